Background: an optimization exercise with open tools, aiming at small area, a short achievable clock period and few clock cycles per item. Do not read the settings as production practice. At most, simulation tests tie the RTL to the original design; equivalence was not proved. The runs stand in the order in which they began. Some may have run side by side, so a run need not build on the results above it, and the first need not be the original design. The series may have gaps, and a smaller design here may also do less where the tests do not look. For runs 3, 4, 7, 8, 12 to 15, 18 to 22, 24 and 25, only the layout was checked, not whether the RTL still works.

### design/flow/design.v
package tfdr_pkg;
  localparam logic [1:0] CMD_SET     = 2'd0;
  localparam logic [1:0] CMD_RESTART = 2'd1;
  localparam logic [1:0] CMD_TICK    = 2'd2;
  localparam int        FAN_COUNT   = 3;
  localparam logic [1:0] FAN_LIMIT  = 2'd3;
  localparam logic [15:0] PASSTHROUGH = 16'hFFFF;
  localparam logic [15:0] FAN0_RESET  = 16'h0020;
  localparam logic [16:0] ELAPSED_MAX = 17'h1FFFF;
  localparam logic [15:0] MOD321_RECIP = 16'd52266;
  localparam int          MOD321_SHIFT = 24;
  localparam logic [16:0] MOD321       = 17'd321;
  localparam int DIV_W     = 16;
  localparam int DIV_CNT_W = $clog2(DIV_W + 1);
  typedef struct packed {
    logic init;
    logic step;
  } div_ctrl_t;
  localparam int PC_W = 5;
  typedef logic [PC_W-1:0] pc_t;
  typedef enum logic [3:0] {
    OP_NOP,
    OP_MODQ,
    OP_WRITE,
    OP_LOAD,
    OP_MUL,
    OP_DINIT,
    OP_DSTEP,
    OP_STORE,
    OP_EMIT
  } op_t;
  typedef enum logic [2:0] {
    JMP_NEXT,
    JMP_ALWAYS,
    JMP_DISPATCH,
    JMP_DIV_LOOP,
    JMP_OUT_WAIT
  } jmp_t;
  typedef struct packed {
    op_t        op;
    logic [1:0] fan;
    jmp_t       jmp;
    pc_t        target;
  } uword_t;
  localparam pc_t PC_IDLE = 5'd0;
  localparam pc_t PC_SET  = 5'd1;
  localparam pc_t PC_TICK = 5'd3;
  localparam pc_t PC_LAST = 5'd18;
  function automatic uword_t ucode(pc_t pc);
    uword_t w;
    unique case (pc)
      5'd0:    w = {tfdr_pkg::OP_NOP,   2'd0, tfdr_pkg::JMP_DISPATCH, tfdr_pkg::PC_IDLE};
      5'd1:    w = {tfdr_pkg::OP_MODQ,  2'd0, tfdr_pkg::JMP_NEXT,     tfdr_pkg::PC_IDLE};
      5'd2:    w = {tfdr_pkg::OP_WRITE, 2'd0, tfdr_pkg::JMP_ALWAYS,   tfdr_pkg::PC_IDLE};
      5'd3:    w = {tfdr_pkg::OP_LOAD,  2'd0, tfdr_pkg::JMP_NEXT,     tfdr_pkg::PC_IDLE};
      5'd4:    w = {tfdr_pkg::OP_MUL,   2'd0, tfdr_pkg::JMP_NEXT,     tfdr_pkg::PC_IDLE};
      5'd5:    w = {tfdr_pkg::OP_DINIT, 2'd0, tfdr_pkg::JMP_NEXT,     tfdr_pkg::PC_IDLE};
      5'd6:    w = {tfdr_pkg::OP_DSTEP, 2'd0, tfdr_pkg::JMP_DIV_LOOP, pc};
      5'd7:    w = {tfdr_pkg::OP_STORE, 2'd0, tfdr_pkg::JMP_NEXT,     tfdr_pkg::PC_IDLE};
      5'd8:    w = {tfdr_pkg::OP_LOAD,  2'd1, tfdr_pkg::JMP_NEXT,     tfdr_pkg::PC_IDLE};
      5'd9:    w = {tfdr_pkg::OP_MUL,   2'd1, tfdr_pkg::JMP_NEXT,     tfdr_pkg::PC_IDLE};
      5'd10:   w = {tfdr_pkg::OP_DINIT, 2'd1, tfdr_pkg::JMP_NEXT,     tfdr_pkg::PC_IDLE};
      5'd11:   w = {tfdr_pkg::OP_DSTEP, 2'd1, tfdr_pkg::JMP_DIV_LOOP, pc};
      5'd12:   w = {tfdr_pkg::OP_STORE, 2'd1, tfdr_pkg::JMP_NEXT,     tfdr_pkg::PC_IDLE};
      5'd13:   w = {tfdr_pkg::OP_LOAD,  2'd2, tfdr_pkg::JMP_NEXT,     tfdr_pkg::PC_IDLE};
      5'd14:   w = {tfdr_pkg::OP_MUL,   2'd2, tfdr_pkg::JMP_NEXT,     tfdr_pkg::PC_IDLE};
      5'd15:   w = {tfdr_pkg::OP_DINIT, 2'd2, tfdr_pkg::JMP_NEXT,     tfdr_pkg::PC_IDLE};
      5'd16:   w = {tfdr_pkg::OP_DSTEP, 2'd2, tfdr_pkg::JMP_DIV_LOOP, pc};
      5'd17:   w = {tfdr_pkg::OP_STORE, 2'd2, tfdr_pkg::JMP_NEXT,     tfdr_pkg::PC_IDLE};
      5'd18:   w = {tfdr_pkg::OP_EMIT,  2'd0, tfdr_pkg::JMP_OUT_WAIT, tfdr_pkg::PC_IDLE};
      default: w = {tfdr_pkg::OP_NOP,   2'd0, tfdr_pkg::JMP_ALWAYS,   tfdr_pkg::PC_IDLE};
    endcase
    ucode = w;
  endfunction
endpackage
module tfdr_divider (
  input  logic                              clk,
  input  logic                              rst,
  input  tfdr_pkg::div_ctrl_t               ctrl,
  input  logic [2*tfdr_pkg::DIV_W-1:0]      dividend,
  input  logic [tfdr_pkg::DIV_W-1:0]        divisor,
  output logic [tfdr_pkg::DIV_W-1:0]        quotient,
  output logic                              last
);
  localparam int W = tfdr_pkg::DIV_W;
  logic [W-1:0]                   rem;
  logic [W-1:0]                   quo;
  logic [tfdr_pkg::DIV_CNT_W-1:0] cnt;
  logic [W:0]                     trial;
  assign trial = {rem, quo[W-1]} - {1'b0, divisor};
  always_ff @(posedge clk) begin
    if (rst) begin
      cnt <= '0;
    end else if (ctrl.init) begin
      cnt <= tfdr_pkg::DIV_CNT_W'(W);
    end else if (ctrl.step && cnt != '0) begin
      cnt <= cnt - 1'b1;
    end
  end
  always_ff @(posedge clk) begin
    if (ctrl.init) begin
      rem <= dividend[2*W-1:W];
      quo <= dividend[W-1:0];
    end else if (ctrl.step) begin
      if (!trial[W]) begin
        rem <= trial[W-1:0];
      end else begin
        rem <= {rem[W-2:0], quo[W-1]};
      end
      quo <= {quo[W-2:0], ~trial[W]};
    end
  end
  assign quotient = quo;
  assign last     = (cnt == tfdr_pkg::DIV_CNT_W'(1));
endmodule
module three_fan_duty_ramp_unit (
  input  logic        clk,
  input  logic        rst,
  input  logic        cfg_we,
  input  logic [15:0] cfg_data,
  input  logic        s_tvalid,
  output logic        s_tready,
  input  logic [15:0] s_tdata,    
  input  logic [3:0]  s_tuser,    
  output logic        m_tvalid,
  input  logic        m_tready,
  output logic [31:0] m_tdata,    
  output logic [1:0]  m_tuser     
);
  logic [15:0] dur;
  always_ff @(posedge clk) begin
    if (rst) begin
      dur <= '0;
    end else if (cfg_we) begin
      dur <= cfg_data;
    end
  end
  tfdr_pkg::pc_t    pc;
  tfdr_pkg::pc_t    pc_next;
  tfdr_pkg::uword_t uw;
  logic             in_acc;
  logic             out_free;
  logic [1:0]       cmd;
  logic [1:0]       fan_in;
  logic             div_last;
  assign uw       = tfdr_pkg::ucode(pc);
  assign cmd      = s_tuser[1:0];
  assign fan_in   = s_tuser[3:2];
  assign s_tready = (pc == tfdr_pkg::PC_IDLE);
  assign in_acc   = s_tvalid && s_tready;
  assign out_free = !m_tvalid || m_tready;
  always_comb begin
    pc_next = pc + 1'b1;
    unique case (uw.jmp)
      tfdr_pkg::JMP_NEXT: begin
        pc_next = pc + 1'b1;
      end
      tfdr_pkg::JMP_ALWAYS: begin
        pc_next = uw.target;
      end
      tfdr_pkg::JMP_DISPATCH: begin
        pc_next = uw.target;
        if (in_acc && cmd == tfdr_pkg::CMD_TICK) begin
          pc_next = tfdr_pkg::PC_TICK;
        end else if (in_acc && cmd == tfdr_pkg::CMD_SET && fan_in != tfdr_pkg::FAN_LIMIT) begin
          pc_next = tfdr_pkg::PC_SET;
        end
      end
      tfdr_pkg::JMP_DIV_LOOP: begin
        pc_next = div_last ? pc + 1'b1 : uw.target;
      end
      tfdr_pkg::JMP_OUT_WAIT: begin
        pc_next = out_free ? uw.target : pc;
      end
      default: begin
        pc_next = tfdr_pkg::PC_IDLE;
      end
    endcase
  end
  always_ff @(posedge clk) begin
    if (rst) begin
      pc <= tfdr_pkg::PC_IDLE;
    end else begin
      pc <= pc_next;
    end
  end
  logic                modq_en;
  logic                write_en;
  logic                load_en;
  logic                mul_en;
  logic                store_en;
  logic                emit_en;
  tfdr_pkg::div_ctrl_t div_ctrl;
  always_comb begin
    modq_en       = 1'b0;
    write_en      = 1'b0;
    load_en       = 1'b0;
    mul_en        = 1'b0;
    store_en      = 1'b0;
    emit_en       = 1'b0;
    div_ctrl      = '0;
    unique case (uw.op)
      tfdr_pkg::OP_NOP:   begin end
      tfdr_pkg::OP_MODQ:  modq_en       = 1'b1;
      tfdr_pkg::OP_WRITE: write_en      = 1'b1;
      tfdr_pkg::OP_LOAD:  load_en       = 1'b1;
      tfdr_pkg::OP_MUL:   mul_en        = 1'b1;
      tfdr_pkg::OP_DINIT: div_ctrl.init = 1'b1;
      tfdr_pkg::OP_DSTEP: div_ctrl.step = 1'b1;
      tfdr_pkg::OP_STORE: store_en      = 1'b1;
      tfdr_pkg::OP_EMIT:  emit_en       = out_free;
      default:            begin end
    endcase
  end
  logic [1:0]  fan_r;
  logic [15:0] speed_r;
  logic [16:0] elapsed;
  always_ff @(posedge clk) begin
    if (in_acc) begin
      fan_r   <= fan_in;
      speed_r <= s_tdata;
    end
  end
  always_ff @(posedge clk) begin
    if (rst) begin
      elapsed <= '0;
    end else if (in_acc && cmd == tfdr_pkg::CMD_RESTART) begin
      elapsed <= '0;
    end else if (in_acc && cmd == tfdr_pkg::CMD_TICK && elapsed != tfdr_pkg::ELAPSED_MAX) begin
      elapsed <= elapsed + 1'b1;
    end
  end
  logic [15:0] target   [tfdr_pkg::FAN_COUNT];
  logic [15:0] previous [tfdr_pkg::FAN_COUNT];
  logic [31:0] modq_prod;
  logic [7:0]  mod_q;
  logic [16:0] mod_rem;
  logic [15:0] wr_val;
  assign modq_prod = 32'(speed_r) * 32'(tfdr_pkg::MOD321_RECIP);
  always_ff @(posedge clk) begin
    if (modq_en) begin
      mod_q <= modq_prod[tfdr_pkg::MOD321_SHIFT +: 8];
    end
  end
  assign mod_rem = {1'b0, speed_r} - 17'(17'(mod_q) * tfdr_pkg::MOD321);
  always_comb begin
    if (fan_r == 2'd0) begin
      wr_val = {7'd0, mod_rem[8:0]};
    end else if (speed_r == tfdr_pkg::PASSTHROUGH) begin
      wr_val = tfdr_pkg::PASSTHROUGH;
    end else if (fan_r == 2'd1) begin
      wr_val = {8'd0, speed_r[7:0]};
    end else begin
      wr_val = {7'd0, mod_rem[8:0]};
    end
  end
  always_ff @(posedge clk) begin
    if (rst) begin
      target[0]   <= tfdr_pkg::FAN0_RESET;
      target[1]   <= tfdr_pkg::PASSTHROUGH;
      target[2]   <= tfdr_pkg::PASSTHROUGH;
      previous[0] <= tfdr_pkg::FAN0_RESET;
      previous[1] <= tfdr_pkg::PASSTHROUGH;
      previous[2] <= tfdr_pkg::PASSTHROUGH;
    end else if (write_en) begin
      previous[fan_r] <= target[fan_r];
      target[fan_r]   <= wr_val;
    end
  end
  logic [15:0]        rd_to;
  logic [15:0]        rd_from;
  logic signed [16:0] diff;
  logic [16:0]        diff_neg;
  logic               load_bypass;
  logic [15:0] op_to;
  logic [15:0] op_from;
  logic        op_neg;
  logic [15:0] op_mag;
  logic        op_bypass;
  logic [31:0] prod;
  logic [15:0] quo;
  assign rd_to       = target[uw.fan];
  assign rd_from     = previous[uw.fan];
  assign diff        = $signed({rd_to[15], rd_to}) - $signed({rd_from[15], rd_from});
  assign diff_neg    = 17'(-diff);
  assign load_bypass = (dur == '0) || (elapsed > {1'b0, dur});
  always_ff @(posedge clk) begin
    if (load_en) begin
      op_to     <= rd_to;
      op_from   <= rd_from;
      op_neg    <= diff[16];
      op_mag    <= diff[16] ? diff_neg[15:0] : diff[15:0];
      op_bypass <= load_bypass;
    end
  end
  always_ff @(posedge clk) begin
    if (mul_en) begin
      prod <= 32'(op_mag) * 32'(elapsed[15:0]);
    end
  end
  tfdr_divider u_div (
    .clk      (clk),
    .rst      (rst),
    .ctrl     (div_ctrl),
    .dividend (prod),
    .divisor  (dur),
    .quotient (quo),
    .last     (div_last)
  );
  logic [17:0] quo_x;
  logic [17:0] ramp;
  assign quo_x = {2'd0, quo};
  assign ramp  = op_bypass ? {{2{op_to[15]}}, op_to}
                           : {{2{op_from[15]}}, op_from} + (op_neg ? 18'(-quo_x) : quo_x);
  logic [9:0] duty0;
  logic [8:0] duty1;
  logic [9:0] duty2;
  always_ff @(posedge clk) begin
    if (store_en) begin
      case (uw.fan)
        2'd0:    duty0 <= ramp[9:0];
        2'd1:    duty1 <= ramp[8:0];
        default: duty2 <= ramp[9:0];
      endcase
    end
  end
  logic pass1;
  logic pass2;
  assign pass1 = (target[1] == tfdr_pkg::PASSTHROUGH);
  assign pass2 = (target[2] == tfdr_pkg::PASSTHROUGH);
  always_ff @(posedge clk) begin
    if (rst) begin
      m_tvalid <= 1'b0;
    end else if (emit_en) begin
      m_tvalid <= 1'b1;
    end else if (m_tready) begin
      m_tvalid <= 1'b0;
    end
  end
  always_ff @(posedge clk) begin
    if (emit_en) begin
      m_tdata <= {3'd0, pass2 ? 10'd0 : duty2, pass1 ? 9'd0 : duty1, duty0};
      m_tuser <= {pass2, pass1};
    end
  end
endmodule
### design/flow/run.sh
#!/bin/bash
# synth_recipe.tcl (not shown) runs the flow's synth.tcl, then flattens the netlist and writes it again
# the make line also repeats each setting of config.mk as NAME=value (left out here)
make -C /OpenROAD-flow-scripts/flow DESIGN_CONFIG=/design/flow/config.mk WORK_HOME=/design/flow/orfs CLKGATE_MAP_FILE= SYNTH_SCRIPT=/design/flow/synth_recipe.tcl finish
### design/flow/config.mk
export PLATFORM = sky130hd
export DESIGN_NAME = three_fan_duty_ramp_unit
export DESIGN_NICKNAME = three_fan_duty_ramp_unit
export VERILOG_FILES = /design/flow/design.v
export SDC_FILE = /design/flow/constraint.sdc
export NUM_CORES = 4
export LEC_CHECK = 0
export CAP_MARGIN = 20
export CORE_MARGIN = 2
export CORE_UTILIZATION = 40
export PLACE_DENSITY = 0.6
export SLEW_MARGIN = 20
### design/flow/constraint.sdc
create_clock -name core_clock -period 7.5 [get_ports {clk}]
set_input_delay 1.5000 -clock core_clock [delete_from_list [all_inputs] [get_ports {clk}]]
set_output_delay 1.5000 -clock core_clock [all_outputs]
set_load 0.01 [all_outputs]
==> results.tsv, run 1 <==
metric	value	unit
fin_crit	6.71	ns
core_area	68700	um2
cts_resized	0	
fin_worst_hold_slack	0.411	ns
ff_latch_area	8970	um2
std_cell_rows	96	
synth_cells	2708	
fin_crit_sh	89.5	%
drv_slew	0	
layout-drive-gt1-share	4.96	%
slowest_stage	dfxtp_1	
antenna_found_initial	1	
ys_types	93	
area_growth	11.3	%
grt_max_degree	50	
avgRoutedWirePerCell	17.0	um
globalRouteOverflowTotal	0	
routed_wirelength	63100	um
cts_buffers	39	
ys_warn_count	2	
critPathMostFrequentCell	fa_1	
final_common_cell	inv_1	
mostFrequentLayoutCells	inv_1, ha_1, nand2_1	
drc	0	
slowest_delay	0.90	ns
dp_hpwl	49500	um
min_path_cells	0	
gr-usage-all-layers	18.1	%
nets	3366	
tightest_slew	1.09	ns
fin_tns_setup	0	ns
fillCellCount	6455	
worstSetupPathType	flop to flop	
yosysSeqAreaShare	32.2	%
finalSetupViolCount	0	
die_y	268	um
skew	0.0160	ns
start_kind	flop	
grt_pass1_vias	19500	
cp.arrival	7.14	ns
path_cells	nand2_1, fa_1, fa_1, fa_1, fa_1, inv_1, fa_1, inv_1, fa_1, inv_1, ha_1, and3_1, and3_1, and2_1, o311a_1, or3_1, nand2_1, o21ai_1, or4b_1, nand3_1	
dr.pass1.iters	5	
synth.avg_cell_area	10.3	um2
cts_hold_buf	0	
worstPathRequired	7.93	ns
clockRootBuffer	clkbuf_16	
synth-async-reset-ratio	0	%
multiInputGateArea	16900	um2
ant_nets	0	
relSlewSlack	27.0	%
clk_latency	0.57	ns
cts_tree	built	
clockBufferDepth	3	
place.gp.congestion	0.874	
rsz0062_at_grt	false	
fmax	0.149	GHz
hold_viol_final	0	
vias_per_cell	5.07	
first_iter_violations	1112	
synth_edf_count	268	
synth_top_flop_cell	edfxtp_1	
dieArea	71700	um2
hold_path_class	flop to flop	
clk_pin_slew_worst_paths	0.06	ns
antenna_cells	0	
synth_area	27800	um2
floorplan.initialDensity	40.5	%
cts_max_level	2	
grt_pass1_wl	103000	um
synth_seq_cells	314	
fp.dieW	268	um
r2r_cells	20	
vias	18800	
cap_violations	0	
fin_cells	3712	
postCtsSetupBuffers	0	
crit_path_end_kind	flop	
numPortBuffers	73	
crit_fanout	22	
placed_cells	3637	
io_pins	77	
cts.sinks	314	
status	no timing/DRC/antenna violations	
## sequential cells by signal, summed over array words and instances (netlist names), 5 cells and up, named ones only
| name | cells |
|---|---|
| dur | 16 |
| duty0 | 10 |
| duty1 | 9 |
| duty2 | 10 |
| elapsed | 17 |
| m_tdata | 29 |
| mod_q | 8 |
| op_from | 10 |
| op_mag | 16 |
| op_to | 10 |
| pc | 5 |
| previous | 40 |
| prod | 32 |
| speed_r | 16 |
| target | 40 |
| u_div.cnt | 5 |
| u_div.quo | 16 |
| u_div.rem | 16 |
## Yosys cell counts (5+ instances only)
cell type,n,area [um2]
inv_1,412,1550
ha_1,326,4080
nand2_1,325,1220
edfxtp_1,268,8050
fa_1,249,4980
and2_1,141,882
nor2_1,123,462
a21oi_1,80,400
clkbuf_1,75,282
xnor2_1,66,578
o21ai_0,54,270
nand2b_1,49,307
dfxtp_1,46,921
mux2i_1,45,450
xor2_1,44,385
nor2b_1,36,225
nor3_1,33,165
o21ai_1,25,125
a211oi_1,23,173
a21o_1,20,150
nand4_1,19,119
and3_1,18,113
nand3_1,18,90.1
o21a_1,18,135
a31oi_1,15,93.8
buf_2,10,50.1
mux4_2,10,225
o21bai_1,10,75.1
or3_1,9,56.3
buf_1,7,26.3
nor4_1,7,43.8
buf_4,6,45.0
o31a_1,6,52.6
o41ai_1,6,52.6
or2_1,6,37.5
o31ai_1,5,37.5
## final timing paths
check,slack [ns],startpoint,end
worst max-delay path,0.79,elapsed[3]$_SDFFE_PP0P_,prod[24]$_DFFE_PN_
worst min-delay path,0.41,duty0[2]$_DFFE_PP_,m_tdata[2]$_DFFE_PP_
worst max register to register,0.79,elapsed[3]$_SDFFE_PP0P_,prod[24]$_DFFE_PN_
worst min register to register,0.41,duty0[2]$_DFFE_PP_,m_tdata[2]$_DFFE_PP_
## per-stage QoR
step                setup WS, ns  util (%)  cell area (um2)
floorplan                   1.21         -            27800
global placement           0.906      42.9            29500
detailed placement         0.808      43.0            29500
CTS                        0.786      45.0            30900
global route               0.472      45.1            31000
finish                     0.790      45.1            31000
## per-layer routing
layer / share of wire [%] / GRT usage [%] / vias up
met5: 0.021 / 0 / -
met4: 2.4 / 5.03 / 2
met3: 4.8 / 2.85 / 98
met2: 46 / 29.7 / 424
met1: 47 / 25.0 / 9240
li1: - / - / 9046
## worst max-delay path, delay by kind of cell, from the launching register on
family	cells	cell delay (ns)
flops	1	0.90
compound gates	2	0.25
buf+inv	3	0.15
fa+ha+maj	7	3.39
simple gates	8	1.88
## cell families after synthesis
group                    Yosys count  share of synthesized area (%)
multiplexers                      59                           2.59
adder cells (fa/ha/maj)          575                           32.6
XOR/XNOR                         110                           3.46
AND/OR/NAND/NOR                  824                           14.7
flip-flops                       314                           32.2
buffers and inverters            517                           7.18
AO/OA/AOI/OAI                    308                           7.21
other                              1                         0.0135
## cell type report
| type | instances | share of cell area (%) |
|---|---|---|
| Tap cell | 931 | 3.76 |
| Clock buffer | 50 | 3.48 |
| Timing Repair Buffer | 97 | 3.15 |
| Multi-Input combinational cell | 1882 | 54.7 |
| Inverter | 416 | 5.04 |
| Clock inverter | 22 | 0.925 |
| Sequential cell | 314 | 29.0 |
Testbench counts, summed over its fixed seeds: cycles 167,922, items 2,684.
Power of run 1 is not shown: the default activity estimate is doubtful for this run.
==> run 2, diff against run 1 <==
==> design/flow/design.v (replaced) <==
package tfdr_pkg;
  localparam logic [1:0] CMD_SET     = 2'd0;
  localparam logic [1:0] CMD_RESTART = 2'd1;
  localparam logic [1:0] CMD_TICK    = 2'd2;
  localparam logic [1:0]  FAN_LIMIT   = 2'd3;
  localparam logic [15:0] PASSTHROUGH = 16'hFFFF;
  localparam logic [8:0]  FAN0_RESET  = 9'h020;
  localparam logic [16:0] ELAPSED_MAX = 17'h1FFFF;
  localparam logic [2:0] PH_IDLE = 3'd0;   
  localparam logic [2:0] PH_MOD1 = 3'd1;   
  localparam logic [2:0] PH_MOD2 = 3'd2;   
  localparam logic [2:0] PH_INIT = 3'd3;   
  localparam logic [2:0] PH_STEP = 3'd4;   
endpackage
module tfdr_divider (
  input  logic [15:0] rem,
  input  logic [15:0] mrem,
  input  logic        mbit,
  input  logic [16:0] ela,
  input  logic [15:0] dur,
  output logic [1:0]  qd,
  output logic [15:0] rem_n,
  output logic        abit,
  output logic [15:0] mrem_n
);
  logic [18:0] base;
  logic [18:0] em;
  logic [18:0] s0;
  logic [18:0] s1;
  logic [18:0] s2;
  assign base = {2'b0, rem, 1'b0};
  assign em   = mbit ? {2'b0, ela} : 19'd0;
  assign s0   = base + em;
  assign s1   = base + em - {3'b0, dur};
  assign s2   = base + em - {2'b0, dur, 1'b0};
  always_comb begin
    if (!s2[18]) begin
      qd    = 2'd2;
      rem_n = s2[15:0];
    end else if (!s1[18]) begin
      qd    = 2'd1;
      rem_n = s1[15:0];
    end else begin
      qd    = 2'd0;
      rem_n = s0[15:0];
    end
  end
  logic [16:0] x;
  logic [17:0] xd;
  assign x      = {mrem, ~mbit};
  assign xd     = {1'b0, x} - {2'b0, dur};
  assign abit   = xd[17];
  assign mrem_n = abit ? x[15:0] : xd[15:0];
endmodule
module three_fan_duty_ramp_unit (
  input  logic        clk,
  input  logic        rst,
  input  logic        cfg_we,
  input  logic [15:0] cfg_data,
  input  logic        s_tvalid,
  output logic        s_tready,
  input  logic [15:0] s_tdata,    
  input  logic [3:0]  s_tuser,    
  output logic        m_tvalid,
  input  logic        m_tready,
  output logic [31:0] m_tdata,    
  output logic [1:0]  m_tuser     
);
  logic [15:0] dur;
  logic [16:0] elapsed;
  logic [8:0]  t0, p0;
  logic [7:0]  t1, p1;
  logic        t1x, p1x;
  logic [8:0]  t2, p2;
  logic        t2x, p2x;
  logic [9:0]  fy0, fy2;
  logic [8:0]  fy1;
  logic [15:0] fr [3];
  logic [8:0]  fa [3];
  logic [15:0] fm [3];
  logic        fs [3];
  logic [2:0]  phase;
  logic [3:0]  cnt;
  logic [1:0]  efan;
  logic [2:0]  dirty;
  logic [15:0] spd;
  logic [15:0] er;      
  logic [15:0] em;      
  logic [8:0]  eq;      
  logic [9:0]  ey;      
  logic [7:0]  emg;     
  logic        esg;     
  logic        pend;
  logic [1:0] cmd;
  logic [1:0] fan_in;
  logic       acc;
  logic       tick_acc;
  logic       rst_acc;
  logic       set_acc;
  logic       out_free;
  assign cmd      = s_tuser[1:0];
  assign fan_in   = s_tuser[3:2];
  assign s_tready = (phase == tfdr_pkg::PH_IDLE) && (dirty == 3'b000) && !pend;
  assign acc      = s_tvalid && s_tready;
  assign tick_acc = acc && (cmd == tfdr_pkg::CMD_TICK);
  assign rst_acc  = acc && (cmd == tfdr_pkg::CMD_RESTART);
  assign set_acc  = acc && (cmd == tfdr_pkg::CMD_SET) && (fan_in != tfdr_pkg::FAN_LIMIT);
  assign out_free = !m_tvalid || m_tready;
  logic [10:0] tv [3];
  logic [10:0] pv [3];
  assign tv[0] = {2'b00, t0};
  assign tv[1] = t1x ? 11'h7FF : {3'b000, t1};
  assign tv[2] = t2x ? 11'h7FF : {2'b00, t2};
  assign pv[0] = {2'b00, p0};
  assign pv[1] = p1x ? 11'h7FF : {3'b000, p1};
  assign pv[2] = p2x ? 11'h7FF : {2'b00, p2};
  always_ff @(posedge clk) begin
    if (rst) begin
      dur <= '0;
    end else if (cfg_we) begin
      dur <= cfg_data;
    end
  end
  always_ff @(posedge clk) begin
    if (rst) begin
      elapsed <= '0;
    end else if (rst_acc) begin
      elapsed <= '0;
    end else if (tick_acc && elapsed != tfdr_pkg::ELAPSED_MAX) begin
      elapsed <= elapsed + 1'b1;
    end
  end
  logic [16:0] tk_t  [3];
  logic [15:0] tk_u  [3];
  logic        tk_c  [3];
  logic [15:0] tk_r  [3];
  logic [9:0]  tk_y  [3];
  logic [9:0]  fy_w  [3];
  assign fy_w[0] = fy0;
  assign fy_w[1] = {1'b0, fy1};
  assign fy_w[2] = fy2;
  for (genvar f = 0; f < 3; f++) begin : g_tick
    assign tk_t[f] = {1'b0, fr[f]} + {1'b0, ~fm[f]};
    assign tk_u[f] = fr[f] + ~fm[f] + dur;
    assign tk_c[f] = tk_t[f][16];
    assign tk_r[f] = tk_c[f] ? tk_t[f][15:0] : tk_u[f];
    assign tk_y[f] = fy_w[f] + ({10{fs[f]}} ^ {1'b0, fa[f]}) + {9'd0, fs[f] ^ tk_c[f]};
  end
  logic        first;
  logic        last;
  logic        mbit;
  logic [1:0]  qd;
  logic [15:0] er_n;
  logic        abit;
  logic [15:0] em_n;
  logic [8:0]  eq_n;
  logic [9:0]  ey_n;
  logic        step_en;
  logic [10:0] sel_t;
  logic [10:0] sel_p;
  logic [10:0] dif_a;
  logic [10:0] dif_b;
  logic        mag_neg;
  logic [8:0]  mag;
  assign first = (cnt == 4'd8);
  assign last  = (cnt == 4'd0);
  assign mbit  = first ? 1'b1 : emg[7];
  assign sel_t   = tv[efan];
  assign sel_p   = pv[efan];
  assign dif_a   = sel_t - sel_p;
  assign dif_b   = sel_p - sel_t;
  assign mag_neg = dif_a[10];
  assign mag     = mag_neg ? dif_b[8:0] : dif_a[8:0];
  tfdr_divider u_div (
    .rem    (er),
    .mrem   (em),
    .mbit   (mbit),
    .ela    (elapsed),
    .dur    (dur),
    .qd     (qd),
    .rem_n  (er_n),
    .abit   (abit),
    .mrem_n (em_n)
  );
  assign step_en = first ? mag[8] : 1'b1;
  assign eq_n    = {eq[7:0], abit};
  logic [9:0] w1;
  logic [9:0] w2;
  logic [9:0] y1;
  logic [9:0] y2;
  logic [1:0] kk;
  assign w1 = 10'd1 << cnt;
  assign w2 = 10'd2 << cnt;
  assign y1 = esg ? ey - w1 : ey + w1;
  assign y2 = esg ? ey - w2 : ey + w2;
  assign kk = mag_neg ? 2'(-qd) : qd;
  always_comb begin
    if (first) begin
      ey_n = {ey[9:8] + kk, ey[7:0]};
    end else if (qd == 2'd2) begin
      ey_n = y2;
    end else if (qd == 2'd1) begin
      ey_n = y1;
    end else begin
      ey_n = ey;
    end
  end
  logic [12:0] mod_z;
  logic [10:0] mod_w;
  logic [8:0]  mod_r;
  logic        spd_pass;
  assign mod_z = 13'(spd[15:10]) * 13'd61 + 13'(spd[9:0]);
  assign mod_w = 11'(er[12:10]) * 11'd61 + 11'(er[9:0]);
  always_comb begin
    if (mod_w >= 11'd963)      mod_r = 9'(mod_w - 11'd963);
    else if (mod_w >= 11'd642) mod_r = 9'(mod_w - 11'd642);
    else if (mod_w >= 11'd321) mod_r = 9'(mod_w - 11'd321);
    else                       mod_r = mod_w[8:0];
  end
  assign spd_pass = (spd == tfdr_pkg::PASSTHROUGH);
  logic [1:0] pick;
  always_comb begin
    if (dirty[0])      pick = 2'd0;
    else if (dirty[1]) pick = 2'd1;
    else               pick = 2'd2;
  end
  always_ff @(posedge clk) begin
    if (rst) begin
      phase <= tfdr_pkg::PH_IDLE;
      dirty <= 3'b000;
    end else begin
      case (phase)
        tfdr_pkg::PH_IDLE: begin
          if (set_acc) begin
            phase <= tfdr_pkg::PH_MOD1;
          end else if (dirty != 3'b000) begin
            phase <= tfdr_pkg::PH_INIT;
          end
        end
        tfdr_pkg::PH_MOD1: begin
          phase <= tfdr_pkg::PH_MOD2;
        end
        tfdr_pkg::PH_MOD2, tfdr_pkg::PH_INIT: begin
          phase <= cfg_we ? tfdr_pkg::PH_IDLE : tfdr_pkg::PH_STEP;
        end
        default: begin
          if (cfg_we || last) begin
            phase <= tfdr_pkg::PH_IDLE;
          end
          if (last) begin
            dirty[efan] <= 1'b0;
          end
        end
      endcase
      if (cfg_we) begin
        dirty <= 3'b111;
      end
    end
  end
  always_ff @(posedge clk) begin
    if (phase == tfdr_pkg::PH_IDLE) begin
      if (set_acc) begin
        efan <= fan_in;
        spd  <= s_tdata;
      end else begin
        efan <= pick;
      end
    end
  end
  always_ff @(posedge clk) begin
    case (phase)
      tfdr_pkg::PH_MOD1: begin
        er <= {3'b000, mod_z};
      end
      tfdr_pkg::PH_MOD2, tfdr_pkg::PH_INIT: begin
        ey  <= (phase == tfdr_pkg::PH_MOD2) ? sel_t[9:0] : sel_p[9:0];
        er  <= '0;
        em  <= dur - 1'b1;
        eq  <= '0;
        cnt <= 4'd8;
      end
      tfdr_pkg::PH_STEP: begin
        if (step_en) begin
          er <= er_n;
          em <= em_n;
          eq <= eq_n;
          ey <= ey_n;
        end
        if (first) begin
          emg <= mag[7:0];
          esg <= mag_neg;
        end else begin
          emg <= {emg[6:0], 1'b0};
        end
        cnt <= cnt - 1'b1;
      end
      default: begin end
    endcase
  end
  logic wr_t;
  assign wr_t = (phase == tfdr_pkg::PH_MOD2);
  always_ff @(posedge clk) begin
    if (rst) begin
      t0 <= tfdr_pkg::FAN0_RESET;
      p0 <= tfdr_pkg::FAN0_RESET;
    end else if (wr_t && efan == 2'd0) begin
      p0 <= t0;
      t0 <= mod_r;
    end
  end
  always_ff @(posedge clk) begin
    if (rst) begin
      t1  <= '0;
      t1x <= 1'b1;
      p1  <= '0;
      p1x <= 1'b1;
    end else if (wr_t && efan == 2'd1) begin
      p1  <= t1;
      p1x <= t1x;
      t1  <= spd[7:0];
      t1x <= spd_pass;
    end
  end
  always_ff @(posedge clk) begin
    if (rst) begin
      t2  <= '0;
      t2x <= 1'b1;
      p2  <= '0;
      p2x <= 1'b1;
    end else if (wr_t && efan == 2'd2) begin
      p2  <= t2;
      p2x <= t2x;
      t2  <= mod_r;
      t2x <= spd_pass;
    end
  end
  logic eng_wr [3];
  for (genvar f = 0; f < 3; f++) begin : g_state
    assign eng_wr[f] = (phase == tfdr_pkg::PH_STEP) && last && (efan == 2'(f));
    always_ff @(posedge clk) begin
      if (eng_wr[f]) begin
        fr[f] <= er_n;
        fa[f] <= eq_n;
        fm[f] <= em_n;
        fs[f] <= esg;
      end else if (rst_acc) begin
        fr[f] <= '0;
      end else if (tick_acc) begin
        fr[f] <= tk_r[f];
      end
    end
  end
  always_ff @(posedge clk) begin
    if (eng_wr[0]) begin
      fy0 <= ey_n;
    end else if (rst_acc) begin
      fy0 <= pv[0][9:0];
    end else if (tick_acc) begin
      fy0 <= tk_y[0];
    end
  end
  always_ff @(posedge clk) begin
    if (eng_wr[1]) begin
      fy1 <= ey_n[8:0];
    end else if (rst_acc) begin
      fy1 <= pv[1][8:0];
    end else if (tick_acc) begin
      fy1 <= tk_y[1][8:0];
    end
  end
  always_ff @(posedge clk) begin
    if (eng_wr[2]) begin
      fy2 <= ey_n;
    end else if (rst_acc) begin
      fy2 <= pv[2][9:0];
    end else if (tick_acc) begin
      fy2 <= tk_y[2];
    end
  end
  logic       load;
  logic       bypass;
  logic [9:0] ry [3];
  logic [9:0] ramp [3];
  assign load   = (tick_acc && out_free) || (pend && m_tready);
  assign bypass = (dur == 16'd0) ||
                  (tick_acc ? (elapsed >= {1'b0, dur}) : (elapsed > {1'b0, dur}));
  for (genvar f = 0; f < 3; f++) begin : g_ramp
    assign ry[f]   = tick_acc ? tk_y[f] : fy_w[f];
    assign ramp[f] = bypass ? tv[f][9:0] : ry[f];
  end
  always_ff @(posedge clk) begin
    if (rst) begin
      m_tvalid <= 1'b0;
      pend     <= 1'b0;
    end else begin
      if (load) begin
        m_tvalid <= 1'b1;
      end else if (m_tready) begin
        m_tvalid <= 1'b0;
      end
      if (tick_acc && !out_free) begin
        pend <= 1'b1;
      end else if (m_tready) begin
        pend <= 1'b0;
      end
    end
  end
  logic [28:0] data_n;
  assign data_n = {t2x ? 10'd0 : ramp[2], t1x ? 9'd0 : ramp[1][8:0], ramp[0]};
  logic [28:0] data_r;
  always_ff @(posedge clk) begin
    if (load) begin
      data_r  <= data_n;
      m_tuser <= {t2x, t1x};
    end
  end
  assign m_tdata = {3'b000, data_r};
endmodule
==> run 2 against run 1 <==
Effect of this change: first-iteration DRC count grew 95%; sequential share of layout area rose by 0.93 points; largest cell class unchanged; cell area is 5.4% higher; still clean on timing, DRC and antenna; flip-flop and latch count grew 50; critical path depth rose by 8; synthesized cell count is 18% higher; non-clock buffer count is 18 higher; die area is 5.7% higher; global-route usage rose by 5.4 points.
==> results.tsv, run 2 <==
metric	value	unit
fin_cells	4241	
clk_pin_slew_worst_paths	0.06	ns
vias_per_cell	5.73	
clockRootBuffer	clkbuf_16	
yosys.area.top_type	edfxtp_1	
routed_wirelength	89700	um
synth_mux_area_share	3.52	%
fmax	0.145	GHz
fin_tns_setup	0	ns
worst_r2r_startpoint	cnt[0]$_SDFFCE_PN0N_	
gr-usage-all-layers	23.5	%
std_cell_rows	99	
min_path_cells	2	
tightest_slew	1.27	ns
dp_hpwl	70100	um
synth_fa_ha_area_share	18.8	%
r2r_end	fr[1][15]$_DFFE_PP_	
globalRouteOverflowTotal	0	
place_ws	0.635	ns
fin_crit_sh	92.2	%
yosysSeqAreaShare	33.2	%
grt_pass1_vias	23300	
synth_top_flop_cell	edfxtp_1	
place.gp.congestion	0.913	
clk_latency	0.58	ns
nets	3681	
yosys.area.top_type_share	25.2	%
die_y	275	um
r2r_cells	28	
clockBufferDepth	3	
cts_tree	built	
worstSetupPathType	flop to flop	
rsz0062_at_grt	false	
yosys.area_share.simple	14.6	%
postCtsSetupBuffers	0	
ant_nets	0	
finalSetupViolCount	0	
multiInputGateArea	18500	um2
synth_seq_cells	364	
first_iter_violations	2172	
dieArea	75700	um2
cts_hold_buf	0	
slowest_delay	0.49	ns
vias	24300	
cp.arrival	7.21	ns
drv_slew	0	
floorplan.initialDensity	40.4	%
layout-drive-gt1-share	5.70	%
fp.dieW	275	um
synth_edf_count	247	
crit_path_end_kind	flop	
hold_path_class	flop to flop	
status	no timing/DRC/antenna violations	
fin_crit	6.91	ns
synth-xor-area-share	7.11	%
numPortBuffers	73	
r2r_slack	0.59	ns
cts.sinks	364	
drc	0	
start_kind	flop	
synth.avg_cell_area	9.19	um2
core_area	72800	um2
dr.pass1.iters	5	
worstPathRequired	7.80	ns
crit_fanout	23	
synth_most_common_cell	ha_1	
final_common_cell	ha_1	
cts_max_level	2	
ys_types	83	
cts_resized	0	
placed_cells	4164	
yosys-top-cells-area	edfxtp_1, ha_1, dfxtp_1	
synth-async-reset-ratio	0	%
setup_slack	0.588	ns
top_regs	fm (48), fr (48), data_r (29)	
hold_end	p0[3]$_SDFFE_PP0P_	
antenna_found_initial	1	
hold_viol_final	0	
mostFrequentLayoutCells	ha_1, nand2_1, nor2_1	
grt_max_degree	63	
synth_comb_area_leader	adder cells	
synth_cells	3202	
area_growth	11.0	%
skew	0.0233	ns
ys_warn_count	17	
ff_latch_area	9760	um2
cap_violations	0	
relSlewSlack	14.7	%
io_pins	77	
fillCellCount	7175	
grt_pass1_wl	136000	um
cts_buffers	43	
synth_commonest_cells	ha_1, nand2_1, nor2_1	
avgRoutedWirePerCell	21.1	um
hold_path_startpoint	p0[3]$_SDFFE_PP0P_	
slowest_stage	or4_1	
synth_compound_area_share	18.5	%
synth_area	29400	um2
[run 2: layout make-up]
class	count	share of cell area (%)
antenna	1	0.00766
clock buffer	54	3.65
clock inverter	22	0.651
inverter	212	2.44
multi-input combinational	2514	56.5
sequential	364	29.9
tap	959	3.67
timing repair buffer	115	3.17
[run 2: metal layers]
| layer | up-vias | part of all wire (%) | global-route usage, % |
|---|---|---|---|
| met5 | - | 0 | 0 |
| met4 | 0 | 3.2 | 7.51 |
| met3 | 146 | 7.7 | 3.89 |
| met2 | 832 | 45 | 38.1 |
| met1 | 11600 | 44 | 32.0 |
| li1 | 11700 | - | - |
[run 2: worst max-delay path, delay by kind of cell, from the launching register on]
family | cells | cell delay [ns]
AO/OA/AOI/OAI | 13 | 2.63
AND/OR/NAND/NOR | 6 | 1.31
XOR/XNOR | 1 | 0.23
adder cells (fa/ha/maj) | 4 | 1.34
flip-flops | 1 | 0.42
buffers and inverters | 4 | 0.71
[run 2: logic make-up (layout without fill, tap and decap cells)]
family                   count (synthesis)  count (layout)
AND/OR/NAND/NOR                        920             920
AO/OA/AOI/OAI                          864             864
adder cells (fa/ha/maj)                390             390
flip-flops                             364             364
buffers and inverters                  326             403
XOR/XNOR                               239             239
multiplexers                            98              98
other                                    1               4
[run 2: worst max path at each step]
| stage | startpoint | end | slack, ns |
|---|---|---|---|
| after global placement | cnt[0]$_SDFFCE_PN0N_ | fr[1][0]$_DFFE_PP_ | 0.75 |
| final | cnt[0]$_SDFFCE_PN0N_ | fr[1][15]$_DFFE_PP_ | 0.59 |
| after detailed placement | cnt[0]$_SDFFCE_PN0N_ | ey[8]$_DFFE_PP_ | 0.64 |
| after CTS | cnt[0]$_SDFFCE_PN0N_ | fr[1][15]$_DFFE_PP_ | 0.64 |
| after global routing | cnt[0]$_SDFFCE_PN0N_ | fr[0][0]$_DFFE_PP_ | 0.15 |
| after floorplan | cnt[0]$_SDFFCE_PN0N_ | fy1[8]$_DFFE_PP_ | 1.40 |
[run 2: through the flow]
| step | util (%) | instance area [um2] | hold WS [ns] |
|---|---|---|---|
| floorplan | - | 29400 | 0.429 |
| global placement | 42.9 | 31300 | 0.451 |
| detailed placement | 42.9 | 31300 | 0.459 |
| CTS | 44.8 | 32700 | 0.468 |
| global route | 44.8 | 32700 | 0.490 |
| finish | 44.8 | 32700 | 0.471 |
Testbench counts for the RTL of run 2, summed over its fixed seeds: cycles 8,729, items 2,684.
Power of run 2 is not shown: the default activity estimate is doubtful for this run.
==> run 3, diff against run 2 <==
--- a/design/flow/design.v
+++ b/design/flow/design.v
@@ -17,6 +17,8 @@
   input  logic [15:0] mrem,
   input  logic        mbit,
   input  logic [16:0] ela,
+  input  logic [18:0] ed1,
+  input  logic [18:0] ed2,
   input  logic [15:0] dur,
   output logic [1:0]  qd,
   output logic [15:0] rem_n,
@@ -24,17 +26,19 @@
   output logic [15:0] mrem_n
 );
   logic [18:0] base;
-  logic [18:0] em;
+  logic [18:0] c0;
+  logic [18:0] c1;
   logic [18:0] s0;
   logic [18:0] s1;
   logic [18:0] s2;
   assign base = {2'b0, rem, 1'b0};
-  assign em   = mbit ? {2'b0, ela} : 19'd0;
-  assign s0   = base + em;
-  assign s1   = base + em - {3'b0, dur};
-  assign s2   = base + em - {2'b0, dur, 1'b0};
+  assign c0   = mbit ? {2'b0, ela} : 19'd0;
+  assign c1   = mbit ? ed1 : ~{3'b0, dur};
+  assign s0   = base + c0;
+  assign s1   = base + c1 + {18'd0, !mbit};
+  assign s2   = base + ed2;
   always_comb begin
-    if (!s2[18]) begin
+    if (mbit && !s2[18]) begin
       qd    = 2'd2;
       rem_n = s2[15:0];
     end else if (!s1[18]) begin
@@ -81,15 +85,17 @@
   logic        fs [3];
   logic [2:0]  phase;
   logic [3:0]  cnt;
+  logic        first;
   logic [1:0]  efan;
   logic [2:0]  dirty;
-  logic [15:0] spd;
+  logic        spass;   
   logic [15:0] er;      
   logic [15:0] em;      
-  logic [8:0]  eq;      
+  logic [8:0]  eb;      
   logic [9:0]  ey;      
-  logic [7:0]  emg;     
   logic        esg;     
+  logic [18:0] ed1;     
+  logic [18:0] ed2;     
   logic        pend;
   logic [1:0] cmd;
   logic [1:0] fan_in;
@@ -130,23 +136,32 @@
       elapsed <= elapsed + 1'b1;
     end
   end
+  always_ff @(posedge clk) begin
+    ed1 <= {2'b00, elapsed} - {3'b000, dur};
+    ed2 <= {2'b00, elapsed} - {2'b00, dur, 1'b0};
+  end
   logic [16:0] tk_t  [3];
   logic [15:0] tk_u  [3];
   logic        tk_c  [3];
   logic [15:0] tk_r  [3];
+  logic [9:0]  tk_a  [3];
+  logic [9:0]  tk_y0 [3];
+  logic [9:0]  tk_y1 [3];
   logic [9:0]  tk_y  [3];
   logic [9:0]  fy_w  [3];
   assign fy_w[0] = fy0;
   assign fy_w[1] = {1'b0, fy1};
   assign fy_w[2] = fy2;
   for (genvar f = 0; f < 3; f++) begin : g_tick
-    assign tk_t[f] = {1'b0, fr[f]} + {1'b0, ~fm[f]};
-    assign tk_u[f] = fr[f] + ~fm[f] + dur;
-    assign tk_c[f] = tk_t[f][16];
-    assign tk_r[f] = tk_c[f] ? tk_t[f][15:0] : tk_u[f];
-    assign tk_y[f] = fy_w[f] + ({10{fs[f]}} ^ {1'b0, fa[f]}) + {9'd0, fs[f] ^ tk_c[f]};
+    assign tk_t[f]  = {1'b0, fr[f]} + {1'b0, ~fm[f]};
+    assign tk_u[f]  = fr[f] + ~fm[f] + dur;
+    assign tk_c[f]  = tk_t[f][16];
+    assign tk_r[f]  = tk_c[f] ? tk_t[f][15:0] : tk_u[f];
+    assign tk_a[f]  = {10{fs[f]}} ^ {1'b0, fa[f]};
+    assign tk_y0[f] = fy_w[f] + tk_a[f] + {9'd0, fs[f]};
+    assign tk_y1[f] = fy_w[f] + tk_a[f] + {9'd0, !fs[f]};
+    assign tk_y[f]  = tk_c[f] ? tk_y1[f] : tk_y0[f];
   end
-  logic        first;
   logic        last;
   logic        mbit;
   logic [1:0]  qd;
@@ -162,9 +177,8 @@
   logic [10:0] dif_b;
   logic        mag_neg;
   logic [8:0]  mag;
-  assign first = (cnt == 4'd8);
   assign last  = (cnt == 4'd0);
-  assign mbit  = first ? 1'b1 : emg[7];
+  assign mbit  = first ? 1'b1 : eb[8];
   assign sel_t   = tv[efan];
   assign sel_p   = pv[efan];
   assign dif_a   = sel_t - sel_p;
@@ -176,6 +190,8 @@
     .mrem   (em),
     .mbit   (mbit),
     .ela    (elapsed),
+    .ed1    (ed1),
+    .ed2    (ed2),
     .dur    (dur),
     .qd     (qd),
     .rem_n  (er_n),
@@ -183,7 +199,7 @@
     .mrem_n (em_n)
   );
   assign step_en = first ? mag[8] : 1'b1;
-  assign eq_n    = {eq[7:0], abit};
+  assign eq_n    = {eb[7:0], abit};
   logic [9:0] w1;
   logic [9:0] w2;
   logic [9:0] y1;
@@ -206,18 +222,28 @@
     end
   end
   logic [12:0] mod_z;
-  logic [10:0] mod_w;
   logic [8:0]  mod_r;
-  logic        spd_pass;
-  assign mod_z = 13'(spd[15:10]) * 13'd61 + 13'(spd[9:0]);
-  assign mod_w = 11'(er[12:10]) * 11'd61 + 11'(er[9:0]);
+  logic [11:0] mod_c [4];
+  assign mod_z = {er[15:10], 6'd0} - {5'd0, er[15:10], 2'd0} + {7'd0, er[15:10]} + {3'd0, er[9:0]};
+  for (genvar k = 0; k < 4; k++) begin : g_modc
+    logic [11:0] off;
+    always_comb begin
+      case (er[12:10])
+        3'd0:    off = 12'(0   - 321 * k);
+        3'd1:    off = 12'(61  - 321 * k);
+        3'd2:    off = 12'(122 - 321 * k);
+        3'd3:    off = 12'(183 - 321 * k);
+        default: off = 12'(244 - 321 * k);
+      endcase
+    end
+    assign mod_c[k] = {2'b00, er[9:0]} + off;
+  end
   always_comb begin
-    if (mod_w >= 11'd963)      mod_r = 9'(mod_w - 11'd963);
-    else if (mod_w >= 11'd642) mod_r = 9'(mod_w - 11'd642);
-    else if (mod_w >= 11'd321) mod_r = 9'(mod_w - 11'd321);
-    else                       mod_r = mod_w[8:0];
+    if (!mod_c[3][11])      mod_r = mod_c[3][8:0];
+    else if (!mod_c[2][11]) mod_r = mod_c[2][8:0];
+    else if (!mod_c[1][11]) mod_r = mod_c[1][8:0];
+    else                    mod_r = mod_c[0][8:0];
   end
-  assign spd_pass = (spd == tfdr_pkg::PASSTHROUGH);
   logic [1:0] pick;
   always_comb begin
     if (dirty[0])      pick = 2'd0;
@@ -232,7 +258,7 @@
       case (phase)
         tfdr_pkg::PH_IDLE: begin
           if (set_acc) begin
-            phase <= tfdr_pkg::PH_MOD1;
+            phase <= (fan_in == 2'd1) ? tfdr_pkg::PH_MOD2 : tfdr_pkg::PH_MOD1;
           end else if (dirty != 3'b000) begin
             phase <= tfdr_pkg::PH_INIT;
           end
@@ -260,8 +286,8 @@
   always_ff @(posedge clk) begin
     if (phase == tfdr_pkg::PH_IDLE) begin
       if (set_acc) begin
-        efan <= fan_in;
-        spd  <= s_tdata;
+        efan  <= fan_in;
+        spass <= (s_tdata == tfdr_pkg::PASSTHROUGH);
       end else begin
         efan <= pick;
       end
@@ -269,30 +295,34 @@
   end
   always_ff @(posedge clk) begin
     case (phase)
+      tfdr_pkg::PH_IDLE: begin
+        er <= s_tdata;
+      end
       tfdr_pkg::PH_MOD1: begin
         er <= {3'b000, mod_z};
       end
       tfdr_pkg::PH_MOD2, tfdr_pkg::PH_INIT: begin
-        ey  <= (phase == tfdr_pkg::PH_MOD2) ? sel_t[9:0] : sel_p[9:0];
-        er  <= '0;
-        em  <= dur - 1'b1;
-        eq  <= '0;
-        cnt <= 4'd8;
+        ey    <= (phase == tfdr_pkg::PH_MOD2) ? sel_t[9:0] : sel_p[9:0];
+        er    <= '0;
+        em    <= dur - 1'b1;
+        eb    <= '0;
+        cnt   <= 4'd8;
+        first <= 1'b1;
       end
       tfdr_pkg::PH_STEP: begin
         if (step_en) begin
           er <= er_n;
           em <= em_n;
-          eq <= eq_n;
           ey <= ey_n;
         end
         if (first) begin
-          emg <= mag[7:0];
+          eb  <= {mag[7:0], abit & mag[8]};
           esg <= mag_neg;
         end else begin
-          emg <= {emg[6:0], 1'b0};
+          eb  <= eq_n;
         end
-        cnt <= cnt - 1'b1;
+        first <= 1'b0;
+        cnt   <= cnt - 1'b1;
       end
       default: begin end
     endcase
@@ -317,8 +347,8 @@
     end else if (wr_t && efan == 2'd1) begin
       p1  <= t1;
       p1x <= t1x;
-      t1  <= spd[7:0];
-      t1x <= spd_pass;
+      t1  <= er[7:0];
+      t1x <= spass;
     end
   end
   always_ff @(posedge clk) begin
@@ -331,7 +361,7 @@
       p2  <= t2;
       p2x <= t2x;
       t2  <= mod_r;
-      t2x <= spd_pass;
+      t2x <= spass;
     end
   end
   logic eng_wr [3];
@@ -378,15 +408,22 @@
     end
   end
   logic       load;
-  logic       bypass;
-  logic [9:0] ry [3];
-  logic [9:0] ramp [3];
+  logic       d_zero;
+  logic       e_ge;
+  logic       e_eq;
+  logic       byp_d;
+  logic       byp_p;
   assign load   = (tick_acc && out_free) || (pend && m_tready);
-  assign bypass = (dur == 16'd0) ||
-                  (tick_acc ? (elapsed >= {1'b0, dur}) : (elapsed > {1'b0, dur}));
+  assign d_zero = (dur == 16'd0);
+  assign e_ge   = (elapsed >= {1'b0, dur});
+  assign e_eq   = (elapsed == {1'b0, dur});
+  assign byp_d  = d_zero || e_ge;
+  assign byp_p  = d_zero || (e_ge && !e_eq);
+  logic [9:0] ramp_d [3];
+  logic [9:0] ramp_p [3];
   for (genvar f = 0; f < 3; f++) begin : g_ramp
-    assign ry[f]   = tick_acc ? tk_y[f] : fy_w[f];
-    assign ramp[f] = bypass ? tv[f][9:0] : ry[f];
+    assign ramp_d[f] = byp_d ? tv[f][9:0] : tk_y[f];
+    assign ramp_p[f] = byp_p ? tv[f][9:0] : fy_w[f];
   end
   always_ff @(posedge clk) begin
     if (rst) begin
@@ -405,12 +442,14 @@
       end
     end
   end
-  logic [28:0] data_n;
-  assign data_n = {t2x ? 10'd0 : ramp[2], t1x ? 9'd0 : ramp[1][8:0], ramp[0]};
+  logic [28:0] data_d;
+  logic [28:0] data_p;
   logic [28:0] data_r;
+  assign data_d = {t2x ? 10'd0 : ramp_d[2], t1x ? 9'd0 : ramp_d[1][8:0], ramp_d[0]};
+  assign data_p = {t2x ? 10'd0 : ramp_p[2], t1x ? 9'd0 : ramp_p[1][8:0], ramp_p[0]};
   always_ff @(posedge clk) begin
     if (load) begin
-      data_r  <= data_n;
+      data_r  <= tick_acc ? data_d : data_p;
       m_tuser <= {t2x, t1x};
     end
   end
--- a/design/flow/config.mk
+++ b/design/flow/config.mk
@@ -9,4 +9,5 @@
 export CORE_MARGIN = 2
 export CORE_UTILIZATION = 40
 export PLACE_DENSITY = 0.6
+export SETUP_SLACK_MARGIN = 3.5
 export SLEW_MARGIN = 20
==> run 3 against run 2 <==
Effect of this change: cell count rose by 10%; clock skew rose by 0.036 ns; count of clock-buffer cells in the layout rose by 13; via count rose by 11%; non-clock buffer count rose by 175; synthesized cell count rose by 6.0%; register-to-register slack improved by 2.4 ns; flip-flop and latch count rose by 15; first-iteration DRC count rose by 23%; core utilization rose by 4.8 points; global-route usage rose by 2.3 points; setup slack improved by 2.4 ns; critical path type unchanged; largest cell class unchanged; highest routed layer unchanged.
==> results.tsv, run 3 <==
metric	value	unit
status	no timing/DRC/antenna violations	
cp.arrival	4.86	ns
gr-usage-all-layers	25.8	%
skew	0.0591	ns
core_area	76100	um2
slowest_delay	0.46	ns
grt_max_degree	79	
clockRootBuffer	clkbuf_16	
finalSetupViolCount	0	
layout-drive-gt1-share	17.1	%
cts_hold_buf	0	
fin_tns_setup	0	ns
relSlewSlack	27.8	%
multiInputGateArea	21300	um2
cts_tree	built	
yosys.area.top_type_share	24.0	%
synth_cells	3395	
crit_path_end_kind	flop	
wl_met3	9120	um
met2WireLength	45700	um
drc	0	
fillCellCount	7159	
die_y	281	um
cts.sinks	379	
fp.dieW	281	um
r2r_cells	17	
worstSetupPathType	flop to flop	
nets	4021	
dieArea	79100	um2
synth-async-reset-ratio	0	%
r2r_slack	2.95	ns
cts_max_level	2	
io_pins	77	
wl_met1	45900	um
first_iter_violations	2675	
vias	27000	
rsz0062_at_grt	true	
area_growth	22.8	%
top_layer_used	met4	
fin_crit	4.55	ns
min_path_cells	2	
dr.pass1.iters	6	
yosys-top-cells-area	edfxtp_1, ha_1, dfxtp_1	
hold_viol_final	0	
numPortBuffers	73	
synth_edf_count	246	
ff_latch_area	10100	um2
place.gp.congestion	0.932	
cap_violations	0	
synth_commonest_cells	nand2_1, ha_1, a21oi_1	
clockBufferDepth	3	
synth.avg_cell_area	9.06	um2
antenna_found_initial	2	
avgRoutedWirePerCell	22.2	um
yosysSeqAreaShare	32.7	%
routed_wirelength	104000	um
crit_fanout	12	
synth_most_common_cell	nand2_1	
synth_top_flop_cell	edfxtp_1	
yosys.area.top_type	edfxtp_1	
ys_warn_count	21	
clk_latency	0.61	ns
grt_pass1_wl	155000	um
top_regs	fm (48), fr (48), data_r (29)	
synth_seq_cells	379	
synth_area	30700	um2
mostFrequentLayoutCells	nand2_1, ha_1, edfxtp_1	
fmax	0.220	GHz
hold_path_class	flop to flop	
drv_slew	0	
path_cells	inv_2, buf_6, ha_4, buf_4, buf_4, o21ai_0, a31oi_1, ha_1, a211o_1, a221oi_2, o311ai_2, and4_1, o32a_1, xnor2_4, buf_6, a21boi_4, clkbuf_16	
ant_nets	0	
globalRouteOverflowTotal	0	
ys_types	88	
worstPathRequired	7.80	ns
clk_pin_slew_worst_paths	0.06	ns
slowest_stage	ha_1	
fin_crit_sh	60.7	%
vias_per_cell	5.77	
floorplan.initialDensity	40.4	%
grt_pass1_vias	25600	
start_kind	flop	
cts_buffers	46	
final_common_cell	nand2_1	
std_cell_rows	101	
dp_hpwl	75100	um
tightest_slew	1.08	ns
==> run 3: cell types whose count changed in the layout (fill, tap and decap cells not counted), moves of 31 or more <==
cell and delta:
buf_4 +115, nor2_1 -62, buf_6 +44, o21ai_1 +38, a21o_1 +36, a21oi_1 -36, nand2_1 +35, xnor2_1 +31
==> run 3: metrics by stage <==
step	cell area, um2	hold slack [ns]	utilization [%]	worst slack [ns]	std cells
6_report	37800	0.494	49.6	2.95	4676
5_1_grt	37800	0.517	49.6	2.77	4675
4_1_cts	36500	0.499	48.0	2.96	4620
3_5_place_dp	32900	0.476	43.2	1.94	4405
3_3_place_gp	32900	0.476	43.2	2.01	4405
2_1_floorplan	31100	0.402	-	3.00	3397
==> run 3: final cells by class <==
cell class / instances / area share [%]
Multi-Input combinational cell: 2654 / 56.4
Sequential cell: 379 / 26.7
Timing Repair Buffer: 290 / 7.11
Clock buffer: 67 / 3.47
Tap cell: 1030 / 3.41
Inverter: 233 / 2.39
Clock inverter: 18 / 0.484
Timing Repair inverter: 4 / 0.0630
Antenna cell: 1 / 0.00663
==> run 3: cells by family (layout without fill, tap and decap cells) <==
group / count (synthesis) / in the layout / share of synthesized area (%)
AND/OR/NAND/NOR: 912 / 915 / 13.9
AO/OA/AOI/OAI: 942 / 943 / 19.4
XOR/XNOR: 315 / 315 / 8.97
adder cells (fa/ha/maj): 375 / 375 / 17.0
multiplexers: 103 / 103 / 3.43
flip-flops: 379 / 379 / 32.7
other: 1 / 4 / 0.0122
buffers and inverters: 368 / 612 / 4.62
==> run 3: critical path, delay by kind of cell, from the launching register on <==
family                     cells  cell delay [ns]
and+or+nand+nor                1             0.21
xor gates and xnor gates       1             0.17
AOI/OAI and AO/OA              7             1.96
adders and majority gates      2             0.61
buffers and inverters          6             0.93
DFF                            1             0.42
==> run 3: layer usage <==
layer,up-vias,track usage (%)
li1,12700,-
met1,13100,36.5
met2,1066,40.2
met3,186,4.57
met4,0,7.28
met5,-,0
==> run 3: path summary, 6_finish.rpt <==
check	start	end
worst max-delay path	efan[0]$_DFFE_PP_	em[3]$_DFFE_PP_
worst min register to register	p0[8]$_SDFFE_PP0P_	p0[8]$_SDFFE_PP0P_
worst min-delay path	p0[8]$_SDFFE_PP0P_	p0[8]$_SDFFE_PP0P_
worst max register to register	efan[0]$_DFFE_PP_	em[3]$_DFFE_PP_
==> run 3: what timing repair did <==
item	CTS	global route
setup endpoints to repair	314	243
gates resized for setup	254	162
setup buffers	124	50
cloned	6	4
pin swaps	117	118
Power of run 3 is not shown: the default activity estimate is doubtful for this run.
==> run 4, diff against run 3 <==
--- a/design/flow/config.mk
+++ b/design/flow/config.mk
@@ -9,5 +9,4 @@
 export CORE_MARGIN = 2
 export CORE_UTILIZATION = 40
 export PLACE_DENSITY = 0.6
-export SETUP_SLACK_MARGIN = 3.5
 export SLEW_MARGIN = 20
==> run 4 against run 3 <==
Effect of this change: die area unchanged; still clean on timing, DRC and antenna; routed wire length decreased by 6.5%; worst hold slack improved by 0.0026 ns; critical endpoint is now em[14]$_DFFE_PP_.
==> results.tsv, run 4 <==
metric	value	unit
mostFrequentLayoutCells	nand2_1, ha_1, a21oi_1	
grt_pass1_vias	24400	
cts_max_level	2	
cts_hold_buf	0	
slowest_delay	0.97	ns
yosys.area.top_type_share	24.0	%
clockRootBuffer	clkbuf_16	
yosys.area_share.simple	13.9	%
fin_cells	4504	
nets	3848	
yosys.area.top_type	edfxtp_1	
synth.avg_cell_area	9.06	um2
area_growth	11.7	%
synth_compound_area_share	19.4	%
worstPathRequired	7.72	ns
skew	0.0296	ns
io_pins	77	
fin_crit_sh	81.5	%
synth_area	30700	um2
synth_commonest_cells	nand2_1, ha_1, a21oi_1	
cts_buffers	46	
synth_comb_area_leader	compound AO/OA/AOI/OAI gates	
place.gp.congestion	0.909	
synth_top_flop_cell	edfxtp_1	
fin_tns_setup	0	ns
fin_worst_hold_slack	0.496	ns
path_cells	inv_1, ha_1, nor2_1, a31oi_1, inv_1, ha_1, inv_1, fa_1, a21o_1, a21o_1, a21o_1, a211oi_1, nor2_1, mux2i_1, o22ai_1, o32a_1, xnor2_1, a21boi_4	
synth-xor-area-share	8.97	%
placed_cells	4415	
postCtsSetupBuffers	0	
synth_cells	3395	
hold_end	ed2[0]$_DFF_P_	
antenna_found_initial	5	
gr-usage-all-layers	24.5	%
ys_warn_count	21	
clk_latency	0.62	ns
cts_resized	0	
drc	0	
cap_violations	0	
finalSetupViolCount	0	
core_area	76100	um2
routed_wirelength	97100	um
synth_fa_ha_area_share	17.0	%
vias	25600	
clk_pin_slew_worst_paths	0.06	ns
top_regs	fm (48), fr (48), data_r (29)	
synth_edf_count	246	
std_cell_rows	101	
worst_r2r_startpoint	efan[0]$_DFFE_PP_	
cts_tree	built	
min_path_cells	0	
yosys-top-cells-area	edfxtp_1, ha_1, dfxtp_1	
grt_pass1_wl	149000	um
dr.pass1.iters	5	
numPortBuffers	73	
fp.dieW	281	um
first_iter_violations	2394	
avgRoutedWirePerCell	21.5	um
hold_path_class	flop to flop	
slowest_stage	ha_1	
cp.arrival	6.33	ns
tightest_slew	1.13	ns
status	no timing/DRC/antenna violations	
final_common_cell	nand2_1	
drv_slew	0	
clockBufferDepth	3	
dieArea	79100	um2
fmax	0.164	GHz
ys_types	88	
synth-async-reset-ratio	0	%
ant_nets	0	
relSlewSlack	24.6	%
vias_per_cell	5.69	
hold_viol_final	0	
worstSetupPathType	flop to flop	
dp_hpwl	74400	um
grt_max_degree	49	
die_y	281	um
synth_seq_cells	379	
utilization	45.1	%
r2r_end	em[14]$_DFFE_PP_	
layout-drive-gt1-share	5.33	%
crit_fanout	38	
r2r_slack	1.39	ns
hold_path_startpoint	elapsed[0]$_SDFFE_PP0P_	
globalRouteOverflowTotal	0	
fin_crit	6.11	ns
floorplan.initialDensity	40.4	%
rsz0062_at_grt	false	
start_kind	flop	
synth_most_common_cell	nand2_1	
synth_mux_area_share	3.43	%
cts.sinks	379	
r2r_cells	18	
crit_path_end_kind	flop	
yosysSeqAreaShare	32.7	%
## run 4: critical path, delay by kind of cell (launching register included)
kind	cells	cell delay (ns)
AO/OA/AOI/OAI	8	2.16
multiplexers	1	0.43
buffers and inverters	3	0.25
flip-flops	1	0.35
XOR/XNOR	1	0.19
AND/OR/NAND/NOR	2	0.93
adder cells (fa/ha/maj)	3	1.37
## run 4: cell families after synthesis
group                    count (synthesis)
adder cells (fa/ha/maj)                375
AO/OA/AOI/OAI                          942
AND/OR/NAND/NOR                        912
other                                    1
buffers and inverters                  368
XOR/XNOR                               315
flip-flops                             379
multiplexers                           103
## run 4: worst max-delay path by stage
stage | from | endpoint | slack, ns | cells after the start
3_3_place_gp | efan[0]$_DFFE_PP_ | em[12]$_DFFE_PP_ | 1.60 | 18
2_1_floorplan | efan[0]$_DFFE_PP_ | em[0]$_DFFE_PP_ | 1.89 | 20
3_5_place_dp | efan[0]$_DFFE_PP_ | em[12]$_DFFE_PP_ | 1.47 | 18
5_1_grt | efan[0]$_DFFE_PP_ | em[11]$_DFFE_PP_ | 0.85 | 18
6_report | efan[0]$_DFFE_PP_ | em[14]$_DFFE_PP_ | 1.39 | 18
4_1_cts | efan[0]$_DFFE_PP_ | em[11]$_DFFE_PP_ | 1.44 | 18
## run 4: per-stage QoR
stage / area, um2 / setup WS (ns)
5_1_grt: 34300 / 0.848
2_1_floorplan: 30800 / 1.89
3_3_place_gp: 32700 / 1.60
6_report: 34300 / 1.39
3_5_place_dp: 32700 / 1.47
4_1_cts: 34300 / 1.44
## run 4: layer usage
layer | up-vias | routed length (um) | track usage [%]
li1 | 12300 | - | -
met1 | 12300 | 45600 | 35.8
met5 | - | 0 | 0
met4 | 0 | 2280 | 5.91
met3 | 133 | 7020 | 3.45
met2 | 861 | 42200 | 38.1
## run 4: cell type report
type | instances | area, um2
Sequential cell | 379 | 10000
Fill cell | 7512 | 41700
Multi-Input combinational cell | 2650 | 19400
Inverter | 233 | 875
Antenna cell | 1 | 2.50
Timing Repair Buffer | 125 | 1140
Tap cell | 1030 | 1290
Clock inverter | 31 | 384
Clock buffer | 55 | 1230
Power of run 4 is not shown: the default activity estimate is doubtful for this run.
==> run 5, diff against run 4 <==
--- a/design/flow/design.v
+++ b/design/flow/design.v
@@ -11,6 +11,7 @@
   localparam logic [2:0] PH_MOD2 = 3'd2;   
   localparam logic [2:0] PH_INIT = 3'd3;   
   localparam logic [2:0] PH_STEP = 3'd4;   
+  localparam logic [2:0] PH_FIN  = 3'd5;   
 endpackage
 module tfdr_divider (
   input  logic [15:0] rem,
@@ -79,7 +80,7 @@
   logic        t2x, p2x;
   logic [9:0]  fy0, fy2;
   logic [8:0]  fy1;
-  logic [15:0] fr [3];
+  logic [16:0] fe [3];
   logic [8:0]  fa [3];
   logic [15:0] fm [3];
   logic        fs [3];
@@ -92,8 +93,10 @@
   logic [15:0] er;      
   logic [15:0] em;      
   logic [8:0]  eb;      
-  logic [9:0]  ey;      
+  logic [8:0]  eq;      
   logic        esg;     
+  logic [10:0] tsel;    
+  logic [10:0] psel;    
   logic [18:0] ed1;     
   logic [18:0] ed2;     
   logic        pend;
@@ -104,6 +107,7 @@
   logic       rst_acc;
   logic       set_acc;
   logic       out_free;
+  logic       tick_go;
   assign cmd      = s_tuser[1:0];
   assign fan_in   = s_tuser[3:2];
   assign s_tready = (phase == tfdr_pkg::PH_IDLE) && (dirty == 3'b000) && !pend;
@@ -112,6 +116,7 @@
   assign rst_acc  = acc && (cmd == tfdr_pkg::CMD_RESTART);
   assign set_acc  = acc && (cmd == tfdr_pkg::CMD_SET) && (fan_in != tfdr_pkg::FAN_LIMIT);
   assign out_free = !m_tvalid || m_tready;
+  assign tick_go  = (tick_acc && out_free) || (pend && m_tready);
   logic [10:0] tv [3];
   logic [10:0] pv [3];
   assign tv[0] = {2'b00, t0};
@@ -132,7 +137,7 @@
       elapsed <= '0;
     end else if (rst_acc) begin
       elapsed <= '0;
-    end else if (tick_acc && elapsed != tfdr_pkg::ELAPSED_MAX) begin
+    end else if (tick_go && elapsed != tfdr_pkg::ELAPSED_MAX) begin
       elapsed <= elapsed + 1'b1;
     end
   end
@@ -140,10 +145,8 @@
     ed1 <= {2'b00, elapsed} - {3'b000, dur};
     ed2 <= {2'b00, elapsed} - {2'b00, dur, 1'b0};
   end
-  logic [16:0] tk_t  [3];
-  logic [15:0] tk_u  [3];
   logic        tk_c  [3];
-  logic [15:0] tk_r  [3];
+  logic [16:0] tk_e  [3];
   logic [9:0]  tk_a  [3];
   logic [9:0]  tk_y0 [3];
   logic [9:0]  tk_y1 [3];
@@ -153,10 +156,8 @@
   assign fy_w[1] = {1'b0, fy1};
   assign fy_w[2] = fy2;
   for (genvar f = 0; f < 3; f++) begin : g_tick
-    assign tk_t[f]  = {1'b0, fr[f]} + {1'b0, ~fm[f]};
-    assign tk_u[f]  = fr[f] + ~fm[f] + dur;
-    assign tk_c[f]  = tk_t[f][16];
-    assign tk_r[f]  = tk_c[f] ? tk_t[f][15:0] : tk_u[f];
+    assign tk_c[f]  = !fe[f][16];
+    assign tk_e[f]  = fe[f] + {1'b1, ~fm[f]} + (tk_c[f] ? 17'd0 : {1'b0, dur});
     assign tk_a[f]  = {10{fs[f]}} ^ {1'b0, fa[f]};
     assign tk_y0[f] = fy_w[f] + tk_a[f] + {9'd0, fs[f]};
     assign tk_y1[f] = fy_w[f] + tk_a[f] + {9'd0, !fs[f]};
@@ -169,7 +170,6 @@
   logic        abit;
   logic [15:0] em_n;
   logic [8:0]  eq_n;
-  logic [9:0]  ey_n;
   logic        step_en;
   logic [10:0] sel_t;
   logic [10:0] sel_p;
@@ -181,8 +181,8 @@
   assign mbit  = first ? 1'b1 : eb[8];
   assign sel_t   = tv[efan];
   assign sel_p   = pv[efan];
-  assign dif_a   = sel_t - sel_p;
-  assign dif_b   = sel_p - sel_t;
+  assign dif_a   = tsel - psel;
+  assign dif_b   = psel - tsel;
   assign mag_neg = dif_a[10];
   assign mag     = mag_neg ? dif_b[8:0] : dif_a[8:0];
   tfdr_divider u_div (
@@ -199,28 +199,7 @@
     .mrem_n (em_n)
   );
   assign step_en = first ? mag[8] : 1'b1;
-  assign eq_n    = {eb[7:0], abit};
-  logic [9:0] w1;
-  logic [9:0] w2;
-  logic [9:0] y1;
-  logic [9:0] y2;
-  logic [1:0] kk;
-  assign w1 = 10'd1 << cnt;
-  assign w2 = 10'd2 << cnt;
-  assign y1 = esg ? ey - w1 : ey + w1;
-  assign y2 = esg ? ey - w2 : ey + w2;
-  assign kk = mag_neg ? 2'(-qd) : qd;
-  always_comb begin
-    if (first) begin
-      ey_n = {ey[9:8] + kk, ey[7:0]};
-    end else if (qd == 2'd2) begin
-      ey_n = y2;
-    end else if (qd == 2'd1) begin
-      ey_n = y1;
-    end else begin
-      ey_n = ey;
-    end
-  end
+  assign eq_n    = {eq[7:0], 1'b0} + {7'd0, qd};
   logic [12:0] mod_z;
   logic [8:0]  mod_r;
   logic [11:0] mod_c [4];
@@ -244,6 +223,20 @@
     else if (!mod_c[1][11]) mod_r = mod_c[1][8:0];
     else                    mod_r = mod_c[0][8:0];
   end
+  logic [10:0] new_t;
+  always_comb begin
+    if (efan == 2'd1) begin
+      new_t = spass ? 11'h7FF : {3'b000, er[7:0]};
+    end else if (efan == 2'd2 && spass) begin
+      new_t = 11'h7FF;
+    end else begin
+      new_t = {2'b00, mod_r};
+    end
+  end
+  logic [9:0]  fin_y;
+  logic [16:0] fin_e;
+  assign fin_y = psel[9:0] + (esg ? -{1'b0, eq} : {1'b0, eq});
+  assign fin_e = {1'b0, er} + {1'b1, ~em};
   logic [1:0] pick;
   always_comb begin
     if (dirty[0])      pick = 2'd0;
@@ -269,13 +262,16 @@
         tfdr_pkg::PH_MOD2, tfdr_pkg::PH_INIT: begin
           phase <= cfg_we ? tfdr_pkg::PH_IDLE : tfdr_pkg::PH_STEP;
         end
-        default: begin
-          if (cfg_we || last) begin
+        tfdr_pkg::PH_STEP: begin
+          if (cfg_we) begin
             phase <= tfdr_pkg::PH_IDLE;
+          end else if (last) begin
+            phase <= tfdr_pkg::PH_FIN;
           end
-          if (last) begin
-            dirty[efan] <= 1'b0;
-          end
+        end
+        default: begin
+          phase <= tfdr_pkg::PH_IDLE;
+          dirty[efan] <= 1'b0;
         end
       endcase
       if (cfg_we) begin
@@ -302,10 +298,11 @@
         er <= {3'b000, mod_z};
       end
       tfdr_pkg::PH_MOD2, tfdr_pkg::PH_INIT: begin
-        ey    <= (phase == tfdr_pkg::PH_MOD2) ? sel_t[9:0] : sel_p[9:0];
+        tsel  <= (phase == tfdr_pkg::PH_MOD2) ? new_t : sel_t;
+        psel  <= (phase == tfdr_pkg::PH_MOD2) ? sel_t : sel_p;
         er    <= '0;
         em    <= dur - 1'b1;
-        eb    <= '0;
+        eq    <= '0;
         cnt   <= 4'd8;
         first <= 1'b1;
       end
@@ -313,13 +310,13 @@
         if (step_en) begin
           er <= er_n;
           em <= em_n;
-          ey <= ey_n;
+          eq <= eq_n;
         end
         if (first) begin
           eb  <= {mag[7:0], abit & mag[8]};
           esg <= mag_neg;
         end else begin
-          eb  <= eq_n;
+          eb  <= {eb[7:0], abit};
         end
         first <= 1'b0;
         cnt   <= cnt - 1'b1;
@@ -366,71 +363,59 @@
   end
   logic eng_wr [3];
   for (genvar f = 0; f < 3; f++) begin : g_state
-    assign eng_wr[f] = (phase == tfdr_pkg::PH_STEP) && last && (efan == 2'(f));
+    assign eng_wr[f] = (phase == tfdr_pkg::PH_FIN) && (efan == 2'(f));
     always_ff @(posedge clk) begin
       if (eng_wr[f]) begin
-        fr[f] <= er_n;
-        fa[f] <= eq_n;
-        fm[f] <= em_n;
+        fe[f] <= fin_e;
+        fa[f] <= eb;
+        fm[f] <= em;
         fs[f] <= esg;
       end else if (rst_acc) begin
-        fr[f] <= '0;
-      end else if (tick_acc) begin
-        fr[f] <= tk_r[f];
+        fe[f] <= {1'b1, ~fm[f]};
+      end else if (tick_go) begin
+        fe[f] <= tk_e[f];
       end
     end
   end
   always_ff @(posedge clk) begin
     if (eng_wr[0]) begin
-      fy0 <= ey_n;
+      fy0 <= fin_y;
     end else if (rst_acc) begin
       fy0 <= pv[0][9:0];
-    end else if (tick_acc) begin
+    end else if (tick_go) begin
       fy0 <= tk_y[0];
     end
   end
   always_ff @(posedge clk) begin
     if (eng_wr[1]) begin
-      fy1 <= ey_n[8:0];
+      fy1 <= fin_y[8:0];
     end else if (rst_acc) begin
       fy1 <= pv[1][8:0];
-    end else if (tick_acc) begin
+    end else if (tick_go) begin
       fy1 <= tk_y[1][8:0];
     end
   end
   always_ff @(posedge clk) begin
     if (eng_wr[2]) begin
-      fy2 <= ey_n;
+      fy2 <= fin_y;
     end else if (rst_acc) begin
       fy2 <= pv[2][9:0];
-    end else if (tick_acc) begin
+    end else if (tick_go) begin
       fy2 <= tk_y[2];
     end
   end
-  logic       load;
-  logic       d_zero;
-  logic       e_ge;
-  logic       e_eq;
-  logic       byp_d;
-  logic       byp_p;
-  assign load   = (tick_acc && out_free) || (pend && m_tready);
-  assign d_zero = (dur == 16'd0);
-  assign e_ge   = (elapsed >= {1'b0, dur});
-  assign e_eq   = (elapsed == {1'b0, dur});
-  assign byp_d  = d_zero || e_ge;
-  assign byp_p  = d_zero || (e_ge && !e_eq);
-  logic [9:0] ramp_d [3];
-  logic [9:0] ramp_p [3];
+  logic       bypass;
+  logic [9:0] ramp [3];
+  assign bypass = (dur == 16'd0) || (elapsed >= {1'b0, dur});
   for (genvar f = 0; f < 3; f++) begin : g_ramp
-    assign ramp_d[f] = byp_d ? tv[f][9:0] : tk_y[f];
-    assign ramp_p[f] = byp_p ? tv[f][9:0] : fy_w[f];
+    assign ramp[f] = bypass ? tv[f][9:0] : tk_y[f];
   end
   always_ff @(posedge clk) begin
     if (rst) begin
       m_tvalid <= 1'b0;
       pend     <= 1'b0;
     end else begin
-      if (load) begin
+      if (tick_go) begin
         m_tvalid <= 1'b1;
       end else if (m_tready) begin
         m_tvalid <= 1'b0;
@@ -442,14 +427,10 @@
       end
     end
   end
-  logic [28:0] data_d;
-  logic [28:0] data_p;
   logic [28:0] data_r;
-  assign data_d = {t2x ? 10'd0 : ramp_d[2], t1x ? 9'd0 : ramp_d[1][8:0], ramp_d[0]};
-  assign data_p = {t2x ? 10'd0 : ramp_p[2], t1x ? 9'd0 : ramp_p[1][8:0], ramp_p[0]};
   always_ff @(posedge clk) begin
-    if (load) begin
-      data_r  <= tick_acc ? data_d : data_p;
+    if (tick_go) begin
+      data_r  <= {t2x ? 10'd0 : ramp[2], t1x ? 9'd0 : ramp[1][8:0], ramp[0]};
       m_tuser <= {t2x, t1x};
     end
   end
--- a/design/flow/config.mk
+++ b/design/flow/config.mk
@@ -9,4 +9,5 @@
 export CORE_MARGIN = 2
 export CORE_UTILIZATION = 40
 export PLACE_DENSITY = 0.6
+export SETUP_SLACK_MARGIN = 4.0
 export SLEW_MARGIN = 20
==> run 5 against run 4 <==
Effect of this change: still clean; flip-flop and latch count grew 22; first-iteration DRC count shrank 0.84%; count of clock-buffer cells in the layout grew 4; via count grew 2.9%; critical path type unchanged; critical endpoint is now er[6]$_DFFE_PP_; largest cell class unchanged.
==> results.tsv, run 5 <==
metric	value	unit
synth_area	30500	um2
clk_latency	0.60	ns
routed_wirelength	99200	um
globalRouteOverflowTotal	0	
hold_viol_final	0	
grt_pass1_vias	25200	
placed_area	32200	um2
first_iter_violations	2374	
area_growth	20.0	%
crit_fanout	8	
design_area	36500	um2
top_regs	fe (51), fm (48), data_r (29)	
numPortBuffers	73	
clockBufferDepth	3	
fin_crit	3.66	ns
crit_path_end_kind	flop	
drc	0	
synth_seq_cells	401	
hold_path_startpoint	elapsed[0]$_SDFFE_PP0P_	
ant_nets	0	
ys_warn_count	18	
dieArea	78400	um2
relSlewSlack	30.0	%
synth_top_flop_cell	edfxtp_1	
grt_pass1_wl	148000	um
grt_max_degree	72	
cts_buffers	46	
layout-drive-gt1-share	15.0	%
ff_latch_area	10700	um2
cap_violations	0	
nets	3944	
skew	0.0258	ns
fmax	0.273	GHz
gr-usage-all-layers	24.5	%
yosys.area.top_type	edfxtp_1	
placed_cells	4324	
largest_reg_flops	51	
die_y	280	um
fin_cells	4584	
antenna_found_initial	1	
synth_most_common_cell	nand2_1	
cts_hold_buf	0	
synth-async-reset-ratio	0	%
ys_types	83	
floorplan.initialDensity	40.2	%
dp_hpwl	69200	um
core_area	75700	um2
cts_tree	built	
mostFrequentLayoutCells	nand2_1, nor2_1, edfxtp_1	
start_kind	flop	
slowest_stage	edfxtp_1	
finalSetupViolCount	0	
synth_commonest_cells	nand2_1, nor2_1, a21oi_1	
cts_max_level	2	
status	no timing/DRC/antenna violations	
path_cells	nor2_4, buf_12, clkinv_8, nand2_4, o21ai_4, fa_2, a211oi_4, o21a_1, o31ai_4, a21o_1, o41a_1, buf_12, buf_4, nor2_2, a211o_1, a21oi_1, a221o_1	
yosys.area.top_type_share	26.4	%
fillCellCount	7081	
fin_tns_setup	0	ns
fp.dieW	280	um
std_cell_rows	101	
drv_slew	0	
synth_cells	3382	
slowest_delay	0.50	ns
yosys-top-cells-area	edfxtp_1, ha_1, dfxtp_1	
critPathMostFrequentCell	buf_12	
critPathLaunch	first$_DFFE_PP_	
rsz0062_at_grt	true	
crit_family	compound AO/OA/AOI/OAI gates	
worstPathRequired	7.83	ns
worst_r2r_startpoint	first$_DFFE_PP_	
worstSetupPathType	flop to flop	
avgRoutedWirePerCell	21.6	um
yosysSeqAreaShare	35.2	%
multiInputGateArea	19700	um2
final_common_cell	nand2_1	
dr.pass1.iters	6	
vias_per_cell	5.75	
clk_pin_slew_worst_paths	0.06	ns
synth_edf_count	268	
vias	26400	
synth.avg_cell_area	9.01	um2
hold_path_class	flop to flop	
fin_crit_sh	48.9	%
cp.buffers_inverters	4	
largest-register	fe	
place.gp.congestion	0.894	
tightest_slew	1.05	ns
io_pins	77	
cts.sinks	401	
clockRootBuffer	clkbuf_16	
cp.arrival	3.99	ns
## run 5: changes by cell type in the layout (fill, tap and decap cells not counted), sizes merged, moves of 25 or more
cell,change
xnor2,-33
buf,+142
and2,+51
a21o,-43
mux2i,-25
ha,-35
nor2,+71
o22ai,-47
## run 5: worst paths after layout
| path | to | slack [ns] | cells past startpoint |
|---|---|---|---|
| worst max-delay path | er[6]$_DFFE_PP_ | 3.84 | 17 |
| worst min-delay path | ed2[0]$_DFF_P_ | 0.43 | 0 |
| worst min register to register | ed2[0]$_DFF_P_ | 0.43 | 0 |
| worst max register to register | er[6]$_DFFE_PP_ | 3.84 | 17 |
## run 5: stage by stage
| step | util, % | hold slack [ns] | setup WS [ns] |
|---|---|---|---|
| finish | 48.3 | 0.426 | 3.84 |
| global route | 48.3 | 0.429 | 3.71 |
| global placement | 42.5 | 0.443 | 2.25 |
| CTS | 46.4 | 0.451 | 3.88 |
| floorplan | - | 0.390 | 3.96 |
| detailed placement | 42.5 | 0.446 | 2.20 |
## run 5: cell families (layout without fill, tap and decap cells)
group / after synthesis / count (layout) / synth area share [%]
compound gates: 890 / 891 / 18.2
xor+xnor: 273 / 273 / 7.87
fa+ha+maj: 339 / 339 / 15.7
buf+inv: 362 / 579 / 4.62
flops: 401 / 401 / 35.2
mux: 74 / 74 / 2.53
other cells: 1 / 6 / 0.0123
simple gates: 1042 / 1043 / 15.9
## run 5: metal layers
metal  vias to the layer above  track usage, %  part of all wire [%]
met5                         -               0                     0
met4                         0            7.14                   3.2
met3                       192            3.04                   6.4
met2                       945            40.6                    47
met1                     12800            33.4                    44
li1                      12500               -                     -
## run 5: what timing repair did
item | CTS | global route
cloned | 7 | 4
endpoints found under the setup margin | 287 | 180
setup buffers | 90 | 71
resized for setup | 169 | 166
pin swaps | 57 | 125
## run 5: area by class of cell
class,instances,area share (%)
Antenna cell,3,0.0205
Clock buffer,59,3.45
Clock inverter,26,0.675
Inverter,221,2.33
Multi-Input combinational cell,2623,53.9
Sequential cell,401,29.4
Tap cell,978,3.35
Timing Repair Buffer,269,6.77
Timing Repair inverter,4,0.0856
## run 5: worst register-to-register path, cell delays in order (launching register included)
cell	delay, ns
edfxtp_1	0.50
nor2_4	0.20
buf_12	0.14
clkinv_8	0.06
nand2_4	0.07
o21ai_4	0.07
fa_2	0.39
a211oi_4	0.24
o21a_1	0.22
o31ai_4	0.09
a21o_1	0.20
o41a_1	0.36
buf_12	0.17
buf_4	0.15
nor2_2	0.09
a211o_1	0.14
a21oi_1	0.08
a221o_1	0.25
Testbench counts for the RTL of run 5, summed over its fixed seeds: cycles 9,075, items 2,684.
Power of run 5 is not shown: the default activity estimate is doubtful for this run.
==> run 6, diff against run 5 <==
--- a/design/flow/config.mk
+++ b/design/flow/config.mk
@@ -9,5 +9,5 @@
 export CORE_MARGIN = 2
 export CORE_UTILIZATION = 40
 export PLACE_DENSITY = 0.6
-export SETUP_SLACK_MARGIN = 4.0
+export SETUP_SLACK_MARGIN = 3.5
 export SLEW_MARGIN = 20
==> run 6 against run 5 <==
Effect of this change: area after synthesis did not move; routed wire length fell by 5.2%; critical path depth fell by 4; count of clock-buffer cells in the layout rose by 19; synthesized cell count did not move; sequential share of layout area rose by 1.9 points; cell count fell by 2.7%; register-to-register slack got worse by 0.24 ns; clock skew rose by 0.0037 ns; via count fell by 4.4%; core utilization fell by 3.0 points; critical endpoint is now tsel[3]$_DFFE_PP_.
==> results.tsv, run 6 <==
metric	value	unit
status	no timing/DRC/antenna violations	
hold_viol_final	0	
largest-register	fe	
layout-drive-gt1-share	6.58	%
hold_path_class	flop to flop	
crit_path_end_kind	flop	
antenna_cells	0	
yosys.area.top_type	edfxtp_1	
clockRootBuffer	clkbuf_16	
globalRouteOverflowTotal	0	
yosys.area_share.simple	15.9	%
cts_hold_buf	0	
vias_per_cell	5.65	
drv_slew	0	
critPathLaunch	er[12]$_DFFE_PP_	
std_cell_rows	101	
synth_seq_cells	401	
fin_crit_sh	52.1	%
ant_nets	0	
ys_warn_count	18	
clk_pin_slew_worst_paths	0.06	ns
cts_max_level	2	
synth.avg_cell_area	9.01	um2
dr.pass1.iters	6	
avgRoutedWirePerCell	21.1	um
placed_area	32200	um2
routed_wirelength	94100	um
cts.sinks	401	
path_cells	clkinvlp_4, nand2_1, nand2_1, ha_1, o21ai_0, or2_2, a211o_1, a221o_2, a2111oi_1, or3_1, o22ai_2, a211oi_1, a21oi_1	
die_y	280	um
nets	3819	
clk_latency	0.61	ns
cts_buffers	47	
io_pins	77	
skew	0.0295	ns
top_regs	fe (51), fm (48), data_r (29)	
hold_path_startpoint	elapsed[0]$_SDFFE_PP0P_	
min_path_cells	0	
yosysSeqAreaShare	35.2	%
largest_reg_flops	51	
grt_max_degree	69	
relSlewSlack	32.1	%
fin_crit	3.91	ns
critPathMostFrequentCell	nand2_1	
ys_types	83	
synth_cells	3382	
cp.arrival	4.25	ns
numPortBuffers	73	
core_area	75700	um2
slowest_stage	edfxtp_1	
finalSetupViolCount	0	
crit_fanout	9	
antenna_found_initial	1	
final_common_cell	nand2_1	
fmax	0.256	GHz
cp.buffers_inverters	1	
area_growth	12.5	%
floorplan.initialDensity	40.2	%
fp.dieW	280	um
slowest_delay	0.47	ns
worstPathRequired	7.84	ns
fin_tns_setup	0	ns
synth_mux_area_share	2.53	%
r2r_end	tsel[3]$_DFFE_PP_	
yosys-top-cells-area	edfxtp_1, ha_1, dfxtp_1	
synth_commonest_cells	nand2_1, nor2_1, a21oi_1	
synth_fa_ha_area_share	15.7	%
first_iter_violations	2012	
r2r_slack	3.59	ns
worst_r2r_startpoint	er[12]$_DFFE_PP_	
synth_compound_area_share	18.2	%
worstSetupPathType	flop to flop	
grt_pass1_wl	144000	um
drc	0	
tightest_slew	1.02	ns
dp_hpwl	69700	um
synth_comb_area_leader	compound AO/OA/AOI/OAI gates	
yosys.area.top_type_share	26.4	%
vias	25200	
synth_most_common_cell	nand2_1	
rsz0062_at_grt	true	
start_kind	flop	
dieArea	78400	um2
synth_area	30500	um2
crit_family	compound AO/OA/AOI/OAI gates	
place.gp.congestion	0.939	
synth_edf_count	268	
grt_pass1_vias	24200	
clockBufferDepth	3	
cap_violations	0	
mostFrequentLayoutCells	nand2_1, nor2_1, a21oi_1	
synth-async-reset-ratio	0	%
synth-xor-area-share	7.87	%
hold_end	ed2[0]$_DFF_P_	
cts_tree	built	
design_area	34300	um2
r2r_cells	13	
synth_top_flop_cell	edfxtp_1	
gr-usage-all-layers	23.9	%
==> run 6: cell types whose count changed in the layout (fill, tap and decap cells not counted), sizes merged <==
cell / before / now
buf: 195 / 76
clkinvlp: 4 / 1
o21ai: 233 / 232
clkbuf: 62 / 78
nor2: 297 / 296
bufinv: 4 / 0
clkinv: 24 / 9
diode: 3 / 0
inv: 219 / 222
dlygate4sd2: 0 / 1
==> run 6: worst reg2reg max path: cells and delay by family, from the launching register on <==
| family | cells | cell delay [ns] |
|---|---|---|
| fa+ha+maj | 1 | 0.39 |
| flops | 1 | 0.47 |
| compound gates | 7 | 1.73 |
| simple gates | 4 | 0.84 |
| buf+inv | 1 | 0.22 |
==> run 6: logic make-up (layout without fill, tap and decap cells) <==
logic type	after synthesis	after routing
muxes	74	74
buffers and inverters	362	458
and+or+nand+nor	1042	1042
DFF	401	401
AOI/OAI and AO/OA	890	890
adders and majority gates	339	339
xor gates and xnor gates	273	273
other	1	3
==> run 6: timing repair <==
action,4_1_cts,5_1_grt
gates resized for setup,14,27
endpoints found under the hold margin,0,0
setup buffers,17,21
setup endpoints to repair,81,65
pin swaps,1,3
cloned,0,1
==> run 6: per-stage QoR <==
| step | instances | setup slack, ns | utilization [%] | hold slack [ns] |
|---|---|---|---|---|
| 2_1_floorplan | 3384 | 3.55 | - | 0.390 |
| 3_3_place_gp | 4331 | 2.24 | 42.5 | 0.462 |
| 6_report | 4458 | 3.59 | 45.3 | 0.466 |
| 4_1_cts | 4436 | 3.46 | 44.9 | 0.469 |
| 3_5_place_dp | 4331 | 2.22 | 42.5 | 0.466 |
| 5_1_grt | 4458 | 3.46 | 45.3 | 0.462 |
==> run 6: how the worst max path moves through the flow <==
| stage | to | cells past startpoint |
|---|---|---|
| 3_3_place_gp | er[14]$_DFFE_PP_ | 15 |
| 2_1_floorplan | er[14]$_DFFE_PP_ | 17 |
| 6_report | tsel[3]$_DFFE_PP_ | 13 |
| 3_5_place_dp | er[8]$_DFFE_PP_ | 14 |
| 5_1_grt | tsel[3]$_DFFE_PP_ | 13 |
| 4_1_cts | er[14]$_DFFE_PP_ | 15 |
==> run 6: cell type report <==
| type | count | area (um2) |
|---|---|---|
| clock buffers | 78 | 1560 |
| clock inverters | 10 | 92.6 |
| fillers | 7263 | 41400 |
| inverters | 221 | 846 |
| multi-input cells | 2621 | 18500 |
| flip-flops and latches | 401 | 10700 |
| well taps | 978 | 1220 |
| repair buffers | 148 | 1320 |
| repair inverters | 1 | 8.76 |
==> run 6: per-layer routing <==
metal / global-route usage [%] / vias to the layer above / routed length [um]
met5: 0 / - / 0
met4: 7.57 / 0 / 3100
met1: 33.6 / 12100 / 43300
met3: 2.94 / 149 / 5560
li1: - / 12200 / -
met2: 38.1 / 765 / 42100
Power of run 6 is not shown: the default activity estimate is doubtful for this run.
==> run 7, diff against run 6 <==
--- a/design/flow/design.v
+++ b/design/flow/design.v
@@ -89,6 +89,7 @@
   logic        first;
   logic [1:0]  efan;
   logic [2:0]  dirty;
+  logic        bg;      
   logic        spass;   
   logic [15:0] er;      
   logic [15:0] em;      
@@ -108,15 +109,17 @@
   logic       set_acc;
   logic       out_free;
   logic       tick_go;
+  logic       clean;
   assign cmd      = s_tuser[1:0];
   assign fan_in   = s_tuser[3:2];
-  assign s_tready = (phase == tfdr_pkg::PH_IDLE) && (dirty == 3'b000) && !pend;
+  assign s_tready = ((phase == tfdr_pkg::PH_IDLE) || bg) && !pend;
   assign acc      = s_tvalid && s_tready;
   assign tick_acc = acc && (cmd == tfdr_pkg::CMD_TICK);
   assign rst_acc  = acc && (cmd == tfdr_pkg::CMD_RESTART);
   assign set_acc  = acc && (cmd == tfdr_pkg::CMD_SET) && (fan_in != tfdr_pkg::FAN_LIMIT);
   assign out_free = !m_tvalid || m_tready;
-  assign tick_go  = (tick_acc && out_free) || (pend && m_tready);
+  assign clean    = (phase == tfdr_pkg::PH_IDLE) && (dirty == 3'b000);
+  assign tick_go  = (tick_acc || pend) && out_free && clean;
   logic [10:0] tv [3];
   logic [10:0] pv [3];
   assign tv[0] = {2'b00, t0};
@@ -148,8 +151,6 @@
   logic        tk_c  [3];
   logic [16:0] tk_e  [3];
   logic [9:0]  tk_a  [3];
-  logic [9:0]  tk_y0 [3];
-  logic [9:0]  tk_y1 [3];
   logic [9:0]  tk_y  [3];
   logic [9:0]  fy_w  [3];
   assign fy_w[0] = fy0;
@@ -159,9 +160,7 @@
     assign tk_c[f]  = !fe[f][16];
     assign tk_e[f]  = fe[f] + {1'b1, ~fm[f]} + (tk_c[f] ? 17'd0 : {1'b0, dur});
     assign tk_a[f]  = {10{fs[f]}} ^ {1'b0, fa[f]};
-    assign tk_y0[f] = fy_w[f] + tk_a[f] + {9'd0, fs[f]};
-    assign tk_y1[f] = fy_w[f] + tk_a[f] + {9'd0, !fs[f]};
-    assign tk_y[f]  = tk_c[f] ? tk_y1[f] : tk_y0[f];
+    assign tk_y[f]  = fy_w[f] + tk_a[f] + {9'd0, fs[f] ^ tk_c[f]};
   end
   logic        last;
   logic        mbit;
@@ -247,53 +246,62 @@
     if (rst) begin
       phase <= tfdr_pkg::PH_IDLE;
       dirty <= 3'b000;
+      bg    <= 1'b0;
     end else begin
-      case (phase)
-        tfdr_pkg::PH_IDLE: begin
-          if (set_acc) begin
-            phase <= (fan_in == 2'd1) ? tfdr_pkg::PH_MOD2 : tfdr_pkg::PH_MOD1;
-          end else if (dirty != 3'b000) begin
-            phase <= tfdr_pkg::PH_INIT;
+      if (set_acc) begin
+        phase <= (fan_in == 2'd1) ? tfdr_pkg::PH_MOD2 : tfdr_pkg::PH_MOD1;
+        bg    <= 1'b0;
+      end else if (rst_acc && bg) begin
+        phase <= tfdr_pkg::PH_IDLE;
+        bg    <= 1'b0;
+      end else begin
+        case (phase)
+          tfdr_pkg::PH_IDLE: begin
+            if (dirty != 3'b000) begin
+              phase <= tfdr_pkg::PH_INIT;
+              bg    <= 1'b1;
+            end
           end
-        end
-        tfdr_pkg::PH_MOD1: begin
-          phase <= tfdr_pkg::PH_MOD2;
-        end
-        tfdr_pkg::PH_MOD2, tfdr_pkg::PH_INIT: begin
-          phase <= cfg_we ? tfdr_pkg::PH_IDLE : tfdr_pkg::PH_STEP;
-        end
-        tfdr_pkg::PH_STEP: begin
-          if (cfg_we) begin
+          tfdr_pkg::PH_MOD1: begin
+            phase <= tfdr_pkg::PH_MOD2;
+          end
+          tfdr_pkg::PH_MOD2, tfdr_pkg::PH_INIT: begin
+            phase <= cfg_we ? tfdr_pkg::PH_IDLE : tfdr_pkg::PH_STEP;
+          end
+          tfdr_pkg::PH_STEP: begin
+            if (cfg_we) begin
+              phase <= tfdr_pkg::PH_IDLE;
+            end else if (last) begin
+              phase <= tfdr_pkg::PH_FIN;
+            end
+          end
+          default: begin
             phase <= tfdr_pkg::PH_IDLE;
-          end else if (last) begin
-            phase <= tfdr_pkg::PH_FIN;
+            bg    <= 1'b0;
           end
+        endcase
+        if (cfg_we) begin
+          bg <= 1'b0;
         end
-        default: begin
-          phase <= tfdr_pkg::PH_IDLE;
-          dirty[efan] <= 1'b0;
-        end
-      endcase
+      end
+      if (phase == tfdr_pkg::PH_FIN && !rst_acc) begin
+        dirty[efan] <= 1'b0;
+      end
       if (cfg_we) begin
         dirty <= 3'b111;
       end
     end
   end
   always_ff @(posedge clk) begin
-    if (phase == tfdr_pkg::PH_IDLE) begin
-      if (set_acc) begin
-        efan  <= fan_in;
-        spass <= (s_tdata == tfdr_pkg::PASSTHROUGH);
-      end else begin
-        efan <= pick;
-      end
+    if (set_acc) begin
+      efan  <= fan_in;
+      spass <= (s_tdata == tfdr_pkg::PASSTHROUGH);
+    end else if (phase == tfdr_pkg::PH_IDLE) begin
+      efan <= pick;
     end
   end
   always_ff @(posedge clk) begin
     case (phase)
-      tfdr_pkg::PH_IDLE: begin
-        er <= s_tdata;
-      end
       tfdr_pkg::PH_MOD1: begin
         er <= {3'b000, mod_z};
       end
@@ -323,6 +331,9 @@
       end
       default: begin end
     endcase
+    if (set_acc) begin
+      er <= s_tdata;
+    end
   end
   logic wr_t;
   assign wr_t = (phase == tfdr_pkg::PH_MOD2);
@@ -363,7 +374,7 @@
   end
   logic eng_wr [3];
   for (genvar f = 0; f < 3; f++) begin : g_state
-    assign eng_wr[f] = (phase == tfdr_pkg::PH_FIN) && (efan == 2'(f));
+    assign eng_wr[f] = (phase == tfdr_pkg::PH_FIN) && (efan == 2'(f)) && !rst_acc;
     always_ff @(posedge clk) begin
       if (eng_wr[f]) begin
         fe[f] <= fin_e;
@@ -420,9 +431,9 @@
       end else if (m_tready) begin
         m_tvalid <= 1'b0;
       end
-      if (tick_acc && !out_free) begin
+      if (tick_acc && !tick_go) begin
         pend <= 1'b1;
-      end else if (m_tready) begin
+      end else if (tick_go) begin
         pend <= 1'b0;
       end
     end
==> design/flow/flow/run.sh (new file) <==
#!/bin/bash
# Standard layout, except that the port buffers are sky130_fd_sc_hd__buf_4
# instead of the delay buffer buffer_ports picks on its own. Every input and
# output port still gets its buffer. The whole make output goes to
# standard.log in the work folder (ORFS keeps its per-step logs under orfs/).
set -euo pipefail
export BUFFER_PORTS_ARGS="-buffer_cell sky130_fd_sc_hd__buf_4"
bash standard.sh > standard.log 2>&1
==> design/flow/standard.sh (new file) <==
#!/bin/bash
# synth_recipe.tcl (not shown) runs the flow's synth.tcl, then flattens the netlist and writes it again
# the make line also repeats each setting of config.mk as NAME=value (left out here)
make -C /OpenROAD-flow-scripts/flow DESIGN_CONFIG=/design/flow/config.mk WORK_HOME=/design/flow/orfs CLKGATE_MAP_FILE= SYNTH_SCRIPT=/design/flow/synth_recipe.tcl "${@:-finish}"
--- a/design/flow/config.mk
+++ b/design/flow/config.mk
@@ -9,5 +9,5 @@
 export CORE_MARGIN = 2
 export CORE_UTILIZATION = 40
 export PLACE_DENSITY = 0.6
-export SETUP_SLACK_MARGIN = 3.5
+export SETUP_SLACK_MARGIN = 4.0
 export SLEW_MARGIN = 20
removed: design/flow/run.sh
==> run 7 against run 6 <==
Effect of this change: still clean on timing, DRC and antenna; cell area up 3.1%; core utilization increased by 2.3 points; non-clock buffer count is 59 higher; maximum frequency rose by 12%; area after synthesis shrank 1.5%; critical endpoint is now er[12]$_DFFE_PP_.
==> results.tsv, run 7 <==
metric	value	unit
cts_hold_buf	0	
synth-async-reset-ratio	0	%
dp_hpwl	68800	um
fp.dieW	278	um
rsz0062_at_grt	true	
synth_commonest_cells	nor2_1, nand2_1, a21oi_1	
vias_per_cell	5.74	
placed_area	31500	um2
cts.sinks	402	
finalSetupViolCount	0	
largest-register	fe	
drv_slew	0	
cts_tree	built	
cts_max_level	2	
clk_latency	0.60	ns
gr-usage-all-layers	24.7	%
fin_crit	3.49	ns
floorplan.initialDensity	40.4	%
clockRootBuffer	clkbuf_16	
relSlewSlack	26.1	%
fmax	0.287	GHz
fin_tns_setup	0	ns
cp.arrival	3.84	ns
dr.pass1.iters	5	
vias	25500	
crit_fanout	10	
synth_area	30000	um2
final_common_cell	nor2_1	
start_kind	flop	
design_area	35300	um2
worstSetupPathType	flop to flop	
globalRouteOverflowTotal	0	
ys_warn_count	16	
area_growth	17.8	%
grt_pass1_vias	24400	
worstPathRequired	7.85	ns
io_pins	77	
clk_pin_slew_worst_paths	0.06	ns
yosys-top-cells-area	edfxtp_1, ha_1, dfxtp_1	
avgRoutedWirePerCell	22.0	um
top_regs	fe (51), fm (48), data_r (29)	
yosysSeqAreaShare	35.8	%
antenna_found_initial	1	
cap_violations	0	
die_y	278	um
skew	0.0202	ns
drc	0	
grt_max_degree	84	
crit_path_end_kind	flop	
status	no timing/DRC/antenna violations	
hold_path_class	flop to flop	
hold_viol_final	0	
place.gp.congestion	0.910	
core_area	74300	um2
largest_reg_flops	51	
layout-drive-gt1-share	15.3	%
synth_cells	3300	
numPortBuffers	73	
yosys.area.top_type	edfxtp_1	
antenna_cells	0	
nets	3801	
yosys.area.top_type_share	26.8	%
dieArea	77200	um2
cts_buffers	48	
ys_types	93	
synth_seq_cells	402	
std_cell_rows	100	
grt_pass1_wl	148000	um
first_iter_violations	2422	
synth_most_common_cell	nor2_1	
clockBufferDepth	3	
ant_nets	0	
routed_wirelength	97700	um
synth.avg_cell_area	9.09	um2
mostFrequentLayoutCells	nor2_1, nand2_1, edfxtp_1	
synth_top_flop_cell	edfxtp_1	
fin_crit_sh	46.5	%
tightest_slew	1.11	ns
synth_edf_count	268	
==> run 7: critical path, cell delays in order, from the launching register on <==
cell and delay, ns:
edfxtp_1 0.50, buf_4 0.17, buf_6 0.22, inv_1 0.16, fa_1 0.55, inv_1 0.04
ha_1 0.34, a21oi_2 0.20, a31oi_4 0.05, a21o_1 0.18, a21oi_2 0.16, o21ai_1 0.09
xnor2_1 0.22, nor3_1 0.08, a221o_1 0.27
==> run 7: layer usage <==
layer  GRT usage, %  share of wire [%]  vias to the layer above
met4           8.00                4.1                        0
met2           39.8                 45                      932
li1               -                  -                    12000
met3           2.94                6.8                      221
met5              0                  0                        -
met1           34.4                 44                    12300
==> run 7: cell families (layout without fill, tap and decap cells) <==
group / Yosys count / count (layout) / synth area share, %
AND/OR/NAND/NOR: 1002 / 1004 / 15.5
AO/OA/AOI/OAI: 895 / 896 / 18.8
flip-flops: 402 / 402 / 35.8
buffers and inverters: 353 / 516 / 4.62
adder cells (fa/ha/maj): 333 / 333 / 15.8
XOR/XNOR: 254 / 254 / 7.44
multiplexers: 60 / 60 / 2.06
other: 1 / 3 / 0.0125
==> run 7: final cells by class <==
type                       count  area (um2)
clock buffer                  68        1400
clock inverter                22         164
fill                        7105       39000
inverter                     216         840
multi-input combinational   2550       19200
sequential                   402       10800
tap                          969        1210
timing repair buffer         207        1750
timing repair inverter         3        28.8
==> run 7: timing repair <==
action                                  4_1_cts  5_1_grt
endpoints found under the setup margin      182      250
pin swaps                                    38      107
setup buffers                                58       44
gates resized for setup                     130      183
cloned                                        3        4
==> run 7: worst paths after layout <==
path | cells past startpoint | from | slack [ns] | endpoint
worst max-delay path | 14 | er[7]$_DFFE_PP_ | 4.01 | er[12]$_DFFE_PP_
worst min-delay path | 2 | p1[4]$_SDFFE_PP0P_ | 0.47 | p1[4]$_SDFFE_PP0P_
worst min register to register | 2 | p1[4]$_SDFFE_PP0P_ | 0.47 | p1[4]$_SDFFE_PP0P_
worst max register to register | 14 | er[7]$_DFFE_PP_ | 4.01 | er[12]$_DFFE_PP_
==> run 7: per-stage QoR <==
stage	utilization (%)	cells	setup slack [ns]	hold slack, ns
finish	47.5	4437	4.01	0.472
global route	47.5	4437	3.87	0.496
CTS	45.9	4389	3.83	0.473
detailed placement	42.4	4238	2.76	0.465
global placement	42.4	4238	2.87	0.457
floorplan	-	3302	3.71	0.400
Power of run 7 is not shown: the default activity estimate is doubtful for this run.
==> run 8, diff against run 7 <==
--- a/design/flow/design.v
+++ b/design/flow/design.v
@@ -87,6 +87,7 @@
   logic [2:0]  phase;
   logic [3:0]  cnt;
   logic        first;
+  logic        mbit;    
   logic [1:0]  efan;
   logic [2:0]  dirty;
   logic        bg;      
@@ -163,7 +164,6 @@
     assign tk_y[f]  = fy_w[f] + tk_a[f] + {9'd0, fs[f] ^ tk_c[f]};
   end
   logic        last;
-  logic        mbit;
   logic [1:0]  qd;
   logic [15:0] er_n;
   logic        abit;
@@ -177,7 +177,6 @@
   logic        mag_neg;
   logic [8:0]  mag;
   assign last  = (cnt == 4'd0);
-  assign mbit  = first ? 1'b1 : eb[8];
   assign sel_t   = tv[efan];
   assign sel_p   = pv[efan];
   assign dif_a   = tsel - psel;
@@ -226,8 +225,8 @@
   always_comb begin
     if (efan == 2'd1) begin
       new_t = spass ? 11'h7FF : {3'b000, er[7:0]};
-    end else if (efan == 2'd2 && spass) begin
-      new_t = 11'h7FF;
+    end else if (spass) begin
+      new_t = (efan == 2'd2) ? 11'h7FF : 11'd51;
     end else begin
       new_t = {2'b00, mod_r};
     end
@@ -249,7 +248,8 @@
       bg    <= 1'b0;
     end else begin
       if (set_acc) begin
-        phase <= (fan_in == 2'd1) ? tfdr_pkg::PH_MOD2 : tfdr_pkg::PH_MOD1;
+        phase <= (fan_in == 2'd1 || s_tdata == tfdr_pkg::PASSTHROUGH) ?
+                 tfdr_pkg::PH_MOD2 : tfdr_pkg::PH_MOD1;
         bg    <= 1'b0;
       end else if (rst_acc && bg) begin
         phase <= tfdr_pkg::PH_IDLE;
@@ -313,6 +313,7 @@
         eq    <= '0;
         cnt   <= 4'd8;
         first <= 1'b1;
+        mbit  <= 1'b1;
       end
       tfdr_pkg::PH_STEP: begin
         if (step_en) begin
@@ -321,10 +322,12 @@
           eq <= eq_n;
         end
         if (first) begin
-          eb  <= {mag[7:0], abit & mag[8]};
-          esg <= mag_neg;
+          eb   <= {mag[7:0], abit & mag[8]};
+          esg  <= mag_neg;
+          mbit <= mag[7];
         end else begin
-          eb  <= {eb[7:0], abit};
+          eb   <= {eb[7:0], abit};
+          mbit <= eb[7];
         end
         first <= 1'b0;
         cnt   <= cnt - 1'b1;
@@ -343,7 +346,7 @@
       p0 <= tfdr_pkg::FAN0_RESET;
     end else if (wr_t && efan == 2'd0) begin
       p0 <= t0;
-      t0 <= mod_r;
+      t0 <= new_t[8:0];
     end
   end
   always_ff @(posedge clk) begin
@@ -368,7 +371,7 @@
     end else if (wr_t && efan == 2'd2) begin
       p2  <= t2;
       p2x <= t2x;
-      t2  <= mod_r;
+      t2  <= new_t[8:0];
       t2x <= spass;
     end
   end
==> design/flow/run.sh (new file) <==
#!/bin/bash
# synth_recipe.tcl (not shown) runs the flow's synth.tcl, then flattens the netlist and writes it again
# the make line also repeats each setting of config.mk as NAME=value (left out here)
make -C /OpenROAD-flow-scripts/flow DESIGN_CONFIG=/design/flow/config.mk WORK_HOME=/design/flow/orfs CLKGATE_MAP_FILE= SYNTH_SCRIPT=/design/flow/synth_recipe.tcl finish
--- a/design/flow/config.mk
+++ b/design/flow/config.mk
@@ -7,7 +7,7 @@
 export LEC_CHECK = 0
 export CAP_MARGIN = 20
 export CORE_MARGIN = 2
-export CORE_UTILIZATION = 40
-export PLACE_DENSITY = 0.6
+export CORE_UTILIZATION = 60
+export PLACE_DENSITY = 0.72
 export SETUP_SLACK_MARGIN = 4.0
 export SLEW_MARGIN = 20
removed: design/flow/flow/run.sh
removed: design/flow/standard.sh
==> run 8 against run 7 <==
Effect of this change: setup slack worse by 0.13 ns; worst hold slack worse by 0.034 ns; clock skew up 0.0065 ns; routed wire length up 0.26%; first-iteration DRC count up 45%; core utilization up 24 points; cell area up 0.93%; still clean.
==> results.tsv, run 8 <==
metric	value	unit
slowest_delay	0.54	ns
nets	3877	
drc	0	
synth_most_common_cell	nand2_1	
clockRootBuffer	clkbuf_16	
clockBufferDepth	3	
die_y	228	um
gr-usage-all-layers	36.4	%
yosysSeqAreaShare	35.6	%
synth_commonest_cells	nand2_1, nor2_1, a21oi_1	
worst_r2r_startpoint	fe[1][16]$_DFFE_PP_	
fin_cells	4209	
rsz0062_at_grt	true	
worstSetupPathType	flop to flop	
synth-async-reset-ratio	0	%
grt_max_degree	104	
synth_edf_count	269	
fmax	0.277	GHz
largest_reg_flops	51	
dr.pass1.iters	6	
status	no timing/DRC/antenna violations	
cts_max_level	2	
mostFrequentLayoutCells	nand2_1, nor2_1, edfxtp_1	
fin_crit_sh	48.2	%
top_regs	fe (51), fm (48), data_r (29)	
cts_hold_buf	0	
vias_per_cell	6.40	
r2r_slack	3.89	ns
finalSetupViolCount	0	
floorplan.initialDensity	60.5	%
largest-register	fe	
crit_fanout	12	
fp.dieW	228	um
std_cell_rows	82	
placed_cells	3976	
dp_hpwl	68400	um
antenna_found_initial	1	
synth_cells	3334	
cts_buffers	45	
grt_pass1_vias	25900	
worstPathRequired	7.86	ns
numPortBuffers	73	
path_cells	buf_6, buf_6, and2_1, fa_1, ha_4, o21ai_1, o21ai_1, a31oi_2, o21ai_2, a2111oi_4, buf_4, o31a_1, o32a_1	
final_common_cell	nand2_1	
yosys.area.top_type	edfxtp_1	
cp.arrival	3.97	ns
avgRoutedWirePerCell	23.3	um
routed_wirelength	97900	um
crit_path_end_kind	flop	
start_kind	flop	
cts.sinks	403	
vias	26900	
synth_top_flop_cell	edfxtp_1	
tightest_slew	1.09	ns
relSlewSlack	27.2	%
ys_warn_count	16	
ys_types	101	
synth_seq_cells	403	
globalRouteOverflowTotal	0	
yosys-top-cells-area	edfxtp_1, ha_1, dfxtp_1	
clk_latency	0.61	ns
fin_tns_setup	0	ns
dieArea	52200	um2
skew	0.0268	ns
r2r_cells	13	
slowest_stage	edfxtp_1	
ant_nets	0	
hold_viol_final	0	
hold_path_class	flop to flop	
min_path_cells	0	
drv_slew	0	
clk_pin_slew_worst_paths	0.07	ns
first_iter_violations	3518	
grt_pass1_wl	148000	um
place.gp.congestion	0.982	
cts_tree	built	
io_pins	77	
cap_violations	0	
setup_slack	3.89	ns
synth.avg_cell_area	9.07	um2
layout-drive-gt1-share	14.5	%
synth_area	30200	um2
fin_crit	3.61	ns
hold_path_startpoint	elapsed[0]$_SDFFE_PP0P_	
core_area	50000	um2
area_growth	18.0	%
place_ws	2.48	ns
hold_end	ed2[0]$_DFF_P_	
yosys.area.top_type_share	26.7	%
r2r_end	fe[1][16]$_DFFE_PP_	
utilization	71.4	%
antenna_cells	0	
[run 8: cell types whose count changed in the layout (fill, tap and decap cells not counted), sizes merged, moves of 11 or more]
cell | before | now
a211oi | 66 | 46
a31oi | 34 | 18
buf | 206 | 171
clkbuf | 68 | 57
clkdlybuf4s50 | 0 | 68
nand2b | 50 | 36
nand3 | 34 | 73
nor2 | 314 | 286
o211ai | 36 | 48
o21a | 27 | 41
o21ai | 237 | 281
o31ai | 21 | 9
xnor2 | 150 | 138
[run 8: per-stage QoR]
step	hold slack [ns]	area, um2
3_5_place_dp	0.459	31500
2_1_floorplan	0.400	30300
3_3_place_gp	0.455	31500
4_1_cts	0.468	34500
6_report	0.439	35700
5_1_grt	0.439	35700
[run 8: timing repair]
item                                    in CTS  in global routing
pin swaps                                   60                 96
gates resized for setup                    160                167
endpoints found under the setup margin     308                194
setup buffers                               88                 51
gates cloned                                 7                  3
[run 8: worst max-delay path by stage]
stage                        start             endpoint  slack (ns)
2_1_floorplan           s_tuser[1]   fe[1][0]$_DFFE_PP_        3.74
3_3_place_gp            s_tuser[0]  fe[2][11]$_DFFE_PP_        2.48
3_5_place_dp              s_tvalid  fe[2][11]$_DFFE_PP_        2.48
4_1_cts        fe[2][16]$_DFFE_PP_  fe[2][16]$_DFFE_PP_        3.87
5_1_grt        fe[2][16]$_DFFE_PP_  fe[2][16]$_DFFE_PP_        3.76
6_report       fe[1][16]$_DFFE_PP_  fe[1][16]$_DFFE_PP_        3.89
[run 8: layout make-up]
type                            count  area (um2)
Timing Repair inverter              1        7.51
Fill cell                        3745       14300
Timing Repair Buffer              248        2350
Clock inverter                     29         382
Clock buffer                       55        1230
Inverter                          225         878
Multi-Input combinational cell   2576       19200
Sequential cell                   403       10800
Tap cell                          672         841
[run 8: layer usage]
| metal | share of wire [%] | GRT usage, % | vias up |
|---|---|---|---|
| met5 | 0 | 0 | - |
| met1 | 41 | 49.6 | 13000 |
| met3 | 10 | 7.24 | 271 |
| met2 | 45 | 57.5 | 1439 |
| li1 | - | - | 12300 |
| met4 | 4.5 | 13.6 | 0 |
[run 8: kinds of logic (layout without fill, tap and decap cells)]
family	count (synthesis)	after routing	synth area share, %
simple gates	996	999	15.5
compound gates	944	944	19.7
flops	403	403	35.6
buf+inv	360	558	4.60
fa+ha+maj	336	336	15.8
xor+xnor	241	241	6.98
mux	53	53	1.80
other cells	1	3	0.0124
[run 8: worst max-delay path: cells and delay by family, from the launching register on]
| family | cells | cell delay, ns |
|---|---|---|
| compound gates | 7 | 1.39 |
| fa+ha+maj | 2 | 0.80 |
| buf+inv | 3 | 0.48 |
| flops | 1 | 0.54 |
| simple gates | 1 | 0.17 |
Power of run 8 is not shown: the default activity estimate is doubtful for this run.
==> run 9, diff against run 8 <==
--- a/design/flow/design.v
+++ b/design/flow/design.v
@@ -120,7 +120,12 @@
   assign set_acc  = acc && (cmd == tfdr_pkg::CMD_SET) && (fan_in != tfdr_pkg::FAN_LIMIT);
   assign out_free = !m_tvalid || m_tready;
   assign clean    = (phase == tfdr_pkg::PH_IDLE) && (dirty == 3'b000);
-  assign tick_go  = (tick_acc || pend) && out_free && clean;
+  logic go_new;
+  logic go_old;
+  assign go_new   = clean && !pend;
+  assign go_old   = clean && pend;
+  assign tick_go  = ((s_tvalid && cmd == tfdr_pkg::CMD_TICK && go_new) || go_old) &&
+                    (m_tready || !m_tvalid);
   logic [10:0] tv [3];
   logic [10:0] pv [3];
   assign tv[0] = {2'b00, t0};
@@ -377,43 +382,47 @@
   end
   logic eng_wr [3];
   for (genvar f = 0; f < 3; f++) begin : g_state
-    assign eng_wr[f] = (phase == tfdr_pkg::PH_FIN) && (efan == 2'(f)) && !rst_acc;
+    assign eng_wr[f] = (phase == tfdr_pkg::PH_FIN) && (efan == 2'(f));
     always_ff @(posedge clk) begin
       if (eng_wr[f]) begin
-        fe[f] <= fin_e;
         fa[f] <= eb;
         fm[f] <= em;
         fs[f] <= esg;
-      end else if (rst_acc) begin
+      end
+    end
+    always_ff @(posedge clk) begin
+      if (rst_acc) begin
         fe[f] <= {1'b1, ~fm[f]};
+      end else if (eng_wr[f]) begin
+        fe[f] <= fin_e;
       end else if (tick_go) begin
         fe[f] <= tk_e[f];
       end
     end
   end
   always_ff @(posedge clk) begin
-    if (eng_wr[0]) begin
-      fy0 <= fin_y;
-    end else if (rst_acc) begin
+    if (rst_acc) begin
       fy0 <= pv[0][9:0];
+    end else if (eng_wr[0]) begin
+      fy0 <= fin_y;
     end else if (tick_go) begin
       fy0 <= tk_y[0];
     end
   end
   always_ff @(posedge clk) begin
-    if (eng_wr[1]) begin
-      fy1 <= fin_y[8:0];
-    end else if (rst_acc) begin
+    if (rst_acc) begin
       fy1 <= pv[1][8:0];
+    end else if (eng_wr[1]) begin
+      fy1 <= fin_y[8:0];
     end else if (tick_go) begin
       fy1 <= tk_y[1][8:0];
     end
   end
   always_ff @(posedge clk) begin
-    if (eng_wr[2]) begin
-      fy2 <= fin_y;
-    end else if (rst_acc) begin
+    if (rst_acc) begin
       fy2 <= pv[2][9:0];
+    end else if (eng_wr[2]) begin
+      fy2 <= fin_y;
     end else if (tick_go) begin
       fy2 <= tk_y[2];
     end
==> design/flow/flow/run.sh (new file) <==
#!/bin/bash
# Standard layout, except that the port buffers are sky130_fd_sc_hd__buf_4
# instead of the delay buffer buffer_ports picks on its own. Every input and
# output port still gets its buffer. The whole make output goes to
# standard.log in the work folder (ORFS keeps its per-step logs under orfs/).
set -euo pipefail
export BUFFER_PORTS_ARGS="-buffer_cell sky130_fd_sc_hd__buf_4"
bash standard.sh > standard.log 2>&1
==> design/flow/standard.sh (new file) <==
#!/bin/bash
# synth_recipe.tcl (not shown) runs the flow's synth.tcl, then flattens the netlist and writes it again
# the make line also repeats each setting of config.mk as NAME=value (left out here)
make -C /OpenROAD-flow-scripts/flow DESIGN_CONFIG=/design/flow/config.mk WORK_HOME=/design/flow/orfs CLKGATE_MAP_FILE= SYNTH_SCRIPT=/design/flow/synth_recipe.tcl "${@:-finish}"
--- a/design/flow/config.mk
+++ b/design/flow/config.mk
@@ -9,5 +9,5 @@
 export CORE_MARGIN = 2
 export CORE_UTILIZATION = 60
 export PLACE_DENSITY = 0.72
-export SETUP_SLACK_MARGIN = 4.0
+export SETUP_SLACK_MARGIN = 4.3
 export SLEW_MARGIN = 20
removed: design/flow/run.sh
==> run 9 against run 8 <==
Effect of this change: clock skew barely moved; first-iteration DRC count fell by 1.8%; flip-flop and latch count did not move; register-to-register slack improved by 0.23 ns; cell area rose by 5.0%; cell count rose by 0.93%; critical endpoint is now er[15]$_DFFE_PP_; sequential share of layout area fell by 1.4 points; area after synthesis fell by 0.82%; critical path depth did not move; core utilization rose by 4.8 points; maximum frequency rose by 6.8%; routed wire length rose by 7.4%.
==> results.tsv, run 9 <==
metric	value	unit
dp_hpwl	68300	um
grt.met3_usage	8.53	%
clockRootBuffer	clkbuf_16	
slowest_stage	edfxtp_1	
synth_most_common_cell	nand2_1	
worst_r2r_startpoint	er[0]$_DFFE_PP_	
multiInputGateArea	20400	um2
grt_pass1_vias	25900	
synth_compound_area_share	18.4	%
drv_slew	0	
largest-register	fe	
synth_seq_cells	403	
design_area	37500	um2
yosys-top-cells-area	edfxtp_1, ha_1, dfxtp_1	
synth_top_flop_cell	edfxtp_1	
first_iter_violations	3456	
r2r_cells	13	
crit_fanout	4	
antenna_cells	0	
setup_slack	4.12	ns
grt_max_degree	66	
nets	3924	
synth_fa_ha_area_share	15.9	%
cts_max_level	2	
floorplan.initialDensity	61.0	%
r2r_slack	4.12	ns
rsz0062_at_grt	true	
routed_wirelength	105000	um
fmax	0.296	GHz
worstPathRequired	7.84	ns
cap_violations	0	
grt_pass1_wl	150000	um
skew	0.0267	ns
place_ws	3.16	ns
fin_crit_sh	45.1	%
synth-xor-area-share	7.45	%
area_growth	24.9	%
clockBufferDepth	3	
numPortBuffers	73	
yosys.area.top_type	edfxtp_1	
synth_commonest_cells	nand2_1, nor2_1, a21oi_1	
slowest_delay	0.55	ns
ff_latch_area	10800	um2
dieArea	51800	um2
ant_nets	0	
yosys.area_share.simple	14.7	%
layout-drive-gt1-share	24.3	%
worstSetupPathType	flop to flop	
critPathLaunch	er[0]$_DFFE_PP_	
mostFrequentLayoutCells	nand2_1, buf_4, edfxtp_1	
largest_reg_flops	51	
crit_path_end_kind	flop	
std_cell_rows	81	
cts_tree	built	
synth-async-reset-ratio	0	%
start_kind	flop	
fin_tns_setup	0	ns
busiest_layer	met2	
grtUsageMet1	50.7	%
vias	27700	
fp.dieW	228	um
synth_mux_area_share	2.81	%
top_regs	fe (51), fm (48), data_r (29)	
vias_per_cell	6.52	
placed_area	31100	um2
tightest_slew	1.14	ns
finalSetupViolCount	0	
r2r_end	er[15]$_DFFE_PP_	
ys_types	92	
antenna_found_initial	3	
gr-usage-all-layers	38.2	%
dr.pass1.iters	8	
ys_warn_count	16	
fillCellCount	3242	
path_cells	buf_4, buf_4, ha_2, fa_2, a211oi_2, o21ai_1, a31oi_2, o211a_1, o31ai_2, xnor2_1, mux2i_1, mux2i_1, o21ai_1	
cts_hold_buf	0	
synth.avg_cell_area	9.13	um2
yosys.area.top_type_share	26.5	%
die_y	228	um
status	no timing/DRC/antenna violations	
fin_crit	3.38	ns
synth_edf_count	265	
core_area	49200	um2
hold_path_class	flop to flop	
synth_area	30000	um2
final_common_cell	nand2_1	
clk_latency	0.61	ns
yosysSeqAreaShare	35.7	%
fin_worst_hold_slack	0.471	ns
cts_buffers	46	
clk_pin_slew_worst_paths	0.06	ns
cp.arrival	3.72	ns
use_met2	60.2	%
io_pins	77	
globalRouteOverflowTotal	0	
avgRoutedWirePerCell	24.8	um
synth_cells	3285	
cts.sinks	403	
relSlewSlack	24.1	%
place.gp.congestion	0.953	
synth_comb_area_leader	compound AO/OA/AOI/OAI gates	
drc	0	
hold_viol_final	0	
critPathCapture	er[15]$_DFFE_PP_	
-- run 9: cell types whose count changed after synthesis, sizes merged, moves of 13 or more --
cell | before | now
o211ai | 48 | 26
or3 | 35 | 21
xnor2 | 138 | 155
nor3 | 68 | 81
a211oi | 46 | 63
a21o | 61 | 48
mux2i | 42 | 67
o21ai | 281 | 216
a31oi | 18 | 38
inv | 223 | 244
nand3 | 73 | 59
-- run 9: cells by family after synthesis --
family	Yosys count
multiplexers	82
AO/OA/AOI/OAI	873
flip-flops	403
buffers and inverters	379
AND/OR/NAND/NOR	956
adder cells (fa/ha/maj)	336
XOR/XNOR	255
other	1
-- run 9: metrics by stage --
step	instances	utilization (%)
2_1_floorplan	3287	-
3_3_place_gp	3911	63.2
3_5_place_dp	3911	63.2
4_1_cts	4137	71.5
5_1_grt	4248	76.2
6_report	4248	76.2
-- run 9: worst max-delay path: cells and delay by family (launching register included) --
family                   cells  cell delay (ns)
AO/OA/AOI/OAI                6             1.16
adder cells (fa/ha/maj)      2             0.58
flip-flops                   1             0.55
buffers and inverters        2             0.37
multiplexers                 2             0.31
XOR/XNOR                     1             0.16
-- run 9: worst min-delay path by stage --
stage                            startpoint                 end  cells past startpoint
floorplan           elapsed[0]$_SDFFE_PP0P_      ed2[0]$_DFF_P_                      0
global placement         p1[2]$_SDFFE_PP0P_  p1[2]$_SDFFE_PP0P_                      2
detailed placement  elapsed[0]$_SDFFE_PP0P_      ed2[0]$_DFF_P_                      0
CTS                 elapsed[0]$_SDFFE_PP0P_      ed2[0]$_DFF_P_                      0
global route             p1[2]$_SDFFE_PP0P_  p1[2]$_SDFFE_PP0P_                      2
finish                   p1[4]$_SDFFE_PP0P_  p1[4]$_SDFFE_PP0P_                      2
-- run 9: layout make-up --
cell class	count	area share, %
inverter	247	2.61
sequential	403	28.8
timing repair buffer	336	7.97
clock buffer	62	3.42
tap	664	2.22
clock inverter	23	0.605
multi-input combinational	2513	54.4
-- run 9: layer usage --
layer	share of wire, %	vias to the layer above
li1	-	12200
met1	39	13400
met2	44	1659
met3	11	403
met4	5.6	2
met5	0.012	-
-- run 9: repair_timing --
action                                  4_1_cts  5_1_grt
gates cloned                                  9        9
pin swaps                                   102      204
endpoints found under the setup margin      286      246
resized for setup                           316      323
setup buffers                               132      102
Testbench counts for the RTL of run 9, summed over its fixed seeds: cycles 8,734, items 2,684.
Power of run 9 is not shown: the default activity estimate is doubtful for this run.
==> run 10, diff against run 9 <==
--- a/design/flow/config.mk
+++ b/design/flow/config.mk
@@ -9,5 +9,5 @@
 export CORE_MARGIN = 2
 export CORE_UTILIZATION = 60
 export PLACE_DENSITY = 0.72
-export SETUP_SLACK_MARGIN = 4.3
+export SETUP_SLACK_MARGIN = 4.0
 export SLEW_MARGIN = 20
==> run 10 against run 9 <==
Effect of this change: setup slack got worse by 0.19 ns; first-iteration DRC count fell by 7.8%; synthesized cell count did not move; maximum frequency fell by 5.4%; die area did not move; largest cell class unchanged.
==> results.tsv, run 10 <==
metric	value	unit
cts_max_level	2	
ys_types	92	
dp_hpwl	68300	um
numPortBuffers	73	
grtUsageMet1	51.1	%
dr.pass1.iters	6	
rsz0062_at_grt	true	
skew	0.0298	ns
min_path_cells	2	
fp.dieW	228	um
worstPathRequired	7.84	ns
final_common_cell	nand2_1	
largest_reg_flops	51	
yosys.area.top_type_share	26.5	%
grt.met3_usage	6.45	%
cts_tree	built	
ant_nets	0	
synth_seq_cells	403	
crit_path_end_kind	flop	
cap_violations	0	
clockBufferDepth	3	
use_met2	57.9	%
cts.sinks	403	
worst_r2r_startpoint	mbit$_SDFFCE_PN1N_	
avgRoutedWirePerCell	24.0	um
grt_pass1_wl	146000	um
clk_latency	0.62	ns
relSlewSlack	26.0	%
synth_most_common_cell	nand2_1	
dieArea	51800	um2
top_regs	fe (51), fm (48), data_r (29)	
busiest_layer	met2	
fin_tns_setup	0	ns
clk_pin_slew_worst_paths	0.06	ns
hold_path_startpoint	fy0[9]$_SDFFE_PP0P_	
floorplan.initialDensity	61.0	%
cp.arrival	3.91	ns
ys_warn_count	16	
r2r_slack	3.92	ns
largest-register	fe	
hold_path_class	flop to flop	
synth_area	30000	um2
vias	26500	
grt_max_degree	79	
core_area	49200	um2
crit_fanout	24	
nets	3797	
antenna_found_initial	3	
synth-async-reset-ratio	0	%
vias_per_cell	6.42	
worstSetupPathType	flop to flop	
synth.avg_cell_area	9.13	um2
r2r_cells	15	
gr-usage-all-layers	37.3	%
mostFrequentLayoutCells	nand2_1, nor2_1, edfxtp_1	
cts_buffers	46	
synth_edf_count	265	
drv_slew	0	
r2r_end	er[12]$_DFFE_PP_	
die_y	228	um
synth_cells	3285	
io_pins	77	
fillCellCount	3782	
clockRootBuffer	clkbuf_16	
start_kind	flop	
layout-drive-gt1-share	14.2	%
grt_pass1_vias	25200	
place.gp.congestion	0.987	
fmax	0.280	GHz
hold_viol_final	0	
yosysSeqAreaShare	35.7	%
fin_crit	3.58	ns
status	no timing/DRC/antenna violations	
synth_commonest_cells	nand2_1, nor2_1, a21oi_1	
hold_end	fy0[9]$_SDFFE_PP0P_	
drc	0	
synth_top_flop_cell	edfxtp_1	
yosys.area.top_type	edfxtp_1	
routed_wirelength	98800	um
std_cell_rows	81	
first_iter_violations	3185	
yosys-top-cells-area	edfxtp_1, ha_1, dfxtp_1	
finalSetupViolCount	0	
globalRouteOverflowTotal	0	
fin_crit_sh	47.7	%
area_growth	14.9	%
tightest_slew	1.11	ns
## run 10: metrics by stage
step	instance area [um2]	hold slack, ns	setup WS [ns]	utilization [%]	cells
5_1_grt	34400	0.495	3.86	70.1	4121
3_5_place_dp	31000	0.463	2.79	63.2	3917
4_1_cts	33300	0.472	3.96	67.8	4053
3_3_place_gp	31000	0.455	2.92	63.1	3915
2_1_floorplan	30000	0.425	3.84	-	3287
6_report	34500	0.474	3.92	70.1	4124
## run 10: layout make-up
class                   instances  area (um2)  share of cell area [%]
multi-input cells            2508       18700                    54.1
flip-flops and latches        403       10800                    31.2
repair buffers                214        1750                    5.07
clock buffers                  71        1350                    3.90
inverters                     247         948                    2.75
well taps                     664         831                    2.41
clock inverters                14         169                   0.490
diodes                          3        7.51                  0.0218
## run 10: worst max path at each step
stage                                start             endpoint  slack [ns]  cells past startpoint
detailed placement              s_tuser[0]   fe[0][8]$_DFFE_PP_        2.79                      7
CTS                 fe[1][16]$_SDFFE_PP1P_  fe[1][13]$_DFFE_PP_        3.96                     14
global placement                s_tuser[0]   fe[0][8]$_DFFE_PP_        2.92                      7
finish                  mbit$_SDFFCE_PN1N_     er[12]$_DFFE_PP_        3.92                     15
floorplan                       s_tuser[0]   fe[2][0]$_DFFE_PP_        3.84                      6
global route            mbit$_SDFFCE_PN1N_     er[12]$_DFFE_PP_        3.86                     15
## run 10: metal layers
layer / vias to the layer above / share of wire [%]
li1: 12000 / -
met1: 12700 / 40
met2: 1472 / 45
met3: 302 / 11
met4: 2 / 4.9
met5: - / 0.015
## run 10: cells by family (layout without fill, tap and decap cells)
family / after synthesis / count (layout) / synth area share [%]
flops: 403 / 403 / 35.7
simple gates: 956 / 957 / 14.7
buf+inv: 379 / 546 / 4.93
other cells: 1 / 6 / 0.0125
xor+xnor: 255 / 255 / 7.45
fa+ha+maj: 336 / 336 / 15.9
compound gates: 873 / 875 / 18.4
mux: 82 / 82 / 2.81
## run 10: what timing repair did
item / in CTS / in global routing
setup endpoints to repair: 224 / 194
setup buffers: 48 / 65
resized for setup: 90 / 133
cloned: 3 / 3
hold buffers: 0 / 0
pin swaps: 15 / 57
## run 10: critical path: stages, from the launching register on
cell	delay, ns
edfxtp_1	0.46
buf_4	0.19
bufbuf_16	0.29
nand2_1	0.06
o21ai_0	0.18
ha_1	0.30
or3_1	0.35
o21ai_0	0.10
a21oi_2	0.10
buf_4	0.16
a211oi_2	0.25
a21oi_1	0.14
xnor2_1	0.24
mux2i_1	0.14
a21oi_2	0.23
o22ai_1	0.11
Power of run 10 is not shown: the default activity estimate is doubtful for this run.
==> run 11, diff against run 10 <==
--- a/design/flow/config.mk
+++ b/design/flow/config.mk
@@ -7,7 +7,7 @@
 export LEC_CHECK = 0
 export CAP_MARGIN = 20
 export CORE_MARGIN = 2
-export CORE_UTILIZATION = 60
-export PLACE_DENSITY = 0.72
+export CORE_UTILIZATION = 40
+export PLACE_DENSITY = 0.6
 export SETUP_SLACK_MARGIN = 4.0
 export SLEW_MARGIN = 20
==> run 11 against run 10 <==
Effect of this change: global-route usage down 13 points; register-to-register slack better by 0.05 ns; core utilization fell by 23 points; worst hold slack lost 0.033 ns; routed wire length decreased by 0.31%; sequential share of layout area down 0.27 points; non-clock buffer count shrank 6; cell area increased by 1.0%; maximum frequency up 1.5%.
==> results.tsv, run 11 <==
metric	value	unit
status	no timing/DRC/antenna violations	
relSlewSlack	23.2	%
start_kind	flop	
synth_top_flop_cell	edfxtp_1	
synth-async-reset-ratio	0	%
crit_path_end_kind	flop	
cp.buffers_inverters	3	
first_iter_violations	2509	
slowest_stage	edfxtp_1	
r2r_cells	15	
largest_reg_flops	51	
synth.avg_cell_area	9.13	um2
synth_seq_cells	403	
globalRouteOverflowTotal	0	
std_cell_rows	100	
fmax	0.284	GHz
fp.dieW	278	um
yosysSeqAreaShare	35.7	%
design_area	34800	um2
grt_pass1_wl	145000	um
min_path_cells	0	
drc	0	
clockBufferDepth	3	
finalSetupViolCount	0	
crit_fanout	7	
fin_crit	3.53	ns
dr.pass1.iters	6	
yosys-top-cells-area	edfxtp_1, ha_1, dfxtp_1	
worstPathRequired	7.84	ns
slowest_delay	0.38	ns
vias_per_cell	5.75	
place.gp.congestion	0.947	
ys_types	92	
area_growth	16.1	%
largest-register	fe	
fin_worst_hold_slack	0.441	ns
cts.sinks	403	
path_cells	buf_6, buf_12, nor2_2, a21o_1, ha_4, a211oi_2, nor2_2, o41a_1, a41o_1, buf_4, o41ai_4, xor2_2, mux2i_1, mux2i_1, o21ai_1	
worstSetupPathType	flop to flop	
top_regs	fe (51), fm (48), data_r (29)	
cts_max_level	2	
ys_warn_count	16	
tightest_slew	1.15	ns
dp_hpwl	69100	um
synth_cells	3285	
mostFrequentLayoutCells	nand2_1, nor2_1, edfxtp_1	
crit_family	compound AO/OA/AOI/OAI gates	
yosys.area.top_type	edfxtp_1	
routed_wirelength	98500	um
final_common_cell	nand2_1	
layout-drive-gt1-share	13.5	%
synth_edf_count	265	
placed_area	31400	um2
dieArea	77200	um2
worst_r2r_startpoint	mbit$_SDFFCE_PN1N_	
antenna_found_initial	3	
hold_path_startpoint	elapsed[0]$_SDFFE_PP0P_	
numPortBuffers	73	
hold_end	ed2[0]$_DFF_P_	
core_area	74300	um2
r2r_slack	3.97	ns
die_y	278	um
cp.arrival	3.86	ns
io_pins	77	
fillCellCount	7148	
rsz0062_at_grt	true	
nets	3793	
multiInputGateArea	18500	um2
avgRoutedWirePerCell	22.3	um
floorplan.initialDensity	40.3	%
fin_crit_sh	47.0	%
cts_buffers	48	
ant_nets	0	
grt_max_degree	81	
drv_slew	0	
hold_path_class	flop to flop	
cts_tree	built	
grt_pass1_vias	23900	
vias	25400	
synth_area	30000	um2
skew	0.0258	ns
r2r_end	er[15]$_DFFE_PP_	
hold_viol_final	0	
clockRootBuffer	clkbuf_16	
synth_commonest_cells	nand2_1, nor2_1, a21oi_1	
clk_pin_slew_worst_paths	0.06	ns
ff_latch_area	10800	um2
fin_tns_setup	0	ns
clk_latency	0.60	ns
yosys.area.top_type_share	26.5	%
synth_most_common_cell	nand2_1	
gr-usage-all-layers	24.6	%
cap_violations	0	
critPathLaunch	mbit$_SDFFCE_PN1N_	
-- run 11: how the worst max path moves through the flow --
stage	to	slack, ns	cells past startpoint
2_1_floorplan	fe[2][0]$_DFFE_PP_	3.84	6
3_3_place_gp	fe[1][16]$_SDFFE_PP1P_	3.21	12
3_5_place_dp	fe[1][16]$_SDFFE_PP1P_	3.12	12
4_1_cts	er[10]$_DFFE_PP_	3.94	11
5_1_grt	er[3]$_DFFE_PP_	3.89	17
6_report	er[15]$_DFFE_PP_	3.97	15
-- run 11: logic make-up after synthesis --
kind of cell	count (synthesis)	synth area share (%)
compound gates	873	18.4
xor+xnor	255	7.45
fa+ha+maj	336	15.9
buf+inv	379	4.93
flops	403	35.7
mux	82	2.81
other cells	1	0.0125
simple gates	956	14.7
-- run 11: stage by stage --
step	std cells	utilization, %	setup slack, ns
4_1_cts	4373	45.6	3.94
6_report	4423	46.8	3.97
5_1_grt	4422	46.8	3.89
3_3_place_gp	4226	42.3	3.21
2_1_floorplan	3287	-	3.84
3_5_place_dp	4226	42.3	3.12
-- run 11: what timing repair did --
item	CTS	global route
cloned	6	3
gates resized for setup	85	134
pin swaps	17	52
endpoints found under the setup margin	210	153
setup buffers	54	46
hold buffers	0	0
-- run 11: final cells by class --
cell class	count	share of cell area, %
Multi-Input combinational cell	2508	53.2
Sequential cell	403	30.9
Timing Repair Buffer	208	5.11
Clock buffer	68	3.99
Tap cell	969	3.48
Inverter	247	2.72
Clock inverter	19	0.561
Antenna cell	1	0.00719
-- run 11: routing by layer --
layer | up-vias | wire (um) | part of all wire, % | GRT usage [%]
met3 | 184 | 8500 | 8.6 | 3.46
met1 | 12200 | 42400 | 43 | 34.3
li1 | 12000 | - | - | -
met4 | 0 | 2970 | 3.0 | 7.18
met2 | 1119 | 44600 | 45 | 39.6
met5 | - | 0 | 0 | 0
Power of run 11 is not shown: the default activity estimate is doubtful for this run.
==> run 12, diff against run 11 <==
--- a/design/flow/design.v
+++ b/design/flow/design.v
@@ -18,8 +18,6 @@
   input  logic [15:0] mrem,
   input  logic        mbit,
   input  logic [16:0] ela,
-  input  logic [18:0] ed1,
-  input  logic [18:0] ed2,
   input  logic [15:0] dur,
   output logic [1:0]  qd,
   output logic [15:0] rem_n,
@@ -28,16 +26,14 @@
 );
   logic [18:0] base;
   logic [18:0] c0;
-  logic [18:0] c1;
   logic [18:0] s0;
   logic [18:0] s1;
   logic [18:0] s2;
   assign base = {2'b0, rem, 1'b0};
   assign c0   = mbit ? {2'b0, ela} : 19'd0;
-  assign c1   = mbit ? ed1 : ~{3'b0, dur};
   assign s0   = base + c0;
-  assign s1   = base + c1 + {18'd0, !mbit};
-  assign s2   = base + ed2;
+  assign s1   = base + c0 - {3'b0, dur};
+  assign s2   = base + c0 - {2'b0, dur, 1'b0};
   always_comb begin
     if (mbit && !s2[18]) begin
       qd    = 2'd2;
@@ -97,10 +93,6 @@
   logic [8:0]  eb;      
   logic [8:0]  eq;      
   logic        esg;     
-  logic [10:0] tsel;    
-  logic [10:0] psel;    
-  logic [18:0] ed1;     
-  logic [18:0] ed2;     
   logic        pend;
   logic [1:0] cmd;
   logic [1:0] fan_in;
@@ -150,10 +142,6 @@
       elapsed <= elapsed + 1'b1;
     end
   end
-  always_ff @(posedge clk) begin
-    ed1 <= {2'b00, elapsed} - {3'b000, dur};
-    ed2 <= {2'b00, elapsed} - {2'b00, dur, 1'b0};
-  end
   logic        tk_c  [3];
   logic [16:0] tk_e  [3];
   logic [9:0]  tk_a  [3];
@@ -184,8 +172,8 @@
   assign last  = (cnt == 4'd0);
   assign sel_t   = tv[efan];
   assign sel_p   = pv[efan];
-  assign dif_a   = tsel - psel;
-  assign dif_b   = psel - tsel;
+  assign dif_a   = sel_t - sel_p;
+  assign dif_b   = sel_p - sel_t;
   assign mag_neg = dif_a[10];
   assign mag     = mag_neg ? dif_b[8:0] : dif_a[8:0];
   tfdr_divider u_div (
@@ -193,8 +181,6 @@
     .mrem   (em),
     .mbit   (mbit),
     .ela    (elapsed),
-    .ed1    (ed1),
-    .ed2    (ed2),
     .dur    (dur),
     .qd     (qd),
     .rem_n  (er_n),
@@ -238,7 +224,7 @@
   end
   logic [9:0]  fin_y;
   logic [16:0] fin_e;
-  assign fin_y = psel[9:0] + (esg ? -{1'b0, eq} : {1'b0, eq});
+  assign fin_y = sel_p[9:0] + (esg ? -{1'b0, eq} : {1'b0, eq});
   assign fin_e = {1'b0, er} + {1'b1, ~em};
   logic [1:0] pick;
   always_comb begin
@@ -311,8 +297,6 @@
         er <= {3'b000, mod_z};
       end
       tfdr_pkg::PH_MOD2, tfdr_pkg::PH_INIT: begin
-        tsel  <= (phase == tfdr_pkg::PH_MOD2) ? new_t : sel_t;
-        psel  <= (phase == tfdr_pkg::PH_MOD2) ? sel_t : sel_p;
         er    <= '0;
         em    <= dur - 1'b1;
         eq    <= '0;
==> run 12 against run 11 <==
Effect of this change: still clean on timing, DRC and antenna; maximum frequency decreased by 26%; worst hold slack improved by 0.040 ns; cell area decreased by 0.87%; cell count decreased by 2.2%; area after synthesis decreased by 7.4%; routed wire length decreased by 3.8%; first-iteration DRC count decreased by 8.1%; core utilization increased by 3.4 points; global-route usage increased by 1.4 points; largest cell class unchanged; highest routed layer unchanged.
==> results.tsv, run 12 <==
metric	value	unit
cp.arrival	5.11	ns
cts_tree	built	
worstPathRequired	7.82	ns
synth_cells	3134	
std_cell_rows	96	
synth.avg_cell_area	8.86	um2
clockRootBuffer	clkbuf_16	
fin_crit	4.79	ns
area_growth	24.2	%
antenna_cells	0	
start_kind	flop	
dr.pass1.iters	8	
relSlewSlack	27.6	%
fin_crit_sh	63.9	%
r2r_slack	2.71	ns
grt_pass1_vias	23500	
place.gp.congestion	0.928	
first_iter_violations	2305	
r2r_end	er[0]$_DFFE_PP_	
finalSetupViolCount	0	
grt_max_degree	66	
fmax	0.209	GHz
numPortBuffers	73	
design_area	34500	um2
synth_edf_count	245	
globalRouteOverflowTotal	0	
hold_path_class	flop to flop	
yosys-top-cells-area	edfxtp_1, ha_1, dfxtp_1	
vias_per_cell	5.72	
synth_most_common_cell	nor2_1	
fin_worst_hold_slack	0.482	ns
rsz0062_at_grt	true	
gr-usage-all-layers	25.9	%
die_y	268	um
clk_latency	0.60	ns
ant_nets	0	
dieArea	71600	um2
layout-drive-gt1-share	20.9	%
cap_violations	0	
fp.dieW	268	um
synth_seq_cells	347	
crit_fanout	9	
critPathLaunch	mbit$_SDFFCE_PN1N_	
floorplan.initialDensity	40.4	%
grt_pass1_wl	142000	um
fillCellCount	6456	
largest_reg_flops	51	
io_pins	77	
drc	0	
yosysSeqAreaShare	33.8	%
ys_types	88	
yosys.area.top_type	edfxtp_1	
critPathCapture	er[0]$_DFFE_PP_	
final_common_cell	nand2_1	
vias	24800	
ys_warn_count	16	
fin_tns_setup	0	ns
cts_buffers	41	
cts_hold_buf	0	
synth_top_flop_cell	edfxtp_1	
worst_r2r_startpoint	mbit$_SDFFCE_PN1N_	
clockBufferDepth	3	
status	no timing/DRC/antenna violations	
antenna_found_initial	0	
dp_hpwl	65800	um
synth-async-reset-ratio	0	%
placed_cells	4034	
avgRoutedWirePerCell	21.9	um
cts_max_level	2	
core_area	68700	um2
synth_commonest_cells	nor2_1, nand2_1, edfxtp_1	
nets	3722	
tightest_slew	1.09	ns
worstSetupPathType	flop to flop	
hold_viol_final	0	
synth_area	27800	um2
crit_path_end_kind	flop	
yosys.area.top_type_share	26.5	%
clk_pin_slew_worst_paths	0.06	ns
routed_wirelength	94700	um
fin_cells	4327	
placed_area	29500	um2
skew	0.0396	ns
r2r_cells	24	
drv_slew	0	
cts.sinks	347	
top_regs	fe (51), fm (48), data_r (29)	
largest-register	fe	
mostFrequentLayoutCells	nand2_1, nor2_1, edfxtp_1	
run 12: cell count changes in the layout (fill, tap and decap cells not counted), moves of 18 or more:
cell,delta
inv_1,-26
buf_4,+47
ha_1,-38
dfxtp_1,-37
mux2i_1,-21
ha_4,+18
xnor2_1,-24
edfxtp_1,-20
buf_6,+51
a21oi_1,-37
run 12: kinds of logic (layout without fill, tap and decap cells):
kind of cell | after synthesis | in the layout | synth area share, %
simple gates | 973 | 974 | 16.3
compound gates | 838 | 840 | 19.1
buf+inv | 372 | 629 | 5.10
flops | 347 | 347 | 33.8
fa+ha+maj | 318 | 318 | 16.3
xor+xnor | 221 | 221 | 6.97
mux | 64 | 64 | 2.37
other cells | 1 | 3 | 0.0135
run 12: layout make-up:
| class | count | area [um2] | area share [%] |
|---|---|---|---|
| clock buffers | 57 | 1210 | 3.50 |
| well taps | 931 | 1160 | 3.38 |
| repair inverters | 1 | 5.00 | 0.0145 |
| inverters | 240 | 951 | 2.76 |
| flip-flops and latches | 347 | 9440 | 27.4 |
| repair buffers | 312 | 2800 | 8.11 |
| multi-input cells | 2420 | 18700 | 54.3 |
| clock inverters | 19 | 199 | 0.577 |
run 12: worst min-delay path by stage:
| stage | startpoint | cells past startpoint | to | slack, ns |
|---|---|---|---|---|
| floorplan | t1x$_SDFFE_PP1P_ | 0 | m_tuser[0]$_DFFE_PP_ | 0.42 |
| global placement | p1[2]$_SDFFE_PP0P_ | 2 | p1[2]$_SDFFE_PP0P_ | 0.47 |
| detailed placement | p2[4]$_SDFFE_PP0P_ | 2 | p2[4]$_SDFFE_PP0P_ | 0.47 |
| CTS | p2[4]$_SDFFE_PP0P_ | 2 | p2[4]$_SDFFE_PP0P_ | 0.48 |
| global route | t0[4]$_SDFFE_PP0P_ | 2 | p0[4]$_SDFFE_PP0P_ | 0.51 |
| finish | p2[4]$_SDFFE_PP0P_ | 2 | p2[4]$_SDFFE_PP0P_ | 0.48 |
run 12: critical path: stages, from the launching register on:
cell	delay (ns)
edfxtp_1	0.53
and2_4	0.22
ha_4	0.12
inv_2	0.04
fa_2	0.39
nor2b_4	0.17
o31ai_4	0.08
a21boi_4	0.21
buf_4	0.14
buf_4	0.09
buf_4	0.09
buf_4	0.09
buf_4	0.09
buf_4	0.10
buf_4	0.10
buf_4	0.09
buf_4	0.09
buf_4	0.09
buf_4	0.09
a41oi_2	0.19
a22o_1	0.30
a31oi_2	0.62
o21ai_2	0.13
mux2i_1	0.14
a221o_1	0.32
run 12: routing by layer:
metal | global-route usage [%] | share of wire [%] | up-vias
li1 | - | - | 11700
met1 | 36.8 | 44 | 11900
met2 | 39.7 | 44 | 1020
met3 | 4.02 | 8.6 | 188
met4 | 9.71 | 3.8 | 0
met5 | 0 | 0 | -
run 12: stage by stage:
step                      util, %  worst slack (ns)
after global routing         50.2              2.58
after global placement       43.0              2.24
final                        50.2              2.71
after floorplan                 -              2.97
after detailed placement     43.0              2.15
after CTS                    48.1              2.80
run 12: repair_timing:
action                                  CTS  global route
pin swaps                                78           145
gates cloned                              9             3
setup buffers                           147            58
resized for setup                       216           203
endpoints found under the setup margin  258           151
Power of run 12 is not shown: the default activity estimate is doubtful for this run.
==> run 13, diff against run 12 <==
--- a/design/flow/design.v
+++ b/design/flow/design.v
@@ -18,6 +18,8 @@
   input  logic [15:0] mrem,
   input  logic        mbit,
   input  logic [16:0] ela,
+  input  logic [18:0] ed1,
+  input  logic [18:0] ed2,
   input  logic [15:0] dur,
   output logic [1:0]  qd,
   output logic [15:0] rem_n,
@@ -26,14 +28,16 @@
 );
   logic [18:0] base;
   logic [18:0] c0;
+  logic [18:0] c1;
   logic [18:0] s0;
   logic [18:0] s1;
   logic [18:0] s2;
   assign base = {2'b0, rem, 1'b0};
   assign c0   = mbit ? {2'b0, ela} : 19'd0;
+  assign c1   = mbit ? ed1 : ~{3'b0, dur};
   assign s0   = base + c0;
-  assign s1   = base + c0 - {3'b0, dur};
-  assign s2   = base + c0 - {2'b0, dur, 1'b0};
+  assign s1   = base + c1 + {18'd0, !mbit};
+  assign s2   = base + ed2;
   always_comb begin
     if (mbit && !s2[18]) begin
       qd    = 2'd2;
@@ -93,6 +97,8 @@
   logic [8:0]  eb;      
   logic [8:0]  eq;      
   logic        esg;     
+  logic [18:0] ed1;     
+  logic [18:0] ed2;     
   logic        pend;
   logic [1:0] cmd;
   logic [1:0] fan_in;
@@ -134,6 +140,10 @@
     end
   end
   always_ff @(posedge clk) begin
+    ed1 <= {2'b00, elapsed} - {3'b000, dur};
+    ed2 <= {2'b00, elapsed} - {2'b00, dur, 1'b0};
+  end
+  always_ff @(posedge clk) begin
     if (rst) begin
       elapsed <= '0;
     end else if (rst_acc) begin
@@ -181,6 +191,8 @@
     .mrem   (em),
     .mbit   (mbit),
     .ela    (elapsed),
+    .ed1    (ed1),
+    .ed2    (ed2),
     .dur    (dur),
     .qd     (qd),
     .rem_n  (er_n),
@@ -436,7 +448,7 @@
   end
   logic [28:0] data_r;
   always_ff @(posedge clk) begin
-    if (tick_go) begin
+    if (out_free) begin
       data_r  <= {t2x ? 10'd0 : ramp[2], t1x ? 9'd0 : ramp[1][8:0], ramp[0]};
       m_tuser <= {t2x, t1x};
     end
==> run 13 against run 12 <==
Effect of this change: sequential share of layout area is 1.7 points higher; die area is 5.1% higher; clock skew is 0.015 ns higher; flip-flop and latch count is 36 higher; non-clock buffer count is 56 lower.
==> results.tsv, run 13 <==
metric	value	unit
ys_warn_count	16	
slowest_stage	edfxtp_1	
crit_fanout	7	
largest-register	fe	
ant_nets	0	
std_cell_rows	99	
drv_slew	0	
place.gp.congestion	0.928	
routed_wirelength	97000	um
top_regs	fe (51), fm (48), data_r (29)	
grt_max_degree	68	
cts_buffers	47	
clockRootBuffer	clkbuf_16	
synth-async-reset-ratio	0	%
numPortBuffers	73	
crit_path_end_kind	flop	
gr-usage-all-layers	24.9	%
nets	3838	
hold_path_class	flop to flop	
rsz0062_at_grt	true	
path_cells	inv_2, ha_4, o21ai_2, nand3_2, o21a_1, ha_2, inv_2, fa_2, a21o_1, a221oi_2, o211ai_1, a31oi_1, o211ai_1, a41oi_2, a31oi_1, xnor2_1, mux2_2	
first_iter_violations	2103	
grt_pass1_vias	23800	
fillCellCount	6854	
hold_viol_final	0	
cp.arrival	4.24	ns
yosys-top-cells-area	edfxtp_1, ha_1, dfxtp_1	
busiest_layer	met2	
fmax	0.260	GHz
skew	0.0542	ns
clk_latency	0.64	ns
worstSetupPathType	flop to flop	
grt_pass1_wl	143000	um
fin_crit_sh	51.2	%
synth_commonest_cells	nor2_1, nand2_1, ha_1	
core_area	72700	um2
worstPathRequired	7.89	ns
ys_types	81	
dieArea	75300	um2
area_growth	19.8	%
floorplan.initialDensity	40.2	%
yosysSeqAreaShare	34.6	%
synth.avg_cell_area	8.91	um2
multiInputGateArea	19000	um2
cts.sinks	383	
drc	0	
status	no timing/DRC/antenna violations	
clockBufferDepth	3	
start_kind	flop	
cap_violations	0	
die_y	274	um
cts_tree	built	
synth_area	29200	um2
cts_hold_buf	0	
synth_edf_count	245	
relSlewSlack	28.7	%
grt.met3_usage	3.99	%
vias	25500	
globalRouteOverflowTotal	0	
cts_max_level	2	
vias_per_cell	5.71	
yosys.area.top_type	edfxtp_1	
dp_hpwl	68300	um
fp.dieW	274	um
io_pins	77	
finalSetupViolCount	0	
mostFrequentLayoutCells	nor2_1, nand2_1, edfxtp_1	
layout-drive-gt1-share	16.8	%
dr.pass1.iters	6	
antenna_found_initial	4	
ff_latch_area	10200	um2
use_met2	39.4	%
synth_cells	3282	
clk_pin_slew_worst_paths	0.06	ns
yosys.area.top_type_share	25.2	%
avgRoutedWirePerCell	21.7	um
synth_most_common_cell	nor2_1	
slowest_delay	0.44	ns
synth_seq_cells	383	
r2r_cells	17	
tightest_slew	1.07	ns
final_common_cell	nor2_1	
fin_tns_setup	0	ns
min_path_cells	0	
synth_top_flop_cell	edfxtp_1	
fin_crit	3.84	ns
largest_reg_flops	51	
grtUsageMet1	35.4	%
-- run 13: critical path, delay by kind of cell, from the launching register on --
| kind | cells | cell delay, ns |
|---|---|---|
| mux | 1 | 0.26 |
| xor+xnor | 1 | 0.15 |
| flops | 1 | 0.44 |
| compound gates | 9 | 1.73 |
| fa+ha+maj | 3 | 0.74 |
| buf+inv | 2 | 0.20 |
| simple gates | 1 | 0.08 |
-- run 13: repair_timing --
| item | in CTS | in global routing |
|---|---|---|
| endpoints found under the setup margin | 286 | 175 |
| resized for setup | 183 | 151 |
| gates cloned | 8 | 5 |
| pin swaps | 75 | 73 |
| setup buffers | 90 | 66 |
-- run 13: worst paths after layout --
check | from | slack [ns] | end
hold reg to reg | elapsed[0]$_SDFFE_PP0P_ | 0.44 | ed2[0]$_DFF_P_
setup / recovery | efan[0]$_DFFE_PP_ | 3.66 | eb[6]$_DFFE_PP_
hold / removal | elapsed[0]$_SDFFE_PP0P_ | 0.44 | ed2[0]$_DFF_P_
setup reg to reg | efan[0]$_DFFE_PP_ | 3.66 | eb[6]$_DFFE_PP_
-- run 13: cell type report --
class	count	area share, %
multi-input combinational	2548	54.2
sequential	383	29.0
timing repair buffer	256	6.23
clock buffer	73	3.93
tap	959	3.43
inverter	229	2.62
clock inverter	15	0.518
antenna	2	0.0143
-- run 13: logic make-up (layout without fill, tap and decap cells) --
kind of cell,Yosys count,count (layout),synth area share [%]
multiplexers,78,78,2.73
other,1,5,0.0128
flip-flops,383,383,34.6
AND/OR/NAND/NOR,1018,1022,15.8
adder cells (fa/ha/maj),332,332,16.1
AO/OA/AOI/OAI,854,858,18.4
buffers and inverters,361,573,4.72
XOR/XNOR,255,255,7.64
-- run 13: layer usage --
metal | vias to the layer above | share of wire, %
met1 | 12300 | 44
met3 | 139 | 8.3
met5 | - | 0.018
met2 | 929 | 46
met4 | 2 | 2.2
li1 | 12100 | -
-- run 13: per-stage QoR --
step	setup slack, ns	hold slack, ns	instances	util [%]	area, um2
floorplan	3.57	0.423	3284	-	29400
global placement	2.76	0.463	4206	42.3	30700
detailed placement	2.70	0.472	4206	42.3	30700
CTS	3.69	0.439	4392	46.5	33800
global route	3.48	0.444	4463	48.1	35000
finish	3.66	0.436	4465	48.2	35000
Power of run 13 is not shown: the default activity estimate is doubtful for this run.
==> run 14, diff against run 13 <==
--- a/design/flow/config.mk
+++ b/design/flow/config.mk
@@ -9,5 +9,5 @@
 export CORE_MARGIN = 2
 export CORE_UTILIZATION = 40
 export PLACE_DENSITY = 0.6
-export SETUP_SLACK_MARGIN = 4.0
+export SETUP_SLACK_MARGIN = 3.7
 export SLEW_MARGIN = 20
==> run 14 against run 13 <==
Effect of this change: first-iteration DRC count up 7.4%; sequential share of layout area up 0.83 points; global-route usage about the same; still clean on timing, DRC and antenna; register-to-register slack worse by 0.06 ns; non-clock buffer count down 45; synthesized cell count unchanged; maximum frequency down 1.5%; setup slack worse by 0.057 ns; count of clock-buffer cells in the layout down 5.
==> results.tsv, run 14 <==
metric	value	unit
status	no timing/DRC/antenna violations	
fin_crit_sh	52.0	%
largest-register	fe	
clk_pin_slew_worst_paths	0.06	ns
clockBufferDepth	3	
cap_violations	0	
placed_area	30700	um2
mostFrequentLayoutCells	nor2_1, nand2_1, ha_1, edfxtp_1, a21oi_1	
critPathLaunch	efan[0]$_DFFE_PP_	
grt.met3_usage	4.06	%
gr-usage-all-layers	24.9	%
clk_latency	0.62	ns
cp.arrival	4.19	ns
antenna_found_initial	0	
r2r_slack	3.60	ns
synth.avg_cell_area	8.91	um2
crit_fanout	8	
layout-drive-gt1-share	13.2	%
ys_types	81	
fin_tns_setup	0	ns
dr.pass1.iters	5	
floorplan.initialDensity	40.2	%
synth_area	29200	um2
fp.dieW	274	um
use_met2	39.0	%
worst_r2r_startpoint	efan[0]$_DFFE_PP_	
yosysSeqAreaShare	34.6	%
crit_path_end_kind	flop	
antenna_cells	0	
start_kind	flop	
nets	3785	
dp_hpwl	68800	um
avgRoutedWirePerCell	21.7	um
fin_worst_hold_slack	0.438	ns
grt_max_degree	79	
relSlewSlack	33.5	%
fin_crit	3.90	ns
grt_pass1_wl	144000	um
area_growth	16.4	%
drc	0	
r2r_end	er[3]$_DFFE_PP_	
skew	0.0471	ns
critPathCapture	er[3]$_DFFE_PP_	
fmax	0.256	GHz
fin_cells	4409	
cts_tree	built	
r2r_cells	18	
first_iter_violations	2258	
place.gp.congestion	0.982	
busiest_layer	met2	
clockRootBuffer	clkbuf_16	
die_y	274	um
vias	25300	
hold_path_class	flop to flop	
dieArea	75300	um2
globalRouteOverflowTotal	0	
rsz0062_at_grt	true	
synth_top_flop_cell	edfxtp_1	
numPortBuffers	73	
synth_seq_cells	383	
cts.sinks	383	
cts_buffers	46	
drv_slew	0	
std_cell_rows	99	
routed_wirelength	95600	um
yosys-top-cells-area	edfxtp_1, ha_1, dfxtp_1	
vias_per_cell	5.73	
synth-async-reset-ratio	0	%
ant_nets	0	
yosys.area.top_type	edfxtp_1	
core_area	72700	um2
final_common_cell	nor2_1	
synth_most_common_cell	nor2_1	
top_regs	fe (51), fm (48), data_r (29)	
tightest_slew	0.998	ns
synth_edf_count	245	
worstSetupPathType	flop to flop	
io_pins	77	
synth_cells	3282	
design_area	34000	um2
finalSetupViolCount	0	
hold_viol_final	0	
cts_max_level	2	
grtUsageMet1	35.3	%
placed_cells	4212	
ys_warn_count	16	
yosys.area.top_type_share	25.2	%
grt_pass1_vias	23900	
synth_commonest_cells	nor2_1, nand2_1, ha_1	
worstPathRequired	7.79	ns
largest_reg_flops	51	
==> run 14: cell counts after synthesis <==
Identical to the previous run, type by type.
==> run 14: worst min path at each step <==
stage | from | endpoint | slack, ns | cells past startpoint
global placement | p1[6]$_SDFFE_PP0P_ | p1[6]$_SDFFE_PP0P_ | 0.48 | 2
detailed placement | p0[1]$_SDFFE_PP0P_ | p0[1]$_SDFFE_PP0P_ | 0.48 | 2
floorplan | t1x$_SDFFE_PP1P_ | m_tuser[0]$_DFFE_PN_ | 0.42 | 0
global route | elapsed[0]$_SDFFE_PP0P_ | ed2[0]$_DFF_P_ | 0.46 | 0
finish | elapsed[0]$_SDFFE_PP0P_ | ed2[0]$_DFF_P_ | 0.44 | 0
CTS | p1[6]$_SDFFE_PP0P_ | p1[6]$_SDFFE_PP0P_ | 0.49 | 2
==> run 14: repair_timing <==
item / in CTS / in global routing
pin swaps: 31 / 54
hold buffers: 0 / 0
endpoints found under the setup margin: 158 / 129
gates resized for setup: 99 / 90
cloned: 2 / 2
setup buffers: 74 / 33
==> run 14: cells by family (layout without fill, tap and decap cells) <==
family	Yosys count	count (layout)	share of synthesized area [%]
compound gates	854	854	18.4
xor+xnor	255	255	7.64
fa+ha+maj	332	332	16.1
buf+inv	361	526	4.72
flops	383	383	34.6
mux	78	78	2.73
other cells	1	3	0.0128
simple gates	1018	1019	15.8
==> run 14: routing by layer <==
metal / part of all wire (%) / up-vias
li1: - / 12000
met1: 44 / 12200
met2: 45 / 963
met3: 8.4 / 162
met4: 2.8 / 0
met5: 0 / -
==> run 14: per-stage QoR <==
stage                     setup slack [ns]  util [%]
after CTS                             3.64      45.9
after floorplan                       3.57         -
after global routing                  3.43      46.8
final                                 3.60      46.8
after detailed placement              2.63      42.3
after global placement                2.69      42.3
==> run 14: critical path, stage by stage, from the launching register on <==
cell and delay [ns]:
edfxtp_1 0.45, inv_2 0.16, ha_4 0.21, o21ai_2 0.07
nand3_1 0.08, o21a_1 0.16, ha_2 0.19, inv_2 0.04
fa_2 0.34, a21o_1 0.22, a221o_1 0.35, a21o_1 0.19
a21oi_2 0.14, xnor2_1 0.12, nor2_1 0.06, o21a_1 0.20
nand2b_4 0.18, o211ai_1 0.16, buf_4 0.25
==> run 14: cell type report <==
cell class	count	area (um2)
clock buffer	68	1350
timing repair buffer	211	1740
sequential	383	10200
fill	6987	38700
multi-input combinational	2541	18500
inverter	229	895
clock inverter	18	209
tap	959	1200
Power of run 14 is not shown: the default activity estimate is doubtful for this run.
==> run 15, diff against run 14 <==
--- a/design/flow/design.v
+++ b/design/flow/design.v
@@ -97,6 +97,8 @@
   logic [8:0]  eb;      
   logic [8:0]  eq;      
   logic        esg;     
+  logic [10:0] tsel;    
+  logic [10:0] psel;    
   logic [18:0] ed1;     
   logic [18:0] ed2;     
   logic        pend;
@@ -140,10 +142,6 @@
     end
   end
   always_ff @(posedge clk) begin
-    ed1 <= {2'b00, elapsed} - {3'b000, dur};
-    ed2 <= {2'b00, elapsed} - {2'b00, dur, 1'b0};
-  end
-  always_ff @(posedge clk) begin
     if (rst) begin
       elapsed <= '0;
     end else if (rst_acc) begin
@@ -152,6 +150,10 @@
       elapsed <= elapsed + 1'b1;
     end
   end
+  always_ff @(posedge clk) begin
+    ed1 <= {2'b00, elapsed} - {3'b000, dur};
+    ed2 <= {2'b00, elapsed} - {2'b00, dur, 1'b0};
+  end
   logic        tk_c  [3];
   logic [16:0] tk_e  [3];
   logic [9:0]  tk_a  [3];
@@ -182,8 +184,8 @@
   assign last  = (cnt == 4'd0);
   assign sel_t   = tv[efan];
   assign sel_p   = pv[efan];
-  assign dif_a   = sel_t - sel_p;
-  assign dif_b   = sel_p - sel_t;
+  assign dif_a   = tsel - psel;
+  assign dif_b   = psel - tsel;
   assign mag_neg = dif_a[10];
   assign mag     = mag_neg ? dif_b[8:0] : dif_a[8:0];
   tfdr_divider u_div (
@@ -236,7 +238,7 @@
   end
   logic [9:0]  fin_y;
   logic [16:0] fin_e;
-  assign fin_y = sel_p[9:0] + (esg ? -{1'b0, eq} : {1'b0, eq});
+  assign fin_y = psel[9:0] + (esg ? -{1'b0, eq} : {1'b0, eq});
   assign fin_e = {1'b0, er} + {1'b1, ~em};
   logic [1:0] pick;
   always_comb begin
@@ -309,6 +311,8 @@
         er <= {3'b000, mod_z};
       end
       tfdr_pkg::PH_MOD2, tfdr_pkg::PH_INIT: begin
+        tsel  <= (phase == tfdr_pkg::PH_MOD2) ? new_t : sel_t;
+        psel  <= (phase == tfdr_pkg::PH_MOD2) ? sel_t : sel_p;
         er    <= '0;
         em    <= dur - 1'b1;
         eq    <= '0;
--- a/design/flow/config.mk
+++ b/design/flow/config.mk
@@ -9,5 +9,5 @@
 export CORE_MARGIN = 2
 export CORE_UTILIZATION = 40
 export PLACE_DENSITY = 0.6
-export SETUP_SLACK_MARGIN = 3.7
+export SETUP_SLACK_MARGIN = 4.0
 export SLEW_MARGIN = 20
==> run 15 against run 14 <==
Effect of this change: critical path type unchanged; still clean; count of clock-buffer cells in the layout shrank 4; largest cell class unchanged; first-iteration DRC count up 0.62%; routed wire length up 5.9%.
==> results.tsv, run 15 <==
metric	value	unit
status	no timing/DRC/antenna violations	
start_kind	flop	
dp_hpwl	71900	um
synth-async-reset-ratio	0	%
tightest_slew	1.08	ns
core_area	75900	um2
numPortBuffers	73	
ant_nets	0	
die_y	281	um
clk_pin_slew_worst_paths	0.06	ns
fmax	0.284	GHz
io_pins	77	
routed_wirelength	101000	um
largest-register	fe	
hold_path_startpoint	p1[4]$_SDFFE_PP0P_	
synth_area	30700	um2
avgRoutedWirePerCell	22.1	um
first_iter_violations	2272	
dieArea	78900	um2
gr-usage-all-layers	24.9	%
cts_tree	built	
synth_commonest_cells	nand2_1, nor2_1, edfxtp_1	
synth_edf_count	265	
mostFrequentLayoutCells	nand2_1, nor2_1, edfxtp_1	
cts_hold_buf	0	
min_path_cells	2	
nets	3873	
yosys.area.top_type	edfxtp_1	
clockRootBuffer	clkbuf_16	
synth_top_flop_cell	edfxtp_1	
fp.dieW	281	um
skew	0.0494	ns
cts.sinks	403	
hold_end	p1[4]$_SDFFE_PP0P_	
final_common_cell	nand2_1	
largest_reg_flops	51	
hold_viol_final	0	
worstSetupPathType	flop to flop	
grt_pass1_wl	150000	um
fin_crit	3.53	ns
rsz0062_at_grt	true	
cts_max_level	2	
synth.avg_cell_area	9.11	um2
drc	0	
grt_max_degree	74	
cp.arrival	3.90	ns
top_regs	fe (51), fm (48), data_r (29)	
vias	26300	
place.gp.congestion	0.942	
fillCellCount	7284	
r2r_cells	14	
r2r_end	er[2]$_DFFE_PP_	
ys_types	101	
layout-drive-gt1-share	13.5	%
grt_pass1_vias	24700	
clk_latency	0.64	ns
dr.pass1.iters	5	
crit_path_end_kind	flop	
ys_warn_count	16	
synth_cells	3368	
relSlewSlack	27.5	%
globalRouteOverflowTotal	0	
setup_slack	3.97	ns
antenna_found_initial	2	
drv_slew	0	
fin_tns_setup	0	ns
yosysSeqAreaShare	35.0	%
cts_buffers	49	
hold_path_class	flop to flop	
yosys-top-cells-area	edfxtp_1, ha_1, dfxtp_1	
area_growth	16.1	%
worst_r2r_startpoint	mbit$_SDFFCE_PN1N_	
crit_fanout	7	
synth_seq_cells	403	
r2r_slack	3.97	ns
synth_most_common_cell	nand2_1	
floorplan.initialDensity	40.4	%
fin_crit_sh	47.0	%
finalSetupViolCount	0	
place_ws	2.76	ns
worstPathRequired	7.88	ns
cap_violations	0	
vias_per_cell	5.75	
clockBufferDepth	3	
yosys.area.top_type_share	25.9	%
std_cell_rows	101	
run 15: logic make-up (layout without fill, tap and decap cells):
logic type,Yosys count,count (layout),share of synthesized area [%]
buffers and inverters,369,533,4.85
xor gates and xnor gates,238,238,6.80
DFF,403,403,35.0
other,1,5,0.0122
muxes,87,87,2.93
AOI/OAI and AO/OA,868,871,18.4
and+or+nand+nor,1066,1066,16.4
adders and majority gates,336,336,15.6
run 15: timing repair:
item / in CTS / in global routing
pin swaps: 15 / 47
setup endpoints to repair: 166 / 138
resized for setup: 78 / 128
cloned: 4 / 2
setup buffers: 47 / 53
run 15: worst max-delay path by stage:
stage	startpoint	endpoint	slack, ns	depth (start not counted)
floorplan	mbit$_SDFFCE_PN1N_	er[8]$_DFFE_PP_	4.02	13
global placement	er[5]$_DFFE_PP_	eq[5]$_SDFFCE_PN0P_	2.84	12
detailed placement	er[5]$_DFFE_PP_	eq[7]$_SDFFCE_PN0P_	2.76	12
CTS	mbit$_SDFFCE_PN1N_	er[2]$_DFFE_PP_	4.00	14
global route	mbit$_SDFFCE_PN1N_	er[6]$_DFFE_PP_	3.84	15
finish	mbit$_SDFFCE_PN1N_	er[2]$_DFFE_PP_	3.97	14
run 15: area by class of cell:
type                    instances  area [um2]  share of cell area (%)
multi-input cells            2601       19300                    54.1
diodes                          2        5.00                  0.0140
inverters                     236         903                    2.54
clock buffers                  64        1390                    3.91
clock inverters                28         288                   0.808
flip-flops and latches        403       10800                    30.2
well taps                    1030        1290                    3.62
repair inverters                1        7.51                  0.0211
repair buffers                204        1700                    4.78
run 15: per-layer routing:
| layer | wire [um] | track usage, % | vias to the layer above |
|---|---|---|---|
| met4 | 3280 | 7.68 | 0 |
| met3 | 6450 | 3.12 | 186 |
| li1 | - | - | 12400 |
| met2 | 47300 | 41.0 | 954 |
| met5 | 0 | 0 | - |
| met1 | 44200 | 34.0 | 12700 |
run 15: worst max-delay path, stage by stage, from the launching register on:
cell and delay (ns):
edfxtp_1 0.40, buf_12 0.15, clkinvlp_4 0.10, buf_12 0.14, buf_6 0.11, mux2_4 0.32, ha_4 0.32, and3_4 0.20
a21oi_4 0.05, a32oi_4 0.28, a31oi_4 0.16, o21ai_4 0.35, mux2i_2 0.29, o21ai_1 0.10, a221o_1 0.28
run 15: metrics by stage:
stage,hold WS [ns],cell area (um2),util [%],cells
after floorplan,0.426,30700,-,3370
after global placement,0.458,32200,42.3,4369
after detailed placement,0.462,32200,42.3,4369
after CTS,0.439,34500,45.5,4512
after global routing,0.465,35600,46.9,4567
final,0.472,35600,46.9,4569
Power of run 15 is not shown: the default activity estimate is doubtful for this run.
==> run 16, diff against run 15 <==
--- a/design/flow/design.v
+++ b/design/flow/design.v
@@ -101,28 +101,34 @@
   logic [10:0] psel;    
   logic [18:0] ed1;     
   logic [18:0] ed2;     
-  logic        pend;
+  logic        pend;    
+  logic        pend_r;  
+  logic        byp_r;   
   logic [1:0] cmd;
   logic [1:0] fan_in;
   logic       acc;
   logic       tick_acc;
   logic       rst_acc;
+  logic       rst_go;
+  logic       hold;
   logic       set_acc;
   logic       out_free;
   logic       tick_go;
   logic       clean;
   assign cmd      = s_tuser[1:0];
   assign fan_in   = s_tuser[3:2];
-  assign s_tready = ((phase == tfdr_pkg::PH_IDLE) || bg) && !pend;
+  assign s_tready = ((phase == tfdr_pkg::PH_IDLE) || bg) && !pend && !pend_r;
   assign acc      = s_tvalid && s_tready;
   assign tick_acc = acc && (cmd == tfdr_pkg::CMD_TICK);
   assign rst_acc  = acc && (cmd == tfdr_pkg::CMD_RESTART);
   assign set_acc  = acc && (cmd == tfdr_pkg::CMD_SET) && (fan_in != tfdr_pkg::FAN_LIMIT);
   assign out_free = !m_tvalid || m_tready;
+  assign hold     = m_tvalid && !m_tready;
+  assign rst_go   = (rst_acc || pend_r) && !hold;
   assign clean    = (phase == tfdr_pkg::PH_IDLE) && (dirty == 3'b000);
   logic go_new;
   logic go_old;
-  assign go_new   = clean && !pend;
+  assign go_new   = clean && !pend && !pend_r;
   assign go_old   = clean && pend;
   assign tick_go  = ((s_tvalid && cmd == tfdr_pkg::CMD_TICK && go_new) || go_old) &&
                     (m_tready || !m_tvalid);
@@ -144,7 +150,7 @@
   always_ff @(posedge clk) begin
     if (rst) begin
       elapsed <= '0;
-    end else if (rst_acc) begin
+    end else if (rst_go) begin
       elapsed <= '0;
     end else if (tick_go && elapsed != tfdr_pkg::ELAPSED_MAX) begin
       elapsed <= elapsed + 1'b1;
@@ -256,7 +262,7 @@
         phase <= (fan_in == 2'd1 || s_tdata == tfdr_pkg::PASSTHROUGH) ?
                  tfdr_pkg::PH_MOD2 : tfdr_pkg::PH_MOD1;
         bg    <= 1'b0;
-      end else if (rst_acc && bg) begin
+      end else if (rst_go && bg) begin
         phase <= tfdr_pkg::PH_IDLE;
         bg    <= 1'b0;
       end else begin
@@ -271,7 +277,11 @@
             phase <= tfdr_pkg::PH_MOD2;
           end
           tfdr_pkg::PH_MOD2, tfdr_pkg::PH_INIT: begin
-            phase <= cfg_we ? tfdr_pkg::PH_IDLE : tfdr_pkg::PH_STEP;
+            if (cfg_we) begin
+              phase <= tfdr_pkg::PH_IDLE;
+            end else if (!(phase == tfdr_pkg::PH_MOD2 && hold)) begin
+              phase <= tfdr_pkg::PH_STEP;
+            end
           end
           tfdr_pkg::PH_STEP: begin
             if (cfg_we) begin
@@ -281,15 +291,17 @@
             end
           end
           default: begin
-            phase <= tfdr_pkg::PH_IDLE;
-            bg    <= 1'b0;
+            if (!hold || cfg_we) begin
+              phase <= tfdr_pkg::PH_IDLE;
+              bg    <= 1'b0;
+            end
           end
         endcase
         if (cfg_we) begin
           bg <= 1'b0;
         end
       end
-      if (phase == tfdr_pkg::PH_FIN && !rst_acc) begin
+      if (phase == tfdr_pkg::PH_FIN && !hold && !rst_go) begin
         dirty[efan] <= 1'b0;
       end
       if (cfg_we) begin
@@ -311,14 +323,16 @@
         er <= {3'b000, mod_z};
       end
       tfdr_pkg::PH_MOD2, tfdr_pkg::PH_INIT: begin
-        tsel  <= (phase == tfdr_pkg::PH_MOD2) ? new_t : sel_t;
-        psel  <= (phase == tfdr_pkg::PH_MOD2) ? sel_t : sel_p;
-        er    <= '0;
-        em    <= dur - 1'b1;
-        eq    <= '0;
-        cnt   <= 4'd8;
-        first <= 1'b1;
-        mbit  <= 1'b1;
+        if (!(phase == tfdr_pkg::PH_MOD2 && hold)) begin
+          tsel  <= (phase == tfdr_pkg::PH_MOD2) ? new_t : sel_t;
+          psel  <= (phase == tfdr_pkg::PH_MOD2) ? sel_t : sel_p;
+          er    <= '0;
+          em    <= dur - 1'b1;
+          eq    <= '0;
+          cnt   <= 4'd8;
+          first <= 1'b1;
+          mbit  <= 1'b1;
+        end
       end
       tfdr_pkg::PH_STEP: begin
         if (step_en) begin
@@ -344,7 +358,7 @@
     end
   end
   logic wr_t;
-  assign wr_t = (phase == tfdr_pkg::PH_MOD2);
+  assign wr_t = (phase == tfdr_pkg::PH_MOD2) && !hold;
   always_ff @(posedge clk) begin
     if (rst) begin
       t0 <= tfdr_pkg::FAN0_RESET;
@@ -382,7 +396,7 @@
   end
   logic eng_wr [3];
   for (genvar f = 0; f < 3; f++) begin : g_state
-    assign eng_wr[f] = (phase == tfdr_pkg::PH_FIN) && (efan == 2'(f));
+    assign eng_wr[f] = (phase == tfdr_pkg::PH_FIN) && (efan == 2'(f)) && !hold;
     always_ff @(posedge clk) begin
       if (eng_wr[f]) begin
         fa[f] <= eb;
@@ -391,7 +405,7 @@
       end
     end
     always_ff @(posedge clk) begin
-      if (rst_acc) begin
+      if (rst_go) begin
         fe[f] <= {1'b1, ~fm[f]};
       end else if (eng_wr[f]) begin
         fe[f] <= fin_e;
@@ -401,7 +415,7 @@
     end
   end
   always_ff @(posedge clk) begin
-    if (rst_acc) begin
+    if (rst_go) begin
       fy0 <= pv[0][9:0];
     end else if (eng_wr[0]) begin
       fy0 <= fin_y;
@@ -410,7 +424,7 @@
     end
   end
   always_ff @(posedge clk) begin
-    if (rst_acc) begin
+    if (rst_go) begin
       fy1 <= pv[1][8:0];
     end else if (eng_wr[1]) begin
       fy1 <= fin_y[8:0];
@@ -419,7 +433,7 @@
     end
   end
   always_ff @(posedge clk) begin
-    if (rst_acc) begin
+    if (rst_go) begin
       fy2 <= pv[2][9:0];
     end else if (eng_wr[2]) begin
       fy2 <= fin_y;
@@ -427,16 +441,13 @@
       fy2 <= tk_y[2];
     end
   end
-  logic       bypass;
-  logic [9:0] ramp [3];
+  logic bypass;
   assign bypass = (dur == 16'd0) || (elapsed >= {1'b0, dur});
-  for (genvar f = 0; f < 3; f++) begin : g_ramp
-    assign ramp[f] = bypass ? tv[f][9:0] : tk_y[f];
-  end
   always_ff @(posedge clk) begin
     if (rst) begin
       m_tvalid <= 1'b0;
       pend     <= 1'b0;
+      pend_r   <= 1'b0;
     end else begin
       if (tick_go) begin
         m_tvalid <= 1'b1;
@@ -448,14 +459,22 @@
       end else if (tick_go) begin
         pend <= 1'b0;
       end
+      if (rst_acc && hold) begin
+        pend_r <= 1'b1;
+      end else if (!hold) begin
+        pend_r <= 1'b0;
+      end
     end
   end
-  logic [28:0] data_r;
   always_ff @(posedge clk) begin
-    if (out_free) begin
-      data_r  <= {t2x ? 10'd0 : ramp[2], t1x ? 9'd0 : ramp[1][8:0], ramp[0]};
-      m_tuser <= {t2x, t1x};
+    if (tick_go) begin
+      byp_r <= bypass;
     end
   end
-  assign m_tdata = {3'b000, data_r};
+  logic [9:0] duty [3];
+  for (genvar f = 0; f < 3; f++) begin : g_duty
+    assign duty[f] = byp_r ? tv[f][9:0] : fy_w[f];
+  end
+  assign m_tdata = {3'b000, t2x ? 10'd0 : duty[2], t1x ? 9'd0 : duty[1][8:0], duty[0]};
+  assign m_tuser = {t2x, t1x};
 endmodule
--- a/design/flow/config.mk
+++ b/design/flow/config.mk
@@ -9,5 +9,5 @@
 export CORE_MARGIN = 2
 export CORE_UTILIZATION = 40
 export PLACE_DENSITY = 0.6
-export SETUP_SLACK_MARGIN = 4.0
+export SETUP_SLACK_MARGIN = 3.6
 export SLEW_MARGIN = 20
==> run 16 against run 15 <==
Effect of this change: cell area fell by 6.9%; highest routed layer is now met5; cell count down 2.8%; synthesized cell count up 0.74%; flip-flop and latch count down 29; global-route usage down 0.20 points; setup slack lost 0.20 ns; worst hold slack better by 0.0056 ns.
==> results.tsv, run 16 <==
metric	value	unit
clockRootBuffer	clkbuf_16	
io_pins	77	
cts_buffers	45	
placed_area	31400	um2
numPortBuffers	73	
dp_hpwl	71600	um
final_common_cell	nand2_1	
mostFrequentLayoutCells	nand2_1, nor2_1, a21oi_1	
crit_fanout	9	
clk_pin_slew_worst_paths	0.06	ns
tightest_slew	1.08	ns
floorplan.initialDensity	40.2	%
yosys.area_share.simple	17.3	%
cts.sinks	374	
place.gp.congestion	0.938	
status	no timing/DRC/antenna violations	
synth_top_flop_cell	edfxtp_1	
multiInputGateArea	18700	um2
r2r_cells	12	
worstSetupPathType	flop to flop	
ys_warn_count	16	
synth_cells	3393	
synth_area	29800	um2
gr-usage-all-layers	24.7	%
synth_commonest_cells	nand2_1, nor2_1, a21oi_1	
largest_reg_flops	51	
fp.dieW	277	um
area_growth	11.2	%
cap_violations	0	
dr.pass1.iters	6	
grt_pass1_wl	147000	um
grt_max_degree	78	
fin_tns_setup	0	ns
std_cell_rows	100	
synth_seq_cells	374	
ff_latch_area	9850	um2
globalRouteOverflowTotal	0	
fmax	0.268	GHz
skew	0.0273	ns
fin_crit_sh	49.7	%
hold_viol_final	0	
die_y	277	um
min_path_cells	2	
start_kind	flop	
cts_hold_buf	0	
yosys-top-cells-area	edfxtp_1, ha_1, dfxtp_1	
cp.arrival	4.16	ns
synth_most_common_cell	nand2_1	
synth.avg_cell_area	8.79	um2
synth-xor-area-share	6.93	%
layout-drive-gt1-share	7.93	%
synth-async-reset-ratio	0	%
rsz0062_at_grt	true	
synth_compound_area_share	18.6	%
antenna_found_initial	6	
grt_pass1_vias	24500	
first_iter_violations	2536	
vias_per_cell	5.76	
clockBufferDepth	3	
worstPathRequired	7.93	ns
utilization	44.7	%
top_regs	fe (51), fm (48), fa (27)	
drv_slew	0	
yosys.area.top_type	edfxtp_1	
cts_tree	built	
dieArea	76800	um2
synth_edf_count	235	
yosysSeqAreaShare	33.0	%
avgRoutedWirePerCell	21.8	um
synth_fa_ha_area_share	15.8	%
routed_wirelength	96800	um
design_area	33200	um2
largest-register	fe	
fillCellCount	7242	
synth_comb_area_leader	compound AO/OA/AOI/OAI gates	
nets	3808	
fin_worst_hold_slack	0.478	ns
synth_mux_area_share	3.43	%
drc	0	
vias	25600	
finalSetupViolCount	0	
yosys.area.top_type_share	23.6	%
ant_nets	0	
fin_crit	3.73	ns
core_area	74200	um2
clk_latency	0.61	ns
hold_path_class	flop to flop	
relSlewSlack	27.8	%
ys_types	89	
cts_max_level	2	
crit_path_end_kind	flop	
-- run 16: path summary, 6_finish.rpt --
path / startpoint / to / slack (ns)
max reg2reg: er[12]$_DFFE_PP_ / tsel[1]$_DFFE_PP_ / 3.77
max: er[12]$_DFFE_PP_ / tsel[1]$_DFFE_PP_ / 3.77
min: p2[3]$_SDFFE_PP0P_ / p2[3]$_SDFFE_PP0P_ / 0.48
min reg2reg: p2[3]$_SDFFE_PP0P_ / p2[3]$_SDFFE_PP0P_ / 0.48
-- run 16: metal layers --
| metal | track usage, % | vias up | part of all wire, % |
|---|---|---|---|
| met4 | 7.44 | 2 | 2.9 |
| met3 | 4.83 | 156 | 8.7 |
| met5 | 0 | - | 0.018 |
| met1 | 35.1 | 12200 | 45 |
| li1 | - | 12200 | - |
| met2 | 37.8 | 980 | 44 |
-- run 16: final cells by class --
class | count | area share [%]
multi-input cells | 2636 | 56.3
clock inverters | 15 | 0.554
diodes | 1 | 0.00754
flip-flops and latches | 374 | 29.7
clock buffers | 68 | 3.99
repair buffers | 134 | 3.04
inverters | 243 | 2.76
well taps | 969 | 3.65
-- run 16: logic make-up (layout without fill, tap and decap cells) --
| family | Yosys count | count (layout) |
|---|---|---|
| compound gates | 876 | 878 |
| xor+xnor | 236 | 236 |
| fa+ha+maj | 333 | 333 |
| buf+inv | 387 | 460 |
| flops | 374 | 374 |
| mux | 100 | 100 |
| other cells | 1 | 4 |
| simple gates | 1086 | 1086 |
-- run 16: worst max-delay path: stages, from the launching register on --
cell and delay, ns:
edfxtp_1 0.45, buf_4 0.24, nor2_1 0.27, inv_1 0.14, ha_1 0.30, a211oi_2 0.31, o21ai_2 0.14, a2111oi_4 0.40
nor2_2 0.18, mux2_1 0.38, o211a_1 0.23, o31a_1 0.36, mux2i_1 0.18
-- run 16: what timing repair did --
| action | 4_1_cts | 5_1_grt |
|---|---|---|
| resized for setup | 10 | 21 |
| setup buffers | 16 | 8 |
| gates cloned | 2 | 0 |
| pin swaps | 2 | 2 |
| setup endpoints to repair | 79 | 112 |
-- run 16: through the flow --
stage,worst slack (ns),cells
2_1_floorplan,3.62,3395
3_3_place_gp,2.73,4330
3_5_place_dp,2.69,4330
4_1_cts,3.60,4431
5_1_grt,3.57,4440
6_report,3.77,4440
Testbench counts for the RTL of run 16, summed over its fixed seeds: cycles 8,734, items 2,684.
Power of run 16 is not shown: the default activity estimate is doubtful for this run.
==> run 17, diff against run 16 <==
--- a/design/flow/config.mk
+++ b/design/flow/config.mk
@@ -9,5 +9,6 @@
 export CORE_MARGIN = 2
 export CORE_UTILIZATION = 40
 export PLACE_DENSITY = 0.6
-export SETUP_SLACK_MARGIN = 3.6
+export SETUP_SLACK_MARGIN = 4.0
 export SLEW_MARGIN = 20
+export TNS_END_PERCENT = 10
==> run 17 against run 16 <==
Effect of this change: maximum frequency increased by 1.7%; critical endpoint is now fe[2][4]$_DFFE_PP_; sequential share of layout area decreased by 0.35 points; count of clock-buffer cells in the layout increased by 2; clock skew decreased by 0.013 ns; critical path depth decreased by 4; synthesized cell count unchanged; flip-flop and latch count unchanged; highest routed layer is now met4; setup slack improved by 0.063 ns; worst hold slack got worse by 0.0052 ns; routed wire length increased by 0.36%.
==> results.tsv, run 17 <==
metric	value	unit
drc	0	
placed_area	31400	um2
area_growth	12.6	%
synth_area	29800	um2
fmax	0.273	GHz
use_met2	37.7	%
ys_types	89	
vias	25800	
die_y	277	um
clockRootBuffer	clkbuf_16	
busiest_layer	met2	
start_kind	input pin	
mostFrequentLayoutCells	nand2_1, nor2_1, a21oi_1	
grtUsageMet1	35.5	%
rsz0062_at_grt	true	
fin_tns_setup	0	ns
clk_pin_slew_worst_paths	0.06	ns
synth_commonest_cells	nand2_1, nor2_1, a21oi_1	
yosys.area.top_type_share	23.6	%
final_common_cell	nand2_1	
avgRoutedWirePerCell	21.7	um
hold_path_startpoint	p2[0]$_SDFFE_PP0P_	
synth_top_flop_cell	edfxtp_1	
cts_hold_buf	0	
hold_path_class	flop to flop	
synth_most_common_cell	nand2_1	
worst_r2r_startpoint	phase[2]$_SDFFE_PP0P_	
layout-drive-gt1-share	9.85	%
routed_wirelength	97100	um
finalSetupViolCount	0	
cts_max_level	2	
ys_warn_count	16	
synth_cells	3393	
grt_pass1_wl	146000	um
clk_latency	0.58	ns
gr-usage-all-layers	24.5	%
r2r_slack	3.91	ns
worstSetupPathType	input pin to flop	
fin_crit_sh	48.9	%
design_area	33600	um2
core_area	74200	um2
ant_nets	0	
cp.arrival	3.92	ns
io_pins	77	
drv_slew	0	
dp_hpwl	72200	um
crit_path_end_kind	flop	
skew	0.0141	ns
synth_seq_cells	374	
yosys.area.top_type	edfxtp_1	
vias_per_cell	5.76	
cts.sinks	374	
dr.pass1.iters	6	
placed_cells	4330	
cts_tree	built	
hold_end	p2[0]$_SDFFE_PP0P_	
hold_viol_final	0	
largest-register	fe	
floorplan.initialDensity	40.2	%
crit_fanout	57	
antenna_found_initial	5	
r2r_end	fe[2][4]$_DFFE_PP_	
synth-async-reset-ratio	0	%
status	no timing/DRC/antenna violations	
synth.avg_cell_area	8.79	um2
first_iter_violations	2464	
grt_pass1_vias	24200	
grt.met3_usage	4.16	%
cap_violations	0	
yosysSeqAreaShare	33.0	%
clockBufferDepth	3	
fin_worst_hold_slack	0.473	ns
nets	3841	
top_regs	fe (51), fm (48), fa (27)	
tightest_slew	0.911	ns
std_cell_rows	100	
globalRouteOverflowTotal	0	
fin_crit	3.66	ns
fp.dieW	277	um
r2r_cells	8	
place.gp.congestion	0.944	
relSlewSlack	39.0	%
fin_cells	4474	
numPortBuffers	73	
synth_edf_count	235	
yosys-top-cells-area	edfxtp_1, ha_1, dfxtp_1	
largest_reg_flops	51	
worstPathRequired	7.76	ns
grt_max_degree	74	
dieArea	76800	um2
min_path_cells	2	
cts_buffers	45	
## run 17: cell types whose count changed in the layout (fill, tap and decap cells not counted), sizes merged
cell / delta
buf: +33
clkbuf: +2
a211oi: -1
a21oi: +1
bufinv: -1
## run 17: metrics by stage
stage	util [%]	setup slack [ns]
2_1_floorplan	-	3.56
3_3_place_gp	42.3	2.92
3_5_place_dp	42.3	2.79
4_1_cts	44.9	3.90
5_1_grt	45.3	3.77
6_report	45.3	3.84
## run 17: worst max-delay path by stage
stage,end,start,cells after the start
floorplan,er[0]$_DFFE_PP_,psel[0]$_DFFE_PP_,10
global placement,fe[2][16]$_SDFFE_PN1P_,m_tready,10
detailed placement,fe[2][16]$_SDFFE_PN1P_,m_tready,10
CTS,er[12]$_DFFE_PP_,er[11]$_DFFE_PP_,13
global route,er[11]$_DFFE_PP_,mbit$_SDFFCE_PN1P_,12
finish,fe[2][4]$_DFFE_PP_,s_tuser[1],8
## run 17: cell type report
class | count | area (um2)
clock buffers | 70 | 1340
fillers | 7221 | 40600
well taps | 969 | 1210
clock inverters | 14 | 129
inverters | 243 | 917
flip-flops and latches | 374 | 9860
multi-input cells | 2636 | 18900
diodes | 1 | 2.50
repair buffers | 167 | 1300
## run 17: logic make-up after synthesis
kind of cell,count (synthesis),share of synthesized area (%)
buffers and inverters,387,4.98
AO/OA/AOI/OAI,876,18.6
other,1,0.0126
AND/OR/NAND/NOR,1086,17.3
adder cells (fa/ha/maj),333,15.8
multiplexers,100,3.43
flip-flops,374,33.0
XOR/XNOR,236,6.93
## run 17: what timing repair did
action / CTS / global route
pin swaps: 12 / 19
gates resized for setup: 52 / 37
endpoints found under the setup margin: 303 / 189
gates cloned: 2 / 0
setup buffers: 39 / 18
## run 17: layer usage
metal  share of wire [%]  wire length, um
met1                  45            43900
met2                  43            42000
met4                 2.8             2680
met3                 8.8             8520
met5                   0                0
## run 17: critical path, stage by stage
cell	delay (ns)
buf_4	0.11
nor2b_1	0.19
o2111ai_2	0.48
nand2_1	0.29
nand2_4	0.28
buf_6	0.36
nand3_2	0.31
buf_4	0.34
Power of run 17 is not shown: the default activity estimate is doubtful for this run.
==> run 18, diff against run 17 <==
--- a/design/flow/design.v
+++ b/design/flow/design.v
@@ -180,7 +180,6 @@
   logic        abit;
   logic [15:0] em_n;
   logic [8:0]  eq_n;
-  logic        step_en;
   logic [10:0] sel_t;
   logic [10:0] sel_p;
   logic [10:0] dif_a;
@@ -207,8 +206,16 @@
     .abit   (abit),
     .mrem_n (em_n)
   );
-  assign step_en = first ? mag[8] : 1'b1;
   assign eq_n    = {eq[7:0], 1'b0} + {7'd0, qd};
+  logic [3:0] mag_top;    
+  logic [8:0] mag_norm;   
+  always_comb begin
+    mag_top = 4'd0;
+    for (int i = 0; i < 9; i++) begin
+      if (mag[i]) mag_top = 4'(i);
+    end
+  end
+  assign mag_norm = mag << (4'd8 - mag_top);
   logic [12:0] mod_z;
   logic [8:0]  mod_r;
   logic [11:0] mod_c [4];
@@ -286,7 +293,7 @@
           tfdr_pkg::PH_STEP: begin
             if (cfg_we) begin
               phase <= tfdr_pkg::PH_IDLE;
-            end else if (last) begin
+            end else if (first ? (mag == 9'd0) : last) begin
               phase <= tfdr_pkg::PH_FIN;
             end
           end
@@ -329,27 +336,24 @@
           er    <= '0;
           em    <= dur - 1'b1;
           eq    <= '0;
-          cnt   <= 4'd8;
           first <= 1'b1;
-          mbit  <= 1'b1;
         end
       end
       tfdr_pkg::PH_STEP: begin
-        if (step_en) begin
-          er <= er_n;
-          em <= em_n;
-          eq <= eq_n;
-        end
         if (first) begin
-          eb   <= {mag[7:0], abit & mag[8]};
+          eb   <= mag_norm;
           esg  <= mag_neg;
-          mbit <= mag[7];
+          cnt  <= mag_top;
+          mbit <= 1'b1;
         end else begin
+          er   <= er_n;
+          em   <= em_n;
+          eq   <= eq_n;
           eb   <= {eb[7:0], abit};
           mbit <= eb[7];
+          cnt  <= cnt - 1'b1;
         end
         first <= 1'b0;
-        cnt   <= cnt - 1'b1;
       end
       default: begin end
     endcase
--- a/design/flow/config.mk
+++ b/design/flow/config.mk
@@ -11,4 +11,3 @@
 export PLACE_DENSITY = 0.6
 export SETUP_SLACK_MARGIN = 4.0
 export SLEW_MARGIN = 20
-export TNS_END_PERCENT = 10
==> run 18 against run 17 <==
Effect of this change: still clean on timing, DRC and antenna; area after synthesis up 0.34%; clock skew up 0.021 ns; setup slack worse by 0.11 ns; count of clock-buffer cells in the layout down 2; non-clock buffer count up 98; critical path depth up 6; routed wire length up 2.2%; worst hold slack better by 0.0018 ns; cell count up 2.7%; register-to-register slack worse by 0.18 ns; sequential share of layout area down 1.8 points; critical endpoint is now eb[8]$_DFFE_PP_; highest routed layer unchanged.
==> results.tsv, run 18 <==
metric	value	unit
synth_edf_count	235	
multiInputGateArea	20100	um2
fillCellCount	7054	
core_area	74300	um2
wl_met3	6250	um
clk_pin_slew_worst_paths	0.06	ns
fin_tns_setup	0	ns
fmax	0.265	GHz
globalRouteOverflowTotal	0	
cts_max_level	2	
worst_r2r_startpoint	tsel[2]$_DFFE_PP_	
mostFrequentLayoutCells	nand2_1, nor2_1, buf_4	
cts_buffers	46	
hold_viol_final	0	
largest-register	fe	
crit_fanout	8	
avgRoutedWirePerCell	21.6	um
synth_cells	3415	
hold_path_class	flop to flop	
fp.dieW	278	um
placed_cells	4339	
std_cell_rows	100	
final_common_cell	nand2_1	
synth-async-reset-ratio	0	%
dieArea	77100	um2
cp.arrival	4.09	ns
antenna_found_initial	0	
rsz0062_at_grt	true	
hold_end	p2[1]$_SDFFE_PP0P_	
yosys.area.top_type_share	23.6	%
synth.avg_cell_area	8.77	um2
nets	3963	
ff_latch_area	9880	um2
ys_types	95	
synth_commonest_cells	nand2_1, nor2_1, a21oi_1	
first_iter_violations	2331	
floorplan.initialDensity	40.3	%
cts.sinks	374	
met2WireLength	46600	um
area_growth	19.6	%
start_kind	flop	
place.gp.congestion	0.924	
r2r_slack	3.73	ns
clockRootBuffer	clkbuf_16	
dr.pass1.iters	5	
cts_tree	built	
drc	0	
min_path_cells	2	
r2r_cells	14	
layout-drive-gt1-share	17.6	%
relSlewSlack	30.9	%
ant_nets	0	
utilization	48.2	%
numPortBuffers	73	
worstSetupPathType	flop to flop	
die_y	278	um
fin_cells	4594	
synth_seq_cells	374	
wl_met1	43000	um
worstPathRequired	7.82	ns
tightest_slew	1.04	ns
grt_max_degree	82	
yosysSeqAreaShare	32.9	%
skew	0.0346	ns
top_regs	fe (51), fm (48), fa (27)	
io_pins	77	
yosys-top-cells-area	edfxtp_1, ha_1, dfxtp_1	
synth_area	29900	um2
largest_reg_flops	51	
drv_slew	0	
ys_warn_count	16	
clk_latency	0.62	ns
grt_pass1_vias	24600	
hold_path_startpoint	p2[1]$_SDFFE_PP0P_	
grt_pass1_wl	149000	um
routed_wirelength	99300	um
status	no timing/DRC/antenna violations	
clockBufferDepth	3	
vias_per_cell	5.71	
crit_path_end_kind	flop	
synth_top_flop_cell	edfxtp_1	
fin_crit	3.77	ns
finalSetupViolCount	0	
cap_violations	0	
antenna_cells	0	
vias	26200	
gr-usage-all-layers	24.8	%
r2r_end	eb[8]$_DFFE_PP_	
synth_most_common_cell	nand2_1	
dp_hpwl	70700	um
fin_crit_sh	50.3	%
yosys.area.top_type	edfxtp_1	
top_layer_used	met4	
[run 18: timing repair]
| item | 4_1_cts | 5_1_grt |
|---|---|---|
| setup buffers | 109 | 54 |
| endpoints found under the hold margin | 0 | 0 |
| pin swaps | 70 | 117 |
| setup endpoints to repair | 219 | 127 |
| hold buffers | 0 | 0 |
| gates cloned | 4 | 2 |
| gates resized for setup | 169 | 208 |
[run 18: routing by layer]
layer / track usage, % / vias up
met5: 0 / -
met3: 2.86 / 196
met4: 8.16 / 0
met1: 33.5 / 12600
li1: - / 12400
met2: 41.4 / 996
[run 18: worst max-delay path by stage]
stage / from / endpoint / slack, ns / cells after the start
2_1_floorplan: tsel[0]$_DFFE_PP_ / eb[8]$_DFFE_PP_ / 3.66 / 19
6_report: tsel[2]$_DFFE_PP_ / eb[8]$_DFFE_PP_ / 3.73 / 14
3_5_place_dp: s_tuser[1] / phase[0]$_SDFFE_PP0P_ / 3.04 / 10
4_1_cts: psel[0]$_DFFE_PP_ / eb[6]$_DFFE_PP_ / 3.73 / 16
3_3_place_gp: s_tuser[0] / elapsed[15]$_SDFFE_PP0P_ / 3.09 / 10
5_1_grt: psel[0]$_DFFE_PP_ / eb[6]$_DFFE_PP_ / 3.58 / 16
[run 18: critical path: stages, from the launching register on]
cell and delay, ns:
edfxtp_1 0.45, inv_1 0.09, ha_2 0.36, and3_1 0.24
o21a_1 0.14, or4_4 0.50, a21oi_4 0.24, o21a_4 0.19
nor2_4 0.07, a21o_4 0.24, ha_4 0.35, clkinv_8 0.06
o32a_1 0.29, o21ai_1 0.16, o221ai_2 0.10
[run 18: layout make-up]
type / count / area share [%]
clock buffers: 68 / 3.79
clock inverters: 18 / 0.447
inverters: 246 / 2.68
multi-input cells: 2653 / 56.0
flip-flops and latches: 374 / 27.6
well taps: 969 / 3.38
repair buffers: 265 / 6.14
repair inverters: 1 / 0.0140
[run 18: logic make-up (layout without fill, tap and decap cells)]
family | Yosys count | in the layout | share of synthesized area, %
AO/OA/AOI/OAI | 857 | 857 | 18.0
XOR/XNOR | 259 | 259 | 7.65
adder cells (fa/ha/maj) | 335 | 335 | 15.9
buffers and inverters | 391 | 598 | 5.07
flip-flops | 374 | 374 | 32.9
multiplexers | 92 | 92 | 3.22
other | 1 | 3 | 0.0125
AND/OR/NAND/NOR | 1106 | 1107 | 17.3
[run 18: through the flow]
| stage | hold slack (ns) | setup slack [ns] | cell area, um2 |
|---|---|---|---|
| after floorplan | 0.399 | 3.66 | 30200 |
| after CTS | 0.476 | 3.73 | 34600 |
| after detailed placement | 0.467 | 3.04 | 31500 |
| after global placement | 0.458 | 3.09 | 31500 |
| final | 0.475 | 3.73 | 35800 |
| after global routing | 0.494 | 3.58 | 35800 |
Power of run 18 is not shown: the default activity estimate is doubtful for this run.
==> run 19, diff against run 18 <==
--- a/design/flow/design.v
+++ b/design/flow/design.v
@@ -7,7 +7,6 @@
   localparam logic [8:0]  FAN0_RESET  = 9'h020;
   localparam logic [16:0] ELAPSED_MAX = 17'h1FFFF;
   localparam logic [2:0] PH_IDLE = 3'd0;   
-  localparam logic [2:0] PH_MOD1 = 3'd1;   
   localparam logic [2:0] PH_MOD2 = 3'd2;   
   localparam logic [2:0] PH_INIT = 3'd3;   
   localparam logic [2:0] PH_STEP = 3'd4;   
@@ -216,11 +215,32 @@
     end
   end
   assign mag_norm = mag << (4'd8 - mag_top);
-  logic [12:0] mod_z;
+  logic [11:0] fold_hi;
+  logic [12:0] fold_z;
+  always_comb begin
+    case (s_tdata[15:12])
+      4'd0:  fold_hi = 12'd0;
+      4'd1:  fold_hi = 12'd244;
+      4'd2:  fold_hi = 12'd488;
+      4'd3:  fold_hi = 12'd732;
+      4'd4:  fold_hi = 12'd976;
+      4'd5:  fold_hi = 12'd1220;
+      4'd6:  fold_hi = 12'd1464;
+      4'd7:  fold_hi = 12'd1708;
+      4'd8:  fold_hi = 12'd1952;
+      4'd9:  fold_hi = 12'd2196;
+      4'd10: fold_hi = 12'd2440;
+      4'd11: fold_hi = 12'd2684;
+      4'd12: fold_hi = 12'd2928;
+      4'd13: fold_hi = 12'd3172;
+      4'd14: fold_hi = 12'd3416;
+      default: fold_hi = 12'd3660;
+    endcase
+  end
+  assign fold_z = {1'b0, fold_hi} + {1'b0, s_tdata[11:0]};
   logic [8:0]  mod_r;
-  logic [11:0] mod_c [4];
-  assign mod_z = {er[15:10], 6'd0} - {5'd0, er[15:10], 2'd0} + {7'd0, er[15:10]} + {3'd0, er[9:0]};
-  for (genvar k = 0; k < 4; k++) begin : g_modc
+  logic [11:0] mod_c [5];
+  for (genvar k = 0; k < 5; k++) begin : g_modc
     logic [11:0] off;
     always_comb begin
       case (er[12:10])
@@ -228,13 +248,17 @@
         3'd1:    off = 12'(61  - 321 * k);
         3'd2:    off = 12'(122 - 321 * k);
         3'd3:    off = 12'(183 - 321 * k);
-        default: off = 12'(244 - 321 * k);
+        3'd4:    off = 12'(244 - 321 * k);
+        3'd5:    off = 12'(305 - 321 * k);
+        3'd6:    off = 12'(366 - 321 * k);
+        default: off = 12'(427 - 321 * k);
       endcase
     end
     assign mod_c[k] = {2'b00, er[9:0]} + off;
   end
   always_comb begin
-    if (!mod_c[3][11])      mod_r = mod_c[3][8:0];
+    if (!mod_c[4][11])      mod_r = mod_c[4][8:0];
+    else if (!mod_c[3][11]) mod_r = mod_c[3][8:0];
     else if (!mod_c[2][11]) mod_r = mod_c[2][8:0];
     else if (!mod_c[1][11]) mod_r = mod_c[1][8:0];
     else                    mod_r = mod_c[0][8:0];
@@ -266,8 +290,7 @@
       bg    <= 1'b0;
     end else begin
       if (set_acc) begin
-        phase <= (fan_in == 2'd1 || s_tdata == tfdr_pkg::PASSTHROUGH) ?
-                 tfdr_pkg::PH_MOD2 : tfdr_pkg::PH_MOD1;
+        phase <= tfdr_pkg::PH_MOD2;
         bg    <= 1'b0;
       end else if (rst_go && bg) begin
         phase <= tfdr_pkg::PH_IDLE;
@@ -280,9 +303,6 @@
               bg    <= 1'b1;
             end
           end
-          tfdr_pkg::PH_MOD1: begin
-            phase <= tfdr_pkg::PH_MOD2;
-          end
           tfdr_pkg::PH_MOD2, tfdr_pkg::PH_INIT: begin
             if (cfg_we) begin
               phase <= tfdr_pkg::PH_IDLE;
@@ -326,9 +346,6 @@
   end
   always_ff @(posedge clk) begin
     case (phase)
-      tfdr_pkg::PH_MOD1: begin
-        er <= {3'b000, mod_z};
-      end
       tfdr_pkg::PH_MOD2, tfdr_pkg::PH_INIT: begin
         if (!(phase == tfdr_pkg::PH_MOD2 && hold)) begin
           tsel  <= (phase == tfdr_pkg::PH_MOD2) ? new_t : sel_t;
@@ -358,7 +375,7 @@
       default: begin end
     endcase
     if (set_acc) begin
-      er <= s_tdata;
+      er <= (fan_in == 2'd1) ? s_tdata : {3'b000, fold_z};
     end
   end
   logic wr_t;
==> run 19 against run 18 <==
Effect of this change: still clean; synthesized cell count decreased by 0.67%; worst hold slack got worse by 0.045 ns; via count increased by 0.77%; cell area increased by 2.7%; cell count increased by 0.46%; count of clock-buffer cells in the layout unchanged; global-route usage increased by 0.70 points; non-clock buffer count increased by 59; routed wire length increased by 3.2%; critical path depth increased by 4; setup slack got worse by 0.19 ns; largest cell class unchanged.
==> results.tsv, run 19 <==
metric	value	unit
status	no timing/DRC/antenna violations	
drv_slew	0	
first_iter_violations	2246	
synth_edf_count	235	
top_regs	fe (51), fm (48), fa (27)	
synth_fa_ha_area_share	16.1	%
worstSetupPathType	flop to flop	
met2WireLength	48000	um
std_cell_rows	100	
synth_top_flop_cell	edfxtp_1	
hold_viol_final	0	
die_y	277	um
tightest_slew	1.24	ns
yosys.area.top_type_share	23.7	%
clk_latency	0.62	ns
r2r_slack	3.54	ns
vias	26400	
mostFrequentLayoutCells	nand2_1, buf_4, nor2_1	
core_area	74100	um2
fin_crit	3.96	ns
synth-xor-area-share	7.98	%
ff_latch_area	9870	um2
synth_compound_area_share	18.7	%
cts_tree	built	
top_layer_used	met4	
largest-register	fe	
globalRouteOverflowTotal	0	
multiInputGateArea	20400	um2
avgRoutedWirePerCell	22.2	um
skew	0.0347	ns
synth_seq_cells	374	
start_kind	flop	
crit_path_end_kind	flop	
cts.sinks	374	
yosys.area_share.simple	16.0	%
r2r_end	eb[5]$_DFFE_PP_	
vias_per_cell	5.72	
synth-async-reset-ratio	0	%
synth_cells	3392	
r2r_cells	18	
grt_pass1_wl	152000	um
crit_fanout	6	
layout-drive-gt1-share	21.5	%
area_growth	23.5	%
grt_pass1_vias	25000	
placed_cells	4301	
relSlewSlack	17.6	%
nets	3987	
cts_buffers	47	
fp.dieW	277	um
critPathCapture	eb[5]$_DFFE_PP_	
clockBufferDepth	3	
synth_mux_area_share	2.90	%
synth_comb_area_leader	compound AO/OA/AOI/OAI gates	
dp_hpwl	69500	um
cap_violations	0	
io_pins	77	
drc	0	
worst_r2r_startpoint	tsel[0]$_DFFE_PP_	
grt_max_degree	81	
yosys.area.top_type	edfxtp_1	
fin_crit_sh	52.8	%
yosysSeqAreaShare	33.0	%
fmax	0.252	GHz
yosys-top-cells-area	edfxtp_1, ha_1, dfxtp_1	
finalSetupViolCount	0	
largest_reg_flops	51	
synth_area	29800	um2
cp.arrival	4.42	ns
fin_cells	4615	
rsz0062_at_grt	true	
ys_warn_count	16	
worstPathRequired	7.96	ns
synth_most_common_cell	nand2_1	
final_common_cell	nand2_1	
synth.avg_cell_area	8.79	um2
wl_met3	6350	um
wl_met1	43900	um
critPathLaunch	tsel[0]$_DFFE_PP_	
antenna_found_initial	3	
cts_hold_buf	0	
gr-usage-all-layers	25.5	%
routed_wirelength	102000	um
clk_pin_slew_worst_paths	0.06	ns
place.gp.congestion	0.913	
dr.pass1.iters	6	
hold_path_class	flop to flop	
clockRootBuffer	clkbuf_16	
ant_nets	0	
fin_tns_setup	0	ns
synth_commonest_cells	nand2_1, nor2_1, a21oi_1	
cts_max_level	2	
numPortBuffers	73	
fillCellCount	6965	
dieArea	76700	um2
antenna_cells	0	
ys_types	103	
floorplan.initialDensity	40.2	%
## run 19: cell count changes after synthesis, sizes merged, moves of 11 or more
cell    change
and3       -12
nor3       -17
mux2i      -11
o21a       -16
nor2       -28
o21ai      +13
clkbuf     +20
## run 19: metal layers
metal,vias up,GRT usage (%)
met5,-,0
met4,0,10.0
met3,204,2.25
met2,891,42.1
met1,12900,34.7
li1,12400,-
## run 19: timing repair
item	in CTS	in global routing
pin swaps	125	191
setup buffers	131	87
resized for setup	286	250
endpoints found under the setup margin	179	167
gates cloned	7	1
## run 19: how the worst min path moves through the flow
stage | from | to | slack [ns] | cells after the start
6_report | elapsed[0]$_SDFFE_PP0P_ | ed2[0]$_DFF_P_ | 0.43 | 0
5_1_grt | elapsed[0]$_SDFFE_PP0P_ | ed2[0]$_DFF_P_ | 0.44 | 0
4_1_cts | p2[1]$_SDFFE_PP0P_ | p2[1]$_SDFFE_PP0P_ | 0.47 | 2
3_5_place_dp | p2[1]$_SDFFE_PP0P_ | p2[1]$_SDFFE_PP0P_ | 0.46 | 2
3_3_place_gp | p2[1]$_SDFFE_PP0P_ | p2[1]$_SDFFE_PP0P_ | 0.46 | 2
2_1_floorplan | elapsed[0]$_SDFFE_PP0P_ | ed2[0]$_DFF_P_ | 0.40 | 0
## run 19: worst max-delay path, cell delays in order, from the launching register on
cell	delay, ns
edfxtp_1	0.38
inv_1	0.08
ha_2	0.18
inv_2	0.04
fa_2	0.33
a21o_1	0.19
o2bb2ai_2	0.14
o211a_4	0.31
inv_8	0.09
a21oi_1	0.06
nor3_2	0.32
nor2_4	0.10
o21a_4	0.23
inv_1	0.12
ha_4	0.19
xnor2_4	0.14
mux4_2	0.52
or3_1	0.31
o221ai_1	0.07
## run 19: cells by family after synthesis
logic type      after synthesis
mux                          81
xor+xnor                    270
compound gates              885
flops                       374
other cells                   1
simple gates               1034
fa+ha+maj                   341
buf+inv                     406
## run 19: cell type report
cell class,count,share of cell area (%)
Clock inverter,20,0.578
Timing Repair inverter,1,0.0170
Clock buffer,68,3.66
Multi-Input combinational cell,2617,55.5
Timing Repair Buffer,324,7.53
Sequential cell,374,26.8
Tap cell,969,3.29
Inverter,242,2.63
## run 19: through the flow
step / util, % / setup slack [ns] / area (um2) / hold WS (ns)
floorplan: - / 3.47 / 30000 / 0.402
global placement: 42.3 / 2.96 / 31300 / 0.457
detailed placement: 42.3 / 2.80 / 31300 / 0.459
CTS: 47.4 / 3.58 / 35100 / 0.467
global route: 49.7 / 3.38 / 36800 / 0.436
finish: 49.7 / 3.54 / 36800 / 0.430
Power of run 19 is not shown: the default activity estimate is doubtful for this run.
==> run 20, diff against run 19 <==
--- a/design/flow/design.v
+++ b/design/flow/design.v
@@ -87,6 +87,7 @@
   logic [3:0]  cnt;
   logic        first;
   logic        mbit;    
+  logic        lead;    
   logic [1:0]  efan;
   logic [2:0]  dirty;
   logic        bg;      
@@ -185,7 +186,7 @@
   logic [10:0] dif_b;
   logic        mag_neg;
   logic [8:0]  mag;
-  assign last  = (cnt == 4'd0);
+  assign last  = lead ? (lead_pos == 4'd0) : (cnt == 4'd0);
   assign sel_t   = tv[efan];
   assign sel_p   = pv[efan];
   assign dif_a   = tsel - psel;
@@ -206,15 +207,21 @@
     .mrem_n (em_n)
   );
   assign eq_n    = {eq[7:0], 1'b0} + {7'd0, qd};
-  logic [3:0] mag_top;    
-  logic [8:0] mag_norm;   
+  logic       step_en;
+  logic [3:0] lz;         
+  logic [8:0] eb_lz;      
+  logic [3:0] lead_pos;   
+  logic       eb_zero;
+  assign step_en = first ? mag[8] : !(lead && eb_zero);
   always_comb begin
-    mag_top = 4'd0;
-    for (int i = 0; i < 9; i++) begin
-      if (mag[i]) mag_top = 4'(i);
+    lz = 4'd7;
+    for (int i = 1; i < 9; i++) begin
+      if (eb[i]) lz = 4'(8 - i);
     end
   end
-  assign mag_norm = mag << (4'd8 - mag_top);
+  assign eb_lz    = eb << lz;
+  assign lead_pos = cnt - lz;
+  assign eb_zero  = (eb[8:1] == 8'd0);
   logic [11:0] fold_hi;
   logic [12:0] fold_z;
   always_comb begin
@@ -313,7 +320,7 @@
           tfdr_pkg::PH_STEP: begin
             if (cfg_we) begin
               phase <= tfdr_pkg::PH_IDLE;
-            end else if (first ? (mag == 9'd0) : last) begin
+            end else if (!first && (last || (lead && eb_zero))) begin
               phase <= tfdr_pkg::PH_FIN;
             end
           end
@@ -354,18 +361,27 @@
           em    <= dur - 1'b1;
           eq    <= '0;
           first <= 1'b1;
+          mbit  <= 1'b1;
         end
       end
       tfdr_pkg::PH_STEP: begin
+        if (step_en) begin
+          er <= er_n;
+          em <= em_n;
+          eq <= eq_n;
+        end
         if (first) begin
-          eb   <= mag_norm;
+          eb   <= {mag[7:0], abit & mag[8]};
           esg  <= mag_neg;
-          cnt  <= mag_top;
-          mbit <= 1'b1;
+          mbit <= mag[8] ? mag[7] : 1'b1;
+          lead <= !mag[8];
+          cnt  <= 4'd7;
+        end else if (lead) begin
+          eb   <= {eb_lz[7:0], abit && !eb_zero};
+          mbit <= eb_lz[7];
+          lead <= 1'b0;
+          cnt  <= lead_pos - 1'b1;
         end else begin
-          er   <= er_n;
-          em   <= em_n;
-          eq   <= eq_n;
           eb   <= {eb[7:0], abit};
           mbit <= eb[7];
           cnt  <= cnt - 1'b1;
--- a/design/flow/config.mk
+++ b/design/flow/config.mk
@@ -8,6 +8,8 @@
 export CAP_MARGIN = 20
 export CORE_MARGIN = 2
 export CORE_UTILIZATION = 40
+export CTS_CLUSTER_DIAMETER = 120
+export CTS_CLUSTER_SIZE = 24
 export PLACE_DENSITY = 0.6
 export SETUP_SLACK_MARGIN = 4.0
 export SLEW_MARGIN = 20
==> run 20 against run 19 <==
Effect of this change: still clean; cell area down 5.3%; routed wire length down 0.68%; maximum frequency up 1.3%; cell count down 2.7%; critical path type unchanged; critical endpoint is now tsel[8]$_DFFE_PP_.
==> results.tsv, run 20 <==
metric	value	unit
synth_cells	3387	
cts_max_level	1	
routed_wirelength	102000	um
worstPathRequired	7.84	ns
io_pins	77	
synth-async-reset-ratio	0	%
crit_family	compound AO/OA/AOI/OAI gates	
crit_fanout	5	
synth_commonest_cells	nand2_1, nor2_1, a21oi_1	
clk_latency	0.59	ns
dp_hpwl	73200	um
area_growth	16.3	%
synth_area	30000	um2
yosys-top-cells-area	edfxtp_1, ha_1, dfxtp_1	
largest_reg_flops	51	
ant_nets	0	
numPortBuffers	73	
synth_mux_area_share	2.79	%
ys_types	90	
drv_slew	0	
antenna_found_initial	2	
cts_tree	built	
first_iter_violations	2382	
path_cells	inv_4, ha_4, nor2_2, inv_1, ha_1, fa_1, a21o_1, a2111oi_2, o31ai_1, a21oi_1, xor2_1, mux2i_1, nor2_1, o311a_1, mux2i_1	
skew	0.0430	ns
multiInputGateArea	20300	um2
std_cell_rows	100	
floorplan.initialDensity	40.3	%
mostFrequentLayoutCells	nand2_1, nor2_1, a21oi_1	
grt_max_degree	81	
cp.arrival	4.25	ns
fillCellCount	7235	
fp.dieW	278	um
finalSetupViolCount	0	
synth_compound_area_share	19.3	%
synth_edf_count	236	
clk_pin_slew_worst_paths	0.10	ns
cts_hold_buf	0	
fmax	0.256	GHz
slowest_stage	edfxtp_1	
critPathMostFrequentCell	mux2i_1	
yosysSeqAreaShare	32.9	%
synth_top_flop_cell	edfxtp_1	
worstSetupPathType	flop to flop	
fin_crit	3.91	ns
fin_crit_sh	52.2	%
hold_viol_final	0	
vias	26100	
gr-usage-all-layers	25.5	%
status	no timing/DRC/antenna violations	
clockRootBuffer	clkbuf_16	
top_regs	fe (51), fm (48), fa (27)	
rsz0062_at_grt	true	
fin_worst_hold_slack	0.480	ns
synth_comb_area_leader	compound AO/OA/AOI/OAI gates	
cts_buffers	20	
dr.pass1.iters	5	
place.gp.congestion	0.909	
avgRoutedWirePerCell	22.7	um
slowest_delay	0.55	ns
crit_path_end_kind	flop	
grt_pass1_vias	24800	
die_y	278	um
core_area	74300	um2
tightest_slew	1.13	ns
clockBufferDepth	3	
cap_violations	0	
ys_warn_count	16	
vias_per_cell	5.81	
synth_fa_ha_area_share	16.3	%
ff_latch_area	9900	um2
place_ws	2.71	ns
setup_slack	3.59	ns
dieArea	77100	um2
yosys.area_share.simple	16.0	%
fin_tns_setup	0	ns
globalRouteOverflowTotal	0	
drc	0	
layout-drive-gt1-share	15.5	%
start_kind	flop	
synth-xor-area-share	7.95	%
yosys.area.top_type_share	23.6	%
largest-register	fe	
hold_path_class	flop to flop	
relSlewSlack	24.9	%
final_common_cell	nand2_1	
nets	3893	
cp.buffers_inverters	2	
cts.sinks	375	
grt_pass1_wl	153000	um
synth_most_common_cell	nand2_1	
synth.avg_cell_area	8.85	um2
antenna_cells	0	
synth_seq_cells	375	
utilization	46.9	%
yosys.area.top_type	edfxtp_1	
-- run 20: changes by cell type in the layout (fill, tap and decap cells not counted), sizes merged, moves of 15 or more --
cell    before  now
buf        323  239
nand2      345  310
a31oi       12   27
a21boi      22    6
inv        245  213
a211oi      54   70
o21a        14   31
clkbuf      68   36
-- run 20: logic make-up after synthesis --
logic type,after synthesis
AND/OR/NAND/NOR,1029
AO/OA/AOI/OAI,919
flip-flops,375
buffers and inverters,365
adder cells (fa/ha/maj),346
XOR/XNOR,272
multiplexers,80
other,1
-- run 20: cell type report --
class / instances / area share (%)
repair buffers: 245 / 5.81
clock inverters: 4 / 0.165
clock buffers: 32 / 1.57
multi-input cells: 2652 / 58.2
inverters: 214 / 2.41
well taps: 969 / 3.48
flip-flops and latches: 375 / 28.4
-- run 20: path summary, 6_finish.rpt --
path	from	slack, ns	depth (start not counted)	endpoint
max	er[11]$_DFFE_PP_	3.59	15	tsel[8]$_DFFE_PP_
min	p1[5]$_SDFFE_PP0P_	0.48	2	p1[5]$_SDFFE_PP0P_
max reg2reg	er[11]$_DFFE_PP_	3.59	15	tsel[8]$_DFFE_PP_
min reg2reg	p1[5]$_SDFFE_PP0P_	0.48	2	p1[5]$_SDFFE_PP0P_
-- run 20: metal layers --
layer / global-route usage, % / vias to the layer above / wire (um)
met2: 41.8 / 860 / 47300
met4: 9.16 / 2 / 4120
met1: 35.4 / 12700 / 44500
li1: - / 12300 / -
met3: 1.93 / 161 / 5790
met5: 0 / - / 13
-- run 20: through the flow --
step,cell area (um2),cells
2_1_floorplan,30200,3389
3_3_place_gp,31500,4309
3_5_place_dp,31500,4309
4_1_cts,33700,4436
5_1_grt,34800,4491
6_report,34800,4491
-- run 20: what timing repair did --
action / 4_1_cts / 5_1_grt
resized for setup: 190 / 146
setup endpoints to repair: 297 / 142
setup buffers: 87 / 53
gates cloned: 4 / 2
pin swaps: 71 / 78
-- run 20: worst min-delay path: cells and delay by family, from the launching register on --
kind	cells	cell delay (ns)
flip-flops	1	0.34
AND/OR/NAND/NOR	1	0.05
AO/OA/AOI/OAI	1	0.05
Power of run 20 is not shown: the default activity estimate is doubtful for this run.
==> run 21, diff against run 20 <==
--- a/design/flow/config.mk
+++ b/design/flow/config.mk
@@ -8,8 +8,6 @@
 export CAP_MARGIN = 20
 export CORE_MARGIN = 2
 export CORE_UTILIZATION = 40
-export CTS_CLUSTER_DIAMETER = 120
-export CTS_CLUSTER_SIZE = 24
 export PLACE_DENSITY = 0.6
 export SETUP_SLACK_MARGIN = 4.0
 export SLEW_MARGIN = 20
==> run 21 against run 20 <==
Effect of this change: first-iteration DRC count shrank 1.6%; die area is the same; critical path depth shrank 1; cell count grew 1.6%; routed wire length grew 1.5%; register-to-register slack gained 0.07 ns; critical endpoint is now tsel[1]$_DFFE_PP_.
==> results.tsv, run 21 <==
metric	value	unit
cp.buffers_inverters	2	
clk_pin_slew_worst_paths	0.06	ns
grt_max_degree	81	
synth_edf_count	236	
die_y	278	um
grt_pass1_vias	25000	
drc	0	
final_common_cell	nand2_1	
numPortBuffers	73	
first_iter_violations	2343	
cp.arrival	4.21	ns
start_kind	flop	
ant_nets	0	
synth-async-reset-ratio	0	%
dp_hpwl	73200	um
gr-usage-all-layers	25.8	%
r2r_cells	14	
drv_slew	0	
cts.sinks	375	
area_growth	20.5	%
wl_met1	45100	um
slowest_stage	a21oi_1	
top_regs	fe (51), fm (48), fa (27)	
routed_wirelength	103000	um
floorplan.initialDensity	40.3	%
tightest_slew	1.11	ns
cts_hold_buf	0	
yosys-top-cells-area	edfxtp_1, ha_1, dfxtp_1	
vias_per_cell	5.80	
ys_types	90	
fp.dieW	278	um
cap_violations	0	
crit_path_end_kind	flop	
crit_family	compound AO/OA/AOI/OAI gates	
largest-register	fe	
r2r_end	tsel[1]$_DFFE_PP_	
mostFrequentLayoutCells	nand2_1, nor2_1, a21oi_1	
skew	0.0574	ns
design_area	36100	um2
fin_tns_setup	0	ns
ff_latch_area	9900	um2
wl_met3	6340	um
finalSetupViolCount	0	
nets	3943	
vias	26500	
clockBufferDepth	3	
hold_path_startpoint	p1[5]$_SDFFE_PP0P_	
clk_latency	0.64	ns
ys_warn_count	16	
cts_tree	built	
avgRoutedWirePerCell	22.6	um
relSlewSlack	26.1	%
synth_area	30000	um2
hold_path_class	flop to flop	
placed_area	31500	um2
fmax	0.260	GHz
synth_seq_cells	375	
synth_top_flop_cell	edfxtp_1	
fin_crit	3.84	ns
path_cells	buf_6, ha_2, nand2_1, o21a_1, ha_1, a21o_1, a21oi_1, o21ai_4, buf_4, o31ai_2, a221oi_1, o21a_1, a221oi_4, mux2i_1	
hold_end	p1[5]$_SDFFE_PP0P_	
worstSetupPathType	flop to flop	
core_area	74300	um2
rsz0062_at_grt	true	
slowest_delay	0.44	ns
layout-drive-gt1-share	17.8	%
hold_viol_final	0	
worstPathRequired	7.86	ns
fin_crit_sh	51.3	%
dr.pass1.iters	8	
fillCellCount	7082	
grt_pass1_wl	154000	um
synth_most_common_cell	nand2_1	
worst_r2r_startpoint	er[10]$_DFFE_PP_	
yosys.area.top_type	edfxtp_1	
antenna_cells	0	
yosysSeqAreaShare	32.9	%
largest_reg_flops	51	
cts_max_level	2	
clockRootBuffer	clkbuf_16	
status	no timing/DRC/antenna violations	
critPathMostFrequentCell	o21a_1	
synth.avg_cell_area	8.85	um2
antenna_found_initial	0	
dieArea	77100	um2
std_cell_rows	100	
io_pins	77	
synth_commonest_cells	nand2_1, nor2_1, a21oi_1	
cts_buffers	46	
met2WireLength	47900	um
globalRouteOverflowTotal	0	
synth_cells	3387	
r2r_slack	3.66	ns
crit_fanout	8	
top_layer_used	met4	
min_path_cells	2	
multiInputGateArea	20400	um2
place.gp.congestion	0.909	
yosys.area.top_type_share	23.6	%
[run 21: cell counts after synthesis]
No cell type changed its count.
[run 21: worst reg2reg max path, stage by stage, from the launching register on]
cell and delay, ns:
edfxtp_1 0.43, buf_6 0.15, ha_2 0.31, nand2_1 0.24
o21a_1 0.28, ha_1 0.33, a21o_1 0.17, a21oi_1 0.44
o21ai_4 0.18, buf_4 0.18, o31ai_2 0.19, a221oi_1 0.12
o21a_1 0.16, a221oi_4 0.29, mux2i_1 0.16
[run 21: worst max-delay path by stage]
stage	endpoint	cells past startpoint	slack (ns)	startpoint
after floorplan	tsel[3]$_DFFE_PP_	17	3.54	er[11]$_DFFE_PP_
after global placement	tsel[1]$_DFFE_PP_	15	2.86	er[10]$_DFFE_PP_
after detailed placement	t0[5]$_SDFFE_PP1P_	15	2.71	er[11]$_DFFE_PP_
after CTS	tsel[1]$_DFFE_PP_	15	3.67	er[10]$_DFFE_PP_
after global routing	tsel[8]$_DFFE_PP_	16	3.49	er[11]$_DFFE_PP_
final	tsel[1]$_DFFE_PP_	14	3.66	er[10]$_DFFE_PP_
[run 21: final cells by class]
| cell class | count | area share (%) |
|---|---|---|
| inverter | 214 | 2.34 |
| clock inverter | 25 | 0.592 |
| multi-input combinational | 2652 | 56.5 |
| clock buffer | 60 | 3.48 |
| tap | 969 | 3.36 |
| timing repair buffer | 269 | 6.30 |
| sequential | 375 | 27.4 |
[run 21: stage by stage]
step                      util [%]  std cells  setup slack (ns)  hold slack (ns)
after global routing          48.6       4564              3.49            0.501
final                         48.6       4564              3.66            0.475
after CTS                     46.4       4488              3.67            0.473
after global placement        42.4       4309              2.86            0.457
after detailed placement      42.4       4309              2.71            0.464
after floorplan                  -       3389              3.54            0.424
[run 21: per-layer routing]
metal	up-vias	GRT usage [%]
met5	-	0
met3	182	2.36
met4	0	9.29
li1	12500	-
met2	925	42.0
met1	12900	35.7
[run 21: timing repair]
action	CTS	global route
pin swaps	67	110
setup endpoints to repair	309	153
gates resized for setup	175	203
gates cloned	4	4
setup buffers	90	72
[run 21: kinds of logic (layout without fill, tap and decap cells)]
kind of cell,count (synthesis),after routing,share of synthesized area [%]
buf+inv,365,568,4.68
simple gates,1029,1031,16.0
fa+ha+maj,346,346,16.3
mux,80,80,2.79
flops,375,375,32.9
compound gates,919,920,19.3
other cells,1,3,0.0125
xor+xnor,272,272,7.95
Power of run 21 is not shown: the default activity estimate is doubtful for this run.
==> run 22, diff against run 21 <==
--- a/design/flow/design.v
+++ b/design/flow/design.v
@@ -112,6 +112,8 @@
   logic       rst_go;
   logic       hold;
   logic       set_acc;
+  logic       pass_in;
+  logic       quick;
   logic       out_free;
   logic       tick_go;
   logic       clean;
@@ -122,6 +124,7 @@
   assign tick_acc = acc && (cmd == tfdr_pkg::CMD_TICK);
   assign rst_acc  = acc && (cmd == tfdr_pkg::CMD_RESTART);
   assign set_acc  = acc && (cmd == tfdr_pkg::CMD_SET) && (fan_in != tfdr_pkg::FAN_LIMIT);
+  assign pass_in  = (s_tdata == tfdr_pkg::PASSTHROUGH);
   assign out_free = !m_tvalid || m_tready;
   assign hold     = m_tvalid && !m_tready;
   assign rst_go   = (rst_acc || pend_r) && !hold;
@@ -222,55 +225,157 @@
   assign eb_lz    = eb << lz;
   assign lead_pos = cnt - lz;
   assign eb_zero  = (eb[8:1] == 8'd0);
-  logic [11:0] fold_hi;
-  logic [12:0] fold_z;
+  logic [8:0] fold_hi;
+  logic [9:0] fold_z;
   always_comb begin
-    case (s_tdata[15:12])
-      4'd0:  fold_hi = 12'd0;
-      4'd1:  fold_hi = 12'd244;
-      4'd2:  fold_hi = 12'd488;
-      4'd3:  fold_hi = 12'd732;
-      4'd4:  fold_hi = 12'd976;
-      4'd5:  fold_hi = 12'd1220;
-      4'd6:  fold_hi = 12'd1464;
-      4'd7:  fold_hi = 12'd1708;
-      4'd8:  fold_hi = 12'd1952;
-      4'd9:  fold_hi = 12'd2196;
-      4'd10: fold_hi = 12'd2440;
-      4'd11: fold_hi = 12'd2684;
-      4'd12: fold_hi = 12'd2928;
-      4'd13: fold_hi = 12'd3172;
-      4'd14: fold_hi = 12'd3416;
-      default: fold_hi = 12'd3660;
+    case (s_tdata[15:9])
+      7'd0: fold_hi = 9'd0;
+      7'd1: fold_hi = 9'd191;
+      7'd2: fold_hi = 9'd61;
+      7'd3: fold_hi = 9'd252;
+      7'd4: fold_hi = 9'd122;
+      7'd5: fold_hi = 9'd313;
+      7'd6: fold_hi = 9'd183;
+      7'd7: fold_hi = 9'd53;
+      7'd8: fold_hi = 9'd244;
+      7'd9: fold_hi = 9'd114;
+      7'd10: fold_hi = 9'd305;
+      7'd11: fold_hi = 9'd175;
+      7'd12: fold_hi = 9'd45;
+      7'd13: fold_hi = 9'd236;
+      7'd14: fold_hi = 9'd106;
+      7'd15: fold_hi = 9'd297;
+      7'd16: fold_hi = 9'd167;
+      7'd17: fold_hi = 9'd37;
+      7'd18: fold_hi = 9'd228;
+      7'd19: fold_hi = 9'd98;
+      7'd20: fold_hi = 9'd289;
+      7'd21: fold_hi = 9'd159;
+      7'd22: fold_hi = 9'd29;
+      7'd23: fold_hi = 9'd220;
+      7'd24: fold_hi = 9'd90;
+      7'd25: fold_hi = 9'd281;
+      7'd26: fold_hi = 9'd151;
+      7'd27: fold_hi = 9'd21;
+      7'd28: fold_hi = 9'd212;
+      7'd29: fold_hi = 9'd82;
+      7'd30: fold_hi = 9'd273;
+      7'd31: fold_hi = 9'd143;
+      7'd32: fold_hi = 9'd13;
+      7'd33: fold_hi = 9'd204;
+      7'd34: fold_hi = 9'd74;
+      7'd35: fold_hi = 9'd265;
+      7'd36: fold_hi = 9'd135;
+      7'd37: fold_hi = 9'd5;
+      7'd38: fold_hi = 9'd196;
+      7'd39: fold_hi = 9'd66;
+      7'd40: fold_hi = 9'd257;
+      7'd41: fold_hi = 9'd127;
+      7'd42: fold_hi = 9'd318;
+      7'd43: fold_hi = 9'd188;
+      7'd44: fold_hi = 9'd58;
+      7'd45: fold_hi = 9'd249;
+      7'd46: fold_hi = 9'd119;
+      7'd47: fold_hi = 9'd310;
+      7'd48: fold_hi = 9'd180;
+      7'd49: fold_hi = 9'd50;
+      7'd50: fold_hi = 9'd241;
+      7'd51: fold_hi = 9'd111;
+      7'd52: fold_hi = 9'd302;
+      7'd53: fold_hi = 9'd172;
+      7'd54: fold_hi = 9'd42;
+      7'd55: fold_hi = 9'd233;
+      7'd56: fold_hi = 9'd103;
+      7'd57: fold_hi = 9'd294;
+      7'd58: fold_hi = 9'd164;
+      7'd59: fold_hi = 9'd34;
+      7'd60: fold_hi = 9'd225;
+      7'd61: fold_hi = 9'd95;
+      7'd62: fold_hi = 9'd286;
+      7'd63: fold_hi = 9'd156;
+      7'd64: fold_hi = 9'd26;
+      7'd65: fold_hi = 9'd217;
+      7'd66: fold_hi = 9'd87;
+      7'd67: fold_hi = 9'd278;
+      7'd68: fold_hi = 9'd148;
+      7'd69: fold_hi = 9'd18;
+      7'd70: fold_hi = 9'd209;
+      7'd71: fold_hi = 9'd79;
+      7'd72: fold_hi = 9'd270;
+      7'd73: fold_hi = 9'd140;
+      7'd74: fold_hi = 9'd10;
+      7'd75: fold_hi = 9'd201;
+      7'd76: fold_hi = 9'd71;
+      7'd77: fold_hi = 9'd262;
+      7'd78: fold_hi = 9'd132;
+      7'd79: fold_hi = 9'd2;
+      7'd80: fold_hi = 9'd193;
+      7'd81: fold_hi = 9'd63;
+      7'd82: fold_hi = 9'd254;
+      7'd83: fold_hi = 9'd124;
+      7'd84: fold_hi = 9'd315;
+      7'd85: fold_hi = 9'd185;
+      7'd86: fold_hi = 9'd55;
+      7'd87: fold_hi = 9'd246;
+      7'd88: fold_hi = 9'd116;
+      7'd89: fold_hi = 9'd307;
+      7'd90: fold_hi = 9'd177;
+      7'd91: fold_hi = 9'd47;
+      7'd92: fold_hi = 9'd238;
+      7'd93: fold_hi = 9'd108;
+      7'd94: fold_hi = 9'd299;
+      7'd95: fold_hi = 9'd169;
+      7'd96: fold_hi = 9'd39;
+      7'd97: fold_hi = 9'd230;
+      7'd98: fold_hi = 9'd100;
+      7'd99: fold_hi = 9'd291;
+      7'd100: fold_hi = 9'd161;
+      7'd101: fold_hi = 9'd31;
+      7'd102: fold_hi = 9'd222;
+      7'd103: fold_hi = 9'd92;
+      7'd104: fold_hi = 9'd283;
+      7'd105: fold_hi = 9'd153;
+      7'd106: fold_hi = 9'd23;
+      7'd107: fold_hi = 9'd214;
+      7'd108: fold_hi = 9'd84;
+      7'd109: fold_hi = 9'd275;
+      7'd110: fold_hi = 9'd145;
+      7'd111: fold_hi = 9'd15;
+      7'd112: fold_hi = 9'd206;
+      7'd113: fold_hi = 9'd76;
+      7'd114: fold_hi = 9'd267;
+      7'd115: fold_hi = 9'd137;
+      7'd116: fold_hi = 9'd7;
+      7'd117: fold_hi = 9'd198;
+      7'd118: fold_hi = 9'd68;
+      7'd119: fold_hi = 9'd259;
+      7'd120: fold_hi = 9'd129;
+      7'd121: fold_hi = 9'd320;
+      7'd122: fold_hi = 9'd190;
+      7'd123: fold_hi = 9'd60;
+      7'd124: fold_hi = 9'd251;
+      7'd125: fold_hi = 9'd121;
+      7'd126: fold_hi = 9'd312;
+      7'd127: fold_hi = 9'd182;
+      default: fold_hi = 9'd0;
     endcase
   end
-  assign fold_z = {1'b0, fold_hi} + {1'b0, s_tdata[11:0]};
+  assign fold_z = {1'b0, fold_hi} + {1'b0, s_tdata[8:0]};
   logic [8:0]  mod_r;
-  logic [11:0] mod_c [5];
-  for (genvar k = 0; k < 5; k++) begin : g_modc
-    logic [11:0] off;
-    always_comb begin
-      case (er[12:10])
-        3'd0:    off = 12'(0   - 321 * k);
-        3'd1:    off = 12'(61  - 321 * k);
-        3'd2:    off = 12'(122 - 321 * k);
-        3'd3:    off = 12'(183 - 321 * k);
-        3'd4:    off = 12'(244 - 321 * k);
-        3'd5:    off = 12'(305 - 321 * k);
-        3'd6:    off = 12'(366 - 321 * k);
-        default: off = 12'(427 - 321 * k);
-      endcase
-    end
-    assign mod_c[k] = {2'b00, er[9:0]} + off;
-  end
+  logic [10:0] mod_c1;
+  logic [10:0] mod_c2;
+  assign mod_c1 = {1'b0, er[9:0]} - 11'd321;
+  assign mod_c2 = {1'b0, er[9:0]} - 11'd642;
   always_comb begin
-    if (!mod_c[4][11])      mod_r = mod_c[4][8:0];
-    else if (!mod_c[3][11]) mod_r = mod_c[3][8:0];
-    else if (!mod_c[2][11]) mod_r = mod_c[2][8:0];
-    else if (!mod_c[1][11]) mod_r = mod_c[1][8:0];
-    else                    mod_r = mod_c[0][8:0];
+    if (!mod_c2[10])      mod_r = mod_c2[8:0];
+    else if (!mod_c1[10]) mod_r = mod_c1[8:0];
+    else                  mod_r = er[8:0];
   end
   logic [10:0] new_t;
+  logic [10:0] quick_t;
+  logic [10:0] wt;
+  logic        wx;
+  logic [1:0]  wfan;
   always_comb begin
     if (efan == 2'd1) begin
       new_t = spass ? 11'h7FF : {3'b000, er[7:0]};
@@ -280,6 +385,17 @@
       new_t = {2'b00, mod_r};
     end
   end
+  always_comb begin
+    if (fan_in == 2'd1) begin
+      quick_t = pass_in ? 11'h7FF : {3'b000, s_tdata[7:0]};
+    end else begin
+      quick_t = (fan_in == 2'd2) ? 11'h7FF : 11'd51;
+    end
+  end
+  assign quick = set_acc && (fan_in == 2'd1 || pass_in) && !hold;
+  assign wt    = quick ? quick_t : new_t;
+  assign wx    = quick ? pass_in : spass;
+  assign wfan  = quick ? fan_in : efan;
   logic [9:0]  fin_y;
   logic [16:0] fin_e;
   assign fin_y = psel[9:0] + (esg ? -{1'b0, eq} : {1'b0, eq});
@@ -297,7 +413,7 @@
       bg    <= 1'b0;
     end else begin
       if (set_acc) begin
-        phase <= tfdr_pkg::PH_MOD2;
+        phase <= quick ? tfdr_pkg::PH_STEP : tfdr_pkg::PH_MOD2;
         bg    <= 1'b0;
       end else if (rst_go && bg) begin
         phase <= tfdr_pkg::PH_IDLE;
@@ -346,7 +462,7 @@
   always_ff @(posedge clk) begin
     if (set_acc) begin
       efan  <= fan_in;
-      spass <= (s_tdata == tfdr_pkg::PASSTHROUGH);
+      spass <= pass_in;
     end else if (phase == tfdr_pkg::PH_IDLE) begin
       efan <= pick;
     end
@@ -390,19 +506,27 @@
       end
       default: begin end
     endcase
-    if (set_acc) begin
-      er <= (fan_in == 2'd1) ? s_tdata : {3'b000, fold_z};
+    if (quick) begin
+      tsel  <= quick_t;
+      psel  <= tv[fan_in];
+      er    <= '0;
+      em    <= dur - 1'b1;
+      eq    <= '0;
+      first <= 1'b1;
+      mbit  <= 1'b1;
+    end else if (set_acc) begin
+      er <= (fan_in == 2'd1) ? s_tdata : {6'b000000, fold_z};
     end
   end
   logic wr_t;
-  assign wr_t = (phase == tfdr_pkg::PH_MOD2) && !hold;
+  assign wr_t = ((phase == tfdr_pkg::PH_MOD2) && !hold) || quick;
   always_ff @(posedge clk) begin
     if (rst) begin
       t0 <= tfdr_pkg::FAN0_RESET;
       p0 <= tfdr_pkg::FAN0_RESET;
-    end else if (wr_t && efan == 2'd0) begin
+    end else if (wr_t && wfan == 2'd0) begin
       p0 <= t0;
-      t0 <= new_t[8:0];
+      t0 <= wt[8:0];
     end
   end
   always_ff @(posedge clk) begin
@@ -411,11 +535,11 @@
       t1x <= 1'b1;
       p1  <= '0;
       p1x <= 1'b1;
-    end else if (wr_t && efan == 2'd1) begin
+    end else if (wr_t && wfan == 2'd1) begin
       p1  <= t1;
       p1x <= t1x;
-      t1  <= er[7:0];
-      t1x <= spass;
+      t1  <= wt[7:0];
+      t1x <= wx;
     end
   end
   always_ff @(posedge clk) begin
@@ -424,11 +548,11 @@
       t2x <= 1'b1;
       p2  <= '0;
       p2x <= 1'b1;
-    end else if (wr_t && efan == 2'd2) begin
+    end else if (wr_t && wfan == 2'd2) begin
       p2  <= t2;
       p2x <= t2x;
-      t2  <= new_t[8:0];
-      t2x <= spass;
+      t2  <= wt[8:0];
+      t2x <= wx;
     end
   end
   logic eng_wr [3];
==> run 22 against run 21 <==
Effect of this change: largest cell class unchanged; setup slack worse by 0.40 ns; global-route usage down 1.1 points; still clean; routed wire length down 3.0%; non-clock buffer count down 34; cell count up 2.3%; cell area down 1.7%; sequential share of layout area down 0.23 points; count of clock-buffer cells in the layout up 10; worst hold slack worse by 0.0082 ns; synthesized cell count up 5.0%; maximum frequency down 9.3%.
==> results.tsv, run 22 <==
metric	value	unit
worst_r2r_startpoint	er[1]$_SDFFE_PP0P_	
ys_types	99	
die_y	280	um
nets	4005	
area_growth	16.9	%
yosysSeqAreaShare	31.6	%
synth_area	30400	um2
status	no timing/DRC/antenna violations	
largest_reg_flops	51	
cts_max_level	2	
dr.pass1.iters	6	
grt_pass1_wl	150000	um
antenna_found_initial	2	
dp_hpwl	70500	um
crit_path_end_kind	flop	
io_pins	77	
fin_cells	4669	
fin_crit	4.24	ns
r2r_end	eq[5]$_SDFFE_PP0P_	
dieArea	78200	um2
clk_pin_slew_worst_paths	0.06	ns
synth.avg_cell_area	8.54	um2
layout-drive-gt1-share	15.1	%
fin_tns_setup	0	ns
largest-register	fe	
synth_top_flop_cell	edfxtp_1	
start_kind	input pin	
drv_slew	0	
synth_cells	3556	
cts_tree	built	
std_cell_rows	101	
cts_hold_buf	0	
finalSetupViolCount	0	
place.gp.congestion	0.920	
floorplan.initialDensity	40.2	%
globalRouteOverflowTotal	0	
avgRoutedWirePerCell	21.5	um
vias_per_cell	5.80	
hold_viol_final	0	
hold_path_startpoint	p0[7]$_SDFFE_PP0P_	
relSlewSlack	31.6	%
min_path_cells	2	
r2r_cells	13	
cap_violations	0	
cts.sinks	375	
hold_path_class	flop to flop	
synth_most_common_cell	nand2_1	
top_regs	fe (51), fm (48), fa (27)	
vias	27100	
grt_pass1_vias	25400	
fp.dieW	280	um
fmax	0.236	GHz
ys_warn_count	15	
cts_buffers	45	
yosys-top-cells-area	edfxtp_1, dfxtp_1, ha_1	
skew	0.0408	ns
yosys.area.top_type	edfxtp_1	
worstSetupPathType	input pin to flop	
gr-usage-all-layers	24.7	%
fin_crit_sh	56.5	%
synth_seq_cells	375	
drc	0	
worstPathRequired	7.95	ns
tightest_slew	1.03	ns
crit_fanout	4	
clk_latency	0.60	ns
placed_cells	4448	
synth_commonest_cells	nand2_1, a21oi_1, nor2_1	
final_common_cell	nand2_1	
grt_max_degree	79	
mostFrequentLayoutCells	nand2_1, a21oi_1, nor2_1	
core_area	75600	um2
rsz0062_at_grt	true	
synth_edf_count	209	
cp.arrival	4.69	ns
synth-async-reset-ratio	0	%
routed_wirelength	100000	um
clockBufferDepth	3	
hold_end	p0[7]$_SDFFE_PP0P_	
yosys.area.top_type_share	20.7	%
r2r_slack	3.67	ns
ant_nets	0	
clockRootBuffer	clkbuf_16	
numPortBuffers	73	
first_iter_violations	2306	
-- run 22: cell types whose count changed after synthesis, moves of 21 or more --
cell / change
a21oi_1: +35
dfxtp_1: +27
ha_1: -29
o21ai_0: +88
a31oi_1: +21
xor2_1: -23
o21ai_1: -35
nand2_1: +37
edfxtp_1: -27
-- run 22: how the worst max path moves through the flow --
| stage | cells after the start | end | slack [ns] | start |
|---|---|---|---|---|
| 6_report | 21 | er[8]$_SDFFE_PP0P_ | 3.26 | s_tdata[9] |
| 5_1_grt | 21 | er[8]$_SDFFE_PP0P_ | 3.11 | s_tdata[9] |
| 4_1_cts | 20 | er[7]$_SDFFE_PP0P_ | 3.30 | s_tdata[9] |
| 3_5_place_dp | 19 | er[7]$_SDFFE_PP0P_ | 2.27 | s_tdata[11] |
| 3_3_place_gp | 19 | er[7]$_SDFFE_PP0P_ | 2.26 | s_tdata[11] |
| 2_1_floorplan | 19 | er[7]$_SDFFE_PP0P_ | 3.01 | s_tdata[9] |
-- run 22: kinds of logic (layout without fill, tap and decap cells) --
logic type | Yosys count | in the layout | share of synthesized area [%]
adder cells (fa/ha/maj) | 312 | 312 | 14.5
buffers and inverters | 393 | 520 | 5.24
AND/OR/NAND/NOR | 1113 | 1114 | 17.1
other | 1 | 4 | 0.0123
flip-flops | 375 | 375 | 31.6
XOR/XNOR | 239 | 239 | 6.89
multiplexers | 87 | 87 | 3.01
AO/OA/AOI/OAI | 1036 | 1040 | 21.6
-- run 22: layout make-up --
type,count,area [um2]
fillers,7281,40100
multi-input cells,2795,20200
flip-flops and latches,375,9650
repair buffers,235,2040
clock buffers,70,1360
well taps,978,1220
inverters,200,816
clock inverters,14,200
repair inverters,1,5.00
diodes,1,2.50
-- run 22: worst max-delay path, stage by stage --
cell	delay, ns
buf_12	0.08
clkinvlp_4	0.10
ha_4	0.25
nand2b_4	0.16
o21ai_4	0.06
or2_4	0.15
o21ai_4	0.06
a221oi_2	0.31
a21oi_2	0.07
a311oi_2	0.20
ha_1	0.29
buf_6	0.13
buf_6	0.11
nor2b_4	0.12
o21ai_2	0.17
a21boi_2	0.09
o41ai_2	0.36
xor2_1	0.18
nor3_1	0.06
a31oi_1	0.15
a31oi_1	0.09
-- run 22: metal layers --
metal | track usage (%) | routed length [um]
met4 | 9.97 | 3910
met3 | 3.73 | 7000
met5 | 0 | 0
met2 | 40.2 | 46300
met1 | 32.9 | 43000
-- run 22: timing repair --
item	CTS	global route
setup buffers	67	62
resized for setup	152	134
endpoints found under the setup margin	218	193
gates cloned	5	2
pin swaps	58	95
-- run 22: metrics by stage --
| step | hold WS (ns) | area, um2 | setup WS (ns) | utilization, % |
|---|---|---|---|---|
| floorplan | 0.398 | 30600 | 3.01 | - |
| global placement | 0.457 | 31700 | 2.26 | 41.9 |
| detailed placement | 0.458 | 31700 | 2.27 | 41.9 |
| CTS | 0.467 | 34400 | 3.30 | 45.5 |
| global route | 0.492 | 35500 | 3.11 | 47.0 |
| finish | 0.467 | 35500 | 3.26 | 47.0 |
Power of run 22 is not shown: the default activity estimate is doubtful for this run.
==> run 23, diff against run 22 <==
==> design/flow/design.v: back to that of run 16 <==
==> run 23 against run 22 <==
Effect of this change: count of clock-buffer cells in the layout shrank 10; die area shrank 1.7%; register-to-register slack gained 0.34 ns; setup slack gained 0.75 ns; cell count shrank 3.6%; synthesized cell count shrank 4.6%; core utilization shrank 0.58 points; sequential share of layout area grew 1.5 points; routed wire length shrank 1.5%; global-route usage is essentially flat; clock skew shrank 0.0073 ns; critical path type is now flop to flop; largest cell class unchanged.
==> results.tsv, run 23 <==
metric	value	unit
crit_fanout	5	
clk_pin_slew_worst_paths	0.06	ns
cts_buffers	45	
die_y	277	um
fp.dieW	277	um
synth_edf_count	235	
cp.arrival	4.02	ns
core_area	74200	um2
synth-async-reset-ratio	0	%
vias_per_cell	5.81	
grt_pass1_wl	148000	um
tightest_slew	0.990	ns
fin_tns_setup	0	ns
clockRootBuffer	clkbuf_16	
clk_latency	0.62	ns
largest_reg_flops	51	
yosys-top-cells-area	edfxtp_1, ha_1, dfxtp_1	
path_cells	buf_6, xor2_4, and2_4, inv_2, ha_4, a211oi_4, o21ai_2, a2111oi_4, nor2_4, mux2_4, o211a_1, o31a_1, a211oi_2	
floorplan.initialDensity	40.2	%
synth_seq_cells	374	
fmax	0.287	GHz
mostFrequentLayoutCells	nand2_1, nor2_1, a21oi_1	
multiInputGateArea	19100	um2
place.gp.congestion	0.932	
cts.sinks	374	
relSlewSlack	34.0	%
gr-usage-all-layers	24.8	%
dieArea	76800	um2
layout-drive-gt1-share	12.0	%
avgRoutedWirePerCell	21.9	um
fillCellCount	7097	
nets	3869	
cts_tree	built	
slowest_stage	edfxtp_1	
dp_hpwl	72600	um
worstSetupPathType	flop to flop	
ys_warn_count	16	
final_common_cell	nand2_1	
synth_area	29800	um2
io_pins	77	
globalRouteOverflowTotal	0	
yosys.area.top_type	edfxtp_1	
yosysSeqAreaShare	33.0	%
grt_pass1_vias	24600	
synth_most_common_cell	nand2_1	
synth_top_flop_cell	edfxtp_1	
vias	26200	
numPortBuffers	73	
dr.pass1.iters	7	
skew	0.0335	ns
largest-register	fe	
drv_slew	0	
area_growth	15.3	%
hold_viol_final	0	
status	no timing/DRC/antenna violations	
clockBufferDepth	3	
synth.avg_cell_area	8.79	um2
antenna_found_initial	6	
crit_path_end_kind	flop	
yosys.area.top_type_share	23.6	%
cp.buffers_inverters	2	
routed_wirelength	98700	um
ff_latch_area	9860	um2
fin_cells	4503	
slowest_delay	0.47	ns
cts_max_level	2	
placed_cells	4326	
first_iter_violations	2487	
synth_cells	3393	
synth_commonest_cells	nand2_1, nor2_1, a21oi_1	
hold_path_class	flop to flop	
ant_nets	0	
ys_types	89	
fin_crit	3.49	ns
fin_crit_sh	46.5	%
cap_violations	0	
finalSetupViolCount	0	
drc	0	
grt_max_degree	77	
worstPathRequired	8.03	ns
crit_family	compound AO/OA/AOI/OAI gates	
start_kind	flop	
rsz0062_at_grt	true	
fin_worst_hold_slack	0.474	ns
top_regs	fe (51), fm (48), fa (27)	
std_cell_rows	100	
-- run 23: cell families (layout without fill, tap and decap cells) --
family	count (synthesis)	after routing	synth area share (%)
compound gates	876	877	18.6
xor+xnor	236	236	6.93
fa+ha+maj	333	333	15.8
buf+inv	387	522	4.98
flops	374	374	33.0
mux	100	100	3.43
other cells	1	5	0.0126
simple gates	1086	1087	17.3
-- run 23: final timing paths --
| kind | startpoint | depth (start not counted) | slack, ns | endpoint |
|---|---|---|---|---|
| max | er[11]$_DFFE_PP_ | 13 | 4.01 | t0[1]$_SDFFE_PP0P_ |
| min | p2[5]$_SDFFE_PP0P_ | 2 | 0.47 | p2[5]$_SDFFE_PP0P_ |
| max reg2reg | er[11]$_DFFE_PP_ | 13 | 4.01 | t0[1]$_SDFFE_PP0P_ |
| min reg2reg | p2[5]$_SDFFE_PP0P_ | 2 | 0.47 | p2[5]$_SDFFE_PP0P_ |
-- run 23: cell type report --
class,instances,area share [%]
antenna,2,0.0145
clock buffer,60,3.61
clock inverter,24,1.25
inverter,243,2.70
multi-input combinational,2636,55.6
sequential,374,28.7
tap,969,3.52
timing repair buffer,195,4.65
-- run 23: metrics by stage --
| stage | setup WS (ns) | cell area (um2) | util [%] |
|---|---|---|---|
| final | 4.01 | 34400 | 46.4 |
| after global routing | 3.89 | 34400 | 46.4 |
| after CTS | 4.00 | 33500 | 45.2 |
| after detailed placement | 3.06 | 31300 | 42.2 |
| after global placement | 3.14 | 31300 | 42.2 |
| after floorplan | 3.80 | 29900 | - |
-- run 23: worst register-to-register path, cell delays in order, from the launching register on --
cell       delay [ns]
edfxtp_1         0.47
buf_6            0.18
xor2_4           0.17
and2_4           0.19
inv_2            0.05
ha_4             0.22
a211oi_4         0.27
o21ai_2          0.12
a2111oi_4        0.45
nor2_4           0.11
mux2_4           0.34
o211a_1          0.21
o31a_1           0.39
a211oi_2         0.25
-- run 23: routing by layer --
metal	GRT usage (%)	wire, um	share of wire, %	up-vias
met2	38.5	43500	44	1021
met1	35.8	44300	45	12600
li1	-	-	-	12300
met4	6.38	2810	2.9	0
met3	3.88	8060	8.2	173
met5	0	0	0	-
-- run 23: timing repair --
action / CTS / global route
hold buffers: 0 / 0
pin swaps: 13 / 30
endpoints found under the setup margin: 160 / 199
gates cloned: 1 / 4
gates resized for setup: 49 / 120
setup buffers: 43 / 43
Testbench counts for the RTL of run 23, summed over its fixed seeds: cycles 8,734, items 2,684.
Power of run 23 is not shown: the default activity estimate is doubtful for this run.
==> run 24, diff against run 23 <==
--- a/design/flow/design.v
+++ b/design/flow/design.v
@@ -88,6 +88,7 @@
   logic [3:0]  cnt;
   logic        first;
   logic        mbit;    
+  logic        lead;    
   logic [1:0]  efan;
   logic [2:0]  dirty;
   logic        bg;      
@@ -112,6 +113,8 @@
   logic       rst_go;
   logic       hold;
   logic       set_acc;
+  logic       pass_in;
+  logic       quick;
   logic       out_free;
   logic       tick_go;
   logic       clean;
@@ -122,6 +125,7 @@
   assign tick_acc = acc && (cmd == tfdr_pkg::CMD_TICK);
   assign rst_acc  = acc && (cmd == tfdr_pkg::CMD_RESTART);
   assign set_acc  = acc && (cmd == tfdr_pkg::CMD_SET) && (fan_in != tfdr_pkg::FAN_LIMIT);
+  assign pass_in  = (s_tdata == tfdr_pkg::PASSTHROUGH);
   assign out_free = !m_tvalid || m_tready;
   assign hold     = m_tvalid && !m_tready;
   assign rst_go   = (rst_acc || pend_r) && !hold;
@@ -180,18 +184,31 @@
   logic        abit;
   logic [15:0] em_n;
   logic [8:0]  eq_n;
-  logic        step_en;
   logic [10:0] sel_t;
   logic [10:0] sel_p;
   logic [10:0] dif_a;
   logic [10:0] dif_b;
   logic        mag_neg;
   logic [8:0]  mag;
-  assign last  = (cnt == 4'd0);
+  assign last  = lead ? (lead_pos == 4'd0) : (cnt == 4'd0);
   assign sel_t   = tv[efan];
   assign sel_p   = pv[efan];
-  assign dif_a   = tsel - psel;
-  assign dif_b   = psel - tsel;
+  logic [10:0] dif_t;
+  logic [10:0] dif_p;
+  always_comb begin
+    if (phase == tfdr_pkg::PH_MOD2) begin
+      dif_t = new_t;
+      dif_p = sel_t;
+    end else if (phase == tfdr_pkg::PH_INIT) begin
+      dif_t = sel_t;
+      dif_p = sel_p;
+    end else begin
+      dif_t = tsel;
+      dif_p = psel;
+    end
+  end
+  assign dif_a   = dif_t - dif_p;
+  assign dif_b   = dif_p - dif_t;
   assign mag_neg = dif_a[10];
   assign mag     = mag_neg ? dif_b[8:0] : dif_a[8:0];
   tfdr_divider u_div (
@@ -207,32 +224,173 @@
     .abit   (abit),
     .mrem_n (em_n)
   );
-  assign step_en = first ? mag[8] : 1'b1;
   assign eq_n    = {eq[7:0], 1'b0} + {7'd0, qd};
-  logic [12:0] mod_z;
-  logic [8:0]  mod_r;
-  logic [11:0] mod_c [4];
-  assign mod_z = {er[15:10], 6'd0} - {5'd0, er[15:10], 2'd0} + {7'd0, er[15:10]} + {3'd0, er[9:0]};
-  for (genvar k = 0; k < 4; k++) begin : g_modc
-    logic [11:0] off;
-    always_comb begin
-      case (er[12:10])
-        3'd0:    off = 12'(0   - 321 * k);
-        3'd1:    off = 12'(61  - 321 * k);
-        3'd2:    off = 12'(122 - 321 * k);
-        3'd3:    off = 12'(183 - 321 * k);
-        default: off = 12'(244 - 321 * k);
-      endcase
+  logic       step_en;
+  logic [3:0] lz;         
+  logic [8:0] eb_lz;      
+  logic [3:0] lead_pos;   
+  logic       eb_zero;
+  assign step_en = !first && !(lead && eb_zero);
+  always_comb begin
+    lz = 4'd8;
+    for (int i = 0; i < 9; i++) begin
+      if (eb[i]) lz = 4'(8 - i);
     end
-    assign mod_c[k] = {2'b00, er[9:0]} + off;
   end
+  assign eb_lz    = eb << lz;
+  assign lead_pos = cnt - lz;
+  assign eb_zero  = (eb == 9'd0);
+  logic [8:0] fold_hi;
+  logic [9:0] fold_z;
   always_comb begin
-    if (!mod_c[3][11])      mod_r = mod_c[3][8:0];
-    else if (!mod_c[2][11]) mod_r = mod_c[2][8:0];
-    else if (!mod_c[1][11]) mod_r = mod_c[1][8:0];
-    else                    mod_r = mod_c[0][8:0];
+    case (er[15:9])
+      7'd0: fold_hi = 9'd0;
+      7'd1: fold_hi = 9'd191;
+      7'd2: fold_hi = 9'd61;
+      7'd3: fold_hi = 9'd252;
+      7'd4: fold_hi = 9'd122;
+      7'd5: fold_hi = 9'd313;
+      7'd6: fold_hi = 9'd183;
+      7'd7: fold_hi = 9'd53;
+      7'd8: fold_hi = 9'd244;
+      7'd9: fold_hi = 9'd114;
+      7'd10: fold_hi = 9'd305;
+      7'd11: fold_hi = 9'd175;
+      7'd12: fold_hi = 9'd45;
+      7'd13: fold_hi = 9'd236;
+      7'd14: fold_hi = 9'd106;
+      7'd15: fold_hi = 9'd297;
+      7'd16: fold_hi = 9'd167;
+      7'd17: fold_hi = 9'd37;
+      7'd18: fold_hi = 9'd228;
+      7'd19: fold_hi = 9'd98;
+      7'd20: fold_hi = 9'd289;
+      7'd21: fold_hi = 9'd159;
+      7'd22: fold_hi = 9'd29;
+      7'd23: fold_hi = 9'd220;
+      7'd24: fold_hi = 9'd90;
+      7'd25: fold_hi = 9'd281;
+      7'd26: fold_hi = 9'd151;
+      7'd27: fold_hi = 9'd21;
+      7'd28: fold_hi = 9'd212;
+      7'd29: fold_hi = 9'd82;
+      7'd30: fold_hi = 9'd273;
+      7'd31: fold_hi = 9'd143;
+      7'd32: fold_hi = 9'd13;
+      7'd33: fold_hi = 9'd204;
+      7'd34: fold_hi = 9'd74;
+      7'd35: fold_hi = 9'd265;
+      7'd36: fold_hi = 9'd135;
+      7'd37: fold_hi = 9'd5;
+      7'd38: fold_hi = 9'd196;
+      7'd39: fold_hi = 9'd66;
+      7'd40: fold_hi = 9'd257;
+      7'd41: fold_hi = 9'd127;
+      7'd42: fold_hi = 9'd318;
+      7'd43: fold_hi = 9'd188;
+      7'd44: fold_hi = 9'd58;
+      7'd45: fold_hi = 9'd249;
+      7'd46: fold_hi = 9'd119;
+      7'd47: fold_hi = 9'd310;
+      7'd48: fold_hi = 9'd180;
+      7'd49: fold_hi = 9'd50;
+      7'd50: fold_hi = 9'd241;
+      7'd51: fold_hi = 9'd111;
+      7'd52: fold_hi = 9'd302;
+      7'd53: fold_hi = 9'd172;
+      7'd54: fold_hi = 9'd42;
+      7'd55: fold_hi = 9'd233;
+      7'd56: fold_hi = 9'd103;
+      7'd57: fold_hi = 9'd294;
+      7'd58: fold_hi = 9'd164;
+      7'd59: fold_hi = 9'd34;
+      7'd60: fold_hi = 9'd225;
+      7'd61: fold_hi = 9'd95;
+      7'd62: fold_hi = 9'd286;
+      7'd63: fold_hi = 9'd156;
+      7'd64: fold_hi = 9'd26;
+      7'd65: fold_hi = 9'd217;
+      7'd66: fold_hi = 9'd87;
+      7'd67: fold_hi = 9'd278;
+      7'd68: fold_hi = 9'd148;
+      7'd69: fold_hi = 9'd18;
+      7'd70: fold_hi = 9'd209;
+      7'd71: fold_hi = 9'd79;
+      7'd72: fold_hi = 9'd270;
+      7'd73: fold_hi = 9'd140;
+      7'd74: fold_hi = 9'd10;
+      7'd75: fold_hi = 9'd201;
+      7'd76: fold_hi = 9'd71;
+      7'd77: fold_hi = 9'd262;
+      7'd78: fold_hi = 9'd132;
+      7'd79: fold_hi = 9'd2;
+      7'd80: fold_hi = 9'd193;
+      7'd81: fold_hi = 9'd63;
+      7'd82: fold_hi = 9'd254;
+      7'd83: fold_hi = 9'd124;
+      7'd84: fold_hi = 9'd315;
+      7'd85: fold_hi = 9'd185;
+      7'd86: fold_hi = 9'd55;
+      7'd87: fold_hi = 9'd246;
+      7'd88: fold_hi = 9'd116;
+      7'd89: fold_hi = 9'd307;
+      7'd90: fold_hi = 9'd177;
+      7'd91: fold_hi = 9'd47;
+      7'd92: fold_hi = 9'd238;
+      7'd93: fold_hi = 9'd108;
+      7'd94: fold_hi = 9'd299;
+      7'd95: fold_hi = 9'd169;
+      7'd96: fold_hi = 9'd39;
+      7'd97: fold_hi = 9'd230;
+      7'd98: fold_hi = 9'd100;
+      7'd99: fold_hi = 9'd291;
+      7'd100: fold_hi = 9'd161;
+      7'd101: fold_hi = 9'd31;
+      7'd102: fold_hi = 9'd222;
+      7'd103: fold_hi = 9'd92;
+      7'd104: fold_hi = 9'd283;
+      7'd105: fold_hi = 9'd153;
+      7'd106: fold_hi = 9'd23;
+      7'd107: fold_hi = 9'd214;
+      7'd108: fold_hi = 9'd84;
+      7'd109: fold_hi = 9'd275;
+      7'd110: fold_hi = 9'd145;
+      7'd111: fold_hi = 9'd15;
+      7'd112: fold_hi = 9'd206;
+      7'd113: fold_hi = 9'd76;
+      7'd114: fold_hi = 9'd267;
+      7'd115: fold_hi = 9'd137;
+      7'd116: fold_hi = 9'd7;
+      7'd117: fold_hi = 9'd198;
+      7'd118: fold_hi = 9'd68;
+      7'd119: fold_hi = 9'd259;
+      7'd120: fold_hi = 9'd129;
+      7'd121: fold_hi = 9'd320;
+      7'd122: fold_hi = 9'd190;
+      7'd123: fold_hi = 9'd60;
+      7'd124: fold_hi = 9'd251;
+      7'd125: fold_hi = 9'd121;
+      7'd126: fold_hi = 9'd312;
+      7'd127: fold_hi = 9'd182;
+      default: fold_hi = 9'd0;
+    endcase
+  end
+  assign fold_z = {1'b0, fold_hi} + {1'b0, er[8:0]};
+  logic [8:0]  mod_r;
+  logic [10:0] mod_c1;
+  logic [10:0] mod_c2;
+  assign mod_c1 = {1'b0, er[9:0]} - 11'd321;
+  assign mod_c2 = {1'b0, er[9:0]} - 11'd642;
+  always_comb begin
+    if (!mod_c2[10])      mod_r = mod_c2[8:0];
+    else if (!mod_c1[10]) mod_r = mod_c1[8:0];
+    else                  mod_r = er[8:0];
   end
   logic [10:0] new_t;
+  logic [10:0] quick_t;
+  logic [10:0] wt;
+  logic        wx;
+  logic [1:0]  wfan;
   always_comb begin
     if (efan == 2'd1) begin
       new_t = spass ? 11'h7FF : {3'b000, er[7:0]};
@@ -242,6 +400,17 @@
       new_t = {2'b00, mod_r};
     end
   end
+  always_comb begin
+    if (fan_in == 2'd1) begin
+      quick_t = pass_in ? 11'h7FF : {3'b000, s_tdata[7:0]};
+    end else begin
+      quick_t = (fan_in == 2'd2) ? 11'h7FF : 11'd51;
+    end
+  end
+  assign quick = set_acc && (fan_in == 2'd1 || pass_in) && !hold;
+  assign wt    = quick ? quick_t : new_t;
+  assign wx    = quick ? pass_in : spass;
+  assign wfan  = quick ? fan_in : efan;
   logic [9:0]  fin_y;
   logic [16:0] fin_e;
   assign fin_y = psel[9:0] + (esg ? -{1'b0, eq} : {1'b0, eq});
@@ -259,8 +428,8 @@
       bg    <= 1'b0;
     end else begin
       if (set_acc) begin
-        phase <= (fan_in == 2'd1 || s_tdata == tfdr_pkg::PASSTHROUGH) ?
-                 tfdr_pkg::PH_MOD2 : tfdr_pkg::PH_MOD1;
+        phase <= quick ? tfdr_pkg::PH_STEP :
+                 (fan_in == 2'd1 || pass_in) ? tfdr_pkg::PH_MOD2 : tfdr_pkg::PH_MOD1;
         bg    <= 1'b0;
       end else if (rst_go && bg) begin
         phase <= tfdr_pkg::PH_IDLE;
@@ -286,7 +455,7 @@
           tfdr_pkg::PH_STEP: begin
             if (cfg_we) begin
               phase <= tfdr_pkg::PH_IDLE;
-            end else if (last) begin
+            end else if (!first && (last || (lead && eb_zero))) begin
               phase <= tfdr_pkg::PH_FIN;
             end
           end
@@ -312,7 +481,7 @@
   always_ff @(posedge clk) begin
     if (set_acc) begin
       efan  <= fan_in;
-      spass <= (s_tdata == tfdr_pkg::PASSTHROUGH);
+      spass <= pass_in;
     end else if (phase == tfdr_pkg::PH_IDLE) begin
       efan <= pick;
     end
@@ -320,17 +489,19 @@
   always_ff @(posedge clk) begin
     case (phase)
       tfdr_pkg::PH_MOD1: begin
-        er <= {3'b000, mod_z};
+        er <= {6'b000000, fold_z};
       end
       tfdr_pkg::PH_MOD2, tfdr_pkg::PH_INIT: begin
         if (!(phase == tfdr_pkg::PH_MOD2 && hold)) begin
-          tsel  <= (phase == tfdr_pkg::PH_MOD2) ? new_t : sel_t;
           psel  <= (phase == tfdr_pkg::PH_MOD2) ? sel_t : sel_p;
           er    <= '0;
           em    <= dur - 1'b1;
           eq    <= '0;
+          eb    <= mag;
+          esg   <= mag_neg;
+          lead  <= 1'b1;
           cnt   <= 4'd8;
-          first <= 1'b1;
+          first <= 1'b0;
           mbit  <= 1'b1;
         end
       end
@@ -341,31 +512,45 @@
           eq <= eq_n;
         end
         if (first) begin
-          eb   <= {mag[7:0], abit & mag[8]};
+          eb   <= mag;
           esg  <= mag_neg;
-          mbit <= mag[7];
+          lead <= 1'b1;
+          cnt  <= 4'd8;
+        end else if (lead) begin
+          eb   <= {eb_lz[7:0], abit && !eb_zero};
+          mbit <= eb_lz[7];
+          lead <= 1'b0;
+          cnt  <= lead_pos - 1'b1;
         end else begin
           eb   <= {eb[7:0], abit};
           mbit <= eb[7];
+          cnt  <= cnt - 1'b1;
         end
         first <= 1'b0;
-        cnt   <= cnt - 1'b1;
       end
       default: begin end
     endcase
-    if (set_acc) begin
+    if (quick) begin
+      tsel  <= quick_t;
+      psel  <= tv[fan_in];
+      er    <= '0;
+      em    <= dur - 1'b1;
+      eq    <= '0;
+      first <= 1'b1;
+      mbit  <= 1'b1;
+    end else if (set_acc) begin
       er <= s_tdata;
     end
   end
   logic wr_t;
-  assign wr_t = (phase == tfdr_pkg::PH_MOD2) && !hold;
+  assign wr_t = ((phase == tfdr_pkg::PH_MOD2) && !hold) || quick;
   always_ff @(posedge clk) begin
     if (rst) begin
       t0 <= tfdr_pkg::FAN0_RESET;
       p0 <= tfdr_pkg::FAN0_RESET;
-    end else if (wr_t && efan == 2'd0) begin
+    end else if (wr_t && wfan == 2'd0) begin
       p0 <= t0;
-      t0 <= new_t[8:0];
+      t0 <= wt[8:0];
     end
   end
   always_ff @(posedge clk) begin
@@ -374,11 +559,11 @@
       t1x <= 1'b1;
       p1  <= '0;
       p1x <= 1'b1;
-    end else if (wr_t && efan == 2'd1) begin
+    end else if (wr_t && wfan == 2'd1) begin
       p1  <= t1;
       p1x <= t1x;
-      t1  <= er[7:0];
-      t1x <= spass;
+      t1  <= wt[7:0];
+      t1x <= wx;
     end
   end
   always_ff @(posedge clk) begin
@@ -387,11 +572,11 @@
       t2x <= 1'b1;
       p2  <= '0;
       p2x <= 1'b1;
-    end else if (wr_t && efan == 2'd2) begin
+    end else if (wr_t && wfan == 2'd2) begin
       p2  <= t2;
       p2x <= t2x;
-      t2  <= new_t[8:0];
-      t2x <= spass;
+      t2  <= wt[8:0];
+      t2x <= wx;
     end
   end
   logic eng_wr [3];
==> run 24 against run 23 <==
Effect of this change: still clean; non-clock buffer count rose by 184; first-iteration DRC count rose by 13%; synthesized cell count rose by 9.3%; area after synthesis rose by 3.8%; global-route usage rose by 0.76 points; maximum frequency fell by 31%; critical path depth rose by 7; die area rose by 3.8%; largest cell class unchanged.
==> results.tsv, run 24 <==
metric	value	unit
synth_cells	3707	
routed_wirelength	108000	um
fin_crit_sh	67.0	%
die_y	282	um
yosys-top-cells-area	edfxtp_1, dfxtp_1, ha_1	
globalRouteOverflowTotal	0	
fp.dieW	282	um
worstPathRequired	7.85	ns
floorplan.initialDensity	40.2	%
grt_pass1_vias	26800	
layout-drive-gt1-share	24.8	%
synth_top_flop_cell	edfxtp_1	
cts_max_level	2	
synth_commonest_cells	nor2_1, nand2_1, a21oi_1	
fin_tns_setup	0	ns
synth.avg_cell_area	8.36	um2
cts_hold_buf	0	
tightest_slew	1.20	ns
fillCellCount	7169	
synth_most_common_cell	nor2_1	
dieArea	79700	um2
multiInputGateArea	22100	um2
top_regs	fe (51), fm (48), fa (27)	
mostFrequentLayoutCells	nor2_1, nand2_1, buf_4	
slowest_stage	edfxtp_1	
slowest_delay	0.49	ns
std_cell_rows	102	
yosys.area.top_type_share	20.2	%
ant_nets	0	
cp.buffers_inverters	2	
hold_path_class	flop to flop	
hold_viol_final	0	
gr-usage-all-layers	25.5	%
cap_violations	0	
finalSetupViolCount	0	
synth_area	31000	um2
ys_types	94	
yosysSeqAreaShare	31.5	%
cp.depth	20	
place.gp.congestion	0.915	
synth_edf_count	208	
largest_reg_flops	51	
synth-async-reset-ratio	0	%
cp.arrival	5.38	ns
start_kind	flop	
clk_pin_slew_worst_paths	0.06	ns
ff_latch_area	9820	um2
vias_per_cell	5.81	
vias	29300	
crit_family	compound AO/OA/AOI/OAI gates	
crit_fanout	15	
r2r_cells	20	
dp_hpwl	73000	um
synth_seq_cells	383	
core_area	77100	um2
cts.sinks	383	
clockBufferDepth	3	
ys_warn_count	15	
min_path_cells	0	
drc	0	
dr.pass1.iters	6	
first_iter_violations	2806	
fin_crit	5.03	ns
cts_tree	built	
final_common_cell	nor2_1	
area_growth	27.1	%
critPathMostFrequentCell	a21o_1	
largest-register	fe	
worstSetupPathType	flop to flop	
skew	0.0229	ns
clk_latency	0.61	ns
grt_pass1_wl	158000	um
nets	4314	
avgRoutedWirePerCell	21.5	um
cts_buffers	48	
numPortBuffers	73	
rsz0062_at_grt	true	
status	no timing/DRC/antenna violations	
crit_path_end_kind	flop	
relSlewSlack	19.8	%
grt_max_degree	84	
fin_worst_hold_slack	0.474	ns
path_cells	inv_1, ha_4, o21ai_0, a31oi_1, mux2i_1, o21ai_1, inv_1, fa_2, a21o_1, a21o_1, a21o_1, a21o_1, a21o_1, a21oi_2, o211ai_1, a211o_1, a211o_1, o221ai_2, mux2i_1, nand2_1	
yosys.area.top_type	edfxtp_1	
io_pins	77	
antenna_found_initial	4	
drv_slew	0	
fmax	0.199	GHz
clockRootBuffer	clkbuf_16	
[run 24: changes by cell type in the layout (fill, tap and decap cells not counted), moves of 30 or more]
cell	before	now
nor2_1	287	344
nand2_2	2	37
buf_6	8	49
a21oi_2	8	76
a21oi_1	261	231
buf_4	177	295
ha_1	247	214
o21ai_1	5	40
nor3_1	108	65
[run 24: kinds of logic (layout without fill, tap and decap cells)]
kind of cell               after synthesis  count (layout)  synth area share, %
adders and majority gates              312             312                 14.3
AOI/OAI and AO/OA                     1065            1069                 21.4
other                                    1               4               0.0121
buffers and inverters                  436             718                 5.48
xor gates and xnor gates               224             224                 6.33
DFF                                    383             383                 31.5
muxes                                  107             107                 3.55
and+or+nand+nor                       1179            1185                 17.5
[run 24: worst paths after layout]
path	from	endpoint	slack, ns
max	efan[1]$_DFFE_PN_	eb[7]$_DFFE_PP_	2.47
min reg2reg	elapsed[0]$_SDFFE_PP0P_	ed2[0]$_DFF_P_	0.47
max reg2reg	efan[1]$_DFFE_PN_	eb[7]$_DFFE_PP_	2.47
min	elapsed[0]$_SDFFE_PP0P_	ed2[0]$_DFF_P_	0.47
[run 24: routing by layer]
metal	global-route usage, %	wire length [um]
met5	0	12
met4	8.61	3870
met3	4.36	9070
met2	39.1	47300
met1	36.3	48000
[run 24: layout make-up]
class | count | share of cell area [%]
Tap cell | 1040 | 3.30
Sequential cell | 383 | 24.9
Timing Repair inverter | 3 | 0.0794
Clock buffer | 75 | 3.80
Clock inverter | 15 | 0.391
Multi-Input combinational cell | 2900 | 56.0
Antenna cell | 1 | 0.00635
Timing Repair Buffer | 379 | 8.80
Inverter | 246 | 2.63
[run 24: repair_timing]
action | CTS | global route
endpoints found under the hold margin | 0 | 0
setup buffers | 127 | 123
pin swaps | 73 | 208
cloned | 9 | 13
setup endpoints to repair | 217 | 211
resized for setup | 241 | 458
[run 24: through the flow]
step / std cells / setup WS (ns) / cell area, um2 / utilization, %
global route: 5041 / 2.17 / 39400 / 51.1
detailed placement: 4679 / 1.52 / 32900 / 42.7
floorplan: 3709 / 2.92 / 31700 / -
finish: 5042 / 2.47 / 39400 / 51.1
CTS: 4905 / 2.65 / 36500 / 47.3
global placement: 4678 / 1.55 / 32900 / 42.7
Power of run 24 is not shown: the default activity estimate is doubtful for this run.
==> run 25, diff against run 24 <==
--- a/design/flow/design.v
+++ b/design/flow/design.v
@@ -86,7 +86,6 @@
   logic        fs [3];
   logic [2:0]  phase;
   logic [3:0]  cnt;
-  logic        first;
   logic        mbit;    
   logic        lead;    
   logic [1:0]  efan;
@@ -98,7 +97,6 @@
   logic [8:0]  eb;      
   logic [8:0]  eq;      
   logic        esg;     
-  logic [10:0] tsel;    
   logic [10:0] psel;    
   logic [18:0] ed1;     
   logic [18:0] ed2;     
@@ -114,7 +112,6 @@
   logic       hold;
   logic       set_acc;
   logic       pass_in;
-  logic       quick;
   logic       out_free;
   logic       tick_go;
   logic       clean;
@@ -195,18 +192,8 @@
   assign sel_p   = pv[efan];
   logic [10:0] dif_t;
   logic [10:0] dif_p;
-  always_comb begin
-    if (phase == tfdr_pkg::PH_MOD2) begin
-      dif_t = new_t;
-      dif_p = sel_t;
-    end else if (phase == tfdr_pkg::PH_INIT) begin
-      dif_t = sel_t;
-      dif_p = sel_p;
-    end else begin
-      dif_t = tsel;
-      dif_p = psel;
-    end
-  end
+  assign dif_t = (phase == tfdr_pkg::PH_MOD2) ? new_t : sel_t;
+  assign dif_p = (phase == tfdr_pkg::PH_MOD2) ? sel_t : sel_p;
   assign dif_a   = dif_t - dif_p;
   assign dif_b   = dif_p - dif_t;
   assign mag_neg = dif_a[10];
@@ -230,7 +217,7 @@
   logic [8:0] eb_lz;      
   logic [3:0] lead_pos;   
   logic       eb_zero;
-  assign step_en = !first && !(lead && eb_zero);
+  assign step_en = !(lead && eb_zero);
   always_comb begin
     lz = 4'd8;
     for (int i = 0; i < 9; i++) begin
@@ -387,10 +374,6 @@
     else                  mod_r = er[8:0];
   end
   logic [10:0] new_t;
-  logic [10:0] quick_t;
-  logic [10:0] wt;
-  logic        wx;
-  logic [1:0]  wfan;
   always_comb begin
     if (efan == 2'd1) begin
       new_t = spass ? 11'h7FF : {3'b000, er[7:0]};
@@ -400,17 +383,6 @@
       new_t = {2'b00, mod_r};
     end
   end
-  always_comb begin
-    if (fan_in == 2'd1) begin
-      quick_t = pass_in ? 11'h7FF : {3'b000, s_tdata[7:0]};
-    end else begin
-      quick_t = (fan_in == 2'd2) ? 11'h7FF : 11'd51;
-    end
-  end
-  assign quick = set_acc && (fan_in == 2'd1 || pass_in) && !hold;
-  assign wt    = quick ? quick_t : new_t;
-  assign wx    = quick ? pass_in : spass;
-  assign wfan  = quick ? fan_in : efan;
   logic [9:0]  fin_y;
   logic [16:0] fin_e;
   assign fin_y = psel[9:0] + (esg ? -{1'b0, eq} : {1'b0, eq});
@@ -428,8 +400,7 @@
       bg    <= 1'b0;
     end else begin
       if (set_acc) begin
-        phase <= quick ? tfdr_pkg::PH_STEP :
-                 (fan_in == 2'd1 || pass_in) ? tfdr_pkg::PH_MOD2 : tfdr_pkg::PH_MOD1;
+        phase <= (fan_in == 2'd1 || pass_in) ? tfdr_pkg::PH_MOD2 : tfdr_pkg::PH_MOD1;
         bg    <= 1'b0;
       end else if (rst_go && bg) begin
         phase <= tfdr_pkg::PH_IDLE;
@@ -455,7 +426,7 @@
           tfdr_pkg::PH_STEP: begin
             if (cfg_we) begin
               phase <= tfdr_pkg::PH_IDLE;
-            end else if (!first && (last || (lead && eb_zero))) begin
+            end else if (last || (lead && eb_zero)) begin
               phase <= tfdr_pkg::PH_FIN;
             end
           end
@@ -501,7 +472,6 @@
           esg   <= mag_neg;
           lead  <= 1'b1;
           cnt   <= 4'd8;
-          first <= 1'b0;
           mbit  <= 1'b1;
         end
       end
@@ -511,12 +481,7 @@
           em <= em_n;
           eq <= eq_n;
         end
-        if (first) begin
-          eb   <= mag;
-          esg  <= mag_neg;
-          lead <= 1'b1;
-          cnt  <= 4'd8;
-        end else if (lead) begin
+        if (lead) begin
           eb   <= {eb_lz[7:0], abit && !eb_zero};
           mbit <= eb_lz[7];
           lead <= 1'b0;
@@ -526,31 +491,22 @@
           mbit <= eb[7];
           cnt  <= cnt - 1'b1;
         end
-        first <= 1'b0;
       end
       default: begin end
     endcase
-    if (quick) begin
-      tsel  <= quick_t;
-      psel  <= tv[fan_in];
-      er    <= '0;
-      em    <= dur - 1'b1;
-      eq    <= '0;
-      first <= 1'b1;
-      mbit  <= 1'b1;
-    end else if (set_acc) begin
+    if (set_acc) begin
       er <= s_tdata;
     end
   end
   logic wr_t;
-  assign wr_t = ((phase == tfdr_pkg::PH_MOD2) && !hold) || quick;
+  assign wr_t = (phase == tfdr_pkg::PH_MOD2) && !hold;
   always_ff @(posedge clk) begin
     if (rst) begin
       t0 <= tfdr_pkg::FAN0_RESET;
       p0 <= tfdr_pkg::FAN0_RESET;
-    end else if (wr_t && wfan == 2'd0) begin
+    end else if (wr_t && efan == 2'd0) begin
       p0 <= t0;
-      t0 <= wt[8:0];
+      t0 <= new_t[8:0];
     end
   end
   always_ff @(posedge clk) begin
@@ -559,11 +515,11 @@
       t1x <= 1'b1;
       p1  <= '0;
       p1x <= 1'b1;
-    end else if (wr_t && wfan == 2'd1) begin
+    end else if (wr_t && efan == 2'd1) begin
       p1  <= t1;
       p1x <= t1x;
-      t1  <= wt[7:0];
-      t1x <= wx;
+      t1  <= new_t[7:0];
+      t1x <= spass;
     end
   end
   always_ff @(posedge clk) begin
@@ -572,11 +528,11 @@
       t2x <= 1'b1;
       p2  <= '0;
       p2x <= 1'b1;
-    end else if (wr_t && wfan == 2'd2) begin
+    end else if (wr_t && efan == 2'd2) begin
       p2  <= t2;
       p2x <= t2x;
-      t2  <= wt[8:0];
-      t2x <= wx;
+      t2  <= new_t[8:0];
+      t2x <= spass;
     end
   end
   logic eng_wr [3];
==> run 25 against run 24 <==
Effect of this change: count of clock-buffer cells in the layout is 7 lower; cell count shrank 6.1%; sequential share of layout area grew 1.3 points; worst hold slack got worse by 0.032 ns; setup slack better by 0.0082 ns; largest cell class unchanged; maximum frequency rose by 0.16%; routed wire length shrank 6.6%; critical path type unchanged; first-iteration DRC count fell by 5.1%; non-clock buffer count is 6 higher; synthesized cell count shrank 6.7%.
==> results.tsv, run 25 <==
metric	value	unit
status	no timing/DRC/antenna violations	
layout-drive-gt1-share	22.5	%
ys_warn_count	15	
synth-async-reset-ratio	0	%
grt_max_degree	75	
fillCellCount	6818	
area_growth	24.4	%
vias_per_cell	5.78	
ys_types	101	
antenna_found_initial	1	
fp.dieW	277	um
skew	0.0205	ns
cap_violations	0	
yosys-top-cells-area	edfxtp_1, ha_1, dfxtp_1	
floorplan.initialDensity	40.2	%
crit_fanout	11	
min_path_cells	0	
cts_hold_buf	0	
clk_latency	0.60	ns
fin_crit_sh	66.9	%
dr.pass1.iters	5	
gr-usage-all-layers	25.1	%
synth_edf_count	225	
hold_path_startpoint	elapsed[0]$_SDFFE_PP0P_	
largest_reg_flops	51	
vias	27400	
worstPathRequired	7.83	ns
cp.buffers_inverters	2	
numPortBuffers	73	
clockBufferDepth	3	
cts_buffers	45	
hold_viol_final	0	
tightest_slew	0.979	ns
rsz0062_at_grt	true	
grt_pass1_wl	152000	um
core_area	74200	um2
finalSetupViolCount	0	
first_iter_violations	2664	
nets	4078	
grt_pass1_vias	25700	
yosysSeqAreaShare	32.6	%
antenna_cells	0	
io_pins	77	
clk_pin_slew_worst_paths	0.06	ns
std_cell_rows	100	
slowest_delay	0.84	ns
synth_most_common_cell	nand2_1	
globalRouteOverflowTotal	0	
slowest_stage	edfxtp_1	
fmax	0.199	GHz
drv_slew	0	
worstSetupPathType	flop to flop	
critPathMostFrequentCell	a21o_1	
cts_tree	built	
start_kind	flop	
crit_path_end_kind	flop	
place.gp.congestion	0.900	
worst_r2r_startpoint	er[7]$_DFFE_PP_	
yosys.area.top_type	edfxtp_1	
dieArea	76800	um2
synth.avg_cell_area	8.63	um2
synth_top_flop_cell	edfxtp_1	
fin_tns_setup	0	ns
yosys.area.top_type_share	22.6	%
largest-register	fe	
r2r_slack	2.48	ns
crit_family	compound AO/OA/AOI/OAI gates	
ant_nets	0	
cts.sinks	373	
path_cells	nor2b_2, buf_4, o21a_1, a22oi_1, o21a_1, nor2_4, a21oi_2, fa_2, a21o_1, a21o_1, a21o_1, a21o_1, a21o_1, a21oi_4, o311ai_4, buf_6, mux2_2, o21bai_4, a221oi_2, xnor2_1, mux2i_1	
hold_path_class	flop to flop	
clockRootBuffer	clkbuf_16	
dp_hpwl	67900	um
fin_crit	5.02	ns
routed_wirelength	101000	um
die_y	277	um
hold_end	ed2[0]$_DFF_P_	
r2r_end	eb[8]$_DFFE_PP_	
avgRoutedWirePerCell	21.3	um
synth_seq_cells	373	
synth_cells	3458	
synth_commonest_cells	nand2_1, nor2_1, a21oi_1	
r2r_cells	21	
cts_max_level	2	
relSlewSlack	34.7	%
mostFrequentLayoutCells	nand2_1, buf_4, nor2_1	
cp.arrival	5.35	ns
synth_area	29800	um2
top_regs	fe (51), fm (48), fa (27)	
final_common_cell	nand2_1	
drc	0	
[run 25: cell types whose count changed after synthesis, moves of 27 or more]
cell     before  now
nor2_1      374  341
a31oi_1      56   28
inv_1       240  210
o21ai_0     286  232
a21oi_1     316  257
dfxtp_1     175  148
[run 25: stage by stage]
| step | hold slack [ns] | worst slack (ns) | util (%) | cells | instance area (um2) |
|---|---|---|---|---|---|
| after global routing | 0.438 | 2.31 | 50.0 | 4735 | 37100 |
| after global placement | 0.460 | 1.84 | 42.4 | 4362 | 31500 |
| after floorplan | 0.398 | 2.58 | - | 3460 | 30300 |
| after detailed placement | 0.464 | 1.85 | 42.4 | 4362 | 31500 |
| final | 0.442 | 2.48 | 50.0 | 4735 | 37100 |
| after CTS | 0.436 | 2.53 | 47.7 | 4623 | 35400 |
[run 25: worst max path at each step]
stage / slack [ns] / cells past startpoint / start / endpoint
5_1_grt: 2.31 / 24 / er[4]$_DFFE_PP_ / eb[7]$_DFFE_PP_
3_3_place_gp: 1.84 / 23 / er[4]$_DFFE_PP_ / eb[8]$_DFFE_PP_
6_report: 2.48 / 21 / er[7]$_DFFE_PP_ / eb[8]$_DFFE_PP_
4_1_cts: 2.53 / 24 / er[5]$_DFFE_PP_ / eb[8]$_DFFE_PP_
2_1_floorplan: 2.58 / 25 / er[2]$_DFFE_PP_ / eb[8]$_DFFE_PP_
3_5_place_dp: 1.85 / 23 / er[4]$_DFFE_PP_ / eb[8]$_DFFE_PP_
[run 25: layer usage]
metal | global-route usage (%) | wire length (um) | vias up
li1 | - | - | 12900
met1 | 35.5 | 44400 | 13200
met2 | 39.8 | 45500 | 1100
met3 | 3.16 | 7700 | 243
met4 | 7.92 | 3500 | 0
met5 | 0 | 0 | -
[run 25: area by class of cell]
class	instances	area [um2]	area share [%]
inverter	217	878	2.37
timing repair buffer	385	3210	8.66
clock inverter	16	131	0.354
clock buffer	68	1320	3.56
sequential	373	9740	26.3
multi-input combinational	2707	20600	55.5
tap	969	1210	3.27
[run 25: logic make-up (layout without fill, tap and decap cells)]
group / after synthesis / count (layout) / share of synthesized area [%]
other: 1 / 3 / 0.0126
buffers and inverters: 389 / 686 / 5.13
AO/OA/AOI/OAI: 940 / 949 / 20.2
XOR/XNOR: 223 / 223 / 6.55
adder cells (fa/ha/maj): 308 / 308 / 14.7
flip-flops: 373 / 373 / 32.6
multiplexers: 97 / 97 / 3.34
AND/OR/NAND/NOR: 1127 / 1127 / 17.6
[run 25: timing repair]
item	in CTS	in global routing
gates resized for setup	256	225
pin swaps	169	138
setup buffers	167	111
setup endpoints to repair	210	183
gates cloned	10	1
Power of run 25 is not shown: the default activity estimate is doubtful for this run.
==> run 26, diff against run 25 <==
--- a/design/flow/design.v
+++ b/design/flow/design.v
@@ -86,6 +86,7 @@
   logic        fs [3];
   logic [2:0]  phase;
   logic [3:0]  cnt;
+  logic        first;
   logic        mbit;    
   logic        lead;    
   logic [1:0]  efan;
@@ -97,6 +98,7 @@
   logic [8:0]  eb;      
   logic [8:0]  eq;      
   logic        esg;     
+  logic [10:0] tsel;    
   logic [10:0] psel;    
   logic [18:0] ed1;     
   logic [18:0] ed2;     
@@ -112,6 +114,7 @@
   logic       hold;
   logic       set_acc;
   logic       pass_in;
+  logic       quick;
   logic       out_free;
   logic       tick_go;
   logic       clean;
@@ -190,12 +193,8 @@
   assign last  = lead ? (lead_pos == 4'd0) : (cnt == 4'd0);
   assign sel_t   = tv[efan];
   assign sel_p   = pv[efan];
-  logic [10:0] dif_t;
-  logic [10:0] dif_p;
-  assign dif_t = (phase == tfdr_pkg::PH_MOD2) ? new_t : sel_t;
-  assign dif_p = (phase == tfdr_pkg::PH_MOD2) ? sel_t : sel_p;
-  assign dif_a   = dif_t - dif_p;
-  assign dif_b   = dif_p - dif_t;
+  assign dif_a   = tsel - psel;
+  assign dif_b   = psel - tsel;
   assign mag_neg = dif_a[10];
   assign mag     = mag_neg ? dif_b[8:0] : dif_a[8:0];
   tfdr_divider u_div (
@@ -217,163 +216,44 @@
   logic [8:0] eb_lz;      
   logic [3:0] lead_pos;   
   logic       eb_zero;
-  assign step_en = !(lead && eb_zero);
+  assign step_en = first ? mag[8] : !(lead && eb_zero);
   always_comb begin
-    lz = 4'd8;
-    for (int i = 0; i < 9; i++) begin
+    lz = 4'd7;
+    for (int i = 1; i < 9; i++) begin
       if (eb[i]) lz = 4'(8 - i);
     end
   end
   assign eb_lz    = eb << lz;
   assign lead_pos = cnt - lz;
-  assign eb_zero  = (eb == 9'd0);
-  logic [8:0] fold_hi;
-  logic [9:0] fold_z;
-  always_comb begin
-    case (er[15:9])
-      7'd0: fold_hi = 9'd0;
-      7'd1: fold_hi = 9'd191;
-      7'd2: fold_hi = 9'd61;
-      7'd3: fold_hi = 9'd252;
-      7'd4: fold_hi = 9'd122;
-      7'd5: fold_hi = 9'd313;
-      7'd6: fold_hi = 9'd183;
-      7'd7: fold_hi = 9'd53;
-      7'd8: fold_hi = 9'd244;
-      7'd9: fold_hi = 9'd114;
-      7'd10: fold_hi = 9'd305;
-      7'd11: fold_hi = 9'd175;
-      7'd12: fold_hi = 9'd45;
-      7'd13: fold_hi = 9'd236;
-      7'd14: fold_hi = 9'd106;
-      7'd15: fold_hi = 9'd297;
-      7'd16: fold_hi = 9'd167;
-      7'd17: fold_hi = 9'd37;
-      7'd18: fold_hi = 9'd228;
-      7'd19: fold_hi = 9'd98;
-      7'd20: fold_hi = 9'd289;
-      7'd21: fold_hi = 9'd159;
-      7'd22: fold_hi = 9'd29;
-      7'd23: fold_hi = 9'd220;
-      7'd24: fold_hi = 9'd90;
-      7'd25: fold_hi = 9'd281;
-      7'd26: fold_hi = 9'd151;
-      7'd27: fold_hi = 9'd21;
-      7'd28: fold_hi = 9'd212;
-      7'd29: fold_hi = 9'd82;
-      7'd30: fold_hi = 9'd273;
-      7'd31: fold_hi = 9'd143;
-      7'd32: fold_hi = 9'd13;
-      7'd33: fold_hi = 9'd204;
-      7'd34: fold_hi = 9'd74;
-      7'd35: fold_hi = 9'd265;
-      7'd36: fold_hi = 9'd135;
-      7'd37: fold_hi = 9'd5;
-      7'd38: fold_hi = 9'd196;
-      7'd39: fold_hi = 9'd66;
-      7'd40: fold_hi = 9'd257;
-      7'd41: fold_hi = 9'd127;
-      7'd42: fold_hi = 9'd318;
-      7'd43: fold_hi = 9'd188;
-      7'd44: fold_hi = 9'd58;
-      7'd45: fold_hi = 9'd249;
-      7'd46: fold_hi = 9'd119;
-      7'd47: fold_hi = 9'd310;
-      7'd48: fold_hi = 9'd180;
-      7'd49: fold_hi = 9'd50;
-      7'd50: fold_hi = 9'd241;
-      7'd51: fold_hi = 9'd111;
-      7'd52: fold_hi = 9'd302;
-      7'd53: fold_hi = 9'd172;
-      7'd54: fold_hi = 9'd42;
-      7'd55: fold_hi = 9'd233;
-      7'd56: fold_hi = 9'd103;
-      7'd57: fold_hi = 9'd294;
-      7'd58: fold_hi = 9'd164;
-      7'd59: fold_hi = 9'd34;
-      7'd60: fold_hi = 9'd225;
-      7'd61: fold_hi = 9'd95;
-      7'd62: fold_hi = 9'd286;
-      7'd63: fold_hi = 9'd156;
-      7'd64: fold_hi = 9'd26;
-      7'd65: fold_hi = 9'd217;
-      7'd66: fold_hi = 9'd87;
-      7'd67: fold_hi = 9'd278;
-      7'd68: fold_hi = 9'd148;
-      7'd69: fold_hi = 9'd18;
-      7'd70: fold_hi = 9'd209;
-      7'd71: fold_hi = 9'd79;
-      7'd72: fold_hi = 9'd270;
-      7'd73: fold_hi = 9'd140;
-      7'd74: fold_hi = 9'd10;
-      7'd75: fold_hi = 9'd201;
-      7'd76: fold_hi = 9'd71;
-      7'd77: fold_hi = 9'd262;
-      7'd78: fold_hi = 9'd132;
-      7'd79: fold_hi = 9'd2;
-      7'd80: fold_hi = 9'd193;
-      7'd81: fold_hi = 9'd63;
-      7'd82: fold_hi = 9'd254;
-      7'd83: fold_hi = 9'd124;
-      7'd84: fold_hi = 9'd315;
-      7'd85: fold_hi = 9'd185;
-      7'd86: fold_hi = 9'd55;
-      7'd87: fold_hi = 9'd246;
-      7'd88: fold_hi = 9'd116;
-      7'd89: fold_hi = 9'd307;
-      7'd90: fold_hi = 9'd177;
-      7'd91: fold_hi = 9'd47;
-      7'd92: fold_hi = 9'd238;
-      7'd93: fold_hi = 9'd108;
-      7'd94: fold_hi = 9'd299;
-      7'd95: fold_hi = 9'd169;
-      7'd96: fold_hi = 9'd39;
-      7'd97: fold_hi = 9'd230;
-      7'd98: fold_hi = 9'd100;
-      7'd99: fold_hi = 9'd291;
-      7'd100: fold_hi = 9'd161;
-      7'd101: fold_hi = 9'd31;
-      7'd102: fold_hi = 9'd222;
-      7'd103: fold_hi = 9'd92;
-      7'd104: fold_hi = 9'd283;
-      7'd105: fold_hi = 9'd153;
-      7'd106: fold_hi = 9'd23;
-      7'd107: fold_hi = 9'd214;
-      7'd108: fold_hi = 9'd84;
-      7'd109: fold_hi = 9'd275;
-      7'd110: fold_hi = 9'd145;
-      7'd111: fold_hi = 9'd15;
-      7'd112: fold_hi = 9'd206;
-      7'd113: fold_hi = 9'd76;
-      7'd114: fold_hi = 9'd267;
-      7'd115: fold_hi = 9'd137;
-      7'd116: fold_hi = 9'd7;
-      7'd117: fold_hi = 9'd198;
-      7'd118: fold_hi = 9'd68;
-      7'd119: fold_hi = 9'd259;
-      7'd120: fold_hi = 9'd129;
-      7'd121: fold_hi = 9'd320;
-      7'd122: fold_hi = 9'd190;
-      7'd123: fold_hi = 9'd60;
-      7'd124: fold_hi = 9'd251;
-      7'd125: fold_hi = 9'd121;
-      7'd126: fold_hi = 9'd312;
-      7'd127: fold_hi = 9'd182;
-      default: fold_hi = 9'd0;
-    endcase
-  end
-  assign fold_z = {1'b0, fold_hi} + {1'b0, er[8:0]};
+  assign eb_zero  = (eb[8:1] == 8'd0);
+  logic [12:0] mod_z;
   logic [8:0]  mod_r;
-  logic [10:0] mod_c1;
-  logic [10:0] mod_c2;
-  assign mod_c1 = {1'b0, er[9:0]} - 11'd321;
-  assign mod_c2 = {1'b0, er[9:0]} - 11'd642;
+  logic [11:0] mod_c [4];
+  assign mod_z = {er[15:10], 6'd0} - {5'd0, er[15:10], 2'd0} + {7'd0, er[15:10]} + {3'd0, er[9:0]};
+  for (genvar k = 0; k < 4; k++) begin : g_modc
+    logic [11:0] off;
+    always_comb begin
+      case (er[12:10])
+        3'd0:    off = 12'(0   - 321 * k);
+        3'd1:    off = 12'(61  - 321 * k);
+        3'd2:    off = 12'(122 - 321 * k);
+        3'd3:    off = 12'(183 - 321 * k);
+        default: off = 12'(244 - 321 * k);
+      endcase
+    end
+    assign mod_c[k] = {2'b00, er[9:0]} + off;
+  end
   always_comb begin
-    if (!mod_c2[10])      mod_r = mod_c2[8:0];
-    else if (!mod_c1[10]) mod_r = mod_c1[8:0];
-    else                  mod_r = er[8:0];
+    if (!mod_c[3][11])      mod_r = mod_c[3][8:0];
+    else if (!mod_c[2][11]) mod_r = mod_c[2][8:0];
+    else if (!mod_c[1][11]) mod_r = mod_c[1][8:0];
+    else                    mod_r = mod_c[0][8:0];
   end
   logic [10:0] new_t;
+  logic [10:0] quick_t;
+  logic [10:0] wt;
+  logic        wx;
+  logic [1:0]  wfan;
   always_comb begin
     if (efan == 2'd1) begin
       new_t = spass ? 11'h7FF : {3'b000, er[7:0]};
@@ -383,6 +263,17 @@
       new_t = {2'b00, mod_r};
     end
   end
+  always_comb begin
+    if (fan_in == 2'd1) begin
+      quick_t = pass_in ? 11'h7FF : {3'b000, s_tdata[7:0]};
+    end else begin
+      quick_t = (fan_in == 2'd2) ? 11'h7FF : 11'd51;
+    end
+  end
+  assign quick = set_acc && (fan_in == 2'd1 || pass_in) && !hold;
+  assign wt    = quick ? quick_t : new_t;
+  assign wx    = quick ? pass_in : spass;
+  assign wfan  = quick ? fan_in : efan;
   logic [9:0]  fin_y;
   logic [16:0] fin_e;
   assign fin_y = psel[9:0] + (esg ? -{1'b0, eq} : {1'b0, eq});
@@ -400,7 +291,8 @@
       bg    <= 1'b0;
     end else begin
       if (set_acc) begin
-        phase <= (fan_in == 2'd1 || pass_in) ? tfdr_pkg::PH_MOD2 : tfdr_pkg::PH_MOD1;
+        phase <= quick ? tfdr_pkg::PH_STEP :
+                 (fan_in == 2'd1 || pass_in) ? tfdr_pkg::PH_MOD2 : tfdr_pkg::PH_MOD1;
         bg    <= 1'b0;
       end else if (rst_go && bg) begin
         phase <= tfdr_pkg::PH_IDLE;
@@ -426,7 +318,7 @@
           tfdr_pkg::PH_STEP: begin
             if (cfg_we) begin
               phase <= tfdr_pkg::PH_IDLE;
-            end else if (last || (lead && eb_zero)) begin
+            end else if (!first && (last || (lead && eb_zero))) begin
               phase <= tfdr_pkg::PH_FIN;
             end
           end
@@ -460,18 +352,16 @@
   always_ff @(posedge clk) begin
     case (phase)
       tfdr_pkg::PH_MOD1: begin
-        er <= {6'b000000, fold_z};
+        er <= {3'b000, mod_z};
       end
       tfdr_pkg::PH_MOD2, tfdr_pkg::PH_INIT: begin
         if (!(phase == tfdr_pkg::PH_MOD2 && hold)) begin
+          tsel  <= (phase == tfdr_pkg::PH_MOD2) ? new_t : sel_t;
           psel  <= (phase == tfdr_pkg::PH_MOD2) ? sel_t : sel_p;
           er    <= '0;
           em    <= dur - 1'b1;
           eq    <= '0;
-          eb    <= mag;
-          esg   <= mag_neg;
-          lead  <= 1'b1;
-          cnt   <= 4'd8;
+          first <= 1'b1;
           mbit  <= 1'b1;
         end
       end
@@ -481,7 +371,13 @@
           em <= em_n;
           eq <= eq_n;
         end
-        if (lead) begin
+        if (first) begin
+          eb   <= {mag[7:0], abit & mag[8]};
+          esg  <= mag_neg;
+          mbit <= mag[8] ? mag[7] : 1'b1;
+          lead <= !mag[8];
+          cnt  <= 4'd7;
+        end else if (lead) begin
           eb   <= {eb_lz[7:0], abit && !eb_zero};
           mbit <= eb_lz[7];
           lead <= 1'b0;
@@ -491,22 +387,31 @@
           mbit <= eb[7];
           cnt  <= cnt - 1'b1;
         end
+        first <= 1'b0;
       end
       default: begin end
     endcase
-    if (set_acc) begin
+    if (quick) begin
+      tsel  <= quick_t;
+      psel  <= tv[fan_in];
+      er    <= '0;
+      em    <= dur - 1'b1;
+      eq    <= '0;
+      first <= 1'b1;
+      mbit  <= 1'b1;
+    end else if (set_acc) begin
       er <= s_tdata;
     end
   end
   logic wr_t;
-  assign wr_t = (phase == tfdr_pkg::PH_MOD2) && !hold;
+  assign wr_t = ((phase == tfdr_pkg::PH_MOD2) && !hold) || quick;
   always_ff @(posedge clk) begin
     if (rst) begin
       t0 <= tfdr_pkg::FAN0_RESET;
       p0 <= tfdr_pkg::FAN0_RESET;
-    end else if (wr_t && efan == 2'd0) begin
+    end else if (wr_t && wfan == 2'd0) begin
       p0 <= t0;
-      t0 <= new_t[8:0];
+      t0 <= wt[8:0];
     end
   end
   always_ff @(posedge clk) begin
@@ -515,11 +420,11 @@
       t1x <= 1'b1;
       p1  <= '0;
       p1x <= 1'b1;
-    end else if (wr_t && efan == 2'd1) begin
+    end else if (wr_t && wfan == 2'd1) begin
       p1  <= t1;
       p1x <= t1x;
-      t1  <= new_t[7:0];
-      t1x <= spass;
+      t1  <= wt[7:0];
+      t1x <= wx;
     end
   end
   always_ff @(posedge clk) begin
@@ -528,11 +433,11 @@
       t2x <= 1'b1;
       p2  <= '0;
       p2x <= 1'b1;
-    end else if (wr_t && efan == 2'd2) begin
+    end else if (wr_t && wfan == 2'd2) begin
       p2  <= t2;
       p2x <= t2x;
-      t2  <= new_t[8:0];
-      t2x <= spass;
+      t2  <= wt[8:0];
+      t2x <= wx;
     end
   end
   logic eng_wr [3];
==> run 26 against run 25 <==
Effect of this change: worst hold slack better by 0.029 ns; cell count down 0.72%; synthesized cell count up 2.1%; count of clock-buffer cells in the layout down 9; core utilization down 3.2 points; routed wire length up 4.2%; non-clock buffer count down 176.
==> results.tsv, run 26 <==
metric	value	unit
crit_path_end_kind	flop	
utilization	46.8	%
gr-usage-all-layers	25.6	%
fmax	0.281	GHz
finalSetupViolCount	0	
routed_wirelength	105000	um
vias_per_cell	5.81	
grt_max_degree	78	
std_cell_rows	101	
synth_edf_count	209	
clk_pin_slew_worst_paths	0.06	ns
fin_tns_setup	0	ns
antenna_found_initial	2	
placed_area	32200	um2
io_pins	77	
cts_hold_buf	0	
worstPathRequired	7.82	ns
rsz0062_at_grt	true	
yosys-top-cells-area	edfxtp_1, dfxtp_1, ha_1	
hold_viol_final	0	
synth_top_flop_cell	edfxtp_1	
synth_seq_cells	375	
synth_commonest_cells	nor2_1, a21oi_1, nand2_1	
yosys.area.top_type_share	20.4	%
yosysSeqAreaShare	31.2	%
mostFrequentLayoutCells	nor2_1, a21oi_1, nand2_1	
synth_cells	3530	
cts.sinks	375	
tightest_slew	0.909	ns
ys_warn_count	16	
fin_crit	3.56	ns
fin_crit_sh	47.5	%
clockRootBuffer	clkbuf_16	
synth-async-reset-ratio	0	%
layout-drive-gt1-share	14.3	%
clk_latency	0.60	ns
core_area	76100	um2
fillCellCount	7470	
largest-register	fe	
cts_buffers	46	
synth-xor-area-share	7.12	%
cts_max_level	2	
synth_compound_area_share	21.3	%
clockBufferDepth	3	
grt_pass1_wl	155000	um
cp.arrival	3.88	ns
area_growth	15.8	%
synth_comb_area_leader	compound AO/OA/AOI/OAI gates	
relSlewSlack	39.4	%
synth_area	30700	um2
nets	4014	
vias	27300	
largest_reg_flops	51	
globalRouteOverflowTotal	0	
start_kind	flop	
drc	0	
synth_most_common_cell	nor2_1	
ys_types	105	
fp.dieW	281	um
drv_slew	0	
grt_pass1_vias	25400	
floorplan.initialDensity	40.4	%
crit_fanout	4	
place.gp.congestion	0.936	
hold_path_class	flop to flop	
status	no timing/DRC/antenna violations	
worstSetupPathType	flop to flop	
yosys.area.top_type	edfxtp_1	
synth_mux_area_share	3.48	%
skew	0.0209	ns
dp_hpwl	76000	um
yosys.area_share.simple	15.8	%
synth.avg_cell_area	8.71	um2
top_regs	fe (51), fm (48), fa (27)	
design_area	35600	um2
ant_nets	0	
dieArea	79100	um2
synth_fa_ha_area_share	15.8	%
final_common_cell	nor2_1	
cts_tree	built	
first_iter_violations	2474	
numPortBuffers	73	
die_y	281	um
cap_violations	0	
avgRoutedWirePerCell	22.4	um
dr.pass1.iters	6	
==> run 26: cell types whose count changed after synthesis, sizes merged, moves of 25 or more <==
cell,change
nand2,-65
nor2,-27
a21oi,+48
a22oi,-25
ha,+25
xnor2,+29
==> run 26: what timing repair did <==
action,4_1_cts,5_1_grt
cloned,2,6
pin swaps,23,40
endpoints found under the setup margin,274,221
setup buffers,36,64
gates resized for setup,115,119
==> run 26: worst paths after layout <==
| kind | from | endpoint | slack, ns | depth (start not counted) |
|---|---|---|---|---|
| worst max register to register | dur[1]$_SDFFE_PP0P_ | fe[0][15]$_DFFE_PP_ | 3.94 | 15 |
| worst max-delay path | dur[1]$_SDFFE_PP0P_ | fe[0][15]$_DFFE_PP_ | 3.94 | 15 |
| worst min register to register | p2[0]$_SDFFE_PP0P_ | p2[0]$_SDFFE_PP0P_ | 0.47 | 2 |
| worst min-delay path | p2[0]$_SDFFE_PP0P_ | p2[0]$_SDFFE_PP0P_ | 0.47 | 2 |
==> run 26: cell families after synthesis <==
logic type	after synthesis
XOR/XNOR	250
adder cells (fa/ha/maj)	342
multiplexers	103
AO/OA/AOI/OAI	1021
buffers and inverters	405
flip-flops	375
other	1
AND/OR/NAND/NOR	1033
==> run 26: per-stage QoR <==
stage,std cells,setup WS [ns],hold WS [ns]
after floorplan,3532,4.00,0.423
after detailed placement,4505,2.61,0.461
after global placement,4505,2.68,0.459
final,4701,3.94,0.471
after global routing,4700,3.84,0.496
after CTS,4629,3.89,0.471
==> run 26: critical path, stage by stage, from the launching register on <==
cell	delay, ns
dfxtp_2	0.32
buf_12	0.14
and2_4	0.14
fa_1	0.55
ha_4	0.17
inv_2	0.04
fa_2	0.41
nor2b_4	0.14
o31a_1	0.16
o211ai_1	0.15
a21oi_2	0.26
nor3_4	0.07
o41ai_4	0.40
xor2_1	0.12
nand3_1	0.12
o221ai_2	0.09
==> run 26: area by class of cell <==
type / count / area, um2 / share of cell area, %
multi-input combinational: 2758 / 20400 / 57.3
sequential: 375 / 9660 / 27.1
timing repair buffer: 209 / 1740 / 4.90
clock buffer: 59 / 1350 / 3.78
tap: 1030 / 1290 / 3.62
inverter: 240 / 921 / 2.59
clock inverter: 27 / 216 / 0.608
timing repair inverter: 1 / 5.00 / 0.0141
antenna: 2 / 5.00 / 0.0141
==> run 26: per-layer routing <==
metal | up-vias | routed length, um | GRT usage (%)
li1 | 12900 | - | -
met1 | 13100 | 45600 | 35.3
met2 | 1054 | 47700 | 40.8
met3 | 208 | 8160 | 3.87
met4 | 2 | 3830 | 9.21
met5 | - | 13 | 0
Testbench counts for the RTL of run 26, summed over its fixed seeds: cycles 7,757, items 2,684.
Power of run 26 is not shown: the default activity estimate is doubtful for this run.
==> run 27, diff against run 26 <==
--- a/design/flow/config.mk
+++ b/design/flow/config.mk
@@ -9,5 +9,5 @@
 export CORE_MARGIN = 2
 export CORE_UTILIZATION = 40
 export PLACE_DENSITY = 0.6
-export SETUP_SLACK_MARGIN = 4.0
+export SETUP_SLACK_MARGIN = 3.8
 export SLEW_MARGIN = 20
==> run 27 against run 26 <==
Effect of this change: critical path depth shrank 4; largest cell class unchanged; still clean; via count shrank 0.96%; cell count down 1.3%; die area unchanged; flip-flop and latch count unchanged; sequential share of layout area up 0.67 points; clock skew rose by 0.0032 ns; core utilization down 1.3 points; cell area fell by 2.7%; critical path type unchanged; critical endpoint is now er[0]$_SDFFE_PP0P_.
==> results.tsv, run 27 <==
metric	value	unit
status	no timing/DRC/antenna violations	
crit_path_end_kind	flop	
r2r_slack	3.87	ns
std_cell_rows	101	
r2r_end	er[0]$_SDFFE_PP0P_	
synth_edf_count	209	
place.gp.congestion	0.929	
relSlewSlack	27.9	%
critPathLaunch	dur[5]$_SDFFE_PP0P_	
slowest_stage	dfxtp_1	
fp.dieW	281	um
clk_pin_slew_worst_paths	0.06	ns
gr-usage-all-layers	25.7	%
fin_crit	3.63	ns
final_common_cell	nor2_1	
yosysSeqAreaShare	31.2	%
synth_commonest_cells	nor2_1, a21oi_1, nand2_1	
cp.depth	11	
use_met2	41.9	%
grt_max_degree	86	
cts_buffers	48	
worstPathRequired	7.97	ns
slowest_delay	0.71	ns
io_pins	77	
cts_tree	built	
cp.buffers_inverters	0	
nets	3951	
fin_crit_sh	48.4	%
dr.pass1.iters	6	
dieArea	79100	um2
yosys.area.top_type	edfxtp_1	
globalRouteOverflowTotal	0	
floorplan.initialDensity	40.4	%
hold_viol_final	0	
clockRootBuffer	clkbuf_16	
worstSetupPathType	flop to flop	
synth_seq_cells	375	
cap_violations	0	
cts_hold_buf	0	
finalSetupViolCount	0	
drv_slew	0	
rsz0062_at_grt	true	
worst_r2r_startpoint	dur[5]$_SDFFE_PP0P_	
r2r_cells	11	
die_y	281	um
synth_top_flop_cell	edfxtp_1	
antenna_found_initial	3	
vias	27000	
tightest_slew	1.08	ns
skew	0.0242	ns
synth-async-reset-ratio	0	%
crit_fanout	21	
dp_hpwl	76700	um
hold_path_class	flop to flop	
grt_pass1_wl	156000	um
routed_wirelength	104000	um
critPathCapture	er[0]$_SDFFE_PP0P_	
ys_types	105	
cts_max_level	2	
busiest_layer	met2	
ant_nets	0	
top_regs	fe (51), fm (48), fa (27)	
ys_warn_count	16	
numPortBuffers	73	
synth_area	30700	um2
synth.avg_cell_area	8.71	um2
fmax	0.275	GHz
utilization	45.5	%
fillCellCount	7502	
grtUsageMet1	35.7	%
yosys.area.top_type_share	20.4	%
synth_cells	3530	
cp.arrival	4.10	ns
path_cells	o21ai_0, ha_1, o21a_1, o21a_1, o221ai_2, a21boi_1, o21bai_2, and2_4, mux2_2, a211oi_2, o22ai_1	
layout-drive-gt1-share	10.8	%
vias_per_cell	5.83	
avgRoutedWirePerCell	22.4	um
drc	0	
clk_latency	0.61	ns
largest_reg_flops	51	
grt.met3_usage	3.43	%
cts.sinks	375	
first_iter_violations	2653	
core_area	76100	um2
grt_pass1_vias	25600	
area_growth	12.7	%
largest-register	fe	
fin_worst_hold_slack	0.485	ns
yosys-top-cells-area	edfxtp_1, dfxtp_1, ha_1	
clockBufferDepth	3	
start_kind	flop	
critPathMostFrequentCell	o21a_1	
fin_tns_setup	0	ns
synth_most_common_cell	nor2_1	
mostFrequentLayoutCells	nor2_1, a21oi_1, nand2_1	
crit_family	compound AO/OA/AOI/OAI gates	
## run 27: through the flow
stage | instance area (um2) | worst slack [ns] | instances
2_1_floorplan | 30800 | 3.84 | 3532
3_3_place_gp | 32200 | 2.77 | 4512
3_5_place_dp | 32300 | 2.72 | 4513
4_1_cts | 34100 | 3.65 | 4610
5_1_grt | 34600 | 3.77 | 4637
6_report | 34600 | 3.87 | 4638
## run 27: layout make-up
| cell class | instances | area (um2) | area share (%) |
|---|---|---|---|
| multi-input cells | 2754 | 20000 | 57.7 |
| flip-flops and latches | 375 | 9630 | 27.8 |
| clock buffers | 72 | 1460 | 4.22 |
| well taps | 1030 | 1290 | 3.72 |
| repair buffers | 148 | 1190 | 3.45 |
| inverters | 240 | 915 | 2.64 |
| clock inverters | 17 | 169 | 0.488 |
| repair inverters | 1 | 5.00 | 0.0144 |
| diodes | 1 | 2.50 | 0.00722 |
## run 27: per-layer routing
layer / part of all wire (%) / routed length (um)
met5: 0 / 0
met3: 6.8 / 7050
met2: 46 / 47900
met4: 2.7 / 2820
met1: 44 / 46000
## run 27: worst min-delay path by stage
stage / cells after the start / slack (ns) / from / end
2_1_floorplan: 0 / 0.42 / elapsed[0]$_SDFFE_PP0P_ / ed2[0]$_DFF_P_
3_3_place_gp: 2 / 0.47 / t1x$_SDFFE_PP1P_ / t1x$_SDFFE_PP1P_
3_5_place_dp: 2 / 0.47 / t1x$_SDFFE_PP1P_ / t1x$_SDFFE_PP1P_
4_1_cts: 2 / 0.49 / p2[8]$_SDFFE_PP0P_ / p2[8]$_SDFFE_PP0P_
5_1_grt: 2 / 0.51 / p2[3]$_SDFFE_PP0P_ / p2[3]$_SDFFE_PP0P_
6_report: 2 / 0.48 / t1x$_SDFFE_PP1P_ / t1x$_SDFFE_PP1P_
## run 27: worst min-delay path: cells and delay by family (launching register included)
kind / cells / cell delay, ns
AOI/OAI and AO/OA: 1 / 0.07
DFF: 1 / 0.32
and+or+nand+nor: 1 / 0.05
## run 27: kinds of logic after synthesis
family	count (synthesis)	synth area share, %
AOI/OAI and AO/OA	1021	21.3
xor gates and xnor gates	250	7.12
adders and majority gates	342	15.8
buffers and inverters	405	5.27
DFF	375	31.2
muxes	103	3.48
other	1	0.0122
and+or+nand+nor	1033	15.8
## run 27: timing repair
item,CTS,global route
pin swaps,4,15
setup buffers,7,25
cloned,1,2
endpoints found under the setup margin,208,166
gates resized for setup,48,77
Power of run 27 is not shown: the default activity estimate is doubtful for this run.
==> run 28, diff against run 27 <==
--- a/design/flow/config.mk
+++ b/design/flow/config.mk
@@ -7,7 +7,7 @@
 export LEC_CHECK = 0
 export CAP_MARGIN = 20
 export CORE_MARGIN = 2
-export CORE_UTILIZATION = 40
-export PLACE_DENSITY = 0.6
+export CORE_UTILIZATION = 50
+export PLACE_DENSITY = 0.65
 export SETUP_SLACK_MARGIN = 3.8
 export SLEW_MARGIN = 20
==> run 28 against run 27 <==
Effect of this change: synthesized cell count did not move; core utilization rose by 11 points; maximum frequency fell by 1.3%; critical path depth rose by 1; critical path type unchanged.
==> results.tsv, run 28 <==
metric	value	unit
status	no timing/DRC/antenna violations	
avgRoutedWirePerCell	23.5	um
synth-async-reset-ratio	0	%
std_cell_rows	90	
dieArea	63500	um2
crit_fanout	7	
crit_path_end_kind	flop	
globalRouteOverflowTotal	0	
hold_path_class	flop to flop	
cts_max_level	2	
dr.pass1.iters	7	
cap_violations	0	
synth_seq_cells	375	
grt_pass1_wl	156000	um
drv_slew	0	
mostFrequentLayoutCells	nor2_1, a21oi_1, nand2_1	
start_kind	flop	
synth_most_common_cell	nor2_1	
worstSetupPathType	flop to flop	
fp.dieW	252	um
clockBufferDepth	3	
yosys.area.top_type_share	20.4	%
fin_tns_setup	0	ns
relSlewSlack	31.1	%
ff_latch_area	9660	um2
place_ws	2.77	ns
synth_cells	3530	
yosys.area.top_type	edfxtp_1	
vias	27800	
place.gp.congestion	0.980	
synth_edf_count	209	
ys_types	105	
die_y	252	um
dp_hpwl	76400	um
clk_latency	0.60	ns
area_growth	11.2	%
tightest_slew	1.03	ns
yosys-top-cells-area	edfxtp_1, dfxtp_1, ha_1	
rsz0062_at_grt	true	
largest_reg_flops	51	
clk_pin_slew_worst_paths	0.06	ns
worst_r2r_startpoint	dur[3]$_SDFFE_PP0P_	
skew	0.0315	ns
largest-register	fe	
synth_area	30700	um2
finalSetupViolCount	0	
numPortBuffers	73	
grt_max_degree	74	
first_iter_violations	2822	
gr-usage-all-layers	31.7	%
cts_buffers	46	
fin_crit	3.68	ns
cts.sinks	375	
core_area	60600	um2
drc	0	
clockRootBuffer	clkbuf_16	
utilization	56.4	%
synth_top_flop_cell	edfxtp_1	
nets	3944	
hold_path_startpoint	p2[0]$_SDFFE_PP0P_	
io_pins	77	
critPathLaunch	dur[3]$_SDFFE_PP0P_	
hold_viol_final	0	
vias_per_cell	6.34	
routed_wirelength	103000	um
multiInputGateArea	19900	um2
antenna_found_initial	1	
floorplan.initialDensity	50.7	%
cp.arrival	3.99	ns
ant_nets	0	
final_common_cell	nor2_1	
setup_slack	3.82	ns
synth_commonest_cells	nor2_1, a21oi_1, nand2_1	
grt_pass1_vias	26400	
synth.avg_cell_area	8.71	um2
fmax	0.272	GHz
worstPathRequired	7.81	ns
layout-drive-gt1-share	10.4	%
top_regs	fe (51), fm (48), fa (27)	
yosysSeqAreaShare	31.2	%
fin_crit_sh	49.0	%
fillCellCount	5460	
ys_warn_count	16	
antenna_cells	0	
cts_tree	built	
run 28: cell counts after synthesis:
No cell type changed its count.
run 28: kinds of logic (layout without fill, tap and decap cells):
| logic type | Yosys count | in the layout | share of synthesized area, % |
|---|---|---|---|
| adder cells (fa/ha/maj) | 342 | 342 | 15.8 |
| multiplexers | 103 | 103 | 3.48 |
| buffers and inverters | 405 | 469 | 5.27 |
| AND/OR/NAND/NOR | 1033 | 1035 | 15.8 |
| other | 1 | 3 | 0.0122 |
| AO/OA/AOI/OAI | 1021 | 1022 | 21.3 |
| XOR/XNOR | 250 | 250 | 7.12 |
| flip-flops | 375 | 375 | 31.2 |
run 28: worst paths after layout:
check                        endpoint  slack (ns)  cells past startpoint
setup reg to reg  fe[1][15]$_DFFE_PP_        3.82                     12
hold / removal     p2[0]$_SDFFE_PP0P_        0.47                      2
hold reg to reg    p2[0]$_SDFFE_PP0P_        0.47                      2
setup / recovery  fe[1][15]$_DFFE_PP_        3.82                     12
run 28: area by class of cell:
class | instances | area share (%)
repair buffers | 143 | 3.44
clock inverters | 23 | 0.549
well taps | 782 | 2.86
multi-input cells | 2755 | 58.4
flip-flops and latches | 375 | 28.3
inverters | 240 | 2.68
clock buffers | 63 | 3.86
run 28: what timing repair did:
action	CTS	global route
setup endpoints to repair	254	197
setup buffers	11	31
gates resized for setup	63	62
pin swaps	11	16
gates cloned	2	1
hold buffers	0	0
run 28: worst max-delay path, cell delays in order (launching register included):
cell,delay (ns)
dfxtp_2,0.55
and2_1,0.21
fa_1,0.42
ha_1,0.34
nor2b_1,0.17
o31a_1,0.31
o31ai_4,0.27
a21oi_1,0.18
o41ai_2,0.39
a21oi_1,0.17
xor2_1,0.17
nand2_1,0.09
o221ai_1,0.13
run 28: per-stage QoR:
stage               hold WS [ns]  std cells  cell area [um2]
global route               0.487       4381            34200
floorplan                  0.423       3532            30800
global placement           0.456       4250            31800
finish                     0.472       4381            34200
detailed placement         0.461       4250            31800
CTS                        0.469       4349            33700
run 28: layer usage:
| metal | routed length [um] | track usage [%] |
|---|---|---|
| met3 | 9680 | 6.67 |
| met4 | 4240 | 11.8 |
| met2 | 46800 | 51.2 |
| met1 | 42200 | 42.0 |
| met5 | 19 | 0 |
Power of run 28 is not shown: the default activity estimate is doubtful for this run.

==> separate check: timing with driven ports <==
In the flow no input, the clock included, has a driving cell. The finished layouts below were timed again as built, in two steps. Step 1: set_driving_cell puts a clkbuf_16 on clk and a buf_2 on each other input, an assumption about the parent block. Step 2, shift: input delay + t, output delay - t, t = (earliest + latest rising clock arrival at the registers) / 2. This alone moves slack from input paths to output paths. a / b / c = no drivers / after step 1 / after step 2; a / b = the first two.
run	shift t [ns]	setup WS [ns]	hold WS [ns]
run 1	0.618	0.790 / 0.790 / 0.790	0.411 / 0.411 / 0.411
run 2	0.631	0.588 / 0.588 / 0.588	0.471 / 0.471 / 0.471
run 3	0.653	2.946 / 2.946 / 2.946	0.494 / 0.494 / 0.494
run 4	0.663	1.386 / 1.386 / 1.386	0.496 / 0.496 / 0.496
run 5	0.655	3.836 / 3.836 / 3.541	0.426 / 0.426 / 0.426
run 6	0.658	3.594 / 3.594 / 3.071	0.466 / 0.466 / 0.466
run 7	0.653	4.013 / 4.013 / 3.526	0.472 / 0.472 / 0.472
run 8	0.659	3.887 / 3.887 / 3.584	0.439 / 0.439 / 0.439
run 9	0.653	4.117 / 4.117 / 3.772	0.471 / 0.471 / 0.471
run 10	0.664	3.923 / 3.923 / 3.427	0.474 / 0.474 / 0.474
run 11	0.646	3.975 / 3.975 / 3.597	0.441 / 0.441 / 0.441
run 12	0.642	2.710 / 2.710 / 2.710	0.482 / 0.482 / 0.482
run 13	0.676	3.657 / 3.657 / 3.408	0.436 / 0.436 / 0.436
run 14	0.663	3.600 / 3.600 / 3.248	0.438 / 0.438 / 0.438
run 15	0.681	3.974 / 3.974 / 3.510	0.472 / 0.472 / 0.472
run 16	0.657	3.772 / 3.772 / 3.164	0.478 / 0.478 / 0.478
run 17	0.637	3.836 / 3.873 / 3.235	0.473 / 0.473 / 0.473
run 18	0.661	3.729 / 3.729 / 3.508	0.475 / 0.475 / 0.475
run 19	0.671	3.538 / 3.538 / 3.388	0.430 / 0.430 / 0.430
run 20	0.637	3.588 / 3.588 / 3.361	0.480 / 0.480 / 0.480
run 21	0.674	3.655 / 3.655 / 3.389	0.475 / 0.475 / 0.475
run 22	0.647	3.259 / 3.260 / 2.613	0.467 / 0.467 / 0.467
run 23	0.662	4.012 / 4.012 / 3.493	0.474 / 0.474 / 0.474
run 24	0.670	2.473 / 2.473 / 2.327	0.474 / 0.474 / 0.474
run 25	0.657	2.481 / 2.481 / 2.371	0.442 / 0.442 / 0.442
run 26	0.651	3.941 / 3.941 / 3.421	0.471 / 0.471 / 0.471
run 27	0.659	3.868 / 3.868 / 3.256	0.485 / 0.485 / 0.485
run 28	0.645	3.822 / 3.822 / 3.294	0.472 / 0.472 / 0.472
After both steps every run listed still meets setup and hold. For run 22, which loses most, drivers alone change the setup slack by +0.001 ns; drivers and shift together by -0.646 ns.
